Context: an optimization exercise on an open-source flow, tuned for small area and a short achievable clock period. The choices shown serve that exercise and are no tape-out recipe. At most, simulation tests tie the RTL to the original design; equivalence was not proved. Runs are listed by start time; runs that overlapped did not see each other's results, and the first one shown may already differ from the original design. The series may have gaps, and a smaller design here may also do less where the tests do not look. The RTL of runs 4 to 7, 10, 11, 13, 14, 19 and 28 was laid out without a check of its function. Power is estimated from default activity; no workload was simulated.

File: flow/run.sh
#!/bin/bash
# synth_recipe.tcl (not shown) runs the flow's synth.tcl, then flattens the netlist and writes it again
# the make line also repeats each setting of config.mk as NAME=value (left out here)
make -C /OpenROAD-flow-scripts/flow DESIGN_CONFIG=/design/flow/config.mk WORK_HOME=/design/flow/orfs CLKGATE_MAP_FILE= SYNTH_SCRIPT=/design/flow/synth_recipe.tcl finish
File: flow/config.mk
export PLATFORM = sky130hd
export DESIGN_NAME = pixel_engine
export DESIGN_NICKNAME = pixel_engine
export VERILOG_FILES = /design/flow/design.v
export SDC_FILE = /design/flow/constraint.sdc
export NUM_CORES = 4
export LEC_CHECK = 0
export CAP_MARGIN = 20
export CORE_MARGIN = 2
export CORE_UTILIZATION = 40
export SLEW_MARGIN = 20
File: flow/constraint.sdc
create_clock -name core_clock -period 10.0 [get_ports {pixel_clk}]
set_input_delay 2.0000 -clock core_clock [delete_from_list [all_inputs] [get_ports {pixel_clk}]]
set_output_delay 2.0000 -clock core_clock [all_outputs]
set_load 0.01 [all_outputs]
File: flow/design.v
package pixel_engine_pkg;
    typedef logic [10-1:0] coord_t;
    typedef logic [2:0] pal_idx_t;
    typedef struct packed {
        logic [3:0] red;
        logic [3:0] green;
        logic [3:0] blue;
    } rgb444_t;
    typedef struct packed {
        logic [3:0] rsvd_b;
        rgb444_t    colour_b;
        logic [3:0] rsvd_a;
        rgb444_t    colour_a;
    } palette_entry_t;
    typedef enum logic {
        KIND_WALL   = 1'b0,
        KIND_BULLET = 1'b1
    } object_kind_t;
    typedef struct packed {
        logic [6:0]   reserved;   
        pal_idx_t     pal_idx;    
        coord_t       y;
        coord_t       x;
        object_kind_t kind;
        logic         valid;
    } object_entry_t;
    typedef struct packed {
        logic       invert;
        logic [6:0] reserved;
        pal_idx_t   fg_idx;
        logic       fg_sel;
        pal_idx_t   bg_idx;
        logic       bg_sel;
    } text_cell_t;
    typedef struct packed {
        logic [7:0] red;
        logic [7:0] green;
        logic [7:0] blue;
    } rgb_t;
    function automatic rgb_t widen(rgb444_t c);
        widen = {c.red, c.red, c.green, c.green, c.blue, c.blue};
    endfunction
endpackage
`timescale 1ns/1ns
module sprite_regs (
    input  logic                                                pixel_clk,
    input  logic                                                reset,
    input  logic                                                psel,
    input  logic                                                penable,
    input  logic                                                pwrite,
    input  logic [8-1:0]                              paddr,
    input  logic [32-1:0]                              pwdata,
    output logic [32-1:0]                              prdata,
    output logic                                                pready,
    output logic                                                pslverr,
    output logic [8*32-1:0]                          palette,        
    output logic [16*32-1:0]                          object_table
);
    localparam int AW     = 8;
    localparam int PAL_AW = $clog2(8);
    localparam int OBJ_AW = $clog2(16);
    localparam logic [AW-1:0] PAL_BASE = AW'(8'h00);
    localparam logic [AW-1:0] OBJ_BASE = AW'(8'h40);
    localparam logic [AW-1:0] PAL_SPAN = AW'(8 * 4);
    localparam logic [AW-1:0] OBJ_SPAN = AW'(16 * 4);
    logic [AW-1:0]     pal_off;
    logic [AW-1:0]     obj_off;
    logic              pal_sel;
    logic              obj_sel;
    logic [PAL_AW-1:0] pal_idx;
    logic [OBJ_AW-1:0] obj_idx;
    logic              wr_en;
    pixel_engine_pkg::object_entry_t obj_wdata;
    assign pal_off = paddr - PAL_BASE;
    assign obj_off = paddr - OBJ_BASE;
    assign pal_sel = pal_off < PAL_SPAN;
    assign obj_sel = obj_off < OBJ_SPAN;
    assign pal_idx = pal_off[PAL_AW+1:2];   
    assign obj_idx = obj_off[OBJ_AW+1:2];
    assign wr_en = psel && penable && pwrite;
    always_comb begin
        obj_wdata = pixel_engine_pkg::object_entry_t'(pwdata);
        obj_wdata.reserved = '0;
    end
    always_ff @(posedge pixel_clk) begin
        if (reset) begin
            palette      <= '0;
            object_table <= '0;
        end else if (wr_en) begin
            if (pal_sel) begin
                palette[pal_idx*32 +: 32] <= pwdata;
            end else if (obj_sel) begin
                object_table[obj_idx*32 +: 32] <= obj_wdata;
            end
        end
    end
    always_comb begin
        prdata = '0;
        if (psel && !pwrite) begin
            if (pal_sel) begin
                prdata = palette[pal_idx*32 +: 32];
            end else if (obj_sel) begin
                prdata = object_table[obj_idx*32 +: 32];
            end
        end
    end
    assign pready  = 1'b1;
    assign pslverr = psel && penable && !(pal_sel || obj_sel);
endmodule
`timescale 1ns/1ns
module object_hit (
    input  logic                            pixel_clk,
    input  logic                            reset,
    input  pixel_engine_pkg::object_entry_t entry,
    input  pixel_engine_pkg::coord_t        draw_x,
    input  pixel_engine_pkg::coord_t        draw_y,
    output logic                            hit,
    output logic                            is_bullet,
    output pixel_engine_pkg::pal_idx_t      pal_idx
);
    localparam int CW     = 10;
    localparam int PROD_W = 2 * CW + 2;
    localparam int SQ_W   = PROD_W + 1;
    localparam logic [CW-1:0]   WALL_EDGE = CW'(32);
    localparam logic [SQ_W-1:0] RADIUS_SQ = SQ_W'(4 * 4);
    logic signed [CW:0]       dx;   
    logic signed [CW:0]       dy;
    logic                     s_valid;
    logic                     s_bullet;
    pixel_engine_pkg::pal_idx_t s_pal;
    logic signed [PROD_W-1:0] dx_sq;
    logic signed [PROD_W-1:0] dy_sq;
    logic [SQ_W-1:0]          dist_sq;
    logic                     wall_cover;
    logic                     bullet_cover;
    always_ff @(posedge pixel_clk) begin
        if (reset) begin
            s_valid <= 1'b0;
        end else begin
            s_valid <= entry.valid;
        end
    end
    always_ff @(posedge pixel_clk) begin
        dx       <= $signed({1'b0, draw_x}) - $signed({1'b0, entry.x});
        dy       <= $signed({1'b0, draw_y}) - $signed({1'b0, entry.y});
        s_bullet <= entry.kind == pixel_engine_pkg::KIND_BULLET;
        s_pal    <= entry.pal_idx;
    end
    always_comb begin
        dx_sq   = PROD_W'(dx) * PROD_W'(dx);
        dy_sq   = PROD_W'(dy) * PROD_W'(dy);
        dist_sq = {1'b0, dx_sq} + {1'b0, dy_sq};   
        wall_cover = !dx[CW] && !dy[CW] &&
                     (dx[CW-1:0] < WALL_EDGE) && (dy[CW-1:0] < WALL_EDGE);
        bullet_cover = dist_sq <= RADIUS_SQ;
    end
    always_ff @(posedge pixel_clk) begin
        if (reset) begin
            hit       <= 1'b0;
            is_bullet <= 1'b0;
            pal_idx   <= '0;
        end else begin
            hit       <= s_valid && (s_bullet ? bullet_cover : wall_cover);
            is_bullet <= s_bullet;
            pal_idx   <= s_pal;
        end
    end
endmodule
`timescale 1ns/1ns
module layer_compositor (
    input  logic                                                pixel_clk,
    input  logic                                                reset,
    input  logic [16-1:0]                             hit,
    input  logic [16-1:0]                             is_bullet,
    input  logic [16*3-1:0]                           pal_idx,    
    input  logic [8*32-1:0]                          palette,    
    input  pixel_engine_pkg::coord_t                            draw_x,
    input  pixel_engine_pkg::coord_t                            draw_y,
    input  logic                                                video_on,
    input  pixel_engine_pkg::text_cell_t                        char_code,
    input  logic [7:0]                                          font_row,
    output pixel_engine_pkg::rgb_t                              rgb
);
    localparam pixel_engine_pkg::rgb_t BULLET_RGB = 24'hff5500;
    localparam pixel_engine_pkg::rgb_t MORTAR_RGB = 24'h808080;
    localparam pixel_engine_pkg::rgb_t BRICK_RGB  = 24'ha03020;
    logic                         s1_video_on;
    logic [4:0]                   s1_x_lo;
    logic [3:0]                   s1_y_lo;
    pixel_engine_pkg::text_cell_t s1_char;
    logic [7:0]                   s1_font;
    logic                         font_bit;
    logic                         mortar;
    logic                         s2_video_on;
    logic                         s2_text_on;
    pixel_engine_pkg::pal_idx_t   s2_text_idx;
    logic                         s2_text_sel;
    pixel_engine_pkg::rgb_t       s2_bg_rgb;
    logic                         obj_on;
    logic                         obj_bullet;
    pixel_engine_pkg::pal_idx_t   obj_idx;
    pixel_engine_pkg::rgb_t       rgb_next;
    function automatic pixel_engine_pkg::rgb_t pick_colour(
        pixel_engine_pkg::palette_entry_t entry,
        logic                             sel
    );
        pick_colour = pixel_engine_pkg::widen(sel ? entry.colour_b : entry.colour_a);
    endfunction
    always_ff @(posedge pixel_clk) begin
        if (reset) begin
            s1_video_on <= 1'b0;
        end else begin
            s1_video_on <= video_on;
        end
    end
    always_ff @(posedge pixel_clk) begin
        s1_x_lo <= draw_x[4:0];
        s1_y_lo <= draw_y[3:0];
        s1_char <= char_code;
        s1_font <= font_row;
    end
    assign font_bit = s1_font[3'd7 - s1_x_lo[2:0]] ^ s1_char.invert;
    assign mortar   = (s1_x_lo == '0) || (s1_y_lo == '0);   
    always_ff @(posedge pixel_clk) begin
        if (reset) begin
            s2_video_on <= 1'b0;
            s2_text_on  <= 1'b0;
        end else begin
            s2_video_on <= s1_video_on;
            s2_text_on  <= s1_char != '0;
        end
    end
    always_ff @(posedge pixel_clk) begin
        s2_text_idx <= font_bit ? s1_char.fg_idx : s1_char.bg_idx;
        s2_text_sel <= font_bit ? s1_char.fg_sel : s1_char.bg_sel;
        s2_bg_rgb   <= mortar ? MORTAR_RGB : BRICK_RGB;
    end
    always_comb begin
        obj_on     = 1'b0;
        obj_bullet = 1'b0;
        obj_idx    = '0;
        for (int i = 16 - 1; i >= 0; i--) begin
            if (hit[i]) begin
                obj_on     = 1'b1;
                obj_bullet = is_bullet[i];
                obj_idx    = pal_idx[i*3 +: 3];
            end
        end
    end
    always_comb begin
        if (!s2_video_on) begin
            rgb_next = '0;
        end else if (s2_text_on) begin
            rgb_next = pick_colour(palette[s2_text_idx*32 +: 32], s2_text_sel);
        end else if (obj_on) begin
            rgb_next = obj_bullet ? BULLET_RGB : pick_colour(palette[obj_idx*32 +: 32], 1'b0);
        end else begin
            rgb_next = s2_bg_rgb;
        end
    end
    always_ff @(posedge pixel_clk) begin
        if (reset) begin
            rgb <= '0;
        end else begin
            rgb <= rgb_next;
        end
    end
endmodule
`timescale 1ns/1ns
module pixel_engine (
    input  logic                         pixel_clk,
    input  logic                         reset,
    input  pixel_engine_pkg::coord_t     draw_x,
    input  pixel_engine_pkg::coord_t     draw_y,
    input  logic                         video_on,
    input  pixel_engine_pkg::text_cell_t char_code,
    input  logic [7:0]                   font_row,
    input  logic                         psel,
    input  logic                         penable,
    input  logic                         pwrite,
    input  logic [8-1:0]       paddr,
    input  logic [32-1:0]       pwdata,
    output logic [32-1:0]       prdata,
    output logic                         pready,
    output logic                         pslverr,
    output pixel_engine_pkg::rgb_t       rgb
);
    logic [8*32-1:0]                          palette;
    logic [16*32-1:0]                          object_table;
    logic [16-1:0]                             hit;
    logic [16-1:0]                             is_bullet;
    logic [16*3-1:0]                           pal_idx;
    sprite_regs u_regs (
        .pixel_clk    (pixel_clk),
        .reset        (reset),
        .psel         (psel),
        .penable      (penable),
        .pwrite       (pwrite),
        .paddr        (paddr),
        .pwdata       (pwdata),
        .prdata       (prdata),
        .pready       (pready),
        .pslverr      (pslverr),
        .palette      (palette),
        .object_table (object_table)
    );
    for (genvar i = 0; i < 16; i++) begin : g_obj
        object_hit u_hit (
            .pixel_clk (pixel_clk),
            .reset     (reset),
            .entry     (object_table[i*32 +: 32]),
            .draw_x    (draw_x),
            .draw_y    (draw_y),
            .hit       (hit[i]),
            .is_bullet (is_bullet[i]),
            .pal_idx   (pal_idx[i*3 +: 3])
        );
    end
    layer_compositor u_comp (
        .pixel_clk (pixel_clk),
        .reset     (reset),
        .hit       (hit),
        .is_bullet (is_bullet),
        .pal_idx   (pal_idx),
        .palette   (palette),
        .draw_x    (draw_x),
        .draw_y    (draw_y),
        .video_on  (video_on),
        .char_code (char_code),
        .font_row  (font_row),
        .rgb       (rgb)
    );
endmodule
==> impl_metrics.toml, run 1 <==
[drt]
route.detailed.vias_per_inst = 5.19
post-route-drc-count = 0
drt_first_iter_violations = 11748
firstDrtPassIters = 9
route.vias.total = 152451
drt-wirelength-per-cell_um = 19.7
detail-route-antenna-nets = 0
drt-total-wl_mm = 578

[timing]
slew_viol_final = 0
min_period_over_period_pct = 90.2
timing.final.setup_violations = 0
max_freq_mhz = 111
final_period_minus_worst_setup_slack_ps = 9020
fin_tns_setup_ps = 0
final-hold-violation-count = 0
worst-slew-pin-transition_ps = 1380
finClkSkew_ps = 105
maxSlewHeadroom_pct = 7.88
grt_setup_unrepaired = "false"

[yosys]
synth_seq_cells = 1341
synth-adder-area-share_pct = 45.1
post_synth_mux_area_share_pct = 3.72
synth.net_count = 28133
synthDominantAreaCellType = "fa_1"
sequential_area_share_after_synthesis_pct = 13.0
mappedNetlistArea_sq_um = 207000
synth_cell_types = 103
synth_enable_flop_cells = 0
synth_top_area_share_pct = 32.5
synth_simple_gate_area_share_pct = 12.7
average_size_of_a_mapped_cell_sq_um = 9.15
ys_warn_count = 3
dominant_combinational_cell_family_by_area_after_synthesis = "adder cells"
async_flop_share_pct = 0
postSynth.topFlopCell = "dfxtp_1"
synth_xor_area_share_pct = 4.89
synthesized_area_fraction_occupied_by_ao_oa_aoi_and_oai_cells_pct = 9.96
post_synth_inst_count = 22608
yosys-top-cells-area = "fa_1 (33%), dfxtp_1 (13%), ha_1 (13%), inv_1 (9.2%), xnor2_1 (3.7%)"

[critical_path]
rrSetupSlack_ps = 980
critical_path.reg2reg.startpoint = "g_obj[1].u_hit.dx[4]"
critPathKind = "reg -> reg"
path_max_fanout = 11
critPathLaunchType = "flop"
cp_slowest_cell = "a2111oi_0"
setup.worst_path.end_class = "flop"
cp.arrival_ps = 9800
r2r-end = "g_obj[1].u_hit.hit"
data_required_critical_path_ps = 10780
critical_path.max_stage_delay_ps = 690
timing.reg2reg.worst_path_depth = 28

[global_route]
grt_start_max_net_pins = 166
antenna_found_initial = 78
grt_first_pass_wirelength_mm = 906
vias_in_the_first_global_route = 156908
track_usage_pct = 22.3
gr-total-overflow = 0

[floorplanning]
num_io_pins = 148
placementRows = 264
initial_core_util_pct = 40.1
die_x_um = 723
core_region_area_sq_um = 516000
chipHeight_um = 723
die-area_sq_um = 523000

[place]
detailed_placer_s_ending_hpwl_mm = 464
gp_congestion = 0.959
io_buffers = 144
post-place-cells = 29043

[min_path]
worstHoldEndpoint = "g_obj[0].u_hit.s_bullet"
min-delay-start = "u_regs.object_table[1]"
holdPathStages = 0
hold_path.class = "reg -> reg"

[clock_network]
cts.reportedPaths.clkPinSlew_ps = 60
cts_tree = "built"
cts.sinks = 1341
post_cts_resized = 0
clock_latency_at_the_later_pin_of_the_worst_skew_pair_ps = 920
tritoncts.num_buffers = 160
post-cts-setup-buffers = 0
root_buffer = "clkbuf_16"
h_tree_depth = 4
clock_tree.buffer_depth = 4
cts.hold.buffers_added = 0

[layout]
final_layout_size_suffix_gt1_share_pct = 4.08
fin_cells = 29370
finalNetCount = 27815
synthToLayoutAreaGrowth_pct = 6.72

[run_status]
status = "no timing/DRC/antenna violations"

[run]
max-cap-violations = 0
-- worst max-delay path: cells and delay by family, from the launching register on --
family,cells,cell delay (ps)
buffers and inverters,5,440
and+or+nand+nor,4,680
xor gates and xnor gates,1,180
DFF,1,640
AOI/OAI and AO/OA,11,4060
adders and majority gates,7,2970
-- cells in the mapped netlist (286+ instances only) --
cell type and n:
and2_1 891, nor2b_1 587, clkbuf_1 719, mux4_2 286
nand2_1 1440, xnor2_1 879, a21oi_1 836, ha_1 2073
dfxtp_1 1341, o21ai_0 427, inv_1 5060, nor2_1 1342
fa_1 3362
-- cells in the final DEF (no fill, tap or decap), types with 427 or more instances in the layout --
cell type,instances
a21oi_1,832
nor2b_1,584
nor2_1,1333
and2_1,889
xnor2_1,879
dfxtp_1,1339
nand2_1,1440
ha_1,2073
fa_1,3362
inv_1,5057
o21ai_0,427
-- metrics by stage --
| stage | setup slack [ps] | hold WS [ps] | util, % | instance area (sq um) |
|---|---|---|---|---|
| after floorplan | 2340 | 346 | - | 207000 |
| after global placement | 1040 | 351 | 41.7 | 215000 |
| after detailed placement | 1110 | 357 | 41.7 | 215000 |
| after CTS | 1100 | 323 | 42.8 | 221000 |
| after global routing | 419 | 339 | 42.8 | 221000 |
| final | 980 | 336 | 42.8 | 221000 |
-- per-layer routing --
layer	global-route usage, %	wire length [um]
met4	10.5	33000
met2	35.1	257000
met1	29.6	241000
met3	4.11	46400
met5	0	223
-- cell type report --
type / instances / area (sq um)
inverters: 5066 / 19000
fillers: 50755 / 295000
clock buffers: 220 / 4500
well taps: 6916 / 8650
multi-input cells: 15397 / 158000
repair buffers: 324 / 2740
flip-flops and latches: 1341 / 26900
diodes: 40 / 100
clock inverters: 66 / 782
-- flip-flops by register name, indices dropped and copies added (netlist names) --
name	flops
g_obj.u_hit.dx	176
g_obj.u_hit.dy	176
g_obj.u_hit.hit	16
g_obj.u_hit.is_bullet	16
g_obj.u_hit.pal_idx	48
g_obj.u_hit.s_bullet	16
g_obj.u_hit.s_pal	48
g_obj.u_hit.s_valid	16
u_comp.rgb	19
u_comp.s1_char	16
u_comp.s1_font	8
u_comp.s1_video_on	1
u_comp.s1_x_lo	5
u_comp.s1_y_lo	4
u_comp.s2_bg_rgb	2
u_comp.s2_text_idx	3
u_comp.s2_text_on	1
u_comp.s2_text_sel	1
u_comp.s2_video_on	1
u_regs.object_table	512
u_regs.palette	256
-- worst max path at each step --
stage / startpoint / end / depth (start not counted)
after global placement: g_obj[1].u_hit.dx[4] / g_obj[1].u_hit.hit / 28
after detailed placement: g_obj[1].u_hit.dx[4] / g_obj[1].u_hit.hit / 28
final: g_obj[1].u_hit.dx[4] / g_obj[1].u_hit.hit / 28
after global routing: g_obj[1].u_hit.dx[4] / g_obj[1].u_hit.hit / 28
after CTS: g_obj[1].u_hit.dx[4] / g_obj[1].u_hit.hit / 28
after floorplan: g_obj[11].u_hit.dx[10] / g_obj[11].u_hit.hit / 27
-- cells by family (layout without fill, tap and decap cells) --
group,count (synthesis),after routing
multiplexers,408,408
AND/OR/NAND/NOR,5337,5337
AO/OA/AOI/OAI,3060,3060
other,1,41
flip-flops,1341,1341
adder cells (fa/ha/maj),5435,5435
XOR/XNOR,1156,1156
buffers and inverters,5870,5676
Power of run 1 is left out: the tool's default activity adds up to more than one toggle a clock period on the data nets, which glitch-free logic cannot reach.
==> run 2: changes to the inputs <==
==> flow/design.v (replaced) <==
package pixel_engine_pkg;
    typedef logic [10-1:0] coord_t;
    typedef logic [2:0] pal_idx_t;
    typedef struct packed {
        logic [3:0] red;
        logic [3:0] green;
        logic [3:0] blue;
    } rgb444_t;
    typedef struct packed {
        logic [3:0] rsvd_b;
        rgb444_t    colour_b;
        logic [3:0] rsvd_a;
        rgb444_t    colour_a;
    } palette_entry_t;
    typedef enum logic {
        KIND_WALL   = 1'b0,
        KIND_BULLET = 1'b1
    } object_kind_t;
    typedef struct packed {
        logic [6:0]   reserved;   
        pal_idx_t     pal_idx;    
        coord_t       y;
        coord_t       x;
        object_kind_t kind;
        logic         valid;
    } object_entry_t;
    typedef struct packed {
        logic       invert;
        logic [6:0] reserved;
        pal_idx_t   fg_idx;
        logic       fg_sel;
        pal_idx_t   bg_idx;
        logic       bg_sel;
    } text_cell_t;
    typedef struct packed {
        logic [7:0] red;
        logic [7:0] green;
        logic [7:0] blue;
    } rgb_t;
    function automatic rgb_t widen(rgb444_t c);
        widen = {c.red, c.red, c.green, c.green, c.blue, c.blue};
    endfunction
endpackage
`timescale 1ns/1ns
module sprite_regs (
    input  logic                           pixel_clk,
    input  logic                           reset,
    input  logic                           psel,
    input  logic                           penable,
    input  logic                           pwrite,
    input  logic [8-1:0]         paddr,
    input  logic [32-1:0]         pwdata,
    output logic [32-1:0]         prdata,
    output logic                           pready,
    output logic                           pslverr,
    output logic [8*32-1:0]     palette,        
    output logic [16*25-1:0]     object_table    
);
    logic        pal_sel;    
    logic        obj_sel;    
    logic        wr_en;
    logic [31:0] wdata;      
    assign pal_sel = paddr[7:5] == 3'b000;
    assign obj_sel = paddr[7:6] == 2'b01;
    assign wr_en   = psel && penable && pwrite;
    assign wdata   = reset ? 32'd0 : pwdata;
    for (genvar i = 0; i < 8; i++) begin : g_pal
        always_ff @(posedge pixel_clk) begin
            if (reset || (wr_en && pal_sel && paddr[4:2] == i)) begin
                palette[i*32 +: 32] <= wdata;
            end
        end
    end
    for (genvar j = 0; j < 16; j++) begin : g_obj
        always_ff @(posedge pixel_clk) begin
            if (reset || (wr_en && obj_sel && paddr[5:2] == j)) begin
                object_table[j*25 +: 25] <= wdata[24:0];
            end
        end
    end
    always_comb begin
        prdata = '0;
        if (pal_sel) begin
            prdata = palette[paddr[4:2]*32 +: 32];
        end else if (obj_sel) begin
            prdata[24:0] = object_table[paddr[5:2]*25 +: 25];
        end
    end
    assign pready  = 1'b1;
    assign pslverr = psel && penable && !(pal_sel || obj_sel);
endmodule
`timescale 1ns/1ns
module object_hit (
    input  logic [24:0]                     entry,     
    input  pixel_engine_pkg::coord_t        draw_x,
    input  pixel_engine_pkg::coord_t        draw_y,
    output logic                            hit
);
    logic signed [10:0] dx;   
    logic signed [10:0] dy;
    logic               wall_cover;
    logic               x_near, y_near;
    logic [2:0]         ax, ay;   
    logic               disc;
    assign dx = $signed({1'b0, draw_x}) - $signed({1'b0, entry[11:2]});
    assign dy = $signed({1'b0, draw_y}) - $signed({1'b0, entry[21:12]});
    assign wall_cover = (dx[10:5] == 6'd0) && (dy[10:5] == 6'd0);
    assign x_near = (dx[10:3] == 8'd0 && dx[2:0] <= 3'd4) || (dx[10:3] == 8'hff && dx[2:0] >= 3'd4);
    assign y_near = (dy[10:3] == 8'd0 && dy[2:0] <= 3'd4) || (dy[10:3] == 8'hff && dy[2:0] >= 3'd4);
    assign ax = dx[10] ? 3'(-dx[2:0]) : dx[2:0];
    assign ay = dy[10] ? 3'(-dy[2:0]) : dy[2:0];
    always_comb begin
        case (ax)
            3'd0:       disc = 1'b1;
            3'd1, 3'd2: disc = ay <= 3'd3;
            3'd3:       disc = ay <= 3'd2;
            default:    disc = ay == 3'd0;
        endcase
    end
    assign hit = entry[0] && (entry[1] ? (x_near && y_near && disc) : wall_cover);
endmodule
`timescale 1ns/1ns
module layer_compositor (
    input  logic                                                pixel_clk,
    input  logic                                                reset,
    input  logic [16-1:0]                             hit,
    input  logic [16*25-1:0]                          object_table,
    input  logic [8*32-1:0]                          palette,    
    input  pixel_engine_pkg::coord_t                            draw_x,
    input  pixel_engine_pkg::coord_t                            draw_y,
    input  logic                                                video_on,
    input  pixel_engine_pkg::text_cell_t                        char_code,
    input  logic [7:0]                                          font_row,
    output pixel_engine_pkg::rgb_t                              rgb
);
    localparam logic [1:0] K_BLACK  = 2'd0;
    localparam logic [1:0] K_BULLET = 2'd1;
    localparam logic [1:0] K_MORTAR = 2'd2;
    localparam logic [1:0] K_BRICK  = 2'd3;
    logic       font_bit;
    logic       obj_on;
    logic       obj_bullet;
    logic [2:0] obj_idx;
    logic [4:0] code_next;
    logic [4:0] s1_code;
    logic [4:0] s2_code;
    logic [11:0] colour;      
    logic        dup;         
    logic [11:0] q_colour;
    logic        q_dup;
    logic [31:0] entry;
    assign font_bit = font_row[3'd7 - draw_x[2:0]] ^ char_code[15];
    always_comb begin
        obj_on     = 1'b0;
        obj_bullet = 1'b0;
        obj_idx    = '0;
        for (int i = 16 - 1; i >= 0; i--) begin
            if (hit[i]) begin
                obj_on     = 1'b1;
                obj_bullet = object_table[i*25 + 1];
                obj_idx    = object_table[i*25 + 22 +: 3];
            end
        end
    end
    always_comb begin
        if (!video_on) begin
            code_next = {3'b000, K_BLACK};
        end else if (char_code != '0) begin
            code_next = font_bit ? {1'b1, char_code[7:5], char_code[4]}
                                 : {1'b1, char_code[3:1], char_code[0]};
        end else if (obj_on) begin
            code_next = obj_bullet ? {3'b000, K_BULLET} : {1'b1, obj_idx, 1'b0};
        end else if (draw_x[4:0] == 5'd0 || draw_y[3:0] == 4'd0) begin
            code_next = {3'b000, K_MORTAR};
        end else begin
            code_next = {3'b000, K_BRICK};
        end
    end
    always_ff @(posedge pixel_clk) begin
        if (reset) begin
            s1_code <= '0;
            s2_code <= '0;
        end else begin
            s1_code <= code_next;
            s2_code <= s1_code;
        end
    end
    assign entry = palette[s2_code[3:1]*32 +: 32];
    always_comb begin
        if (s2_code[4]) begin
            colour = s2_code[0] ? entry[27:16] : entry[11:0];
            dup    = 1'b1;
        end else begin
            case (s2_code[1:0])
                K_BLACK:  begin colour = 12'h000; dup = 1'b0; end
                K_BULLET: begin colour = 12'hf50; dup = 1'b1; end
                K_MORTAR: begin colour = 12'h888; dup = 1'b0; end
                default:  begin colour = 12'ha32; dup = 1'b0; end
            endcase
        end
    end
    always_ff @(posedge pixel_clk) begin
        if (reset) begin
            q_colour <= '0;
            q_dup    <= 1'b0;
        end else begin
            q_colour <= colour;
            q_dup    <= dup;
        end
    end
    assign rgb = {q_colour[11:8], q_colour[11:8] & {4{q_dup}},
                  q_colour[7:4],  q_colour[7:4]  & {4{q_dup}},
                  q_colour[3:0],  q_colour[3:0]  & {4{q_dup}}};
endmodule
`timescale 1ns/1ns
module pixel_engine (
    input  logic                         pixel_clk,
    input  logic                         reset,
    input  pixel_engine_pkg::coord_t     draw_x,
    input  pixel_engine_pkg::coord_t     draw_y,
    input  logic                         video_on,
    input  pixel_engine_pkg::text_cell_t char_code,
    input  logic [7:0]                   font_row,
    input  logic                         psel,
    input  logic                         penable,
    input  logic                         pwrite,
    input  logic [8-1:0]       paddr,
    input  logic [32-1:0]       pwdata,
    output logic [32-1:0]       prdata,
    output logic                         pready,
    output logic                         pslverr,
    output pixel_engine_pkg::rgb_t       rgb
);
    logic [8*32-1:0] palette;
    logic [16*25-1:0] object_table;
    logic [16-1:0]    hit;
    sprite_regs u_regs (
        .pixel_clk    (pixel_clk),
        .reset        (reset),
        .psel         (psel),
        .penable      (penable),
        .pwrite       (pwrite),
        .paddr        (paddr),
        .pwdata       (pwdata),
        .prdata       (prdata),
        .pready       (pready),
        .pslverr      (pslverr),
        .palette      (palette),
        .object_table (object_table)
    );
    for (genvar i = 0; i < 16; i++) begin : g_obj
        object_hit u_hit (
            .entry  (object_table[i*25 +: 25]),
            .draw_x (draw_x),
            .draw_y (draw_y),
            .hit    (hit[i])
        );
    end
    layer_compositor u_comp (
        .pixel_clk    (pixel_clk),
        .reset        (reset),
        .hit          (hit),
        .object_table (object_table),
        .palette      (palette),
        .draw_x       (draw_x),
        .draw_y       (draw_y),
        .video_on     (video_on),
        .char_code    (char_code),
        .font_row     (font_row),
        .rgb          (rgb)
    );
endmodule
==> run 2 against run 1 <==
Still clean. Core utilization grew 2.6 points. Non-clock buffer count down 103. Maximum frequency up 9.1%. Global-route usage up 3.1 points. Via count fell by 74%. Sequential cell count shrank 662. Critical path type is now in -> reg. Largest cell class unchanged.
==> impl_metrics.toml, run 2 <==
[min_path]
hold_path.class = "reg -> reg"

[drt]
firstDrtPassIters = 7
route.vias.total = 39982
route.detailed.vias_per_inst = 6.17
detail-route-antenna-nets = 0
drt-total-wl_mm = 169
post-route-drc-count = 0
drt_first_iter_violations = 4754
drt-wirelength-per-cell_um = 26.1

[run_status]
status = "no timing/DRC/antenna violations"

[run]
max-cap-violations = 0

[critical_path]
timing.critical_path.buf_inv = 4
critPathKind = "in -> reg"
timing.critical_path.depth = 20
r2r-end = "u_comp.s1_code[0]"
critPathLaunchType = "input pin"
termination_of_the_worst_setup_path = "u_comp.s1_code[0]"
timing.critical_path.max_delay_family = "compound AO/OA/AOI/OAI gates"
cp.arrival_ps = 8740
rrSetupSlack_ps = 4210
timing.reg2reg.worst_path_depth = 17
critical_path.max_stage_delay_ps = 930
data_required_critical_path_ps = 10480
timing.critical_path.mode_cell = "a211oi_1"
cells_along_the_critical_path = "clkdlybuf4s50_1 > inv_1 > buf_4 > ha_1 > inv_1 > fa_1 > a21oi_1 > a2bb2oi_1 > a211oi_1 > a211o_2 > mux2i_1 > or4_1 > a21boi_0 > o41ai_4 > o311a_1 > o21ai_2 > a211o_2 > a21oi_2 > a211oi_1 > a211oi_1"
setup.worst_path.end_class = "flop"
critical_path.reg2reg.startpoint = "u_regs.object_table[362]"
path_max_fanout = 13
crit_path_start = "draw_x[0]"
cp_slowest_cell = "a211oi_1"

[global_route]
gr-total-overflow = 0
vias_in_the_first_global_route = 37351
track_usage_pct = 25.4
antenna_found_initial = 7
grt_first_pass_wirelength_mm = 246
grt_start_max_net_pins = 79

[clock_network]
clock_latency_at_the_later_pin_of_the_worst_skew_pair_ps = 670
cts.sinks = 679
cts.hold.buffers_added = 0
root_buffer = "clkbuf_16"
post_cts_resized = 0
h_tree_depth = 3
cts_tree = "built"
cts.reportedPaths.clkPinSlew_ps = 60
tritoncts.num_buffers = 76
post-cts-setup-buffers = 0
clock_tree.buffer_depth = 3

[place]
io_buffers = 144
gp_congestion = 1.02
placedInstanceArea_sq_um = 54700
post-place-cells = 6338
detailed_placer_s_ending_hpwl_mm = 125

[layout]
synthToLayoutAreaGrowth_pct = 12.3
fin_area_sq_um = 57100
regMostFlops = "u_regs.object_table"
sequential_cell_area_sq_um = 20200
finalNetCount = 5272
fin_cells = 6478
final_layout_size_suffix_gt1_share_pct = 13.0
mostFrequentLayoutCells = "edfxtp_1 (656), inv_1 (517), ha_1 (384)"
filler_cell_count = 11679
area_occupied_by_multi_input_gates_sq_um = 28500
largestRegisters = "u_regs.object_table x400, u_regs.palette x256, u_comp.q_colour x12"
largest_register_ff_count = 400
layout.cells.most_common = "edfxtp_1"

[timing]
maxSlewHeadroom_pct = 19.7
finClkSkew_ps = 25.0
timing.hold.ws_ps = 456
final_period_minus_worst_setup_slack_ps = 8270
fin_tns_setup_ps = 0
grt_setup_unrepaired = "false"
min_period_over_period_pct = 82.7
slew_viol_final = 0
timing.final.setup_violations = 0
worst-slew-pin-transition_ps = 1200
final-hold-violation-count = 0
max_freq_mhz = 121

[yosys]
synth_seq_cells = 679
synth_enable_flop_cells = 656
synth_top_area_share_pct = 38.7
synth.net_count = 5087
ys_warn_count = 3
synth_cell_types = 125
sequential_area_share_after_synthesis_pct = 39.6
synthesized_area_fraction_occupied_by_ao_oa_aoi_and_oai_cells_pct = 15.5
mappedNetlistArea_sq_um = 50900
post_synth_mux_area_share_pct = 13.4
synth_commonest_cells = "edfxtp_1 (656), inv_1 (517), ha_1 (384), nor2_1 (293), mux4_2 (250)"
average_size_of_a_mapped_cell_sq_um = 11.1
postSynth.topFlopCell = "edfxtp_1"
synth_simple_gate_area_share_pct = 13.4
synth_xor_area_share_pct = 2.73
synthDominantAreaCellType = "edfxtp_1"
count_leader_synth = "edfxtp_1"
synth-adder-area-share_pct = 10.7
dominant_combinational_cell_family_by_area_after_synthesis = "compound AO/OA/AOI/OAI gates"
yosys-top-cells-area = "edfxtp_1 (39%), mux4_2 (11%), ha_1 (9.4%), inv_1 (3.8%), a21oi_1 (2.3%)"
async_flop_share_pct = 0
post_synth_inst_count = 4581

[pwr]
share_clk_of_total_power_pct = 29.8
power.net_switching_w = 0.00314
power.density_cell_area_nw_per_um2 = 161
intPower_w = 0.00604
p_leak_nw = 21.9
post-layout-total-power_w = 0.00918
worst_ir_drop_vdd_uv = 129
power_frac_seq_pct = 38.2
pwr-share-comb_pct = 32.0
sw_frac_of_total_pct = 34.2

[floorplanning]
die-area_sq_um = 130000
placementRows = 130
chipHeight_um = 361
core_region_area_sq_um = 126000
initial_core_util_pct = 40.4
die_x_um = 361
num_io_pins = 148
==> run 2: cell types whose count changed in the layout (fill, tap and decap cells not counted), sizes merged, moves of 257 or more <==
cell,before,now
ha,2073,384
xnor2,879,77
nand2,1440,145
inv,5070,521
dfxtp,1341,23
o21ai,461,175
fa,3362,32
a22oi,263,6
nor2b,587,95
and2,891,31
edfxtp,0,656
nor2,1343,294
a21oi,836,236
==> run 2: worst min-delay path by stage <==
stage          slack [ps]         startpoint  cells past startpoint           endpoint
6_report              460  u_comp.s1_code[2]                      1  u_comp.s2_code[2]
2_1_floorplan         410  u_comp.s1_code[0]                      1  u_comp.s2_code[0]
3_5_place_dp          450  u_comp.s1_code[2]                      1  u_comp.s2_code[2]
5_1_grt               460  u_comp.s1_code[2]                      1  u_comp.s2_code[2]
4_1_cts               460  u_comp.s1_code[2]                      1  u_comp.s2_code[2]
3_3_place_gp          440  u_comp.s1_code[2]                      1  u_comp.s2_code[2]
==> run 2: kinds of logic (layout without fill, tap and decap cells) <==
logic type	count (synthesis)	after routing
AO/OA/AOI/OAI	1114	1114
XOR/XNOR	158	158
adder cells (fa/ha/maj)	416	416
buffers and inverters	631	876
flip-flops	679	679
multiplexers	366	366
other	1	3
AND/OR/NAND/NOR	1216	1216
==> run 2: worst register-to-register path, delay by kind of cell (launching register included) <==
kind | cells | cell delay, ps
flip-flops | 1 | 380
AO/OA/AOI/OAI | 12 | 3730
AND/OR/NAND/NOR | 2 | 810
adder cells (fa/ha/maj) | 2 | 640
buffers and inverters | 1 | 60
==> run 2: power groups by stage <==
stage	Clock [W]	Combinational, W	Sequential (W)
after global routing	0.00288	0.00318	0.00353
after global placement	0	0.00282	0.00355
final	0.00274	0.00294	0.00351
after CTS	0.00277	0.00287	0.00351
after detailed placement	0	0.00285	0.00356
after floorplan	0	0.00198	0.00350
==> run 2: through the flow <==
stage                     util [%]  setup slack [ps]
after detailed placement      43.5              1390
final                         45.4              1730
after floorplan                  -              3330
after CTS                     45.4              2030
after global routing          45.4              1720
after global placement        43.4              1380
==> run 2: final cells by class <==
class | count | share of cell area [%]
inverters | 517 | 3.40
clock inverters | 47 | 0.743
diodes | 2 | 0.00876
flip-flops and latches | 679 | 35.3
clock buffers | 91 | 3.45
repair buffers | 221 | 3.55
multi-input cells | 3271 | 49.9
well taps | 1650 | 3.61
==> run 2: per-layer routing <==
metal | up-vias | GRT usage (%) | share of wire, %
met3 | 214 | 3.89 | 8.6
met2 | 1758 | 38.0 | 43
met4 | 0 | 7.37 | 3.0
met1 | 19826 | 37.8 | 45
li1 | 18184 | - | -
met5 | - | 0 | 0
==> run 3: changes to the inputs <==
--- a/flow/config.mk
+++ b/flow/config.mk
@@ -9,3 +9,5 @@
 export CORE_MARGIN = 2
 export CORE_UTILIZATION = 40
+export SETUP_SLACK_MARGIN = 4.5
 export SLEW_MARGIN = 20
+export TNS_END_PERCENT = 100
==> run 3 against run 2 <==
Clock power grew 9.9%. Final cell count grew 3.1%. Global-route usage grew 1.4 points. Sequential share of layout area shrank 2.9 points. Largest cell class unchanged. Count of clock-buffer cells in the layout grew 2. Still clean.
==> impl_metrics.toml, run 3 <==
[timing]
max_freq_mhz = 165
slew_viol_final = 0
min_period_over_period_pct = 60.5
fin_tns_setup_ps = 0
maxSlewHeadroom_pct = 27.2
timing.final.setup_violations = 0
finClkSkew_ps = 31.7
grt_setup_unrepaired = "true"
worst-slew-pin-transition_ps = 1090
final_period_minus_worst_setup_slack_ps = 6050
final-hold-violation-count = 0

[critical_path]
critical_path.max_stage_delay_ps = 550
data_required_critical_path_ps = 8000
cp_slowest_cell = "mux4_2"
critPathLaunchType = "input pin"
timing.critical_path.max_delay_family = "multiplexers"
cp.arrival_ps = 4050
timing.critical_path.buf_inv = 5
setup.worst_path.end_class = "output pin"
cells_along_the_critical_path = "buf_16 > buf_16 > buf_6 > mux4_2 > mux4_2 > clkinvlp_4 > o22ai_4 > buf_2"
critPathKind = "in -> out"
path_max_fanout = 6
timing.critical_path.depth = 8
timing.reg2reg.worst_path_depth = 17

[place]
gp_congestion = 0.938
placedInstanceArea_sq_um = 55000
io_buffers = 144
detailed_placer_s_ending_hpwl_mm = 125

[floorplanning]
die-area_sq_um = 130000
chipHeight_um = 361
num_io_pins = 148
core_region_area_sq_um = 126000
die_x_um = 361
initial_core_util_pct = 40.4
placementRows = 130

[yosys]
ys_warn_count = 3
synth_cell_types = 125
synth_seq_cells = 679
post_synth_inst_count = 4581
sequential_area_share_after_synthesis_pct = 39.6
synth_top_area_share_pct = 38.7
count_leader_synth = "edfxtp_1"
average_size_of_a_mapped_cell_sq_um = 11.1
postSynth.topFlopCell = "edfxtp_1"
mappedNetlistArea_sq_um = 50900
yosys-top-cells-area = "edfxtp_1 (39%), mux4_2 (11%), ha_1 (9.4%), inv_1 (3.8%), a21oi_1 (2.3%)"
synth.net_count = 5087
async_flop_share_pct = 0
synth_enable_flop_cells = 656
synth_commonest_cells = "edfxtp_1 (656), inv_1 (517), ha_1 (384), nor2_1 (293), mux4_2 (250)"
synthDominantAreaCellType = "edfxtp_1"

[clock_network]
clock_tree.buffer_depth = 3
h_tree_depth = 3
cts.sinks = 679
root_buffer = "clkbuf_16"
clock_latency_at_the_later_pin_of_the_worst_skew_pair_ps = 660
cts_tree = "built"
tritoncts.num_buffers = 78
cts.reportedPaths.clkPinSlew_ps = 50

[drt]
post-route-drc-count = 0
firstDrtPassIters = 6
detail-route-antenna-nets = 0
drt-wirelength-per-cell_um = 27.0
drt-total-wl_mm = 181
route.detailed.vias_per_inst = 6.19
drt_first_iter_violations = 4867
route.vias.total = 41317

[layout]
synthToLayoutAreaGrowth_pct = 22.4
largestRegisters = "u_regs.object_table x400, u_regs.palette x256, u_comp.q_colour x12"
layout.cells.most_common = "edfxtp_1"
area_occupied_by_multi_input_gates_sq_um = 30900
mostFrequentLayoutCells = "edfxtp_1 (656), inv_1 (486), ha_1 (359)"
final_layout_size_suffix_gt1_share_pct = 23.8
fin_area_sq_um = 62300
largest_register_ff_count = 400
filler_cell_count = 11164
sequential_cell_area_sq_um = 20200
finalNetCount = 5474
regMostFlops = "u_regs.object_table"
utilization_pct = 49.5

[pwr]
p_leak_nw = 24.0
power.density_cell_area_nw_per_um2 = 158
post-layout-total-power_w = 0.00987
worst_ir_drop_vdd_uv = 122

[global_route]
gr-total-overflow = 0
grt_first_pass_wirelength_mm = 259
vias_in_the_first_global_route = 38804
antenna_found_initial = 11
track_usage_pct = 26.8
grt_start_max_net_pins = 53

[run]
max-cap-violations = 0

[min_path]
hold_path.class = "reg -> reg"
holdPathStages = 1

[run_status]
status = "no timing/DRC/antenna violations"
-- run 3: cell count changes in the layout (fill, tap and decap cells not counted), moves of 29 or more --
| cell | previous run | this run |
|---|---|---|
| buf_6 | 0 | 48 |
| inv_1 | 517 | 486 |
| o22ai_1 | 48 | 19 |
| clkdlybuf4s50_1 | 136 | 90 |
| buf_12 | 2 | 32 |
| buf_4 | 77 | 184 |
-- run 3: final timing paths --
| path | startpoint | to | slack (ps) |
|---|---|---|---|
| worst min-delay path | u_comp.s1_code[1] | u_comp.s2_code[1] | 450 |
| worst min register to register | u_comp.s1_code[1] | u_comp.s2_code[1] | 450 |
| worst max-delay path | paddr[2] | prdata[11] | 3950 |
| worst max register to register | u_regs.object_table[303] | u_comp.s1_code[2] | 5330 |
-- run 3: timing repair --
item                                   4_1_cts  5_1_grt
hold buffers                                 0        0
setup endpoints to repair                   38       37
endpoints found under the hold margin        0        0
gates cloned                                21        1
setup buffers                              124       57
pin swaps                                   87      109
resized for setup                          496      218
-- run 3: layer usage --
layer	GRT usage, %	wire (um)
met3	5.24	17600
met5	0	35
met2	40.3	78500
met1	37.6	75900
met4	11.3	8650
-- run 3: power by group --
group	internal [W]	total [W]	switching (W)
clock network	0.00176	0.00301	0.00125
logic	0.00138	0.00335	0.00197
registers	0.00338	0.00351	0.000134
-- run 3: cell type report --
type	count	share of cell area (%)
diodes	1	0.00402
clock buffers	93	3.22
clock inverters	48	0.990
inverters	517	3.17
multi-input cells	3271	49.5
flip-flops and latches	679	32.4
well taps	1650	3.31
repair buffers	421	7.38
-- run 3: per-stage QoR --
stage | instances | setup slack, ps | hold WS [ps]
6_report | 6680 | 3950 | 447
5_1_grt | 6679 | 3840 | 457
4_1_cts | 6621 | 3970 | 451
3_5_place_dp | 6335 | 1870 | 442
3_3_place_gp | 6335 | 1850 | 438
2_1_floorplan | 4581 | 4120 | 414
-- run 3: cell families after synthesis --
logic type | after synthesis | synth area share [%]
DFF | 679 | 39.6
other | 1 | 0.00737
adders and majority gates | 416 | 10.7
AOI/OAI and AO/OA | 1114 | 15.5
buffers and inverters | 631 | 4.67
muxes | 366 | 13.4
xor gates and xnor gates | 158 | 2.73
and+or+nand+nor | 1216 | 13.4
==> run 4: changes to the inputs <==
--- a/flow/design.v
+++ b/flow/design.v
@@ -79,10 +79,19 @@
         end
     end
+    logic [8-1:0] pal_rd;
+    logic [16-1:0] obj_rd;
+    for (genvar i = 0; i < 8; i++) begin : g_pal_rd
+        assign pal_rd[i] = pal_sel && paddr[4:2] == i;
+    end
+    for (genvar j = 0; j < 16; j++) begin : g_obj_rd
+        assign obj_rd[j] = obj_sel && paddr[5:2] == j;
+    end
     always_comb begin
         prdata = '0;
-        if (pal_sel) begin
-            prdata = palette[paddr[4:2]*32 +: 32];
-        end else if (obj_sel) begin
-            prdata[24:0] = object_table[paddr[5:2]*25 +: 25];
+        for (int i = 0; i < 8; i++) begin
+            prdata = prdata | (palette[i*32 +: 32] & {32{pal_rd[i]}});
+        end
+        for (int j = 0; j < 16; j++) begin
+            prdata[24:0] = prdata[24:0] | (object_table[j*25 +: 25] & {25{obj_rd[j]}});
         end
     end
@@ -91,32 +100,54 @@
 endmodule
 `timescale 1ns/1ns
+module axis_test (
+    input  logic [9:0] npos,    
+    input  logic [9:0] org,     
+    output logic       wall,    
+    output logic       near,    
+    output logic [1:0] cls      
+);
+    logic [9:0]  pos;
+    logic [10:0] d;
+    logic [10:0] bw;   
+    assign pos   = ~npos;
+    assign bw[0] = 1'b0;
+    for (genvar i = 0; i < 10; i++) begin : g_bit
+        assign d[i]    = pos[i] ^ org[i] ^ bw[i];
+        assign bw[i+1] = (~pos[i] & org[i]) | (~(pos[i] ^ org[i]) & bw[i]);
+    end
+    assign d[10] = bw[10];   
+    assign wall = d[10:5] == 6'd0;
+    assign near = (d[10:3] == 8'h00 && (!d[2] || d[1:0] == 2'b00)) ||
+                  (d[10:3] == 8'hff && d[2]);
+    always_comb begin
+        case (d[2:0])
+            3'b000:                         cls = 2'd0;
+            3'b001, 3'b111, 3'b010, 3'b110: cls = 2'd1;
+            3'b011, 3'b101:                 cls = 2'd2;
+            default:                        cls = 2'd3;
+        endcase
+    end
+endmodule
 module object_hit (
     input  logic [24:0]                     entry,     
-    input  pixel_engine_pkg::coord_t        draw_x,
-    input  pixel_engine_pkg::coord_t        draw_y,
+    input  pixel_engine_pkg::coord_t        ndraw_x,   
+    input  pixel_engine_pkg::coord_t        ndraw_y,
     output logic                            hit
 );
-    logic signed [10:0] dx;   
-    logic signed [10:0] dy;
-    logic               wall_cover;
-    logic               x_near, y_near;
-    logic [2:0]         ax, ay;   
-    logic               disc;
-    assign dx = $signed({1'b0, draw_x}) - $signed({1'b0, entry[11:2]});
-    assign dy = $signed({1'b0, draw_y}) - $signed({1'b0, entry[21:12]});
-    assign wall_cover = (dx[10:5] == 6'd0) && (dy[10:5] == 6'd0);
-    assign x_near = (dx[10:3] == 8'd0 && dx[2:0] <= 3'd4) || (dx[10:3] == 8'hff && dx[2:0] >= 3'd4);
-    assign y_near = (dy[10:3] == 8'd0 && dy[2:0] <= 3'd4) || (dy[10:3] == 8'hff && dy[2:0] >= 3'd4);
-    assign ax = dx[10] ? 3'(-dx[2:0]) : dx[2:0];
-    assign ay = dy[10] ? 3'(-dy[2:0]) : dy[2:0];
-    always_comb begin
-        case (ax)
-            3'd0:       disc = 1'b1;
-            3'd1, 3'd2: disc = ay <= 3'd3;
-            3'd3:       disc = ay <= 3'd2;
-            default:    disc = ay == 3'd0;
+    logic       wx, wy, nx, ny;
+    logic [1:0] cx, cy;
+    logic       disc;
+    axis_test u_x (.npos(ndraw_x), .org(entry[11:2]),  .wall(wx), .near(nx), .cls(cx));
+    axis_test u_y (.npos(ndraw_y), .org(entry[21:12]), .wall(wy), .near(ny), .cls(cy));
+    always_comb begin
+        case ({cx, cy})
+            4'b00_00, 4'b00_01, 4'b00_10, 4'b00_11,
+            4'b01_00, 4'b01_01, 4'b01_10,
+            4'b10_00, 4'b10_01,
+            4'b11_00: disc = 1'b1;
+            default:  disc = 1'b0;
         endcase
     end
-    assign hit = entry[0] && (entry[1] ? (x_near && y_near && disc) : wall_cover);
+    assign hit = entry[0] && (entry[1] ? (nx && ny && disc) : (wx && wy));
 endmodule
 `timescale 1ns/1ns
@@ -249,9 +280,12 @@
         .object_table (object_table)
     );
+    pixel_engine_pkg::coord_t ndraw_x, ndraw_y;
+    assign ndraw_x = ~draw_x;
+    assign ndraw_y = ~draw_y;
     for (genvar i = 0; i < 16; i++) begin : g_obj
         object_hit u_hit (
             .entry  (object_table[i*25 +: 25]),
-            .draw_x (draw_x),
-            .draw_y (draw_y),
+            .ndraw_x(ndraw_x),
+            .ndraw_y(ndraw_y),
             .hit    (hit[i])
         );
--- a/flow/config.mk
+++ b/flow/config.mk
@@ -9,5 +9,5 @@
 export CORE_MARGIN = 2
 export CORE_UTILIZATION = 40
-export SETUP_SLACK_MARGIN = 4.5
+export SETUP_SLACK_MARGIN = 4.0
 export SLEW_MARGIN = 20
 export TNS_END_PERCENT = 100
==> run 4 against run 3 <==
Clock skew decreased by 3.0 ps. Die area decreased by 27%. Maximum frequency is 24% lower. Register-to-register slack lost 2000 ps. Worst setup slack lost 1900 ps. Sequential power up 1%. Sequential share of layout area is 10 points higher. Sequential cell count stayed put. Global-route usage is 8.4 points higher. Via count fell by 30%. Final cell count is 34% lower. Still clean. Clock power shrank 6%.
==> impl_metrics.toml, run 4 <==
[pwr]
sw_frac_of_total_pct = 29.8
share_clk_of_total_power_pct = 35.4
pwr-share-comb_pct = 20.1
intPower_w = 0.00561
worst_ir_drop_vdd_uv = 106
power.density_cell_area_nw_per_um2 = 168
power.net_switching_w = 0.00238
power_frac_seq_pct = 44.6
p_leak_nw = 17.2

[drt]
route.vias.total = 29013
route.detailed.vias_per_inst = 6.58
drt-total-wl_mm = 169
drt_first_iter_violations = 4354
detail-route-antenna-nets = 0
firstDrtPassIters = 6
drt-wirelength-per-cell_um = 38.3
post-route-drc-count = 0

[run]
max-cap-violations = 0

[floorplanning]
initial_core_util_pct = 40.5
num_io_pins = 148
die_x_um = 309
chipHeight_um = 309
placementRows = 111
core_region_area_sq_um = 91900
die-area_sq_um = 95500

[clock_network]
cts.reportedPaths.clkPinSlew_ps = 60
tritoncts.num_buffers = 75
h_tree_depth = 3
cts_tree = "built"
root_buffer = "clkbuf_16"
cts.sinks = 679
clock_latency_at_the_later_pin_of_the_worst_skew_pair_ps = 650
clock_tree.buffer_depth = 3
cts.hold.buffers_added = 0

[global_route]
track_usage_pct = 35.2
antenna_found_initial = 8
groute.layer.met2.usage_pct = 50.9
grt_first_pass_wirelength_mm = 228
grt_start_max_net_pins = 56
vias_in_the_first_global_route = 28741
global_route.peak_usage_layer = "met2"
gr-total-overflow = 0
grt.met3_usage_pct = 12.2
groute.layer.met1.usage_pct = 46.9

[critical_path]
timing.critical_path.mode_cell = "fa_2"
cp.arrival_ps = 8450
timing.reg2reg.worst_path_depth = 24
critical_path.max_stage_delay_ps = 590
cp_slowest_cell = "nor3_1"
critPathKind = "in -> reg"
path_max_fanout = 5
rrSetupSlack_ps = 3360
setup.worst_path.end_class = "flop"
critPathLaunchType = "input pin"
critical_path.reg2reg.startpoint = "u_regs.object_table[312]"
r2r-end = "u_comp.s1_code[1]"
data_required_critical_path_ps = 10490

[yosys]
count_leader_synth = "edfxtp_1"
async_flop_share_pct = 0
synth_top_area_share_pct = 52.9
ys_warn_count = 4
synth_commonest_cells = "edfxtp_1 (656), inv_1 (319), fa_1 (288), a22oi_1 (253), nor2_1 (130)"
post_synth_inst_count = 2636
synth.net_count = 3046
synth_seq_cells = 679
yosys-top-cells-area = "edfxtp_1 (53%), fa_1 (15%), a22oi_1 (5.1%), mux4_2 (3.7%), inv_1 (3.2%)"
mappedNetlistArea_sq_um = 37200
synthDominantAreaCellType = "edfxtp_1"
sequential_area_share_after_synthesis_pct = 54.2
average_size_of_a_mapped_cell_sq_um = 14.1
postSynth.topFlopCell = "edfxtp_1"
synth_cell_types = 76
synth_enable_flop_cells = 656

[timing]
max_freq_mhz = 126
worst-slew-pin-transition_ps = 1050
min_period_over_period_pct = 79.6
maxSlewHeadroom_pct = 28.2
grt_setup_unrepaired = "true"
final_period_minus_worst_setup_slack_ps = 7960
timing.final.setup_violations = 0
slew_viol_final = 0
fin_tns_setup_ps = 0
finClkSkew_ps = 28.7
final-hold-violation-count = 0

[place]
detailed_placer_s_ending_hpwl_mm = 114
post-place-cells = 4085
io_buffers = 144
gp_congestion = 1.04
placedInstanceArea_sq_um = 41900

[layout]
synthToLayoutAreaGrowth_pct = 27.9
utilization_pct = 51.8
finalNetCount = 3512
fin_cells = 4408
final_layout_size_suffix_gt1_share_pct = 29.8
mostFrequentLayoutCells = "edfxtp_1 (656), inv_1 (312), a22oi_1 (229)"
largest_register_ff_count = 400
regMostFlops = "u_regs.object_table"
fin_area_sq_um = 47600
filler_cell_count = 7717
largestRegisters = "u_regs.object_table x400, u_regs.palette x256, u_comp.q_colour x12"
layout.cells.most_common = "edfxtp_1"

[min_path]
worstHoldEndpoint = "u_comp.s2_code[1]"
holdPathStages = 1
min-delay-start = "u_comp.s1_code[1]"
hold_path.class = "reg -> reg"

[run_status]
status = "no timing/DRC/antenna violations"
run 4: layout make-up:
class / instances / area, sq um / share of cell area, %
Multi-Input combinational cell: 1550 / 17500 / 36.8
Clock buffer: 93 / 1980 / 4.15
Antenna cell: 5 / 12.5 / 0.0263
Clock inverter: 42 / 460 / 0.967
Timing Repair Buffer: 476 / 4720 / 9.91
Inverter: 320 / 1220 / 2.55
Sequential cell: 679 / 20200 / 42.4
Tap cell: 1243 / 1560 / 3.27
run 4: cells by family (layout without fill, tap and decap cells):
group	after synthesis	in the layout	synth area share, %
multiplexers	87	87	4.40
AND/OR/NAND/NOR	603	603	9.50
other	1	6	0.0101
XOR/XNOR	1	1	0.0235
buffers and inverters	407	931	4.13
flip-flops	679	679	54.2
AO/OA/AOI/OAI	538	538	11.2
adder cells (fa/ha/maj)	320	320	16.6
run 4: worst max path at each step:
stage / startpoint / end / slack (ps) / cells past startpoint
finish: draw_x[0] / u_comp.s1_code[1] / 2040 / 25
global route: draw_x[1] / u_comp.s1_code[1] / 1950 / 26
CTS: draw_y[0] / u_comp.s1_code[1] / 2080 / 27
detailed placement: draw_x[0] / u_comp.s1_code[1] / 450 / 25
global placement: draw_y[0] / u_comp.s1_code[1] / 520 / 25
floorplan: draw_y[0] / u_comp.s1_code[1] / 2250 / 22
run 4: worst max-delay path: cells and delay by family:
family                     cells  cell delay [ps]
buffers and inverters          7              710
and+or+nand+nor                2             1040
AOI/OAI and AO/OA              6             1140
adders and majority gates     10             3520
run 4: stage by stage:
stage / hold WS (ps) / total power, W / setup slack [ps]
floorplan: 414 / 0.00430 / 2250
global route: 446 / 0.00821 / 1950
CTS: 440 / 0.00789 / 2080
finish: 437 / 0.00799 / 2040
detailed placement: 428 / 0.00504 / 452
global placement: 421 / 0.00499 / 517
run 4: timing repair:
item                                    in CTS  in global routing
endpoints found under the setup margin      37                 36
pin swaps                                  130                122
gates cloned                                 4                  2
setup buffers                              134                 43
gates resized for setup                    378                155
run 4: power by group through the flow:
stage	Combinational (W)	Clock (W)	Sequential, W
detailed placement	0.00144	0	0.00360
finish	0.00160	0.00283	0.00356
global route	0.00170	0.00294	0.00357
CTS	0.00152	0.00282	0.00355
floorplan	0.000786	0	0.00352
global placement	0.00140	0	0.00359
run 4: per-layer routing:
metal,wire length [um],part of all wire (%),up-vias
li1,-,-,11098
met1,62000,37,14874
met2,71700,42,2462
met3,24400,14,567
met4,10800,6.4,12
met5,76,0.045,-
==> run 5: changes to the inputs <==
--- a/flow/config.mk
+++ b/flow/config.mk
@@ -9,5 +9,5 @@
 export CORE_MARGIN = 2
 export CORE_UTILIZATION = 40
-export SETUP_SLACK_MARGIN = 4.0
+export SETUP_SLACK_MARGIN = 4.5
 export SLEW_MARGIN = 20
 export TNS_END_PERCENT = 100
==> run 5 against run 4 <==
Still clean on timing, DRC and antenna. Largest power group unchanged. Sequential share of layout area fell by 1.0 points. Clock skew rose by 6.2 ps. Global-route usage rose by 1.9 points. Core utilization rose by 1.3 points. Critical path type unchanged. Maximum frequency barely moved. Sequential cell count did not move. Hold slack got worse by 0.58 ps.
==> impl_metrics.toml, run 5 <==
[run_status]
status = "no timing/DRC/antenna violations"

[min_path]
hold_path.class = "reg -> reg"

[layout]
largestRegisters = "u_regs.object_table x400, u_regs.palette x256, u_comp.q_colour x12"
regMostFlops = "u_regs.object_table"
utilization_pct = 53.1
synthToLayoutAreaGrowth_pct = 31.2
mostFrequentLayoutCells = "edfxtp_1 (656), inv_1 (312), buf_4 (226)"
finalNetCount = 3551
layout.cells.most_common = "edfxtp_1"
largest_register_ff_count = 400
final_layout_size_suffix_gt1_share_pct = 31.4

[floorplanning]
die_x_um = 309
initial_core_util_pct = 40.5
num_io_pins = 148
die-area_sq_um = 95500
placementRows = 111
core_region_area_sq_um = 91900
chipHeight_um = 309

[critical_path]
timing.critical_path.mode_cell = "fa_2"
critPathKind = "in -> reg"
cp_slowest_cell = "fa_1"
timing.critical_path.buf_inv = 5
data_required_critical_path_ps = 10580
setup.worst_path.end_class = "flop"
timing.critical_path.max_delay_family = "adder cells"
cells_along_the_critical_path = "buf_6 > clkinvlp_4 > buf_12 > buf_12 > ha_4 > fa_1 > inv_1 > fa_1 > fa_1 > fa_2 > fa_2 > fa_2 > fa_2 > fa_2 > fa_1 > nand4_1 > a211o_1 > a22oi_1 > o2111ai_2 > and2_1 > mux2i_1 > a2111o_1 > o311a_1 > o21ai_1"
path_max_fanout = 9
critPathLaunchType = "input pin"
critical_path.max_stage_delay_ps = 540
cp.arrival_ps = 8530
rrSetupSlack_ps = 3350

[timing]
maxSlewHeadroom_pct = 22.4
finClkSkew_ps = 34.8
max_freq_mhz = 126
final_period_minus_worst_setup_slack_ps = 7950
timing.final.setup_violations = 0
min_period_over_period_pct = 79.5
fin_tns_setup_ps = 0
slew_viol_final = 0
post-route-worst-setup-slack_ps = 2050
grt_setup_unrepaired = "true"
final-hold-violation-count = 0
worst-slew-pin-transition_ps = 1160

[clock_network]
cts.reportedPaths.clkPinSlew_ps = 60
cts.hold.buffers_added = 0
cts.sinks = 679
clock_latency_at_the_later_pin_of_the_worst_skew_pair_ps = 650
root_buffer = "clkbuf_16"
h_tree_depth = 3
cts_tree = "built"
clock_tree.buffer_depth = 3
tritoncts.num_buffers = 78

[global_route]
gr-total-overflow = 0
track_usage_pct = 37.1
grt_first_pass_wirelength_mm = 238
antenna_found_initial = 15
vias_in_the_first_global_route = 29092
grt_start_max_net_pins = 49

[yosys]
synth_top_area_share_pct = 52.9
synth_seq_cells = 679
sequential_area_share_after_synthesis_pct = 54.2
synth_commonest_cells = "edfxtp_1 (656), inv_1 (319), fa_1 (288), a22oi_1 (253), nor2_1 (130)"
post_synth_inst_count = 2636
synthDominantAreaCellType = "edfxtp_1"
yosys-top-cells-area = "edfxtp_1 (53%), fa_1 (15%), a22oi_1 (5.1%), mux4_2 (3.7%), inv_1 (3.2%)"
average_size_of_a_mapped_cell_sq_um = 14.1
synth.net_count = 3046
async_flop_share_pct = 0
mappedNetlistArea_sq_um = 37200
ys_warn_count = 4
synth_cell_types = 76
count_leader_synth = "edfxtp_1"
synth_enable_flop_cells = 656
postSynth.topFlopCell = "edfxtp_1"

[place]
detailed_placer_s_ending_hpwl_mm = 116
gp_congestion = 1.06
pre_cts_slack_ps = 470
io_buffers = 144

[drt]
routed.top_layer = "met5"
route.vias.total = 29211
route.detailed.vias_per_inst = 6.57
drt-total-wl_mm = 178
firstDrtPassIters = 6
dr_wl_met3_mm = 27.2
detail-route-antenna-nets = 0
drt_first_iter_violations = 5010
detail_route.wirelength.met1_mm = 64.6
drt-wirelength-per-cell_um = 39.9
post-route-drc-count = 0
wl_met2_mm = 75.7

[pwr]
power.density_cell_area_nw_per_um2 = 172
worst_ir_drop_vdd_uv = 186
post-layout-total-power_w = 0.00842
p_leak_nw = 17.6

[run]
max-cap-violations = 0
==> run 5: worst reg2reg max path: stages, from the launching register on <==
cell	delay, ps
edfxtp_1	450
ha_4	160
fa_1	160
inv_1	70
fa_2	470
fa_2	380
fa_2	380
fa_2	360
fa_2	350
fa_2	350
fa_2	360
fa_2	610
nand4_1	160
o31ai_2	320
a22oi_1	110
or4_4	570
and2_4	200
o21a_1	170
a311o_1	270
o31ai_2	230
a211oi_2	110
buf_4	160
a211oi_2	180
==> run 5: cell type report <==
class	count	area, sq um
Inverter	320	1220
Fill cell	7633	43100
Timing Repair Buffer	512	5370
Tap cell	1243	1560
Sequential cell	679	20200
Clock inverter	52	785
Clock buffer	89	2060
Antenna cell	3	7.51
Multi-Input combinational cell	1550	17700
==> run 5: metal layers <==
layer | GRT usage (%) | vias to the layer above
met5 | 0 | -
met4 | 18.7 | 14
met3 | 14.5 | 505
met2 | 53.3 | 2540
met1 | 48.8 | 14968
li1 | - | 11184
==> run 5: kinds of logic (layout without fill, tap and decap cells) <==
logic type | count (synthesis) | count (layout) | synth area share, %
xor+xnor | 1 | 1 | 0.0235
compound gates | 538 | 538 | 11.2
buf+inv | 407 | 973 | 4.13
mux | 87 | 87 | 4.40
fa+ha+maj | 320 | 320 | 16.6
flops | 679 | 679 | 54.2
other cells | 1 | 4 | 0.0101
simple gates | 603 | 603 | 9.50
==> run 5: final timing paths <==
kind | to | depth (start not counted) | from
worst min register to register | u_comp.s2_code[1] | 1 | u_comp.s1_code[1]
worst max-delay path | u_comp.s1_code[3] | 24 | draw_x[0]
worst max register to register | u_comp.s1_code[1] | 22 | u_regs.object_table[202]
worst min-delay path | u_comp.s2_code[1] | 1 | u_comp.s1_code[1]
==> run 5: stage by stage <==
stage                     cells  hold slack [ps]  area (sq um)
after floorplan            2636              414         37800
after global placement     4075              422         41900
after detailed placement   4077              425         41900
after CTS                  4388              438         47800
after global routing       4445              459         48800
final                      4448              437         48800
==> run 5: what timing repair did <==
item	in CTS	in global routing
setup buffers	161	57
pin swaps	148	124
endpoints found under the setup margin	37	37
resized for setup	488	142
gates cloned	9	0
==> run 5: power breakdown <==
group          total [W]  internal, W  switching (W)  leakage [nW]
clock network    0.00323      0.00195        0.00128          1.37
logic            0.00162     0.000617        0.00100          9.76
registers        0.00356      0.00338       0.000183          6.51
==> run 6: changes to the inputs <==
--- a/flow/design.v
+++ b/flow/design.v
@@ -61,4 +61,9 @@
     logic        wr_en;
     logic [31:0] wdata;      
+    logic        pend_valid;
+    logic [3:0]  pend_slot;
+    logic [24:0] pend_data;
+    logic [24:0] pend_wdata;
+    logic [16-1:0] pend_hit;   
     assign pal_sel = paddr[7:5] == 3'b000;
     assign obj_sel = paddr[7:6] == 2'b01;
@@ -72,8 +77,21 @@
         end
     end
+    always_ff @(posedge pixel_clk) begin
+        if (reset) begin
+            pend_valid <= 1'b0;
+        end else begin
+            pend_valid <= wr_en && obj_sel;
+        end
+    end
+    always_ff @(posedge pixel_clk) begin
+        pend_slot <= paddr[5:2];
+        pend_data <= pwdata[24:0];
+    end
+    assign pend_wdata = reset ? 25'd0 : pend_data;
     for (genvar j = 0; j < 16; j++) begin : g_obj
+        assign pend_hit[j] = pend_valid && pend_slot == j;
         always_ff @(posedge pixel_clk) begin
-            if (reset || (wr_en && obj_sel && paddr[5:2] == j)) begin
-                object_table[j*25 +: 25] <= wdata[24:0];
+            if (reset || pend_hit[j]) begin
+                object_table[j*25 +: 25] <= pend_wdata;
             end
         end
@@ -81,10 +99,12 @@
     logic [8-1:0] pal_rd;
     logic [16-1:0] obj_rd;
+    logic                    pend_rd;
     for (genvar i = 0; i < 8; i++) begin : g_pal_rd
         assign pal_rd[i] = pal_sel && paddr[4:2] == i;
     end
     for (genvar j = 0; j < 16; j++) begin : g_obj_rd
-        assign obj_rd[j] = obj_sel && paddr[5:2] == j;
+        assign obj_rd[j] = obj_sel && paddr[5:2] == j && !pend_hit[j];
     end
+    assign pend_rd = obj_sel && pend_valid && paddr[5:2] == pend_slot;
     always_comb begin
         prdata = '0;
@@ -95,4 +115,5 @@
             prdata[24:0] = prdata[24:0] | (object_table[j*25 +: 25] & {25{obj_rd[j]}});
         end
+        prdata[24:0] = prdata[24:0] | (pend_data & {25{pend_rd}});
     end
     assign pready  = 1'b1;
@@ -155,5 +176,5 @@
     input  logic                                                pixel_clk,
     input  logic                                                reset,
-    input  logic [16-1:0]                             hit,
+    input  logic [16-1:0]                             hit,        
     input  logic [16*25-1:0]                          object_table,
     input  logic [8*32-1:0]                          palette,    
@@ -163,4 +184,6 @@
     input  pixel_engine_pkg::text_cell_t                        char_code,
     input  logic [7:0]                                          font_row,
+    output pixel_engine_pkg::coord_t                            s1_x,
+    output pixel_engine_pkg::coord_t                            s1_y,
     output pixel_engine_pkg::rgb_t                              rgb
 );
@@ -169,11 +192,13 @@
     localparam logic [1:0] K_MORTAR = 2'd2;
     localparam logic [1:0] K_BRICK  = 2'd3;
-    logic       font_bit;
-    logic       obj_on;
-    logic       obj_bullet;
-    logic [2:0] obj_idx;
-    logic [4:0] code_next;
-    logic [4:0] s1_code;
-    logic [4:0] s2_code;
+    logic        font_bit;
+    logic        s1_video_on;
+    logic        s1_text_on;
+    logic [3:0]  s1_text;     
+    logic        obj_on;
+    logic        obj_bullet;
+    logic [2:0]  obj_idx;
+    logic [4:0]  code_next;
+    logic [4:0]  s2_code;
     logic [11:0] colour;      
     logic        dup;         
@@ -182,4 +207,17 @@
     logic [31:0] entry;
     assign font_bit = font_row[3'd7 - draw_x[2:0]] ^ char_code[15];
+    always_ff @(posedge pixel_clk) begin
+        if (reset) begin
+            s1_video_on <= 1'b0;
+        end else begin
+            s1_video_on <= video_on;
+        end
+    end
+    always_ff @(posedge pixel_clk) begin
+        s1_x       <= draw_x;
+        s1_y       <= draw_y;
+        s1_text_on <= char_code != '0;
+        s1_text    <= font_bit ? char_code[7:4] : char_code[3:0];
+    end
     always_comb begin
         obj_on     = 1'b0;
@@ -195,12 +233,11 @@
     end
     always_comb begin
-        if (!video_on) begin
+        if (!s1_video_on) begin
             code_next = {3'b000, K_BLACK};
-        end else if (char_code != '0) begin
-            code_next = font_bit ? {1'b1, char_code[7:5], char_code[4]}
-                                 : {1'b1, char_code[3:1], char_code[0]};
+        end else if (s1_text_on) begin
+            code_next = {1'b1, s1_text};
         end else if (obj_on) begin
             code_next = obj_bullet ? {3'b000, K_BULLET} : {1'b1, obj_idx, 1'b0};
-        end else if (draw_x[4:0] == 5'd0 || draw_y[3:0] == 4'd0) begin
+        end else if (s1_x[4:0] == 5'd0 || s1_y[3:0] == 4'd0) begin
             code_next = {3'b000, K_MORTAR};
         end else begin
@@ -210,9 +247,7 @@
     always_ff @(posedge pixel_clk) begin
         if (reset) begin
-            s1_code <= '0;
             s2_code <= '0;
         end else begin
-            s1_code <= code_next;
-            s2_code <= s1_code;
+            s2_code <= code_next;
         end
     end
@@ -280,7 +315,8 @@
         .object_table (object_table)
     );
+    pixel_engine_pkg::coord_t s1_x, s1_y;
     pixel_engine_pkg::coord_t ndraw_x, ndraw_y;
-    assign ndraw_x = ~draw_x;
-    assign ndraw_y = ~draw_y;
+    assign ndraw_x = ~s1_x;
+    assign ndraw_y = ~s1_y;
     for (genvar i = 0; i < 16; i++) begin : g_obj
         object_hit u_hit (
@@ -302,4 +338,6 @@
         .char_code    (char_code),
         .font_row     (font_row),
+        .s1_x         (s1_x),
+        .s1_y         (s1_y),
         .rgb          (rgb)
     );
--- a/flow/config.mk
+++ b/flow/config.mk
@@ -9,5 +9,5 @@
 export CORE_MARGIN = 2
 export CORE_UTILIZATION = 40
-export SETUP_SLACK_MARGIN = 4.5
+export SETUP_SLACK_MARGIN = 4.0
 export SLEW_MARGIN = 20
 export TNS_END_PERCENT = 100
==> run 6 against run 5 <==
Critical path type is now reg -> reg. Count of clock-buffer cells in the layout grew 18. Still clean on timing, DRC and antenna. Maximum frequency grew 17%. Critical endpoint is now u_comp.s2_code[0]. Clock power shrank 2%. Largest power group unchanged. Synthesized cell count grew 6.3%. Sequential power grew 4%. Wire length shrank 8.6%.
==> impl_metrics.toml, run 6 <==
[run_status]
status = "no timing/DRC/antenna violations"

[timing]
min_period_over_period_pct = 68.2
slew_viol_final = 0
max_freq_mhz = 147
grt_setup_unrepaired = "true"
post-route-worst-setup-slack_ps = 3180
worst-slew-pin-transition_ps = 1260
timing.final.setup_violations = 0
final-hold-violation-count = 0
maxSlewHeadroom_pct = 15.1
fin_tns_setup_ps = 0
finClkSkew_ps = 40.4
final_period_minus_worst_setup_slack_ps = 6820

[floorplanning]
core_region_area_sq_um = 96700
chipHeight_um = 317
placementRows = 114
die_x_um = 317
die-area_sq_um = 100000
initial_core_util_pct = 40.4
num_io_pins = 148

[critical_path]
cells_along_the_critical_path = "clkinvlp_4 > buf_12 > ha_1 > fa_1 > inv_1 > fa_2 > fa_1 > fa_1 > fa_1 > fa_2 > fa_1 > fa_1 > fa_1 > nor4b_1 > buf_4 > and3_1 > o221a_4 > a31o_4 > nand4b_1 > or4_4 > a211oi_4 > nor3_2 > nor3_2"
critPathKind = "reg -> reg"
data_required_critical_path_ps = 10550
cp_slowest_cell = "or4_4"
path_max_fanout = 8
timing.critical_path.mode_cell = "fa_1"
cp.arrival_ps = 7370
critPathLaunchType = "flop"
timing.reg2reg.worst_path_depth = 23
critical_path.max_stage_delay_ps = 580
setup.worst_path.end_class = "flop"

[clock_network]
cts.reportedPaths.clkPinSlew_ps = 60
h_tree_depth = 3
cts.sinks = 730
clock_tree.buffer_depth = 3
clock_latency_at_the_later_pin_of_the_worst_skew_pair_ps = 660
root_buffer = "clkbuf_16"
tritoncts.num_buffers = 82
cts_tree = "built"
cts.hold.buffers_added = 0

[pwr]
p_leak_nw = 18.5
worst_ir_drop_vdd_uv = 145
power.density_cell_area_nw_per_um2 = 160

[layout]
antenna-diode-count = 0
fin_area_sq_um = 51200
largest_register_ff_count = 400
final_layout_size_suffix_gt1_share_pct = 32.4
mostFrequentLayoutCells = "edfxtp_1 (656), inv_1 (325), buf_4 (221)"
layout.cells.most_common = "edfxtp_1"
regMostFlops = "u_regs.object_table"
largestRegisters = "u_regs.object_table x400, u_regs.palette x256, u_regs.pend_data x25"
synthToLayoutAreaGrowth_pct = 31.0
filler_cell_count = 7891
finalNetCount = 3692

[place]
detailed_placer_s_ending_hpwl_mm = 109
io_buffers = 144
gp_congestion = 0.980
placedInstanceArea_sq_um = 42800
pre_cts_slack_ps = 1710

[drt]
drt-wirelength-per-cell_um = 35.1
drt-total-wl_mm = 162
detail-route-antenna-nets = 0
post-route-drc-count = 0
firstDrtPassIters = 6
route.vias.total = 29448
drt_first_iter_violations = 4129
route.detailed.vias_per_inst = 6.36

[yosys]
mappedNetlistArea_sq_um = 39100
synth_enable_flop_cells = 656
synthDominantAreaCellType = "edfxtp_1"
async_flop_share_pct = 0
synth.net_count = 3212
sequential_area_share_after_synthesis_pct = 54.2
synth_commonest_cells = "edfxtp_1 (656), inv_1 (332), fa_1 (288), a22oi_1 (192), nor2_1 (116)"
average_size_of_a_mapped_cell_sq_um = 14.0
ys_warn_count = 4
yosys-top-cells-area = "edfxtp_1 (50%), fa_1 (15%), dfxtp_1 (3.8%), a22oi_1 (3.7%), mux4_2 (3.3%)"
synth_cell_types = 97
synth_seq_cells = 730
synth_top_area_share_pct = 50.4
count_leader_synth = "edfxtp_1"
post_synth_inst_count = 2802
postSynth.topFlopCell = "edfxtp_1"

[min_path]
hold_path.class = "reg -> reg"
holdPathStages = 2

[global_route]
grt_first_pass_wirelength_mm = 223
vias_in_the_first_global_route = 29877
antenna_found_initial = 5
track_usage_pct = 32.0
grt_start_max_net_pins = 71
gr-total-overflow = 0

[run]
max-cap-violations = 0
==> run 6: cell count changes in the layout (fill, tap and decap cells not counted), sizes merged, moves of 17 or more <==
cell,change
nand3,+23
nor3,+22
or2,+25
a22oi,-60
clkbuf,+25
o21bai,-17
nor2b,+23
a22o,+23
a211oi,+28
a221oi,+32
nand4,-21
buf,-41
dfxtp,+51
==> run 6: repair_timing <==
| action | 4_1_cts | 5_1_grt |
|---|---|---|
| endpoints found under the hold margin | 0 | 0 |
| setup endpoints to repair | 37 | 35 |
| gates resized for setup | 657 | 139 |
| gates cloned | 16 | 4 |
| pin swaps | 233 | 151 |
| setup buffers | 209 | 40 |
==> run 6: path summary, 6_finish.rpt <==
path / end / slack (ps) / start
setup / recovery: u_comp.s2_code[0] / 3180 / u_comp.s1_y[0]
hold / removal: u_comp.s2_code[2] / 540 / u_comp.s1_text[2]
setup reg to reg: u_comp.s2_code[0] / 3180 / u_comp.s1_y[0]
hold reg to reg: u_comp.s2_code[2] / 540 / u_comp.s1_text[2]
==> run 6: per-stage QoR <==
stage          util [%]  hold slack [ps]  total power (W)  cells
2_1_floorplan         -              432          0.00436   2802
3_5_place_dp       44.2              515          0.00487   4204
5_1_grt            53.0              573          0.00844   4627
3_3_place_gp       44.2              540          0.00481   4204
4_1_cts            51.9              548          0.00815   4582
6_report           53.0              544          0.00821   4627
==> run 6: final cells by class <==
cell class                 count  area, sq um  share of cell area, %
clock inverter                46          529                   1.03
timing repair buffer         491         5230                   10.2
inverter                     332         1270                   2.47
sequential                   730        21200                   41.4
multi-input combinational   1645        19100                   37.3
tap                         1276         1600                   3.12
clock buffer                 107         2280                   4.46
==> run 6: logic make-up (layout without fill, tap and decap cells) <==
kind of cell             Yosys count  after routing  share of synthesized area [%]
flip-flops                       730            730                           54.2
AND/OR/NAND/NOR                  667            668                           10.2
AO/OA/AOI/OAI                    571            571                           11.7
buffers and inverters            428            976                           4.16
adder cells (fa/ha/maj)          320            320                           15.8
multiplexers                      80             80                           3.92
XOR/XNOR                           5              5                          0.112
other                              1              1                        0.00959
==> run 6: critical path: cells and delay by family (launching register included) <==
kind | cells | cell delay, ps
fa+ha+maj | 10 | 3500
simple gates | 6 | 1560
buf+inv | 4 | 460
flops | 1 | 360
compound gates | 3 | 820
==> run 6: metal layers <==
| metal | vias up | track usage [%] | routed length [um] |
|---|---|---|---|
| met3 | 426 | 6.82 | 17700 |
| met5 | - | 0 | 52 |
| met4 | 6 | 17.2 | 11000 |
| met2 | 2059 | 49.9 | 73700 |
| li1 | 11742 | - | - |
| met1 | 15215 | 42.1 | 60000 |
==> run 6: where the power goes <==
group	internal (W)	total, W	switching, W
Combinational	0.000533	0.00132	0.000790
Clock	0.00188	0.00318	0.00130
Sequential	0.00355	0.00371	0.000156
Total	0.00596	0.00821	0.00225
==> run 7: changes to the inputs <==
--- a/flow/config.mk
+++ b/flow/config.mk
@@ -9,5 +9,5 @@
 export CORE_MARGIN = 2
 export CORE_UTILIZATION = 40
-export SETUP_SLACK_MARGIN = 4.0
+export SETUP_SLACK_MARGIN = 4.5
 export SLEW_MARGIN = 20
 export TNS_END_PERCENT = 100
==> run 7 against run 6 <==
Count of clock-buffer cells in the layout is 2 lower. Final cell count shrank 0.58%. Sequential share of layout area is 0.42 points higher. Total power fell by 2.7%. First-iteration DRC count decreased by 7.8%. Maximum frequency shrank 1.1%. Synthesized area is the same. Critical endpoint is now u_comp.s2_code[2].
==> impl_metrics.toml, run 7 <==
[run]
max-cap-violations = 0

[clock_network]
cts.sinks = 730
clock_latency_at_the_later_pin_of_the_worst_skew_pair_ps = 670
tritoncts.num_buffers = 81
cts.reportedPaths.clkPinSlew_ps = 70
cts.hold.buffers_added = 0
h_tree_depth = 3
root_buffer = "clkbuf_16"
cts_tree = "built"
clock_tree.buffer_depth = 3

[layout]
filler_cell_count = 7931
largestRegisters = "u_regs.object_table x400, u_regs.palette x256, u_regs.pend_data x25"
layout.cells.most_common = "edfxtp_1"
fin_cells = 4600
final_layout_size_suffix_gt1_share_pct = 32.5
mostFrequentLayoutCells = "edfxtp_1 (656), inv_1 (326), buf_4 (193)"
antenna-diode-count = 0
synthToLayoutAreaGrowth_pct = 29.7
fin_area_sq_um = 50700
utilization_pct = 52.4
regMostFlops = "u_regs.object_table"
finalNetCount = 3668
largest_register_ff_count = 400

[floorplanning]
num_io_pins = 148
die_x_um = 317
placementRows = 114
core_region_area_sq_um = 96700
initial_core_util_pct = 40.4
die-area_sq_um = 100000
chipHeight_um = 317

[min_path]
hold_path.class = "reg -> reg"

[timing]
slew_viol_final = 0
finClkSkew_ps = 38.5
worst-slew-pin-transition_ps = 1190
final-hold-violation-count = 0
grt_setup_unrepaired = "true"
min_period_over_period_pct = 69.0
max_freq_mhz = 145
timing.final.setup_violations = 0
fin_tns_setup_ps = 0
maxSlewHeadroom_pct = 20.7
final_period_minus_worst_setup_slack_ps = 6900

[drt]
firstDrtPassIters = 6
route.vias.total = 29149
drt-total-wl_mm = 158
route.detailed.vias_per_inst = 6.34
detail-route-antenna-nets = 0
drt_first_iter_violations = 3808
drt-wirelength-per-cell_um = 34.4
post-route-drc-count = 0

[place]
placedInstanceArea_sq_um = 43200
detailed_placer_s_ending_hpwl_mm = 107
post-place-cells = 4193
io_buffers = 144
gp_congestion = 1.05

[global_route]
track_usage_pct = 31.6
antenna_found_initial = 4
gr-total-overflow = 0
grt_start_max_net_pins = 52
vias_in_the_first_global_route = 29498
grt_first_pass_wirelength_mm = 220

[yosys]
async_flop_share_pct = 0
yosys-top-cells-area = "edfxtp_1 (50%), fa_1 (15%), dfxtp_1 (3.8%), a22oi_1 (3.7%), mux4_2 (3.3%)"
count_leader_synth = "edfxtp_1"
postSynth.topFlopCell = "edfxtp_1"
synth.net_count = 3212
synth_seq_cells = 730
synth_cell_types = 97
synth_top_area_share_pct = 50.4
synthDominantAreaCellType = "edfxtp_1"
ys_warn_count = 4
post_synth_inst_count = 2802
synth_commonest_cells = "edfxtp_1 (656), inv_1 (332), fa_1 (288), a22oi_1 (192), nor2_1 (116)"
synth_enable_flop_cells = 656
average_size_of_a_mapped_cell_sq_um = 14.0
sequential_area_share_after_synthesis_pct = 54.2
mappedNetlistArea_sq_um = 39100

[pwr]
power.density_cell_area_nw_per_um2 = 158
worst_ir_drop_vdd_uv = 148
p_leak_nw = 18.1

[critical_path]
critPathLaunchType = "flop"
data_required_critical_path_ps = 10570
path_max_fanout = 7
critPathKind = "reg -> reg"
setup.worst_path.end_class = "flop"
cp.arrival_ps = 7470

[run_status]
status = "no timing/DRC/antenna violations"
[run 7: cell counts after synthesis]
No cell type changed its count.
[run 7: cell families (layout without fill, tap and decap cells)]
group / count (synthesis) / count (layout) / share of synthesized area, %
buffers and inverters: 428 / 945 / 4.16
other: 1 / 1 / 0.00959
adders and majority gates: 320 / 320 / 15.8
AOI/OAI and AO/OA: 571 / 571 / 11.7
DFF: 730 / 730 / 54.2
xor gates and xnor gates: 5 / 5 / 0.112
and+or+nand+nor: 667 / 672 / 10.2
muxes: 80 / 80 / 3.92
[run 7: timing repair]
| action | 4_1_cts | 5_1_grt |
|---|---|---|
| setup buffers | 184 | 56 |
| pin swaps | 218 | 136 |
| setup endpoints to repair | 38 | 37 |
| gates cloned | 13 | 1 |
| gates resized for setup | 559 | 141 |
[run 7: layer usage]
layer / up-vias / global-route usage (%) / part of all wire, %
li1: 11705 / - / -
met1: 14906 / 40.6 / 36
met2: 2084 / 49.7 / 46
met3: 450 / 8.59 / 12
met4: 4 / 15.2 / 5.9
met5: - / 0 / 0.015
[run 7: report_power, final]
| group | switching [W] | internal (W) |
|---|---|---|
| Combinational | 0.000803 | 0.000526 |
| Sequential | 0.000154 | 0.00355 |
| Clock | 0.00129 | 0.00167 |
[run 7: final cells by class]
cell class / instances / area [sq um] / area share [%]
Tap cell: 1276 / 1600 / 3.15
Sequential cell: 730 / 21200 / 41.8
Clock inverter: 44 / 337 / 0.664
Inverter: 332 / 1260 / 2.49
Clock buffer: 105 / 2240 / 4.42
Timing Repair Buffer: 464 / 4830 / 9.54
Multi-Input combinational cell: 1649 / 19200 / 37.9
[run 7: critical path, stage by stage, from the launching register on]
cell and delay, ps:
dfxtp_1 340, clkinvlp_4 130, buf_12 140, ha_1 170, fa_1 180, inv_1 50, fa_2 370, fa_1 390
fa_1 390, fa_1 400, fa_2 360, fa_1 380, fa_1 400, fa_1 390, nand4b_1 360, o31ai_4 390
a22oi_2 120, o41a_1 450, nand4_1 250, a311o_1 280, nand4_1 330, or3_4 440, o22ai_1 100
[run 7: worst paths after layout]
path / from / end / slack, ps / depth (start not counted)
worst max-delay path: u_comp.s1_x[0] / u_comp.s2_code[2] / 3100 / 22
worst min-delay path: u_comp.s1_text[3] / u_comp.s2_code[3] / 500 / 2
worst min register to register: u_comp.s1_text[3] / u_comp.s2_code[3] / 500 / 2
worst max register to register: u_comp.s1_x[0] / u_comp.s2_code[2] / 3100 / 22
[run 7: stage by stage]
stage | worst slack (ps) | hold slack [ps] | total power (W)
2_1_floorplan | 4000 | 432 | 0.00439
3_5_place_dp | 1890 | 481 | 0.00490
5_1_grt | 3060 | 519 | 0.00821
3_3_place_gp | 1870 | 483 | 0.00485
6_report | 3100 | 496 | 0.00799
4_1_cts | 3270 | 489 | 0.00793
==> run 8: changes to the inputs <==
--- a/flow/design.v
+++ b/flow/design.v
@@ -128,19 +128,29 @@
     output logic [1:0] cls      
 );
-    logic [9:0]  pos;
-    logic [10:0] d;
-    logic [10:0] bw;   
-    assign pos   = ~npos;
-    assign bw[0] = 1'b0;
-    for (genvar i = 0; i < 10; i++) begin : g_bit
-        assign d[i]    = pos[i] ^ org[i] ^ bw[i];
-        assign bw[i+1] = (~pos[i] & org[i]) | (~(pos[i] ^ org[i]) & bw[i]);
-    end
-    assign d[10] = bw[10];   
-    assign wall = d[10:5] == 6'd0;
-    assign near = (d[10:3] == 8'h00 && (!d[2] || d[1:0] == 2'b00)) ||
-                  (d[10:3] == 8'hff && d[2]);
+    logic [9:0] pos;
+    logic [4:0] dl;          
+    logic [5:0] bl;          
+    logic [4:0] e;           
+    logic [5:0] ch;          
+    logic       e0, e1, em1;
+    logic       lo_small, lo_big;
+    assign pos = ~npos;
+    assign bl[0] = 1'b0;
+    assign ch[0] = 1'b0;
+    for (genvar i = 0; i < 5; i++) begin : g_bit
+        assign dl[i]   = pos[i] ^ org[i] ^ bl[i];
+        assign bl[i+1] = (~pos[i] & org[i]) | (~(pos[i] ^ org[i]) & bl[i]);
+        assign e[i]    = npos[i+5] ^ org[i+5] ^ ch[i];
+        assign ch[i+1] = (npos[i+5] & org[i+5]) | (npos[i+5] & ch[i]) | (org[i+5] & ch[i]);
+    end
+    assign e0  = e == 5'd31;
+    assign e1  = e == 5'd30 && !ch[5];
+    assign em1 = e == 5'd0  &&  ch[5];
+    assign lo_small = dl[4:3] == 2'b00 && (!dl[2] || dl[1:0] == 2'b00);
+    assign lo_big   = dl[4:3] == 2'b11 && dl[2];
+    assign wall = bl[5] ? e1 : e0;
+    assign near = (lo_small && wall) || (lo_big && (bl[5] ? e0 : em1));
     always_comb begin
-        case (d[2:0])
+        case (dl[2:0])
             3'b000:                         cls = 2'd0;
             3'b001, 3'b111, 3'b010, 3'b110: cls = 2'd1;
@@ -184,6 +194,6 @@
     input  pixel_engine_pkg::text_cell_t                        char_code,
     input  logic [7:0]                                          font_row,
-    output pixel_engine_pkg::coord_t                            s1_x,
-    output pixel_engine_pkg::coord_t                            s1_y,
+    output pixel_engine_pkg::coord_t                            s1_nx,      
+    output pixel_engine_pkg::coord_t                            s1_ny,
     output pixel_engine_pkg::rgb_t                              rgb
 );
@@ -199,5 +209,4 @@
     logic        obj_bullet;
     logic [2:0]  obj_idx;
-    logic [4:0]  code_next;
     logic [4:0]  s2_code;
     logic [11:0] colour;      
@@ -205,5 +214,4 @@
     logic [11:0] q_colour;
     logic        q_dup;
-    logic [31:0] entry;
     assign font_bit = font_row[3'd7 - draw_x[2:0]] ^ char_code[15];
     always_ff @(posedge pixel_clk) begin
@@ -215,6 +223,6 @@
     end
     always_ff @(posedge pixel_clk) begin
-        s1_x       <= draw_x;
-        s1_y       <= draw_y;
+        s1_nx      <= ~draw_x;
+        s1_ny      <= ~draw_y;
         s1_text_on <= char_code != '0;
         s1_text    <= font_bit ? char_code[7:4] : char_code[3:0];
@@ -232,37 +240,53 @@
         end
     end
-    always_comb begin
-        if (!s1_video_on) begin
-            code_next = {3'b000, K_BLACK};
-        end else if (s1_text_on) begin
-            code_next = {1'b1, s1_text};
-        end else if (obj_on) begin
-            code_next = obj_bullet ? {3'b000, K_BULLET} : {1'b1, obj_idx, 1'b0};
-        end else if (s1_x[4:0] == 5'd0 || s1_y[3:0] == 4'd0) begin
-            code_next = {3'b000, K_MORTAR};
+    logic       s2_video_on;
+    logic       s2_text_on;
+    logic [3:0] s2_text;
+    logic       s2_obj_on;
+    logic       s2_obj_bullet;
+    logic [2:0] s2_obj_idx;
+    logic       s2_mortar;
+    always_ff @(posedge pixel_clk) begin
+        if (reset) begin
+            s2_video_on <= 1'b0;
         end else begin
-            code_next = {3'b000, K_BRICK};
+            s2_video_on <= s1_video_on;
         end
     end
     always_ff @(posedge pixel_clk) begin
-        if (reset) begin
-            s2_code <= '0;
+        s2_text_on    <= s1_text_on;
+        s2_text       <= s1_text;
+        s2_obj_on     <= obj_on;
+        s2_obj_bullet <= obj_bullet;
+        s2_obj_idx    <= obj_idx;
+        s2_mortar     <= s1_nx[4:0] == 5'h1f || s1_ny[3:0] == 4'hf;
+    end
+    always_comb begin
+        if (!s2_video_on) begin
+            s2_code = {3'b000, K_BLACK};
+        end else if (s2_text_on) begin
+            s2_code = {1'b1, s2_text};
+        end else if (s2_obj_on) begin
+            s2_code = s2_obj_bullet ? {3'b000, K_BULLET} : {1'b1, s2_obj_idx, 1'b0};
+        end else if (s2_mortar) begin
+            s2_code = {3'b000, K_MORTAR};
         end else begin
-            s2_code <= code_next;
+            s2_code = {3'b000, K_BRICK};
         end
     end
-    assign entry = palette[s2_code[3:1]*32 +: 32];
     always_comb begin
-        if (s2_code[4]) begin
-            colour = s2_code[0] ? entry[27:16] : entry[11:0];
-            dup    = 1'b1;
-        end else begin
-            case (s2_code[1:0])
-                K_BLACK:  begin colour = 12'h000; dup = 1'b0; end
-                K_BULLET: begin colour = 12'hf50; dup = 1'b1; end
-                K_MORTAR: begin colour = 12'h888; dup = 1'b0; end
-                default:  begin colour = 12'ha32; dup = 1'b0; end
-            endcase
+        colour = 12'h000;
+        for (int k = 0; k < 2 * 8; k++) begin
+            if (s2_code == {1'b1, 4'(k)}) begin
+                colour = colour | palette[(k >> 1)*32 + (k & 1)*16 +: 12];
+            end
         end
+        case (s2_code)
+            {3'b000, K_BULLET}: colour = colour | 12'hf50;
+            {3'b000, K_MORTAR}: colour = colour | 12'h888;
+            {3'b000, K_BRICK}:  colour = colour | 12'ha32;
+            default:            colour = colour;
+        endcase
+        dup = s2_code[4] || s2_code[1:0] == K_BULLET;
     end
     always_ff @(posedge pixel_clk) begin
@@ -315,8 +339,5 @@
         .object_table (object_table)
     );
-    pixel_engine_pkg::coord_t s1_x, s1_y;
     pixel_engine_pkg::coord_t ndraw_x, ndraw_y;
-    assign ndraw_x = ~s1_x;
-    assign ndraw_y = ~s1_y;
     for (genvar i = 0; i < 16; i++) begin : g_obj
         object_hit u_hit (
@@ -338,6 +359,6 @@
         .char_code    (char_code),
         .font_row     (font_row),
-        .s1_x         (s1_x),
-        .s1_y         (s1_y),
+        .s1_nx        (ndraw_x),
+        .s1_ny        (ndraw_y),
         .rgb          (rgb)
     );
--- a/flow/config.mk
+++ b/flow/config.mk
@@ -9,5 +9,5 @@
 export CORE_MARGIN = 2
 export CORE_UTILIZATION = 40
-export SETUP_SLACK_MARGIN = 4.5
+export SETUP_SLACK_MARGIN = 4.0
 export SLEW_MARGIN = 20
 export TNS_END_PERCENT = 100
==> run 8 against run 7 <==
Highest routed layer unchanged. Sequential cell count increased by 7. Combinational power decreased by 14%. Synthesized cell count increased by 4.6%. Wire length increased by 13%. Non-clock buffer count decreased by 104. Sequential share of layout area increased by 2.5 points. Critical path type is now in -> out. Sequential power increased by 2%. Total power increased by 1.8%. Largest cell class unchanged. Hold slack got worse by 170 ps. Clock skew decreased by 7.4 ps. Largest power group unchanged. Critical path depth decreased by 12. Core utilization decreased by 2.6 points.
==> impl_metrics.toml, run 8 <==
[layout]
synthToLayoutAreaGrowth_pct = 23.6
finalNetCount = 3693
fin_area_sq_um = 48100
filler_cell_count = 8313
layout.cells.most_common = "edfxtp_1"
mostFrequentLayoutCells = "edfxtp_1 (656), inv_1 (282), fa_1 (256)"
final_layout_size_suffix_gt1_share_pct = 18.0
fin_cells = 4634
largest_register_ff_count = 400
regMostFlops = "u_regs.object_table"
largestRegisters = "u_regs.object_table x400, u_regs.palette x256, u_regs.pend_data x25"

[critical_path]
path_max_fanout = 13
cp.arrival_ps = 4600
critPathLaunchType = "input pin"
timing.critical_path.buf_inv = 4
cp_slowest_cell = "nand4_1"
timing.critical_path.max_delay_family = "simple AND/OR/NAND/NOR gates"
rrSetupSlack_ps = 3860
data_required_critical_path_ps = 8000
setup.worst_path.end_class = "output pin"
cells_along_the_critical_path = "buf_6 > nand2b_4 > nor2_4 > buf_12 > buf_4 > a22oi_2 > nand2_1 > a211oi_2 > nand4_1 > buf_2"
critPathKind = "in -> out"
critical_path.max_stage_delay_ps = 770

[clock_network]
root_buffer = "clkbuf_16"
h_tree_depth = 3
cts.hold.buffers_added = 0
clock_tree.buffer_depth = 3
clock_latency_at_the_later_pin_of_the_worst_skew_pair_ps = 680
cts_tree = "built"
tritoncts.num_buffers = 84
cts.sinks = 737
cts.reportedPaths.clkPinSlew_ps = 60

[yosys]
synth_top_area_share_pct = 50.6
sequential_area_share_after_synthesis_pct = 54.8
yosys-top-cells-area = "edfxtp_1 (51%), fa_1 (13%), a22oi_1 (4.2%), dfxtp_1 (4.2%), inv_1 (2.7%)"
post_synth_inst_count = 2931
mappedNetlistArea_sq_um = 38900
synth.net_count = 3341
async_flop_share_pct = 0
average_size_of_a_mapped_cell_sq_um = 13.3
synth_seq_cells = 737
count_leader_synth = "edfxtp_1"
synthDominantAreaCellType = "edfxtp_1"
ys_warn_count = 4
synth_cell_types = 91
postSynth.topFlopCell = "edfxtp_1"
synth_enable_flop_cells = 656
synth_commonest_cells = "edfxtp_1 (656), inv_1 (283), fa_1 (256), a22oi_1 (216), nand2_1 (120)"

[global_route]
grt_first_pass_wirelength_mm = 236
vias_in_the_first_global_route = 29288
antenna_found_initial = 9
track_usage_pct = 34.9
gr-total-overflow = 0
grt_start_max_net_pins = 57

[place]
gp_congestion = 1.02
pre_cts_slack_ps = 1820
detailed_placer_s_ending_hpwl_mm = 121
io_buffers = 144
placedInstanceArea_sq_um = 42600
post-place-cells = 4355

[run]
max-cap-violations = 0

[drt]
route.detailed.vias_per_inst = 6.73
drt-total-wl_mm = 179
post-route-drc-count = 0
detail-route-antenna-nets = 0
route.vias.total = 31173
drt_first_iter_violations = 5795
firstDrtPassIters = 10
drt-wirelength-per-cell_um = 38.7

[floorplanning]
die-area_sq_um = 99800
die_x_um = 316
placementRows = 114
num_io_pins = 148
core_region_area_sq_um = 96600
initial_core_util_pct = 40.3
chipHeight_um = 316

[timing]
finClkSkew_ps = 31.1
timing.final.setup_violations = 0
grt_setup_unrepaired = "true"
final-hold-violation-count = 0
worst-slew-pin-transition_ps = 1260
slew_viol_final = 0
fin_tns_setup_ps = 0
post-route-worst-setup-slack_ps = 3400
maxSlewHeadroom_pct = 15.7
max_freq_mhz = 152
min_period_over_period_pct = 66.0
final_period_minus_worst_setup_slack_ps = 6600

[pwr]
share_clk_of_total_power_pct = 39.7
intPower_w = 0.00587
sw_frac_of_total_pct = 27.8
power.net_switching_w = 0.00226
p_leak_nw = 17.6
pwr-share-comb_pct = 14.1
power.density_cell_area_nw_per_um2 = 169
worst_ir_drop_vdd_uv = 118
power_frac_seq_pct = 46.2

[min_path]
hold_path.class = "reg -> reg"

[run_status]
status = "no timing/DRC/antenna violations"
==> run 8: through the flow <==
stage                     hold slack, ps  total power [W]  utilization (%)
final                                323          0.00814             49.8
after global routing                 333          0.00833             49.8
after CTS                            312          0.00806             48.7
after detailed placement             312          0.00486             44.1
after global placement               311          0.00484             44.1
after floorplan                      310          0.00433                -
==> run 8: repair_timing <==
action | in CTS | in global routing
setup buffers | 57 | 46
pin swaps | 58 | 50
gates resized for setup | 307 | 126
endpoints found under the hold margin | 0 | 0
gates cloned | 7 | 8
setup endpoints to repair | 35 | 33
==> run 8: worst reg2reg max path, stage by stage (launching register included) <==
cell	delay (ps)
dfxtp_1	300
buf_4	310
ha_1	270
fa_1	170
inv_1	50
fa_1	380
fa_1	390
fa_1	450
or4b_2	660
o22ai_1	690
nand2_1	280
a22oi_1	290
a31oi_1	450
a31oi_1	340
a311oi_1	90
o311a_1	310
o31ai_1	560
==> run 8: area by class of cell <==
class / instances / area, sq um / area share (%)
antenna: 4 / 10.0 / 0.0208
sequential: 737 / 21300 / 44.3
clock buffer: 111 / 2370 / 4.92
tap: 1276 / 1600 / 3.32
multi-input combinational: 1817 / 17300 / 35.9
clock inverter: 46 / 484 / 1.01
inverter: 283 / 1070 / 2.22
timing repair buffer: 360 / 4010 / 8.33
==> run 8: path summary, 6_finish.rpt <==
| path | startpoint | end | cells past startpoint |
|---|---|---|---|
| worst max-delay path | paddr[2] | prdata[20] | 10 |
| worst min-delay path | u_comp.s1_text[3] | u_comp.s2_text[3] | 0 |
| worst max register to register | u_comp.s1_ny[5] | u_comp.s2_obj_idx[2] | 16 |
| worst min register to register | u_comp.s1_text[3] | u_comp.s2_text[3] | 0 |
==> run 8: logic make-up (layout without fill, tap and decap cells) <==
| logic type | count (synthesis) | count (layout) | share of synthesized area [%] |
|---|---|---|---|
| adders and majority gates | 321 | 321 | 15.3 |
| buffers and inverters | 377 | 800 | 3.66 |
| DFF | 737 | 737 | 54.8 |
| and+or+nand+nor | 745 | 745 | 11.1 |
| xor gates and xnor gates | 6 | 6 | 0.135 |
| AOI/OAI and AO/OA | 724 | 724 | 14.5 |
| other | 1 | 5 | 0.00963 |
| muxes | 20 | 20 | 0.601 |
==> run 8: metal layers <==
layer	vias up	track usage, %	wire length, um
li1	12122	-	-
met1	15471	45.6	62600
met2	2907	49.3	73400
met3	665	11.9	28100
met4	8	23.0	15200
met5	-	0.521	98
==> run 8: power groups by stage <==
stage	sequential [W]	combinational (W)	clock [W]
3_3_place_gp	0.00380	0.00104	0
6_report	0.00376	0.00115	0.00323
4_1_cts	0.00374	0.00109	0.00323
5_1_grt	0.00376	0.00121	0.00336
3_5_place_dp	0.00380	0.00106	0
2_1_floorplan	0.00373	0.000603	0
==> run 9: changes to the inputs <==
--- a/flow/config.mk
+++ b/flow/config.mk
@@ -9,5 +9,5 @@
 export CORE_MARGIN = 2
 export CORE_UTILIZATION = 40
-export SETUP_SLACK_MARGIN = 4.0
+export SETUP_SLACK_MARGIN = 4.5
 export SLEW_MARGIN = 20
 export TNS_END_PERCENT = 100
==> run 9 against run 8 <==
Register-to-register slack improved by 600 ps. Core utilization is 0.79 points higher. Still clean on timing, DRC and antenna. Sequential power barely moved. Global-route usage increased by 0.61 points. Sequential cell count unchanged. Wire length grew 0.52%. Highest routed layer unchanged. Maximum frequency increased by 5.3%. First-iteration DRC count decreased by 2.0%.
==> impl_metrics.toml, run 9 <==
[yosys]
postSynth.topFlopCell = "edfxtp_1"
average_size_of_a_mapped_cell_sq_um = 13.3
count_leader_synth = "edfxtp_1"
dominant_combinational_cell_family_by_area_after_synthesis = "adder cells"
mappedNetlistArea_sq_um = 38900
synth-adder-area-share_pct = 15.3
post_synth_inst_count = 2931
synth_commonest_cells = "edfxtp_1 (656), inv_1 (283), fa_1 (256), a22oi_1 (216), nand2_1 (120)"
synth_cell_types = 91
synthesized_area_fraction_occupied_by_ao_oa_aoi_and_oai_cells_pct = 14.5
yosys-top-cells-area = "edfxtp_1 (51%), fa_1 (13%), a22oi_1 (4.2%), dfxtp_1 (4.2%), inv_1 (2.7%)"
ys_warn_count = 4
synth_enable_flop_cells = 656
post_synth_mux_area_share_pct = 0.601
synth_top_area_share_pct = 50.6
synth_simple_gate_area_share_pct = 11.1
synth_seq_cells = 737
sequential_area_share_after_synthesis_pct = 54.8
synthDominantAreaCellType = "edfxtp_1"
synth.net_count = 3341
synth_xor_area_share_pct = 0.135
async_flop_share_pct = 0

[timing]
final_period_minus_worst_setup_slack_ps = 6270
slew_viol_final = 0
maxSlewHeadroom_pct = 15.8
finClkSkew_ps = 25.7
worst-slew-pin-transition_ps = 1260
fin_tns_setup_ps = 0
post-route-worst-setup-slack_ps = 3730
timing.final.setup_violations = 0
final-hold-violation-count = 0
grt_setup_unrepaired = "true"
min_period_over_period_pct = 62.7
max_freq_mhz = 160

[place]
pre_cts_slack_ps = 1890
io_buffers = 144
gp_congestion = 1.03
detailed_placer_s_ending_hpwl_mm = 125

[critical_path]
setup.worst_path.end_class = "output pin"
critical_path.max_stage_delay_ps = 560
critPathLaunchType = "input pin"
rrSetupSlack_ps = 4460
path_max_fanout = 5
cp_slowest_cell = "nand4_1"
data_required_critical_path_ps = 8000
timing.critical_path.max_delay_family = "simple AND/OR/NAND/NOR gates"
cp.arrival_ps = 4270
critPathKind = "in -> out"
timing.critical_path.buf_inv = 5
cells_along_the_critical_path = "buf_8 > inv_6 > nor2_4 > nand2_4 > buf_6 > nor3_4 > buf_6 > a22oi_2 > nand4_1 > a211oi_2 > nand4_1 > buf_2"

[clock_network]
cts.hold.buffers_added = 0
clock_tree.buffer_depth = 3
clock_latency_at_the_later_pin_of_the_worst_skew_pair_ps = 660
cts.sinks = 737
cts_tree = "built"
root_buffer = "clkbuf_16"
cts.reportedPaths.clkPinSlew_ps = 60
h_tree_depth = 3
tritoncts.num_buffers = 79

[floorplanning]
die-area_sq_um = 99800
core_region_area_sq_um = 96600
num_io_pins = 148
placementRows = 114
chipHeight_um = 316
initial_core_util_pct = 40.3
die_x_um = 316

[global_route]
gr-total-overflow = 0
grt_start_max_net_pins = 53
vias_in_the_first_global_route = 29856
grt_first_pass_wirelength_mm = 241
antenna_found_initial = 6
track_usage_pct = 35.5

[pwr]
worst_ir_drop_vdd_uv = 131
post-layout-total-power_w = 0.00796
p_leak_nw = 17.9
power.density_cell_area_nw_per_um2 = 163

[min_path]
hold_path.class = "reg -> reg"

[drt]
drt-total-wl_mm = 180
dr_wl_met3_mm = 25.9
drt-wirelength-per-cell_um = 38.5
route.vias.total = 31636
post-route-drc-count = 0
route.detailed.vias_per_inst = 6.75
detail-route-antenna-nets = 0
detail_route.wirelength.met1_mm = 65.7
routed.top_layer = "met5"
firstDrtPassIters = 8
drt_first_iter_violations = 5679
wl_met2_mm = 74.5

[run]
max-cap-violations = 0

[layout]
synthToLayoutAreaGrowth_pct = 25.6
largestRegisters = "u_regs.object_table x400, u_regs.palette x256, u_regs.pend_data x25"
filler_cell_count = 8205
mostFrequentLayoutCells = "edfxtp_1 (656), inv_1 (282), fa_1 (254)"
regMostFlops = "u_regs.object_table"
final_layout_size_suffix_gt1_share_pct = 21.2
largest_register_ff_count = 400
finalNetCount = 3750
layout.cells.most_common = "edfxtp_1"

[run_status]
status = "no timing/DRC/antenna violations"
==> run 9: cell type report <==
cell class	count	area (sq um)	area share, %
Clock inverter	35	333	0.681
Clock buffer	112	2250	4.60
Sequential cell	737	21300	43.6
Timing Repair Buffer	421	4560	9.34
Inverter	283	1070	2.18
Multi-Input combinational cell	1818	17700	36.3
Tap cell	1276	1600	3.27
Antenna cell	3	7.51	0.0154
==> run 9: timing repair <==
item,in CTS,in global routing
cloned,8,1
resized for setup,475,117
setup buffers,124,44
setup endpoints to repair,38,36
pin swaps,98,69
==> run 9: per-layer routing <==
layer	vias up	track usage [%]
met3	647	12.3
met5	-	0
met1	15937	46.9
li1	12225	-
met2	2819	50.8
met4	8	20.6
==> run 9: worst paths after layout <==
path | from | endpoint | cells past startpoint
min reg2reg | u_comp.s1_text[1] | u_comp.s2_text[1] | 0
min | u_comp.s1_text[1] | u_comp.s2_text[1] | 0
max | paddr[6] | prdata[20] | 12
max reg2reg | u_comp.s1_nx[5] | u_comp.s2_obj_idx[1] | 16
==> run 9: per-stage QoR <==
step,instance area [sq um],util (%),hold slack [ps],std cells
global placement,42700,44.2,311,4357
CTS,47900,49.6,330,4637
finish,48900,50.6,330,4685
floorplan,39200,-,310,2931
detailed placement,42700,44.2,315,4358
global route,48900,50.6,332,4682
==> run 9: report_power, final <==
part / total [W] / internal, W / switching (W)
sequential: 0.00377 / 0.00358 / 0.000189
combinational: 0.00118 / 0.000435 / 0.000749
clock: 0.00301 / 0.00170 / 0.00130
==> run 9: kinds of logic after synthesis <==
logic type / count (synthesis)
simple gates: 745
flops: 737
compound gates: 724
buf+inv: 377
fa+ha+maj: 321
mux: 20
xor+xnor: 6
other cells: 1
==> run 10: changes to the inputs <==
--- a/flow/design.v
+++ b/flow/design.v
@@ -61,9 +61,4 @@
     logic        wr_en;
     logic [31:0] wdata;      
-    logic        pend_valid;
-    logic [3:0]  pend_slot;
-    logic [24:0] pend_data;
-    logic [24:0] pend_wdata;
-    logic [16-1:0] pend_hit;   
     assign pal_sel = paddr[7:5] == 3'b000;
     assign obj_sel = paddr[7:6] == 2'b01;
@@ -77,21 +72,8 @@
         end
     end
-    always_ff @(posedge pixel_clk) begin
-        if (reset) begin
-            pend_valid <= 1'b0;
-        end else begin
-            pend_valid <= wr_en && obj_sel;
-        end
-    end
-    always_ff @(posedge pixel_clk) begin
-        pend_slot <= paddr[5:2];
-        pend_data <= pwdata[24:0];
-    end
-    assign pend_wdata = reset ? 25'd0 : pend_data;
     for (genvar j = 0; j < 16; j++) begin : g_obj
-        assign pend_hit[j] = pend_valid && pend_slot == j;
         always_ff @(posedge pixel_clk) begin
-            if (reset || pend_hit[j]) begin
-                object_table[j*25 +: 25] <= pend_wdata;
+            if (reset || (wr_en && obj_sel && paddr[5:2] == j)) begin
+                object_table[j*25 +: 25] <= wdata[24:0];
             end
         end
@@ -99,12 +81,10 @@
     logic [8-1:0] pal_rd;
     logic [16-1:0] obj_rd;
-    logic                    pend_rd;
     for (genvar i = 0; i < 8; i++) begin : g_pal_rd
         assign pal_rd[i] = pal_sel && paddr[4:2] == i;
     end
     for (genvar j = 0; j < 16; j++) begin : g_obj_rd
-        assign obj_rd[j] = obj_sel && paddr[5:2] == j && !pend_hit[j];
+        assign obj_rd[j] = obj_sel && paddr[5:2] == j;
     end
-    assign pend_rd = obj_sel && pend_valid && paddr[5:2] == pend_slot;
     always_comb begin
         prdata = '0;
@@ -115,5 +95,4 @@
             prdata[24:0] = prdata[24:0] | (object_table[j*25 +: 25] & {25{obj_rd[j]}});
         end
-        prdata[24:0] = prdata[24:0] | (pend_data & {25{pend_rd}});
     end
     assign pready  = 1'b1;
@@ -186,5 +165,5 @@
     input  logic                                                pixel_clk,
     input  logic                                                reset,
-    input  logic [16-1:0]                             hit,        
+    input  logic [16-1:0]                             hit,
     input  logic [16*25-1:0]                          object_table,
     input  logic [8*32-1:0]                          palette,    
@@ -194,6 +173,4 @@
     input  pixel_engine_pkg::text_cell_t                        char_code,
     input  logic [7:0]                                          font_row,
-    output pixel_engine_pkg::coord_t                            s1_nx,      
-    output pixel_engine_pkg::coord_t                            s1_ny,
     output pixel_engine_pkg::rgb_t                              rgb
 );
@@ -203,10 +180,15 @@
     localparam logic [1:0] K_BRICK  = 2'd3;
     logic        font_bit;
-    logic        s1_video_on;
-    logic        s1_text_on;
-    logic [3:0]  s1_text;     
     logic        obj_on;
     logic        obj_bullet;
     logic [2:0]  obj_idx;
+    logic        s1_video_on;
+    logic        s1_text_on;
+    logic [3:0]  s1_text;     
+    logic        s1_obj_on;
+    logic        s1_obj_bullet;
+    logic [2:0]  s1_obj_idx;
+    logic        s1_mortar;
+    logic [4:0]  code_next;
     logic [4:0]  s2_code;
     logic [11:0] colour;      
@@ -215,17 +197,4 @@
     logic        q_dup;
     assign font_bit = font_row[3'd7 - draw_x[2:0]] ^ char_code[15];
-    always_ff @(posedge pixel_clk) begin
-        if (reset) begin
-            s1_video_on <= 1'b0;
-        end else begin
-            s1_video_on <= video_on;
-        end
-    end
-    always_ff @(posedge pixel_clk) begin
-        s1_nx      <= ~draw_x;
-        s1_ny      <= ~draw_y;
-        s1_text_on <= char_code != '0;
-        s1_text    <= font_bit ? char_code[7:4] : char_code[3:0];
-    end
     always_comb begin
         obj_on     = 1'b0;
@@ -240,37 +209,37 @@
         end
     end
-    logic       s2_video_on;
-    logic       s2_text_on;
-    logic [3:0] s2_text;
-    logic       s2_obj_on;
-    logic       s2_obj_bullet;
-    logic [2:0] s2_obj_idx;
-    logic       s2_mortar;
     always_ff @(posedge pixel_clk) begin
         if (reset) begin
-            s2_video_on <= 1'b0;
+            s1_video_on <= 1'b0;
         end else begin
-            s2_video_on <= s1_video_on;
+            s1_video_on <= video_on;
         end
     end
     always_ff @(posedge pixel_clk) begin
-        s2_text_on    <= s1_text_on;
-        s2_text       <= s1_text;
-        s2_obj_on     <= obj_on;
-        s2_obj_bullet <= obj_bullet;
-        s2_obj_idx    <= obj_idx;
-        s2_mortar     <= s1_nx[4:0] == 5'h1f || s1_ny[3:0] == 4'hf;
+        s1_text_on    <= char_code != '0;
+        s1_text       <= font_bit ? char_code[7:4] : char_code[3:0];
+        s1_obj_on     <= obj_on;
+        s1_obj_bullet <= obj_bullet;
+        s1_obj_idx    <= obj_idx;
+        s1_mortar     <= draw_x[4:0] == 5'd0 || draw_y[3:0] == 4'd0;
     end
     always_comb begin
-        if (!s2_video_on) begin
-            s2_code = {3'b000, K_BLACK};
-        end else if (s2_text_on) begin
-            s2_code = {1'b1, s2_text};
-        end else if (s2_obj_on) begin
-            s2_code = s2_obj_bullet ? {3'b000, K_BULLET} : {1'b1, s2_obj_idx, 1'b0};
-        end else if (s2_mortar) begin
-            s2_code = {3'b000, K_MORTAR};
+        if (!s1_video_on) begin
+            code_next = {3'b000, K_BLACK};
+        end else if (s1_text_on) begin
+            code_next = {1'b1, s1_text};
+        end else if (s1_obj_on) begin
+            code_next = s1_obj_bullet ? {3'b000, K_BULLET} : {1'b1, s1_obj_idx, 1'b0};
+        end else if (s1_mortar) begin
+            code_next = {3'b000, K_MORTAR};
+        end else begin
+            code_next = {3'b000, K_BRICK};
+        end
+    end
+    always_ff @(posedge pixel_clk) begin
+        if (reset) begin
+            s2_code <= '0;
         end else begin
-            s2_code = {3'b000, K_BRICK};
+            s2_code <= code_next;
         end
     end
@@ -340,4 +309,6 @@
     );
     pixel_engine_pkg::coord_t ndraw_x, ndraw_y;
+    assign ndraw_x = ~draw_x;
+    assign ndraw_y = ~draw_y;
     for (genvar i = 0; i < 16; i++) begin : g_obj
         object_hit u_hit (
@@ -359,6 +330,4 @@
         .char_code    (char_code),
         .font_row     (font_row),
-        .s1_nx        (ndraw_x),
-        .s1_ny        (ndraw_y),
         .rgb          (rgb)
     );
==> run 10 against run 9 <==
Still clean. Count of clock-buffer cells in the layout decreased by 20. Non-clock buffer count increased by 145. Hold slack improved by 170 ps. Via count decreased by 0.89%. Maximum frequency increased by 1.5%. Die area decreased by 4.2%. Combinational power increased by 31%. Largest power group unchanged. Highest routed layer unchanged.
==> impl_metrics.toml, run 10 <==
[run_status]
status = "no timing/DRC/antenna violations"

[critical_path]
r2r-end = "u_comp.s1_obj_idx[1]"
path_max_fanout = 6
critical_path.reg2reg.startpoint = "u_regs.object_table[167]"
cp.arrival_ps = 4180
critical_path.max_stage_delay_ps = 540
timing.critical_path.mode_cell = "nor2_4"
timing.critical_path.max_delay_family = "simple AND/OR/NAND/NOR gates"
critPathKind = "in -> out"
cells_along_the_critical_path = "buf_8 > nor2_4 > buf_12 > nand2_8 > buf_6 > nor2_4 > buf_12 > a22oi_2 > nand3_2 > nor2_4 > nand4_1 > buf_2"
critPathLaunchType = "input pin"
cp_slowest_cell = "a22oi_2"
setup.worst_path.end_class = "output pin"
rrSetupSlack_ps = 5160
timing.reg2reg.worst_path_depth = 16
data_required_critical_path_ps = 8000
timing.critical_path.buf_inv = 5

[min_path]
holdPathStages = 2
hold_path.class = "reg -> reg"
worstHoldEndpoint = "u_comp.s2_code[2]"
min-delay-start = "u_comp.s1_text[2]"

[drt]
detail-route-antenna-nets = 0
routed.top_layer = "met5"
wl_met2_mm = 77.6
route.vias.total = 31353
route.detailed.vias_per_inst = 6.71
detail_route.wirelength.met1_mm = 64.6
drt_first_iter_violations = 5726
dr_wl_met3_mm = 23.9
drt-total-wl_mm = 185
post-route-drc-count = 0
drt-wirelength-per-cell_um = 39.5
firstDrtPassIters = 6

[place]
pre_cts_slack_ps = 1420
gp_congestion = 1.06
detailed_placer_s_ending_hpwl_mm = 122
io_buffers = 144

[timing]
max_freq_mhz = 162
grt_setup_unrepaired = "true"
timing.final.setup_violations = 0
final-hold-violation-count = 0
post-route-worst-setup-slack_ps = 3820
min_period_over_period_pct = 61.8
timing.hold.ws_ps = 502
slew_viol_final = 0
maxSlewHeadroom_pct = 16.2
fin_tns_setup_ps = 0
finClkSkew_ps = 25.8
final_period_minus_worst_setup_slack_ps = 6180
worst-slew-pin-transition_ps = 1250

[clock_network]
cts_tree = "built"
clock_latency_at_the_later_pin_of_the_worst_skew_pair_ps = 680
root_buffer = "clkbuf_16"
cts.reportedPaths.clkPinSlew_ps = 60
h_tree_depth = 3
tritoncts.num_buffers = 75
cts.sinks = 686
clock_tree.buffer_depth = 3

[global_route]
antenna_found_initial = 11
gr-total-overflow = 0
grt_first_pass_wirelength_mm = 245
grt_start_max_net_pins = 43
vias_in_the_first_global_route = 30426
track_usage_pct = 37.9

[floorplanning]
num_io_pins = 148
chipHeight_um = 309
core_region_area_sq_um = 91900
initial_core_util_pct = 40.5
die_x_um = 309
die-area_sq_um = 95600
placementRows = 111

[yosys]
synthDominantAreaCellType = "edfxtp_1"
synth_commonest_cells = "edfxtp_1 (656), a22oi_1 (271), inv_1 (258), fa_1 (256), nand2_1 (145)"
mappedNetlistArea_sq_um = 37300
postSynth.topFlopCell = "edfxtp_1"
synth_enable_flop_cells = 656
synth.net_count = 3218
synth_seq_cells = 686
post_synth_inst_count = 2808
ys_warn_count = 4
synth_cell_types = 89
average_size_of_a_mapped_cell_sq_um = 13.3
count_leader_synth = "edfxtp_1"
sequential_area_share_after_synthesis_pct = 54.5
yosys-top-cells-area = "edfxtp_1 (53%), fa_1 (14%), a22oi_1 (5.5%), inv_1 (2.6%), ha_1 (2.1%)"
async_flop_share_pct = 0
synth_top_area_share_pct = 52.9

[pwr]
p_leak_nw = 17.7
power.density_cell_area_nw_per_um2 = 163
post-layout-total-power_w = 0.00813
worst_ir_drop_vdd_uv = 140

[layout]
synthToLayoutAreaGrowth_pct = 33.4
layout.cells.most_common = "edfxtp_1"
mostFrequentLayoutCells = "edfxtp_1 (656), buf_4 (267), inv_1 (239)"
largest_register_ff_count = 400
finalNetCount = 3775
largestRegisters = "u_regs.object_table x400, u_regs.palette x256, u_comp.q_colour x12"
regMostFlops = "u_regs.object_table"
final_layout_size_suffix_gt1_share_pct = 30.2

[run]
max-cap-violations = 0
[run 10: repair_timing]
action / in CTS / in global routing
hold buffers: 0 / 0
pin swaps: 238 / 162
setup buffers: 230 / 75
setup endpoints to repair: 37 / 34
gates cloned: 15 / 6
gates resized for setup: 706 / 129
[run 10: how the worst max path moves through the flow]
stage | endpoint | from | cells past startpoint
2_1_floorplan | u_comp.s1_obj_idx[2] | draw_y[5] | 17
3_3_place_gp | u_comp.s1_obj_idx[2] | draw_y[5] | 17
3_5_place_dp | u_comp.s1_obj_idx[2] | draw_y[5] | 17
4_1_cts | u_comp.s1_obj_idx[1] | draw_y[5] | 22
5_1_grt | prdata[1] | paddr[7] | 12
6_report | prdata[1] | paddr[7] | 12
[run 10: final cells by class]
cell class,instances,area [sq um]
diodes,7,17.5
clock buffers,92,1940
clock inverters,46,562
fillers,7635,42200
inverters,258,1010
multi-input cells,1778,18300
flip-flops and latches,686,20300
well taps,1243,1560
repair buffers,566,5980
[run 10: routing by layer]
layer,vias to the layer above,GRT usage (%)
li1,12110,-
met1,15691,46.8
met2,2787,54.9
met3,755,12.3
met4,10,29.7
met5,-,0.0506
[run 10: cell families (layout without fill, tap and decap cells)]
family	after synthesis	after routing	synth area share (%)
flip-flops	686	686	54.5
buffers and inverters	349	962	3.58
XOR/XNOR	1	1	0.0235
AO/OA/AOI/OAI	716	716	14.6
adder cells (fa/ha/maj)	320	320	15.9
other	1	8	0.0101
multiplexers	18	18	0.591
AND/OR/NAND/NOR	717	722	10.8
[run 10: worst reg2reg max path: cells and delay by family, from the launching register on]
family	cells	cell delay (ps)
AOI/OAI and AO/OA	5	1540
adders and majority gates	5	1500
and+or+nand+nor	3	910
DFF	1	520
buffers and inverters	3	260
[run 10: per-stage QoR]
step | instance area [sq um] | utilization, % | cells
4_1_cts | 48400 | 52.6 | 4588
5_1_grt | 49700 | 54.0 | 4669
3_3_place_gp | 41200 | 44.8 | 4204
6_report | 49700 | 54.1 | 4676
3_5_place_dp | 41200 | 44.8 | 4205
2_1_floorplan | 37300 | - | 2808
[run 10: report_power, final]
part | switching, W | total, W | internal (W)
clock | 0.00126 | 0.00294 | 0.00168
sequential | 0.000227 | 0.00364 | 0.00341
combinational | 0.000962 | 0.00155 | 0.000586
total | 0.00245 | 0.00813 | 0.00568
==> run 11: changes to the inputs <==
--- a/flow/config.mk
+++ b/flow/config.mk
@@ -9,5 +9,5 @@
 export CORE_MARGIN = 2
 export CORE_UTILIZATION = 40
-export SETUP_SLACK_MARGIN = 4.5
+export SETUP_SLACK_MARGIN = 3.8
 export SLEW_MARGIN = 20
 export TNS_END_PERCENT = 100
==> run 11 against run 10 <==
Still clean on timing, DRC and antenna. Sequential share of layout area increased by 2.6 points. Die area unchanged. Global-route usage decreased by 1.4 points. Cell area down 5.9%. Non-clock buffer count shrank 168. Wire length fell by 4.8%. Combinational power decreased by 6%. Core utilization decreased by 3.2 points. Synthesized cell count is the same.
==> impl_metrics.toml, run 11 <==
[yosys]
dominant_combinational_cell_family_by_area_after_synthesis = "adder cells"
synthDominantAreaCellType = "edfxtp_1"
synth_seq_cells = 686
synth_xor_area_share_pct = 0.0235
synthesized_area_fraction_occupied_by_ao_oa_aoi_and_oai_cells_pct = 14.6
average_size_of_a_mapped_cell_sq_um = 13.3
yosys-top-cells-area = "edfxtp_1 (53%), fa_1 (14%), a22oi_1 (5.5%), inv_1 (2.6%), ha_1 (2.1%)"
post_synth_mux_area_share_pct = 0.591
synth_cell_types = 89
post_synth_inst_count = 2808
ys_warn_count = 4
mappedNetlistArea_sq_um = 37300
synth_top_area_share_pct = 52.9
async_flop_share_pct = 0
synth.net_count = 3218
synth_simple_gate_area_share_pct = 10.8
synth_commonest_cells = "edfxtp_1 (656), a22oi_1 (271), inv_1 (258), fa_1 (256), nand2_1 (145)"
synth-adder-area-share_pct = 15.9
postSynth.topFlopCell = "edfxtp_1"
sequential_area_share_after_synthesis_pct = 54.5
count_leader_synth = "edfxtp_1"
synth_enable_flop_cells = 656

[layout]
mostFrequentLayoutCells = "edfxtp_1 (656), a22oi_1 (257), inv_1 (245)"
synthToLayoutAreaGrowth_pct = 25.5
final_layout_size_suffix_gt1_share_pct = 22.1
largest_register_ff_count = 400
fin_area_sq_um = 46800
utilization_pct = 50.9
largestRegisters = "u_regs.object_table x400, u_regs.palette x256, u_comp.q_colour x12"
filler_cell_count = 7838
layout.cells.most_common = "edfxtp_1"
finalNetCount = 3604
regMostFlops = "u_regs.object_table"

[min_path]
holdPathStages = 2
hold_path.class = "reg -> reg"
worstHoldEndpoint = "u_comp.s2_code[1]"
min-delay-start = "u_comp.s1_text[1]"

[drt]
detail-route-antenna-nets = 0
post-route-drc-count = 0
route.detailed.vias_per_inst = 6.75
firstDrtPassIters = 7
drt-total-wl_mm = 176
drt_first_iter_violations = 5420
drt-wirelength-per-cell_um = 39.0
route.vias.total = 30385

[pwr]
sw_frac_of_total_pct = 29.7
power_frac_seq_pct = 45.6
power.density_cell_area_nw_per_um2 = 170
worst_ir_drop_vdd_uv = 113
p_leak_nw = 16.5
share_clk_of_total_power_pct = 36.2
pwr-share-comb_pct = 18.2
intPower_w = 0.00559
power.net_switching_w = 0.00236

[timing]
final-hold-violation-count = 0
timing.hold.ws_ps = 489
timing.final.setup_violations = 0
fin_tns_setup_ps = 0
min_period_over_period_pct = 63.5
maxSlewHeadroom_pct = 17.9
finClkSkew_ps = 19.7
slew_viol_final = 0
max_freq_mhz = 158
grt_setup_unrepaired = "true"
worst-slew-pin-transition_ps = 1230
final_period_minus_worst_setup_slack_ps = 6350

[floorplanning]
num_io_pins = 148
initial_core_util_pct = 40.5
core_region_area_sq_um = 91900
placementRows = 111
chipHeight_um = 309
die-area_sq_um = 95600
die_x_um = 309

[critical_path]
critical_path.reg2reg.startpoint = "u_regs.object_table[167]"
critPathLaunchType = "input pin"
rrSetupSlack_ps = 5040
cp.arrival_ps = 6890
path_max_fanout = 8
timing.reg2reg.worst_path_depth = 18
r2r-end = "u_comp.s1_obj_idx[2]"
data_required_critical_path_ps = 10540
setup.worst_path.end_class = "flop"
crit_path_start = "draw_y[5]"
critPathKind = "in -> reg"

[clock_network]
cts_tree = "built"
tritoncts.num_buffers = 76
cts.hold.buffers_added = 0
root_buffer = "clkbuf_16"
clock_latency_at_the_later_pin_of_the_worst_skew_pair_ps = 660
cts.reportedPaths.clkPinSlew_ps = 60
cts.sinks = 686
clock_tree.buffer_depth = 3
h_tree_depth = 3

[global_route]
grt_start_max_net_pins = 44
gr-total-overflow = 0
grt_first_pass_wirelength_mm = 237
track_usage_pct = 36.4
antenna_found_initial = 3
vias_in_the_first_global_route = 29423

[run]
max-cap-violations = 0

[place]
gp_congestion = 1.07
placedInstanceArea_sq_um = 41200
detailed_placer_s_ending_hpwl_mm = 120
io_buffers = 144

[run_status]
status = "no timing/DRC/antenna violations"
run 11: cell counts after synthesis:
Identical to the previous run, type by type.
run 11: logic make-up (layout without fill, tap and decap cells):
family,Yosys count,in the layout
flops,686,686
fa+ha+maj,320,320
simple gates,717,717
compound gates,716,717
xor+xnor,1,1
other cells,1,4
buf+inv,349,795
mux,18,18
run 11: per-layer routing:
layer	global-route usage [%]	routed length [um]
met1	47.5	63400
met2	53.9	75800
met3	9.01	21500
met4	24.9	15000
met5	0	12
run 11: critical path, cell delays in order:
cell        delay (ps)
buf_12              90
clkinvlp_4          80
buf_8              150
buf_4              160
ha_1               190
inv_1               60
fa_1               160
inv_1               50
fa_1               370
fa_1               390
fa_1               520
nand4b_1           190
nor3b_1            280
a31oi_2            130
o21ai_0            540
nor4b_2            310
buf_4              230
nor2_4              90
mux2i_1            190
and4b_2            250
o221ai_2           110
a221o_1            310
run 11: area by class of cell:
class	instances	area [sq um]	area share (%)
repair buffers	398	3870	8.27
diodes	3	7.51	0.0160
inverters	258	1000	2.14
flip-flops and latches	686	20300	43.4
clock inverters	41	459	0.982
well taps	1243	1560	3.32
clock buffers	98	2050	4.38
multi-input cells	1774	17500	37.5
run 11: how the worst max path moves through the flow:
stage,end,slack [ps]
floorplan,u_comp.s1_obj_idx[1],3810
global placement,u_comp.s1_obj_idx[2],1610
detailed placement,u_comp.s1_obj_idx[2],1590
CTS,u_comp.s1_obj_idx[1],3720
global route,u_comp.s1_obj_idx[2],3660
finish,u_comp.s1_obj_idx[2],3650
run 11: timing repair:
item / 4_1_cts / 5_1_grt
setup buffers: 131 / 19
gates cloned: 2 / 1
pin swaps: 97 / 63
setup endpoints to repair: 37 / 25
resized for setup: 373 / 111
run 11: per-stage QoR:
| stage | power, W | cells | setup WS, ps |
|---|---|---|---|
| floorplan | 0.00428 | 2808 | 3810 |
| global placement | 0.00487 | 4205 | 1610 |
| detailed placement | 0.00492 | 4206 | 1590 |
| CTS | 0.00783 | 4478 | 3720 |
| global route | 0.00815 | 4498 | 3660 |
| finish | 0.00795 | 4501 | 3650 |
run 11: power groups by stage:
stage          sequential, W  combinational (W)  clock (W)
2_1_floorplan        0.00356           0.000721          0
3_3_place_gp         0.00366            0.00120          0
3_5_place_dp         0.00367            0.00125          0
4_1_cts              0.00361            0.00134    0.00288
5_1_grt              0.00363            0.00153    0.00299
6_report             0.00363            0.00145    0.00287
==> run 12: changes to the inputs <==
--- a/flow/design.v
+++ b/flow/design.v
@@ -197,16 +197,17 @@
     logic        q_dup;
     assign font_bit = font_row[3'd7 - draw_x[2:0]] ^ char_code[15];
-    always_comb begin
-        obj_on     = 1'b0;
-        obj_bullet = 1'b0;
-        obj_idx    = '0;
-        for (int i = 16 - 1; i >= 0; i--) begin
-            if (hit[i]) begin
-                obj_on     = 1'b1;
-                obj_bullet = object_table[i*25 + 1];
-                obj_idx    = object_table[i*25 + 22 +: 3];
-            end
-        end
+    logic [3:0] node_info [0:2*16-2];   
+    logic       node_on   [0:2*16-2];
+    for (genvar i = 0; i < 16; i++) begin : g_leaf
+        assign node_on[16-1+i]   = hit[i];
+        assign node_info[16-1+i] = {object_table[i*25 + 1], object_table[i*25 + 22 +: 3]};
     end
+    for (genvar n = 16-2; n >= 0; n--) begin : g_node
+        assign node_on[n]   = node_on[2*n+1] || node_on[2*n+2];
+        assign node_info[n] = node_on[2*n+1] ? node_info[2*n+1] : node_info[2*n+2];
+    end
+    assign obj_on     = node_on[0];
+    assign obj_bullet = node_info[0][3];
+    assign obj_idx    = node_info[0][2:0];
     always_ff @(posedge pixel_clk) begin
         if (reset) begin
==> run 12 against run 11 <==
Die area up 1.3%. Via count is 0.42% higher. Global-route usage barely moved. Non-clock buffer count down 31. Register-to-register slack better by 190 ps. Maximum frequency rose by 2.4%. Critical path depth shrank 6. Count of clock-buffer cells in the layout down 3. Synthesized area up 1.3%.
==> impl_metrics.toml, run 12 <==
[global_route]
gr-total-overflow = 0
vias_in_the_first_global_route = 29750
track_usage_pct = 36.5
grt_start_max_net_pins = 38
grt_first_pass_wirelength_mm = 242
antenna_found_initial = 6

[timing]
slew_viol_final = 0
final-hold-violation-count = 0
final_period_minus_worst_setup_slack_ps = 6200
grt_setup_unrepaired = "true"
post-route-worst-setup-slack_ps = 3800
worst-slew-pin-transition_ps = 1240
min_period_over_period_pct = 62.0
maxSlewHeadroom_pct = 17.0
timing.final.setup_violations = 0
max_freq_mhz = 161
finClkSkew_ps = 25.7
fin_tns_setup_ps = 0

[layout]
layout.cells.most_common = "edfxtp_1"
regMostFlops = "u_regs.object_table"
finalNetCount = 3604
largestRegisters = "u_regs.object_table x400, u_regs.palette x256, u_comp.q_colour x12"
utilization_pct = 49.9
largest_register_ff_count = 400
synthToLayoutAreaGrowth_pct = 23.6
mostFrequentLayoutCells = "edfxtp_1 (656), inv_1 (275), a22oi_1 (266)"
final_layout_size_suffix_gt1_share_pct = 19.0

[drt]
routed.top_layer = "met5"
wl_met2_mm = 76.4
route.detailed.vias_per_inst = 6.76
drt-wirelength-per-cell_um = 39.8
firstDrtPassIters = 6
detail_route.wirelength.met1_mm = 64.9
drt-total-wl_mm = 180
route.vias.total = 30512
drt_first_iter_violations = 5161
detail-route-antenna-nets = 0
dr_wl_met3_mm = 25.3
post-route-drc-count = 0

[place]
gp_congestion = 1.03
io_buffers = 144
pre_cts_slack_ps = 1560
detailed_placer_s_ending_hpwl_mm = 127

[yosys]
count_leader_synth = "edfxtp_1"
synth.net_count = 3244
synth_top_area_share_pct = 52.2
average_size_of_a_mapped_cell_sq_um = 13.3
async_flop_share_pct = 0
post_synth_inst_count = 2834
postSynth.topFlopCell = "edfxtp_1"
synth_cell_types = 91
synth_seq_cells = 686
yosys-top-cells-area = "edfxtp_1 (52%), fa_1 (14%), a22oi_1 (5.6%), inv_1 (2.8%), ha_1 (2.1%)"
synthDominantAreaCellType = "edfxtp_1"
ys_warn_count = 6
sequential_area_share_after_synthesis_pct = 53.8
synth_enable_flop_cells = 656
mappedNetlistArea_sq_um = 37700
synth_commonest_cells = "edfxtp_1 (656), inv_1 (282), a22oi_1 (279), fa_1 (256), nand2_1 (116)"

[critical_path]
rrSetupSlack_ps = 5230
data_required_critical_path_ps = 10520
setup.worst_path.end_class = "flop"
path_max_fanout = 7
cp.arrival_ps = 6720
critPathKind = "in -> reg"
critPathLaunchType = "input pin"

[pwr]
sw_frac_of_total_pct = 30.0
power_frac_seq_pct = 44.5
pwr-share-comb_pct = 18.7
intPower_w = 0.00569
worst_ir_drop_vdd_uv = 114
power.net_switching_w = 0.00244
post-layout-total-power_w = 0.00813
p_leak_nw = 16.6
share_clk_of_total_power_pct = 36.8
power.density_cell_area_nw_per_um2 = 174

[floorplanning]
die-area_sq_um = 96800
die_x_um = 311
num_io_pins = 148
initial_core_util_pct = 40.4
core_region_area_sq_um = 93500
placementRows = 112
chipHeight_um = 311

[clock_network]
cts.reportedPaths.clkPinSlew_ps = 70
root_buffer = "clkbuf_16"
cts.sinks = 686
cts.hold.buffers_added = 0
cts_tree = "built"
h_tree_depth = 3
tritoncts.num_buffers = 78
clock_latency_at_the_later_pin_of_the_worst_skew_pair_ps = 660
clock_tree.buffer_depth = 3

[run]
max-cap-violations = 0

[run_status]
status = "no timing/DRC/antenna violations"

[min_path]
hold_path.class = "reg -> reg"
[run 12: cell types whose count changed after synthesis, sizes merged, moves of 14 or more]
cell     change
a21oi       -41
nand2       -29
inv         +25
nor2        -21
a211oi      +19
nor3        -19
and3b       +17
a32oi       +16
nor3b       -15
a2bb2oi     +14
and4b       +14
nor4b       +14
[run 12: per-layer routing]
metal	track usage, %	vias up
met2	53.0	2668
met4	22.5	8
met5	0	-
li1	-	11839
met1	47.0	15425
met3	12.3	572
[run 12: repair_timing]
action / CTS / global route
setup buffers: 98 / 13
endpoints found under the setup margin: 37 / 29
gates cloned: 0 / 1
gates resized for setup: 268 / 77
pin swaps: 66 / 37
[run 12: kinds of logic after synthesis]
kind of cell,after synthesis,synth area share [%]
AOI/OAI and AO/OA,743,15.4
other,1,0.00994
adders and majority gates,326,15.9
muxes,23,0.696
buffers and inverters,372,3.75
and+or+nand+nor,682,10.5
DFF,686,53.8
xor gates and xnor gates,1,0.0232
[run 12: critical path: stages]
cell             delay (ps)
clkdlybuf4s50_1         470
clkinvlp_4              220
ha_1                    200
fa_1                    210
inv_1                    60
fa_1                    400
fa_1                    400
fa_2                    450
or3_1                   450
a21oi_4                 250
a22oi_2                 180
a2111o_1                390
a2111o_1                430
o211a_1                 140
o211ai_1                320
o31ai_2                 140
[run 12: area by class of cell]
| cell class | count | area, sq um |
|---|---|---|
| Antenna cell | 6 | 15.0 |
| Clock buffer | 95 | 2050 |
| Clock inverter | 47 | 569 |
| Fill cell | 8069 | 46800 |
| Inverter | 284 | 1100 |
| Multi-Input combinational cell | 1777 | 17600 |
| Sequential cell | 686 | 20300 |
| Tap cell | 1254 | 1570 |
| Timing Repair Buffer | 367 | 3460 |
[run 12: worst paths after layout]
kind	to	start	cells past startpoint
worst max-delay path	u_comp.s1_obj_idx[1]	draw_y[0]	16
worst min-delay path	u_comp.s2_code[3]	u_comp.s1_text[3]	2
worst max register to register	u_comp.s1_obj_idx[1]	u_regs.object_table[127]	16
worst min register to register	u_comp.s2_code[3]	u_comp.s1_text[3]	2
[run 12: per-stage QoR]
step | std cells | hold slack, ps | instance area (sq um)
final | 4516 | 476 | 46700
after CTS | 4496 | 473 | 46200
after floorplan | 2834 | 431 | 37700
after global routing | 4510 | 559 | 46600
after detailed placement | 4256 | 453 | 41800
after global placement | 4256 | 458 | 41700
[run 12: power by group through the flow]
stage | clock network, W | registers (W) | logic (W)
floorplan | 0 | 0.00356 | 0.000767
global route | 0.00310 | 0.00363 | 0.00161
global placement | 0 | 0.00366 | 0.00132
finish | 0.00299 | 0.00362 | 0.00152
CTS | 0.00300 | 0.00360 | 0.00144
detailed placement | 0 | 0.00366 | 0.00136
==> run 13: changes to the inputs <==
--- a/flow/design.v
+++ b/flow/design.v
@@ -197,17 +197,16 @@
     logic        q_dup;
     assign font_bit = font_row[3'd7 - draw_x[2:0]] ^ char_code[15];
-    logic [3:0] node_info [0:2*16-2];   
-    logic       node_on   [0:2*16-2];
-    for (genvar i = 0; i < 16; i++) begin : g_leaf
-        assign node_on[16-1+i]   = hit[i];
-        assign node_info[16-1+i] = {object_table[i*25 + 1], object_table[i*25 + 22 +: 3]};
+    always_comb begin
+        obj_on     = 1'b0;
+        obj_bullet = 1'b0;
+        obj_idx    = '0;
+        for (int i = 16 - 1; i >= 0; i--) begin
+            if (hit[i]) begin
+                obj_on     = 1'b1;
+                obj_bullet = object_table[i*25 + 1];
+                obj_idx    = object_table[i*25 + 22 +: 3];
+            end
+        end
     end
-    for (genvar n = 16-2; n >= 0; n--) begin : g_node
-        assign node_on[n]   = node_on[2*n+1] || node_on[2*n+2];
-        assign node_info[n] = node_on[2*n+1] ? node_info[2*n+1] : node_info[2*n+2];
-    end
-    assign obj_on     = node_on[0];
-    assign obj_bullet = node_info[0][3];
-    assign obj_idx    = node_info[0][2:0];
     always_ff @(posedge pixel_clk) begin
         if (reset) begin
--- a/flow/config.mk
+++ b/flow/config.mk
@@ -9,4 +9,6 @@
 export CORE_MARGIN = 2
 export CORE_UTILIZATION = 40
+export CTS_CLUSTER_DIAMETER = 100
+export CTS_CLUSTER_SIZE = 24
 export SETUP_SLACK_MARGIN = 3.8
 export SLEW_MARGIN = 20
==> run 13 against run 12 <==
Largest power group unchanged. Combinational power down 5%. Register-to-register slack worse by 170 ps. Clock power down 42%. Sequential share of layout area up 1.0 points. Synthesized area down 1.3%. Non-clock buffer count up 52. Critical path depth down 4. Still clean on timing, DRC and antenna. Global-route usage down 0.36 points. Total power down 16%. Critical path type is now in -> out. Critical endpoint is now prdata[24].
==> impl_metrics.toml, run 13 <==
[critical_path]
timing.reg2reg.worst_path_depth = 15
critPathLaunchType = "input pin"
critical_path.max_stage_delay_ps = 390
setup.worst_path.end_class = "output pin"
crit_path_start = "paddr[7]"
rrSetupSlack_ps = 5060
data_required_critical_path_ps = 8000
cp.arrival_ps = 4310
cp_slowest_cell = "nor2_2"
r2r-end = "u_comp.s1_obj_idx[1]"
critPathKind = "in -> out"
path_max_fanout = 8
critical_path.reg2reg.startpoint = "u_regs.object_table[167]"
cells_along_the_critical_path = "buf_6 > nand3b_1 > buf_4 > nor2_2 > buf_12 > buf_6 > buf_4 > a22oi_1 > nand4_1 > nor2_2 > nand4_1 > dlygate4sd2_1"

[timing]
grt_setup_unrepaired = "true"
timing.final.setup_violations = 0
maxSlewHeadroom_pct = 17.7
slew_viol_final = 0
min_period_over_period_pct = 63.1
final_period_minus_worst_setup_slack_ps = 6310
finClkSkew_ps = 30.0
final-hold-violation-count = 0
max_freq_mhz = 159
worst-slew-pin-transition_ps = 1230
fin_tns_setup_ps = 0

[pwr]
p_leak_nw = 15.9
worst_ir_drop_vdd_uv = 107
power.density_cell_area_nw_per_um2 = 149

[min_path]
hold_path.class = "reg -> reg"
holdPathStages = 2
min-delay-start = "u_comp.s1_text[2]"
worstHoldEndpoint = "u_comp.s2_code[2]"

[layout]
largest_register_ff_count = 400
largestRegisters = "u_regs.object_table x400, u_regs.palette x256, u_comp.q_colour x12"
fin_cells = 4441
mostFrequentLayoutCells = "edfxtp_1 (656), a22oi_1 (257), inv_1 (242)"
synthToLayoutAreaGrowth_pct = 22.4
layout.cells.most_common = "edfxtp_1"
regMostFlops = "u_regs.object_table"
finalNetCount = 3585
final_layout_size_suffix_gt1_share_pct = 21.8

[drt]
detail-route-antenna-nets = 0
drt_first_iter_violations = 5277
route.detailed.vias_per_inst = 6.76
post-route-drc-count = 0
firstDrtPassIters = 6
route.vias.total = 30023
drt-total-wl_mm = 176
drt-wirelength-per-cell_um = 39.6

[global_route]
track_usage_pct = 36.1
gr-total-overflow = 0
grt_start_max_net_pins = 44
antenna_found_initial = 3
grt_first_pass_wirelength_mm = 236
vias_in_the_first_global_route = 29111

[clock_network]
cts.reportedPaths.clkPinSlew_ps = 90
cts.hold.buffers_added = 0
cts.sinks = 686
root_buffer = "clkbuf_16"
h_tree_depth = 2
tritoncts.num_buffers = 36
clock_tree.buffer_depth = 3
cts_tree = "built"
clock_latency_at_the_later_pin_of_the_worst_skew_pair_ps = 620

[yosys]
synth_commonest_cells = "edfxtp_1 (656), a22oi_1 (271), inv_1 (258), fa_1 (256), nand2_1 (145)"
synth_cell_types = 89
mappedNetlistArea_sq_um = 37300
average_size_of_a_mapped_cell_sq_um = 13.3
count_leader_synth = "edfxtp_1"
post_synth_inst_count = 2808
synthDominantAreaCellType = "edfxtp_1"
ys_warn_count = 4
synth.net_count = 3218
synth_enable_flop_cells = 656
postSynth.topFlopCell = "edfxtp_1"
synth_top_area_share_pct = 52.9
yosys-top-cells-area = "edfxtp_1 (53%), fa_1 (14%), a22oi_1 (5.5%), inv_1 (2.6%), ha_1 (2.1%)"
sequential_area_share_after_synthesis_pct = 54.5
synth_seq_cells = 686
async_flop_share_pct = 0

[run_status]
status = "no timing/DRC/antenna violations"

[place]
post-place-cells = 4206
detailed_placer_s_ending_hpwl_mm = 120
gp_congestion = 1.07
io_buffers = 144

[floorplanning]
die-area_sq_um = 95600
initial_core_util_pct = 40.5
die_x_um = 309
placementRows = 111
num_io_pins = 148
core_region_area_sq_um = 91900
chipHeight_um = 309

[run]
max-cap-violations = 0
==> run 13: cell types whose count changed after synthesis, sizes merged, moves of 16 or more <==
cell	change
a21oi	+41
a32oi	-16
nor2	+21
nor3	+19
a211oi	-19
and3b	-17
inv	-25
nand2	+29
==> run 13: how the worst max path moves through the flow <==
stage	depth (start not counted)	slack, ps	end
6_report	12	3690	prdata[24]
5_1_grt	22	3680	u_comp.s1_obj_idx[2]
4_1_cts	21	3650	u_comp.s1_obj_idx[0]
3_5_place_dp	18	1590	u_comp.s1_obj_idx[2]
3_3_place_gp	18	1610	u_comp.s1_obj_idx[2]
2_1_floorplan	16	3810	u_comp.s1_obj_idx[1]
==> run 13: worst max-delay path: cells and delay by family <==
family,cells,cell delay (ps)
AOI/OAI and AO/OA,1,70
and+or+nand+nor,5,980
buffers and inverters,6,1240
==> run 13: cell type report <==
type	instances	area, sq um
tap	1243	1560
multi-input combinational	1774	17600
sequential	686	20300
inverter	258	1000
fill	7928	46300
antenna	5	12.5
clock inverter	11	141
timing repair buffer	419	4070
clock buffer	45	956
==> run 13: through the flow <==
stage | hold slack, ps | total power, W | utilization (%) | setup slack (ps) | instance area [sq um]
detailed placement | 455 | 0.00492 | 44.8 | 1590 | 41200
floorplan | 433 | 0.00428 | - | 3810 | 37300
global placement | 472 | 0.00487 | 44.8 | 1610 | 41200
CTS | 490 | 0.00668 | 48.6 | 3650 | 44700
finish | 502 | 0.00681 | 49.6 | 3690 | 45600
global route | 523 | 0.00700 | 49.6 | 3680 | 45600
==> run 13: where the power goes <==
part	leakage [nW]	switching [W]	internal, W
combinational	8.81	0.000919	0.000535
clock	0.534	0.000984	0.000750
sequential	6.57	0.000214	0.00341
total	15.9	0.00212	0.00469
==> run 13: per-layer routing <==
| metal | global-route usage [%] | vias up | wire length [um] |
|---|---|---|---|
| li1 | - | 11676 | - |
| met5 | 0 | - | 105 |
| met2 | 53.5 | 2518 | 75100 |
| met4 | 25.1 | 6 | 16000 |
| met3 | 8.33 | 572 | 21900 |
| met1 | 47.1 | 15251 | 62700 |
==> run 13: cell families after synthesis <==
| logic type | share of synthesized area (%) |
|---|---|
| AND/OR/NAND/NOR | 10.8 |
| AO/OA/AOI/OAI | 14.6 |
| flip-flops | 54.5 |
| buffers and inverters | 3.58 |
| adder cells (fa/ha/maj) | 15.9 |
| multiplexers | 0.591 |
| other | 0.0101 |
| XOR/XNOR | 0.0235 |
==> run 13: timing repair <==
item / 4_1_cts / 5_1_grt
setup buffers: 129 / 38
setup endpoints to repair: 37 / 35
resized for setup: 365 / 159
gates cloned: 3 / 2
pin swaps: 103 / 100
==> run 14: changes to the inputs <==
--- a/flow/design.v
+++ b/flow/design.v
@@ -55,5 +55,8 @@
     output logic                           pslverr,
     output logic [8*32-1:0]     palette,        
-    output logic [16*25-1:0]     object_table    
+    output logic [16*25-1:0]     object_table,   
+    output logic                           obj_wr,         
+    output logic [3:0]                     obj_wr_slot,
+    output logic [3:0]                     obj_wr_old      
 );
     logic        pal_sel;    
@@ -96,4 +99,7 @@
         end
     end
+    assign obj_wr      = wr_en && obj_sel && !reset;
+    assign obj_wr_slot = paddr[5:2];
+    assign obj_wr_old  = {prdata[1], prdata[24:22]};
     assign pready  = 1'b1;
     assign pslverr = psel && penable && !(pal_sel || obj_sel);
@@ -167,4 +173,7 @@
     input  logic [16-1:0]                             hit,
     input  logic [16*25-1:0]                          object_table,
+    input  logic                                                obj_wr,      
+    input  logic [3:0]                                          obj_wr_slot,
+    input  logic [3:0]                                          obj_wr_old,  
     input  logic [8*32-1:0]                          palette,    
     input  pixel_engine_pkg::coord_t                            draw_x,
@@ -186,7 +195,8 @@
     logic        s1_text_on;
     logic [3:0]  s1_text;     
-    logic        s1_obj_on;
-    logic        s1_obj_bullet;
-    logic [2:0]  s1_obj_idx;
+    logic [16-1:0] s1_hit;
+    logic        s1_wr;
+    logic [3:0]  s1_wr_slot;
+    logic [3:0]  s1_wr_old;
     logic        s1_mortar;
     logic [4:0]  code_next;
@@ -197,16 +207,4 @@
     logic        q_dup;
     assign font_bit = font_row[3'd7 - draw_x[2:0]] ^ char_code[15];
-    always_comb begin
-        obj_on     = 1'b0;
-        obj_bullet = 1'b0;
-        obj_idx    = '0;
-        for (int i = 16 - 1; i >= 0; i--) begin
-            if (hit[i]) begin
-                obj_on     = 1'b1;
-                obj_bullet = object_table[i*25 + 1];
-                obj_idx    = object_table[i*25 + 22 +: 3];
-            end
-        end
-    end
     always_ff @(posedge pixel_clk) begin
         if (reset) begin
@@ -219,9 +217,25 @@
         s1_text_on    <= char_code != '0;
         s1_text       <= font_bit ? char_code[7:4] : char_code[3:0];
-        s1_obj_on     <= obj_on;
-        s1_obj_bullet <= obj_bullet;
-        s1_obj_idx    <= obj_idx;
+        s1_hit        <= hit;
+        s1_wr         <= obj_wr;
+        s1_wr_slot    <= obj_wr_slot;
+        s1_wr_old     <= obj_wr_old;
         s1_mortar     <= draw_x[4:0] == 5'd0 || draw_y[3:0] == 4'd0;
     end
+    logic [16-1:0] win;
+    logic [3:0]              win_info;   
+    logic                    win_wr;     
+    always_comb begin
+        win      = '0;
+        win_info = '0;
+        win_wr   = 1'b0;
+        for (int i = 0; i < 16; i++) begin
+            win[i]   = s1_hit[i] && !(|(s1_hit & ((16)'(1) << i) - 1'b1));
+            win_info = win_info | ({object_table[i*25 + 1], object_table[i*25 + 22 +: 3]} & {4{win[i]}});
+            win_wr   = win_wr | (win[i] && s1_wr_slot == i);
+        end
+        obj_on = |s1_hit;
+        {obj_bullet, obj_idx} = (s1_wr && win_wr) ? s1_wr_old : win_info;
+    end
     always_comb begin
         if (!s1_video_on) begin
@@ -229,6 +243,6 @@
         end else if (s1_text_on) begin
             code_next = {1'b1, s1_text};
-        end else if (s1_obj_on) begin
-            code_next = s1_obj_bullet ? {3'b000, K_BULLET} : {1'b1, s1_obj_idx, 1'b0};
+        end else if (obj_on) begin
+            code_next = obj_bullet ? {3'b000, K_BULLET} : {1'b1, obj_idx, 1'b0};
         end else if (s1_mortar) begin
             code_next = {3'b000, K_MORTAR};
@@ -294,4 +308,7 @@
     logic [16*25-1:0] object_table;
     logic [16-1:0]    hit;
+    logic                       obj_wr;
+    logic [3:0]                 obj_wr_slot;
+    logic [3:0]                 obj_wr_old;
     sprite_regs u_regs (
         .pixel_clk    (pixel_clk),
@@ -306,5 +323,8 @@
         .pslverr      (pslverr),
         .palette      (palette),
-        .object_table (object_table)
+        .object_table (object_table),
+        .obj_wr       (obj_wr),
+        .obj_wr_slot  (obj_wr_slot),
+        .obj_wr_old   (obj_wr_old)
     );
     pixel_engine_pkg::coord_t ndraw_x, ndraw_y;
@@ -324,4 +344,7 @@
         .hit          (hit),
         .object_table (object_table),
+        .obj_wr       (obj_wr),
+        .obj_wr_slot  (obj_wr_slot),
+        .obj_wr_old   (obj_wr_old),
         .palette      (palette),
         .draw_x       (draw_x),
--- a/flow/config.mk
+++ b/flow/config.mk
@@ -9,6 +9,4 @@
 export CORE_MARGIN = 2
 export CORE_UTILIZATION = 40
-export CTS_CLUSTER_DIAMETER = 100
-export CTS_CLUSTER_SIZE = 24
 export SETUP_SLACK_MARGIN = 3.8
 export SLEW_MARGIN = 20
==> run 14 against run 13 <==
Clock skew is 8.9 ps lower. Core utilization grew 0.54 points. Global-route usage is 0.25 points lower. Still clean. Count of clock-buffer cells in the layout rose by 48. Largest power group unchanged.
==> impl_metrics.toml, run 14 <==
[floorplanning]
core_region_area_sq_um = 93500
die-area_sq_um = 97000
placementRows = 112
die_x_um = 311
num_io_pins = 148
chipHeight_um = 311
initial_core_util_pct = 40.4

[pwr]
power_frac_seq_pct = 45.5
worst_ir_drop_vdd_uv = 128
power.net_switching_w = 0.00239
p_leak_nw = 16.5
share_clk_of_total_power_pct = 37.5
post-layout-total-power_w = 0.00816
pwr-share-comb_pct = 17.1
power.density_cell_area_nw_per_um2 = 174
sw_frac_of_total_pct = 29.3
intPower_w = 0.00577

[critical_path]
critPathKind = "in -> reg"
rrSetupSlack_ps = 5500
r2r-end = "u_comp.s1_hit[5]"
timing.critical_path.buf_inv = 5
cells_along_the_critical_path = "clkdlybuf4s50_1 > clkinvlp_4 > buf_12 > ha_1 > inv_1 > fa_1 > inv_1 > fa_1 > fa_1 > fa_1 > and4b_1 > nand2_1 > o21ai_0 > a41oi_1 > nor3_1 > o21a_1"
critPathLaunchType = "input pin"
data_required_critical_path_ps = 10550
timing.critical_path.mode_cell = "fa_1"
cp.arrival_ps = 6870
cp_slowest_cell = "o21ai_0"
path_max_fanout = 10
critical_path.reg2reg.startpoint = "u_regs.object_table[142]"
timing.reg2reg.worst_path_depth = 13
setup.worst_path.end_class = "flop"
timing.critical_path.max_delay_family = "adder cells"
critical_path.max_stage_delay_ps = 700

[clock_network]
clock_latency_at_the_later_pin_of_the_worst_skew_pair_ps = 660
cts_tree = "built"
root_buffer = "clkbuf_16"
cts.reportedPaths.clkPinSlew_ps = 60
clock_tree.buffer_depth = 3
tritoncts.num_buffers = 79
cts.sinks = 706
h_tree_depth = 3

[timing]
timing.hold.ws_ps = 505
maxSlewHeadroom_pct = 20.2
worst-slew-pin-transition_ps = 1190
final_period_minus_worst_setup_slack_ps = 6320
fin_tns_setup_ps = 0
grt_setup_unrepaired = "true"
final-hold-violation-count = 0
finClkSkew_ps = 21.1
timing.final.setup_violations = 0
max_freq_mhz = 158
min_period_over_period_pct = 63.2
slew_viol_final = 0

[layout]
finalNetCount = 3670
synthToLayoutAreaGrowth_pct = 24.0
final_layout_size_suffix_gt1_share_pct = 18.7
utilization_pct = 50.1
largestRegisters = "u_regs.object_table x400, u_regs.palette x256, u_comp.s1_hit x16"
fin_area_sq_um = 46900
largest_register_ff_count = 400
mostFrequentLayoutCells = "edfxtp_1 (656), a22oi_1 (274), inv_1 (259)"
layout.cells.most_common = "edfxtp_1"
regMostFlops = "u_regs.object_table"

[drt]
drt-wirelength-per-cell_um = 38.7
detail-route-antenna-nets = 0
drt-total-wl_mm = 178
route.vias.total = 30520
route.detailed.vias_per_inst = 6.66
post-route-drc-count = 0
firstDrtPassIters = 9
drt_first_iter_violations = 5000

[run_status]
status = "no timing/DRC/antenna violations"

[global_route]
vias_in_the_first_global_route = 29723
antenna_found_initial = 12
track_usage_pct = 35.9
grt_start_max_net_pins = 49
gr-total-overflow = 0
grt_first_pass_wirelength_mm = 239

[yosys]
sequential_area_share_after_synthesis_pct = 54.8
synth_seq_cells = 706
synth-adder-area-share_pct = 15.9
synth_cell_types = 79
mappedNetlistArea_sq_um = 37800
count_leader_synth = "edfxtp_1"
ys_warn_count = 4
dominant_combinational_cell_family_by_area_after_synthesis = "adder cells"
synthDominantAreaCellType = "edfxtp_1"
synth_xor_area_share_pct = 0.0232
synthesized_area_fraction_occupied_by_ao_oa_aoi_and_oai_cells_pct = 14.2
post_synth_inst_count = 2874
async_flop_share_pct = 0
synth.net_count = 3284
synth_simple_gate_area_share_pct = 10.8
yosys-top-cells-area = "edfxtp_1 (52%), fa_1 (14%), a22oi_1 (5.7%), dfxtp_1 (2.6%), inv_1 (2.6%)"
average_size_of_a_mapped_cell_sq_um = 13.2
postSynth.topFlopCell = "edfxtp_1"
synth_top_area_share_pct = 52.1
synth_enable_flop_cells = 656
post_synth_mux_area_share_pct = 0.487
synth_commonest_cells = "edfxtp_1 (656), a22oi_1 (289), inv_1 (265), fa_1 (256), nand2_1 (122)"

[place]
detailed_placer_s_ending_hpwl_mm = 121
gp_congestion = 1.04
placedInstanceArea_sq_um = 41700
io_buffers = 144

[min_path]
hold_path.class = "reg -> reg"
worstHoldEndpoint = "u_comp.s1_hit[13]"
min-delay-start = "u_regs.object_table[325]"
holdPathStages = 1

[run]
max-cap-violations = 0
run 14: cell count changes in the layout (fill, tap and decap cells not counted), sizes merged, moves of 23 or more:
cell,delta
clkbuf,+53
o21ai,+49
nand3,+34
clkinv,+25
nand2,-23
run 14: power groups by stage:
| stage | logic (W) | clock network, W | registers (W) |
|---|---|---|---|
| floorplan | 0.000725 | 0 | 0.00365 |
| global placement | 0.00124 | 0 | 0.00374 |
| detailed placement | 0.00128 | 0 | 0.00375 |
| CTS | 0.00134 | 0.00305 | 0.00369 |
| global route | 0.00148 | 0.00316 | 0.00372 |
| finish | 0.00139 | 0.00306 | 0.00371 |
run 14: logic make-up after synthesis:
family,Yosys count
and+or+nand+nor,732
AOI/OAI and AO/OA,719
DFF,706
buffers and inverters,371
adders and majority gates,329
muxes,15
other,1
xor gates and xnor gates,1
run 14: per-stage QoR:
step	instances	setup slack, ps
6_report	4583	3680
5_1_grt	4576	3720
4_1_cts	4551	3720
3_5_place_dp	4280	2040
3_3_place_gp	4279	2030
2_1_floorplan	2874	4100
run 14: worst max-delay path by stage:
stage                    from                end  slack, ps  cells past startpoint
global route        draw_y[5]   u_comp.s1_hit[5]       3720                     16
finish              draw_y[5]  u_comp.s1_hit[15]       3680                     16
global placement     paddr[2]          prdata[0]       2030                      9
detailed placement   paddr[2]          prdata[0]       2040                      9
CTS                  paddr[5]         prdata[22]       3720                     12
floorplan            paddr[5]         prdata[18]       4100                      9
run 14: area by class of cell:
cell class / count / area, sq um
timing repair buffer: 405 / 4030
clock inverter: 50 / 523
sequential: 706 / 20700
inverter: 265 / 1010
clock buffer: 93 / 2130
antenna: 7 / 17.5
fill: 7991 / 46600
tap: 1254 / 1570
multi-input combinational: 1803 / 16900
run 14: metal layers:
| layer | wire length, um | global-route usage (%) | share of wire, % | vias to the layer above |
|---|---|---|---|---|
| li1 | - | - | - | 12008 |
| met1 | 64800 | 46.4 | 36 | 15307 |
| met2 | 75800 | 52.8 | 43 | 2546 |
| met3 | 22600 | 10.6 | 13 | 645 |
| met4 | 14300 | 22.6 | 8.1 | 14 |
| met5 | 99 | 0 | 0.056 | - |
run 14: repair_timing:
item / CTS / global route
setup buffers: 121 / 21
hold buffers: 0 / 0
gates resized for setup: 268 / 68
cloned: 7 / 3
endpoints found under the setup margin: 48 / 37
pin swaps: 54 / 20
==> run 15: changes to the inputs <==
==> flow/design.v: back to that of run 12 <==
--- a/flow/config.mk
+++ b/flow/config.mk
@@ -9,5 +9,7 @@
 export CORE_MARGIN = 2
 export CORE_UTILIZATION = 40
-export SETUP_SLACK_MARGIN = 3.8
+export CTS_CLUSTER_DIAMETER = 100
+export CTS_CLUSTER_SIZE = 24
+export SETUP_SLACK_MARGIN = 3.4
 export SLEW_MARGIN = 20
 export TNS_END_PERCENT = 100
==> run 15 against run 14 <==
Highest routed layer unchanged. Maximum frequency is 6.3% lower. First-iteration DRC count is 5.7% higher. Via count is 1.6% lower. Sequential power is 3% lower. Combinational power is 6% higher. Largest power group unchanged. Critical endpoint is now u_comp.s1_obj_idx[0]. Cell area is 5.0% lower. Sequential share of layout area is 1.4 points higher. Worst setup slack worse by 430 ps. Core utilization is 2.5 points lower. Wire length hardly changed.
==> impl_metrics.toml, run 15 <==
[yosys]
mappedNetlistArea_sq_um = 37700
average_size_of_a_mapped_cell_sq_um = 13.3
post_synth_inst_count = 2834
synthDominantAreaCellType = "edfxtp_1"
postSynth.topFlopCell = "edfxtp_1"
ys_warn_count = 6
synth_seq_cells = 686
yosys-top-cells-area = "edfxtp_1 (52%), fa_1 (14%), a22oi_1 (5.6%), inv_1 (2.8%), ha_1 (2.1%)"
synth_commonest_cells = "edfxtp_1 (656), inv_1 (282), a22oi_1 (279), fa_1 (256), nand2_1 (116)"
synth_enable_flop_cells = 656
async_flop_share_pct = 0
synth_cell_types = 91
synth.net_count = 3244
synth_top_area_share_pct = 52.2
sequential_area_share_after_synthesis_pct = 53.8
count_leader_synth = "edfxtp_1"

[place]
io_buffers = 144
detailed_placer_s_ending_hpwl_mm = 127
pre_cts_slack_ps = 1560
gp_congestion = 1.03
placedInstanceArea_sq_um = 41800

[floorplanning]
num_io_pins = 148
placementRows = 112
core_region_area_sq_um = 93500
initial_core_util_pct = 40.4
die-area_sq_um = 96800
die_x_um = 311
chipHeight_um = 311

[drt]
drt-wirelength-per-cell_um = 40.2
firstDrtPassIters = 6
post-route-drc-count = 0
route.vias.total = 30031
detail-route-antenna-nets = 0
route.detailed.vias_per_inst = 6.81
drt_first_iter_violations = 5284
drt-total-wl_mm = 177

[timing]
finClkSkew_ps = 25.5
post-route-worst-setup-slack_ps = 3250
grt_setup_unrepaired = "true"
fin_tns_setup_ps = 0
slew_viol_final = 0
min_period_over_period_pct = 67.5
final-hold-violation-count = 0
worst-slew-pin-transition_ps = 1320
timing.final.setup_violations = 0
maxSlewHeadroom_pct = 11.8
max_freq_mhz = 148
final_period_minus_worst_setup_slack_ps = 6750

[clock_network]
clock_tree.buffer_depth = 3
cts_tree = "built"
clock_latency_at_the_later_pin_of_the_worst_skew_pair_ps = 630
h_tree_depth = 2
root_buffer = "clkbuf_16"
tritoncts.num_buffers = 37
cts.reportedPaths.clkPinSlew_ps = 90
cts.hold.buffers_added = 0
cts.sinks = 686

[critical_path]
setup.worst_path.end_class = "flop"
critPathKind = "in -> reg"
r2r-end = "u_comp.s1_obj_idx[1]"
critical_path.reg2reg.startpoint = "u_regs.object_table[7]"
crit_path_start = "draw_x[1]"
critPathLaunchType = "input pin"
timing.reg2reg.worst_path_depth = 17
path_max_fanout = 8
termination_of_the_worst_setup_path = "u_comp.s1_obj_idx[0]"
cp.arrival_ps = 7230
rrSetupSlack_ps = 5100
data_required_critical_path_ps = 10480

[run_status]
status = "no timing/DRC/antenna violations"

[layout]
layout.cells.most_common = "edfxtp_1"
final_layout_size_suffix_gt1_share_pct = 14.3
largestRegisters = "u_regs.object_table x400, u_regs.palette x256, u_comp.q_colour x12"
synthToLayoutAreaGrowth_pct = 18.0
largest_register_ff_count = 400
sequential_cell_area_sq_um = 20300
fin_area_sq_um = 44500
regMostFlops = "u_regs.object_table"
area_occupied_by_multi_input_gates_sq_um = 17100
finalNetCount = 3534
mostFrequentLayoutCells = "edfxtp_1 (656), inv_1 (276), a22oi_1 (271)"
filler_cell_count = 8246

[pwr]
pwr-share-comb_pct = 21.3
power_frac_seq_pct = 52.2
power.density_cell_area_nw_per_um2 = 155
power.net_switching_w = 0.00218
p_leak_nw = 15.7
share_clk_of_total_power_pct = 26.4
sw_frac_of_total_pct = 31.5
worst_ir_drop_vdd_uv = 115
intPower_w = 0.00473

[global_route]
gr-total-overflow = 0
grt_first_pass_wirelength_mm = 240
grt_start_max_net_pins = 38
track_usage_pct = 36.0
vias_in_the_first_global_route = 29238
antenna_found_initial = 5

[run]
max-cap-violations = 0

[min_path]
hold_path.class = "reg -> reg"
==> run 15: kinds of logic after synthesis <==
group	Yosys count	share of synthesized area [%]
adder cells (fa/ha/maj)	326	15.9
flip-flops	686	53.8
buffers and inverters	372	3.75
AO/OA/AOI/OAI	743	15.4
AND/OR/NAND/NOR	682	10.5
multiplexers	23	0.696
XOR/XNOR	1	0.0232
other	1	0.00994
==> run 15: power by group through the flow <==
stage | clock network (W) | logic (W) | registers (W)
6_report | 0.00183 | 0.00147 | 0.00361
4_1_cts | 0.00183 | 0.00141 | 0.00360
3_5_place_dp | 0 | 0.00136 | 0.00366
5_1_grt | 0.00190 | 0.00156 | 0.00362
3_3_place_gp | 0 | 0.00132 | 0.00366
2_1_floorplan | 0 | 0.000767 | 0.00356
==> run 15: cell type report <==
| cell class | count | share of cell area, % |
|---|---|---|
| Antenna cell | 7 | 0.0393 |
| Clock buffer | 54 | 2.32 |
| Clock inverter | 11 | 0.360 |
| Inverter | 284 | 2.47 |
| Multi-Input combinational cell | 1776 | 38.5 |
| Sequential cell | 686 | 45.6 |
| Tap cell | 1254 | 3.52 |
| Timing Repair Buffer | 339 | 7.21 |
==> run 15: per-stage QoR <==
stage / power, W / util (%) / std cells / hold slack [ps]
after CTS: 0.00683 / 47.4 / 4398 / 477
after global placement: 0.00498 / 44.6 / 4256 / 458
after global routing: 0.00709 / 47.6 / 4404 / 566
after detailed placement: 0.00502 / 44.7 / 4256 / 453
after floorplan: 0.00433 / - / 2834 / 431
final: 0.00691 / 47.6 / 4411 / 481
==> run 15: timing repair <==
action / CTS / global route
setup endpoints to repair: 37 / 21
endpoints found under the hold margin: 0 / 0
pin swaps: 36 / 10
resized for setup: 145 / 50
setup buffers: 77 / 6
==> run 15: worst min-delay path by stage <==
stage	from	end	slack [ps]	cells after the start
floorplan	u_comp.s1_text[3]	u_comp.s2_code[3]	430	2
global route	u_comp.s1_text[3]	u_comp.s2_code[3]	570	2
finish	u_comp.s1_text[3]	u_comp.s2_code[3]	480	2
detailed placement	u_comp.s1_text[3]	u_comp.s2_code[3]	450	2
CTS	u_comp.s1_text[3]	u_comp.s2_code[3]	480	2
global placement	u_comp.s1_text[3]	u_comp.s2_code[3]	460	2
==> run 15: layer usage <==
layer	global-route usage (%)	routed length [um]	share of wire, %	vias up
li1	-	-	-	11644
met1	46.6	64000	36	15196
met2	52.9	75000	42	2618
met3	11.0	24700	14	567
met4	22.3	13800	7.8	6
met5	0	40	0.023	-
==> run 15: critical path, cell delays in order <==
cell             delay [ps]
clkdlybuf4s50_1         570
clkinvlp_4              180
buf_12                  150
buf_12                  120
fa_1                    170
inv_1                    50
fa_1                    380
fa_1                    400
fa_1                    550
or3_1                   440
a21oi_2                 580
a22oi_2                 330
o31ai_4                 270
buf_4                   190
or4_4                   170
nor4b_4                  50
buf_4                   170
o31ai_1                 410
==> run 16: changes to the inputs <==
--- a/flow/config.mk
+++ b/flow/config.mk
@@ -11,5 +11,5 @@
 export CTS_CLUSTER_DIAMETER = 100
 export CTS_CLUSTER_SIZE = 24
-export SETUP_SLACK_MARGIN = 3.4
+export SETUP_SLACK_MARGIN = 3.8
 export SLEW_MARGIN = 20
 export TNS_END_PERCENT = 100
==> run 16 against run 15 <==
Synthesized area unchanged. Register-to-register slack better by 100 ps. Core utilization rose by 0.77 points. Via count grew 0.73%. Combinational power grew 4%. Critical path depth up 2. Sequential power about the same. Total power grew 0.77%. Sequential cell count unchanged. Critical path type unchanged.
==> impl_metrics.toml, run 16 <==
[run_status]
status = "no timing/DRC/antenna violations"

[yosys]
synth_top_area_share_pct = 52.2
post_synth_inst_count = 2834
synthDominantAreaCellType = "edfxtp_1"
count_leader_synth = "edfxtp_1"
synth_xor_area_share_pct = 0.0232
yosys-top-cells-area = "edfxtp_1 (52%), fa_1 (14%), a22oi_1 (5.6%), inv_1 (2.8%), ha_1 (2.1%)"
synth_seq_cells = 686
synth.net_count = 3244
post_synth_mux_area_share_pct = 0.696
dominant_combinational_cell_family_by_area_after_synthesis = "adder cells"
synth_commonest_cells = "edfxtp_1 (656), inv_1 (282), a22oi_1 (279), fa_1 (256), nand2_1 (116)"
async_flop_share_pct = 0
synth_enable_flop_cells = 656
mappedNetlistArea_sq_um = 37700
synthesized_area_fraction_occupied_by_ao_oa_aoi_and_oai_cells_pct = 15.4
ys_warn_count = 6
synth_simple_gate_area_share_pct = 10.5
synth_cell_types = 91
synth-adder-area-share_pct = 15.9
sequential_area_share_after_synthesis_pct = 53.8
postSynth.topFlopCell = "edfxtp_1"
average_size_of_a_mapped_cell_sq_um = 13.3

[clock_network]
clock_latency_at_the_later_pin_of_the_worst_skew_pair_ps = 630
cts_tree = "built"
root_buffer = "clkbuf_16"
cts.sinks = 686
cts.reportedPaths.clkPinSlew_ps = 90
h_tree_depth = 2
tritoncts.num_buffers = 37
clock_tree.buffer_depth = 3

[layout]
final_layout_size_suffix_gt1_share_pct = 17.0
mostFrequentLayoutCells = "edfxtp_1 (656), inv_1 (275), a22oi_1 (267)"
synthToLayoutAreaGrowth_pct = 19.9
utilization_pct = 48.4
largestRegisters = "u_regs.object_table x400, u_regs.palette x256, u_comp.q_colour x12"
regMostFlops = "u_regs.object_table"
layout.cells.most_common = "edfxtp_1"
finalNetCount = 3561
largest_register_ff_count = 400

[pwr]
power.net_switching_w = 0.00221
pwr-share-comb_pct = 22.0
sw_frac_of_total_pct = 31.7
worst_ir_drop_vdd_uv = 114
power_frac_seq_pct = 51.9
share_clk_of_total_power_pct = 26.2
intPower_w = 0.00476
p_leak_nw = 15.9
power.density_cell_area_nw_per_um2 = 154

[drt]
drt_first_iter_violations = 5070
detail-route-antenna-nets = 0
firstDrtPassIters = 8
route.vias.total = 30250
post-route-drc-count = 0
drt-wirelength-per-cell_um = 40.4
route.detailed.vias_per_inst = 6.82
drt-total-wl_mm = 179

[global_route]
gr-total-overflow = 0
vias_in_the_first_global_route = 29594
antenna_found_initial = 9
grt_start_max_net_pins = 38
grt_first_pass_wirelength_mm = 242
track_usage_pct = 36.3

[timing]
slew_viol_final = 0
final_period_minus_worst_setup_slack_ps = 6180
maxSlewHeadroom_pct = 18.7
worst-slew-pin-transition_ps = 1220
timing.final.setup_violations = 0
final-hold-violation-count = 0
grt_setup_unrepaired = "true"
min_period_over_period_pct = 61.8
finClkSkew_ps = 29.3
max_freq_mhz = 162
fin_tns_setup_ps = 0

[floorplanning]
initial_core_util_pct = 40.4
core_region_area_sq_um = 93500
die-area_sq_um = 96800
placementRows = 112
die_x_um = 311
num_io_pins = 148
chipHeight_um = 311

[critical_path]
path_max_fanout = 14
critPathKind = "in -> reg"
setup.worst_path.end_class = "flop"
cp.arrival_ps = 6710
data_required_critical_path_ps = 10520
critPathLaunchType = "input pin"

[place]
gp_congestion = 1.03
io_buffers = 144
detailed_placer_s_ending_hpwl_mm = 127

[run]
max-cap-violations = 0

[min_path]
hold_path.class = "reg -> reg"
run 16: area by class of cell:
class                      count  area (sq um)
timing repair buffer         364          3490
multi-input combinational   1778         17600
antenna                        3          7.51
inverter                     284          1100
sequential                   686         20300
tap                         1254          1570
clock buffer                  54          1030
fill                        8204         48200
clock inverter                11           160
run 16: timing repair:
item / CTS / global route
hold buffers: 0 / 0
setup buffers: 98 / 9
gates cloned: 2 / 0
resized for setup: 296 / 54
endpoints found under the hold margin: 0 / 0
pin swaps: 73 / 24
endpoints found under the setup margin: 37 / 26
run 16: kinds of logic after synthesis:
kind of cell | Yosys count
AO/OA/AOI/OAI | 743
XOR/XNOR | 1
adder cells (fa/ha/maj) | 326
buffers and inverters | 372
flip-flops | 686
multiplexers | 23
other | 1
AND/OR/NAND/NOR | 682
run 16: worst paths after layout:
check / start / to / slack [ps] / depth (start not counted)
worst max-delay path: draw_x[5] / u_comp.s1_obj_idx[2] / 3820 / 20
worst max register to register: u_regs.object_table[7] / u_comp.s1_obj_idx[2] / 5200 / 17
worst min register to register: u_comp.s1_text[3] / u_comp.s2_code[3] / 480 / 2
worst min-delay path: u_comp.s1_text[3] / u_comp.s2_code[3] / 480 / 2
run 16: worst max-delay path: stages:
cell and delay [ps]:
clkbuf_4 150, clkinvlp_4 100, buf_12 160, ha_1 200, inv_1 80, fa_1 170
inv_1 50, fa_1 390, fa_1 410, fa_1 470, nand4b_1 250, o32ai_4 190
a22oi_2 410, o31ai_4 100, buf_4 180, or4_4 590, nor4b_4 280, buf_6 160
buf_4 110, mux2i_1 240
run 16: routing by layer:
layer	share of wire (%)	global-route usage, %	vias to the layer above
met1	36	46.8	15272
met4	7.9	22.5	6
met3	14	11.1	586
met2	42	53.7	2689
met5	0.026	0	-
li1	-	-	11697
run 16: power by group through the flow:
stage                     clock [W]  sequential, W  combinational [W]
after floorplan                   0        0.00356           0.000767
after global placement            0        0.00366            0.00132
after detailed placement          0        0.00366            0.00136
after CTS                   0.00183        0.00360            0.00146
after global routing        0.00190        0.00362            0.00162
final                       0.00182        0.00361            0.00153
run 16: through the flow:
step                      setup WS (ps)  instance area [sq um]  hold WS, ps  total power [W]  instances
after floorplan                    3850                  37700          431          0.00433       2834
after global placement             1720                  41700          458          0.00498       4256
after detailed placement           1560                  41800          453          0.00502       4256
after CTS                          3740                  45000          477          0.00688       4421
after global routing               3770                  45200          566          0.00715       4431
final                              3820                  45300          478          0.00696       4434
==> run 17: changes to the inputs <==
--- a/flow/config.mk
+++ b/flow/config.mk
@@ -11,5 +11,5 @@
 export CTS_CLUSTER_DIAMETER = 100
 export CTS_CLUSTER_SIZE = 24
-export SETUP_SLACK_MARGIN = 3.8
+export SETUP_SLACK_MARGIN = 4.1
 export SLEW_MARGIN = 20
 export TNS_END_PERCENT = 100
==> run 17 against run 16 <==
Maximum frequency rose by 2.2%. Synthesized cell count unchanged. Total power up 1.4%.
==> impl_metrics.toml, run 17 <==
[run_status]
status = "no timing/DRC/antenna violations"

[pwr]
worst_ir_drop_vdd_uv = 122
pwr-share-comb_pct = 22.8
sw_frac_of_total_pct = 32.7
share_clk_of_total_power_pct = 25.8
p_leak_nw = 17.0
power.density_cell_area_nw_per_um2 = 148
intPower_w = 0.00475
power.net_switching_w = 0.00231
power_frac_seq_pct = 51.3

[yosys]
synth_seq_cells = 686
synth_top_area_share_pct = 52.2
synth.net_count = 3244
synthDominantAreaCellType = "edfxtp_1"
mappedNetlistArea_sq_um = 37700
post_synth_inst_count = 2834
synth_enable_flop_cells = 656
sequential_area_share_after_synthesis_pct = 53.8
average_size_of_a_mapped_cell_sq_um = 13.3
ys_warn_count = 6
synth_commonest_cells = "edfxtp_1 (656), inv_1 (282), a22oi_1 (279), fa_1 (256), nand2_1 (116)"
async_flop_share_pct = 0
yosys-top-cells-area = "edfxtp_1 (52%), fa_1 (14%), a22oi_1 (5.6%), inv_1 (2.8%), ha_1 (2.1%)"
count_leader_synth = "edfxtp_1"
postSynth.topFlopCell = "edfxtp_1"
synth_cell_types = 91

[floorplanning]
core_region_area_sq_um = 93500
initial_core_util_pct = 40.4
die_x_um = 311
chipHeight_um = 311
placementRows = 112
num_io_pins = 148
die-area_sq_um = 96800

[drt]
detail-route-antenna-nets = 0
firstDrtPassIters = 6
post-route-drc-count = 0
drt_first_iter_violations = 5634
route.vias.total = 31408
drt-total-wl_mm = 191
drt-wirelength-per-cell_um = 41.8
route.detailed.vias_per_inst = 6.88

[layout]
final_layout_size_suffix_gt1_share_pct = 24.4
layout.cells.most_common = "edfxtp_1"
largest_register_ff_count = 400
fin_cells = 4566
largestRegisters = "u_regs.object_table x400, u_regs.palette x256, u_comp.q_colour x12"
utilization_pct = 50.9
mostFrequentLayoutCells = "edfxtp_1 (656), inv_1 (267), a22oi_1 (238)"
regMostFlops = "u_regs.object_table"
synthToLayoutAreaGrowth_pct = 26.1
finalNetCount = 3690

[critical_path]
critPathLaunchType = "input pin"
setup.worst_path.end_class = "output pin"
path_max_fanout = 10
critPathKind = "in -> out"
data_required_critical_path_ps = 8000
cp.arrival_ps = 4050

[clock_network]
cts.hold.buffers_added = 0
clock_tree.buffer_depth = 3
cts.reportedPaths.clkPinSlew_ps = 90
tritoncts.num_buffers = 38
h_tree_depth = 2
root_buffer = "clkbuf_16"
cts_tree = "built"
clock_latency_at_the_later_pin_of_the_worst_skew_pair_ps = 650
cts.sinks = 686

[timing]
final_period_minus_worst_setup_slack_ps = 6050
grt_setup_unrepaired = "true"
worst-slew-pin-transition_ps = 1310
fin_tns_setup_ps = 0
timing.final.setup_violations = 0
maxSlewHeadroom_pct = 12.2
post-route-worst-setup-slack_ps = 3950
timing.hold.ws_ps = 471
slew_viol_final = 0
min_period_over_period_pct = 60.5
max_freq_mhz = 165
final-hold-violation-count = 0
finClkSkew_ps = 36.7

[global_route]
global_route.peak_usage_layer = "met2"
groute.layer.met2.usage_pct = 56.0
grt.met3_usage_pct = 12.4
gr-total-overflow = 0
grt_first_pass_wirelength_mm = 254
groute.layer.met1.usage_pct = 50.7
vias_in_the_first_global_route = 30264
grt_start_max_net_pins = 51
antenna_found_initial = 14
track_usage_pct = 38.5

[place]
detailed_placer_s_ending_hpwl_mm = 129
post-place-cells = 4256
io_buffers = 144
gp_congestion = 1.00
pre_cts_slack_ps = 1760

[min_path]
hold_path.class = "reg -> reg"

[run]
max-cap-violations = 0
## run 17: repair_timing
| action | 4_1_cts | 5_1_grt |
|---|---|---|
| endpoints found under the hold margin | 0 | 0 |
| setup buffers | 183 | 44 |
| endpoints found under the setup margin | 37 | 30 |
| cloned | 7 | 4 |
| gates resized for setup | 475 | 163 |
| pin swaps | 154 | 145 |
## run 17: final timing paths
check / endpoint / cells past startpoint / startpoint / slack, ps
setup / recovery: prdata[17] / 13 / paddr[7] / 3950
hold / removal: u_comp.s2_code[2] / 2 / u_comp.s1_text[2] / 470
setup reg to reg: u_comp.s1_obj_idx[0] / 16 / u_regs.object_table[342] / 5400
hold reg to reg: u_comp.s2_code[2] / 2 / u_comp.s1_text[2] / 470
## run 17: power groups by stage
stage / registers, W / logic (W) / clock network, W
finish: 0.00362 / 0.00161 / 0.00182
global route: 0.00363 / 0.00170 / 0.00190
CTS: 0.00360 / 0.00151 / 0.00181
detailed placement: 0.00366 / 0.00138 / 0
global placement: 0.00366 / 0.00133 / 0
floorplan: 0.00356 / 0.000767 / 0
## run 17: logic make-up after synthesis
logic type | share of synthesized area [%]
multiplexers | 0.696
adder cells (fa/ha/maj) | 15.9
buffers and inverters | 3.75
flip-flops | 53.8
AND/OR/NAND/NOR | 10.5
XOR/XNOR | 0.0232
other | 0.00994
AO/OA/AOI/OAI | 15.4
## run 17: final cells by class
class / instances / area, sq um
sequential: 686 / 20300
fill: 7963 / 45900
timing repair buffer: 492 / 5180
clock inverter: 13 / 156
antenna: 5 / 12.5
clock buffer: 54 / 1010
multi-input combinational: 1778 / 18200
tap: 1254 / 1570
inverter: 284 / 1100
## run 17: layer usage
| metal | share of wire [%] | vias to the layer above | routed length (um) |
|---|---|---|---|
| li1 | - | 11962 | - |
| met1 | 36 | 16091 | 67800 |
| met2 | 42 | 2734 | 80500 |
| met3 | 15 | 607 | 28300 |
| met4 | 7.4 | 14 | 14000 |
| met5 | 0.095 | - | 181 |
## run 17: worst max-delay path: stages
cell,delay [ps]
buf_8,80
nor2_4,40
buf_12,130
nand2_8,70
buf_4,120
nor2_4,40
buf_12,140
buf_6,200
a22oi_2,250
nand3_2,170
nor2_2,150
nand4_1,330
buf_4,290
## run 17: stage by stage
| stage | total power (W) | area [sq um] |
|---|---|---|
| finish | 0.00706 | 47600 |
| global route | 0.00723 | 47600 |
| CTS | 0.00692 | 46400 |
| detailed placement | 0.00504 | 41700 |
| global placement | 0.00499 | 41700 |
| floorplan | 0.00433 | 37700 |
==> run 18: changes to the inputs <==
==> flow/flow/run.sh (new file) <==
#!/bin/bash
# The standard layout (standard.sh), with plain buffers on the ports in place
# of the delay-cell buffers ORFS picks by default. The make output goes to
# standard.log; ORFS keeps each step's log under orfs/logs.
set -euo pipefail
export BUFFER_PORTS_ARGS="-buffer_cell sky130_fd_sc_hd__buf_2"
bash standard.sh > standard.log 2>&1
==> flow/standard.sh (new file) <==
#!/bin/bash
# synth_recipe.tcl (not shown) runs the flow's synth.tcl, then flattens the netlist and writes it again
# the make line also repeats each setting of config.mk as NAME=value (left out here)
make -C /OpenROAD-flow-scripts/flow DESIGN_CONFIG=/design/flow/config.mk WORK_HOME=/design/flow/orfs CLKGATE_MAP_FILE= SYNTH_SCRIPT=/design/flow/synth_recipe.tcl "${@:-finish}"
--- a/flow/config.mk
+++ b/flow/config.mk
@@ -11,5 +11,5 @@
 export CTS_CLUSTER_DIAMETER = 100
 export CTS_CLUSTER_SIZE = 24
-export SETUP_SLACK_MARGIN = 4.1
+export SETUP_SLACK_MARGIN = 3.8
 export SLEW_MARGIN = 20
 export TNS_END_PERCENT = 100
removed: flow/run.sh
==> run 18 against run 17 <==
Combinational power decreased by 9%. Highest routed layer unchanged. Maximum frequency decreased by 2.6%. Largest power group unchanged. Via count decreased by 4.9%.
==> impl_metrics.toml, run 18 <==
[pwr]
power.density_cell_area_nw_per_um2 = 160
p_leak_nw = 15.5
sw_frac_of_total_pct = 32.0
pwr-share-comb_pct = 21.0
intPower_w = 0.00472
worst_ir_drop_vdd_uv = 108
power.net_switching_w = 0.00222
power_frac_seq_pct = 52.0
post-layout-total-power_w = 0.00694
share_clk_of_total_power_pct = 27.0

[clock_network]
tritoncts.num_buffers = 38
root_buffer = "clkbuf_16"
cts.reportedPaths.clkPinSlew_ps = 100
h_tree_depth = 2
clock_tree.buffer_depth = 3
cts_tree = "built"
cts.sinks = 686
clock_latency_at_the_later_pin_of_the_worst_skew_pair_ps = 640
cts.hold.buffers_added = 0

[yosys]
postSynth.topFlopCell = "edfxtp_1"
ys_warn_count = 6
synth_commonest_cells = "edfxtp_1 (656), inv_1 (282), a22oi_1 (279), fa_1 (256), nand2_1 (116)"
post_synth_inst_count = 2834
synth-adder-area-share_pct = 15.9
sequential_area_share_after_synthesis_pct = 53.8
synth_cell_types = 91
synth_top_area_share_pct = 52.2
synth_enable_flop_cells = 656
dominant_combinational_cell_family_by_area_after_synthesis = "adder cells"
synth_simple_gate_area_share_pct = 10.5
yosys-top-cells-area = "edfxtp_1 (52%), fa_1 (14%), a22oi_1 (5.6%), inv_1 (2.8%), ha_1 (2.1%)"
post_synth_mux_area_share_pct = 0.696
average_size_of_a_mapped_cell_sq_um = 13.3
synth_xor_area_share_pct = 0.0232
synthesized_area_fraction_occupied_by_ao_oa_aoi_and_oai_cells_pct = 15.4
synthDominantAreaCellType = "edfxtp_1"
async_flop_share_pct = 0
count_leader_synth = "edfxtp_1"
synth.net_count = 3244
synth_seq_cells = 686
mappedNetlistArea_sq_um = 37700

[floorplanning]
num_io_pins = 148
initial_core_util_pct = 40.4
die-area_sq_um = 96800
core_region_area_sq_um = 93500
chipHeight_um = 311
die_x_um = 311
placementRows = 112

[timing]
final_period_minus_worst_setup_slack_ps = 6210
fin_tns_setup_ps = 0
max_freq_mhz = 161
timing.final.setup_violations = 0
finClkSkew_ps = 36.2
min_period_over_period_pct = 62.1
slew_viol_final = 0
final-hold-violation-count = 0
worst-slew-pin-transition_ps = 1270
maxSlewHeadroom_pct = 15.0
post-route-worst-setup-slack_ps = 3790
grt_setup_unrepaired = "false"

[global_route]
gr-total-overflow = 0
antenna_found_initial = 9
grt_first_pass_wirelength_mm = 237
track_usage_pct = 35.8
grt_start_max_net_pins = 45
vias_in_the_first_global_route = 28910

[layout]
final_layout_size_suffix_gt1_share_pct = 17.4
largest_register_ff_count = 400
layout.cells.most_common = "edfxtp_1"
finalNetCount = 3496
largestRegisters = "u_regs.object_table x400, u_regs.palette x256, u_comp.q_colour x12"
synthToLayoutAreaGrowth_pct = 15.0
regMostFlops = "u_regs.object_table"
mostFrequentLayoutCells = "edfxtp_1 (656), inv_1 (277), a22oi_1 (274)"

[critical_path]
cp.arrival_ps = 4210
data_required_critical_path_ps = 8000
critPathLaunchType = "input pin"
setup.worst_path.end_class = "output pin"
timing.critical_path.max_delay_family = "buffers and inverters"
critPathKind = "in -> out"
cells_along_the_critical_path = "buf_2 > nand3b_1 > buf_12 > nor2_4 > buf_4 > a22o_1 > a221oi_1 > nand3_1 > nor2_4 > nand4_1 > buf_2"
timing.critical_path.buf_inv = 4
path_max_fanout = 25
critical_path.reg2reg.startpoint = "u_regs.object_table[7]"
critical_path.max_stage_delay_ps = 330
crit_path_start = "paddr[6]"
cp_slowest_cell = "buf_4"

[place]
gp_congestion = 1.06
io_buffers = 144
pre_cts_slack_ps = 1960
detailed_placer_s_ending_hpwl_mm = 125

[run_status]
status = "no timing/DRC/antenna violations"

[drt]
firstDrtPassIters = 9
drt-wirelength-per-cell_um = 40.5
route.vias.total = 29856
route.detailed.vias_per_inst = 6.83
drt_first_iter_violations = 5144
drt-total-wl_mm = 177
post-route-drc-count = 0
detail-route-antenna-nets = 0

[run]
max-cap-violations = 0

[min_path]
hold_path.class = "reg -> reg"
min-delay-start = "u_comp.s1_text[2]"
## run 18: worst paths after layout
kind	end	slack, ps	cells past startpoint
max reg2reg	u_comp.s1_obj_idx[1]	5150	15
max	prdata[7]	3790	11
min reg2reg	u_comp.s2_code[2]	480	2
min	u_comp.s2_code[2]	480	2
## run 18: metrics by stage
step	util [%]	instances	area (sq um)	hold WS, ps
floorplan	-	2834	37700	431
global placement	43.7	4237	40900	465
detailed placement	43.7	4237	40900	453
CTS	45.9	4354	42900	483
global route	46.4	4365	43400	526
finish	46.4	4372	43400	477
## run 18: kinds of logic after synthesis
kind of cell / Yosys count
fa+ha+maj: 326
mux: 23
flops: 686
xor+xnor: 1
other cells: 1
buf+inv: 372
simple gates: 682
compound gates: 743
## run 18: per-layer routing
| layer | vias to the layer above | part of all wire (%) | routed length [um] | GRT usage [%] |
|---|---|---|---|---|
| li1 | 11549 | - | - | - |
| met1 | 15192 | 36 | 63600 | 46.1 |
| met2 | 2587 | 43 | 75200 | 52.4 |
| met3 | 522 | 15 | 26000 | 12.9 |
| met4 | 6 | 6.8 | 12000 | 19.9 |
| met5 | - | 0.023 | 40 | 0 |
## run 18: power by group through the flow
stage / logic (W) / clock network [W] / registers, W
3_5_place_dp: 0.00134 / 0 / 0.00366
6_report: 0.00146 / 0.00187 / 0.00361
5_1_grt: 0.00154 / 0.00195 / 0.00362
2_1_floorplan: 0.000767 / 0 / 0.00356
4_1_cts: 0.00138 / 0.00186 / 0.00360
3_3_place_gp: 0.00130 / 0 / 0.00366
## run 18: cell type report
cell class | count | area, sq um
inverters | 284 | 1100
multi-input cells | 1778 | 17100
flip-flops and latches | 686 | 20300
clock buffers | 53 | 1080
clock inverters | 12 | 153
diodes | 7 | 17.5
fillers | 8271 | 50100
repair buffers | 298 | 2090
well taps | 1254 | 1570
## run 18: timing repair
item | in CTS | in global routing
gates cloned | 1 | 1
setup endpoints to repair | 37 | 22
resized for setup | 71 | 58
setup buffers | 51 | 10
pin swaps | 17 | 15
## run 18: worst register-to-register path, stage by stage, from the launching register on
cell,delay (ps)
edfxtp_1,490
ha_1,240
inv_1,70
fa_1,150
inv_1,50
fa_1,380
fa_1,400
fa_1,460
and4b_1,250
a32oi_2,300
a2bb2oi_4,350
o31ai_4,170
or4_4,500
nor4b_4,540
o211ai_1,220
o31ai_1,150
==> run 19: changes to the inputs <==
--- a/flow/design.v
+++ b/flow/design.v
@@ -87,4 +87,21 @@
         assign obj_rd[j] = obj_sel && paddr[5:2] == j;
     end
+    read_mux u_rd (
+        .pal_rd       (pal_rd),
+        .obj_rd       (obj_rd),
+        .palette      (palette),
+        .object_table (object_table),
+        .prdata       (prdata)
+    );
+    assign pready  = 1'b1;
+    assign pslverr = psel && penable && !(pal_sel || obj_sel);
+endmodule
+module read_mux (
+    input  logic [8-1:0]     pal_rd,
+    input  logic [16-1:0]     obj_rd,
+    input  logic [8*32-1:0]  palette,
+    input  logic [16*25-1:0]  object_table,
+    output logic [32-1:0]      prdata
+);
     always_comb begin
         prdata = '0;
@@ -96,6 +113,4 @@
         end
     end
-    assign pready  = 1'b1;
-    assign pslverr = psel && penable && !(pal_sel || obj_sel);
 endmodule
 `timescale 1ns/1ns
--- a/flow/config.mk
+++ b/flow/config.mk
@@ -13,3 +13,5 @@
 export SETUP_SLACK_MARGIN = 3.8
 export SLEW_MARGIN = 20
+export SYNTH_HIERARCHICAL = 1
+export SYNTH_MINIMUM_KEEP_SIZE = 1000
 export TNS_END_PERCENT = 100
==> run 19 against run 18 <==
Global-route usage down 1.7 points. Register-to-register slack got worse by 70 ps. Sequential share of layout area is essentially flat. Core utilization barely moved. Critical path depth fell by 3. Final cell count down 0.57%. Synthesized cell count is 0.64% lower. First-iteration DRC count is 2.0% lower.
==> impl_metrics.toml, run 19 <==
[floorplanning]
core_region_area_sq_um = 93500
die-area_sq_um = 96900
initial_core_util_pct = 40.4
chipHeight_um = 311
placementRows = 112
die_x_um = 311
num_io_pins = 148

[yosys]
synth_cell_types = 94
post_synth_inst_count = 2816
average_size_of_a_mapped_cell_sq_um = 13.4
synth_top_area_share_pct = 52.1
synth.net_count = 3226
ys_warn_count = 13
mappedNetlistArea_sq_um = 37800
synth_seq_cells = 686
async_flop_share_pct = 0
synth_enable_flop_cells = 656
count_leader_synth = "edfxtp_1"
sequential_area_share_after_synthesis_pct = 53.7
synth_commonest_cells = "edfxtp_1 (656), a22oi_1 (365), inv_1 (267), fa_1 (256), nand2_1 (133)"
synthDominantAreaCellType = "edfxtp_1"
postSynth.topFlopCell = "edfxtp_1"
yosys-top-cells-area = "edfxtp_1 (52%), fa_1 (14%), a22oi_1 (7.3%), inv_1 (2.7%), ha_1 (2.1%)"

[drt]
drt-total-wl_mm = 170
post-route-drc-count = 0
drt-wirelength-per-cell_um = 39.1
detail-route-antenna-nets = 0
route.vias.total = 29481
drt_first_iter_violations = 5039
firstDrtPassIters = 10
route.detailed.vias_per_inst = 6.78

[global_route]
grt_start_max_net_pins = 33
gr-total-overflow = 0
vias_in_the_first_global_route = 28725
track_usage_pct = 34.1
grt_first_pass_wirelength_mm = 228
antenna_found_initial = 8

[layout]
layout.cells.most_common = "edfxtp_1"
synthToLayoutAreaGrowth_pct = 14.8
finalNetCount = 3479
mostFrequentLayoutCells = "edfxtp_1 (656), a22oi_1 (355), inv_1 (260)"
fin_cells = 4347
largestRegisters = "u_regs.object_table x400, u_regs.palette x256, u_comp.q_colour x12"
largest_register_ff_count = 400
final_layout_size_suffix_gt1_share_pct = 19.5
regMostFlops = "u_regs.object_table"

[critical_path]
rrSetupSlack_ps = 5080
critPathLaunchType = "input pin"
path_max_fanout = 25
cp.arrival_ps = 4290
setup.worst_path.end_class = "output pin"
data_required_critical_path_ps = 8000
critPathKind = "in -> out"

[clock_network]
h_tree_depth = 2
tritoncts.num_buffers = 35
cts.reportedPaths.clkPinSlew_ps = 90
cts.sinks = 686
clock_tree.buffer_depth = 3
clock_latency_at_the_later_pin_of_the_worst_skew_pair_ps = 610
root_buffer = "clkbuf_16"
cts_tree = "built"

[place]
pre_cts_slack_ps = 1870
post-place-cells = 4199
detailed_placer_s_ending_hpwl_mm = 117
gp_congestion = 1.07
io_buffers = 144

[pwr]
intPower_w = 0.00463
share_clk_of_total_power_pct = 25.4
power.density_cell_area_nw_per_um2 = 154
p_leak_nw = 15.2
worst_ir_drop_vdd_uv = 100
power_frac_seq_pct = 54.2
pwr-share-comb_pct = 20.4
power.net_switching_w = 0.00205
sw_frac_of_total_pct = 30.7

[timing]
maxSlewHeadroom_pct = 16.5
final-hold-violation-count = 0
fin_tns_setup_ps = 0
min_period_over_period_pct = 62.9
slew_viol_final = 0
timing.hold.ws_ps = 482
grt_setup_unrepaired = "true"
max_freq_mhz = 159
final_period_minus_worst_setup_slack_ps = 6290
timing.final.setup_violations = 0
post-route-worst-setup-slack_ps = 3710
worst-slew-pin-transition_ps = 1250
finClkSkew_ps = 22.5

[run_status]
status = "no timing/DRC/antenna violations"

[min_path]
hold_path.class = "reg -> reg"

[run]
max-cap-violations = 0
run 19: worst max-delay path, cell delays in order:
cell,delay [ps]
buf_4,240
or3b_4,530
nor2_2,120
buf_4,520
a22oi_1,150
nand4_1,160
or3_1,330
buf_2,200
run 19: modules after synthesis (local to each module, per instance):
module	flops+latches	times used
read_mux	0	1
pixel_engine	30	1
sprite_regs	656	1
run 19: timing repair:
item                                    CTS  global route
endpoints found under the setup margin   37            12
hold buffers                              0             0
gates cloned                              1             1
resized for setup                       132            50
setup buffers                            67            17
pin swaps                                36            27
run 19: per-stage QoR:
stage	area, sq um	utilization [%]	power, W
after floorplan	37800	-	0.00431
after global placement	40600	43.4	0.00484
after detailed placement	40600	43.4	0.00490
after CTS	42900	45.9	0.00660
after global routing	43300	46.4	0.00687
final	43400	46.4	0.00668
run 19: layout make-up:
| class | count | area (sq um) |
|---|---|---|
| Fill cell | 8277 | 50100 |
| Sequential cell | 686 | 20300 |
| Multi-Input combinational cell | 1751 | 17000 |
| Timing Repair Buffer | 328 | 2400 |
| Tap cell | 1254 | 1570 |
| Inverter | 267 | 1020 |
| Clock buffer | 51 | 1000 |
| Clock inverter | 5 | 61.3 |
| Antenna cell | 5 | 12.5 |
run 19: path summary, 6_finish.rpt:
path                       startpoint                   end  cells past startpoint
max                          paddr[6]             prdata[0]                      8
min                 u_comp.s1_text[3]     u_comp.s2_code[3]                      2
max reg2reg  u_regs.object_table[217]  u_comp.s1_obj_idx[2]                     16
min reg2reg         u_comp.s1_text[3]     u_comp.s2_code[3]                      2
run 19: routing by layer:
layer / share of wire, % / routed length (um) / global-route usage, %
met5: 0.093 / 158 / 0
met2: 42 / 71100 / 49.5
met4: 8.4 / 14200 / 23.0
met3: 14 / 23700 / 10.4
met1: 36 / 60700 / 44.0
run 19: cells by family (layout without fill, tap and decap cells):
| kind of cell | after synthesis | in the layout | synth area share, % |
|---|---|---|---|
| other cells | 1 | 6 | 0.00993 |
| compound gates | 721 | 721 | 14.5 |
| fa+ha+maj | 323 | 323 | 15.8 |
| xor+xnor | 1 | 1 | 0.0232 |
| mux | 26 | 26 | 0.802 |
| buf+inv | 380 | 651 | 4.73 |
| flops | 686 | 686 | 53.7 |
| simple gates | 678 | 679 | 10.5 |
run 19: power groups by stage:
stage / Sequential (W) / Clock, W / Combinational (W)
5_1_grt: 0.00363 / 0.00179 / 0.00145
3_5_place_dp: 0.00367 / 0 / 0.00123
3_3_place_gp: 0.00367 / 0 / 0.00118
2_1_floorplan: 0.00357 / 0 / 0.000746
6_report: 0.00362 / 0.00170 / 0.00136
4_1_cts: 0.00361 / 0.00170 / 0.00129
==> run 20: changes to the inputs <==
--- a/flow/design.v
+++ b/flow/design.v
@@ -87,21 +87,4 @@
         assign obj_rd[j] = obj_sel && paddr[5:2] == j;
     end
-    read_mux u_rd (
-        .pal_rd       (pal_rd),
-        .obj_rd       (obj_rd),
-        .palette      (palette),
-        .object_table (object_table),
-        .prdata       (prdata)
-    );
-    assign pready  = 1'b1;
-    assign pslverr = psel && penable && !(pal_sel || obj_sel);
-endmodule
-module read_mux (
-    input  logic [8-1:0]     pal_rd,
-    input  logic [16-1:0]     obj_rd,
-    input  logic [8*32-1:0]  palette,
-    input  logic [16*25-1:0]  object_table,
-    output logic [32-1:0]      prdata
-);
     always_comb begin
         prdata = '0;
@@ -113,4 +96,6 @@
         end
     end
+    assign pready  = 1'b1;
+    assign pslverr = psel && penable && !(pal_sel || obj_sel);
 endmodule
 `timescale 1ns/1ns
--- a/flow/config.mk
+++ b/flow/config.mk
@@ -11,7 +11,5 @@
 export CTS_CLUSTER_DIAMETER = 100
 export CTS_CLUSTER_SIZE = 24
-export SETUP_SLACK_MARGIN = 3.8
+export SETUP_SLACK_MARGIN = 4.0
 export SLEW_MARGIN = 20
-export SYNTH_HIERARCHICAL = 1
-export SYNTH_MINIMUM_KEEP_SIZE = 1000
 export TNS_END_PERCENT = 100
==> run 20 against run 19 <==
Sequential power about the same. Sequential cell count unchanged. Hold slack improved by 1.9 ps. Synthesized cell count increased by 0.64%. Maximum frequency increased by 4.1%. Non-clock buffer count increased by 37. Die area about the same. Critical path type is now in -> reg. Final cell count increased by 2.2%. Critical endpoint is now u_comp.s1_obj_idx[1]. Register-to-register slack improved by 270 ps. Count of clock-buffer cells in the layout increased by 4. Wire length increased by 8.0%. First-iteration DRC count increased by 13%.
==> impl_metrics.toml, run 20 <==
[drt]
drt_first_iter_violations = 5687
post-route-drc-count = 0
route.vias.total = 30423
route.detailed.vias_per_inst = 6.85
detail-route-antenna-nets = 0
firstDrtPassIters = 9
drt-wirelength-per-cell_um = 41.3
drt-total-wl_mm = 184

[layout]
regMostFlops = "u_regs.object_table"
largest_register_ff_count = 400
final_layout_size_suffix_gt1_share_pct = 21.0
layout.cells.most_common = "edfxtp_1"
synthToLayoutAreaGrowth_pct = 18.8
largestRegisters = "u_regs.object_table x400, u_regs.palette x256, u_comp.q_colour x12"
finalNetCount = 3563
mostFrequentLayoutCells = "edfxtp_1 (656), inv_1 (275), a22oi_1 (260)"

[global_route]
grt_start_max_net_pins = 51
gr-total-overflow = 0
vias_in_the_first_global_route = 29292
grt_first_pass_wirelength_mm = 245
antenna_found_initial = 8
track_usage_pct = 37.1

[yosys]
synth_top_area_share_pct = 52.2
yosys-top-cells-area = "edfxtp_1 (52%), fa_1 (14%), a22oi_1 (5.6%), inv_1 (2.8%), ha_1 (2.1%)"
synth_seq_cells = 686
mappedNetlistArea_sq_um = 37700
async_flop_share_pct = 0
synth_cell_types = 91
post_synth_inst_count = 2834
ys_warn_count = 6
postSynth.topFlopCell = "edfxtp_1"
synth.net_count = 3244
sequential_area_share_after_synthesis_pct = 53.8
synth_enable_flop_cells = 656
average_size_of_a_mapped_cell_sq_um = 13.3
count_leader_synth = "edfxtp_1"
synthDominantAreaCellType = "edfxtp_1"
synth_commonest_cells = "edfxtp_1 (656), inv_1 (282), a22oi_1 (279), fa_1 (256), nand2_1 (116)"

[place]
detailed_placer_s_ending_hpwl_mm = 128
pre_cts_slack_ps = 2300
io_buffers = 144
gp_congestion = 1.04

[clock_network]
clock_tree.buffer_depth = 3
h_tree_depth = 2
clock_latency_at_the_later_pin_of_the_worst_skew_pair_ps = 640
tritoncts.num_buffers = 38
cts.reportedPaths.clkPinSlew_ps = 100
cts.sinks = 686
cts_tree = "built"
root_buffer = "clkbuf_16"
cts.hold.buffers_added = 0

[timing]
maxSlewHeadroom_pct = 8.97
grt_setup_unrepaired = "true"
timing.final.setup_violations = 0
worst-slew-pin-transition_ps = 1360
slew_viol_final = 0
final-hold-violation-count = 0
fin_tns_setup_ps = 0
post-route-worst-setup-slack_ps = 3950
max_freq_mhz = 165
timing.hold.ws_ps = 484
finClkSkew_ps = 42.9
final_period_minus_worst_setup_slack_ps = 6050
min_period_over_period_pct = 60.5

[pwr]
power.density_cell_area_nw_per_um2 = 156
p_leak_nw = 16.0
worst_ir_drop_vdd_uv = 128
post-layout-total-power_w = 0.00699

[floorplanning]
core_region_area_sq_um = 93500
die-area_sq_um = 96800
num_io_pins = 148
die_x_um = 311
initial_core_util_pct = 40.4
chipHeight_um = 311
placementRows = 112

[critical_path]
setup.worst_path.end_class = "flop"
critPathKind = "in -> reg"
cells_along_the_critical_path = "buf_2 > clkinvlp_4 > buf_12 > buf_4 > ha_1 > fa_1 > inv_1 > fa_1 > fa_1 > fa_1 > and3b_1 > a32oi_1 > a2bb2oi_2 > o31ai_4 > or2_4 > or3b_2 > o211ai_1 > o31ai_2"
data_required_critical_path_ps = 10490
cp.arrival_ps = 6540
critPathLaunchType = "input pin"
critical_path.max_stage_delay_ps = 490
path_max_fanout = 8
cp_slowest_cell = "fa_1"
timing.critical_path.mode_cell = "fa_1"

[min_path]
hold_path.class = "reg -> reg"

[run]
max-cap-violations = 0

[run_status]
status = "no timing/DRC/antenna violations"
## run 20: cells by family (layout without fill, tap and decap cells)
group / Yosys count / after routing / synth area share [%]
compound gates: 743 / 743 / 15.4
flops: 686 / 686 / 53.8
simple gates: 682 / 684 / 10.5
buf+inv: 372 / 716 / 3.75
fa+ha+maj: 326 / 326 / 15.9
mux: 23 / 23 / 0.696
other cells: 1 / 10 / 0.00994
xor+xnor: 1 / 1 / 0.0232
## run 20: layer usage
metal / global-route usage [%] / vias to the layer above / wire, um
li1: - / 11709 / -
met1: 48.3 / 15412 / 65600
met4: 21.7 / 4 / 13000
met2: 53.8 / 2723 / 77500
met3: 12.6 / 575 / 27300
met5: 0 / - / 60
## run 20: final cells by class
class / instances / area, sq um
antenna: 9 / 22.5
fill: 8229 / 48700
clock buffer: 55 / 1080
multi-input combinational: 1778 / 17500
clock inverter: 12 / 155
timing repair buffer: 365 / 3090
tap: 1254 / 1570
sequential: 686 / 20300
inverter: 284 / 1110
## run 20: timing repair
| item | in CTS | in global routing |
|---|---|---|
| gates resized for setup | 160 | 112 |
| hold endpoints to repair | 0 | 0 |
| cloned | 4 | 3 |
| pin swaps | 53 | 63 |
| endpoints found under the setup margin | 37 | 29 |
| setup buffers | 87 | 27 |
## run 20: worst paths after layout
check             cells past startpoint  slack [ps]                      from              endpoint
setup / recovery                     18        3950                 draw_x[0]  u_comp.s1_obj_idx[1]
hold / removal                        2         480         u_comp.s1_text[2]     u_comp.s2_code[2]
setup reg to reg                     15        5350  u_regs.object_table[342]  u_comp.s1_obj_idx[1]
hold reg to reg                       2         480         u_comp.s1_text[2]     u_comp.s2_code[2]
## run 20: power breakdown
part | total (W) | switching, W | internal (W)
Clock | 0.00187 | 0.00106 | 0.000810
Sequential | 0.00362 | 0.000214 | 0.00341
Combinational | 0.00149 | 0.000968 | 0.000524
Total | 0.00699 | 0.00225 | 0.00474
## run 20: per-stage QoR
step / area, sq um / utilization, % / std cells
after floorplan: 37700 / - / 2834
after global placement: 41000 / 43.8 / 4246
after detailed placement: 41000 / 43.8 / 4246
after CTS: 43900 / 46.9 / 4404
after global routing: 44800 / 47.9 / 4434
final: 44800 / 47.9 / 4443
## run 20: worst max-delay path: cells and delay by family
family | cells | cell delay [ps]
buffers and inverters | 5 | 600
and+or+nand+nor | 3 | 980
adders and majority gates | 5 | 1710
AOI/OAI and AO/OA | 5 | 1220
==> run 21: changes to the inputs <==
--- a/flow/config.mk
+++ b/flow/config.mk
@@ -6,10 +6,10 @@
 export NUM_CORES = 4
 export LEC_CHECK = 0
-export CAP_MARGIN = 20
+export CAP_MARGIN = 5
 export CORE_MARGIN = 2
 export CORE_UTILIZATION = 40
 export CTS_CLUSTER_DIAMETER = 100
 export CTS_CLUSTER_SIZE = 24
-export SETUP_SLACK_MARGIN = 4.0
-export SLEW_MARGIN = 20
+export SETUP_SLACK_MARGIN = 3.8
+export SLEW_MARGIN = 5
 export TNS_END_PERCENT = 100
==> run 21 against run 20 <==
Sequential power about the same. Via count decreased by 1.1%. Combinational power about the same. Wire length decreased by 3.3%. Worst setup slack got worse by 180 ps. First-iteration DRC count decreased by 8.4%. Synthesized area unchanged. Cell area decreased by 3.2%. Count of clock-buffer cells in the layout increased by 1. Register-to-register slack got worse by 200 ps.
==> impl_metrics.toml, run 21 <==
[run_status]
status = "no timing/DRC/antenna violations"

[drt]
detail-route-antenna-nets = 0
route.detailed.vias_per_inst = 6.87
drt-total-wl_mm = 177
firstDrtPassIters = 6
route.vias.total = 30091
drt-wirelength-per-cell_um = 40.5
drt_first_iter_violations = 5209
post-route-drc-count = 0

[yosys]
postSynth.topFlopCell = "edfxtp_1"
synthDominantAreaCellType = "edfxtp_1"
ys_warn_count = 6
synth_seq_cells = 686
synth.net_count = 3244
synth_top_area_share_pct = 52.2
mappedNetlistArea_sq_um = 37700
yosys-top-cells-area = "edfxtp_1 (52%), fa_1 (14%), a22oi_1 (5.6%), inv_1 (2.8%), ha_1 (2.1%)"
post_synth_inst_count = 2834
synth_enable_flop_cells = 656
count_leader_synth = "edfxtp_1"
synth_cell_types = 91
async_flop_share_pct = 0
synth_commonest_cells = "edfxtp_1 (656), inv_1 (282), a22oi_1 (279), fa_1 (256), nand2_1 (116)"
average_size_of_a_mapped_cell_sq_um = 13.3
sequential_area_share_after_synthesis_pct = 53.8

[place]
placedInstanceArea_sq_um = 40900
io_buffers = 144
detailed_placer_s_ending_hpwl_mm = 125
gp_congestion = 1.06

[timing]
final-hold-violation-count = 0
slew_viol_final = 0
timing.final.setup_violations = 0
max_freq_mhz = 161
grt_setup_unrepaired = "true"
worst-slew-pin-transition_ps = 1420
maxSlewHeadroom_pct = 5.00
final_period_minus_worst_setup_slack_ps = 6220
fin_tns_setup_ps = 0
min_period_over_period_pct = 62.2
finClkSkew_ps = 26.4

[critical_path]
critPathKind = "in -> out"
critPathLaunchType = "input pin"
cp_slowest_cell = "or3_4"
critical_path.max_stage_delay_ps = 480
path_max_fanout = 21
critical_path.reg2reg.startpoint = "u_regs.object_table[17]"
cp.arrival_ps = 4220
data_required_critical_path_ps = 8000
setup.worst_path.end_class = "output pin"
timing.reg2reg.worst_path_depth = 16
r2r-end = "u_comp.s1_obj_idx[1]"
cells_along_the_critical_path = "buf_2 > or3_4 > nor2_4 > buf_8 > a22oi_1 > nand4_1 > nor2_1 > nand4_1 > buf_2"
rrSetupSlack_ps = 5150

[layout]
finalNetCount = 3504
regMostFlops = "u_regs.object_table"
final_layout_size_suffix_gt1_share_pct = 17.5
largestRegisters = "u_regs.object_table x400, u_regs.palette x256, u_comp.q_colour x12"
mostFrequentLayoutCells = "edfxtp_1 (656), inv_1 (277), a22oi_1 (275)"
largest_register_ff_count = 400
fin_area_sq_um = 43400
layout.cells.most_common = "edfxtp_1"
synthToLayoutAreaGrowth_pct = 15.0
filler_cell_count = 8262

[pwr]
post-layout-total-power_w = 0.00692
p_leak_nw = 15.5
worst_ir_drop_vdd_uv = 114
power.density_cell_area_nw_per_um2 = 160

[min_path]
worstHoldEndpoint = "u_comp.s2_code[2]"
hold_path.class = "reg -> reg"
holdPathStages = 2
min-delay-start = "u_comp.s1_text[2]"

[clock_network]
cts.reportedPaths.clkPinSlew_ps = 90
clock_tree.buffer_depth = 3
cts.sinks = 686
cts_tree = "built"
clock_latency_at_the_later_pin_of_the_worst_skew_pair_ps = 630
tritoncts.num_buffers = 38
h_tree_depth = 2
root_buffer = "clkbuf_16"

[global_route]
antenna_found_initial = 8
grt_start_max_net_pins = 45
grt_first_pass_wirelength_mm = 238
track_usage_pct = 35.9
gr-total-overflow = 0
vias_in_the_first_global_route = 28879

[run]
max-cap-violations = 0

[floorplanning]
die-area_sq_um = 96800
core_region_area_sq_um = 93500
chipHeight_um = 311
num_io_pins = 148
initial_core_util_pct = 40.4
die_x_um = 311
placementRows = 112
==> run 21: what timing repair did <==
action | 4_1_cts | 5_1_grt
hold buffers | 0 | 0
setup buffers | 53 | 16
pin swaps | 20 | 19
endpoints found under the setup margin | 37 | 20
gates resized for setup | 80 | 47
gates cloned | 1 | 0
==> run 21: logic make-up after synthesis <==
family                     after synthesis  share of synthesized area [%]
adders and majority gates              326                           15.9
AOI/OAI and AO/OA                      743                           15.4
DFF                                    686                           53.8
other                                    1                        0.00994
buffers and inverters                  372                           3.75
xor gates and xnor gates                 1                         0.0232
muxes                                   23                          0.696
and+or+nand+nor                        682                           10.5
==> run 21: power by group <==
| part | internal (W) | leakage [nW] | switching (W) |
|---|---|---|---|
| logic | 0.000498 | 8.31 | 0.000965 |
| clock network | 0.000793 | 0.595 | 0.00106 |
| registers | 0.00341 | 6.57 | 0.000203 |
==> run 21: critical path, delay by kind of cell <==
kind / cells / cell delay (ps)
and+or+nand+nor: 5 / 1290
buffers and inverters: 3 / 700
AOI/OAI and AO/OA: 1 / 190
==> run 21: worst max-delay path by stage <==
stage	from	end	slack, ps	cells past startpoint
finish	paddr[4]	prdata[16]	3780	9
global route	paddr[4]	prdata[4]	3750	11
CTS	paddr[5]	prdata[16]	3790	11
detailed placement	draw_x[0]	u_comp.s1_obj_idx[2]	1910	16
global placement	draw_x[0]	u_comp.s1_obj_idx[2]	1990	16
floorplan	draw_y[1]	u_comp.s1_obj_idx[1]	3850	14
==> run 21: cell type report <==
class	count	area, sq um	share of cell area, %
inverter	284	1100	2.53
timing repair buffer	307	2150	4.96
tap	1254	1570	3.62
clock buffer	56	1090	2.52
sequential	686	20300	46.8
multi-input combinational	1777	17000	39.3
antenna	5	12.5	0.0288
clock inverter	12	130	0.300
==> run 21: stage by stage <==
| step | instances | hold WS (ps) | worst slack (ps) | util (%) |
|---|---|---|---|---|
| 3_5_place_dp | 4237 | 454 | 1910 | 43.7 |
| 4_1_cts | 4359 | 490 | 3790 | 46.0 |
| 6_report | 4381 | 484 | 3780 | 46.4 |
| 5_1_grt | 4376 | 514 | 3750 | 46.4 |
| 3_3_place_gp | 4237 | 465 | 1990 | 43.7 |
| 2_1_floorplan | 2834 | 431 | 3850 | - |
==> run 21: layer usage <==
metal,vias up,global-route usage (%),wire (um)
li1,11565,-,-
met1,15343,46.8,63500
met2,2625,52.5,75200
met3,548,11.8,26000
met4,10,20.7,12600
met5,-,0,162
==> run 22: changes to the inputs <==
--- a/flow/config.mk
+++ b/flow/config.mk
@@ -6,10 +6,11 @@
 export NUM_CORES = 4
 export LEC_CHECK = 0
-export CAP_MARGIN = 5
+export CAP_MARGIN = 20
 export CORE_MARGIN = 2
-export CORE_UTILIZATION = 40
+export CORE_UTILIZATION = 50
 export CTS_CLUSTER_DIAMETER = 100
 export CTS_CLUSTER_SIZE = 24
+export PLACE_DENSITY = 0.65
 export SETUP_SLACK_MARGIN = 3.8
-export SLEW_MARGIN = 5
+export SLEW_MARGIN = 20
 export TNS_END_PERCENT = 100
==> run 22 against run 21 <==
Core utilization up 11 points. Register-to-register slack about the same. Final cell count down 6.7%. Largest power group unchanged. Worst setup slack worse by 10 ps. Clock power about the same. Highest routed layer unchanged. Synthesized cell count unchanged. Still clean on timing, DRC and antenna.
==> impl_metrics.toml, run 22 <==
[layout]
finalNetCount = 3489
mostFrequentLayoutCells = "edfxtp_1 (656), inv_1 (280), a22oi_1 (274)"
final_layout_size_suffix_gt1_share_pct = 16.5
synthToLayoutAreaGrowth_pct = 13.4
utilization_pct = 57.4
largestRegisters = "u_regs.object_table x400, u_regs.palette x256, u_comp.q_colour x12"
layout.cells.most_common = "edfxtp_1"
largest_register_ff_count = 400
regMostFlops = "u_regs.object_table"

[drt]
firstDrtPassIters = 7
route.vias.total = 29888
drt_first_iter_violations = 5503
drt-wirelength-per-cell_um = 41.9
route.detailed.vias_per_inst = 7.31
post-route-drc-count = 0
drt-total-wl_mm = 171
detail-route-antenna-nets = 0

[min_path]
holdPathStages = 2
hold_path.class = "reg -> reg"

[timing]
worst-slew-pin-transition_ps = 1140
max_freq_mhz = 160
maxSlewHeadroom_pct = 24.1
grt_setup_unrepaired = "true"
post-route-worst-setup-slack_ps = 3770
final_period_minus_worst_setup_slack_ps = 6230
fin_tns_setup_ps = 0
timing.final.setup_violations = 0
finClkSkew_ps = 23.4
final-hold-violation-count = 0
slew_viol_final = 0
min_period_over_period_pct = 62.3

[run_status]
status = "no timing/DRC/antenna violations"

[clock_network]
h_tree_depth = 2
root_buffer = "clkbuf_16"
clock_tree.buffer_depth = 3
cts.sinks = 686
cts.reportedPaths.clkPinSlew_ps = 100
tritoncts.num_buffers = 37
cts_tree = "built"
clock_latency_at_the_later_pin_of_the_worst_skew_pair_ps = 630

[global_route]
grt_first_pass_wirelength_mm = 231
vias_in_the_first_global_route = 28616
track_usage_pct = 43.8
gr-total-overflow = 0
grt_start_max_net_pins = 39
antenna_found_initial = 10

[yosys]
synthDominantAreaCellType = "edfxtp_1"
synth_top_area_share_pct = 52.2
synth_cell_types = 91
synth.net_count = 3244
postSynth.topFlopCell = "edfxtp_1"
ys_warn_count = 6
count_leader_synth = "edfxtp_1"
post_synth_inst_count = 2834
yosys-top-cells-area = "edfxtp_1 (52%), fa_1 (14%), a22oi_1 (5.6%), inv_1 (2.8%), ha_1 (2.1%)"
average_size_of_a_mapped_cell_sq_um = 13.3
async_flop_share_pct = 0
synth_enable_flop_cells = 656
mappedNetlistArea_sq_um = 37700
synth_commonest_cells = "edfxtp_1 (656), inv_1 (282), a22oi_1 (279), fa_1 (256), nand2_1 (116)"
synth_seq_cells = 686
sequential_area_share_after_synthesis_pct = 53.8

[critical_path]
critPathKind = "in -> out"
setup.worst_path.end_class = "output pin"
timing.critical_path.depth = 11
critical_path.max_stage_delay_ps = 290
cp.arrival_ps = 4230
timing.critical_path.buf_inv = 4
timing.critical_path.mode_cell = "buf_2"
cells_along_the_critical_path = "buf_2 > nand3b_1 > buf_4 > nor2_2 > buf_6 > a22o_1 > a221oi_1 > nand3_1 > nor2_1 > nand4_1 > buf_2"
path_max_fanout = 25
cp_slowest_cell = "a221oi_1"
timing.reg2reg.worst_path_depth = 15
critPathLaunchType = "input pin"
data_required_critical_path_ps = 8000
timing.critical_path.max_delay_family = "simple AND/OR/NAND/NOR gates"

[pwr]
p_leak_nw = 15.4
post-layout-total-power_w = 0.00681
power.density_cell_area_nw_per_um2 = 159
worst_ir_drop_vdd_uv = 127

[place]
io_buffers = 144
pre_cts_slack_ps = 2300
gp_congestion = 1.05
detailed_placer_s_ending_hpwl_mm = 120

[floorplanning]
initial_core_util_pct = 50.6
die-area_sq_um = 77700
core_region_area_sq_um = 74600
chipHeight_um = 279
placementRows = 100
die_x_um = 279
num_io_pins = 148

[run]
max-cap-violations = 0
run 22: cell counts after synthesis:
No cell type changed its count.
run 22: cells by family after synthesis:
kind of cell / synth area share, %
xor+xnor: 0.0232
simple gates: 10.5
other cells: 0.00994
buf+inv: 3.75
flops: 53.8
compound gates: 15.4
fa+ha+maj: 15.9
mux: 0.696
run 22: stage by stage:
stage	cell area [sq um]	hold slack [ps]	std cells
floorplan	37700	431	2834
detailed placement	40600	478	3961
global placement	40500	458	3959
global route	42800	523	4079
CTS	42400	495	4065
finish	42800	492	4087
run 22: tightest hold or removal path, cell delays in order (launching register included):
cell and delay, ps:
dfxtp_1 320, a21oi_1 70, nor2_1 70
run 22: path summary, 6_finish.rpt:
check | startpoint | endpoint | slack [ps]
min reg2reg | u_comp.s1_text[2] | u_comp.s2_code[2] | 490
min | u_comp.s1_text[2] | u_comp.s2_code[2] | 490
max reg2reg | u_regs.object_table[92] | u_comp.s1_obj_idx[1] | 5140
max | paddr[6] | prdata[2] | 3770
run 22: where the power goes:
part	switching [W]	total (W)	internal [W]
sequential	0.000210	0.00362	0.00341
combinational	0.000885	0.00137	0.000488
clock	0.00103	0.00182	0.000792
run 22: repair_timing:
item                                    4_1_cts  5_1_grt
cloned                                        2        0
endpoints found under the setup margin       37       24
pin swaps                                    12        9
setup buffers                                34       11
hold buffers                                  0        0
gates resized for setup                      55       53
run 22: area by class of cell:
cell class	count	area [sq um]
clock inverters	10	131
multi-input cells	1778	16900
well taps	969	1210
repair buffers	292	2030
inverters	284	1090
diodes	10	25.0
clock buffers	58	1070
fillers	6002	31800
flip-flops and latches	686	20300
run 22: per-layer routing:
metal  GRT usage [%]  vias to the layer above  share of wire (%)  wire length, um
met3            17.2                      511                 16            28000
met5               0                        -              0.048               82
li1                -                    11554                  -                -
met4            22.3                        6                6.5            11100
met1            58.9                    15116                 36            61200
met2            61.7                     2701                 41            70700
==> run 23: changes to the inputs <==
==> flow/flow/run.sh (replaced) <==
#!/bin/bash
# The standard layout (standard.sh), with plain buffers on the ports in place
# of the delay-cell buffers ORFS picks by default, and clock tree synthesis
# without dummy loads. The make output goes to standard.log; ORFS keeps each
# step's log under orfs/logs.
set -euo pipefail
export BUFFER_PORTS_ARGS="-buffer_cell sky130_fd_sc_hd__buf_2"
export CTS_ARGS="-sink_clustering_enable -repair_clock_nets -sink_clustering_size 24 -sink_clustering_max_diameter 100 -dont_use_dummy_load"
bash standard.sh > standard.log 2>&1
--- a/flow/config.mk
+++ b/flow/config.mk
@@ -8,8 +8,7 @@
 export CAP_MARGIN = 20
 export CORE_MARGIN = 2
-export CORE_UTILIZATION = 50
+export CORE_UTILIZATION = 40
 export CTS_CLUSTER_DIAMETER = 100
 export CTS_CLUSTER_SIZE = 24
-export PLACE_DENSITY = 0.65
 export SETUP_SLACK_MARGIN = 3.8
 export SLEW_MARGIN = 20
==> run 23 against run 22 <==
Die area rose by 25%. Core utilization fell by 11 points. Synthesized area stayed put. Global-route usage shrank 8.0 points. Sequential power barely moved. Synthesized cell count is the same. First-iteration DRC count fell by 9.2%. Wire length rose by 3.4%. Largest cell class unchanged. Cell area up 0.77%. Combinational power up 7%.
==> impl_metrics.toml, run 23 <==
[run_status]
status = "no timing/DRC/antenna violations"

[layout]
final_layout_size_suffix_gt1_share_pct = 17.0
mostFrequentLayoutCells = "edfxtp_1 (656), inv_1 (277), a22oi_1 (274)"
utilization_pct = 46.1
largestRegisters = "u_regs.object_table x400, u_regs.palette x256, u_comp.q_colour x12"
regMostFlops = "u_regs.object_table"
synthToLayoutAreaGrowth_pct = 14.2
fin_cells = 4342
largest_register_ff_count = 400
filler_cell_count = 8276
layout.cells.most_common = "edfxtp_1"
finalNetCount = 3496

[place]
gp_congestion = 1.06
post-place-cells = 4237
detailed_placer_s_ending_hpwl_mm = 125
pre_cts_slack_ps = 1960
io_buffers = 144

[timing]
slew_viol_final = 0
final-hold-violation-count = 0
min_period_over_period_pct = 62.2
fin_tns_setup_ps = 0
maxSlewHeadroom_pct = 15.6
timing.hold.ws_ps = 479
final_period_minus_worst_setup_slack_ps = 6220
max_freq_mhz = 161
worst-slew-pin-transition_ps = 1270
finClkSkew_ps = 54.1
post-route-worst-setup-slack_ps = 3780
timing.final.setup_violations = 0
grt_setup_unrepaired = "true"

[critical_path]
path_max_fanout = 12
critPathLaunchType = "input pin"
critical_path.reg2reg.startpoint = "u_regs.object_table[182]"
rrSetupSlack_ps = 5070
setup.worst_path.end_class = "flop"
data_required_critical_path_ps = 10500
critPathKind = "in -> reg"
cp.arrival_ps = 6720
r2r-end = "u_comp.s1_obj_idx[1]"
timing.reg2reg.worst_path_depth = 14
crit_path_start = "draw_x[5]"

[clock_network]
cts_tree = "built"
clock_tree.buffer_depth = 3
cts.hold.buffers_added = 0
root_buffer = "clkbuf_16"
cts.sinks = 686
tritoncts.num_buffers = 38
cts.reportedPaths.clkPinSlew_ps = 100
h_tree_depth = 2
clock_latency_at_the_later_pin_of_the_worst_skew_pair_ps = 620

[floorplanning]
core_region_area_sq_um = 93500
die_x_um = 311
initial_core_util_pct = 40.4
placementRows = 112
chipHeight_um = 311
num_io_pins = 148
die-area_sq_um = 96800

[yosys]
async_flop_share_pct = 0
synthDominantAreaCellType = "edfxtp_1"
synth_commonest_cells = "edfxtp_1 (656), inv_1 (282), a22oi_1 (279), fa_1 (256), nand2_1 (116)"
synth.net_count = 3244
synth_cell_types = 91
average_size_of_a_mapped_cell_sq_um = 13.3
synth_enable_flop_cells = 656
count_leader_synth = "edfxtp_1"
synth_seq_cells = 686
synth_top_area_share_pct = 52.2
postSynth.topFlopCell = "edfxtp_1"
sequential_area_share_after_synthesis_pct = 53.8
ys_warn_count = 6
yosys-top-cells-area = "edfxtp_1 (52%), fa_1 (14%), a22oi_1 (5.6%), inv_1 (2.8%), ha_1 (2.1%)"
post_synth_inst_count = 2834
mappedNetlistArea_sq_um = 37700

[drt]
route.vias.total = 29904
post-route-drc-count = 0
detail-route-antenna-nets = 0
firstDrtPassIters = 6
drt-wirelength-per-cell_um = 40.8
route.detailed.vias_per_inst = 6.89
drt_first_iter_violations = 4998
drt-total-wl_mm = 177

[pwr]
p_leak_nw = 15.4
worst_ir_drop_vdd_uv = 101
power.density_cell_area_nw_per_um2 = 156

[global_route]
track_usage_pct = 35.8
gr-total-overflow = 0
vias_in_the_first_global_route = 28792
grt_first_pass_wirelength_mm = 237
grt_start_max_net_pins = 45
antenna_found_initial = 9

[min_path]
hold_path.class = "reg -> reg"
worstHoldEndpoint = "u_comp.s2_code[2]"
holdPathStages = 2
min-delay-start = "u_comp.s1_text[2]"

[run]
max-cap-violations = 0
[run 23: cell counts after synthesis]
No cell type changed its count.
[run 23: cell type report]
| class | instances | area, sq um | area share, % |
|---|---|---|---|
| Multi-Input combinational cell | 1778 | 17100 | 39.6 |
| Sequential cell | 686 | 20300 | 47.1 |
| Inverter | 284 | 1100 | 2.55 |
| Tap cell | 1254 | 1570 | 3.64 |
| Timing Repair Buffer | 298 | 2090 | 4.86 |
| Clock buffer | 38 | 951 | 2.21 |
| Antenna cell | 4 | 10.0 | 0.0232 |
[run 23: worst max-delay path: stages]
cell and delay, ps:
buf_2 100, clkinvlp_4 90, buf_12 160, ha_1 200
inv_1 70, fa_1 170, inv_1 50, fa_1 380
fa_1 410, fa_1 470, or4b_1 480, o32ai_1 470
a22oi_1 310, a211oi_1 520, o21ai_0 230, nor4b_4 210
o31ai_1 360
[run 23: layer usage]
layer | up-vias | global-route usage, % | part of all wire [%]
met5 | - | 0 | 0.064
met4 | 12 | 19.8 | 6.6
met3 | 492 | 13.5 | 15
met2 | 2652 | 52.4 | 43
met1 | 15226 | 45.8 | 35
li1 | 11522 | - | -
[run 23: worst max-delay path by stage]
stage	endpoint	slack, ps
after floorplan	u_comp.s1_obj_idx[1]	3850
after global placement	u_comp.s1_obj_idx[2]	1990
after detailed placement	u_comp.s1_obj_idx[1]	1960
after CTS	u_comp.s1_obj_idx[1]	3730
after global routing	u_comp.s1_obj_idx[1]	3740
final	u_comp.s1_obj_idx[1]	3780
[run 23: logic make-up (layout without fill, tap and decap cells)]
family	Yosys count	after routing	share of synthesized area, %
AO/OA/AOI/OAI	743	743	15.4
flip-flops	686	686	53.8
AND/OR/NAND/NOR	682	684	10.5
buffers and inverters	372	620	3.75
adder cells (fa/ha/maj)	326	326	15.9
multiplexers	23	23	0.696
other	1	5	0.00994
XOR/XNOR	1	1	0.0232
[run 23: power breakdown]
group	switching, W	leakage, nW	internal (W)
clock	0.000967	0.468	0.000682
sequential	0.000204	6.57	0.00341
combinational	0.000960	8.32	0.000499
[run 23: timing repair]
action                                  CTS  global route
pin swaps                                17            17
cloned                                    1             1
setup buffers                            51            10
resized for setup                        73            54
endpoints found under the setup margin   37            23
[run 23: stage by stage]
step / instance area [sq um] / total power, W
2_1_floorplan: 37700 / 0.00433
3_3_place_gp: 40900 / 0.00496
3_5_place_dp: 40900 / 0.00500
4_1_cts: 42700 / 0.00662
5_1_grt: 43100 / 0.00690
6_report: 43100 / 0.00672
==> run 24: changes to the inputs <==
--- a/flow/config.mk
+++ b/flow/config.mk
@@ -8,7 +8,6 @@
 export CAP_MARGIN = 20
 export CORE_MARGIN = 2
-export CORE_UTILIZATION = 40
-export CTS_CLUSTER_DIAMETER = 100
-export CTS_CLUSTER_SIZE = 24
+export CORE_UTILIZATION = 50
+export PLACE_DENSITY = 0.65
 export SETUP_SLACK_MARGIN = 3.8
 export SLEW_MARGIN = 20
==> run 24 against run 23 <==
Synthesized cell count is the same. Sequential power about the same. Final cell count fell by 6.7%. Count of clock-buffer cells in the layout down 1. Non-clock buffer count shrank 10. Critical path type is now in -> out. Critical endpoint is now prdata[18].
==> impl_metrics.toml, run 24 <==
[min_path]
holdPathStages = 2
worstHoldEndpoint = "u_comp.s2_code[2]"
hold_path.class = "reg -> reg"
min-delay-start = "u_comp.s1_text[2]"

[yosys]
synth_cell_types = 91
async_flop_share_pct = 0
sequential_area_share_after_synthesis_pct = 53.8
synth_seq_cells = 686
synth_top_area_share_pct = 52.2
average_size_of_a_mapped_cell_sq_um = 13.3
synth_enable_flop_cells = 656
count_leader_synth = "edfxtp_1"
postSynth.topFlopCell = "edfxtp_1"
mappedNetlistArea_sq_um = 37700
ys_warn_count = 6
post_synth_inst_count = 2834
yosys-top-cells-area = "edfxtp_1 (52%), fa_1 (14%), a22oi_1 (5.6%), inv_1 (2.8%), ha_1 (2.1%)"
synth_commonest_cells = "edfxtp_1 (656), inv_1 (282), a22oi_1 (279), fa_1 (256), nand2_1 (116)"
synthDominantAreaCellType = "edfxtp_1"
synth.net_count = 3244

[layout]
largest_register_ff_count = 400
area_occupied_by_multi_input_gates_sq_um = 16900
final_layout_size_suffix_gt1_share_pct = 16.3
layout.cells.most_common = "edfxtp_1"
regMostFlops = "u_regs.object_table"
finalNetCount = 3485
mostFrequentLayoutCells = "edfxtp_1 (656), inv_1 (280), a22oi_1 (275)"
sequential_cell_area_sq_um = 20300
synthToLayoutAreaGrowth_pct = 12.7
filler_cell_count = 5999
largestRegisters = "u_regs.object_table x400, u_regs.palette x256, u_comp.q_colour x12"
utilization_pct = 57.0

[pwr]
intPower_w = 0.00456
power_frac_seq_pct = 54.7
sw_frac_of_total_pct = 31.0
power.density_cell_area_nw_per_um2 = 155
power.net_switching_w = 0.00205
worst_ir_drop_vdd_uv = 115
share_clk_of_total_power_pct = 24.5
p_leak_nw = 15.3
pwr-share-comb_pct = 20.8

[place]
io_buffers = 144
pre_cts_slack_ps = 2300
detailed_placer_s_ending_hpwl_mm = 120
gp_congestion = 1.05

[timing]
max_freq_mhz = 159
finClkSkew_ps = 57.7
final_period_minus_worst_setup_slack_ps = 6270
final-hold-violation-count = 0
post-route-worst-setup-slack_ps = 3730
slew_viol_final = 0
fin_tns_setup_ps = 0
maxSlewHeadroom_pct = 21.8
timing.final.setup_violations = 0
grt_setup_unrepaired = "true"
min_period_over_period_pct = 62.7
worst-slew-pin-transition_ps = 1170

[clock_network]
cts.sinks = 686
clock_latency_at_the_later_pin_of_the_worst_skew_pair_ps = 630
clock_tree.buffer_depth = 3
cts.reportedPaths.clkPinSlew_ps = 100
h_tree_depth = 2
tritoncts.num_buffers = 37
cts_tree = "built"
root_buffer = "clkbuf_16"

[floorplanning]
placementRows = 100
initial_core_util_pct = 50.6
chipHeight_um = 279
core_region_area_sq_um = 74600
die_x_um = 279
die-area_sq_um = 77700
num_io_pins = 148

[global_route]
gr-total-overflow = 0
track_usage_pct = 43.8
grt_start_max_net_pins = 39
vias_in_the_first_global_route = 28542
antenna_found_initial = 10
grt_first_pass_wirelength_mm = 230

[critical_path]
timing.critical_path.max_delay_family = "simple AND/OR/NAND/NOR gates"
rrSetupSlack_ps = 5170
timing.critical_path.buf_inv = 3
critPathLaunchType = "input pin"
r2r-end = "u_comp.s1_obj_idx[1]"
cp_slowest_cell = "a221oi_1"
data_required_critical_path_ps = 8000
timing.reg2reg.worst_path_depth = 15
cells_along_the_critical_path = "buf_2 > or3b_2 > nor2_2 > clkbuf_8 > a22o_1 > a221oi_1 > nand4_1 > buf_2"
critPathKind = "in -> out"
timing.critical_path.mode_cell = "buf_2"
cp.arrival_ps = 4270
critical_path.reg2reg.startpoint = "u_regs.object_table[92]"
setup.worst_path.end_class = "output pin"
path_max_fanout = 25
critical_path.max_stage_delay_ps = 400

[drt]
route.vias.total = 29941
drt-total-wl_mm = 171
post-route-drc-count = 0
wl_met2_mm = 70.8
firstDrtPassIters = 8
drt_first_iter_violations = 5611
detail-route-antenna-nets = 0
routed.top_layer = "met5"
route.detailed.vias_per_inst = 7.39
detail_route.wirelength.met1_mm = 62.1
drt-wirelength-per-cell_um = 42.2
dr_wl_met3_mm = 27.3

[run_status]
status = "no timing/DRC/antenna violations"

[run]
max-cap-violations = 0
==> run 24: through the flow <==
step	hold WS [ps]	total power, W	area [sq um]	std cells
final	491	0.00661	42500	4049
after global routing	523	0.00679	42500	4044
after global placement	458	0.00489	40500	3959
after floorplan	431	0.00433	37700	2834
after CTS	495	0.00651	42100	4032
after detailed placement	478	0.00494	40600	3961
==> run 24: tightest hold or removal path, cell delays in order, from the launching register on <==
cell	delay [ps]
dfxtp_1	320
a21oi_1	70
nor2_1	70
==> run 24: cell type report <==
| class | count | share of cell area, % |
|---|---|---|
| antenna | 7 | 0.0412 |
| clock buffer | 37 | 2.18 |
| inverter | 284 | 2.56 |
| multi-input combinational | 1778 | 39.8 |
| sequential | 686 | 47.7 |
| tap | 969 | 2.85 |
| timing repair buffer | 288 | 4.82 |
==> run 24: layer usage <==
layer	vias to the layer above	global-route usage (%)
li1	11510	-
met4	4	22.3
met5	-	0
met3	486	16.6
met2	2733	61.6
met1	15208	59.1
==> run 24: worst max-delay path by stage <==
stage / startpoint / to / cells after the start
floorplan: draw_y[1] / u_comp.s1_obj_idx[1] / 14
global placement: draw_y[0] / u_comp.s1_obj_idx[0] / 15
detailed placement: draw_y[0] / u_comp.s1_obj_idx[1] / 16
CTS: draw_x[1] / u_comp.s1_obj_idx[1] / 16
global route: draw_y[1] / u_comp.s1_obj_idx[1] / 17
finish: paddr[3] / prdata[18] / 8
==> run 24: power by group through the flow <==
stage / Combinational (W) / Clock, W / Sequential, W
6_report: 0.00138 / 0.00162 / 0.00362
5_1_grt: 0.00147 / 0.00169 / 0.00363
4_1_cts: 0.00131 / 0.00160 / 0.00360
3_5_place_dp: 0.00127 / 0 / 0.00367
3_3_place_gp: 0.00122 / 0 / 0.00366
2_1_floorplan: 0.000767 / 0 / 0.00356
==> run 24: logic make-up after synthesis <==
logic type,after synthesis,share of synthesized area [%]
flops,686,53.8
xor+xnor,1,0.0232
buf+inv,372,3.75
other cells,1,0.00994
fa+ha+maj,326,15.9
compound gates,743,15.4
simple gates,682,10.5
mux,23,0.696
==> run 24: what timing repair did <==
| action | in CTS | in global routing |
|---|---|---|
| hold buffers | 0 | 0 |
| setup endpoints to repair | 37 | 22 |
| pin swaps | 12 | 7 |
| endpoints found under the hold margin | 0 | 0 |
| setup buffers | 32 | 9 |
| resized for setup | 54 | 58 |
| gates cloned | 2 | 0 |
==> run 25: changes to the inputs <==
==> flow/flow/run.sh (replaced) <==
#!/bin/bash
# The standard layout (standard.sh), with plain buffers on the ports in place
# of the delay-cell buffers ORFS picks by default. The make output goes to
# standard.log; ORFS keeps each step's log under orfs/logs.
set -euo pipefail
export BUFFER_PORTS_ARGS="-buffer_cell sky130_fd_sc_hd__buf_2"
bash standard.sh > standard.log 2>&1
--- a/flow/config.mk
+++ b/flow/config.mk
@@ -8,6 +8,8 @@
 export CAP_MARGIN = 20
 export CORE_MARGIN = 2
-export CORE_UTILIZATION = 50
-export PLACE_DENSITY = 0.65
+export CORE_UTILIZATION = 40
+export CTS_BUF_LIST = sky130_fd_sc_hd__clkbuf_8
+export CTS_CLUSTER_DIAMETER = 60
+export CTS_CLUSTER_SIZE = 12
 export SETUP_SLACK_MARGIN = 3.8
 export SLEW_MARGIN = 20
==> run 25 against run 24 <==
Critical endpoint is now prdata[7]. Synthesized area is the same. Register-to-register slack lost 150 ps. Wire length grew 4.1%. Final cell count grew 9.7%. Sequential cell count is the same. Maximum frequency grew 1.3%. Via count grew 1.3%.
==> impl_metrics.toml, run 25 <==
[yosys]
synthesized_area_fraction_occupied_by_ao_oa_aoi_and_oai_cells_pct = 15.4
sequential_area_share_after_synthesis_pct = 53.8
synth.net_count = 3244
synth_seq_cells = 686
synth_enable_flop_cells = 656
mappedNetlistArea_sq_um = 37700
post_synth_inst_count = 2834
post_synth_mux_area_share_pct = 0.696
synth_cell_types = 91
ys_warn_count = 6
synthDominantAreaCellType = "edfxtp_1"
average_size_of_a_mapped_cell_sq_um = 13.3
yosys-top-cells-area = "edfxtp_1 (52%), fa_1 (14%), a22oi_1 (5.6%), inv_1 (2.8%), ha_1 (2.1%)"
postSynth.topFlopCell = "edfxtp_1"
synth_xor_area_share_pct = 0.0232
async_flop_share_pct = 0
synth_commonest_cells = "edfxtp_1 (656), inv_1 (282), a22oi_1 (279), fa_1 (256), nand2_1 (116)"
dominant_combinational_cell_family_by_area_after_synthesis = "adder cells"
count_leader_synth = "edfxtp_1"
synth_top_area_share_pct = 52.2
synth_simple_gate_area_share_pct = 10.5
synth-adder-area-share_pct = 15.9

[global_route]
track_usage_pct = 36.1
grt_start_max_net_pins = 45
gr-total-overflow = 0
vias_in_the_first_global_route = 29308
grt_first_pass_wirelength_mm = 239
antenna_found_initial = 12

[drt]
drt_first_iter_violations = 5272
firstDrtPassIters = 9
drt-wirelength-per-cell_um = 40.1
drt-total-wl_mm = 178
route.vias.total = 30333
route.detailed.vias_per_inst = 6.83
detail-route-antenna-nets = 0
post-route-drc-count = 0

[layout]
mostFrequentLayoutCells = "edfxtp_1 (656), inv_1 (288), a22oi_1 (276)"
largest_register_ff_count = 400
largestRegisters = "u_regs.object_table x400, u_regs.palette x256, u_comp.q_colour x12"
utilization_pct = 46.7
finalNetCount = 3532
regMostFlops = "u_regs.object_table"
final_layout_size_suffix_gt1_share_pct = 18.5
synthToLayoutAreaGrowth_pct = 15.7
layout.cells.most_common = "edfxtp_1"

[pwr]
share_clk_of_total_power_pct = 29.9
power.net_switching_w = 0.00235
intPower_w = 0.00487
worst_ir_drop_vdd_uv = 106
power_frac_seq_pct = 50.0
pwr-share-comb_pct = 20.0
p_leak_nw = 15.7
sw_frac_of_total_pct = 32.6
power.density_cell_area_nw_per_um2 = 165

[critical_path]
termination_of_the_worst_setup_path = "prdata[7]"
timing.reg2reg.worst_path_depth = 15
timing.critical_path.depth = 11
cp.arrival_ps = 4190
setup.worst_path.end_class = "output pin"
cells_along_the_critical_path = "buf_2 > nand3b_1 > buf_12 > nor2_4 > buf_4 > a22o_1 > a221oi_1 > nand3_1 > nor2_4 > nand4_1 > buf_2"
cp_slowest_cell = "buf_4"
r2r-end = "u_comp.s1_obj_idx[1]"
crit_path_start = "paddr[6]"
critical_path.max_stage_delay_ps = 340
path_max_fanout = 25
critPathKind = "in -> out"
data_required_critical_path_ps = 8000
critPathLaunchType = "input pin"
timing.critical_path.buf_inv = 4
critical_path.reg2reg.startpoint = "u_regs.object_table[7]"
timing.critical_path.max_delay_family = "buffers and inverters"
rrSetupSlack_ps = 5020

[timing]
finClkSkew_ps = 58.8
slew_viol_final = 0
final-hold-violation-count = 0
grt_setup_unrepaired = "false"
fin_tns_setup_ps = 0
final_period_minus_worst_setup_slack_ps = 6190
timing.hold.ws_ps = 473
worst-slew-pin-transition_ps = 1240
max_freq_mhz = 161
maxSlewHeadroom_pct = 17.0
timing.final.setup_violations = 0
min_period_over_period_pct = 61.9

[floorplanning]
core_region_area_sq_um = 93500
die-area_sq_um = 96800
chipHeight_um = 311
num_io_pins = 148
die_x_um = 311
placementRows = 112
initial_core_util_pct = 40.4

[clock_network]
cts.hold.buffers_added = 0
cts.reportedPaths.clkPinSlew_ps = 90
tritoncts.num_buffers = 82
cts_tree = "built"
h_tree_depth = 3
root_buffer = "clkbuf_8"
clock_tree.buffer_depth = 3
clock_latency_at_the_later_pin_of_the_worst_skew_pair_ps = 760
cts.sinks = 686

[run_status]
status = "no timing/DRC/antenna violations"

[run]
max-cap-violations = 0

[place]
gp_congestion = 1.06
detailed_placer_s_ending_hpwl_mm = 125
io_buffers = 144

[min_path]
hold_path.class = "reg -> reg"
run 25: logic make-up after synthesis:
kind of cell / Yosys count
compound gates: 743
flops: 686
simple gates: 682
buf+inv: 372
fa+ha+maj: 326
mux: 23
other cells: 1
xor+xnor: 1
run 25: what timing repair did:
action,CTS,global route
gates cloned,1,1
setup buffers,46,7
pin swaps,16,12
resized for setup,57,51
setup endpoints to repair,37,22
run 25: power by group through the flow:
stage / Clock (W) / Sequential (W) / Combinational, W
CTS: 0.00217 / 0.00360 / 0.00137
finish: 0.00216 / 0.00361 / 0.00145
global placement: 0 / 0.00366 / 0.00130
detailed placement: 0 / 0.00366 / 0.00134
global route: 0.00227 / 0.00362 / 0.00153
floorplan: 0 / 0.00356 / 0.000767
run 25: worst min-delay path by stage:
| stage | endpoint | start | slack, ps | cells past startpoint |
|---|---|---|---|---|
| floorplan | u_comp.s2_code[3] | u_comp.s1_text[3] | 430 | 2 |
| global placement | u_comp.s2_code[3] | u_comp.s1_text[3] | 470 | 2 |
| detailed placement | u_comp.s2_code[1] | u_comp.s1_text[1] | 450 | 2 |
| CTS | u_comp.s2_code[2] | u_comp.s1_text[2] | 480 | 2 |
| global route | u_comp.s2_code[2] | u_comp.s1_text[2] | 520 | 2 |
| finish | u_comp.s2_code[2] | u_comp.s1_text[2] | 470 | 2 |
run 25: final cells by class:
type,count,area (sq um)
Antenna cell,10,25.0
Clock buffer,84,1160
Clock inverter,54,489
Fill cell,8289,49800
Inverter,284,1100
Multi-Input combinational cell,1778,17000
Sequential cell,686,20300
Tap cell,1254,1570
Timing Repair Buffer,290,2060
run 25: worst min-delay path, stage by stage, from the launching register on:
cell and delay [ps]:
dfxtp_1 320, a21oi_1 60, nor2_1 70
run 25: metrics by stage:
| stage | setup slack [ps] | instances | instance area (sq um) | total power, W |
|---|---|---|---|---|
| 3_5_place_dp | 1960 | 4237 | 40900 | 0.00500 |
| 2_1_floorplan | 3850 | 2834 | 37700 | 0.00433 |
| 6_report | 3810 | 4440 | 43600 | 0.00722 |
| 3_3_place_gp | 1990 | 4237 | 40900 | 0.00496 |
| 5_1_grt | 3760 | 4432 | 43600 | 0.00742 |
| 4_1_cts | 3760 | 4422 | 43300 | 0.00714 |
run 25: per-layer routing:
layer  share of wire (%)  global-route usage (%)  wire [um]  vias up
met4                 7.1                    20.6      12600       10
met1                  35                    46.2      63000    15345
met5                0.13                    1.33        237        -
li1                    -                       -          -    11653
met3                  15                    13.3      26900      596
met2                  42                    52.7      75000     2729
==> run 26: changes to the inputs <==
==> flow/flow/run.sh (replaced) <==
#!/bin/bash
# The standard layout (standard.sh), with plain buffers on the ports in place
# of the delay-cell buffers ORFS picks by default, and clock tree synthesis
# without dummy loads. The make output goes to standard.log; ORFS keeps each
# step's log under orfs/logs.
set -euo pipefail
export BUFFER_PORTS_ARGS="-buffer_cell sky130_fd_sc_hd__buf_2"
export CTS_ARGS="-sink_clustering_enable -repair_clock_nets -sink_clustering_size 24 -sink_clustering_max_diameter 100 -dont_use_dummy_load"
bash standard.sh > standard.log 2>&1
--- a/flow/config.mk
+++ b/flow/config.mk
@@ -8,8 +8,7 @@
 export CAP_MARGIN = 20
 export CORE_MARGIN = 2
-export CORE_UTILIZATION = 40
-export CTS_BUF_LIST = sky130_fd_sc_hd__clkbuf_8
-export CTS_CLUSTER_DIAMETER = 60
-export CTS_CLUSTER_SIZE = 12
+export CORE_UTILIZATION = 50
+export GPL_ROUTABILITY_DRIVEN = 0
+export PLACE_DENSITY = 0.65
 export SETUP_SLACK_MARGIN = 3.8
 export SLEW_MARGIN = 20
==> run 26 against run 25 <==
Non-clock buffer count shrank 14. Maximum frequency is 1.3% lower. Largest cell class unchanged. Sequential cell count did not move. Hold slack better by 39 ps. Sequential share of layout area increased by 1.5 points. Synthesized cell count did not move. Clock power shrank 28%. Register-to-register slack improved by 140 ps. Core utilization rose by 10 points. Sequential power hardly changed.
==> impl_metrics.toml, run 26 <==
[run_status]
status = "no timing/DRC/antenna violations"

[critical_path]
cp_slowest_cell = "a221oi_2"
rrSetupSlack_ps = 5160
setup.worst_path.end_class = "output pin"
cp.arrival_ps = 4280
cells_along_the_critical_path = "buf_2 > nor2_1 > nand2_2 > nor2_4 > buf_4 > a22o_1 > a221oi_2 > nand4_1 > buf_2"
critical_path.reg2reg.startpoint = "u_regs.object_table[382]"
data_required_critical_path_ps = 8000
critical_path.max_stage_delay_ps = 480
timing.critical_path.mode_cell = "buf_2"
critPathLaunchType = "input pin"
path_max_fanout = 25
r2r-end = "u_comp.s1_obj_on"
critPathKind = "in -> out"
timing.reg2reg.worst_path_depth = 15

[layout]
largest_register_ff_count = 400
mostFrequentLayoutCells = "edfxtp_1 (656), inv_1 (279), a22oi_1 (277)"
filler_cell_count = 5944
largestRegisters = "u_regs.object_table x400, u_regs.palette x256, u_comp.q_colour x12"
synthToLayoutAreaGrowth_pct = 12.0
layout.cells.most_common = "edfxtp_1"
regMostFlops = "u_regs.object_table"
finalNetCount = 3470
final_layout_size_suffix_gt1_share_pct = 15.7

[drt]
wl_met2_mm = 64.6
firstDrtPassIters = 10
dr_wl_met3_mm = 29.5
drt-wirelength-per-cell_um = 40.1
route.detailed.vias_per_inst = 7.51
post-route-drc-count = 0
drt_first_iter_violations = 6114
drt-total-wl_mm = 162
routed.top_layer = "met5"
detail_route.wirelength.met1_mm = 52.5
route.vias.total = 30283
detail-route-antenna-nets = 0

[clock_network]
h_tree_depth = 2
clock_latency_at_the_later_pin_of_the_worst_skew_pair_ps = 620
cts_tree = "built"
cts.reportedPaths.clkPinSlew_ps = 100
cts.sinks = 686
tritoncts.num_buffers = 35
cts.hold.buffers_added = 0
clock_tree.buffer_depth = 3
root_buffer = "clkbuf_16"

[floorplanning]
core_region_area_sq_um = 74600
die_x_um = 279
initial_core_util_pct = 50.6
num_io_pins = 148
chipHeight_um = 279
placementRows = 100
die-area_sq_um = 77700

[yosys]
synth_top_area_share_pct = 52.2
ys_warn_count = 6
dominant_combinational_cell_family_by_area_after_synthesis = "adder cells"
synthDominantAreaCellType = "edfxtp_1"
synth_cell_types = 91
synth_simple_gate_area_share_pct = 10.5
async_flop_share_pct = 0
postSynth.topFlopCell = "edfxtp_1"
yosys-top-cells-area = "edfxtp_1 (52%), fa_1 (14%), a22oi_1 (5.6%), inv_1 (2.8%), ha_1 (2.1%)"
count_leader_synth = "edfxtp_1"
average_size_of_a_mapped_cell_sq_um = 13.3
post_synth_inst_count = 2834
synth.net_count = 3244
synth_seq_cells = 686
synth-adder-area-share_pct = 15.9
mappedNetlistArea_sq_um = 37700
sequential_area_share_after_synthesis_pct = 53.8
synth_commonest_cells = "edfxtp_1 (656), inv_1 (282), a22oi_1 (279), fa_1 (256), nand2_1 (116)"
synthesized_area_fraction_occupied_by_ao_oa_aoi_and_oai_cells_pct = 15.4
synth_xor_area_share_pct = 0.0232
synth_enable_flop_cells = 656
post_synth_mux_area_share_pct = 0.696

[global_route]
gr-total-overflow = 0
vias_in_the_first_global_route = 29505
track_usage_pct = 41.2
grt_first_pass_wirelength_mm = 221
antenna_found_initial = 10
grt_start_max_net_pins = 41

[pwr]
power.density_cell_area_nw_per_um2 = 155
p_leak_nw = 15.2
worst_ir_drop_vdd_uv = 105

[min_path]
holdPathStages = 2
worstHoldEndpoint = "u_comp.s2_code[3]"
hold_path.class = "reg -> reg"
min-delay-start = "u_comp.s1_text[3]"

[timing]
timing.final.setup_violations = 0
grt_setup_unrepaired = "true"
finClkSkew_ps = 32.6
final_period_minus_worst_setup_slack_ps = 6280
final-hold-violation-count = 0
slew_viol_final = 0
worst-slew-pin-transition_ps = 1260
min_period_over_period_pct = 62.8
max_freq_mhz = 159
timing.hold.ws_ps = 512
fin_tns_setup_ps = 0
maxSlewHeadroom_pct = 15.8

[place]
detailed_placer_s_ending_hpwl_mm = 110
io_buffers = 144

[run]
max-cap-violations = 0
==> run 26: logic make-up (layout without fill, tap and decap cells) <==
group,Yosys count,count (layout)
compound gates,743,744
xor+xnor,1,1
fa+ha+maj,326,326
buf+inv,372,595
flops,686,686
mux,23,23
other cells,1,6
simple gates,682,682
==> run 26: per-stage QoR <==
| step | worst slack (ps) | instance area [sq um] | std cells | total power (W) | util [%] |
|---|---|---|---|---|---|
| after floorplan | 3850 | 37700 | 2834 | 0.00433 | - |
| after global placement | 2460 | 40500 | 3953 | 0.00484 | 54.3 |
| after detailed placement | 2310 | 40500 | 3954 | 0.00491 | 54.3 |
| after CTS | 3750 | 41900 | 4020 | 0.00642 | 56.1 |
| after global routing | 3730 | 42300 | 4030 | 0.00670 | 56.7 |
| final | 3720 | 42300 | 4032 | 0.00654 | 56.7 |
==> run 26: layer usage <==
layer,GRT usage (%),vias to the layer above
li1,-,11478
met1,51.8,14888
met2,56.7,3161
met3,18.0,748
met4,29.1,8
met5,0.500,-
==> run 26: area by class of cell <==
cell class | count | area, sq um | area share, %
Inverter | 284 | 1090 | 2.58
Timing Repair Buffer | 276 | 1880 | 4.44
Clock buffer | 35 | 876 | 2.07
Sequential cell | 686 | 20300 | 48.0
Antenna cell | 5 | 12.5 | 0.0296
Tap cell | 969 | 1210 | 2.87
Multi-Input combinational cell | 1777 | 16900 | 40.0
==> run 26: repair_timing <==
| action | 4_1_cts | 5_1_grt |
|---|---|---|
| resized for setup | 49 | 64 |
| gates cloned | 0 | 1 |
| setup buffers | 31 | 6 |
| endpoints found under the setup margin | 37 | 22 |
| pin swaps | 12 | 11 |
==> run 26: worst max path at each step <==
stage	from	end	depth (start not counted)
3_3_place_gp	draw_y[0]	u_comp.s1_obj_idx[0]	16
6_report	paddr[4]	prdata[2]	9
4_1_cts	paddr[3]	prdata[4]	10
2_1_floorplan	draw_y[1]	u_comp.s1_obj_idx[1]	14
5_1_grt	draw_x[5]	u_comp.s1_obj_idx[0]	19
3_5_place_dp	draw_y[0]	u_comp.s1_obj_idx[0]	16
==> run 26: where the power goes <==
part,switching (W),internal (W)
combinational,0.000872,0.000487
clock,0.000933,0.000631
sequential,0.000210,0.00341
==> run 26: worst max-delay path, delay by kind of cell <==
family / cells / cell delay (ps)
compound gates: 2 / 750
buf+inv: 3 / 750
simple gates: 4 / 750
==> run 27: changes to the inputs <==
--- a/flow/config.mk
+++ b/flow/config.mk
@@ -9,7 +9,6 @@
 export CORE_MARGIN = 2
 export CORE_UTILIZATION = 50
-export GPL_ROUTABILITY_DRIVEN = 0
 export PLACE_DENSITY = 0.65
-export SETUP_SLACK_MARGIN = 3.8
+export SETUP_SLACK_MARGIN = 3.9
 export SLEW_MARGIN = 20
 export TNS_END_PERCENT = 100
==> run 27 against run 26 <==
Synthesized cell count unchanged. Combinational power is essentially flat. Core utilization is 0.91 points higher. First-iteration DRC count down 16%.
==> impl_metrics.toml, run 27 <==
[run_status]
status = "no timing/DRC/antenna violations"

[min_path]
hold_path.class = "reg -> reg"

[place]
pre_cts_slack_ps = 2340
detailed_placer_s_ending_hpwl_mm = 117
io_buffers = 144
gp_congestion = 1.05

[pwr]
sw_frac_of_total_pct = 30.9
p_leak_nw = 15.4
power.net_switching_w = 0.00205
share_clk_of_total_power_pct = 24.6
intPower_w = 0.00459
power.density_cell_area_nw_per_um2 = 155
worst_ir_drop_vdd_uv = 111
power_frac_seq_pct = 54.4
pwr-share-comb_pct = 21.0

[layout]
finalNetCount = 3509
synthToLayoutAreaGrowth_pct = 13.8
final_layout_size_suffix_gt1_share_pct = 17.7
layout.cells.most_common = "edfxtp_1"
largest_register_ff_count = 400
filler_cell_count = 6027
area_occupied_by_multi_input_gates_sq_um = 17100
mostFrequentLayoutCells = "edfxtp_1 (656), inv_1 (278), a22oi_1 (274)"
largestRegisters = "u_regs.object_table x400, u_regs.palette x256, u_comp.q_colour x12"
sequential_cell_area_sq_um = 20300
regMostFlops = "u_regs.object_table"

[yosys]
mappedNetlistArea_sq_um = 37700
synth.net_count = 3244
synth_commonest_cells = "edfxtp_1 (656), inv_1 (282), a22oi_1 (279), fa_1 (256), nand2_1 (116)"
ys_warn_count = 6
average_size_of_a_mapped_cell_sq_um = 13.3
synthDominantAreaCellType = "edfxtp_1"
synth_top_area_share_pct = 52.2
yosys-top-cells-area = "edfxtp_1 (52%), fa_1 (14%), a22oi_1 (5.6%), inv_1 (2.8%), ha_1 (2.1%)"
synth_enable_flop_cells = 656
postSynth.topFlopCell = "edfxtp_1"
sequential_area_share_after_synthesis_pct = 53.8
synth_seq_cells = 686
synth_cell_types = 91
async_flop_share_pct = 0
post_synth_inst_count = 2834
count_leader_synth = "edfxtp_1"

[floorplanning]
placementRows = 100
initial_core_util_pct = 50.6
chipHeight_um = 279
die_x_um = 279
core_region_area_sq_um = 74600
die-area_sq_um = 77700
num_io_pins = 148

[global_route]
grt_start_max_net_pins = 59
grt.met3_usage_pct = 17.6
groute.layer.met1.usage_pct = 56.5
groute.layer.met2.usage_pct = 60.9
vias_in_the_first_global_route = 28927
grt_first_pass_wirelength_mm = 228
track_usage_pct = 43.0
gr-total-overflow = 0
global_route.peak_usage_layer = "met2"
antenna_found_initial = 6

[clock_network]
root_buffer = "clkbuf_16"
tritoncts.num_buffers = 38
cts_tree = "built"
clock_tree.buffer_depth = 3
clock_latency_at_the_later_pin_of_the_worst_skew_pair_ps = 620
h_tree_depth = 2
cts.hold.buffers_added = 0
cts.reportedPaths.clkPinSlew_ps = 90
cts.sinks = 686

[critical_path]
critPathKind = "in -> out"
cp_slowest_cell = "buf_4"
cells_along_the_critical_path = "buf_2 > nor2_1 > nand2_4 > buf_4 > nor2_4 > buf_4 > a22oi_1 > nand4_1 > nor2_1 > nand4_1 > buf_2"
timing.critical_path.buf_inv = 4
path_max_fanout = 17
data_required_critical_path_ps = 8000
critical_path.max_stage_delay_ps = 420
setup.worst_path.end_class = "output pin"
cp.arrival_ps = 4180
timing.critical_path.max_delay_family = "simple AND/OR/NAND/NOR gates"
critPathLaunchType = "input pin"

[timing]
final-hold-violation-count = 0
finClkSkew_ps = 50.8
slew_viol_final = 0
min_period_over_period_pct = 61.8
post-route-worst-setup-slack_ps = 3820
final_period_minus_worst_setup_slack_ps = 6180
worst-slew-pin-transition_ps = 1220
timing.hold.ws_ps = 504
grt_setup_unrepaired = "true"
timing.final.setup_violations = 0
fin_tns_setup_ps = 0
max_freq_mhz = 162
maxSlewHeadroom_pct = 18.6

[drt]
detail-route-antenna-nets = 0
drt-total-wl_mm = 168
route.detailed.vias_per_inst = 7.33
route.vias.total = 29819
firstDrtPassIters = 6
drt-wirelength-per-cell_um = 41.2
drt_first_iter_violations = 5134
post-route-drc-count = 0

[run]
max-cap-violations = 0
## run 27: cell counts after synthesis
Identical to the previous run, type by type.
## run 27: power by group through the flow
stage / Clock [W] / Sequential [W] / Combinational [W]
final: 0.00164 / 0.00361 / 0.00139
after global routing: 0.00172 / 0.00362 / 0.00149
after CTS: 0.00163 / 0.00360 / 0.00131
after detailed placement: 0 / 0.00366 / 0.00127
after global placement: 0 / 0.00366 / 0.00122
after floorplan: 0 / 0.00356 / 0.000767
## run 27: final cells by class
class | instances | area share, %
flip-flops and latches | 686 | 47.3
inverters | 284 | 2.55
clock buffers | 38 | 2.21
repair buffers | 313 | 5.27
well taps | 969 | 2.82
diodes | 4 | 0.0233
multi-input cells | 1776 | 39.9
## run 27: timing repair
action | 4_1_cts | 5_1_grt
pin swaps | 15 | 30
setup endpoints to repair | 37 | 23
setup buffers | 51 | 11
resized for setup | 68 | 99
## run 27: per-stage QoR
step	util [%]	cells	area (sq um)	total power, W
4_1_cts	56.7	4054	42300	0.00654
6_report	57.6	4070	43000	0.00664
2_1_floorplan	-	2834	37700	0.00433
3_3_place_gp	54.4	3965	40500	0.00488
5_1_grt	57.6	4068	43000	0.00683
3_5_place_dp	54.4	3965	40600	0.00493
## run 27: cells by family (layout without fill, tap and decap cells)
logic type / Yosys count / in the layout / synth area share (%)
compound gates: 743 / 743 / 15.4
mux: 23 / 23 / 0.696
flops: 686 / 686 / 53.8
simple gates: 682 / 682 / 10.5
fa+ha+maj: 326 / 326 / 15.9
buf+inv: 372 / 635 / 3.75
xor+xnor: 1 / 1 / 0.0232
other cells: 1 / 5 / 0.00994
## run 27: worst paths after layout
path                       startpoint                end  slack, ps  cells after the start
max                          paddr[5]          prdata[1]       3820                     11
min                 u_comp.s1_text[2]  u_comp.s2_code[2]        500                      2
max reg2reg  u_regs.object_table[142]   u_comp.s1_obj_on       5210                     14
min reg2reg         u_comp.s1_text[2]  u_comp.s2_code[2]        500                      2
## run 27: worst register-to-register path: cells and delay by family, from the launching register on
kind,cells,cell delay (ps)
flops,1,450
fa+ha+maj,5,1600
buf+inv,3,350
simple gates,2,720
compound gates,4,1520
## run 27: metal layers
metal,part of all wire (%),up-vias,wire length [um]
li1,-,11547,-
met1,35,14962,58800
met4,6.6,4,11100
met3,17,546,28100
met2,42,2760,69700
met5,0.013,-,21
==> run 28: changes to the inputs <==
--- a/flow/design.v
+++ b/flow/design.v
@@ -61,4 +61,9 @@
     logic        wr_en;
     logic [31:0] wdata;      
+    logic        pend_valid;
+    logic [3:0]  pend_slot;
+    logic [24:0] pend_data;
+    logic [24:0] pend_wdata;
+    logic [16-1:0] pend_hit;   
     assign pal_sel = paddr[7:5] == 3'b000;
     assign obj_sel = paddr[7:6] == 2'b01;
@@ -72,8 +77,21 @@
         end
     end
+    always_ff @(posedge pixel_clk) begin
+        if (reset) begin
+            pend_valid <= 1'b0;
+        end else begin
+            pend_valid <= wr_en && obj_sel;
+        end
+    end
+    always_ff @(posedge pixel_clk) begin
+        pend_slot <= paddr[5:2];
+        pend_data <= pwdata[24:0];
+    end
+    assign pend_wdata = reset ? 25'd0 : pend_data;
     for (genvar j = 0; j < 16; j++) begin : g_obj
+        assign pend_hit[j] = pend_valid && pend_slot == j;
         always_ff @(posedge pixel_clk) begin
-            if (reset || (wr_en && obj_sel && paddr[5:2] == j)) begin
-                object_table[j*25 +: 25] <= wdata[24:0];
+            if (reset || pend_hit[j]) begin
+                object_table[j*25 +: 25] <= pend_wdata;
             end
         end
@@ -81,10 +99,12 @@
     logic [8-1:0] pal_rd;
     logic [16-1:0] obj_rd;
+    logic                    pend_rd;
     for (genvar i = 0; i < 8; i++) begin : g_pal_rd
         assign pal_rd[i] = pal_sel && paddr[4:2] == i;
     end
     for (genvar j = 0; j < 16; j++) begin : g_obj_rd
-        assign obj_rd[j] = obj_sel && paddr[5:2] == j;
+        assign obj_rd[j] = obj_sel && paddr[5:2] == j && !pend_hit[j];
     end
+    assign pend_rd = obj_sel && pend_valid && paddr[5:2] == pend_slot;
     always_comb begin
         prdata = '0;
@@ -95,4 +115,5 @@
             prdata[24:0] = prdata[24:0] | (object_table[j*25 +: 25] & {25{obj_rd[j]}});
         end
+        prdata[24:0] = prdata[24:0] | (pend_data & {25{pend_rd}});
     end
     assign pready  = 1'b1;
@@ -165,5 +186,5 @@
     input  logic                                                pixel_clk,
     input  logic                                                reset,
-    input  logic [16-1:0]                             hit,
+    input  logic [16-1:0]                             hit,        
     input  logic [16*25-1:0]                          object_table,
     input  logic [8*32-1:0]                          palette,    
@@ -173,4 +194,6 @@
     input  pixel_engine_pkg::text_cell_t                        char_code,
     input  logic [7:0]                                          font_row,
+    output pixel_engine_pkg::coord_t                            s1_nx,      
+    output pixel_engine_pkg::coord_t                            s1_ny,
     output pixel_engine_pkg::rgb_t                              rgb
 );
@@ -180,15 +203,10 @@
     localparam logic [1:0] K_BRICK  = 2'd3;
     logic        font_bit;
-    logic        obj_on;
-    logic        obj_bullet;
-    logic [2:0]  obj_idx;
     logic        s1_video_on;
     logic        s1_text_on;
     logic [3:0]  s1_text;     
-    logic        s1_obj_on;
-    logic        s1_obj_bullet;
-    logic [2:0]  s1_obj_idx;
-    logic        s1_mortar;
-    logic [4:0]  code_next;
+    logic        obj_on;
+    logic        obj_bullet;
+    logic [2:0]  obj_idx;
     logic [4:0]  s2_code;
     logic [11:0] colour;      
@@ -197,4 +215,17 @@
     logic        q_dup;
     assign font_bit = font_row[3'd7 - draw_x[2:0]] ^ char_code[15];
+    always_ff @(posedge pixel_clk) begin
+        if (reset) begin
+            s1_video_on <= 1'b0;
+        end else begin
+            s1_video_on <= video_on;
+        end
+    end
+    always_ff @(posedge pixel_clk) begin
+        s1_nx      <= ~draw_x;
+        s1_ny      <= ~draw_y;
+        s1_text_on <= char_code != '0;
+        s1_text    <= font_bit ? char_code[7:4] : char_code[3:0];
+    end
     logic [3:0] node_info [0:2*16-2];   
     logic       node_on   [0:2*16-2];
@@ -210,37 +241,37 @@
     assign obj_bullet = node_info[0][3];
     assign obj_idx    = node_info[0][2:0];
+    logic       s2_video_on;
+    logic       s2_text_on;
+    logic [3:0] s2_text;
+    logic       s2_obj_on;
+    logic       s2_obj_bullet;
+    logic [2:0] s2_obj_idx;
+    logic       s2_mortar;
     always_ff @(posedge pixel_clk) begin
         if (reset) begin
-            s1_video_on <= 1'b0;
+            s2_video_on <= 1'b0;
         end else begin
-            s1_video_on <= video_on;
+            s2_video_on <= s1_video_on;
         end
     end
     always_ff @(posedge pixel_clk) begin
-        s1_text_on    <= char_code != '0;
-        s1_text       <= font_bit ? char_code[7:4] : char_code[3:0];
-        s1_obj_on     <= obj_on;
-        s1_obj_bullet <= obj_bullet;
-        s1_obj_idx    <= obj_idx;
-        s1_mortar     <= draw_x[4:0] == 5'd0 || draw_y[3:0] == 4'd0;
+        s2_text_on    <= s1_text_on;
+        s2_text       <= s1_text;
+        s2_obj_on     <= obj_on;
+        s2_obj_bullet <= obj_bullet;
+        s2_obj_idx    <= obj_idx;
+        s2_mortar     <= s1_nx[4:0] == 5'h1f || s1_ny[3:0] == 4'hf;
     end
     always_comb begin
-        if (!s1_video_on) begin
-            code_next = {3'b000, K_BLACK};
-        end else if (s1_text_on) begin
-            code_next = {1'b1, s1_text};
-        end else if (s1_obj_on) begin
-            code_next = s1_obj_bullet ? {3'b000, K_BULLET} : {1'b1, s1_obj_idx, 1'b0};
-        end else if (s1_mortar) begin
-            code_next = {3'b000, K_MORTAR};
-        end else begin
-            code_next = {3'b000, K_BRICK};
-        end
-    end
-    always_ff @(posedge pixel_clk) begin
-        if (reset) begin
-            s2_code <= '0;
+        if (!s2_video_on) begin
+            s2_code = {3'b000, K_BLACK};
+        end else if (s2_text_on) begin
+            s2_code = {1'b1, s2_text};
+        end else if (s2_obj_on) begin
+            s2_code = s2_obj_bullet ? {3'b000, K_BULLET} : {1'b1, s2_obj_idx, 1'b0};
+        end else if (s2_mortar) begin
+            s2_code = {3'b000, K_MORTAR};
         end else begin
-            s2_code <= code_next;
+            s2_code = {3'b000, K_BRICK};
         end
     end
@@ -310,6 +341,4 @@
     );
     pixel_engine_pkg::coord_t ndraw_x, ndraw_y;
-    assign ndraw_x = ~draw_x;
-    assign ndraw_y = ~draw_y;
     for (genvar i = 0; i < 16; i++) begin : g_obj
         object_hit u_hit (
@@ -331,4 +360,6 @@
         .char_code    (char_code),
         .font_row     (font_row),
+        .s1_nx        (ndraw_x),
+        .s1_ny        (ndraw_y),
         .rgb          (rgb)
     );
--- a/flow/config.mk
+++ b/flow/config.mk
@@ -9,6 +9,7 @@
 export CORE_MARGIN = 2
 export CORE_UTILIZATION = 50
+export GPL_ROUTABILITY_DRIVEN = 0
 export PLACE_DENSITY = 0.65
-export SETUP_SLACK_MARGIN = 3.9
+export SETUP_SLACK_MARGIN = 3.8
 export SLEW_MARGIN = 20
 export TNS_END_PERCENT = 100
==> run 28 against run 27 <==
Still clean. Combinational power shrank 25%. Non-clock buffer count shrank 58. Wire length shrank 17%. Clock power is essentially flat. Worst setup slack lost 120 ps. Total power shrank 3.5%. Hold slack lost 160 ps. Die area grew 3.6%. Register-to-register slack lost 1300 ps. Critical path type unchanged. Critical endpoint is now prdata[16].
==> impl_metrics.toml, run 28 <==
[run_status]
status = "no timing/DRC/antenna violations"

[layout]
regMostFlops = "u_regs.object_table"
largestRegisters = "u_regs.object_table x400, u_regs.palette x256, u_regs.pend_data x25"
synthToLayoutAreaGrowth_pct = 10.9
mostFrequentLayoutCells = "edfxtp_1 (656), inv_1 (288), fa_1 (256)"
finalNetCount = 3531
largest_register_ff_count = 400
area_occupied_by_multi_input_gates_sq_um = 16800
filler_cell_count = 6291
fin_cells = 4162
sequential_cell_area_sq_um = 21300
layout.cells.most_common = "edfxtp_1"
final_layout_size_suffix_gt1_share_pct = 13.9

[global_route]
vias_in_the_first_global_route = 27962
track_usage_pct = 33.2
gr-total-overflow = 0
grt_first_pass_wirelength_mm = 193
antenna_found_initial = 5
grt_start_max_net_pins = 67

[floorplanning]
core_region_area_sq_um = 77500
num_io_pins = 148
die-area_sq_um = 80500
die_x_um = 284
chipHeight_um = 284
initial_core_util_pct = 50.5
placementRows = 102

[clock_network]
cts_tree = "built"
cts.sinks = 737
h_tree_depth = 2
cts.hold.buffers_added = 0
clock_tree.buffer_depth = 3
root_buffer = "clkbuf_16"
clock_latency_at_the_later_pin_of_the_worst_skew_pair_ps = 620
tritoncts.num_buffers = 38
cts.reportedPaths.clkPinSlew_ps = 100

[drt]
detail-route-antenna-nets = 0
post-route-drc-count = 0
firstDrtPassIters = 8
drt-total-wl_mm = 138
route.vias.total = 28636
route.detailed.vias_per_inst = 6.88
drt_first_iter_violations = 4577
drt-wirelength-per-cell_um = 33.3

[yosys]
yosys-top-cells-area = "edfxtp_1 (50%), fa_1 (13%), dfxtp_1 (4.1%), a22oi_1 (4.0%), inv_1 (2.8%)"
synth_commonest_cells = "edfxtp_1 (656), inv_1 (289), fa_1 (256), a22oi_1 (208), nor2b_1 (112)"
count_leader_synth = "edfxtp_1"
async_flop_share_pct = 0
synth_seq_cells = 737
mappedNetlistArea_sq_um = 39100
ys_warn_count = 6
synthDominantAreaCellType = "edfxtp_1"
average_size_of_a_mapped_cell_sq_um = 13.4
sequential_area_share_after_synthesis_pct = 54.5
synth_enable_flop_cells = 656
post_synth_inst_count = 2919
postSynth.topFlopCell = "edfxtp_1"
synth_cell_types = 92
synth.net_count = 3329
synth_top_area_share_pct = 50.3

[timing]
grt_setup_unrepaired = "true"
maxSlewHeadroom_pct = 9.74
slew_viol_final = 0
worst-slew-pin-transition_ps = 1340
final-hold-violation-count = 0
timing.final.setup_violations = 0
fin_tns_setup_ps = 0
finClkSkew_ps = 42.0
final_period_minus_worst_setup_slack_ps = 6300
min_period_over_period_pct = 63.0
max_freq_mhz = 159

[min_path]
holdPathStages = 0
hold_path.class = "reg -> reg"
worstHoldEndpoint = "u_comp.s2_text[2]"
min-delay-start = "u_comp.s1_text[2]"

[pwr]
power.density_cell_area_nw_per_um2 = 148
post-layout-total-power_w = 0.00641
worst_ir_drop_vdd_uv = 126
p_leak_nw = 16.0

[critical_path]
critPathKind = "in -> out"
timing.reg2reg.worst_path_depth = 15
critical_path.max_stage_delay_ps = 400
path_max_fanout = 25
cp.arrival_ps = 4300
critPathLaunchType = "input pin"
setup.worst_path.end_class = "output pin"
r2r-end = "u_comp.s2_obj_idx[1]"
cp_slowest_cell = "a211oi_2"
data_required_critical_path_ps = 8000
rrSetupSlack_ps = 3900
critical_path.reg2reg.startpoint = "u_comp.s1_ny[5]"
cells_along_the_critical_path = "buf_6 > nor2b_1 > nand2_2 > nor3_2 > buf_12 > a22o_4 > a221oi_1 > nand3_1 > a211oi_2 > nand4_1 > buf_2"

[run]
max-cap-violations = 0

[place]
detailed_placer_s_ending_hpwl_mm = 93.4
io_buffers = 144
post-place-cells = 4086
-- run 28: cell count changes after synthesis, sizes merged, moves of 29 or more --
cell,previous run,this run
nor2b,46,112
a22oi,279,208
dfxtp,30,81
mux2i,15,52
nor4,11,48
o21ai,31,60
a22o,65,96
-- run 28: area by class of cell --
cell class                      instances  area share (%)
Antenna cell                            3          0.0173
Sequential cell                       737            49.1
Timing Repair Buffer                  255            4.38
Inverter                              289            2.50
Multi-Input combinational cell       1800            38.8
Clock buffer                           38            2.19
Tap cell                             1040            3.00
-- run 28: report_power, final --
group	switching, W	internal, W	total [W]
logic	0.000665	0.000375	0.00104
clock network	0.000966	0.000683	0.00165
registers	0.000144	0.00358	0.00372
-- run 28: routing by layer --
metal	part of all wire [%]	wire length, um	global-route usage, %	vias to the layer above
met5	0.087	121	0	-
met1	38	51900	45.7	14273
met3	13	18500	8.48	408
met4	6.0	8350	17.0	8
met2	43	59500	49.0	2301
li1	-	-	-	11646
-- run 28: cells by family (layout without fill, tap and decap cells) --
group                    count (synthesis)  in the layout  share of synthesized area (%)
AO/OA/AOI/OAI                          704            704                           14.1
XOR/XNOR                                 8              8                          0.179
adder cells (fa/ha/maj)                323            323                           15.2
buffers and inverters                  382            582                           3.79
flip-flops                             737            737                           54.5
multiplexers                            59             59                           1.59
other                                    1              4                        0.00958
AND/OR/NAND/NOR                        705            705                           10.6
-- run 28: worst max-delay path by stage --
stage / endpoint / startpoint / slack (ps)
6_report: prdata[16] / paddr[3] / 3700
5_1_grt: prdata[6] / paddr[7] / 3690
4_1_cts: prdata[21] / paddr[6] / 3750
3_5_place_dp: prdata[21] / paddr[5] / 2890
3_3_place_gp: prdata[21] / paddr[5] / 2940
2_1_floorplan: prdata[18] / paddr[5] / 4140
-- run 28: metrics by stage --
stage	utilization (%)	hold WS [ps]	area (sq um)	setup WS [ps]
2_1_floorplan	-	310	39100	4140
3_3_place_gp	53.5	316	41500	2940
3_5_place_dp	53.5	328	41500	2890
4_1_cts	55.4	354	42900	3750
5_1_grt	56.0	358	43400	3690
6_report	56.0	346	43400	3700
-- run 28: repair_timing --
item,in CTS,in global routing
cloned,0,4
setup buffers,4,27
gates resized for setup,98,37
pin swaps,30,28
endpoints found under the setup margin,27,25
-- run 28: critical path: cells and delay by family --
family	cells	cell delay, ps
AO/OA/AOI/OAI	3	900
AND/OR/NAND/NOR	5	800
buffers and inverters	3	560
==> run 29: changes to the inputs <==
==> flow/design.v: back to that of run 12 <==
--- a/flow/flow/run.sh
+++ b/flow/flow/run.sh
@@ -5,5 +5,5 @@
 # step's log under orfs/logs.
 set -euo pipefail
-export BUFFER_PORTS_ARGS="-buffer_cell sky130_fd_sc_hd__buf_2"
+export BUFFER_PORTS_ARGS="-buffer_cell sky130_fd_sc_hd__buf_1"
 export CTS_ARGS="-sink_clustering_enable -repair_clock_nets -sink_clustering_size 24 -sink_clustering_max_diameter 100 -dont_use_dummy_load"
 bash standard.sh > standard.log 2>&1
==> run 29 against run 28 <==
Sequential share of layout area decreased by 0.95 points. Largest power group unchanged. Worst setup slack improved by 77 ps. Wire length increased by 16%. Synthesized area decreased by 3.6%. Die area decreased by 3.5%. Global-route usage increased by 7.8 points. Via count increased by 5.1%. Still clean on timing, DRC and antenna. Cell area decreased by 2.9%. First-iteration DRC count increased by 29%. Register-to-register slack improved by 1100 ps. Combinational power increased by about 30%. Critical path depth unchanged.
==> impl_metrics.toml, run 29 <==
[timing]
maxSlewHeadroom_pct = 19.8
final_period_minus_worst_setup_slack_ps = 6230
grt_setup_unrepaired = "true"
final-hold-violation-count = 0
max_freq_mhz = 161
fin_tns_setup_ps = 0
slew_viol_final = 0
worst-slew-pin-transition_ps = 1200
timing.final.setup_violations = 0
finClkSkew_ps = 37.8
min_period_over_period_pct = 62.3

[layout]
finalNetCount = 3474
largest_register_ff_count = 400
synthToLayoutAreaGrowth_pct = 11.7
sequential_cell_area_sq_um = 20300
filler_cell_count = 5998
layout.cells.most_common = "edfxtp_1"
regMostFlops = "u_regs.object_table"
mostFrequentLayoutCells = "edfxtp_1 (656), inv_1 (280), a22oi_1 (276)"
final_layout_size_suffix_gt1_share_pct = 11.4
area_occupied_by_multi_input_gates_sq_um = 16900
largestRegisters = "u_regs.object_table x400, u_regs.palette x256, u_comp.q_colour x12"
fin_area_sq_um = 42100

[yosys]
count_leader_synth = "edfxtp_1"
sequential_area_share_after_synthesis_pct = 53.8
yosys-top-cells-area = "edfxtp_1 (52%), fa_1 (14%), a22oi_1 (5.6%), inv_1 (2.8%), ha_1 (2.1%)"
synth.net_count = 3244
synth_seq_cells = 686
dominant_combinational_cell_family_by_area_after_synthesis = "adder cells"
postSynth.topFlopCell = "edfxtp_1"
synthesized_area_fraction_occupied_by_ao_oa_aoi_and_oai_cells_pct = 15.4
synth_enable_flop_cells = 656
synthDominantAreaCellType = "edfxtp_1"
synth_commonest_cells = "edfxtp_1 (656), inv_1 (282), a22oi_1 (279), fa_1 (256), nand2_1 (116)"
post_synth_inst_count = 2834
synth_xor_area_share_pct = 0.0232
synth_top_area_share_pct = 52.2
mappedNetlistArea_sq_um = 37700
post_synth_mux_area_share_pct = 0.696
synth-adder-area-share_pct = 15.9
synth_cell_types = 91
average_size_of_a_mapped_cell_sq_um = 13.3
synth_simple_gate_area_share_pct = 10.5
ys_warn_count = 6
async_flop_share_pct = 0

[critical_path]
setup.worst_path.end_class = "output pin"
critPathKind = "in -> out"
critPathLaunchType = "input pin"
path_max_fanout = 25
cp.arrival_ps = 4230
critical_path.reg2reg.startpoint = "u_regs.object_table[382]"
crit_path_start = "paddr[7]"
data_required_critical_path_ps = 8000

[floorplanning]
chipHeight_um = 279
placementRows = 100
initial_core_util_pct = 50.6
die_x_um = 279
die-area_sq_um = 77700
core_region_area_sq_um = 74600
num_io_pins = 148

[min_path]
hold_path.class = "reg -> reg"
min-delay-start = "u_comp.s1_text[2]"

[drt]
route.detailed.vias_per_inst = 7.46
drt-total-wl_mm = 161
post-route-drc-count = 0
route.vias.total = 30109
detail-route-antenna-nets = 0
drt-wirelength-per-cell_um = 39.9
firstDrtPassIters = 8
drt_first_iter_violations = 5890

[pwr]
p_leak_nw = 14.8
power.density_cell_area_nw_per_um2 = 155
worst_ir_drop_vdd_uv = 105
post-layout-total-power_w = 0.00653

[global_route]
grt_first_pass_wirelength_mm = 220
antenna_found_initial = 8
grt_start_max_net_pins = 41
vias_in_the_first_global_route = 29360
track_usage_pct = 41.1
gr-total-overflow = 0

[place]
io_buffers = 144
placedInstanceArea_sq_um = 40400
detailed_placer_s_ending_hpwl_mm = 111

[clock_network]
cts.reportedPaths.clkPinSlew_ps = 70
clock_tree.buffer_depth = 3
root_buffer = "clkbuf_16"
cts.sinks = 686
h_tree_depth = 2
cts.hold.buffers_added = 0
tritoncts.num_buffers = 35
clock_latency_at_the_later_pin_of_the_worst_skew_pair_ps = 620
cts_tree = "built"

[run_status]
status = "no timing/DRC/antenna violations"

[run]
max-cap-violations = 0
## run 29: critical path: stages
cell	delay [ps]
buf_1	210
nor2_4	100
nand2_4	170
nor2_2	50
buf_6	230
a22o_1	300
a221oi_1	300
nand3_1	180
nor2_1	160
nand4_1	260
buf_1	210
## run 29: what timing repair did
item / in CTS / in global routing
gates cloned: 1 / 0
setup buffers: 30 / 8
pin swaps: 11 / 8
resized for setup: 58 / 50
setup endpoints to repair: 37 / 23
## run 29: kinds of logic (layout without fill, tap and decap cells)
kind of cell               after synthesis  count (layout)
AOI/OAI and AO/OA                      743             743
xor gates and xnor gates                 1               1
adders and majority gates              326             326
buffers and inverters                  372             599
DFF                                    686             686
muxes                                   23              23
other                                    1               6
and+or+nand+nor                        682             683
## run 29: routing by layer
| layer | GRT usage (%) | routed length [um] | vias to the layer above | part of all wire (%) |
|---|---|---|---|---|
| met3 | 19.1 | 28900 | 764 | 18 |
| met5 | 0.313 | 167 | - | 0.10 |
| li1 | - | - | 11482 | - |
| met1 | 51.3 | 53100 | 14829 | 33 |
| met2 | 56.5 | 64600 | 3026 | 40 |
| met4 | 28.0 | 14300 | 8 | 8.9 |
## run 29: stage by stage
stage,hold WS (ps),utilization [%],setup WS [ps],std cells
floorplan,431,-,3850,2834
global placement,468,54.1,2510,3955
detailed placement,494,54.1,2460,3957
CTS,515,56.0,3810,4023
global route,568,56.5,3730,4033
finish,512,56.5,3770,4036
## run 29: worst paths after layout
path                       endpoint  slack, ps  cells past startpoint
setup / recovery         prdata[15]       3770                     11
hold reg to reg   u_comp.s2_code[2]        510                      2
setup reg to reg   u_comp.s1_obj_on       5030                     15
hold / removal    u_comp.s2_code[2]        510                      2
## run 29: cell type report
cell class,instances,area share (%)
sequential,686,48.2
tap,969,2.88
inverter,284,2.58
antenna,5,0.0297
clock buffer,35,2.08
timing repair buffer,280,4.19
multi-input combinational,1777,40.1
## run 29: power by group
| part | internal (W) | switching, W | total, W |
|---|---|---|---|
| combinational | 0.000480 | 0.000868 | 0.00135 |
| sequential | 0.00341 | 0.000210 | 0.00362 |
| clock | 0.000631 | 0.000930 | 0.00156 |
| total | 0.00452 | 0.00201 | 0.00653 |
==> run 30: changes to the inputs <==
--- a/flow/config.mk
+++ b/flow/config.mk
@@ -8,7 +8,7 @@
 export CAP_MARGIN = 20
 export CORE_MARGIN = 2
-export CORE_UTILIZATION = 50
+export CORE_UTILIZATION = 55
 export GPL_ROUTABILITY_DRIVEN = 0
-export PLACE_DENSITY = 0.65
+export PLACE_DENSITY = 0.7
 export SETUP_SLACK_MARGIN = 3.8
 export SLEW_MARGIN = 20
==> run 30 against run 29 <==
Maximum frequency decreased by 1.5%. Register-to-register slack improved by 130 ps. Clock power about the same. Critical path type is now in -> reg. Die area decreased by 9.0%. Cell area increased by 0.72%.
==> impl_metrics.toml, run 30 <==
[run_status]
status = "no timing/DRC/antenna violations"

[clock_network]
clock_latency_at_the_later_pin_of_the_worst_skew_pair_ps = 620
clock_tree.buffer_depth = 3
tritoncts.num_buffers = 35
root_buffer = "clkbuf_16"
cts.reportedPaths.clkPinSlew_ps = 100
cts.hold.buffers_added = 0
cts_tree = "built"
h_tree_depth = 2
cts.sinks = 686

[drt]
drt_first_iter_violations = 6079
drt-total-wl_mm = 160
detail-route-antenna-nets = 0
route.vias.total = 30660
drt-wirelength-per-cell_um = 40.1
firstDrtPassIters = 10
route.detailed.vias_per_inst = 7.71
post-route-drc-count = 0

[layout]
regMostFlops = "u_regs.object_table"
final_layout_size_suffix_gt1_share_pct = 12.6
largestRegisters = "u_regs.object_table x400, u_regs.palette x256, u_comp.q_colour x12"
mostFrequentLayoutCells = "edfxtp_1 (656), inv_1 (278), a22oi_1 (276)"
filler_cell_count = 5088
layout.cells.most_common = "edfxtp_1"
synthToLayoutAreaGrowth_pct = 12.5
finalNetCount = 3498
fin_area_sq_um = 42400
largest_register_ff_count = 400

[critical_path]
path_max_fanout = 16
timing.reg2reg.worst_path_depth = 14
critPathKind = "in -> reg"
cp.arrival_ps = 6820
data_required_critical_path_ps = 10490
setup.worst_path.end_class = "flop"
critPathLaunchType = "input pin"

[floorplanning]
die_x_um = 266
die-area_sq_um = 70700
chipHeight_um = 266
core_region_area_sq_um = 68200
initial_core_util_pct = 55.3
num_io_pins = 148
placementRows = 96

[yosys]
sequential_area_share_after_synthesis_pct = 53.8
synthesized_area_fraction_occupied_by_ao_oa_aoi_and_oai_cells_pct = 15.4
dominant_combinational_cell_family_by_area_after_synthesis = "adder cells"
average_size_of_a_mapped_cell_sq_um = 13.3
postSynth.topFlopCell = "edfxtp_1"
synth_cell_types = 91
synth_seq_cells = 686
synth-adder-area-share_pct = 15.9
synth.net_count = 3244
ys_warn_count = 6
yosys-top-cells-area = "edfxtp_1 (52%), fa_1 (14%), a22oi_1 (5.6%), inv_1 (2.8%), ha_1 (2.1%)"
synth_top_area_share_pct = 52.2
synth_enable_flop_cells = 656
post_synth_mux_area_share_pct = 0.696
synth_commonest_cells = "edfxtp_1 (656), inv_1 (282), a22oi_1 (279), fa_1 (256), nand2_1 (116)"
synth_xor_area_share_pct = 0.0232
synth_simple_gate_area_share_pct = 10.5
post_synth_inst_count = 2834
synthDominantAreaCellType = "edfxtp_1"
async_flop_share_pct = 0
count_leader_synth = "edfxtp_1"
mappedNetlistArea_sq_um = 37700

[timing]
timing.final.setup_violations = 0
fin_tns_setup_ps = 0
grt_setup_unrepaired = "true"
slew_viol_final = 0
final_period_minus_worst_setup_slack_ps = 6320
worst-slew-pin-transition_ps = 1330
max_freq_mhz = 158
maxSlewHeadroom_pct = 10.6
final-hold-violation-count = 0
post-route-worst-setup-slack_ps = 3680
finClkSkew_ps = 42.9
min_period_over_period_pct = 63.2

[place]
io_buffers = 144
pre_cts_slack_ps = 2240
placedInstanceArea_sq_um = 40200
detailed_placer_s_ending_hpwl_mm = 107

[global_route]
vias_in_the_first_global_route = 29689
grt_first_pass_wirelength_mm = 218
gr-total-overflow = 0
antenna_found_initial = 11
track_usage_pct = 44.8
grt_start_max_net_pins = 72

[run]
max-cap-violations = 0

[pwr]
p_leak_nw = 14.9
post-layout-total-power_w = 0.00654
worst_ir_drop_vdd_uv = 108
power.density_cell_area_nw_per_um2 = 154

[min_path]
hold_path.class = "reg -> reg"
holdPathStages = 2
-- run 30: repair_timing --
action                                  CTS  global route
endpoints found under the setup margin   37            28
pin swaps                                13            13
setup buffers                            41            20
cloned                                    2             0
gates resized for setup                  57            75
-- run 30: area by class of cell --
class | count | area, sq um | area share, %
antenna | 8 | 20.0 | 0.0472
clock buffer | 35 | 876 | 2.06
inverter | 284 | 1090 | 2.58
multi-input combinational | 1778 | 17000 | 40.1
sequential | 686 | 20300 | 47.8
tap | 882 | 1100 | 2.60
timing repair buffer | 303 | 2030 | 4.79
-- run 30: kinds of logic (layout without fill, tap and decap cells) --
logic type               after synthesis  after routing
XOR/XNOR                               1              1
buffers and inverters                372            622
adder cells (fa/ha/maj)              326            326
multiplexers                          23             23
AND/OR/NAND/NOR                      682            684
other                                  1              9
flip-flops                           686            686
AO/OA/AOI/OAI                        743            743
-- run 30: path summary, 6_finish.rpt --
kind | from | end | slack (ps)
setup reg to reg | u_regs.object_table[27] | u_comp.s1_obj_idx[1] | 5160
hold / removal | u_comp.s1_text[3] | u_comp.s2_code[3] | 510
setup / recovery | draw_x[0] | u_comp.s1_obj_idx[1] | 3680
hold reg to reg | u_comp.s1_text[3] | u_comp.s2_code[3] | 510
-- run 30: critical path: stages --
cell and delay [ps]:
buf_1 140, inv_1 80, buf_4 290, ha_1 230
fa_1 170, inv_1 50, fa_1 420, fa_1 420
fa_1 510, or3_1 410, a21boi_0 760, a2bb2oi_1 210
o31ai_2 340, or4_4 230, nor4b_4 50, buf_4 180
o31ai_1 290
-- run 30: metal layers --
layer | up-vias | track usage, % | wire (um)
met4 | 20 | 31.0 | 14800
li1 | 11543 | - | -
met2 | 3333 | 60.7 | 63400
met1 | 14913 | 55.5 | 50000
met5 | - | 3.19 | 551
met3 | 851 | 22.5 | 30700
-- run 30: metrics by stage --
stage | util [%] | cells | hold WS [ps]
after floorplan | - | 2834 | 431
after global placement | 58.8 | 3864 | 458
after detailed placement | 58.9 | 3866 | 470
after CTS | 61.2 | 3944 | 513
after global routing | 62.2 | 3971 | 531
final | 62.2 | 3976 | 507
-- run 30: power by group --
| group | switching (W) | internal, W | leakage (nW) |
|---|---|---|---|
| logic | 0.000886 | 0.000492 | 7.92 |
| registers | 0.000209 | 0.00341 | 6.57 |
| clock network | 0.000915 | 0.000630 | 0.431 |
| total | 0.00201 | 0.00453 | 14.9 |
==> run 31: changes to the inputs <==
--- a/flow/config.mk
+++ b/flow/config.mk
@@ -8,8 +8,8 @@
 export CAP_MARGIN = 20
 export CORE_MARGIN = 2
-export CORE_UTILIZATION = 55
+export CORE_UTILIZATION = 50
 export GPL_ROUTABILITY_DRIVEN = 0
-export PLACE_DENSITY = 0.7
-export SETUP_SLACK_MARGIN = 3.8
+export PLACE_DENSITY = 0.65
+export SETUP_SLACK_MARGIN = 3.7
 export SLEW_MARGIN = 20
 export TNS_END_PERCENT = 100
==> run 31 against run 30 <==
Still clean on timing, DRC and antenna. Final cell count is 1.5% higher. Combinational power is 3% lower. Maximum frequency is 0.40% higher. Synthesized area stayed put. Sequential cell count stayed put. Worst setup slack better by 25 ps. Critical path type unchanged. Critical endpoint unchanged. Largest power group unchanged. Highest routed layer unchanged.
==> impl_metrics.toml, run 31 <==
[run_status]
status = "no timing/DRC/antenna violations"

[layout]
synthToLayoutAreaGrowth_pct = 11.3
area_occupied_by_multi_input_gates_sq_um = 16800
finalNetCount = 3475
mostFrequentLayoutCells = "edfxtp_1 (656), inv_1 (280), a22oi_1 (278)"
largest_register_ff_count = 400
layout.cells.most_common = "edfxtp_1"
final_layout_size_suffix_gt1_share_pct = 11.0
fin_area_sq_um = 42000
filler_cell_count = 6017
regMostFlops = "u_regs.object_table"
largestRegisters = "u_regs.object_table x400, u_regs.palette x256, u_comp.q_colour x12"
sequential_cell_area_sq_um = 20300

[clock_network]
h_tree_depth = 2
tritoncts.num_buffers = 35
clock_tree.buffer_depth = 3
clock_latency_at_the_later_pin_of_the_worst_skew_pair_ps = 620
cts.reportedPaths.clkPinSlew_ps = 90
cts.hold.buffers_added = 0
root_buffer = "clkbuf_16"
cts_tree = "built"
cts.sinks = 686

[drt]
detail-route-antenna-nets = 0
drt-total-wl_mm = 161
route.detailed.vias_per_inst = 7.49
route.vias.total = 30240
drt_first_iter_violations = 5649
drt-wirelength-per-cell_um = 39.9
post-route-drc-count = 0
firstDrtPassIters = 10

[min_path]
hold_path.class = "reg -> reg"
holdPathStages = 2

[yosys]
synth_enable_flop_cells = 656
sequential_area_share_after_synthesis_pct = 53.8
synth.net_count = 3244
mappedNetlistArea_sq_um = 37700
async_flop_share_pct = 0
ys_warn_count = 6
post_synth_inst_count = 2834
average_size_of_a_mapped_cell_sq_um = 13.3
synth_commonest_cells = "edfxtp_1 (656), inv_1 (282), a22oi_1 (279), fa_1 (256), nand2_1 (116)"
yosys-top-cells-area = "edfxtp_1 (52%), fa_1 (14%), a22oi_1 (5.6%), inv_1 (2.8%), ha_1 (2.1%)"
synth_top_area_share_pct = 52.2
synth_cell_types = 91
count_leader_synth = "edfxtp_1"
postSynth.topFlopCell = "edfxtp_1"
synthDominantAreaCellType = "edfxtp_1"
synth_seq_cells = 686

[global_route]
grt_first_pass_wirelength_mm = 220
gr-total-overflow = 0
vias_in_the_first_global_route = 29266
track_usage_pct = 41.0
grt_start_max_net_pins = 41
antenna_found_initial = 8

[critical_path]
cp.arrival_ps = 6800
critPathLaunchType = "input pin"
r2r-end = "u_comp.s1_obj_on"
termination_of_the_worst_setup_path = "u_comp.s1_obj_idx[1]"
critPathKind = "in -> reg"
path_max_fanout = 16
rrSetupSlack_ps = 5030
setup.worst_path.end_class = "flop"
critical_path.reg2reg.startpoint = "u_regs.object_table[382]"
timing.reg2reg.worst_path_depth = 15
data_required_critical_path_ps = 10500
crit_path_start = "draw_x[1]"

[timing]
final_period_minus_worst_setup_slack_ps = 6300
finClkSkew_ps = 34.0
timing.final.setup_violations = 0
final-hold-violation-count = 0
maxSlewHeadroom_pct = 15.0
min_period_over_period_pct = 63.0
fin_tns_setup_ps = 0
slew_viol_final = 0
worst-slew-pin-transition_ps = 1270
grt_setup_unrepaired = "false"
max_freq_mhz = 159

[pwr]
p_leak_nw = 14.7
worst_ir_drop_vdd_uv = 106
power.density_cell_area_nw_per_um2 = 155

[floorplanning]
core_region_area_sq_um = 74600
die-area_sq_um = 77700
chipHeight_um = 279
placementRows = 100
num_io_pins = 148
initial_core_util_pct = 50.6
die_x_um = 279

[run]
max-cap-violations = 0

[place]
detailed_placer_s_ending_hpwl_mm = 111
placedInstanceArea_sq_um = 40400
io_buffers = 144
==> run 31: cell counts after synthesis <==
No cell type changed its count.
==> run 31: routing by layer <==
layer | track usage (%) | up-vias | routed length, um | share of wire (%)
met5 | 0.313 | - | 38 | 0.024
met4 | 27.8 | 6 | 14300 | 8.9
met3 | 18.6 | 747 | 29400 | 18
met2 | 56.6 | 3130 | 64700 | 40
met1 | 51.7 | 14876 | 52500 | 33
li1 | - | 11481 | - | -
==> run 31: where the power goes <==
part | switching (W) | internal (W)
registers | 0.000210 | 0.00341
clock network | 0.000930 | 0.000631
logic | 0.000865 | 0.000477
total | 0.00200 | 0.00452
==> run 31: how the worst min path moves through the flow <==
stage                                  start           endpoint  slack (ps)
floorplan                  u_comp.s1_text[3]  u_comp.s2_code[3]         430
global placement           u_comp.s1_text[3]  u_comp.s2_code[3]         470
detailed placement  u_regs.object_table[375]   u_comp.s1_obj_on         490
CTS                        u_comp.s1_text[2]  u_comp.s2_code[2]         510
global route        u_regs.object_table[375]   u_comp.s1_obj_on         570
finish                     u_comp.s1_text[2]  u_comp.s2_code[2]         510
==> run 31: cells by family (layout without fill, tap and decap cells) <==
| logic type | after synthesis | in the layout | synth area share, % |
|---|---|---|---|
| xor+xnor | 1 | 1 | 0.0232 |
| simple gates | 682 | 683 | 10.5 |
| buf+inv | 372 | 600 | 3.75 |
| other cells | 1 | 5 | 0.00994 |
| compound gates | 743 | 743 | 15.4 |
| flops | 686 | 686 | 53.8 |
| fa+ha+maj | 326 | 326 | 15.9 |
| mux | 23 | 23 | 0.696 |
==> run 31: cell type report <==
type,count,area share [%]
tap,969,2.89
sequential,686,48.3
antenna,4,0.0238
multi-input combinational,1777,40.0
timing repair buffer,281,4.08
clock buffer,35,2.08
inverter,284,2.59
==> run 31: what timing repair did <==
action / CTS / global route
setup endpoints to repair: 37 / 26
resized for setup: 42 / 39
setup buffers: 24 / 15
cloned: 1 / 0
pin swaps: 9 / 7
==> run 31: through the flow <==
step / hold slack, ps / cells / setup slack, ps / total power [W] / utilization [%]
2_1_floorplan: 431 / 2834 / 3850 / 0.00433 / -
3_3_place_gp: 468 / 3955 / 2510 / 0.00484 / 54.1
5_1_grt: 568 / 4035 / 3620 / 0.00668 / 56.3
4_1_cts: 515 / 4017 / 3720 / 0.00640 / 55.9
3_5_place_dp: 494 / 3957 / 2460 / 0.00491 / 54.1
6_report: 506 / 4036 / 3700 / 0.00652 / 56.3
==> run 31: critical path, stage by stage <==
cell and delay, ps:
buf_1 120, inv_1 70, buf_4 420, fa_1 270
inv_1 50, fa_1 380, fa_1 410, fa_1 520
or3_1 400, a21boi_0 750, a2bb2oi_1 250, o31ai_2 380
or4_4 240, nor4b_4 50, buf_4 180, o31ai_1 260
==> run 32: changes to the inputs <==
--- a/flow/flow/run.sh
+++ b/flow/flow/run.sh
@@ -6,4 +6,4 @@
 set -euo pipefail
 export BUFFER_PORTS_ARGS="-buffer_cell sky130_fd_sc_hd__buf_1"
-export CTS_ARGS="-sink_clustering_enable -repair_clock_nets -sink_clustering_size 24 -sink_clustering_max_diameter 100 -dont_use_dummy_load"
+export CTS_ARGS="-sink_clustering_enable -repair_clock_nets -sink_clustering_size 28 -sink_clustering_max_diameter 120 -dont_use_dummy_load"
 bash standard.sh > standard.log 2>&1
--- a/flow/config.mk
+++ b/flow/config.mk
@@ -11,5 +11,5 @@
 export GPL_ROUTABILITY_DRIVEN = 0
 export PLACE_DENSITY = 0.65
-export SETUP_SLACK_MARGIN = 3.7
+export SETUP_SLACK_MARGIN = 3.8
 export SLEW_MARGIN = 20
 export TNS_END_PERCENT = 100
==> run 32 against run 31 <==
Synthesized area unchanged. Wire length shrank 0.17%. Combinational power barely moved. Core utilization decreased by 0.080 points. Critical path type is now in -> out. Critical endpoint is now prdata[2]. Largest power group unchanged.
==> impl_metrics.toml, run 32 <==
[run_status]
status = "no timing/DRC/antenna violations"

[yosys]
synth.net_count = 3244
post_synth_inst_count = 2834
sequential_area_share_after_synthesis_pct = 53.8
postSynth.topFlopCell = "edfxtp_1"
count_leader_synth = "edfxtp_1"
yosys-top-cells-area = "edfxtp_1 (52%), fa_1 (14%), a22oi_1 (5.6%), inv_1 (2.8%), ha_1 (2.1%)"
synth_seq_cells = 686
synth_commonest_cells = "edfxtp_1 (656), inv_1 (282), a22oi_1 (279), fa_1 (256), nand2_1 (116)"
average_size_of_a_mapped_cell_sq_um = 13.3
async_flop_share_pct = 0
synth_top_area_share_pct = 52.2
synth_cell_types = 91
synth_enable_flop_cells = 656
synthDominantAreaCellType = "edfxtp_1"
ys_warn_count = 6
mappedNetlistArea_sq_um = 37700

[drt]
route.detailed.vias_per_inst = 7.46
firstDrtPassIters = 10
detail-route-antenna-nets = 0
drt_first_iter_violations = 5822
drt-wirelength-per-cell_um = 39.8
post-route-drc-count = 0
drt-total-wl_mm = 161
route.vias.total = 30075

[global_route]
groute.layer.met2.usage_pct = 56.6
grt.met3_usage_pct = 18.2
vias_in_the_first_global_route = 29228
track_usage_pct = 40.9
grt_first_pass_wirelength_mm = 219
grt_start_max_net_pins = 41
groute.layer.met1.usage_pct = 51.5
gr-total-overflow = 0
global_route.peak_usage_layer = "met2"
antenna_found_initial = 9

[layout]
sequential_cell_area_sq_um = 20300
regMostFlops = "u_regs.object_table"
mostFrequentLayoutCells = "edfxtp_1 (656), inv_1 (279), a22oi_1 (278)"
largestRegisters = "u_regs.object_table x400, u_regs.palette x256, u_comp.q_colour x12"
filler_cell_count = 6012
largest_register_ff_count = 400
synthToLayoutAreaGrowth_pct = 11.2
finalNetCount = 3466
final_layout_size_suffix_gt1_share_pct = 11.1
layout.cells.most_common = "edfxtp_1"
area_occupied_by_multi_input_gates_sq_um = 16900

[run]
max-cap-violations = 0

[min_path]
hold_path.class = "reg -> reg"

[critical_path]
path_max_fanout = 25
setup.worst_path.end_class = "output pin"
critPathKind = "in -> out"
critPathLaunchType = "input pin"
cp.arrival_ps = 4200
data_required_critical_path_ps = 8000

[timing]
worst-slew-pin-transition_ps = 1260
timing.hold.ws_ps = 525
maxSlewHeadroom_pct = 15.9
min_period_over_period_pct = 62.0
timing.final.setup_violations = 0
max_freq_mhz = 161
fin_tns_setup_ps = 0
finClkSkew_ps = 45.3
slew_viol_final = 0
final_period_minus_worst_setup_slack_ps = 6200
grt_setup_unrepaired = "true"
final-hold-violation-count = 0

[floorplanning]
num_io_pins = 148
core_region_area_sq_um = 74600
placementRows = 100
chipHeight_um = 279
die_x_um = 279
die-area_sq_um = 77700
initial_core_util_pct = 50.6

[place]
detailed_placer_s_ending_hpwl_mm = 111
io_buffers = 144

[clock_network]
cts_tree = "built"
cts.sinks = 686
h_tree_depth = 1
clock_tree.buffer_depth = 3
clock_latency_at_the_later_pin_of_the_worst_skew_pair_ps = 680
cts.reportedPaths.clkPinSlew_ps = 110
cts.hold.buffers_added = 0
root_buffer = "clkbuf_16"
tritoncts.num_buffers = 28

[pwr]
power.density_cell_area_nw_per_um2 = 152
p_leak_nw = 14.7
worst_ir_drop_vdd_uv = 125
-- run 32: cell count changes in the layout (fill, tap and decap cells not counted), sizes merged --
cell    previous run  this run
clkbuf            47        41
buf              269       266
diode              4        10
-- run 32: worst paths after layout --
| kind | from | end | slack (ps) | cells after the start |
|---|---|---|---|---|
| max reg2reg | u_regs.object_table[302] | u_comp.s1_obj_idx[1] | 5050 | 14 |
| min | u_comp.s1_text[2] | u_comp.s2_code[2] | 520 | 2 |
| max | paddr[7] | prdata[2] | 3800 | 11 |
| min reg2reg | u_comp.s1_text[2] | u_comp.s2_code[2] | 520 | 2 |
-- run 32: per-layer routing --
layer	wire [um]	share of wire, %	vias up
met2	64400	40	3154
met5	181	0.11	-
met1	52200	32	14715
met4	14400	8.9	12
met3	29600	18	731
li1	-	-	11463
-- run 32: stage by stage --
stage	area, sq um	setup slack [ps]	total power (W)	cells	utilization [%]
floorplan	37700	3850	0.00433	2834	-
global placement	40300	2510	0.00484	3955	54.1
detailed placement	40400	2460	0.00491	3957	54.1
CTS	41600	3810	0.00625	4015	55.8
global route	41900	3730	0.00652	4026	56.2
finish	42000	3800	0.00637	4033	56.3
-- run 32: report_power, final --
part	switching, W	internal (W)
Sequential	0.000211	0.00341
Combinational	0.000868	0.000479
Clock	0.000903	0.000503
-- run 32: layout make-up --
cell class | count | area share (%)
Antenna cell | 10 | 0.0596
Clock buffer | 28 | 1.67
Inverter | 284 | 2.59
Multi-Input combinational cell | 1777 | 40.3
Sequential cell | 686 | 48.4
Tap cell | 969 | 2.89
Timing Repair Buffer | 279 | 4.14
-- run 32: cells by family (layout without fill, tap and decap cells) --
family                   count (synthesis)  in the layout  share of synthesized area [%]
buffers and inverters                  372            591                           3.75
XOR/XNOR                                 1              1                         0.0232
AO/OA/AOI/OAI                          743            743                           15.4
multiplexers                            23             23                          0.696
AND/OR/NAND/NOR                        682            683                           10.5
adder cells (fa/ha/maj)                326            326                           15.9
flip-flops                             686            686                           53.8
other                                    1             11                        0.00994
-- run 32: what timing repair did --
item                                    4_1_cts  5_1_grt
gates cloned                                  1        0
pin swaps                                    10        8
gates resized for setup                      54       52
setup buffers                                29        8
endpoints found under the setup margin       37       25
-- run 32: critical path: stages --
cell	delay, ps
clkbuf_2	140
nand3b_1	170
buf_12	160
nor2_2	40
buf_4	330
a22o_1	270
a221oi_1	210
nand3_1	100
nor2_1	260
nand4_1	280
buf_1	210
==> run 33: changes to the inputs <==
--- a/flow/config.mk
+++ b/flow/config.mk
@@ -11,5 +11,5 @@
 export GPL_ROUTABILITY_DRIVEN = 0
 export PLACE_DENSITY = 0.65
-export SETUP_SLACK_MARGIN = 3.8
+export SETUP_SLACK_MARGIN = 3.9
 export SLEW_MARGIN = 20
 export TNS_END_PERCENT = 100
==> run 33 against run 32 <==
Largest cell class unchanged. Core utilization up 0.64 points. Sequential share of layout area shrank 0.54 points. Critical path depth fell by 1. Die area is the same. Total power up 0.66%. Count of clock-buffer cells in the layout is the same. Synthesized cell count stayed put. Clock power hardly changed. Critical endpoint is now prdata[3]. Synthesized area is the same. Combinational power grew 3%. Wire length up 1.7%. Highest routed layer unchanged.
==> impl_metrics.toml, run 33 <==
[run_status]
status = "no timing/DRC/antenna violations"

[floorplanning]
num_io_pins = 148
die-area_sq_um = 77700
placementRows = 100
die_x_um = 279
core_region_area_sq_um = 74600
initial_core_util_pct = 50.6
chipHeight_um = 279

[clock_network]
cts.reportedPaths.clkPinSlew_ps = 110
clock_tree.buffer_depth = 3
root_buffer = "clkbuf_16"
clock_latency_at_the_later_pin_of_the_worst_skew_pair_ps = 680
cts.hold.buffers_added = 0
cts_tree = "built"
cts.sinks = 686
h_tree_depth = 1
tritoncts.num_buffers = 28

[critical_path]
cp.arrival_ps = 4140
rrSetupSlack_ps = 5190
data_required_critical_path_ps = 8000
path_max_fanout = 25
critPathKind = "in -> out"
setup.worst_path.end_class = "output pin"
crit_path_start = "paddr[7]"
critical_path.reg2reg.startpoint = "u_regs.object_table[67]"
critPathLaunchType = "input pin"

[layout]
finalNetCount = 3486
synthToLayoutAreaGrowth_pct = 12.4
fin_cells = 4049
layout.cells.most_common = "edfxtp_1"
regMostFlops = "u_regs.object_table"
filler_cell_count = 5975
fin_area_sq_um = 42400
largestRegisters = "u_regs.object_table x400, u_regs.palette x256, u_comp.q_colour x12"
final_layout_size_suffix_gt1_share_pct = 12.7
largest_register_ff_count = 400
mostFrequentLayoutCells = "edfxtp_1 (656), inv_1 (279), a22oi_1 (277)"

[min_path]
min-delay-start = "u_comp.s1_text[2]"
hold_path.class = "reg -> reg"

[place]
pre_cts_slack_ps = 2420
detailed_placer_s_ending_hpwl_mm = 110
placedInstanceArea_sq_um = 40400
io_buffers = 144
post-place-cells = 3958

[yosys]
ys_warn_count = 6
synth_seq_cells = 686
average_size_of_a_mapped_cell_sq_um = 13.3
synth_enable_flop_cells = 656
mappedNetlistArea_sq_um = 37700
count_leader_synth = "edfxtp_1"
synth-adder-area-share_pct = 15.9
synthDominantAreaCellType = "edfxtp_1"
synth_cell_types = 91
post_synth_mux_area_share_pct = 0.696
synthesized_area_fraction_occupied_by_ao_oa_aoi_and_oai_cells_pct = 15.4
yosys-top-cells-area = "edfxtp_1 (52%), fa_1 (14%), a22oi_1 (5.6%), inv_1 (2.8%), ha_1 (2.1%)"
sequential_area_share_after_synthesis_pct = 53.8
synth_simple_gate_area_share_pct = 10.5
synth_xor_area_share_pct = 0.0232
dominant_combinational_cell_family_by_area_after_synthesis = "adder cells"
synth_top_area_share_pct = 52.2
postSynth.topFlopCell = "edfxtp_1"
async_flop_share_pct = 0
synth_commonest_cells = "edfxtp_1 (656), inv_1 (282), a22oi_1 (279), fa_1 (256), nand2_1 (116)"
synth.net_count = 3244
post_synth_inst_count = 2834

[drt]
drt_first_iter_violations = 6269
firstDrtPassIters = 11
route.vias.total = 30536
drt-total-wl_mm = 163
detail-route-antenna-nets = 0
post-route-drc-count = 0
route.detailed.vias_per_inst = 7.54
drt-wirelength-per-cell_um = 40.4

[pwr]
power.density_cell_area_nw_per_um2 = 151
worst_ir_drop_vdd_uv = 144
p_leak_nw = 14.8

[timing]
final-hold-violation-count = 0
maxSlewHeadroom_pct = 12.9
grt_setup_unrepaired = "true"
fin_tns_setup_ps = 0
timing.final.setup_violations = 0
slew_viol_final = 0
finClkSkew_ps = 36.8
min_period_over_period_pct = 61.4
post-route-worst-setup-slack_ps = 3860
max_freq_mhz = 163
worst-slew-pin-transition_ps = 1310
final_period_minus_worst_setup_slack_ps = 6140

[global_route]
track_usage_pct = 41.4
vias_in_the_first_global_route = 29211
antenna_found_initial = 10
grt_start_max_net_pins = 72
gr-total-overflow = 0
grt_first_pass_wirelength_mm = 222

[run]
max-cap-violations = 0
-- run 33: where the power goes --
part / switching [W] / leakage, nW / total [W] / internal [W]
Combinational: 0.000897 / 7.91 / 0.00139 / 0.000491
Sequential: 0.000205 / 6.57 / 0.00361 / 0.00341
Clock: 0.000908 / 0.345 / 0.00141 / 0.000504
Total: 0.00201 / 14.8 / 0.00641 / 0.00440
-- run 33: per-layer routing --
layer | GRT usage (%) | part of all wire [%] | up-vias
met5 | 1.31 | 0.15 | -
met4 | 27.0 | 9.0 | 14
met3 | 20.4 | 19 | 773
met2 | 56.4 | 39 | 3337
met1 | 51.9 | 33 | 14915
li1 | - | - | 11497
-- run 33: cells by family after synthesis --
| kind of cell | Yosys count |
|---|---|
| AO/OA/AOI/OAI | 743 |
| XOR/XNOR | 1 |
| adder cells (fa/ha/maj) | 326 |
| buffers and inverters | 372 |
| flip-flops | 686 |
| multiplexers | 23 |
| other | 1 |
| AND/OR/NAND/NOR | 682 |
-- run 33: repair_timing --
action                                 4_1_cts  5_1_grt
cloned                                       1        1
endpoints found under the hold margin        0        0
setup endpoints to repair                   37       23
pin swaps                                   18       17
gates resized for setup                     90       84
setup buffers                               42       11
-- run 33: stage by stage --
step / hold WS, ps / utilization, % / power, W
floorplan: 431 / - / 0.00433
global placement: 470 / 54.1 / 0.00484
finish: 511 / 56.9 / 0.00641
global route: 535 / 56.9 / 0.00655
detailed placement: 461 / 54.1 / 0.00491
CTS: 510 / 56.2 / 0.00626
-- run 33: worst paths after layout --
kind                     endpoint  cells after the start
max                     prdata[3]                     10
min             u_comp.s2_code[2]                      2
max reg2reg  u_comp.s1_obj_idx[1]                     16
min reg2reg     u_comp.s2_code[2]                      2
-- run 33: layout make-up --
cell class              instances  area [sq um]  area share [%]
clock buffers                  28           701            1.65
repair buffers                299          2000            4.72
well taps                     969          1210            2.86
diodes                          6          15.0          0.0354
inverters                     284          1090            2.57
multi-input cells            1777         17100            40.3
flip-flops and latches        686         20300            47.8
-- run 33: critical path: stages --
cell	delay (ps)
buf_2	130
nand3b_1	160
buf_12	150
nor2_2	30
buf_4	280
a22oi_1	290
nand4_1	150
nor2_2	180
nand4_1	400
buf_2	290

## what the ideal ports hide
Ports are ideal in the flow. The routed layouts listed here were re-timed in OpenROAD. Step 1 (the two cells are an assumption about what drives the block):
set clk [get_ports {pixel_clk}]
set_driving_cell -lib_cell sky130_fd_sc_hd__clkbuf_16 $clk
set_driving_cell -lib_cell sky130_fd_sc_hd__buf_2 [delete_from_list [all_inputs] $clk]
Step 2 times the ports against the registers' clock, not the clock port: input delays grow and output delays shrink by t, the midpoint of the rising clock arrivals with the driver on. a / b / c = ideal ports / drivers / drivers and shift; a / b = the first two.
run | t, ns | slack for setup (ns) | latest minus earliest clock arrival (ns) | slew at the worst register clock pin (ns)
run 1 | 0.990 | 0.980 / 0.980 / 0.980 | 0.110 / 0.110 | 0.08 / 0.08
run 2 | 0.717 | 1.731 / 1.781 / 1.064 | 0.036 / 0.036 | 0.07 / 0.07
run 3 | 0.726 | 3.952 / 3.635 / 3.305 | 0.035 / 0.035 | 0.07 / 0.07
run 4 | 0.710 | 2.045 / 2.079 / 1.368 | 0.030 / 0.029 | 0.07 / 0.07
run 5 | 0.716 | 2.047 / 2.087 / 1.371 | 0.042 / 0.042 | 0.07 / 0.07
run 6 | 0.714 | 3.176 / 3.176 / 3.176 | 0.043 / 0.044 | 0.07 / 0.07
run 7 | 0.723 | 3.102 / 3.102 / 3.102 | 0.041 / 0.040 | 0.07 / 0.07
run 8 | 0.746 | 3.402 / 3.365 / 3.365 | 0.033 / 0.034 | 0.07 / 0.07
run 9 | 0.719 | 3.732 / 3.647 / 3.647 | 0.028 / 0.028 | 0.07 / 0.07
run 10 | 0.740 | 3.824 / 3.745 / 3.207 | 0.029 / 0.029 | 0.07 / 0.07
run 11 | 0.718 | 3.654 / 3.657 / 2.940 | 0.029 / 0.029 | 0.07 / 0.07
run 12 | 0.724 | 3.801 / 3.784 / 3.122 | 0.029 / 0.029 | 0.07 / 0.07
run 13 | 0.679 | 3.692 / 3.649 / 3.105 | 0.033 / 0.033 | 0.10 / 0.10
run 14 | 0.713 | 3.680 / 3.717 / 3.004 | 0.024 / 0.024 | 0.07 / 0.07
run 15 | 0.686 | 3.252 / 3.299 / 2.613 | 0.032 / 0.032 | 0.11 / 0.11
run 16 | 0.685 | 3.815 / 3.799 / 3.175 | 0.033 / 0.033 | 0.11 / 0.11
run 17 | 0.691 | 3.948 / 3.859 / 3.410 | 0.042 / 0.041 | 0.11 / 0.11
run 18 | 0.692 | 3.789 / 3.752 / 3.187 | 0.036 / 0.036 | 0.11 / 0.11
run 19 | 0.676 | 3.707 / 3.676 / 3.087 | 0.032 / 0.032 | 0.10 / 0.10
run 20 | 0.685 | 3.954 / 3.893 / 3.315 | 0.043 / 0.043 | 0.11 / 0.11
run 21 | 0.689 | 3.778 / 3.745 / 3.145 | 0.030 / 0.029 | 0.11 / 0.11
run 22 | 0.677 | 3.768 / 3.746 / 3.133 | 0.037 / 0.037 | 0.11 / 0.11
run 23 | 0.670 | 3.785 / 3.764 / 3.117 | 0.058 / 0.058 | 0.11 / 0.11
run 24 | 0.662 | 3.728 / 3.698 / 3.168 | 0.058 / 0.058 | 0.11 / 0.11
run 25 | 0.811 | 3.808 / 3.778 / 3.084 | 0.068 / 0.068 | 0.10 / 0.10
run 26 | 0.665 | 3.724 / 3.651 / 3.184 | 0.047 / 0.047 | 0.11 / 0.11
run 27 | 0.662 | 3.816 / 3.790 / 3.311 | 0.053 / 0.054 | 0.11 / 0.11
run 28 | 0.653 | 3.696 / 3.661 / 3.661 | 0.067 / 0.067 | 0.10 / 0.10
run 29 | 0.671 | 3.773 / 3.712 / 3.189 | 0.056 / 0.056 | 0.11 / 0.11
run 30 | 0.668 | 3.678 / 3.624 / 3.057 | 0.049 / 0.050 | 0.11 / 0.11
run 31 | 0.668 | 3.702 / 3.636 / 3.083 | 0.051 / 0.050 | 0.11 / 0.11
run 32 | 0.734 | 3.799 / 3.740 / 3.139 | 0.045 / 0.046 | 0.12 / 0.12
run 33 | 0.725 | 3.865 / 3.828 / 3.214 | 0.048 / 0.048 | 0.12 / 0.12
After both steps every run listed still meets setup and hold. For run 25, which loses most, drivers alone change the setup slack by -0.030 ns; drivers and shift together by -0.724 ns.
